From an optimization exercise on the open Yosys and OpenROAD flow, aimed at small area, a short achievable clock period and few clock cycles per item; shortcuts taken in it are not production practice. At most, simulation tests tie the RTL to the original design; equivalence was not proved. Runs are listed by start time; runs that overlapped did not see each other's results, and the first one shown may already differ from the original design. Not every run is shown, and edits may drop behaviour that the tests do not exercise. For runs 23 and 24, only the layout was checked, not whether the RTL still works.

File: design/flow/design.v
`default_nettype none
package aes_pkg;
	localparam int unsigned AES_NB = 4;
	localparam int unsigned AES_NR = 10;
	localparam int unsigned AES_BLOCK_W = 128;
	localparam int unsigned AES_WORD_W = 32;
	localparam int unsigned AES_BYTE_W = 8;
	typedef logic [AES_BYTE_W-1:0] aes_byte_t;
	typedef logic [AES_WORD_W-1:0] aes_word_t;
	typedef logic [$clog2(AES_NR+1)-1:0] aes_round_t;
	localparam aes_byte_t AES_RCON_INIT = 8'h01;
	localparam aes_byte_t AES_REDUCE = 8'h1b;
	typedef logic [AES_BLOCK_W-1:0] aes_block_u;
	function automatic aes_byte_t aes_xtime(input aes_byte_t b);
		aes_byte_t shifted;
		shifted = {b[AES_BYTE_W-2:0], 1'b0};
		aes_xtime = b[AES_BYTE_W-1] ? (shifted ^ AES_REDUCE) : shifted;
	endfunction
endpackage
`default_nettype wire
`default_nettype none
module aes_sbox (
	input  wire aes_pkg::aes_byte_t byte_i,
	output aes_pkg::aes_byte_t      byte_o
);
	function automatic logic [3:0] gf4_mul(input logic [3:0] x, input logic [3:0] y);
		logic [3:0] m;
		m[0] = (x[0] & y[0]) ^ (x[3] & y[1]) ^ (x[2] & y[2]) ^ (x[1] & y[3]);
		m[1] = (x[1] & y[0]) ^ ((x[0] ^ x[3]) & y[1]) ^ ((x[2] ^ x[3]) & y[2])
			^ ((x[1] ^ x[2]) & y[3]);
		m[2] = (x[2] & y[0]) ^ (x[1] & y[1]) ^ ((x[0] ^ x[3]) & y[2])
			^ ((x[2] ^ x[3]) & y[3]);
		m[3] = (x[3] & y[0]) ^ (x[2] & y[1]) ^ (x[1] & y[2]) ^ ((x[0] ^ x[3]) & y[3]);
		gf4_mul = m;
	endfunction
	logic       map_a;
	logic       map_b;
	logic       map_c;
	logic [3:0] ah;
	logic [3:0] al;
	logic [3:0] sq_h;
	logic [3:0] sq_l;
	logic [3:0] sq_he;
	logic [3:0] xin;
	logic       inv_a;
	logic [3:0] inv;
	logic [3:0] qmh;
	logic [3:0] qml;
	logic       back_a;
	logic       back_b;
	logic [7:0] gf;
	logic       aff_a;
	logic       aff_b;
	logic       aff_c;
	logic       aff_d;
	assign map_a = byte_i[1] ^ byte_i[7];
	assign map_b = byte_i[5] ^ byte_i[7];
	assign map_c = byte_i[4] ^ byte_i[6];
	assign al = {byte_i[2] ^ byte_i[4], map_a, byte_i[1] ^ byte_i[2],
		map_c ^ byte_i[0] ^ byte_i[5]};
	assign ah = {map_b, map_b ^ byte_i[2] ^ byte_i[3], map_a ^ map_c, map_c ^ byte_i[5]};
	assign sq_h = {ah[3], ah[1] ^ ah[3], ah[2], ah[0] ^ ah[2]};
	assign sq_l = {al[3], al[1] ^ al[3], al[2], al[0] ^ al[2]};
	assign sq_he[0] = sq_h[1] ^ sq_h[2] ^ sq_h[3];
	assign sq_he[1] = sq_h[0] ^ sq_h[1];
	assign sq_he[2] = sq_h[0] ^ sq_h[1] ^ sq_h[2];
	assign sq_he[3] = sq_h[0] ^ sq_h[1] ^ sq_h[2] ^ sq_h[3];
	assign xin = sq_he ^ sq_l ^ gf4_mul(ah, al);
	assign inv_a = xin[1] ^ xin[2] ^ xin[3] ^ (xin[1] & xin[2] & xin[3]);
	assign inv[0] = inv_a ^ xin[0] ^ (xin[0] & xin[2]) ^ (xin[1] & xin[2])
		^ (xin[0] & xin[1] & xin[2]);
	assign inv[1] = (xin[0] & xin[1]) ^ (xin[0] & xin[2]) ^ (xin[1] & xin[2]) ^ xin[3]
		^ (xin[1] & xin[3]) ^ (xin[0] & xin[1] & xin[3]);
	assign inv[2] = (xin[0] & xin[1]) ^ xin[2] ^ (xin[0] & xin[2]) ^ xin[3]
		^ (xin[0] & xin[3]) ^ (xin[0] & xin[2] & xin[3]);
	assign inv[3] = inv_a ^ (xin[0] & xin[3]) ^ (xin[1] & xin[3]) ^ (xin[2] & xin[3]);
	assign qmh = gf4_mul(ah, inv);
	assign qml = gf4_mul(ah ^ al, inv);
	assign back_a = qml[1] ^ qmh[3];
	assign back_b = qmh[0] ^ qmh[1];
	assign gf[0] = qml[0] ^ qmh[0];
	assign gf[1] = back_b ^ qmh[3];
	assign gf[2] = back_a ^ back_b;
	assign gf[3] = back_b ^ qml[1] ^ qmh[2];
	assign gf[4] = back_a ^ back_b ^ qml[3];
	assign gf[5] = back_b ^ qml[2];
	assign gf[6] = back_a ^ qml[2] ^ qml[3] ^ qmh[0];
	assign gf[7] = back_b ^ qml[2] ^ qmh[3];
	assign aff_a = gf[0] ^ gf[1];
	assign aff_b = gf[2] ^ gf[3];
	assign aff_c = gf[4] ^ gf[5];
	assign aff_d = gf[6] ^ gf[7];
	assign byte_o = {gf[3] ^ aff_c ^ aff_d, gf[6] ^ aff_b ^ aff_c, gf[1] ^ aff_b ^ aff_c,
		gf[4] ^ aff_a ^ aff_b, gf[7] ^ aff_a ^ aff_b, gf[2] ^ aff_a ^ aff_d,
		gf[5] ^ aff_a ^ aff_d, gf[0] ^ aff_c ^ aff_d} ^ 8'h63;
endmodule
`default_nettype wire
`default_nettype none
module aes_round (
	input  wire aes_pkg::aes_block_u state_i,
	input  wire aes_pkg::aes_block_u round_key_i,
	input  wire                      final_round_i,
	output aes_pkg::aes_block_u      state_o
);
	function automatic aes_pkg::aes_word_t mix_column(input aes_pkg::aes_word_t col);
		aes_pkg::aes_byte_t a0;
		aes_pkg::aes_byte_t a1;
		aes_pkg::aes_byte_t a2;
		aes_pkg::aes_byte_t a3;
		aes_pkg::aes_byte_t x0;
		aes_pkg::aes_byte_t x1;
		aes_pkg::aes_byte_t x2;
		aes_pkg::aes_byte_t x3;
		{a0, a1, a2, a3} = col;
		x0 = aes_pkg::aes_xtime(a0);
		x1 = aes_pkg::aes_xtime(a1);
		x2 = aes_pkg::aes_xtime(a2);
		x3 = aes_pkg::aes_xtime(a3);
		mix_column = {x0 ^ x1 ^ a1 ^ a2 ^ a3, a0 ^ x1 ^ x2 ^ a2 ^ a3,
			a0 ^ a1 ^ x2 ^ x3 ^ a3, x0 ^ a0 ^ a1 ^ a2 ^ x3};
	endfunction
	aes_pkg::aes_block_u sub_state;
	aes_pkg::aes_block_u shift_state;
	aes_pkg::aes_block_u mix_state;
	for (genvar i = 0; i < aes_pkg::AES_BLOCK_W / aes_pkg::AES_BYTE_W; i++) begin : g_sbox
		aes_sbox sbox_i (
			.byte_i(state_i[127-8*i -: 8]),
			.byte_o(sub_state[127-8*i -: 8])
		);
	end
	always_comb begin
		for (int c = 0; c < aes_pkg::AES_NB; c++) begin
			for (int r = 0; r < 4; r++) begin
				shift_state[127-8*(4*c + r) -: 8] = sub_state[127-8*(4*((c + r) % 4) + r) -: 8];
			end
		end
	end
	always_comb begin
		for (int c = 0; c < aes_pkg::AES_NB; c++) begin
			mix_state[127-32*c -: 32] = mix_column(shift_state[127-32*c -: 32]);
		end
	end
	assign state_o = (final_round_i ? shift_state : mix_state) ^ round_key_i;
endmodule
`default_nettype wire
`default_nettype none
module aes_key_expander (
	input  wire                      clock_clk_i,
	input  wire                      arst_n_i,
	input  wire                      load_i,
	input  wire aes_pkg::aes_block_u key_i,
	input  wire                      step_i,
	output aes_pkg::aes_block_u      round_key_o
);
	aes_pkg::aes_block_u           key_q;
	aes_pkg::aes_byte_t            rcon_q;
	logic [31:0]                   sub_bytes;
	for (genvar i = 0; i < 4; i++) begin : g_sbox
		aes_sbox sbox_i (
			.byte_i(key_q[127-8*(4*(aes_pkg::AES_NB - 1) + (i + 1) % 4) -: 8]),
			.byte_o(sub_bytes[31-8*i -: 8])
		);
	end
	always_comb begin
		round_key_o[127 -: 32] = key_q[127 -: 32] ^ sub_bytes ^ {rcon_q, 24'h000000};
		for (int i = 1; i < aes_pkg::AES_NB; i++) begin
			round_key_o[127-32*i -: 32] = key_q[127-32*i -: 32] ^ round_key_o[127-32*(i-1) -: 32];
		end
	end
	always_ff @(posedge clock_clk_i) begin
		if (load_i) begin
			key_q <= key_i;
		end else if (step_i) begin
			key_q <= round_key_o;
		end
	end
	always_ff @(posedge clock_clk_i or negedge arst_n_i) begin
		if (!arst_n_i) begin
			rcon_q <= aes_pkg::AES_RCON_INIT;
		end else if (load_i) begin
			rcon_q <= aes_pkg::AES_RCON_INIT;
		end else if (step_i) begin
			rcon_q <= aes_pkg::aes_xtime(rcon_q);
		end
	end
endmodule
`default_nettype wire
`default_nettype none
module aes_cipher_core (
	input  wire                      clock_clk_i,
	input  wire                      arst_n_i,
	input  wire                      blk_valid_i,
	input  wire aes_pkg::aes_block_u blk_text_i,
	input  wire aes_pkg::aes_block_u blk_key_i,
	output logic                     core_ready_o,
	output logic                     res_valid_o,
	output aes_pkg::aes_block_u      res_text_o,
	input  wire                      out_free_i
);
	logic                busy_q;
	logic                done_q;
	aes_pkg::aes_round_t round_q;
	aes_pkg::aes_block_u state_q;
	aes_pkg::aes_block_u round_key;
	aes_pkg::aes_block_u round_out;
	logic                accept;
	logic                step;
	logic                final_round;
	assign core_ready_o = !busy_q;
	assign accept = blk_valid_i && core_ready_o;
	assign step = busy_q && !done_q;
	assign final_round = round_q == aes_pkg::aes_round_t'(aes_pkg::AES_NR);
	aes_key_expander key_expander_i (
		.clock_clk_i(clock_clk_i),
		.arst_n_i   (arst_n_i),
		.load_i     (accept),
		.key_i      (blk_key_i),
		.step_i     (step),
		.round_key_o(round_key)
	);
	aes_round round_i (
		.state_i      (state_q),
		.round_key_i  (round_key),
		.final_round_i(final_round),
		.state_o      (round_out)
	);
	always_ff @(posedge clock_clk_i) begin
		if (accept) begin
			state_q <= blk_text_i ^ blk_key_i;
		end else if (step) begin
			state_q <= round_out;
		end
	end
	always_ff @(posedge clock_clk_i or negedge arst_n_i) begin
		if (!arst_n_i) begin
			busy_q <= 1'b0;
			done_q <= 1'b0;
			round_q <= '0;
		end else if (accept) begin
			busy_q <= 1'b1;
			round_q <= aes_pkg::aes_round_t'(1);
		end else if (step) begin
			if (final_round) begin
				done_q <= 1'b1;
			end else begin
				round_q <= round_q + aes_pkg::aes_round_t'(1);
			end
		end else if (done_q && out_free_i) begin
			busy_q <= 1'b0;
			done_q <= 1'b0;
		end
	end
	assign res_valid_o = done_q;
	assign res_text_o = state_q;
endmodule
`default_nettype wire
`default_nettype none
module aes_block_in (
	input  wire                      clock_clk_i,
	input  wire                      arst_n_i,
	input  wire                      in_req_i,
	output logic                     in_ack_o,
	input  wire aes_pkg::aes_block_u plaintext_i,
	input  wire aes_pkg::aes_block_u key_i,
	output logic                     blk_valid_o,
	output aes_pkg::aes_block_u      blk_text_o,
	output aes_pkg::aes_block_u      blk_key_o,
	input  wire                      core_ready_i
);
	logic ack_q;
	logic full_q;
	logic capture;
	assign capture = in_req_i && !ack_q && !full_q;
	always_ff @(posedge clock_clk_i or negedge arst_n_i) begin
		if (!arst_n_i) begin
			ack_q <= 1'b0;
			full_q <= 1'b0;
		end else begin
			if (capture) begin
				ack_q <= 1'b1;
			end else if (ack_q && !in_req_i) begin
				ack_q <= 1'b0;
			end
			if (capture) begin
				full_q <= 1'b1;
			end else if (full_q && core_ready_i) begin
				full_q <= 1'b0;
			end
		end
	end
	always_ff @(posedge clock_clk_i) begin
		if (capture) begin
			blk_text_o <= plaintext_i;
			blk_key_o <= key_i;
		end
	end
	assign in_ack_o = ack_q;
	assign blk_valid_o = full_q;
endmodule
`default_nettype wire
`default_nettype none
module aes_block_out (
	input  wire                      clock_clk_i,
	input  wire                      arst_n_i,
	input  wire                      res_valid_i,
	input  wire aes_pkg::aes_block_u res_text_i,
	output logic                     out_free_o,
	output logic                     out_req_o,
	input  wire                      out_ack_i,
	output aes_pkg::aes_block_u      ciphertext_o
);
	logic full_q;
	logic req_q;
	logic take;
	assign out_free_o = !full_q;
	assign take = res_valid_i && out_free_o;
	always_ff @(posedge clock_clk_i or negedge arst_n_i) begin
		if (!arst_n_i) begin
			full_q <= 1'b0;
			req_q <= 1'b0;
		end else begin
			if (take) begin
				req_q <= 1'b1;
			end else if (req_q && out_ack_i) begin
				req_q <= 1'b0;
			end
			if (take) begin
				full_q <= 1'b1;
			end else if (full_q && !req_q && !out_ack_i) begin
				full_q <= 1'b0;
			end
		end
	end
	always_ff @(posedge clock_clk_i) begin
		if (take) begin
			ciphertext_o <= res_text_i;
		end
	end
	assign out_req_o = req_q;
endmodule
`default_nettype wire
`default_nettype none
module aes128_enc (
	input  wire                      clock_clk_i,
	input  wire                      arst_n_i,
	input  wire                      in_req_i,
	output logic                     in_ack_o,
	input  wire aes_pkg::aes_block_u plaintext_i,
	input  wire aes_pkg::aes_block_u key_i,
	output logic                     out_req_o,
	input  wire                      out_ack_i,
	output aes_pkg::aes_block_u      ciphertext_o
);
	logic                blk_valid;
	aes_pkg::aes_block_u blk_text;
	aes_pkg::aes_block_u blk_key;
	logic                core_ready;
	logic                res_valid;
	aes_pkg::aes_block_u res_text;
	logic                out_free;
	aes_block_in block_in_i (
		.clock_clk_i (clock_clk_i),
		.arst_n_i    (arst_n_i),
		.in_req_i    (in_req_i),
		.in_ack_o    (in_ack_o),
		.plaintext_i (plaintext_i),
		.key_i       (key_i),
		.blk_valid_o (blk_valid),
		.blk_text_o  (blk_text),
		.blk_key_o   (blk_key),
		.core_ready_i(core_ready)
	);
	aes_cipher_core cipher_core_i (
		.clock_clk_i (clock_clk_i),
		.arst_n_i    (arst_n_i),
		.blk_valid_i (blk_valid),
		.blk_text_i  (blk_text),
		.blk_key_i   (blk_key),
		.core_ready_o(core_ready),
		.res_valid_o (res_valid),
		.res_text_o  (res_text),
		.out_free_i  (out_free)
	);
	aes_block_out block_out_i (
		.clock_clk_i (clock_clk_i),
		.arst_n_i    (arst_n_i),
		.res_valid_i (res_valid),
		.res_text_i  (res_text),
		.out_free_o  (out_free),
		.out_req_o   (out_req_o),
		.out_ack_i   (out_ack_i),
		.ciphertext_o(ciphertext_o)
	);
endmodule
`default_nettype wire
File: design/flow/constraint.sdc
create_clock -name core_clock -period 10.0 [get_ports {clock_clk_i}]
set_input_delay 2.0000 -clock core_clock [delete_from_list [all_inputs] [get_ports {clock_clk_i}]]
set_output_delay 2.0000 -clock core_clock [all_outputs]
set_load 0.01 [all_outputs]
File: design/flow/run.sh
#!/bin/bash
# synth_recipe.tcl (not shown) runs the flow's synth.tcl, then flattens the netlist and writes it again
# the make line also repeats each setting of config.mk as NAME=value (left out here)
make -C /OpenROAD-flow-scripts/flow DESIGN_CONFIG=/design/flow/config.mk WORK_HOME=/design/flow/orfs CLKGATE_MAP_FILE= SYNTH_SCRIPT=/design/flow/synth_recipe.tcl finish
File: design/flow/config.mk
export PLATFORM = sky130hd
export DESIGN_NAME = aes128_enc
export DESIGN_NICKNAME = aes128_enc
export VERILOG_FILES = /design/flow/design.v
export SDC_FILE = /design/flow/constraint.sdc
export NUM_CORES = 4
export LEC_CHECK = 0
export CAP_MARGIN = 20
export CORE_MARGIN = 2
export CORE_UTILIZATION = 40
export SLEW_MARGIN = 20
==> results of run 1 <==
## registers in the layout, summed over array words and instances (netlist names)
signal                               cells
block_in_i.blk_key_o                   128
block_in_i.blk_text_o                  128
block_out_i.ciphertext_o               128
cipher_core_i.key_expander_i.key_q     128
cipher_core_i.state_q                  128
cipher_core_i.key_expander_i.rcon_q      8
cipher_core_i.round_q                    4
block_in_i.ack_q                         1
block_in_i.full_q                        1
block_out_i.full_q                       1
block_out_i.req_q                        1
cipher_core_i.busy_q                     1
cipher_core_i.done_q                     1
## cells by family (layout without fill, tap and decap cells)
group | count (synthesis) | in the layout
XOR/XNOR | 2084 | 2084
AO/OA/AOI/OAI | 2314 | 2314
adder cells (fa/ha/maj) | 128 | 128
AND/OR/NAND/NOR | 2362 | 2362
multiplexers | 180 | 180
buffers and inverters | 817 | 926
flip-flops | 658 | 658
other | 0 | 2
## metal layers
| metal | GRT usage | vias to the layer above | part of all wire |
|---|---|---|---|
| met3 | 0.0331 | 565 | 0.072 |
| met4 | 0.152 | 0 | 0.064 |
| met1 | 0.373 | 33300 | 0.41 |
| met2 | 0.445 | 3375 | 0.46 |
| met5 | 0 | - | 0 |
| li1 | - | 31200 | - |
## area by class of cell
type / count / area share
Antenna cell: 2 / 0.0000583
Clock buffer: 98 / 0.0262
Clock inverter: 59 / 0.00818
Inverter: 180 / 0.00801
Multi-Input combinational cell: 7068 / 0.629
Sequential cell: 658 / 0.229
Tap cell: 2511 / 0.0366
Timing Repair Buffer: 589 / 0.0634
## stage by stage
step	area (µm²)	instances	utilization	setup WS, ns
floorplan	76700	8543	-	1.06
CTS	85900	11200	0.452	0.768
global placement	82900	11000	0.436	0.736
global route	85900	11200	0.452	0.167
detailed placement	82900	11000	0.436	0.833
finish	85900	11200	0.452	0.687
## Yosys cell counts (159+ instances only)
cell type | instances | area share
xnor2_1 | 1004 | 0.11
o21ai_0 | 458 | 0.030
buf_2 | 159 | 0.010
edfxtp_1 | 640 | 0.25
xor2_1 | 628 | 0.072
nor3_1 | 199 | 0.013
clkbuf_1 | 384 | 0.019
nor2_1 | 711 | 0.035
a21oi_1 | 577 | 0.038
nand2_1 | 737 | 0.036
nand3_1 | 212 | 0.014
xnor3_1 | 290 | 0.085
## how the worst max path moves through the flow
stage | from | to | slack (ns)
2_1_floorplan | in_req_i | block_in_i.blk_key_o[0] | 1.06
3_3_place_gp | cipher_core_i.state_q[46] | cipher_core_i.state_q[108] | 0.74
3_5_place_dp | cipher_core_i.state_q[46] | cipher_core_i.state_q[109] | 0.83
4_1_cts | cipher_core_i.state_q[46] | cipher_core_i.state_q[109] | 0.77
5_1_grt | cipher_core_i.state_q[46] | cipher_core_i.state_q[109] | 0.17
6_report | cipher_core_i.state_q[46] | cipher_core_i.state_q[109] | 0.69
==> impl_metrics.ini, run 1 <==
[outcome]
outcome = timing/DRC/antenna clean

[timing]
fin_crit_ns = 9.31
final.setup_skew_ns = 0.0421
final_hold_viol_count = 0
tightest_slew_ns = 1.20
slew_headroom = 0.196
whs_ns = 0.506
rsz0062_at_grt = no
finalCritPeriodShare = 0.931
max_freq_mhz = 107
setup_viol = 0
timing.final.max_slew_violations = 0
setup_tns_ns = 0

[cells_and_area]
fin_nets = 8933
fill_cells = 18300
syn2layout_area_growth_pct = 12.1
final_cell_mix = xnor2_1, nand2_1, nor2_1, edfxtp_1, xor2_1
drive_above_1_share = 0.0693
regArea_um2 = 19700
multi_input_area_um2 = 54000
final_common_cell = xnor2_1

[synth]
synthCells = 8543
synth_comb_area_leader = XOR/XNOR gates
synth_xor_area_frac = 0.315
synthesis.nets = 8892
synth_mux_area_frac = 0.0239
async_flop_share = 0.0274
synth_edf_count = 640
synth-main-ff-cell = edfxtp_1
syn_area_um2 = 76600
syn_area_per_cell_um2 = 8.97
ys_types = 114
yosysWarnings = 6
synth_seq_cells = 658
yosys.area_share.simple = 0.142
synth-compound-area-share = 0.198
ys_seq_area_frac = 0.257
synthAdderAreaFrac = 0.0196

[clock_network]
postCtsSetupBuffers = 0
insertion_delay_ns = 0.74
cts_tree = done
clockBufferDepth = 3
numCtsBuffers = 87
htreeDepth = 3
clk_pin_slew_ns = 0.06
root_buffer = clkbuf_16
postCtsHoldBufs = 0
post_cts_resized = 0
clock-sinks = 658

[drt]
dr.first_iter.drc_count = 8775
drt_wl_total_um = 286000
ant_nets = 0
drt_first_pass_iters = 9
vias = 68500
via_per_inst = 6.13
wl_per_cell_um = 25.6
drc_errors = 0

[setup_path]
reg2reg_slack_ns = 0.69
max_stage_delay_ns = 0.95
crit_slowest_cell = xnor2_1
reg2reg_to = cipher_core_i.state_q[109]
r2r-start = cipher_core_i.state_q[46]
critical_path_cell_count = 22
cp_top_family = XOR/XNOR gates
cp_max_fo = 14
critical_path_arrival_ns = 9.69
reg2reg_depth = 22
path_class = reg -> reg
worstPathRequired_ns = 10.37
cp_num_buf_inv = 3
crit_chain = xor2_1 -> inv_1 -> ha_1 -> inv_1 -> ha_1 -> xnor2_1 -> xnor2_1 -> xnor2_1 -> xnor2_1 -> xnor2_1 -> buf_4 -> xnor2_1 -> o221ai_1 -> a2111oi_1 -> xor2_1 -> xor3_2 -> xnor2_2 -> xnor3_2 -> xnor3_1 -> mux2i_1 -> or3_1 -> a31oi_1
critPathCaptureType = flip-flop
crit_top_cell = xnor2_1
critPathLaunchType = flip-flop

[grt]
grt-ovfl-total = 0
grt_util_all_layers = 0.280
grt_first_pass_wirelength_um = 421000
grt_pass1_vias = 63400
antenna_found_initial = 8
grt_max_degree = 147

[place]
gp_congestion = 1.00
port_buffers = 389
hpwlAfterDp_um = 217000

[floorplanning]
die_h_um = 442
fp.coreArea_um2 = 190000
fp.dieW_um = 442
boundaryPins = 390
start_util = 0.403
die_area_um2 = 195000
rows = 160

[hold_path]
worstHoldPathCells = 0
hp-start = cipher_core_i.state_q[88]
min_to = block_out_i.ciphertext_o[88]
hold_class = reg -> reg

[run]
drv_cap = 0
Testbench counts, summed over its fixed seeds: cycles 4,616, items 384.
Power of run 1 is left out: the tool's default activity adds up to more than one toggle a clock period on the data nets, which glitch-free logic cannot reach.
==> run 2: changes to the inputs <==
==> design/flow/design.v (replaced) <==
`default_nettype none
package aes_pkg;
	localparam int unsigned AES_NB = 4;
	localparam int unsigned AES_NR = 10;
	localparam int unsigned AES_BLOCK_W = 128;
	localparam int unsigned AES_WORD_W = 32;
	localparam int unsigned AES_BYTE_W = 8;
	typedef logic [AES_BYTE_W-1:0] aes_byte_t;
	typedef logic [AES_WORD_W-1:0] aes_word_t;
	typedef logic [$clog2(AES_NR+1)-1:0] aes_round_t;
	localparam aes_byte_t AES_RCON_INIT = 8'h01;
	localparam aes_byte_t AES_REDUCE = 8'h1b;
	typedef logic [AES_BLOCK_W-1:0] aes_block_u;
	function automatic aes_byte_t aes_xtime(input aes_byte_t b);
		aes_byte_t shifted;
		shifted = {b[AES_BYTE_W-2:0], 1'b0};
		aes_xtime = b[AES_BYTE_W-1] ? (shifted ^ AES_REDUCE) : shifted;
	endfunction
endpackage
`default_nettype wire
`default_nettype none
module aes_sbox (
	input  wire [7:0] byte_i,
	output wire [7:0] byte_o
);
	wire U0, U1, U2, U3, U4, U5, U6, U7;
	assign {U0, U1, U2, U3, U4, U5, U6, U7} = byte_i;
	wire T1, T2, T3, T4, T5, T6, T7, T8, T9, T10;
	wire T11, T12, T13, T14, T15, T16, T17, T18, T19, T20;
	wire T21, T22, T23, T24, T25, T26, T27, M1, M2, M3;
	wire M4, M5, M6, M7, M8, M9, M10, M11, M12, M13;
	wire M14, M15, M16, M17, M18, M19, M20, M21, M22, M23;
	wire M24, M25, M26, M27, M28, M29, M30, M31, M32, M33;
	wire M34, M35, M36, M37, M38, M39, M40, M41, M42, M43;
	wire M44, M45, M46, M47, M48, M49, M50, M51, M52, M53;
	wire M54, M55, M56, M57, M58, M59, M60, M61, M62, M63;
	wire L0, L1, L2, L3, L4, L5, L6, L7, L8, L9;
	wire L10, L11, L12, L13, L14, L15, L16, L17, L18, L19;
	wire L20, L21, L22, L23, L24, L25, L26, L27, L28, L29;
	wire S0, S1, S2, S3, S4, S5, S6, S7;
	aes_xor2 g0 (.a(U0), .b(U3), .y(T1));
	aes_xor2 g1 (.a(U0), .b(U5), .y(T2));
	aes_xor2 g2 (.a(U0), .b(U6), .y(T3));
	aes_xor2 g3 (.a(U3), .b(U5), .y(T4));
	aes_xor2 g4 (.a(U4), .b(U6), .y(T5));
	aes_xor2 g5 (.a(T1), .b(T5), .y(T6));
	aes_xor2 g6 (.a(U1), .b(U2), .y(T7));
	aes_xor2 g7 (.a(U7), .b(T6), .y(T8));
	aes_xor2 g8 (.a(U7), .b(T7), .y(T9));
	aes_xor2 g9 (.a(T6), .b(T7), .y(T10));
	aes_xor2 g10 (.a(U1), .b(U5), .y(T11));
	aes_xor2 g11 (.a(U2), .b(U5), .y(T12));
	aes_xor2 g12 (.a(T3), .b(T4), .y(T13));
	aes_xor2 g13 (.a(T6), .b(T11), .y(T14));
	aes_xor2 g14 (.a(T5), .b(T11), .y(T15));
	aes_xor2 g15 (.a(T5), .b(T12), .y(T16));
	aes_xor2 g16 (.a(T9), .b(T16), .y(T17));
	aes_xor2 g17 (.a(U3), .b(U7), .y(T18));
	aes_xor2 g18 (.a(T7), .b(T18), .y(T19));
	aes_xor2 g19 (.a(T1), .b(T19), .y(T20));
	aes_xor2 g20 (.a(U6), .b(U7), .y(T21));
	aes_xor2 g21 (.a(T7), .b(T21), .y(T22));
	aes_xor2 g22 (.a(T2), .b(T22), .y(T23));
	aes_xor2 g23 (.a(T2), .b(T10), .y(T24));
	aes_xor2 g24 (.a(T20), .b(T17), .y(T25));
	aes_xor2 g25 (.a(T3), .b(T16), .y(T26));
	aes_xor2 g26 (.a(T1), .b(T12), .y(T27));
	aes_and2 g27 (.a(T13), .b(T6), .y(M1));
	aes_and2 g28 (.a(T23), .b(T8), .y(M2));
	aes_xor2 g29 (.a(T14), .b(M1), .y(M3));
	aes_and2 g30 (.a(T19), .b(U7), .y(M4));
	aes_xor2 g31 (.a(M4), .b(M1), .y(M5));
	aes_and2 g32 (.a(T3), .b(T16), .y(M6));
	aes_and2 g33 (.a(T22), .b(T9), .y(M7));
	aes_xor2 g34 (.a(T26), .b(M6), .y(M8));
	aes_and2 g35 (.a(T20), .b(T17), .y(M9));
	aes_xor2 g36 (.a(M9), .b(M6), .y(M10));
	aes_and2 g37 (.a(T1), .b(T15), .y(M11));
	aes_and2 g38 (.a(T4), .b(T27), .y(M12));
	aes_xor2 g39 (.a(M12), .b(M11), .y(M13));
	aes_and2 g40 (.a(T2), .b(T10), .y(M14));
	aes_xor2 g41 (.a(M14), .b(M11), .y(M15));
	aes_xor2 g42 (.a(M3), .b(M2), .y(M16));
	aes_xor2 g43 (.a(M5), .b(T24), .y(M17));
	aes_xor2 g44 (.a(M8), .b(M7), .y(M18));
	aes_xor2 g45 (.a(M10), .b(M15), .y(M19));
	aes_xor2 g46 (.a(M16), .b(M13), .y(M20));
	aes_xor2 g47 (.a(M17), .b(M15), .y(M21));
	aes_xor2 g48 (.a(M18), .b(M13), .y(M22));
	aes_xor2 g49 (.a(M19), .b(T25), .y(M23));
	aes_xor2 g50 (.a(M22), .b(M23), .y(M24));
	aes_and2 g51 (.a(M22), .b(M20), .y(M25));
	aes_xor2 g52 (.a(M21), .b(M25), .y(M26));
	aes_xor2 g53 (.a(M20), .b(M21), .y(M27));
	aes_xor2 g54 (.a(M23), .b(M25), .y(M28));
	aes_and2 g55 (.a(M28), .b(M27), .y(M29));
	aes_and2 g56 (.a(M26), .b(M24), .y(M30));
	aes_and2 g57 (.a(M20), .b(M23), .y(M31));
	aes_and2 g58 (.a(M27), .b(M31), .y(M32));
	aes_xor2 g59 (.a(M27), .b(M25), .y(M33));
	aes_and2 g60 (.a(M21), .b(M22), .y(M34));
	aes_and2 g61 (.a(M24), .b(M34), .y(M35));
	aes_xor2 g62 (.a(M24), .b(M25), .y(M36));
	aes_xor2 g63 (.a(M21), .b(M29), .y(M37));
	aes_xor2 g64 (.a(M32), .b(M33), .y(M38));
	aes_xor2 g65 (.a(M23), .b(M30), .y(M39));
	aes_xor2 g66 (.a(M35), .b(M36), .y(M40));
	aes_xor2 g67 (.a(M38), .b(M40), .y(M41));
	aes_xor2 g68 (.a(M37), .b(M39), .y(M42));
	aes_xor2 g69 (.a(M37), .b(M38), .y(M43));
	aes_xor2 g70 (.a(M39), .b(M40), .y(M44));
	aes_xor2 g71 (.a(M42), .b(M41), .y(M45));
	aes_and2 g72 (.a(M44), .b(T6), .y(M46));
	aes_and2 g73 (.a(M40), .b(T8), .y(M47));
	aes_and2 g74 (.a(M39), .b(U7), .y(M48));
	aes_and2 g75 (.a(M43), .b(T16), .y(M49));
	aes_and2 g76 (.a(M38), .b(T9), .y(M50));
	aes_and2 g77 (.a(M37), .b(T17), .y(M51));
	aes_and2 g78 (.a(M42), .b(T15), .y(M52));
	aes_and2 g79 (.a(M45), .b(T27), .y(M53));
	aes_and2 g80 (.a(M41), .b(T10), .y(M54));
	aes_and2 g81 (.a(M44), .b(T13), .y(M55));
	aes_and2 g82 (.a(M40), .b(T23), .y(M56));
	aes_and2 g83 (.a(M39), .b(T19), .y(M57));
	aes_and2 g84 (.a(M43), .b(T3), .y(M58));
	aes_and2 g85 (.a(M38), .b(T22), .y(M59));
	aes_and2 g86 (.a(M37), .b(T20), .y(M60));
	aes_and2 g87 (.a(M42), .b(T1), .y(M61));
	aes_and2 g88 (.a(M45), .b(T4), .y(M62));
	aes_and2 g89 (.a(M41), .b(T2), .y(M63));
	aes_xor2 g90 (.a(M61), .b(M62), .y(L0));
	aes_xor2 g91 (.a(M50), .b(M56), .y(L1));
	aes_xor2 g92 (.a(M46), .b(M48), .y(L2));
	aes_xor2 g93 (.a(M47), .b(M55), .y(L3));
	aes_xor2 g94 (.a(M54), .b(M58), .y(L4));
	aes_xor2 g95 (.a(M49), .b(M61), .y(L5));
	aes_xor2 g96 (.a(M62), .b(L5), .y(L6));
	aes_xor2 g97 (.a(M46), .b(L3), .y(L7));
	aes_xor2 g98 (.a(M51), .b(M59), .y(L8));
	aes_xor2 g99 (.a(M52), .b(M53), .y(L9));
	aes_xor2 g100 (.a(M53), .b(L4), .y(L10));
	aes_xor2 g101 (.a(M60), .b(L2), .y(L11));
	aes_xor2 g102 (.a(M48), .b(M51), .y(L12));
	aes_xor2 g103 (.a(M50), .b(L0), .y(L13));
	aes_xor2 g104 (.a(M52), .b(M61), .y(L14));
	aes_xor2 g105 (.a(M55), .b(L1), .y(L15));
	aes_xor2 g106 (.a(M56), .b(L0), .y(L16));
	aes_xor2 g107 (.a(M57), .b(L1), .y(L17));
	aes_xor2 g108 (.a(M58), .b(L8), .y(L18));
	aes_xor2 g109 (.a(M63), .b(L4), .y(L19));
	aes_xor2 g110 (.a(L0), .b(L1), .y(L20));
	aes_xor2 g111 (.a(L1), .b(L7), .y(L21));
	aes_xor2 g112 (.a(L3), .b(L12), .y(L22));
	aes_xor2 g113 (.a(L18), .b(L2), .y(L23));
	aes_xor2 g114 (.a(L15), .b(L9), .y(L24));
	aes_xor2 g115 (.a(L6), .b(L10), .y(L25));
	aes_xor2 g116 (.a(L7), .b(L9), .y(L26));
	aes_xor2 g117 (.a(L8), .b(L10), .y(L27));
	aes_xor2 g118 (.a(L11), .b(L14), .y(L28));
	aes_xor2 g119 (.a(L11), .b(L17), .y(L29));
	aes_xor2 g120 (.a(L6), .b(L24), .y(S0));
	aes_xnor2 g121 (.a(L16), .b(L26), .y(S1));
	aes_xnor2 g122 (.a(L19), .b(L28), .y(S2));
	aes_xor2 g123 (.a(L6), .b(L21), .y(S3));
	aes_xor2 g124 (.a(L20), .b(L22), .y(S4));
	aes_xor2 g125 (.a(L25), .b(L29), .y(S5));
	aes_xnor2 g126 (.a(L13), .b(L27), .y(S6));
	aes_xnor2 g127 (.a(L6), .b(L23), .y(S7));
	assign byte_o = {S0, S1, S2, S3, S4, S5, S6, S7};
endmodule
module aes_xor2 (input wire a, input wire b, output wire y);
	assign y = a ^ b;
endmodule
module aes_xnor2 (input wire a, input wire b, output wire y);
	assign y = ~(a ^ b);
endmodule
module aes_and2 (input wire a, input wire b, output wire y);
	assign y = a & b;
endmodule
`default_nettype wire
`default_nettype none
module aes_round (
	input  wire aes_pkg::aes_block_u state_i,
	input  wire aes_pkg::aes_block_u round_key_i,
	output aes_pkg::aes_block_u      state_o,
	output aes_pkg::aes_block_u      final_o
);
	function automatic aes_pkg::aes_word_t mix_column(input aes_pkg::aes_word_t col);
		aes_pkg::aes_byte_t a0;
		aes_pkg::aes_byte_t a1;
		aes_pkg::aes_byte_t a2;
		aes_pkg::aes_byte_t a3;
		aes_pkg::aes_byte_t x0;
		aes_pkg::aes_byte_t x1;
		aes_pkg::aes_byte_t x2;
		aes_pkg::aes_byte_t x3;
		{a0, a1, a2, a3} = col;
		x0 = aes_pkg::aes_xtime(a0);
		x1 = aes_pkg::aes_xtime(a1);
		x2 = aes_pkg::aes_xtime(a2);
		x3 = aes_pkg::aes_xtime(a3);
		mix_column = {x0 ^ x1 ^ a1 ^ a2 ^ a3, a0 ^ x1 ^ x2 ^ a2 ^ a3,
			a0 ^ a1 ^ x2 ^ x3 ^ a3, x0 ^ a0 ^ a1 ^ a2 ^ x3};
	endfunction
	aes_pkg::aes_block_u sub_state;
	aes_pkg::aes_block_u shift_state;
	aes_pkg::aes_block_u mix_state;
	for (genvar i = 0; i < 16; i++) begin : g_sbox
		aes_sbox sbox_i (
			.byte_i(state_i[127-8*i -: 8]),
			.byte_o(sub_state[127-8*i -: 8])
		);
	end
	always_comb begin
		for (int c = 0; c < 4; c++) begin
			for (int r = 0; r < 4; r++) begin
				shift_state[127-8*(4*c + r) -: 8] = sub_state[127-8*(4*((c + r) % 4) + r) -: 8];
			end
		end
	end
	always_comb begin
		for (int c = 0; c < 4; c++) begin
			mix_state[127-32*c -: 32] = mix_column(shift_state[127-32*c -: 32]);
		end
	end
	assign state_o = mix_state ^ round_key_i;
	assign final_o = shift_state ^ round_key_i;
endmodule
`default_nettype wire
`default_nettype none
module aes_key_expander (
	input  wire aes_pkg::aes_block_u key_i,
	input  wire aes_pkg::aes_byte_t  rcon_i,
	output aes_pkg::aes_block_u      key_o
);
	logic [31:0] sub_bytes;
	for (genvar i = 0; i < 4; i++) begin : g_sbox
		aes_sbox sbox_i (
			.byte_i(key_i[127-8*(12 + (i + 1) % 4) -: 8]),
			.byte_o(sub_bytes[31-8*i -: 8])
		);
	end
	always_comb begin
		key_o[127 -: 32] = key_i[127 -: 32] ^ sub_bytes ^ {rcon_i, 24'h000000};
		for (int i = 1; i < 4; i++) begin
			key_o[127-32*i -: 32] = key_i[127-32*i -: 32] ^ key_o[127-32*(i-1) -: 32];
		end
	end
endmodule
`default_nettype wire
`default_nettype none
module aes128_enc (
	input  wire                      clock_clk_i,
	input  wire                      arst_n_i,
	input  wire                      in_req_i,
	output logic                     in_ack_o,
	input  wire aes_pkg::aes_block_u plaintext_i,
	input  wire aes_pkg::aes_block_u key_i,
	output logic                     out_req_o,
	input  wire                      out_ack_i,
	output aes_pkg::aes_block_u      ciphertext_o
);
	logic ack_q;
	logic seen_q;         
	logic                busy_q;
	aes_pkg::aes_byte_t  rcon_q;
	aes_pkg::aes_block_u state_q;
	aes_pkg::aes_block_u key_q;
	logic                out_full_q;
	logic                out_req_q;
	aes_pkg::aes_block_u ct_q;
	aes_pkg::aes_block_u round_key;
	aes_pkg::aes_block_u round_out;
	aes_pkg::aes_block_u final_out;
	logic final_round;
	logic finish;
	logic step;
	logic capture;
	assign final_round = rcon_q == 8'h36;
	assign finish = busy_q && final_round && !out_full_q;
	assign step = busy_q && !final_round;
	assign capture = seen_q && (!busy_q || finish);
	aes_key_expander key_expander_i (
		.key_i (key_q),
		.rcon_i(rcon_q),
		.key_o (round_key)
	);
	aes_round round_i (
		.state_i    (state_q),
		.round_key_i(round_key),
		.state_o    (round_out),
		.final_o    (final_out)
	);
	always_ff @(posedge clock_clk_i or negedge arst_n_i) begin
		if (!arst_n_i) begin
			ack_q <= 1'b0;
			seen_q <= 1'b0;
			busy_q <= 1'b0;
			rcon_q <= 8'h01;
			out_full_q <= 1'b0;
			out_req_q <= 1'b0;
		end else begin
			seen_q <= in_req_i && !ack_q && !capture;
			if (capture) begin
				ack_q <= 1'b1;
			end else if (!in_req_i) begin
				ack_q <= 1'b0;
			end
			if (capture) begin
				busy_q <= 1'b1;
				rcon_q <= 8'h01;
			end else if (finish) begin
				busy_q <= 1'b0;
			end else if (step) begin
				rcon_q <= aes_pkg::aes_xtime(rcon_q);
			end
			if (finish) begin
				out_req_q <= 1'b1;
				out_full_q <= 1'b1;
			end else begin
				if (out_ack_i) begin
					out_req_q <= 1'b0;
				end
				if (!out_req_q && !out_ack_i) begin
					out_full_q <= 1'b0;
				end
			end
		end
	end
	always_ff @(posedge clock_clk_i) begin
		if (capture) begin
			state_q <= plaintext_i ^ key_i;
			key_q <= key_i;
		end else if (step) begin
			state_q <= round_out;
			key_q <= round_key;
		end
		if (finish) begin
			ct_q <= final_out;
		end
	end
	assign in_ack_o = ack_q;
	assign out_req_o = out_req_q;
	assign ciphertext_o = ct_q;
endmodule
`default_nettype wire
--- a/design/flow/config.mk
+++ b/design/flow/config.mk
@@ -10,2 +10,3 @@
 export CORE_UTILIZATION = 40
 export SLEW_MARGIN = 20
+export SYNTH_HIERARCHICAL = 1
==> impl_metrics.ini, run 2 <==
[timing]
timing.final.max_slew_violations = 0
max_freq_mhz = 129
fin_ws_ns = 2.25
tightest_slew_ns = 1.26
final.setup_skew_ns = 0.0394
slew_headroom = 0.152
setup_viol = 0
rsz0062_at_grt = no
whs_ns = 0.477
final_hold_viol_count = 0
finalCritPeriodShare = 0.775
fin_crit_ns = 7.75
setup_tns_ns = 0

[setup_path]
critical_path_arrival_ns = 8.10
crit_chain = xor2_1 -> xor2_1 -> xor2_1 -> and2_1 -> xor2_1 -> xor2_1 -> xor2_1 -> xor2_1 -> and2_1 -> xor2_1 -> xor2_1 -> and2_1 -> xor2_1 -> xor2_1 -> xor2_1 -> xor2_1 -> xor2_2 -> xnor2_2 -> xor2_1 -> xnor2_1 -> xnor2_1 -> xnor2_1 -> a21oi_1 -> a21oi_1
critPathLaunchType = flip-flop
cp_max_fo = 5
reg2reg_depth = 24
r2r-start = key_q[12]
reg2reg_to = state_q[18]
critPathCaptureType = flip-flop
path_class = reg -> reg
crit_slowest_cell = xor2_2
crit_top_cell = xor2_1
max_stage_delay_ns = 0.68
reg2reg_slack_ns = 2.25
worstPathRequired_ns = 10.35

[clock_network]
htreeDepth = 2
numCtsBuffers = 52
root_buffer = clkbuf_16
clockBufferDepth = 3
cts_tree = done
postCtsSetupBuffers = 0
post_cts_resized = 0
insertion_delay_ns = 0.66
clk_pin_slew_ns = 0.06
clock-sinks = 397
postCtsHoldBufs = 0

[synth]
synth-main-ff-cell = edfxtp_1
ys_seq_area_frac = 0.257
yosys.area.top_type = xor2_1
yosys-top-cells-count = xor2_1, xnor2_1, and2_1
syn_area_um2 = 46100
synth_seq_cells = 397
synthesis.nets = 4880
synthMostInstantiatedCell = xor2_1
synth_edf_count = 384
ys_types = 35
yosysWarnings = 9
async_flop_share = 0.0327
synthCells = 4620
yosysTopAreaCellShare = 0.398
ys_top_cells_by_area = xor2_1, edfxtp_1, xnor2_1
syn_area_per_cell_um2 = 9.99

[cells_and_area]
syn2layout_area_growth_pct = 13.9
fin_nets = 5132
drive_above_1_share = 0.0397
final_common_cell = xor2_1
top_regs = ct_q x128, key_q x128, state_q x128
final_cell_mix = xor2_1, xnor2_1, and2_1, clkdlybuf4s50_1, edfxtp_1

[floorplanning]
rows = 124
die_area_um2 = 118000
fp.dieW_um = 344
die_h_um = 344
boundaryPins = 390
fp.coreArea_um2 = 114000
start_util = 0.404

[grt]
grt_pass1_vias = 31900
grt_util_all_layers = 0.257
grt-ovfl-total = 0
grt_max_degree = 174
grt_first_pass_wirelength_um = 221000
antenna_found_initial = 8

[place]
hpwlAfterDp_um = 127000
port_buffers = 389
post-place-ws_ns = 2.36
gp_congestion = 0.961

[run]
drv_cap = 0

[hold_path]
min_to = seen_q
hold_class = reg -> reg
worstHoldPathCells = 1
hp-start = ack_q

[drt]
wl_per_cell_um = 24.0
drt_first_pass_iters = 6
dr.first_iter.drc_count = 2397
via_per_inst = 4.92
drc_errors = 0
vias = 31600
ant_nets = 0
drt_wl_total_um = 154000

[outcome]
outcome = timing/DRC/antenna clean
run 2: cell count changes after synthesis, sizes merged, moves of 157 or more:
cell / change
edfxtp: -256
nor3: -201
o21ai: -532
xnor3: -281
nor2: -709
a21oi: -321
xnor2: -324
xor2: +1451
mux2i: -157
clkbuf: -345
nand2: -727
and2: +624
nand3: -211
inv: -171
run 2: Yosys stat by module, one instance, submodules excluded:
module / times used / flops+latches / cell area, µm² / cells
aes128_enc: 1 / 397 / 16300 / 1011
aes_key_expander: 1 / 0 / 1550 / 175
aes_sbox: 20 / 0 / 60.1 / 8
aes_and2: 680 / 0 / 6.26 / 1
aes_round: 1 / 0 / 6370 / 714
aes_xnor2: 80 / 0 / 8.76 / 1
aes_xor2: 1800 / 0 / 8.76 / 1
run 2: worst max-delay path, delay by kind of cell (launching register included):
kind	cells	cell delay [ns]
and+or+nand+nor	3	0.63
DFF	1	0.49
xor gates and xnor gates	19	6.15
AOI/OAI and AO/OA	2	0.17
run 2: worst max-delay path by stage:
stage / start / to / slack, ns / cells past startpoint
floorplan: seen_q / key_q[0] / 2.22 / 4
global placement: key_q[12] / state_q[18] / 1.93 / 24
detailed placement: key_q[28] / state_q[4] / 2.36 / 25
CTS: key_q[28] / state_q[4] / 2.33 / 25
global route: key_q[12] / state_q[18] / 1.76 / 24
finish: key_q[12] / state_q[18] / 2.25 / 24
run 2: cells by family (layout without fill, tap and decap cells):
kind of cell	after synthesis	after routing	share of synthesized area
compound gates	269	269	0.0297
buf+inv	260	554	0.0373
mux	128	128	0.0312
xor+xnor	2860	2860	0.549
flops	397	397	0.257
simple gates	706	706	0.0955
other cells	0	1	0
run 2: through the flow:
step,instances,utilization,instance area (µm²)
floorplan,4620,-,46200
global placement,6330,0.444,50800
detailed placement,6330,0.445,50800
CTS,6426,0.460,52600
global route,6426,0.460,52600
finish,6427,0.460,52600
run 2: layout make-up:
| cell class | count | area [µm²] |
|---|---|---|
| multi-input combinational | 3963 | 32700 |
| fill | 10900 | 61800 |
| inverter | 3 | 11.3 |
| tap | 1512 | 1890 |
| sequential | 397 | 11900 |
| clock buffer | 61 | 1390 |
| antenna | 1 | 2.50 |
| clock inverter | 35 | 342 |
| timing repair buffer | 455 | 4400 |
run 2: layer usage:
layer / track usage / up-vias / wire (µm)
met5: 0 / - / 57
met4: 0.0880 / 8 / 5880
met3: 0.0390 / 200 / 9240
met2: 0.420 / 1011 / 71200
met1: 0.344 / 15400 / 67900
li1: - / 15100 / -
Testbench counts for the RTL of run 2, summed over its fixed seeds: cycles 3,856, items 384.
Power of run 2 is left out for the same reason.
==> run 3: changes to the inputs <==
==> design/flow/design.v (replaced) <==
`default_nettype none
package aes_pkg;
	localparam int unsigned AES_NB = 4;
	localparam int unsigned AES_NR = 10;
	localparam int unsigned AES_BLOCK_W = 128;
	localparam int unsigned AES_WORD_W = 32;
	localparam int unsigned AES_BYTE_W = 8;
	typedef logic [AES_BYTE_W-1:0] aes_byte_t;
	typedef logic [AES_WORD_W-1:0] aes_word_t;
	typedef logic [$clog2(AES_NR+1)-1:0] aes_round_t;
	localparam aes_byte_t AES_RCON_INIT = 8'h01;
	localparam aes_byte_t AES_REDUCE = 8'h1b;
	typedef logic [AES_BLOCK_W-1:0] aes_block_u;
	function automatic aes_byte_t aes_xtime(input aes_byte_t b);
		aes_byte_t shifted;
		shifted = {b[AES_BYTE_W-2:0], 1'b0};
		aes_xtime = b[AES_BYTE_W-1] ? (shifted ^ AES_REDUCE) : shifted;
	endfunction
endpackage
`default_nettype wire
`default_nettype none
module aes_sbox_nl (
	input  wire [7:0]  byte_i,
	output wire [17:0] prod_n_o
);
	wire U0, U1, U2, U3, U4, U5, U6, U7;
	assign {U0, U1, U2, U3, U4, U5, U6, U7} = byte_i;
	wire T1, T2, T3, T4, T5, T6, T7, T8, T9, T10;
	wire T11, T12, T13, T14, T15, T16, T17, T18, T19, T20;
	wire T21, T22, T23, T24, T25, T26, T27, M1, M2, M3;
	wire M4, M5, M6, M7, M8, M9, M10, M11, M12, M13;
	wire M14, M15, M16, M17, M18, M19, M20, M21, M22, M23;
	wire M24, M25, M26, M27, M28, M29, M30, M31, M32, M33;
	wire M34, M35, M36, M37, M38, M39, M40, M41, M42, M43;
	wire M44, M45, M46, M47, M48, M49, M50, M51, M52, M53;
	wire M54, M55, M56, M57, M58, M59, M60, M61, M62, M63;
	aes_xor2 g0 (.a(U0), .b(U3), .y(T1));
	aes_xor2 g1 (.a(U0), .b(U5), .y(T2));
	aes_xor2 g2 (.a(U0), .b(U6), .y(T3));
	aes_xor2 g3 (.a(U3), .b(U5), .y(T4));
	aes_xor2 g4 (.a(U4), .b(U6), .y(T5));
	aes_xor2 g5 (.a(T1), .b(T5), .y(T6));
	aes_xor2 g6 (.a(U1), .b(U2), .y(T7));
	aes_xor2 g7 (.a(U7), .b(T6), .y(T8));
	aes_xor2 g8 (.a(U7), .b(T7), .y(T9));
	aes_xor2 g9 (.a(T6), .b(T7), .y(T10));
	aes_xor2 g10 (.a(U1), .b(U5), .y(T11));
	aes_xor2 g11 (.a(U2), .b(U5), .y(T12));
	aes_xor2 g12 (.a(T3), .b(T4), .y(T13));
	aes_xor2 g13 (.a(T6), .b(T11), .y(T14));
	aes_xor2 g14 (.a(T5), .b(T11), .y(T15));
	aes_xor2 g15 (.a(T5), .b(T12), .y(T16));
	aes_xor2 g16 (.a(T9), .b(T16), .y(T17));
	aes_xor2 g17 (.a(U3), .b(U7), .y(T18));
	aes_xor2 g18 (.a(T7), .b(T18), .y(T19));
	aes_xor2 g19 (.a(T1), .b(T19), .y(T20));
	aes_xor2 g20 (.a(U6), .b(U7), .y(T21));
	aes_xor2 g21 (.a(T7), .b(T21), .y(T22));
	aes_xor2 g22 (.a(T2), .b(T22), .y(T23));
	aes_xor2 g23 (.a(T2), .b(T10), .y(T24));
	aes_xor2 g24 (.a(T20), .b(T17), .y(T25));
	aes_xor2 g25 (.a(T3), .b(T16), .y(T26));
	aes_xor2 g26 (.a(T1), .b(T12), .y(T27));
	aes_nand2 g27 (.a(T13), .b(T6), .y(M1));
	aes_nand2 g28 (.a(T23), .b(T8), .y(M2));
	aes_xnor2 g29 (.a(T14), .b(M1), .y(M3));
	aes_nand2 g30 (.a(T19), .b(U7), .y(M4));
	aes_xor2 g31 (.a(M4), .b(M1), .y(M5));
	aes_nand2 g32 (.a(T3), .b(T16), .y(M6));
	aes_nand2 g33 (.a(T22), .b(T9), .y(M7));
	aes_xnor2 g34 (.a(T26), .b(M6), .y(M8));
	aes_nand2 g35 (.a(T20), .b(T17), .y(M9));
	aes_xor2 g36 (.a(M9), .b(M6), .y(M10));
	aes_nand2 g37 (.a(T1), .b(T15), .y(M11));
	aes_nand2 g38 (.a(T4), .b(T27), .y(M12));
	aes_xor2 g39 (.a(M12), .b(M11), .y(M13));
	aes_nand2 g40 (.a(T2), .b(T10), .y(M14));
	aes_xor2 g41 (.a(M14), .b(M11), .y(M15));
	aes_xnor2 g42 (.a(M3), .b(M2), .y(M16));
	aes_xor2 g43 (.a(M5), .b(T24), .y(M17));
	aes_xnor2 g44 (.a(M8), .b(M7), .y(M18));
	aes_xor2 g45 (.a(M10), .b(M15), .y(M19));
	aes_xor2 g46 (.a(M16), .b(M13), .y(M20));
	aes_xor2 g47 (.a(M17), .b(M15), .y(M21));
	aes_xor2 g48 (.a(M18), .b(M13), .y(M22));
	aes_xor2 g49 (.a(M19), .b(T25), .y(M23));
	aes_xnor2 g50 (.a(M22), .b(M23), .y(M24));
	aes_nand2 g51 (.a(M22), .b(M20), .y(M25));
	aes_xor2 g52 (.a(M21), .b(M25), .y(M26));
	aes_xnor2 g53 (.a(M20), .b(M21), .y(M27));
	aes_xor2 g54 (.a(M23), .b(M25), .y(M28));
	aes_nor2 g55 (.a(M28), .b(M27), .y(M29));
	aes_nor2 g56 (.a(M26), .b(M24), .y(M30));
	aes_nand2 g57 (.a(M20), .b(M23), .y(M31));
	aes_nor2 g58 (.a(M27), .b(M31), .y(M32));
	aes_xor2 g59 (.a(M27), .b(M25), .y(M33));
	aes_nand2 g60 (.a(M21), .b(M22), .y(M34));
	aes_nor2 g61 (.a(M24), .b(M34), .y(M35));
	aes_xor2 g62 (.a(M24), .b(M25), .y(M36));
	aes_xor2 g63 (.a(M21), .b(M29), .y(M37));
	aes_xor2 g64 (.a(M32), .b(M33), .y(M38));
	aes_xor2 g65 (.a(M23), .b(M30), .y(M39));
	aes_xor2 g66 (.a(M35), .b(M36), .y(M40));
	aes_xor2 g67 (.a(M38), .b(M40), .y(M41));
	aes_xor2 g68 (.a(M37), .b(M39), .y(M42));
	aes_xor2 g69 (.a(M37), .b(M38), .y(M43));
	aes_xor2 g70 (.a(M39), .b(M40), .y(M44));
	aes_xor2 g71 (.a(M42), .b(M41), .y(M45));
	aes_nand2 g72 (.a(M44), .b(T6), .y(M46));
	aes_nand2 g73 (.a(M40), .b(T8), .y(M47));
	aes_nand2 g74 (.a(M39), .b(U7), .y(M48));
	aes_nand2 g75 (.a(M43), .b(T16), .y(M49));
	aes_nand2 g76 (.a(M38), .b(T9), .y(M50));
	aes_nand2 g77 (.a(M37), .b(T17), .y(M51));
	aes_nand2 g78 (.a(M42), .b(T15), .y(M52));
	aes_nand2 g79 (.a(M45), .b(T27), .y(M53));
	aes_nand2 g80 (.a(M41), .b(T10), .y(M54));
	aes_nand2 g81 (.a(M44), .b(T13), .y(M55));
	aes_nand2 g82 (.a(M40), .b(T23), .y(M56));
	aes_nand2 g83 (.a(M39), .b(T19), .y(M57));
	aes_nand2 g84 (.a(M43), .b(T3), .y(M58));
	aes_nand2 g85 (.a(M38), .b(T22), .y(M59));
	aes_nand2 g86 (.a(M37), .b(T20), .y(M60));
	aes_nand2 g87 (.a(M42), .b(T1), .y(M61));
	aes_nand2 g88 (.a(M45), .b(T4), .y(M62));
	aes_nand2 g89 (.a(M41), .b(T2), .y(M63));
	assign prod_n_o = {M46, M47, M48, M49, M50, M51, M52, M53, M54, M55, M56, M57, M58, M59, M60, M61, M62, M63};
endmodule
module aes_sbox_lin (
	input  wire [17:0] prod_n_i,
	output wire [7:0]  byte_o
);
	wire M46, M47, M48, M49, M50, M51, M52, M53, M54, M55;
	wire M56, M57, M58, M59, M60, M61, M62, M63;
	assign {M46, M47, M48, M49, M50, M51, M52, M53, M54, M55, M56, M57, M58, M59, M60, M61, M62, M63} = prod_n_i;
	wire L0, L1, L2, L3, L4, L5, L6, L7, L8, L9;
	wire L10, L11, L12, L13, L14, L15, L16, L17, L18, L19;
	wire L20, L21, L22, L23, L24, L25, L26, L27, L28, L29;
	wire S0, S1, S2, S3, S4, S5, S6, S7;
	aes_xor2 g0 (.a(M61), .b(M62), .y(L0));
	aes_xor2 g1 (.a(M50), .b(M56), .y(L1));
	aes_xor2 g2 (.a(M46), .b(M48), .y(L2));
	aes_xor2 g3 (.a(M47), .b(M55), .y(L3));
	aes_xor2 g4 (.a(M54), .b(M58), .y(L4));
	aes_xor2 g5 (.a(M49), .b(M61), .y(L5));
	aes_xnor2 g6 (.a(M62), .b(L5), .y(L6));
	aes_xnor2 g7 (.a(M46), .b(L3), .y(L7));
	aes_xor2 g8 (.a(M51), .b(M59), .y(L8));
	aes_xor2 g9 (.a(M52), .b(M53), .y(L9));
	aes_xnor2 g10 (.a(M53), .b(L4), .y(L10));
	aes_xnor2 g11 (.a(M60), .b(L2), .y(L11));
	aes_xor2 g12 (.a(M48), .b(M51), .y(L12));
	aes_xnor2 g13 (.a(M50), .b(L0), .y(L13));
	aes_xor2 g14 (.a(M52), .b(M61), .y(L14));
	aes_xnor2 g15 (.a(M55), .b(L1), .y(L15));
	aes_xnor2 g16 (.a(M56), .b(L0), .y(L16));
	aes_xnor2 g17 (.a(M57), .b(L1), .y(L17));
	aes_xnor2 g18 (.a(M58), .b(L8), .y(L18));
	aes_xnor2 g19 (.a(M63), .b(L4), .y(L19));
	aes_xor2 g20 (.a(L0), .b(L1), .y(L20));
	aes_xor2 g21 (.a(L1), .b(L7), .y(L21));
	aes_xor2 g22 (.a(L3), .b(L12), .y(L22));
	aes_xor2 g23 (.a(L18), .b(L2), .y(L23));
	aes_xor2 g24 (.a(L15), .b(L9), .y(L24));
	aes_xor2 g25 (.a(L6), .b(L10), .y(L25));
	aes_xor2 g26 (.a(L7), .b(L9), .y(L26));
	aes_xor2 g27 (.a(L8), .b(L10), .y(L27));
	aes_xor2 g28 (.a(L11), .b(L14), .y(L28));
	aes_xor2 g29 (.a(L11), .b(L17), .y(L29));
	aes_xor2 g30 (.a(L6), .b(L24), .y(S0));
	aes_xnor2 g31 (.a(L16), .b(L26), .y(S1));
	aes_xnor2 g32 (.a(L19), .b(L28), .y(S2));
	aes_xor2 g33 (.a(L6), .b(L21), .y(S3));
	aes_xor2 g34 (.a(L20), .b(L22), .y(S4));
	aes_xor2 g35 (.a(L25), .b(L29), .y(S5));
	aes_xnor2 g36 (.a(L13), .b(L27), .y(S6));
	aes_xnor2 g37 (.a(L6), .b(L23), .y(S7));
	assign byte_o = {S0, S1, S2, S3, S4, S5, S6, S7};
endmodule
module aes_sbox (
	input  wire [7:0] byte_i,
	output wire [7:0] byte_o
);
	wire [17:0] prod_n;
	aes_sbox_nl nl_i (.byte_i(byte_i), .prod_n_o(prod_n));
	aes_sbox_lin lin_i (.prod_n_i(prod_n), .byte_o(byte_o));
endmodule
module aes_xor2 (
	input  wire a,
	input  wire b,
	output wire y
);
	assign y = a ^ b;
endmodule
module aes_xnor2 (
	input  wire a,
	input  wire b,
	output wire y
);
	assign y = ~(a ^ b);
endmodule
module aes_nand2 (
	input  wire a,
	input  wire b,
	output wire y
);
	assign y = ~(a & b);
endmodule
module aes_nor2 (
	input  wire a,
	input  wire b,
	output wire y
);
	assign y = ~(a | b);
endmodule
`default_nettype wire
`default_nettype none
module aes_round (
	input  wire aes_pkg::aes_block_u sub_i,
	input  wire aes_pkg::aes_block_u round_key_i,
	output aes_pkg::aes_block_u      state_o,
	output aes_pkg::aes_block_u      final_o
);
	function automatic aes_pkg::aes_word_t mix_column(input aes_pkg::aes_word_t col);
		aes_pkg::aes_byte_t a0;
		aes_pkg::aes_byte_t a1;
		aes_pkg::aes_byte_t a2;
		aes_pkg::aes_byte_t a3;
		aes_pkg::aes_byte_t p01;
		aes_pkg::aes_byte_t p12;
		aes_pkg::aes_byte_t p23;
		aes_pkg::aes_byte_t p30;
		{a0, a1, a2, a3} = col;
		p01 = a0 ^ a1;
		p12 = a1 ^ a2;
		p23 = a2 ^ a3;
		p30 = a3 ^ a0;
		mix_column = {(a1 ^ p23) ^ aes_pkg::aes_xtime(p01), (a2 ^ p30) ^ aes_pkg::aes_xtime(p12),
			(a3 ^ p01) ^ aes_pkg::aes_xtime(p23), (a0 ^ p12) ^ aes_pkg::aes_xtime(p30)};
	endfunction
	aes_pkg::aes_block_u shift_state;
	aes_pkg::aes_block_u mix_state;
	always_comb begin
		for (int c = 0; c < 4; c++) begin
			for (int r = 0; r < 4; r++) begin
				shift_state[127-8*(4*c + r) -: 8] = sub_i[127-8*(4*((c + r) % 4) + r) -: 8];
			end
		end
	end
	always_comb begin
		for (int c = 0; c < 4; c++) begin
			mix_state[127-32*c -: 32] = mix_column(shift_state[127-32*c -: 32]);
		end
	end
	assign state_o = mix_state ^ round_key_i;
	assign final_o = shift_state ^ round_key_i;
endmodule
`default_nettype wire
`default_nettype none
module aes_key_expander (
	input  wire aes_pkg::aes_block_u key_i,
	input  wire aes_pkg::aes_byte_t  rcon_i,
	input  wire aes_pkg::aes_word_t  sub_i,
	output aes_pkg::aes_block_u      key_o
);
	aes_pkg::aes_word_t w01;
	aes_pkg::aes_word_t w23;
	aes_pkg::aes_word_t sub;
	assign sub = sub_i ^ {rcon_i, 24'h000000};
	assign w01 = key_i[127:96] ^ key_i[95:64];
	assign w23 = key_i[63:32] ^ key_i[31:0];
	assign key_o[127:96] = key_i[127:96] ^ sub;
	assign key_o[95:64] = w01 ^ sub;
	assign key_o[63:32] = (w01 ^ key_i[63:32]) ^ sub;
	assign key_o[31:0] = (w01 ^ w23) ^ sub;
endmodule
`default_nettype wire
`default_nettype none
module aes128_enc (
	input  wire                      clock_clk_i,
	input  wire                      arst_n_i,
	input  wire                      in_req_i,
	output logic                     in_ack_o,
	input  wire aes_pkg::aes_block_u plaintext_i,
	input  wire aes_pkg::aes_block_u key_i,
	output logic                     out_req_o,
	input  wire                      out_ack_i,
	output aes_pkg::aes_block_u      ciphertext_o
);
	logic ack_q;
	logic seen_q;         
	logic                a_valid_q;
	logic                a_parked_q;
	logic                a_first_q;
	aes_pkg::aes_byte_t  a_rcon_q;
	aes_pkg::aes_block_u a_state_q;
	aes_pkg::aes_block_u a_key_q;
	logic                b_valid_q;
	logic                b_parked_q;
	logic                b_first_q;
	aes_pkg::aes_byte_t  b_rcon_q;
	logic [16*18-1:0]    b_prod_q;
	aes_pkg::aes_block_u b_key_q;
	logic [4*18-1:0]     b_kprod_q;
	logic                out_full_q;
	logic                out_req_q;
	aes_pkg::aes_block_u ct_q;
	logic [16*18-1:0]    prod;
	logic [4*18-1:0]     kprod;
	aes_pkg::aes_block_u sub_state;
	aes_pkg::aes_word_t  key_sub;
	aes_pkg::aes_block_u round_key;
	aes_pkg::aes_block_u round_out;
	aes_pkg::aes_block_u final_out;
	logic b_final;
	logic b_done;
	logic other_parked;
	logic deliver;
	logic park;
	logic capture;
	assign b_final = b_valid_q && !b_parked_q && b_rcon_q == 8'h36;
	assign b_done = b_final || (b_valid_q && b_parked_q);
	assign other_parked = a_valid_q && a_parked_q;
	assign deliver = b_done && !out_full_q && (!other_parked || (b_parked_q && b_first_q));
	assign park = b_done && !deliver;
	assign capture = seen_q && (!b_valid_q || deliver);
	for (genvar i = 0; i < 16; i++) begin : g_sbox
		aes_sbox_nl sbox_i (
			.byte_i(a_state_q[127-8*i -: 8]),
			.prod_n_o(prod[18*i +: 18])
		);
	end
	for (genvar i = 0; i < 4; i++) begin : g_ksbox
		aes_sbox_nl sbox_i (
			.byte_i(a_key_q[127-8*(12 + (i + 1) % 4) -: 8]),
			.prod_n_o(kprod[18*i +: 18])
		);
	end
	for (genvar i = 0; i < 16; i++) begin : g_sbox_out
		aes_sbox_lin sbox_i (
			.prod_n_i(b_prod_q[18*i +: 18]),
			.byte_o(sub_state[127-8*i -: 8])
		);
	end
	for (genvar i = 0; i < 4; i++) begin : g_ksbox_out
		aes_sbox_lin sbox_i (
			.prod_n_i(b_kprod_q[18*i +: 18]),
			.byte_o(key_sub[31-8*i -: 8])
		);
	end
	aes_key_expander key_expander_i (
		.key_i (b_key_q),
		.rcon_i(b_rcon_q),
		.sub_i (key_sub),
		.key_o (round_key)
	);
	aes_round round_i (
		.sub_i      (sub_state),
		.round_key_i(round_key),
		.state_o    (round_out),
		.final_o    (final_out)
	);
	always_ff @(posedge clock_clk_i or negedge arst_n_i) begin
		if (!arst_n_i) begin
			ack_q <= 1'b0;
			seen_q <= 1'b0;
			a_valid_q <= 1'b0;
			a_parked_q <= 1'b0;
			a_first_q <= 1'b0;
			b_valid_q <= 1'b0;
			b_parked_q <= 1'b0;
			b_first_q <= 1'b0;
			out_full_q <= 1'b0;
			out_req_q <= 1'b0;
		end else begin
			seen_q <= in_req_i && !ack_q && !capture;
			if (capture) begin
				ack_q <= 1'b1;
			end else if (!in_req_i) begin
				ack_q <= 1'b0;
			end
			a_valid_q <= capture || (b_valid_q && !deliver);
			a_parked_q <= park;
			a_first_q <= park && (b_first_q || !other_parked);
			b_valid_q <= a_valid_q;
			b_parked_q <= a_parked_q;
			b_first_q <= a_first_q;
			if (deliver) begin
				out_req_q <= 1'b1;
				out_full_q <= 1'b1;
			end else begin
				if (out_ack_i) begin
					out_req_q <= 1'b0;
				end
				if (!out_req_q && !out_ack_i) begin
					out_full_q <= 1'b0;
				end
			end
		end
	end
	always_ff @(posedge clock_clk_i) begin
		if (capture) begin
			a_state_q <= plaintext_i ^ key_i;
			a_key_q <= key_i;
			a_rcon_q <= 8'h01;
		end else begin
			a_state_q <= round_out;
			if (park) begin
				a_key_q <= b_parked_q ? b_key_q : final_out;
			end else begin
				a_key_q <= round_key;
			end
			a_rcon_q <= aes_pkg::aes_xtime(b_rcon_q);
		end
		b_prod_q <= prod;
		b_key_q <= a_key_q;
		b_kprod_q <= kprod;
		b_rcon_q <= a_rcon_q;
		if (deliver) begin
			ct_q <= b_parked_q ? b_key_q : final_out;
		end
	end
	assign in_ack_o = ack_q;
	assign out_req_o = out_req_q;
	assign ciphertext_o = ct_q;
endmodule
`default_nettype wire
==> impl_metrics.ini, run 3 <==
[timing]
tightest_slew_ns = 1.23
finalCritPeriodShare = 0.443
setup_tns_ns = 0
setup_viol = 0
rsz0062_at_grt = no
slew_headroom = 0.180
fin_crit_ns = 4.43
final.setup_skew_ns = 0.0382
final_hold_viol_count = 0
max_freq_mhz = 226
timing.final.max_slew_violations = 0

[synth]
synthMostInstantiatedCell = xor2_1
syn_area_per_cell_um2 = 9.90
synthCells = 5908
synthAdderAreaFrac = 0
yosys-top-cells-count = xor2_1, xnor2_1, dfxtp_1
synth_edf_count = 128
yosysTopAreaCellShare = 0.281
yosysWarnings = 8
ys_seq_area_frac = 0.330
synth_mux_area_frac = 0.0493
synth_seq_cells = 898
yosys.area.top_type = xor2_1
ys_types = 35
synth_comb_area_leader = XOR/XNOR gates
async_flop_share = 0.0111
synth_xor_area_frac = 0.439
synthesis.nets = 6168
yosys.area_share.simple = 0.0593
syn_area_um2 = 58500
synth-compound-area-share = 0.0343
synth-main-ff-cell = dfxtp_1
ys_top_cells_by_area = xor2_1, dfxtp_1, xnor2_1

[setup_path]
reg2reg_depth = 13
worstPathRequired_ns = 10.56
path_class = reg -> reg
critPathLaunchType = flip-flop
cp_max_fo = 5
critical_path_arrival_ns = 4.99
critPathCaptureType = flip-flop

[grt]
grt_max_degree = 145
grt_first_pass_wirelength_um = 268000
grt-ovfl-total = 0
grt_util_all_layers = 0.247
antenna_found_initial = 8
grt_pass1_vias = 38500

[floorplanning]
die_h_um = 386
fp.coreArea_um2 = 145000
fp.dieW_um = 386
boundaryPins = 390
rows = 140
start_util = 0.402
die_area_um2 = 149000

[drt]
via_per_inst = 4.94
ant_nets = 0
dr.first_iter.drc_count = 3020
drc_errors = 0
drt_first_pass_iters = 5
vias = 38500
wl_per_cell_um = 24.1
drt_wl_total_um = 188000

[place]
hpwlAfterDp_um = 149000
gp_congestion = 0.955
port_buffers = 389

[hold_path]
hold_class = reg -> reg
worstHoldPathCells = 0

[clock_network]
post_cts_resized = 0
htreeDepth = 3
postCtsSetupBuffers = 0
cts_tree = done
insertion_delay_ns = 0.71
clk_pin_slew_ns = 0.07
root_buffer = clkbuf_16
clockBufferDepth = 3
numCtsBuffers = 99
postCtsHoldBufs = 0
clock-sinks = 898

[cells_and_area]
syn2layout_area_growth_pct = 9.63
top_register = b_prod_q
drive_above_1_share = 0.0723
largest_register_ffs = 288
final_common_cell = xor2_1
fin_nets = 6036
final_cell_mix = xor2_1, xnor2_1, dfxtp_1, nand2_1, clkdlybuf4s50_1

[run]
drv_cap = 0

[outcome]
outcome = timing/DRC/antenna clean
run 3: cell types whose count changed after synthesis, sizes merged, moves of 129 or more:
cell / before / now
dfxtp: 0 / 760
buf: 216 / 555
and2: 681 / 5
inv: 3 / 132
xnor2: 739 / 914
xor2: 2104 / 1913
edfxtp: 384 / 128
a21oi: 259 / 6
nand2: 11 / 605
run 3: final timing paths:
| path | from | slack [ns] | to |
|---|---|---|---|
| setup / recovery | a_state_q[111] | 5.57 | b_prod_q[37] |
| max in group asynchronous | arst_n_i | 8.03 | b_valid_q |
| hold / removal | a_key_q[118] | 0.31 | b_key_q[118] |
| hold reg to reg | a_key_q[118] | 0.31 | b_key_q[118] |
| min in group asynchronous | arst_n_i | 1.63 | out_full_q |
| setup reg to reg | a_state_q[111] | 5.57 | b_prod_q[37] |
run 3: cells by family after synthesis:
group | Yosys count
buf+inv | 806
mux | 256
xor+xnor | 2851
flops | 898
compound gates | 270
simple gates | 827
run 3: final cells by class:
cell class | count | area (µm²)
fillers | 13900 | 81300
multi-input cells | 4204 | 34100
flip-flops and latches | 898 | 19300
repair buffers | 441 | 4310
clock buffers | 132 | 2800
well taps | 1917 | 2400
clock inverters | 54 | 652
inverters | 132 | 495
diodes | 4 | 10.0
run 3: layer usage:
layer,share of wire,global-route usage
met2,0.43,0.381
met4,0.058,0.128
met5,0.00030,0
met3,0.075,0.0444
met1,0.43,0.328
run 3: critical path, stage by stage (launching register included):
cell and delay, ns:
dfxtp_1 0.48, xor2_1 0.47, xor2_1 0.47, xor2_1 0.36
nand2_1 0.11, xor2_1 0.27, xor2_1 0.21, xor2_1 0.42
xnor2_1 0.25, xor2_1 0.22, xor2_1 0.40, xor2_1 0.29
xor2_1 0.22, nand2_1 0.07
run 3: per-stage QoR:
stage / std cells / utilization / setup slack [ns] / area (µm²) / hold WS [ns]
4_1_cts: 7778 / 0.441 / 5.67 / 64100 / 0.321
3_3_place_gp: 7592 / 0.417 / 5.67 / 60600 / 0.310
2_1_floorplan: 5908 / - / 2.71 / 58500 / 0.310
6_report: 7782 / 0.441 / 5.57 / 64100 / 0.305
5_1_grt: 7778 / 0.441 / 5.30 / 64100 / 0.326
3_5_place_dp: 7592 / 0.417 / 5.73 / 60700 / 0.312
run 3: per-module statistics from Yosys, one instance, submodules excluded, excerpt:
| module | flip-flops and latches | cell area (µm²) |
|---|---|---|
| aes128_enc | 898 | 27400 |
| aes_xnor2 | 0 | 8.76 |
| aes_key_expander | 0 | 1900 |
| aes_nor2 | 0 | 3.75 |
| aes_sbox_nl | 0 | 135 |
| aes_round | 0 | 6280 |
| aes_sbox_lin | 0 | 60.1 |
| aes_nand2 | 0 | 3.75 |
Testbench counts for the RTL of run 3, summed over its fixed seeds: cycles 3,880, items 384.
Power of run 3 is left out for the same reason.
==> run 4: changes to the inputs <==
--- a/design/flow/design.v
+++ b/design/flow/design.v
@@ -20,7 +20,7 @@
 `default_nettype wire
 `default_nettype none
-module aes_sbox_nl (
+module aes_sbox_a (
 	input  wire [7:0]  byte_i,
-	output wire [17:0] prod_n_o
+	output wire [11:0] mid_o
 );
 	wire U0, U1, U2, U3, U4, U5, U6, U7;
@@ -32,7 +32,5 @@
 	wire M14, M15, M16, M17, M18, M19, M20, M21, M22, M23;
 	wire M24, M25, M26, M27, M28, M29, M30, M31, M32, M33;
-	wire M34, M35, M36, M37, M38, M39, M40, M41, M42, M43;
-	wire M44, M45, M46, M47, M48, M49, M50, M51, M52, M53;
-	wire M54, M55, M56, M57, M58, M59, M60, M61, M62, M63;
+	wire M34, M35, M36, M37, M38, M39, M40;
 	aes_xor2 g0 (.a(U0), .b(U3), .y(T1));
 	aes_xor2 g1 (.a(U0), .b(U5), .y(T2));
@@ -102,87 +100,281 @@
 	aes_xor2 g65 (.a(M23), .b(M30), .y(M39));
 	aes_xor2 g66 (.a(M35), .b(M36), .y(M40));
-	aes_xor2 g67 (.a(M38), .b(M40), .y(M41));
-	aes_xor2 g68 (.a(M37), .b(M39), .y(M42));
-	aes_xor2 g69 (.a(M37), .b(M38), .y(M43));
-	aes_xor2 g70 (.a(M39), .b(M40), .y(M44));
-	aes_xor2 g71 (.a(M42), .b(M41), .y(M45));
-	aes_nand2 g72 (.a(M44), .b(T6), .y(M46));
-	aes_nand2 g73 (.a(M40), .b(T8), .y(M47));
-	aes_nand2 g74 (.a(M39), .b(U7), .y(M48));
-	aes_nand2 g75 (.a(M43), .b(T16), .y(M49));
-	aes_nand2 g76 (.a(M38), .b(T9), .y(M50));
-	aes_nand2 g77 (.a(M37), .b(T17), .y(M51));
-	aes_nand2 g78 (.a(M42), .b(T15), .y(M52));
-	aes_nand2 g79 (.a(M45), .b(T27), .y(M53));
-	aes_nand2 g80 (.a(M41), .b(T10), .y(M54));
-	aes_nand2 g81 (.a(M44), .b(T13), .y(M55));
-	aes_nand2 g82 (.a(M40), .b(T23), .y(M56));
-	aes_nand2 g83 (.a(M39), .b(T19), .y(M57));
-	aes_nand2 g84 (.a(M43), .b(T3), .y(M58));
-	aes_nand2 g85 (.a(M38), .b(T22), .y(M59));
-	aes_nand2 g86 (.a(M37), .b(T20), .y(M60));
-	aes_nand2 g87 (.a(M42), .b(T1), .y(M61));
-	aes_nand2 g88 (.a(M45), .b(T4), .y(M62));
-	aes_nand2 g89 (.a(M41), .b(T2), .y(M63));
-	assign prod_n_o = {M46, M47, M48, M49, M50, M51, M52, M53, M54, M55, M56, M57, M58, M59, M60, M61, M62, M63};
+	assign mid_o = {M37, M38, M39, M40, T7, T10, T3, T1, T4, T22, T15, U7};
 endmodule
-module aes_sbox_lin (
-	input  wire [17:0] prod_n_i,
+module aes_sbox_ak (
+	input  wire [7:0]  byte_i,
+	output wire [3:0] mid_o
+);
+	wire U0, U1, U2, U3, U4, U5, U6, U7;
+	assign {U0, U1, U2, U3, U4, U5, U6, U7} = byte_i;
+	wire T1, T2, T3, T4, T5, T6, T7, T8, T9, T10;
+	wire T11, T12, T13, T14, T15, T16, T17, T18, T19, T20;
+	wire T21, T22, T23, T24, T25, T26, T27, M1, M2, M3;
+	wire M4, M5, M6, M7, M8, M9, M10, M11, M12, M13;
+	wire M14, M15, M16, M17, M18, M19, M20, M21, M22, M23;
+	wire M24, M25, M26, M27, M28, M29, M30, M31, M32, M33;
+	wire M34, M35, M36, M37, M38, M39, M40;
+	aes_xor2 g0 (.a(U0), .b(U3), .y(T1));
+	aes_xor2 g1 (.a(U0), .b(U5), .y(T2));
+	aes_xor2 g2 (.a(U0), .b(U6), .y(T3));
+	aes_xor2 g3 (.a(U3), .b(U5), .y(T4));
+	aes_xor2 g4 (.a(U4), .b(U6), .y(T5));
+	aes_xor2 g5 (.a(T1), .b(T5), .y(T6));
+	aes_xor2 g6 (.a(U1), .b(U2), .y(T7));
+	aes_xor2 g7 (.a(U7), .b(T6), .y(T8));
+	aes_xor2 g8 (.a(U7), .b(T7), .y(T9));
+	aes_xor2 g9 (.a(T6), .b(T7), .y(T10));
+	aes_xor2 g10 (.a(U1), .b(U5), .y(T11));
+	aes_xor2 g11 (.a(U2), .b(U5), .y(T12));
+	aes_xor2 g12 (.a(T3), .b(T4), .y(T13));
+	aes_xor2 g13 (.a(T6), .b(T11), .y(T14));
+	aes_xor2 g14 (.a(T5), .b(T11), .y(T15));
+	aes_xor2 g15 (.a(T5), .b(T12), .y(T16));
+	aes_xor2 g16 (.a(T9), .b(T16), .y(T17));
+	aes_xor2 g17 (.a(U3), .b(U7), .y(T18));
+	aes_xor2 g18 (.a(T7), .b(T18), .y(T19));
+	aes_xor2 g19 (.a(T1), .b(T19), .y(T20));
+	aes_xor2 g20 (.a(U6), .b(U7), .y(T21));
+	aes_xor2 g21 (.a(T7), .b(T21), .y(T22));
+	aes_xor2 g22 (.a(T2), .b(T22), .y(T23));
+	aes_xor2 g23 (.a(T2), .b(T10), .y(T24));
+	aes_xor2 g24 (.a(T20), .b(T17), .y(T25));
+	aes_xor2 g25 (.a(T3), .b(T16), .y(T26));
+	aes_xor2 g26 (.a(T1), .b(T12), .y(T27));
+	aes_nand2 g27 (.a(T13), .b(T6), .y(M1));
+	aes_nand2 g28 (.a(T23), .b(T8), .y(M2));
+	aes_xnor2 g29 (.a(T14), .b(M1), .y(M3));
+	aes_nand2 g30 (.a(T19), .b(U7), .y(M4));
+	aes_xor2 g31 (.a(M4), .b(M1), .y(M5));
+	aes_nand2 g32 (.a(T3), .b(T16), .y(M6));
+	aes_nand2 g33 (.a(T22), .b(T9), .y(M7));
+	aes_xnor2 g34 (.a(T26), .b(M6), .y(M8));
+	aes_nand2 g35 (.a(T20), .b(T17), .y(M9));
+	aes_xor2 g36 (.a(M9), .b(M6), .y(M10));
+	aes_nand2 g37 (.a(T1), .b(T15), .y(M11));
+	aes_nand2 g38 (.a(T4), .b(T27), .y(M12));
+	aes_xor2 g39 (.a(M12), .b(M11), .y(M13));
+	aes_nand2 g40 (.a(T2), .b(T10), .y(M14));
+	aes_xor2 g41 (.a(M14), .b(M11), .y(M15));
+	aes_xnor2 g42 (.a(M3), .b(M2), .y(M16));
+	aes_xor2 g43 (.a(M5), .b(T24), .y(M17));
+	aes_xnor2 g44 (.a(M8), .b(M7), .y(M18));
+	aes_xor2 g45 (.a(M10), .b(M15), .y(M19));
+	aes_xor2 g46 (.a(M16), .b(M13), .y(M20));
+	aes_xor2 g47 (.a(M17), .b(M15), .y(M21));
+	aes_xor2 g48 (.a(M18), .b(M13), .y(M22));
+	aes_xor2 g49 (.a(M19), .b(T25), .y(M23));
+	aes_xnor2 g50 (.a(M22), .b(M23), .y(M24));
+	aes_nand2 g51 (.a(M22), .b(M20), .y(M25));
+	aes_xor2 g52 (.a(M21), .b(M25), .y(M26));
+	aes_xnor2 g53 (.a(M20), .b(M21), .y(M27));
+	aes_xor2 g54 (.a(M23), .b(M25), .y(M28));
+	aes_nor2 g55 (.a(M28), .b(M27), .y(M29));
+	aes_nor2 g56 (.a(M26), .b(M24), .y(M30));
+	aes_nand2 g57 (.a(M20), .b(M23), .y(M31));
+	aes_nor2 g58 (.a(M27), .b(M31), .y(M32));
+	aes_xor2 g59 (.a(M27), .b(M25), .y(M33));
+	aes_nand2 g60 (.a(M21), .b(M22), .y(M34));
+	aes_nor2 g61 (.a(M24), .b(M34), .y(M35));
+	aes_xor2 g62 (.a(M24), .b(M25), .y(M36));
+	aes_xor2 g63 (.a(M21), .b(M29), .y(M37));
+	aes_xor2 g64 (.a(M32), .b(M33), .y(M38));
+	aes_xor2 g65 (.a(M23), .b(M30), .y(M39));
+	aes_xor2 g66 (.a(M35), .b(M36), .y(M40));
+	assign mid_o = {M37, M38, M39, M40};
+endmodule
+module aes_sbox_b (
+	input  wire [11:0] mid_i,
 	output wire [7:0]  byte_o
 );
-	wire M46, M47, M48, M49, M50, M51, M52, M53, M54, M55;
-	wire M56, M57, M58, M59, M60, M61, M62, M63;
-	assign {M46, M47, M48, M49, M50, M51, M52, M53, M54, M55, M56, M57, M58, M59, M60, M61, M62, M63} = prod_n_i;
-	wire L0, L1, L2, L3, L4, L5, L6, L7, L8, L9;
-	wire L10, L11, L12, L13, L14, L15, L16, L17, L18, L19;
-	wire L20, L21, L22, L23, L24, L25, L26, L27, L28, L29;
-	wire S0, S1, S2, S3, S4, S5, S6, S7;
-	aes_xor2 g0 (.a(M61), .b(M62), .y(L0));
-	aes_xor2 g1 (.a(M50), .b(M56), .y(L1));
-	aes_xor2 g2 (.a(M46), .b(M48), .y(L2));
-	aes_xor2 g3 (.a(M47), .b(M55), .y(L3));
-	aes_xor2 g4 (.a(M54), .b(M58), .y(L4));
-	aes_xor2 g5 (.a(M49), .b(M61), .y(L5));
-	aes_xnor2 g6 (.a(M62), .b(L5), .y(L6));
-	aes_xnor2 g7 (.a(M46), .b(L3), .y(L7));
-	aes_xor2 g8 (.a(M51), .b(M59), .y(L8));
-	aes_xor2 g9 (.a(M52), .b(M53), .y(L9));
-	aes_xnor2 g10 (.a(M53), .b(L4), .y(L10));
-	aes_xnor2 g11 (.a(M60), .b(L2), .y(L11));
-	aes_xor2 g12 (.a(M48), .b(M51), .y(L12));
-	aes_xnor2 g13 (.a(M50), .b(L0), .y(L13));
-	aes_xor2 g14 (.a(M52), .b(M61), .y(L14));
-	aes_xnor2 g15 (.a(M55), .b(L1), .y(L15));
-	aes_xnor2 g16 (.a(M56), .b(L0), .y(L16));
-	aes_xnor2 g17 (.a(M57), .b(L1), .y(L17));
-	aes_xnor2 g18 (.a(M58), .b(L8), .y(L18));
-	aes_xnor2 g19 (.a(M63), .b(L4), .y(L19));
-	aes_xor2 g20 (.a(L0), .b(L1), .y(L20));
-	aes_xor2 g21 (.a(L1), .b(L7), .y(L21));
-	aes_xor2 g22 (.a(L3), .b(L12), .y(L22));
-	aes_xor2 g23 (.a(L18), .b(L2), .y(L23));
-	aes_xor2 g24 (.a(L15), .b(L9), .y(L24));
-	aes_xor2 g25 (.a(L6), .b(L10), .y(L25));
-	aes_xor2 g26 (.a(L7), .b(L9), .y(L26));
-	aes_xor2 g27 (.a(L8), .b(L10), .y(L27));
-	aes_xor2 g28 (.a(L11), .b(L14), .y(L28));
-	aes_xor2 g29 (.a(L11), .b(L17), .y(L29));
-	aes_xor2 g30 (.a(L6), .b(L24), .y(S0));
-	aes_xnor2 g31 (.a(L16), .b(L26), .y(S1));
-	aes_xnor2 g32 (.a(L19), .b(L28), .y(S2));
-	aes_xor2 g33 (.a(L6), .b(L21), .y(S3));
-	aes_xor2 g34 (.a(L20), .b(L22), .y(S4));
-	aes_xor2 g35 (.a(L25), .b(L29), .y(S5));
-	aes_xnor2 g36 (.a(L13), .b(L27), .y(S6));
-	aes_xnor2 g37 (.a(L6), .b(L23), .y(S7));
+	wire M37, M38, M39, M40, T7, T10, T3, T1, T4, T22;
+	wire T15, U7;
+	assign {M37, M38, M39, M40, T7, T10, T3, T1, T4, T22, T15, U7} = mid_i;
+	wire R0, R1, R2, R3, R4, R5, R6, R7, R8, R9;
+	wire R10;
+	wire M41, M42, M43, M44, M45, M46, M47, M48, M49, M50;
+	wire M51, M52, M53, M54, M55, M56, M57, M58, M59, M60;
+	wire M61, M62, M63, L0, L1, L2, L3, L4, L5, L6;
+	wire L7, L8, L9, L10, L11, L12, L13, L14, L15, L16;
+	wire L17, L18, L19, L20, L21, L22, L23, L24, L25, L26;
+	wire L27, L28, L29, S0, S1, S2, S3, S4, S5, S6;
+	wire S7;
+	aes_xor2 g0 (.a(T1), .b(T4), .y(R0));
+	aes_xor2 g1 (.a(T7), .b(T10), .y(R1));
+	aes_xor2 g2 (.a(T7), .b(U7), .y(R2));
+	aes_xor2 g3 (.a(T3), .b(T4), .y(R3));
+	aes_xor2 g4 (.a(T7), .b(T15), .y(R4));
+	aes_xor2 g5 (.a(T15), .b(U7), .y(R5));
+	aes_xor2 g6 (.a(T3), .b(T22), .y(R6));
+	aes_xor2 g7 (.a(T10), .b(T15), .y(R7));
+	aes_xor2 g8 (.a(T10), .b(R2), .y(R8));
+	aes_xor2 g9 (.a(T1), .b(R6), .y(R9));
+	aes_xor2 g10 (.a(T22), .b(R0), .y(R10));
+	aes_xor2 g11 (.a(M38), .b(M40), .y(M41));
+	aes_xor2 g12 (.a(M37), .b(M39), .y(M42));
+	aes_xor2 g13 (.a(M37), .b(M38), .y(M43));
+	aes_xor2 g14 (.a(M39), .b(M40), .y(M44));
+	aes_xor2 g15 (.a(M42), .b(M41), .y(M45));
+	aes_nand2 g16 (.a(M44), .b(R1), .y(M46));
+	aes_nand2 g17 (.a(M40), .b(R8), .y(M47));
+	aes_nand2 g18 (.a(M39), .b(U7), .y(M48));
+	aes_nand2 g19 (.a(M43), .b(R4), .y(M49));
+	aes_nand2 g20 (.a(M38), .b(R2), .y(M50));
+	aes_nand2 g21 (.a(M37), .b(R5), .y(M51));
+	aes_nand2 g22 (.a(M42), .b(T15), .y(M52));
+	aes_nand2 g23 (.a(M45), .b(R7), .y(M53));
+	aes_nand2 g24 (.a(M41), .b(T10), .y(M54));
+	aes_nand2 g25 (.a(M44), .b(R3), .y(M55));
+	aes_nand2 g26 (.a(M40), .b(R10), .y(M56));
+	aes_nand2 g27 (.a(M39), .b(R9), .y(M57));
+	aes_nand2 g28 (.a(M43), .b(T3), .y(M58));
+	aes_nand2 g29 (.a(M38), .b(T22), .y(M59));
+	aes_nand2 g30 (.a(M37), .b(R6), .y(M60));
+	aes_nand2 g31 (.a(M42), .b(T1), .y(M61));
+	aes_nand2 g32 (.a(M45), .b(T4), .y(M62));
+	aes_nand2 g33 (.a(M41), .b(R0), .y(M63));
+	aes_xor2 g34 (.a(M61), .b(M62), .y(L0));
+	aes_xor2 g35 (.a(M50), .b(M56), .y(L1));
+	aes_xor2 g36 (.a(M46), .b(M48), .y(L2));
+	aes_xor2 g37 (.a(M47), .b(M55), .y(L3));
+	aes_xor2 g38 (.a(M54), .b(M58), .y(L4));
+	aes_xor2 g39 (.a(M49), .b(M61), .y(L5));
+	aes_xnor2 g40 (.a(M62), .b(L5), .y(L6));
+	aes_xnor2 g41 (.a(M46), .b(L3), .y(L7));
+	aes_xor2 g42 (.a(M51), .b(M59), .y(L8));
+	aes_xor2 g43 (.a(M52), .b(M53), .y(L9));
+	aes_xnor2 g44 (.a(M53), .b(L4), .y(L10));
+	aes_xnor2 g45 (.a(M60), .b(L2), .y(L11));
+	aes_xor2 g46 (.a(M48), .b(M51), .y(L12));
+	aes_xnor2 g47 (.a(M50), .b(L0), .y(L13));
+	aes_xor2 g48 (.a(M52), .b(M61), .y(L14));
+	aes_xnor2 g49 (.a(M55), .b(L1), .y(L15));
+	aes_xnor2 g50 (.a(M56), .b(L0), .y(L16));
+	aes_xnor2 g51 (.a(M57), .b(L1), .y(L17));
+	aes_xnor2 g52 (.a(M58), .b(L8), .y(L18));
+	aes_xnor2 g53 (.a(M63), .b(L4), .y(L19));
+	aes_xor2 g54 (.a(L0), .b(L1), .y(L20));
+	aes_xor2 g55 (.a(L1), .b(L7), .y(L21));
+	aes_xor2 g56 (.a(L3), .b(L12), .y(L22));
+	aes_xor2 g57 (.a(L18), .b(L2), .y(L23));
+	aes_xor2 g58 (.a(L15), .b(L9), .y(L24));
+	aes_xor2 g59 (.a(L6), .b(L10), .y(L25));
+	aes_xor2 g60 (.a(L7), .b(L9), .y(L26));
+	aes_xor2 g61 (.a(L8), .b(L10), .y(L27));
+	aes_xor2 g62 (.a(L11), .b(L14), .y(L28));
+	aes_xor2 g63 (.a(L11), .b(L17), .y(L29));
+	aes_xor2 g64 (.a(L6), .b(L24), .y(S0));
+	aes_xnor2 g65 (.a(L16), .b(L26), .y(S1));
+	aes_xnor2 g66 (.a(L19), .b(L28), .y(S2));
+	aes_xor2 g67 (.a(L6), .b(L21), .y(S3));
+	aes_xor2 g68 (.a(L20), .b(L22), .y(S4));
+	aes_xor2 g69 (.a(L25), .b(L29), .y(S5));
+	aes_xnor2 g70 (.a(L13), .b(L27), .y(S6));
+	aes_xnor2 g71 (.a(L6), .b(L23), .y(S7));
 	assign byte_o = {S0, S1, S2, S3, S4, S5, S6, S7};
 endmodule
-module aes_sbox (
-	input  wire [7:0] byte_i,
-	output wire [7:0] byte_o
-);
-	wire [17:0] prod_n;
-	aes_sbox_nl nl_i (.byte_i(byte_i), .prod_n_o(prod_n));
-	aes_sbox_lin lin_i (.prod_n_i(prod_n), .byte_o(byte_o));
+module aes_sbox_bk (
+	input  wire [11:0] mid_i,
+	output wire [7:0]  byte_o
+);
+	wire M37, M38, M39, M40, U0, U1, U2, U3, U4, U5;
+	wire U6, U7;
+	assign {M37, M38, M39, M40, U0, U1, U2, U3, U4, U5, U6, U7} = mid_i;
+	wire R0, R1, R2, R3, R4, R5, R6, R7, R8, R9;
+	wire R10, R11, R12, R13, R14, R15, R16, R17, R18, R19;
+	wire R20, R21, R22, R23;
+	wire M41, M42, M43, M44, M45, M46, M47, M48, M49, M50;
+	wire M51, M52, M53, M54, M55, M56, M57, M58, M59, M60;
+	wire M61, M62, M63, L0, L1, L2, L3, L4, L5, L6;
+	wire L7, L8, L9, L10, L11, L12, L13, L14, L15, L16;
+	wire L17, L18, L19, L20, L21, L22, L23, L24, L25, L26;
+	wire L27, L28, L29, S0, S1, S2, S3, S4, S5, S6;
+	wire S7;
+	aes_xor2 g0 (.a(U0), .b(U3), .y(R0));
+	aes_xor2 g1 (.a(U0), .b(U5), .y(R1));
+	aes_xor2 g2 (.a(U0), .b(U6), .y(R2));
+	aes_xor2 g3 (.a(U3), .b(U5), .y(R3));
+	aes_xor2 g4 (.a(U4), .b(U6), .y(R4));
+	aes_xor2 g5 (.a(R0), .b(R4), .y(R5));
+	aes_xor2 g6 (.a(U2), .b(U7), .y(R6));
+	aes_xor2 g7 (.a(U1), .b(R6), .y(R7));
+	aes_xor2 g8 (.a(R2), .b(R3), .y(R8));
+	aes_xor2 g9 (.a(U1), .b(U5), .y(R9));
+	aes_xor2 g10 (.a(R4), .b(R9), .y(R10));
+	aes_xor2 g11 (.a(U2), .b(U5), .y(R11));
+	aes_xor2 g12 (.a(R4), .b(R11), .y(R12));
+	aes_xor2 g13 (.a(U1), .b(U3), .y(R13));
+	aes_xor2 g14 (.a(R6), .b(R13), .y(R14));
+	aes_xor2 g15 (.a(U0), .b(U1), .y(R15));
+	aes_xor2 g16 (.a(R6), .b(R15), .y(R16));
+	aes_xor2 g17 (.a(U1), .b(U6), .y(R17));
+	aes_xor2 g18 (.a(R6), .b(R17), .y(R18));
+	aes_xor2 g19 (.a(R0), .b(R11), .y(R19));
+	aes_xor2 g20 (.a(U7), .b(R5), .y(R20));
+	aes_xor2 g21 (.a(R10), .b(R19), .y(R21));
+	aes_xor2 g22 (.a(U7), .b(R10), .y(R22));
+	aes_xor2 g23 (.a(R1), .b(R18), .y(R23));
+	aes_xor2 g24 (.a(M38), .b(M40), .y(M41));
+	aes_xor2 g25 (.a(M37), .b(M39), .y(M42));
+	aes_xor2 g26 (.a(M37), .b(M38), .y(M43));
+	aes_xor2 g27 (.a(M39), .b(M40), .y(M44));
+	aes_xor2 g28 (.a(M42), .b(M41), .y(M45));
+	aes_nand2 g29 (.a(M44), .b(R5), .y(M46));
+	aes_nand2 g30 (.a(M40), .b(R20), .y(M47));
+	aes_nand2 g31 (.a(M39), .b(U7), .y(M48));
+	aes_nand2 g32 (.a(M43), .b(R12), .y(M49));
+	aes_nand2 g33 (.a(M38), .b(R7), .y(M50));
+	aes_nand2 g34 (.a(M37), .b(R22), .y(M51));
+	aes_nand2 g35 (.a(M42), .b(R10), .y(M52));
+	aes_nand2 g36 (.a(M45), .b(R19), .y(M53));
+	aes_nand2 g37 (.a(M41), .b(R21), .y(M54));
+	aes_nand2 g38 (.a(M44), .b(R8), .y(M55));
+	aes_nand2 g39 (.a(M40), .b(R23), .y(M56));
+	aes_nand2 g40 (.a(M39), .b(R14), .y(M57));
+	aes_nand2 g41 (.a(M43), .b(R2), .y(M58));
+	aes_nand2 g42 (.a(M38), .b(R18), .y(M59));
+	aes_nand2 g43 (.a(M37), .b(R16), .y(M60));
+	aes_nand2 g44 (.a(M42), .b(R0), .y(M61));
+	aes_nand2 g45 (.a(M45), .b(R3), .y(M62));
+	aes_nand2 g46 (.a(M41), .b(R1), .y(M63));
+	aes_xor2 g47 (.a(M61), .b(M62), .y(L0));
+	aes_xor2 g48 (.a(M50), .b(M56), .y(L1));
+	aes_xor2 g49 (.a(M46), .b(M48), .y(L2));
+	aes_xor2 g50 (.a(M47), .b(M55), .y(L3));
+	aes_xor2 g51 (.a(M54), .b(M58), .y(L4));
+	aes_xor2 g52 (.a(M49), .b(M61), .y(L5));
+	aes_xnor2 g53 (.a(M62), .b(L5), .y(L6));
+	aes_xnor2 g54 (.a(M46), .b(L3), .y(L7));
+	aes_xor2 g55 (.a(M51), .b(M59), .y(L8));
+	aes_xor2 g56 (.a(M52), .b(M53), .y(L9));
+	aes_xnor2 g57 (.a(M53), .b(L4), .y(L10));
+	aes_xnor2 g58 (.a(M60), .b(L2), .y(L11));
+	aes_xor2 g59 (.a(M48), .b(M51), .y(L12));
+	aes_xnor2 g60 (.a(M50), .b(L0), .y(L13));
+	aes_xor2 g61 (.a(M52), .b(M61), .y(L14));
+	aes_xnor2 g62 (.a(M55), .b(L1), .y(L15));
+	aes_xnor2 g63 (.a(M56), .b(L0), .y(L16));
+	aes_xnor2 g64 (.a(M57), .b(L1), .y(L17));
+	aes_xnor2 g65 (.a(M58), .b(L8), .y(L18));
+	aes_xnor2 g66 (.a(M63), .b(L4), .y(L19));
+	aes_xor2 g67 (.a(L0), .b(L1), .y(L20));
+	aes_xor2 g68 (.a(L1), .b(L7), .y(L21));
+	aes_xor2 g69 (.a(L3), .b(L12), .y(L22));
+	aes_xor2 g70 (.a(L18), .b(L2), .y(L23));
+	aes_xor2 g71 (.a(L15), .b(L9), .y(L24));
+	aes_xor2 g72 (.a(L6), .b(L10), .y(L25));
+	aes_xor2 g73 (.a(L7), .b(L9), .y(L26));
+	aes_xor2 g74 (.a(L8), .b(L10), .y(L27));
+	aes_xor2 g75 (.a(L11), .b(L14), .y(L28));
+	aes_xor2 g76 (.a(L11), .b(L17), .y(L29));
+	aes_xor2 g77 (.a(L6), .b(L24), .y(S0));
+	aes_xnor2 g78 (.a(L16), .b(L26), .y(S1));
+	aes_xnor2 g79 (.a(L19), .b(L28), .y(S2));
+	aes_xor2 g80 (.a(L6), .b(L21), .y(S3));
+	aes_xor2 g81 (.a(L20), .b(L22), .y(S4));
+	aes_xor2 g82 (.a(L25), .b(L29), .y(S5));
+	aes_xnor2 g83 (.a(L13), .b(L27), .y(S6));
+	aes_xnor2 g84 (.a(L6), .b(L23), .y(S7));
+	assign byte_o = {S0, S1, S2, S3, S4, S5, S6, S7};
 endmodule
 module aes_xor2 (
@@ -216,4 +408,40 @@
 `default_nettype wire
 `default_nettype none
+module aes_xorv #(
+	parameter int W = 8
+) (
+	input  wire [W-1:0] a,
+	input  wire [W-1:0] b,
+	output wire [W-1:0] y
+);
+	assign y = a ^ b;
+endmodule
+module aes_xtime (
+	input  wire [7:0] a,
+	output wire [7:0] y
+);
+	aes_xorv #(.W(3)) red_i (
+		.a({a[3], a[2], a[0]}),
+		.b({3{a[7]}}),
+		.y({y[4], y[3], y[1]})
+	);
+	assign {y[7], y[6], y[5], y[2], y[0]} = {a[6], a[5], a[4], a[1], a[7]};
+endmodule
+module aes_mix_column (
+	input  wire [31:0] col_i,
+	output wire [31:0] col_o
+);
+	wire [7:0] a [4];
+	wire [7:0] p [4];    
+	wire [7:0] x [4];    
+	wire [7:0] q [4];    
+	for (genvar i = 0; i < 4; i++) begin : g_col
+		assign a[i] = col_i[31-8*i -: 8];
+		aes_xorv #(.W(8)) p_i (.a(a[i]), .b(a[(i + 1) % 4]), .y(p[i]));
+		aes_xtime x_i (.a(p[i]), .y(x[i]));
+		aes_xorv #(.W(8)) q_i (.a(a[(i + 1) % 4]), .b(p[(i + 2) % 4]), .y(q[i]));
+		aes_xorv #(.W(8)) o_i (.a(q[i]), .b(x[i]), .y(col_o[31-8*i -: 8]));
+	end
+endmodule
 module aes_round (
 	input  wire aes_pkg::aes_block_u sub_i,
@@ -222,21 +450,4 @@
 	output aes_pkg::aes_block_u      final_o
 );
-	function automatic aes_pkg::aes_word_t mix_column(input aes_pkg::aes_word_t col);
-		aes_pkg::aes_byte_t a0;
-		aes_pkg::aes_byte_t a1;
-		aes_pkg::aes_byte_t a2;
-		aes_pkg::aes_byte_t a3;
-		aes_pkg::aes_byte_t p01;
-		aes_pkg::aes_byte_t p12;
-		aes_pkg::aes_byte_t p23;
-		aes_pkg::aes_byte_t p30;
-		{a0, a1, a2, a3} = col;
-		p01 = a0 ^ a1;
-		p12 = a1 ^ a2;
-		p23 = a2 ^ a3;
-		p30 = a3 ^ a0;
-		mix_column = {(a1 ^ p23) ^ aes_pkg::aes_xtime(p01), (a2 ^ p30) ^ aes_pkg::aes_xtime(p12),
-			(a3 ^ p01) ^ aes_pkg::aes_xtime(p23), (a0 ^ p12) ^ aes_pkg::aes_xtime(p30)};
-	endfunction
 	aes_pkg::aes_block_u shift_state;
 	aes_pkg::aes_block_u mix_state;
@@ -248,11 +459,12 @@
 		end
 	end
-	always_comb begin
-		for (int c = 0; c < 4; c++) begin
-			mix_state[127-32*c -: 32] = mix_column(shift_state[127-32*c -: 32]);
-		end
+	for (genvar c = 0; c < 4; c++) begin : g_mix
+		aes_mix_column mix_i (
+			.col_i(shift_state[127-32*c -: 32]),
+			.col_o(mix_state[127-32*c -: 32])
+		);
 	end
-	assign state_o = mix_state ^ round_key_i;
-	assign final_o = shift_state ^ round_key_i;
+	aes_xorv #(.W(128)) ark_i (.a(mix_state), .b(round_key_i), .y(state_o));
+	aes_xorv #(.W(128)) fin_i (.a(shift_state), .b(round_key_i), .y(final_o));
 endmodule
 `default_nettype wire
@@ -264,14 +476,13 @@
 	output aes_pkg::aes_block_u      key_o
 );
+	aes_pkg::aes_word_t w0;
 	aes_pkg::aes_word_t w01;
 	aes_pkg::aes_word_t w23;
-	aes_pkg::aes_word_t sub;
-	assign sub = sub_i ^ {rcon_i, 24'h000000};
-	assign w01 = key_i[127:96] ^ key_i[95:64];
+	aes_pkg::aes_block_u early;
+	assign w0 = key_i[127:96] ^ {rcon_i, 24'h000000};
+	assign w01 = w0 ^ key_i[95:64];
 	assign w23 = key_i[63:32] ^ key_i[31:0];
-	assign key_o[127:96] = key_i[127:96] ^ sub;
-	assign key_o[95:64] = w01 ^ sub;
-	assign key_o[63:32] = (w01 ^ key_i[63:32]) ^ sub;
-	assign key_o[31:0] = (w01 ^ w23) ^ sub;
+	assign early = {w0, w01, w01 ^ key_i[63:32], w01 ^ w23};
+	aes_xorv #(.W(128)) sub_x (.a(early), .b({4{sub_i}}), .y(key_o));
 endmodule
 `default_nettype wire
@@ -300,12 +511,12 @@
 	logic                b_first_q;
 	aes_pkg::aes_byte_t  b_rcon_q;
-	logic [16*18-1:0]    b_prod_q;
+	logic [16*12-1:0]    b_mid_q;
 	aes_pkg::aes_block_u b_key_q;
-	logic [4*18-1:0]     b_kprod_q;
+	logic [4*4-1:0]      b_kmid_q;
 	logic                out_full_q;
 	logic                out_req_q;
 	aes_pkg::aes_block_u ct_q;
-	logic [16*18-1:0]    prod;
-	logic [4*18-1:0]     kprod;
+	logic [16*12-1:0]    mid;
+	logic [4*4-1:0]      kmid;
 	aes_pkg::aes_block_u sub_state;
 	aes_pkg::aes_word_t  key_sub;
@@ -326,24 +537,24 @@
 	assign capture = seen_q && (!b_valid_q || deliver);
 	for (genvar i = 0; i < 16; i++) begin : g_sbox
-		aes_sbox_nl sbox_i (
+		aes_sbox_a sbox_i (
 			.byte_i(a_state_q[127-8*i -: 8]),
-			.prod_n_o(prod[18*i +: 18])
+			.mid_o (mid[12*i +: 12])
 		);
 	end
 	for (genvar i = 0; i < 4; i++) begin : g_ksbox
-		aes_sbox_nl sbox_i (
+		aes_sbox_ak sbox_i (
 			.byte_i(a_key_q[127-8*(12 + (i + 1) % 4) -: 8]),
-			.prod_n_o(kprod[18*i +: 18])
+			.mid_o (kmid[4*i +: 4])
 		);
 	end
 	for (genvar i = 0; i < 16; i++) begin : g_sbox_out
-		aes_sbox_lin sbox_i (
-			.prod_n_i(b_prod_q[18*i +: 18]),
+		aes_sbox_b sbox_i (
+			.mid_i (b_mid_q[12*i +: 12]),
 			.byte_o(sub_state[127-8*i -: 8])
 		);
 	end
 	for (genvar i = 0; i < 4; i++) begin : g_ksbox_out
-		aes_sbox_lin sbox_i (
-			.prod_n_i(b_kprod_q[18*i +: 18]),
+		aes_sbox_bk sbox_i (
+			.mid_i ({b_kmid_q[4*i +: 4], b_key_q[127-8*(12 + (i + 1) % 4) -: 8]}),
 			.byte_o(key_sub[31-8*i -: 8])
 		);
@@ -413,7 +624,7 @@
 			a_rcon_q <= aes_pkg::aes_xtime(b_rcon_q);
 		end
-		b_prod_q <= prod;
+		b_mid_q <= mid;
 		b_key_q <= a_key_q;
-		b_kprod_q <= kprod;
+		b_kmid_q <= kmid;
 		b_rcon_q <= a_rcon_q;
 		if (deliver) begin
==> impl_metrics.ini, run 4 <==
[cells_and_area]
final_common_cell = xor2_1
syn2layout_area_growth_pct = 10.1
multi_input_area_um2 = 37100
fin_nets = 6260
top_register = b_mid_q
final_cell_mix = xor2_1, dfxtp_1, nand2_1, xnor2_1, clkdlybuf4s50_1
regArea_um2 = 16300
drive_above_1_share = 0.0588
fin_cells = 7977
largest_register_ffs = 192
fill_cells = 13900

[synth]
synth-main-ff-cell = dfxtp_1
ys_types = 33
async_flop_share = 0.0134
yosys-top-cells-count = xor2_1, dfxtp_1, nand2_1
ys_top_cells_by_area = xor2_1, dfxtp_1, xnor2_1
yosys.area.top_type = xor2_1
synth_seq_cells = 746
synthCells = 6044
yosysTopAreaCellShare = 0.410
synth_edf_count = 128
yosysWarnings = 9
synthMostInstantiatedCell = xor2_1
synthesis.nets = 6304
ys_seq_area_frac = 0.281
syn_area_um2 = 57800
syn_area_per_cell_um2 = 9.57

[grt]
antenna_found_initial = 6
grt_util_all_layers = 0.261
grt_pass1_vias = 40100
grt-ovfl-total = 0
grt_max_degree = 116
grt_first_pass_wirelength_um = 281000

[drt]
drt_first_pass_iters = 5
drt_wl_total_um = 198000
dr.first_iter.drc_count = 3299
via_per_inst = 5.02
wl_per_cell_um = 24.8
ant_nets = 0
vias = 40100
drc_errors = 0

[hold_path]
hold_class = reg -> reg
hp-start = a_key_q[51]

[setup_path]
cp-startpoint = b_key_q[8]
critPathCaptureType = flip-flop
critPathLaunchType = flip-flop
path_class = reg -> reg
cp_max_fo = 6
worstPathRequired_ns = 10.56
critical_path_arrival_ns = 5.30
r2r-start = b_key_q[8]

[run]
drv_cap = 0

[timing]
rsz0062_at_grt = no
fin_crit_ns = 4.74
final.setup_skew_ns = 0.0300
finalCritPeriodShare = 0.474
max_freq_mhz = 211
setup_viol = 0
slew_headroom = 0.206
tightest_slew_ns = 1.19
timing.final.max_slew_violations = 0
setup_tns_ns = 0
final_hold_viol_count = 0

[clock_network]
cts_tree = done
htreeDepth = 3
postCtsHoldBufs = 0
postCtsSetupBuffers = 0
clock-sinks = 746
root_buffer = clkbuf_16
clockBufferDepth = 3
numCtsBuffers = 89
post_cts_resized = 0
clk_pin_slew_ns = 0.07
insertion_delay_ns = 0.71

[floorplanning]
rows = 139
start_util = 0.403
fp.coreArea_um2 = 143000
die_area_um2 = 148000
boundaryPins = 390
fp.dieW_um = 384
die_h_um = 384

[place]
dp.cells = 7811
port_buffers = 389
gp_congestion = 0.974
hpwlAfterDp_um = 156000

[outcome]
outcome = timing/DRC/antenna clean
-- run 4: cell count changes after synthesis, moves of 16 or more --
cell      delta
xor2_1     +826
xnor2_1    -440
dfxtp_1    -152
buf_4       -72
xnor3_1     +32
xor2_2      -25
inv_1       +24
xor3_2      -24
clkbuf_1    -16
-- run 4: logic make-up after synthesis --
| family | Yosys count | share of synthesized area |
|---|---|---|
| flops | 746 | 0.281 |
| buf+inv | 734 | 0.0791 |
| compound gates | 270 | 0.0347 |
| mux | 256 | 0.0499 |
| xor+xnor | 3211 | 0.495 |
| simple gates | 827 | 0.0600 |
-- run 4: worst paths after layout --
kind / endpoint / slack, ns / cells past startpoint
max reg2reg: a_key_q[87] / 5.26 / 13
min: b_key_q[51] / 0.31 / 0
min in group asynchronous: ack_q / 1.66 / 1
max: a_key_q[87] / 5.26 / 13
max in group asynchronous: b_parked_q / 7.89 / 1
min reg2reg: b_key_q[51] / 0.31 / 0
-- run 4: per-stage QoR --
| step | util | instance area [µm²] | hold slack, ns | setup slack (ns) |
|---|---|---|---|---|
| 2_1_floorplan | - | 57800 | 0.310 | 2.68 |
| 3_3_place_gp | 0.422 | 60600 | 0.310 | 5.40 |
| 3_5_place_dp | 0.423 | 60600 | 0.312 | 5.44 |
| 4_1_cts | 0.443 | 63600 | 0.307 | 5.43 |
| 5_1_grt | 0.444 | 63700 | 0.318 | 5.17 |
| 6_report | 0.444 | 63700 | 0.310 | 5.26 |
-- run 4: cell type report --
cell class | instances | share of cell area
multi-input cells | 4564 | 0.583
flip-flops and latches | 746 | 0.256
diodes | 1 | 0.0000393
clock inverters | 43 | 0.00709
well taps | 1903 | 0.0374
repair buffers | 443 | 0.0682
clock buffers | 121 | 0.0397
inverters | 156 | 0.00920
-- run 4: critical path, cell delays in order, from the launching register on --
cell and delay, ns:
dfxtp_1 0.60, xor2_1 0.44, xor2_1 0.27, xor2_1 0.18
nand2_1 0.11, xor2_1 0.45, xnor2_1 0.19, xor2_1 0.20
xor2_1 0.91, xor2_1 0.52, xor2_1 0.18, mux2_2 0.33
nand4_1 0.10, o211ai_1 0.11
-- run 4: routing by layer --
metal / track usage / share of wire / up-vias
met2: 0.409 / 0.44 / 1494
met5: 0 / 0.000066 / -
met3: 0.0416 / 0.066 / 299
met1: 0.355 / 0.44 / 19600
li1: - / - / 18700
met4: 0.111 / 0.046 / 2
-- run 4: Yosys stat by module (local to each module, per instance), excerpt --
module            flops+latches  cells  times used  cell area, µm²
aes_xtime                     0      5          16            37.5
aes_key_expander              0    136           1            1570
aes_nand2                     0      1         600            3.75
aes_xnor2                     0      1         400            8.76
aes_sbox_b                    0      8          16            60.1
aes_sbox_bk                   0      8           4            60.1
aes_sbox_ak                   0      4           4            30.0
aes_nor2                      0      1          80            3.75
aes_xor2                      0      1        1752            8.76
aes128_enc                  746   1812           1           24300
aes_sbox_a                    0     12          16            90.1
Testbench counts for the RTL of run 4, summed over its fixed seeds: cycles 3,880, items 384.
Power of run 4 is left out for the same reason.
==> run 5: changes to the inputs <==
==> design/flow/flow/run.sh (new file) <==
#!/bin/bash
# Standard layout (standard.sh, unchanged synthesis) with the
# resizer asked for more setup margin than the 10 ns clock needs, so that it
# sizes up the slow XOR chains; the clock period and constraints are the standard flow's.
cp standard.sh standard_sh.log
export SETUP_SLACK_MARGIN=6.5
bash standard.sh > standard.log 2>&1
==> design/flow/standard.sh (new file) <==
#!/bin/bash
# synth_recipe.tcl (not shown) runs the flow's synth.tcl, then flattens the netlist and writes it again
# the make line also repeats each setting of config.mk as NAME=value (left out here)
make -C /OpenROAD-flow-scripts/flow DESIGN_CONFIG=/design/flow/config.mk WORK_HOME=/design/flow/orfs CLKGATE_MAP_FILE= SYNTH_SCRIPT=/design/flow/synth_recipe.tcl "${@:-finish}"
removed: design/flow/run.sh
==> impl_metrics.ini, run 5 <==
[outcome]
outcome = timing/DRC/antenna clean

[clock_network]
cts_tree = done
root_buffer = clkbuf_16
htreeDepth = 3
insertion_delay_ns = 0.73
postCtsHoldBufs = 0
clockBufferDepth = 3
numCtsBuffers = 87
clock-sinks = 746
clk_pin_slew_ns = 0.06

[drt]
drc_errors = 0
drt_wl_total_um = 205000
ant_nets = 0
vias = 41800
drt_first_pass_iters = 6
wl_per_cell_um = 24.7
via_per_inst = 5.03
dr.first_iter.drc_count = 3609

[setup_path]
crit_slowest_cell = dfxtp_1
cp_num_buf_inv = 1
crit_chain = xor2_2 -> xor2_1 -> nand2_1 -> xor2_4 -> xnor2_1 -> xor2_1 -> xor2_2 -> buf_4 -> xor2_2 -> xor2_1 -> xor2_1 -> xor2_1 -> mux2_1
critPathCaptureType = flip-flop
cp_max_fo = 4
worstPathRequired_ns = 10.60
crit_top_cell = xor2_1
max_stage_delay_ns = 0.46
critical_path_arrival_ns = 4.20
cp_top_family = XOR/XNOR gates
critPathLaunchType = flip-flop
path_class = reg -> reg

[timing]
final.setup_skew_ns = 0.0476
slew_headroom = 0.225
tightest_slew_ns = 1.15
setup_tns_ns = 0
max_freq_mhz = 278
rsz0062_at_grt = yes
setup_viol = 0
final_hold_viol_count = 0
fin_crit_ns = 3.60
finalCritPeriodShare = 0.360
timing.final.max_slew_violations = 0

[synth]
synth-main-ff-cell = dfxtp_1
yosysWarnings = 9
yosys-top-cells-count = xor2_1, dfxtp_1, nand2_1
syn_area_um2 = 57800
ys_types = 33
ys_top_cells_by_area = xor2_1, dfxtp_1, xnor2_1
yosys.area.top_type = xor2_1
synthCells = 6044
yosysTopAreaCellShare = 0.410
synth_edf_count = 128
synth_seq_cells = 746
synthesis.nets = 6304
ys_seq_area_frac = 0.281
synthMostInstantiatedCell = xor2_1
async_flop_share = 0.0134
syn_area_per_cell_um2 = 9.57

[grt]
antenna_found_initial = 14
grt_max_degree = 72
grt_first_pass_wirelength_um = 284000
grt_util_all_layers = 0.264
grt_pass1_vias = 41700
grt-ovfl-total = 0

[floorplanning]
rows = 139
boundaryPins = 390
die_h_um = 384
fp.dieW_um = 384
die_area_um2 = 148000
fp.coreArea_um2 = 143000
start_util = 0.403

[run]
drv_cap = 0

[cells_and_area]
syn2layout_area_growth_pct = 26.0
top_register = b_mid_q
largest_register_ffs = 192
drive_above_1_share = 0.223
final_common_cell = xor2_1
final_cell_mix = xor2_1, nand2_1, dfxtp_1, xor2_2, xnor2_1
fin_nets = 6589

[hold_path]
hold_class = reg -> reg

[place]
port_buffers = 389
gp_congestion = 0.981
hpwlAfterDp_um = 153000
==> run 5: cell types whose count changed in the layout (fill, tap and decap cells not counted), sizes merged, moves of 3 or more <==
cell           previous run  this run
clkdlybuf4s15             0        32
a21o                      2         6
dlygate4sd2               0        62
clkinv                   22        28
clkinvlp                  4         8
inv                     166       162
clkbuf                  121       113
diode                     1         4
clkdlybuf4s50           389       259
buf                      54       416
==> run 5: modules after synthesis (local to each module, per instance), a selection <==
module | copies in the design | area, µm² | flip-flops and latches
aes128_enc | 1 | 24300 | 746
aes_key_expander | 1 | 1570 | 0
aes_sbox_a | 16 | 90.1 | 0
aes_sbox_ak | 4 | 30.0 | 0
aes_xor2 | 1752 | 8.76 | 0
aes_nand2 | 600 | 3.75 | 0
==> run 5: worst paths after layout <==
kind                         startpoint             end  slack, ns  cells after the start
setup / recovery           b_mid_q[123]  a_state_q[122]       6.40                     13
hold / removal             a_key_q[103]    b_key_q[103]       0.31                      0
setup reg to reg           b_mid_q[123]  a_state_q[122]       6.40                     13
hold reg to reg            a_key_q[103]    b_key_q[103]       0.31                      0
max in group asynchronous      arst_n_i       b_valid_q       7.90                      1
min in group asynchronous      arst_n_i      a_parked_q       1.66                      1
==> run 5: cells by family (layout without fill, tap and decap cells) <==
family / after synthesis / after routing / share of synthesized area
buf+inv: 734 / 1088 / 0.0791
flops: 746 / 746 / 0.281
simple gates: 827 / 828 / 0.0600
mux: 256 / 256 / 0.0499
other cells: 0 / 4 / 0
xor+xnor: 3211 / 3211 / 0.495
compound gates: 270 / 274 / 0.0347
==> run 5: layout make-up <==
class                   count  area, µm²
diodes                      4       10.0
repair buffers            769       6850
clock inverters            50        561
well taps                1903       2380
inverters                 156        586
clock buffers             113       2420
flip-flops and latches    746      16400
multi-input cells        4569      43700
fillers                 12700      70600
==> run 5: worst reg2reg max path: stages (launching register included) <==
cell     delay [ns]
dfxtp_1        0.46
xor2_2         0.24
xor2_1         0.18
nand2_1        0.18
xor2_4         0.30
xnor2_1        0.19
xor2_1         0.29
xor2_2         0.17
buf_4          0.17
xor2_2         0.25
xor2_1         0.21
xor2_1         0.30
xor2_1         0.20
mux2_1         0.33
==> run 5: stage by stage <==
| step | hold WS, ns | instance area (µm²) | util | setup WS (ns) | cells |
|---|---|---|---|---|---|
| 2_1_floorplan | 0.310 | 57900 | - | 6.50 | 6044 |
| 3_3_place_gp | 0.310 | 60600 | 0.423 | 5.56 | 7813 |
| 3_5_place_dp | 0.312 | 60600 | 0.423 | 5.52 | 7813 |
| 4_1_cts | 0.310 | 68300 | 0.476 | 6.34 | 8139 |
| 5_1_grt | 0.315 | 72900 | 0.508 | 6.26 | 8306 |
| 6_report | 0.308 | 72900 | 0.508 | 6.40 | 8310 |
==> run 5: repair_timing <==
| item | 4_1_cts | 5_1_grt |
|---|---|---|
| gates resized for setup | 735 | 450 |
| endpoints found under the setup margin | 607 | 398 |
| hold endpoints to repair | 0 | 0 |
| gates cloned | 4 | 1 |
| pin swaps | 83 | 154 |
| setup buffers | 159 | 166 |
==> run 5: layer usage <==
layer	up-vias	global-route usage	routed length [µm]
met5	-	0	0
met4	0	0.114	9420
met3	362	0.0417	15700
met2	1796	0.417	93200
met1	20700	0.356	86600
li1	19000	-	-
Power of run 5 is left out for the same reason.
==> run 6: changes to the inputs <==
==> design/flow/flow/run.sh (replaced) <==
#!/bin/bash
# Standard layout (standard.sh, unchanged synthesis) with the
# resizer asked for more setup margin than the 10 ns clock needs, so that it
# sizes up the slow XOR chains, and plain buffers on the ports; the clock
# period and constraints are the standard flow's.
cp standard.sh standard_sh.log
export SETUP_SLACK_MARGIN=6.6
export BUFFER_PORTS_ARGS="-buffer_cell sky130_fd_sc_hd__buf_2"
bash standard.sh > standard.log 2>&1
==> impl_metrics.ini, run 6 <==
[floorplanning]
die_area_um2 = 148000
rows = 139
die_h_um = 384
boundaryPins = 390
fp.coreArea_um2 = 143000
fp.dieW_um = 384
start_util = 0.403

[synth]
synth_edf_count = 128
yosys.area.top_type = xor2_1
async_flop_share = 0.0134
syn_area_per_cell_um2 = 9.57
synth_seq_cells = 746
ys_top_cells_by_area = xor2_1, dfxtp_1, xnor2_1
yosys-top-cells-count = xor2_1, dfxtp_1, nand2_1
synthCells = 6044
synthesis.nets = 6304
yosysWarnings = 9
synth-main-ff-cell = dfxtp_1
synthMostInstantiatedCell = xor2_1
ys_types = 33
syn_area_um2 = 57800
ys_seq_area_frac = 0.281
yosysTopAreaCellShare = 0.410

[setup_path]
cp_max_fo = 5
path_class = reg -> reg
critPathLaunchType = flip-flop
critical_path_arrival_ns = 4.12
worstPathRequired_ns = 10.57
critPathCaptureType = flip-flop

[drt]
drc_errors = 0
drt_first_pass_iters = 6
via_per_inst = 5.09
ant_nets = 0
drt_wl_total_um = 213000
dr.first_iter.drc_count = 3626
wl_per_cell_um = 25.2
vias = 43000

[cells_and_area]
final_core_util = 0.529
regArea_um2 = 16500
final_common_cell = xor2_1
multi_input_area_um2 = 46700
fin_nets = 6719
largest_register_ffs = 192
final_cell_mix = xor2_1, nand2_1, xor2_2, dfxtp_1, buf_4
top_register = b_mid_q
drive_above_1_share = 0.348
fill_cells = 12200
fin_cells = 8444
syn2layout_area_growth_pct = 31.4

[hold_path]
hold_class = reg -> reg

[timing]
rsz0062_at_grt = yes
slew_headroom = 0.190
final_hold_viol_count = 0
tightest_slew_ns = 1.21
fin_crit_ns = 3.55
final.setup_skew_ns = 0.0285
max_freq_mhz = 282
timing.final.max_slew_violations = 0
finalCritPeriodShare = 0.355
setup_viol = 0
setup_tns_ns = 0

[grt]
grt-ovfl-total = 0
met1_usage = 0.360
grt_first_pass_wirelength_um = 291000
grt.busiest_layer = met2
antenna_found_initial = 10
grt_pass1_vias = 42200
met2_usage = 0.419
grt_max_degree = 154
grt_util_all_layers = 0.271
use_met3 = 0.0531

[clock_network]
clk_pin_slew_ns = 0.07
insertion_delay_ns = 0.72
cts_tree = done
clockBufferDepth = 3
htreeDepth = 3
postCtsHoldBufs = 0
root_buffer = clkbuf_16
numCtsBuffers = 91
clock-sinks = 746

[outcome]
outcome = timing/DRC/antenna clean

[place]
dp.cells = 7808
port_buffers = 389
gp_congestion = 0.971
hpwlAfterDp_um = 155000

[run]
drv_cap = 0
-- run 6: cell counts after synthesis --
No cell type changed its count.
-- run 6: worst paths after layout --
kind                       cells past startpoint         from  slack [ns]       endpoint
max reg2reg                                   14  b_mid_q[87]        6.45  a_state_q[41]
min in group asynchronous                      1     arst_n_i        1.15     out_full_q
min                                            0  a_key_q[71]        0.32    b_key_q[71]
max                                           14  b_mid_q[87]        6.45  a_state_q[41]
min reg2reg                                    0  a_key_q[71]        0.32    b_key_q[71]
max in group asynchronous                      1     arst_n_i        8.61      b_valid_q
-- run 6: logic make-up after synthesis --
group	synth area share
AO/OA/AOI/OAI	0.0347
flip-flops	0.281
AND/OR/NAND/NOR	0.0600
buffers and inverters	0.0791
multiplexers	0.0499
XOR/XNOR	0.495
-- run 6: layout make-up --
cell class / count / area share
multi-input cells: 4564 / 0.614
flip-flops and latches: 746 / 0.218
repair buffers: 900 / 0.0858
clock buffers: 122 / 0.0353
well taps: 1903 / 0.0313
clock inverters: 50 / 0.00772
inverters: 156 / 0.00771
diodes: 3 / 0.0000988
-- run 6: modules after synthesis, one instance, submodules excluded, excerpt --
module	cells	cell area, µm²	copies in the design
aes_sbox_b	8	60.1	16
aes_nand2	1	3.75	600
aes_sbox_a	12	90.1	16
aes_xor2	1	8.76	1752
aes_sbox_ak	4	30.0	4
aes_xnor2	1	8.76	400
aes_nor2	1	3.75	80
aes128_enc	1812	24300	1
aes_xtime	5	37.5	16
aes_sbox_bk	8	60.1	4
aes_key_expander	136	1570	1
-- run 6: layer usage --
| metal | wire (µm) | vias up | part of all wire |
|---|---|---|---|
| li1 | - | 19000 | - |
| met1 | 86300 | 21400 | 0.41 |
| met2 | 95600 | 2087 | 0.45 |
| met3 | 18200 | 474 | 0.085 |
| met4 | 13000 | 4 | 0.061 |
| met5 | 26 | - | 0.00012 |
-- run 6: timing repair --
action | CTS | global route
setup buffers | 209 | 252
gates resized for setup | 628 | 787
hold endpoints to repair | 0 | 0
endpoints found under the setup margin | 430 | 460
pin swaps | 142 | 312
-- run 6: through the flow --
| stage | area [µm²] | worst slack, ns | hold WS (ns) |
|---|---|---|---|
| after global placement | 58700 | 5.49 | 0.310 |
| after detailed placement | 58700 | 5.43 | 0.312 |
| after CTS | 68700 | 6.46 | 0.318 |
| after floorplan | 57900 | 6.54 | 0.310 |
| final | 76000 | 6.45 | 0.321 |
| after global routing | 76000 | 6.32 | 0.321 |
-- run 6: critical path: stages (launching register included) --
cell,delay [ns]
dfxtp_2,0.37
xor2_2,0.17
xor2_1,0.20
nand2_1,0.15
xor2_2,0.22
xnor2_1,0.32
xor2_2,0.23
xor2_2,0.15
buf_4,0.19
xor2_4,0.27
buf_4,0.17
xor2_1,0.25
xor2_1,0.25
xor2_1,0.10
mux2_1,0.37
Power of run 6 is left out for the same reason.
==> run 7: changes to the inputs <==
--- a/design/flow/flow/run.sh
+++ b/design/flow/flow/run.sh
@@ -5,5 +5,5 @@
 # period and constraints are the standard flow's.
 cp standard.sh standard_sh.log
-export SETUP_SLACK_MARGIN=6.6
+export SETUP_SLACK_MARGIN=6.2
 export BUFFER_PORTS_ARGS="-buffer_cell sky130_fd_sc_hd__buf_2"
 bash standard.sh > standard.log 2>&1
==> impl_metrics.ini, run 7 <==
[synth]
syn_area_um2 = 57800
async_flop_share = 0.0134
yosys-top-cells-count = xor2_1, dfxtp_1, nand2_1
synth_seq_cells = 746
synthCells = 6044
ys_top_cells_by_area = xor2_1, dfxtp_1, xnor2_1
syn_area_per_cell_um2 = 9.57
synth_edf_count = 128
synthMostInstantiatedCell = xor2_1
synthesis.nets = 6304
yosysTopAreaCellShare = 0.410
yosys.area.top_type = xor2_1
ys_types = 33
yosysWarnings = 9
ys_seq_area_frac = 0.281
synth-main-ff-cell = dfxtp_1

[drt]
drt_first_pass_iters = 5
met1Wirelength_um = 85200
top_layer = met4
wl_per_cell_um = 24.5
dr.first_iter.drc_count = 3414
vias = 40500
via_per_inst = 5.01
ant_nets = 0
wl_met2_um = 89100
drc_errors = 0
wl_met3_um = 15000
drt_wl_total_um = 198000

[timing]
timing.final.max_slew_violations = 0
rsz0062_at_grt = yes
setup_viol = 0
max_freq_mhz = 263
final.setup_skew_ns = 0.0381
finalCritPeriodShare = 0.380
fin_crit_ns = 3.80
tightest_slew_ns = 1.12
final_hold_viol_count = 0
setup_tns_ns = 0
slew_headroom = 0.250

[grt]
grt_util_all_layers = 0.259
grt_first_pass_wirelength_um = 278000
antenna_found_initial = 6
grt_pass1_vias = 39900
grt_max_degree = 118
grt-ovfl-total = 0

[clock_network]
cts_tree = done
clk_pin_slew_ns = 0.06
htreeDepth = 3
insertion_delay_ns = 0.73
numCtsBuffers = 89
clockBufferDepth = 3
root_buffer = clkbuf_16
clock-sinks = 746

[cells_and_area]
largest_register_ffs = 192
drive_above_1_share = 0.192
fill_cells = 13600
multi_input_area_um2 = 40100
final_cell_mix = xor2_1, nand2_1, dfxtp_1, xnor2_1, buf_2
regArea_um2 = 16300
final_common_cell = xor2_1
top_register = b_mid_q
syn2layout_area_growth_pct = 13.8
fin_nets = 6354

[setup_path]
critPathCaptureType = flip-flop
r2r-start = b_mid_q[116]
worstPathRequired_ns = 10.60
cp_max_fo = 4
crit_slowest_cell = dfxtp_1
reg2reg_slack_ns = 6.20
max_stage_delay_ns = 0.44
critPathLaunchType = flip-flop
path_class = reg -> reg
crit_top_cell = xor2_1
crit_chain = xor2_1 -> xor2_1 -> nand2_1 -> xor2_1 -> xor2_1 -> xor2_2 -> xor2_1 -> xor2_1 -> xor2_2 -> xor2_1 -> mux2_1
reg2reg_to = a_state_q[75]
critical_path_arrival_ns = 4.40
reg2reg_depth = 11

[run]
drv_cap = 0

[floorplanning]
fp.coreArea_um2 = 143000
boundaryPins = 390
rows = 139
die_h_um = 384
start_util = 0.403
die_area_um2 = 148000
fp.dieW_um = 384

[hold_path]
hold_class = reg -> reg
worstHoldPathCells = 0
min_to = b_key_q[117]
hp-start = a_key_q[117]

[place]
port_buffers = 389
hpwlAfterDp_um = 153000
gp_congestion = 0.958

[outcome]
outcome = timing/DRC/antenna clean
[run 7: cell counts after synthesis]
Identical to the previous run, type by type.
[run 7: stage by stage]
stage                     hold slack [ns]  std cells  setup WS, ns   util  area [µm²]
after floorplan                     0.310       6044          6.26      -       57800
after global placement              0.310       7803          5.34  0.409       58600
after detailed placement            0.312       7803          5.32  0.409       58600
after CTS                           0.316       8011          6.08  0.444       63600
after global routing                0.323       8074          6.08  0.459       65800
final                               0.299       8079          6.20  0.459       65800
[run 7: worst max-delay path: cells and delay by family (launching register included)]
family / cells / cell delay, ns
flip-flops: 1 / 0.44
AND/OR/NAND/NOR: 1 / 0.19
multiplexers: 1 / 0.31
XOR/XNOR: 9 / 2.73
[run 7: layout make-up]
class,count,share of cell area
sequential,746,0.248
clock buffer,126,0.0405
tap,1903,0.0362
timing repair buffer,536,0.0504
antenna,5,0.000190
inverter,156,0.00890
clock inverter,42,0.00658
multi-input combinational,4565,0.609
[run 7: routing by layer]
layer / GRT usage / up-vias
li1: - / 18700
met1: 0.353 / 19900
met2: 0.411 / 1590
met3: 0.0375 / 304
met4: 0.106 / 0
met5: 0 / -
[run 7: repair_timing]
| item | in CTS | in global routing |
|---|---|---|
| endpoints found under the setup margin | 446 | 425 |
| cloned | 1 | 0 |
| pin swaps | 14 | 38 |
| hold buffers | 0 | 0 |
| setup buffers | 39 | 63 |
| gates resized for setup | 187 | 214 |
[run 7: per-module statistics from Yosys, one instance, submodules excluded, a selection]
| module | cells | cell area [µm²] | flops+latches | copies in the design |
|---|---|---|---|---|
| aes128_enc | 1812 | 24300 | 746 | 1 |
| aes_key_expander | 136 | 1570 | 0 | 1 |
| aes_nand2 | 1 | 3.75 | 0 | 600 |
| aes_nor2 | 1 | 3.75 | 0 | 80 |
| aes_sbox_a | 12 | 90.1 | 0 | 16 |
| aes_sbox_ak | 4 | 30.0 | 0 | 4 |
| aes_sbox_b | 8 | 60.1 | 0 | 16 |
| aes_sbox_bk | 8 | 60.1 | 0 | 4 |
| aes_xnor2 | 1 | 8.76 | 0 | 400 |
| aes_xor2 | 1 | 8.76 | 0 | 1752 |
| aes_xtime | 5 | 37.5 | 0 | 16 |
[run 7: worst max path at each step]
stage	startpoint	endpoint	slack [ns]
floorplan	b_rcon_q[7]	ct_q[0]	6.26
global placement	b_key_q[13]	a_key_q[87]	5.34
detailed placement	b_key_q[13]	a_key_q[87]	5.32
CTS	b_mid_q[160]	a_state_q[39]	6.08
global route	b_mid_q[119]	a_state_q[75]	6.08
finish	b_mid_q[116]	a_state_q[75]	6.20
[run 7: cell families (layout without fill, tap and decap cells)]
kind of cell | Yosys count | in the layout | share of synthesized area
multiplexers | 256 | 256 | 0.0499
buffers and inverters | 734 | 860 | 0.0791
AND/OR/NAND/NOR | 827 | 827 | 0.0600
flip-flops | 746 | 746 | 0.281
other | 0 | 5 | 0
XOR/XNOR | 3211 | 3211 | 0.495
AO/OA/AOI/OAI | 270 | 271 | 0.0347
Power of run 7 is left out for the same reason.
==> run 8: changes to the inputs <==
--- a/design/flow/design.v
+++ b/design/flow/design.v
@@ -417,4 +417,13 @@
 	assign y = a ^ b;
 endmodule
+module aes_andnv #(
+	parameter int W = 8
+) (
+	input  wire [W-1:0] a,
+	input  wire         s,
+	output wire [W-1:0] y
+);
+	assign y = a & ~{W{s}};
+endmodule
 module aes_xtime (
 	input  wire [7:0] a,
@@ -465,5 +474,5 @@
 		);
 	end
-	aes_xorv #(.W(128)) ark_i (.a(mix_state), .b(round_key_i), .y(state_o));
+	assign state_o = mix_state;
 	aes_xorv #(.W(128)) fin_i (.a(shift_state), .b(round_key_i), .y(final_o));
 endmodule
@@ -500,5 +509,4 @@
 );
 	logic ack_q;
-	logic seen_q;         
 	logic                a_valid_q;
 	logic                a_parked_q;
@@ -514,4 +522,7 @@
 	aes_pkg::aes_block_u b_key_q;
 	logic [4*4-1:0]      b_kmid_q;
+	logic                capture_q;
+	logic                deliver_q;
+	logic                park_q;
 	logic                out_full_q;
 	logic                out_req_q;
@@ -522,18 +533,22 @@
 	aes_pkg::aes_word_t  key_sub;
 	aes_pkg::aes_block_u round_key;
-	aes_pkg::aes_block_u round_out;
+	aes_pkg::aes_block_u mix_state;
 	aes_pkg::aes_block_u final_out;
-	logic b_final;
-	logic b_done;
+	aes_pkg::aes_block_u mix_kept;
+	aes_pkg::aes_block_u whitened;
+	aes_pkg::aes_block_u add_key;
+	aes_pkg::aes_block_u state_next;
 	logic other_parked;
-	logic deliver;
-	logic park;
-	logic capture;
-	assign b_final = b_valid_q && !b_parked_q && b_rcon_q == 8'h36;
-	assign b_done = b_final || (b_valid_q && b_parked_q);
+	logic out_full_next;
+	logic n_done;
+	logic n_deliver;
+	logic n_park;
+	logic n_capture;
 	assign other_parked = a_valid_q && a_parked_q;
-	assign deliver = b_done && !out_full_q && (!other_parked || (b_parked_q && b_first_q));
-	assign park = b_done && !deliver;
-	assign capture = seen_q && (!b_valid_q || deliver);
+	assign out_full_next = deliver_q || (out_full_q && (out_req_q || out_ack_i));
+	assign n_done = a_valid_q && (a_parked_q || a_rcon_q == 8'h36);
+	assign n_deliver = n_done && !out_full_next && (!park_q || (a_parked_q && a_first_q));
+	assign n_park = n_done && !n_deliver;
+	assign n_capture = in_req_i && !ack_q && !capture_q && (!a_valid_q || n_deliver);
 	for (genvar i = 0; i < 16; i++) begin : g_sbox
 		aes_sbox_a sbox_i (
@@ -569,11 +584,14 @@
 		.sub_i      (sub_state),
 		.round_key_i(round_key),
-		.state_o    (round_out),
+		.state_o    (mix_state),
 		.final_o    (final_out)
 	);
+	aes_andnv #(.W(128)) mix_kept_i (.a(mix_state), .s(capture_q), .y(mix_kept));
+	aes_xorv #(.W(128)) whiten_i (.a(plaintext_i), .b(key_i), .y(whitened));
+	assign add_key = capture_q ? whitened : round_key;
+	aes_xorv #(.W(128)) ark_i (.a(mix_kept), .b(add_key), .y(state_next));
 	always_ff @(posedge clock_clk_i or negedge arst_n_i) begin
 		if (!arst_n_i) begin
 			ack_q <= 1'b0;
-			seen_q <= 1'b0;
 			a_valid_q <= 1'b0;
 			a_parked_q <= 1'b0;
@@ -582,40 +600,39 @@
 			b_parked_q <= 1'b0;
 			b_first_q <= 1'b0;
+			capture_q <= 1'b0;
+			deliver_q <= 1'b0;
+			park_q <= 1'b0;
 			out_full_q <= 1'b0;
 			out_req_q <= 1'b0;
 		end else begin
-			seen_q <= in_req_i && !ack_q && !capture;
-			if (capture) begin
+			if (capture_q) begin
 				ack_q <= 1'b1;
 			end else if (!in_req_i) begin
 				ack_q <= 1'b0;
 			end
-			a_valid_q <= capture || (b_valid_q && !deliver);
-			a_parked_q <= park;
-			a_first_q <= park && (b_first_q || !other_parked);
+			a_valid_q <= capture_q || (b_valid_q && !deliver_q);
+			a_parked_q <= park_q;
+			a_first_q <= park_q && (b_first_q || !other_parked);
 			b_valid_q <= a_valid_q;
 			b_parked_q <= a_parked_q;
 			b_first_q <= a_first_q;
-			if (deliver) begin
+			capture_q <= n_capture;
+			deliver_q <= n_deliver;
+			park_q <= n_park;
+			if (deliver_q) begin
 				out_req_q <= 1'b1;
-				out_full_q <= 1'b1;
-			end else begin
-				if (out_ack_i) begin
-					out_req_q <= 1'b0;
-				end
-				if (!out_req_q && !out_ack_i) begin
-					out_full_q <= 1'b0;
-				end
+			end else if (out_ack_i) begin
+				out_req_q <= 1'b0;
 			end
+			out_full_q <= out_full_next;
 		end
 	end
 	always_ff @(posedge clock_clk_i) begin
-		if (capture) begin
-			a_state_q <= plaintext_i ^ key_i;
+		a_state_q <= state_next;
+		if (capture_q) begin
 			a_key_q <= key_i;
 			a_rcon_q <= 8'h01;
 		end else begin
-			a_state_q <= round_out;
-			if (park) begin
+			if (park_q) begin
 				a_key_q <= b_parked_q ? b_key_q : final_out;
 			end else begin
@@ -628,5 +645,5 @@
 		b_kmid_q <= kmid;
 		b_rcon_q <= a_rcon_q;
-		if (deliver) begin
+		if (deliver_q) begin
 			ct_q <= b_parked_q ? b_key_q : final_out;
 		end
==> impl_metrics.ini, run 8 <==
[synth]
syn_area_um2 = 58300
synth_seq_cells = 748
yosysWarnings = 9
synthesis.nets = 6256
yosysTopAreaCellShare = 0.406
synthCells = 5996
yosys.area.top_type = xor2_1
synth-main-ff-cell = dfxtp_1
ys_seq_area_frac = 0.280
synth_edf_count = 128
async_flop_share = 0.0160
synthMostInstantiatedCell = xor2_1
ys_types = 35
ys_top_cells_by_area = xor2_1, dfxtp_1, xnor2_1
syn_area_per_cell_um2 = 9.73
yosys-top-cells-count = xor2_1, nand2_1, dfxtp_1

[drt]
wl_per_cell_um = 22.8
drt_wl_total_um = 184000
via_per_inst = 4.76
drc_errors = 0
drt_first_pass_iters = 5
dr.first_iter.drc_count = 2773
vias = 38400
ant_nets = 0

[run]
drv_cap = 0

[cells_and_area]
final_cell_mix = xor2_1, nand2_1, dfxtp_1, xnor2_1, buf_2
largest_register_ffs = 192
fin_nets = 6321
top_register = b_mid_q
drive_above_1_share = 0.196
syn2layout_area_growth_pct = 11.9
final_common_cell = xor2_1
diodes = 0

[clock_network]
cts_tree = done
clockBufferDepth = 3
postCtsHoldBufs = 0
insertion_delay_ns = 0.74
clk_pin_slew_ns = 0.06
root_buffer = clkbuf_16
htreeDepth = 3
numCtsBuffers = 88
clock-sinks = 748

[setup_path]
critPathCaptureType = flip-flop
critPathLaunchType = flip-flop
critical_path_arrival_ns = 4.29
cp-startpoint = b_key_q[17]
worstPathRequired_ns = 10.59
r2r-start = b_key_q[17]
cp_max_fo = 5
path_class = reg -> reg

[timing]
slew_headroom = 0.195
finalCritPeriodShare = 0.370
setup_viol = 0
timing.final.max_slew_violations = 0
tightest_slew_ns = 1.20
fin_crit_ns = 3.70
final_hold_viol_count = 0
rsz0062_at_grt = yes
setup_tns_ns = 0
max_freq_mhz = 270
final.setup_skew_ns = 0.0391

[floorplanning]
start_util = 0.402
rows = 140
boundaryPins = 390
die_h_um = 386
die_area_um2 = 149000
fp.dieW_um = 386
fp.coreArea_um2 = 145000

[hold_path]
hp-start = a_key_q[102]
hold_class = reg -> reg

[grt]
grt_util_all_layers = 0.240
grt-ovfl-total = 0
antenna_found_initial = 10
grt_pass1_vias = 38100
grt_max_degree = 83
grt_first_pass_wirelength_um = 259000

[place]
hpwlAfterDp_um = 149000
port_buffers = 389
gp_congestion = 0.952

[outcome]
outcome = timing/DRC/antenna clean
-- run 8: cell types whose count changed in the layout (fill, tap and decap cells not counted), sizes merged, moves of 5 or more --
| cell | previous run | this run |
|---|---|---|
| nand4 | 128 | 1 |
| inv | 170 | 38 |
| buf | 536 | 510 |
| nor2b | 0 | 133 |
| o211ai | 128 | 0 |
| diode | 5 | 0 |
| mux2i | 0 | 128 |
| o31ai | 128 | 0 |
| a21oi | 6 | 0 |
| nand2 | 605 | 729 |
| o21ai | 3 | 130 |
-- run 8: critical path, cell delays in order (launching register included) --
cell	delay, ns
dfxtp_1	0.49
xor2_2	0.31
xor2_1	0.26
nand2_1	0.17
xor2_1	0.20
xnor2_1	0.32
xor2_1	0.13
xnor2_1	0.38
buf_4	0.30
xor2_4	0.34
xor2_1	0.13
mux2_4	0.33
mux2i_1	0.13
o21ai_1	0.07
-- run 8: cell type report --
class	count	area (µm²)
Inverter	28	105
Clock inverter	40	478
Multi-Input combinational cell	4685	40400
Fill cell	13800	79900
Sequential cell	748	16400
Clock buffer	125	2510
Tap cell	1917	2400
Timing Repair Buffer	510	3070
-- run 8: metal layers --
metal	GRT usage	up-vias	share of wire
met5	0	-	0
met4	0.0911	0	0.040
met3	0.0321	227	0.063
met2	0.382	1120	0.45
met1	0.329	18700	0.45
li1	-	18300	-
-- run 8: modules after synthesis, one instance, submodules excluded, a selection --
module            times used  flip-flops and latches  cells inside  cell area [µm²]
aes_nor2                  80                       0             1             3.75
aes_key_expander           1                       0           136             1570
aes_xtime                 16                       0             5             37.5
aes_sbox_ak                4                       0             4             30.0
aes_xor2                1752                       0             1             8.76
aes_xnor2                400                       0             1             8.76
aes_nand2                600                       0             1             3.75
aes_sbox_a                16                       0            12             90.1
aes128_enc                 1                     748          1494            22800
aes_sbox_bk                4                       0             8             60.1
aes_sbox_b                16                       0             8             60.1
-- run 8: stage by stage --
stage / std cells / setup slack (ns) / utilization / hold WS [ns] / cell area (µm²)
after floorplan: 5996 / 6.27 / - / 0.310 / 58300
after global placement: 7808 / 5.51 / 0.406 / 0.310 / 59000
after detailed placement: 7808 / 5.50 / 0.406 / 0.312 / 59000
after CTS: 8001 / 6.15 / 0.437 / 0.320 / 63500
after global routing: 8053 / 6.15 / 0.450 / 0.325 / 65300
final: 8053 / 6.30 / 0.450 / 0.314 / 65300
-- run 8: final timing paths --
| check | endpoint | cells after the start | slack [ns] |
|---|---|---|---|
| hold / removal | b_key_q[102] | 0 | 0.31 |
| hold reg to reg | b_key_q[102] | 0 | 0.31 |
| setup / recovery | a_key_q[125] | 13 | 6.30 |
| max in group asynchronous | b_parked_q | 1 | 8.60 |
| min in group asynchronous | out_full_q | 1 | 1.14 |
| setup reg to reg | a_key_q[125] | 13 | 6.30 |
-- run 8: kinds of logic after synthesis --
logic type      Yosys count  share of synthesized area
mux                     384                     0.0791
compound gates          136                     0.0120
buf+inv                 563                     0.0712
xor+xnor               3211                      0.491
simple gates            954                     0.0674
flops                   748                      0.280
-- run 8: repair_timing --
action	CTS	global route
pin swaps	14	26
cloned	0	0
gates resized for setup	142	184
setup endpoints to repair	311	287
setup buffers	28	52
Testbench counts for the RTL of run 8, summed over its fixed seeds: cycles 3,880, items 384.
Power of run 8 is left out for the same reason.
==> run 9: changes to the inputs <==
--- a/design/flow/config.mk
+++ b/design/flow/config.mk
@@ -8,5 +8,5 @@
 export CAP_MARGIN = 20
 export CORE_MARGIN = 2
-export CORE_UTILIZATION = 40
+export CORE_UTILIZATION = 55
 export SLEW_MARGIN = 20
 export SYNTH_HIERARCHICAL = 1
==> impl_metrics.ini, run 9 <==
[synth]
yosysWarnings = 9
syn_area_um2 = 58300
synth_edf_count = 128
yosysTopAreaCellShare = 0.406
ys_top_cells_by_area = xor2_1, dfxtp_1, xnor2_1
synthesis.nets = 6256
synth_seq_cells = 748
async_flop_share = 0.0160
ys_seq_area_frac = 0.280
synth-main-ff-cell = dfxtp_1
synthCells = 5996
syn_area_per_cell_um2 = 9.73
ys_types = 35
yosys.area.top_type = xor2_1
synthMostInstantiatedCell = xor2_1
yosys-top-cells-count = xor2_1, nand2_1, dfxtp_1

[cells_and_area]
final_cell_mix = xor2_1, nand2_1, dfxtp_1, xnor2_1, buf_2
fin_nets = 6346
syn2layout_area_growth_pct = 11.1
drive_above_1_share = 0.198
top_register = b_mid_q
largest_register_ffs = 192
final_common_cell = xor2_1

[clock_network]
htreeDepth = 3
clk_pin_slew_ns = 0.07
insertion_delay_ns = 0.68
root_buffer = clkbuf_16
cts_tree = done
clock-sinks = 748
clockBufferDepth = 3
numCtsBuffers = 86

[timing]
max_freq_mhz = 266
finalCritPeriodShare = 0.376
final.setup_skew_ns = 0.0309
fin_crit_ns = 3.76
tightest_slew_ns = 1.22
final_hold_viol_count = 0
slew_headroom = 0.188
setup_tns_ns = 0
timing.final.max_slew_violations = 0
setup_viol = 0
rsz0062_at_grt = yes

[floorplanning]
fp.coreArea_um2 = 105000
fp.dieW_um = 330
die_area_um2 = 109000
start_util = 0.554
boundaryPins = 390
die_h_um = 330
rows = 119

[drt]
drc_errors = 0
drt_wl_total_um = 176000
via_per_inst = 5.03
drt_first_pass_iters = 6
dr.first_iter.drc_count = 2587
vias = 38000
wl_per_cell_um = 23.3
ant_nets = 0

[grt]
grt_first_pass_wirelength_um = 251000
grt_max_degree = 156
grt_util_all_layers = 0.317
grt_pass1_vias = 37700
antenna_found_initial = 5
grt-ovfl-total = 0

[setup_path]
critPathCaptureType = flip-flop
worstPathRequired_ns = 10.55
critPathLaunchType = flip-flop
path_class = reg -> reg
critical_path_arrival_ns = 4.31
cp_max_fo = 4

[place]
gp_congestion = 0.963
port_buffers = 389
hpwlAfterDp_um = 139000

[run]
drv_cap = 0

[hold_path]
hold_class = reg -> reg

[outcome]
outcome = timing/DRC/antenna clean
run 9: worst paths after layout:
path / start / endpoint / slack (ns) / depth (start not counted)
worst max-delay path: b_mid_q[135] / a_state_q[18] / 6.24 / 13
worst min-delay path: a_key_q[78] / b_key_q[78] / 0.31 / 0
worst max register to register: b_mid_q[135] / a_state_q[18] / 6.24 / 13
worst min register to register: a_key_q[78] / b_key_q[78] / 0.31 / 0
max in group asynchronous: arst_n_i / b_parked_q / 8.58 / 1
min in group asynchronous: arst_n_i / out_full_q / 1.19 / 1
run 9: final cells by class:
| class | count | area, µm² |
|---|---|---|
| Antenna cell | 5 | 12.5 |
| Clock buffer | 117 | 2510 |
| Clock inverter | 40 | 400 |
| Fill cell | 9047 | 40400 |
| Inverter | 28 | 105 |
| Multi-Input combinational cell | 4685 | 40400 |
| Sequential cell | 748 | 16400 |
| Tap cell | 1391 | 1740 |
| Timing Repair Buffer | 537 | 3350 |
run 9: stage by stage:
stage	setup WS (ns)	hold slack, ns	utilization	instance area, µm²	instances
after global routing	6.04	0.317	0.616	64800	7546
after floorplan	6.27	0.310	-	58300	5996
after CTS	6.11	0.313	0.597	62800	7476
after global placement	5.51	0.310	0.556	58500	7291
final	6.24	0.307	0.616	64800	7551
after detailed placement	5.50	0.312	0.556	58500	7291
run 9: Yosys stat by module (local to each module, per instance), excerpt:
module / flip-flops and latches / area (µm²) / copies in the design / cells
aes_xtime: 0 / 37.5 / 16 / 5
aes128_enc: 748 / 22800 / 1 / 1494
aes_nor2: 0 / 3.75 / 80 / 1
aes_sbox_b: 0 / 60.1 / 16 / 8
aes_key_expander: 0 / 1570 / 1 / 136
aes_xor2: 0 / 8.76 / 1752 / 1
aes_sbox_ak: 0 / 30.0 / 4 / 4
aes_sbox_a: 0 / 90.1 / 16 / 12
aes_nand2: 0 / 3.75 / 600 / 1
run 9: critical path, stage by stage, from the launching register on:
cell	delay [ns]
dfxtp_1	0.41
xor2_1	0.28
xor2_1	0.19
nand2_1	0.18
xor2_4	0.22
xnor2_1	0.22
xor2_1	0.20
xor2_1	0.32
buf_4	0.25
xor2_1	0.28
xor2_1	0.27
xor2_2	0.29
nor2b_1	0.20
xor2_1	0.33
run 9: routing by layer:
metal  vias up  global-route usage  wire [µm]
met3       267              0.0463      10900
li1      18300                   -          -
met5         -                   0         13
met2      1033               0.494      77600
met4         2               0.117       7700
met1     18400               0.445      79900
run 9: logic make-up after synthesis:
group                     Yosys count  synth area share
AOI/OAI and AO/OA                 136            0.0120
xor gates and xnor gates         3211             0.491
muxes                             384            0.0791
and+or+nand+nor                   954            0.0674
DFF                               748             0.280
buffers and inverters             563            0.0712
run 9: what timing repair did:
action,CTS,global route
setup endpoints to repair,310,296
gates resized for setup,131,182
setup buffers,28,70
pin swaps,19,34
hold endpoints to repair,0,0
hold buffers,0,0
gates cloned,0,0
Power of run 9 is left out for the same reason.
==> run 10: changes to the inputs <==
--- a/design/flow/config.mk
+++ b/design/flow/config.mk
@@ -8,5 +8,6 @@
 export CAP_MARGIN = 20
 export CORE_MARGIN = 2
-export CORE_UTILIZATION = 55
+export CORE_UTILIZATION = 40
+export CTS_BUF_LIST = sky130_fd_sc_hd__clkbuf_8
 export SLEW_MARGIN = 20
 export SYNTH_HIERARCHICAL = 1
==> impl_metrics.ini, run 10 <==
[outcome]
outcome = timing/DRC/antenna clean

[cells_and_area]
syn2layout_area_growth_pct = 11.9
fin_cells = 8140
largest_register_ffs = 192
drive_above_1_share = 0.204
final_cell_mix = xor2_1, nand2_1, dfxtp_1, xnor2_1, buf_2
fill_cells = 13900
top_register = b_mid_q
final_common_cell = xor2_1
fin_nets = 6366
fin_area_um2 = 65300

[timing]
final_hold_viol_count = 0
max_freq_mhz = 267
setup_tns_ns = 0
whs_ns = 0.299
final.setup_skew_ns = 0.0475
tightest_slew_ns = 1.17
finalCritPeriodShare = 0.375
rsz0062_at_grt = yes
timing.final.max_slew_violations = 0
setup_viol = 0
slew_headroom = 0.215
fin_crit_ns = 3.75

[floorplanning]
rows = 140
die_h_um = 386
boundaryPins = 390
fp.coreArea_um2 = 145000
die_area_um2 = 149000
fp.dieW_um = 386
start_util = 0.402

[drt]
via_per_inst = 4.77
wl_per_cell_um = 22.8
drc_errors = 0
dr.first_iter.drc_count = 2848
drt_wl_total_um = 185000
ant_nets = 0
vias = 38800
drt_first_pass_iters = 7

[place]
port_buffers = 389
hpwlAfterDp_um = 149000
gp_congestion = 0.952
place_area_um2 = 59000
dp.cells = 7808

[synth]
async_flop_share = 0.0160
synthMostInstantiatedCell = xor2_1
synthCells = 5996
syn_area_um2 = 58300
ys_seq_area_frac = 0.280
synthesis.nets = 6256
synth_seq_cells = 748
yosys.area.top_type = xor2_1
synth_edf_count = 128
yosys-top-cells-count = xor2_1, nand2_1, dfxtp_1
syn_area_per_cell_um2 = 9.73
yosysWarnings = 9
ys_top_cells_by_area = xor2_1, dfxtp_1, xnor2_1
synth-main-ff-cell = dfxtp_1
ys_types = 35
yosysTopAreaCellShare = 0.406

[clock_network]
clock-sinks = 748
htreeDepth = 4
postCtsHoldBufs = 0
clk_pin_slew_ns = 0.07
insertion_delay_ns = 0.91
cts_tree = done
numCtsBuffers = 138
clockBufferDepth = 3
root_buffer = clkbuf_8

[setup_path]
path_class = reg -> reg
reg2reg_slack_ns = 6.25
critical_path_arrival_ns = 4.51
critPathLaunchType = flip-flop
reg2reg_depth = 14
crit_end = a_key_q[72]
worstPathRequired_ns = 10.76
r2r-start = b_key_q[3]
cp_max_fo = 4
reg2reg_to = a_key_q[72]
critPathCaptureType = flip-flop
cp-startpoint = b_key_q[3]

[run]
drv_cap = 0

[grt]
grt-ovfl-total = 0
antenna_found_initial = 15
grt_pass1_vias = 38700
grt_max_degree = 83
grt_util_all_layers = 0.242
grt_first_pass_wirelength_um = 260000

[hold_path]
hold_class = reg -> reg
## run 10: how the worst min path moves through the flow
stage	startpoint	endpoint	slack (ns)	cells past startpoint
3_3_place_gp	a_key_q[111]	b_key_q[111]	0.31	0
6_report	a_key_q[45]	b_key_q[45]	0.30	0
2_1_floorplan	a_key_q[100]	b_key_q[100]	0.31	0
4_1_cts	a_key_q[45]	b_key_q[45]	0.30	0
5_1_grt	a_key_q[45]	b_key_q[45]	0.31	0
3_5_place_dp	a_key_q[49]	b_key_q[49]	0.31	0
## run 10: layout make-up
type | instances | area [µm²] | area share
antenna | 2 | 5.00 | 0.0000767
multi-input combinational | 4685 | 40400 | 0.618
inverter | 28 | 105 | 0.00161
timing repair buffer | 505 | 3020 | 0.0463
tap | 1917 | 2400 | 0.0367
sequential | 748 | 16400 | 0.251
clock inverter | 84 | 686 | 0.0105
clock buffer | 171 | 2350 | 0.0360
## run 10: kinds of logic (layout without fill, tap and decap cells)
family / Yosys count / after routing / synth area share
buf+inv: 563 / 788 / 0.0712
simple gates: 954 / 954 / 0.0674
other cells: 0 / 2 / 0
mux: 384 / 384 / 0.0791
xor+xnor: 3211 / 3211 / 0.491
compound gates: 136 / 136 / 0.0120
flops: 748 / 748 / 0.280
## run 10: Yosys stat by module (local to each module, per instance), excerpt
module | flip-flops and latches | cell area (µm²)
aes_xtime | 0 | 37.5
aes_sbox_bk | 0 | 60.1
aes_xnor2 | 0 | 8.76
aes_sbox_ak | 0 | 30.0
aes_nand2 | 0 | 3.75
aes128_enc | 748 | 22800
aes_nor2 | 0 | 3.75
aes_xor2 | 0 | 8.76
## run 10: stage by stage
stage / utilization / worst slack, ns
6_report: 0.450 / 6.25
4_1_cts: 0.438 / 6.11
3_3_place_gp: 0.406 / 5.51
3_5_place_dp: 0.406 / 5.50
2_1_floorplan: - / 6.27
5_1_grt: 0.450 / 6.11
## run 10: routing by layer
layer	part of all wire	vias to the layer above	track usage	routed length (µm)
li1	-	18400	-	-
met5	0.00015	-	0	27
met3	0.060	280	0.0379	11200
met1	0.45	18900	0.327	82700
met4	0.041	4	0.0962	7590
met2	0.45	1227	0.383	83800
## run 10: critical path: stages, from the launching register on
cell     delay, ns
dfxtp_1       0.47
xor2_2        0.31
xor2_2        0.26
xor2_1        0.19
nand2_1       0.11
xor2_1        0.33
xnor2_1       0.22
xor2_2        0.28
xnor2_4       0.16
buf_12        0.16
xor2_1        0.45
xor2_1        0.14
mux2_4        0.30
mux2i_1       0.14
o21ai_1       0.07
## run 10: timing repair
| item | CTS | global route |
|---|---|---|
| setup buffers | 27 | 48 |
| endpoints found under the setup margin | 311 | 287 |
| gates resized for setup | 145 | 181 |
| pin swaps | 15 | 27 |
| endpoints found under the hold margin | 0 | 0 |
Power of run 10 is left out for the same reason.
==> run 11: changes to the inputs <==
--- a/design/flow/flow/run.sh
+++ b/design/flow/flow/run.sh
@@ -5,5 +5,5 @@
 # period and constraints are the standard flow's.
 cp standard.sh standard_sh.log
-export SETUP_SLACK_MARGIN=6.2
+export SETUP_SLACK_MARGIN=6.0
 export BUFFER_PORTS_ARGS="-buffer_cell sky130_fd_sc_hd__buf_2"
 bash standard.sh > standard.log 2>&1
--- a/design/flow/config.mk
+++ b/design/flow/config.mk
@@ -9,5 +9,4 @@
 export CORE_MARGIN = 2
 export CORE_UTILIZATION = 40
-export CTS_BUF_LIST = sky130_fd_sc_hd__clkbuf_8
 export SLEW_MARGIN = 20
 export SYNTH_HIERARCHICAL = 1
==> impl_metrics.ini, run 11 <==
[floorplanning]
boundaryPins = 390
start_util = 0.402
fp.coreArea_um2 = 145000
fp.dieW_um = 386
die_area_um2 = 149000
rows = 140
die_h_um = 386

[place]
gp_congestion = 0.952
hpwlAfterDp_um = 149000
post-place-ws_ns = 5.50
port_buffers = 389

[clock_network]
clk_pin_slew_ns = 0.06
clockBufferDepth = 3
root_buffer = clkbuf_16
numCtsBuffers = 88
insertion_delay_ns = 0.73
postCtsHoldBufs = 0
htreeDepth = 3
cts_tree = done
clock-sinks = 748

[synth]
syn_area_per_cell_um2 = 9.73
yosysTopAreaCellShare = 0.406
yosys-top-cells-count = xor2_1, nand2_1, dfxtp_1
yosysWarnings = 9
syn_area_um2 = 58300
synth_edf_count = 128
async_flop_share = 0.0160
synthCells = 5996
synth-main-ff-cell = dfxtp_1
ys_top_cells_by_area = xor2_1, dfxtp_1, xnor2_1
yosys.area.top_type = xor2_1
synth_seq_cells = 748
ys_types = 35
synthesis.nets = 6256
synthMostInstantiatedCell = xor2_1
ys_seq_area_frac = 0.280

[timing]
finalCritPeriodShare = 0.399
max_freq_mhz = 251
timing.final.max_slew_violations = 0
setup_tns_ns = 0
fin_ws_ns = 6.01
slew_headroom = 0.200
fin_crit_ns = 3.99
final_hold_viol_count = 0
final.setup_skew_ns = 0.0342
tightest_slew_ns = 1.19
rsz0062_at_grt = yes
setup_viol = 0

[setup_path]
reg2reg_slack_ns = 6.01
crit_slowest_cell = xor2_1
path_class = reg -> reg
critPathCaptureType = flip-flop
critical_path_cell_count = 12
r2r-start = b_mid_q[27]
critPathLaunchType = flip-flop
cp_top_family = XOR/XNOR gates
cp_max_fo = 5
crit_chain = xor2_1 -> xor2_1 -> nand2_1 -> xor2_1 -> xnor2_1 -> xor2_1 -> xor2_1 -> xor2_1 -> xor2_1 -> xor2_1 -> nor2b_1 -> xor2_1
reg2reg_depth = 12
critical_path_arrival_ns = 4.60
max_stage_delay_ns = 0.62
crit_top_cell = xor2_1
cp_num_buf_inv = 0
reg2reg_to = a_state_q[41]
worstPathRequired_ns = 10.61

[grt]
antenna_found_initial = 13
met1_usage = 0.329
grt.busiest_layer = met2
grt_util_all_layers = 0.239
grt_pass1_vias = 38000
met2_usage = 0.383
grt_max_degree = 83
use_met3 = 0.0299
grt_first_pass_wirelength_um = 258000
grt-ovfl-total = 0

[hold_path]
hold_class = reg -> reg
hp-start = a_key_q[102]
worstHoldPathCells = 0
min_to = b_key_q[102]

[drt]
ant_nets = 0
drt_wl_total_um = 183000
dr.first_iter.drc_count = 2895
via_per_inst = 4.77
vias = 38200
drt_first_pass_iters = 7
drc_errors = 0
wl_per_cell_um = 22.8

[cells_and_area]
largest_register_ffs = 192
final_common_cell = xor2_1
fin_nets = 6279
final_cell_mix = xor2_1, nand2_1, dfxtp_1, xnor2_1, buf_2
drive_above_1_share = 0.169
syn2layout_area_growth_pct = 9.24
top_register = b_mid_q

[run]
drv_cap = 0

[outcome]
outcome = timing/DRC/antenna clean
[run 11: changes by cell type in the layout (fill, tap and decap cells not counted), moves of 6 or more]
cell,previous run,this run
buf_12,16,10
buf_4,99,69
clkbuf_1,0,22
clkbuf_16,0,90
clkbuf_8,171,13
dfxtp_1,583,600
dfxtp_2,24,8
inv_1,69,28
xnor2_1,413,444
xnor2_2,42,15
xor2_1,2500,2584
xor2_2,176,111
xor2_4,36,17
[run 11: cell type report]
class	instances	area, µm²
inverters	28	105
clock buffers	125	2510
fillers	14000	81500
repair buffers	468	2670
multi-input cells	4685	39200
well taps	1917	2400
diodes	1	2.50
clock inverters	40	478
flip-flops and latches	748	16300
[run 11: modules after synthesis, one instance, submodules excluded, excerpt]
| module | cell area, µm² | copies in the design | flops+latches | cells |
|---|---|---|---|---|
| aes_key_expander | 1570 | 1 | 0 | 136 |
| aes_nor2 | 3.75 | 80 | 0 | 1 |
| aes_nand2 | 3.75 | 600 | 0 | 1 |
| aes_sbox_b | 60.1 | 16 | 0 | 8 |
| aes128_enc | 22800 | 1 | 748 | 1494 |
| aes_xtime | 37.5 | 16 | 0 | 5 |
[run 11: metal layers]
metal	vias to the layer above	routed length (µm)
met2	1135	82300
li1	18200	-
met4	4	7040
met3	228	11100
met1	18600	82300
met5	-	23
[run 11: logic make-up (layout without fill, tap and decap cells)]
group,Yosys count,in the layout,synth area share
flops,748,748,0.280
mux,384,384,0.0791
compound gates,136,136,0.0120
xor+xnor,3211,3211,0.491
buf+inv,563,661,0.0712
simple gates,954,954,0.0674
other cells,0,1,0
[run 11: repair_timing]
action | in CTS | in global routing
pin swaps | 7 | 15
setup buffers | 11 | 27
endpoints found under the setup margin | 216 | 198
gates resized for setup | 73 | 95
[run 11: per-stage QoR]
stage | instance area [µm²] | instances | utilization | hold WS (ns)
6_report | 63700 | 8012 | 0.439 | 0.312
5_1_grt | 63700 | 8011 | 0.439 | 0.325
4_1_cts | 62700 | 7984 | 0.432 | 0.320
3_5_place_dp | 59000 | 7808 | 0.406 | 0.312
3_3_place_gp | 59000 | 7808 | 0.406 | 0.310
2_1_floorplan | 58300 | 5996 | - | 0.310
[run 11: how the worst max path moves through the flow]
stage,from,slack [ns],end
detailed placement,b_key_q[16],5.50,a_key_q[26]
finish,b_mid_q[27],6.01,a_state_q[41]
global placement,b_key_q[16],5.51,a_key_q[26]
global route,b_mid_q[88],5.88,a_state_q[41]
CTS,b_key_q[1],5.88,a_key_q[46]
floorplan,deliver_q,6.27,park_q
Power of run 11 is left out for the same reason.
==> run 12: changes to the inputs <==
--- a/design/flow/design.v
+++ b/design/flow/design.v
@@ -22,5 +22,5 @@
 module aes_sbox_a (
 	input  wire [7:0]  byte_i,
-	output wire [11:0] mid_o
+	output wire [17:0] mid_o
 );
 	wire U0, U1, U2, U3, U4, U5, U6, U7;
@@ -32,5 +32,6 @@
 	wire M14, M15, M16, M17, M18, M19, M20, M21, M22, M23;
 	wire M24, M25, M26, M27, M28, M29, M30, M31, M32, M33;
-	wire M34, M35, M36, M37, M38, M39, M40;
+	wire M34, M35, M36, M37, M38, M39, M40, M41, M42, M43;
+	wire M44;
 	aes_xor2 g0 (.a(U0), .b(U3), .y(T1));
 	aes_xor2 g1 (.a(U0), .b(U5), .y(T2));
@@ -100,9 +101,13 @@
 	aes_xor2 g65 (.a(M23), .b(M30), .y(M39));
 	aes_xor2 g66 (.a(M35), .b(M36), .y(M40));
-	assign mid_o = {M37, M38, M39, M40, T7, T10, T3, T1, T4, T22, T15, U7};
+	aes_xor2 g67 (.a(M38), .b(M40), .y(M41));
+	aes_xor2 g68 (.a(M37), .b(M39), .y(M42));
+	aes_xor2 g69 (.a(M37), .b(M38), .y(M43));
+	aes_xor2 g70 (.a(M39), .b(M40), .y(M44));
+	assign mid_o = {M37, M38, M39, M40, M41, M42, M43, M44, T10, T13, T15, T16, T2, T20, T23, T4, T8, U7};
 endmodule
 module aes_sbox_ak (
 	input  wire [7:0]  byte_i,
-	output wire [3:0] mid_o
+	output wire [13:0] mid_o
 );
 	wire U0, U1, U2, U3, U4, U5, U6, U7;
@@ -114,5 +119,6 @@
 	wire M14, M15, M16, M17, M18, M19, M20, M21, M22, M23;
 	wire M24, M25, M26, M27, M28, M29, M30, M31, M32, M33;
-	wire M34, M35, M36, M37, M38, M39, M40;
+	wire M34, M35, M36, M37, M38, M39, M40, M41, M42, M43;
+	wire M44;
 	aes_xor2 g0 (.a(U0), .b(U3), .y(T1));
 	aes_xor2 g1 (.a(U0), .b(U5), .y(T2));
@@ -182,198 +188,175 @@
 	aes_xor2 g65 (.a(M23), .b(M30), .y(M39));
 	aes_xor2 g66 (.a(M35), .b(M36), .y(M40));
-	assign mid_o = {M37, M38, M39, M40};
+	aes_xor2 g67 (.a(M38), .b(M40), .y(M41));
+	aes_xor2 g68 (.a(M37), .b(M39), .y(M42));
+	aes_xor2 g69 (.a(M37), .b(M38), .y(M43));
+	aes_xor2 g70 (.a(M39), .b(M40), .y(M44));
+	assign mid_o = {M37, M38, M39, M40, M41, M42, M43, M44, T13, T17, T23, T27, T8, T9};
 endmodule
 module aes_sbox_b (
-	input  wire [11:0] mid_i,
+	input  wire [17:0] mid_i,
 	output wire [7:0]  byte_o
 );
-	wire M37, M38, M39, M40, T7, T10, T3, T1, T4, T22;
-	wire T15, U7;
-	assign {M37, M38, M39, M40, T7, T10, T3, T1, T4, T22, T15, U7} = mid_i;
-	wire R0, R1, R2, R3, R4, R5, R6, R7, R8, R9;
-	wire R10;
-	wire M41, M42, M43, M44, M45, M46, M47, M48, M49, M50;
-	wire M51, M52, M53, M54, M55, M56, M57, M58, M59, M60;
-	wire M61, M62, M63, L0, L1, L2, L3, L4, L5, L6;
-	wire L7, L8, L9, L10, L11, L12, L13, L14, L15, L16;
-	wire L17, L18, L19, L20, L21, L22, L23, L24, L25, L26;
-	wire L27, L28, L29, S0, S1, S2, S3, S4, S5, S6;
-	wire S7;
-	aes_xor2 g0 (.a(T1), .b(T4), .y(R0));
-	aes_xor2 g1 (.a(T7), .b(T10), .y(R1));
-	aes_xor2 g2 (.a(T7), .b(U7), .y(R2));
-	aes_xor2 g3 (.a(T3), .b(T4), .y(R3));
-	aes_xor2 g4 (.a(T7), .b(T15), .y(R4));
-	aes_xor2 g5 (.a(T15), .b(U7), .y(R5));
-	aes_xor2 g6 (.a(T3), .b(T22), .y(R6));
+	wire M37, M38, M39, M40, M41, M42, M43, M44, T10, T13;
+	wire T15, T16, T2, T20, T23, T4, T8, U7;
+	assign {M37, M38, M39, M40, M41, M42, M43, M44, T10, T13, T15, T16, T2, T20, T23, T4, T8, U7} = mid_i;
+	wire R0, R1, R2, R3, R4, R5, R6, R7;
+	wire M45, M46, M47, M48, M49, M50, M51, M52, M53, M54;
+	wire M55, M56, M57, M58, M59, M60, M61, M62, M63, L0;
+	wire L1, L2, L3, L4, L5, L6, L7, L8, L9, L10;
+	wire L11, L12, L13, L14, L15, L16, L17, L18, L19, L20;
+	wire L21, L22, L23, L24, L25, L26, L27, L28, L29, S0;
+	wire S1, S2, S3, S4, S5, S6, S7;
+	aes_xor2 g0 (.a(T2), .b(T4), .y(R0));
+	aes_xor2 g1 (.a(T13), .b(T4), .y(R1));
+	aes_xor2 g2 (.a(T8), .b(U7), .y(R2));
+	aes_xor2 g3 (.a(T10), .b(T8), .y(R3));
+	aes_xor2 g4 (.a(T15), .b(U7), .y(R4));
+	aes_xor2 g5 (.a(T13), .b(T23), .y(R5));
+	aes_xor2 g6 (.a(T2), .b(T23), .y(R6));
 	aes_xor2 g7 (.a(T10), .b(T15), .y(R7));
-	aes_xor2 g8 (.a(T10), .b(R2), .y(R8));
-	aes_xor2 g9 (.a(T1), .b(R6), .y(R9));
-	aes_xor2 g10 (.a(T22), .b(R0), .y(R10));
-	aes_xor2 g11 (.a(M38), .b(M40), .y(M41));
-	aes_xor2 g12 (.a(M37), .b(M39), .y(M42));
-	aes_xor2 g13 (.a(M37), .b(M38), .y(M43));
-	aes_xor2 g14 (.a(M39), .b(M40), .y(M44));
-	aes_xor2 g15 (.a(M42), .b(M41), .y(M45));
-	aes_nand2 g16 (.a(M44), .b(R1), .y(M46));
-	aes_nand2 g17 (.a(M40), .b(R8), .y(M47));
-	aes_nand2 g18 (.a(M39), .b(U7), .y(M48));
-	aes_nand2 g19 (.a(M43), .b(R4), .y(M49));
-	aes_nand2 g20 (.a(M38), .b(R2), .y(M50));
-	aes_nand2 g21 (.a(M37), .b(R5), .y(M51));
-	aes_nand2 g22 (.a(M42), .b(T15), .y(M52));
-	aes_nand2 g23 (.a(M45), .b(R7), .y(M53));
-	aes_nand2 g24 (.a(M41), .b(T10), .y(M54));
-	aes_nand2 g25 (.a(M44), .b(R3), .y(M55));
-	aes_nand2 g26 (.a(M40), .b(R10), .y(M56));
-	aes_nand2 g27 (.a(M39), .b(R9), .y(M57));
-	aes_nand2 g28 (.a(M43), .b(T3), .y(M58));
-	aes_nand2 g29 (.a(M38), .b(T22), .y(M59));
-	aes_nand2 g30 (.a(M37), .b(R6), .y(M60));
-	aes_nand2 g31 (.a(M42), .b(T1), .y(M61));
-	aes_nand2 g32 (.a(M45), .b(T4), .y(M62));
-	aes_nand2 g33 (.a(M41), .b(R0), .y(M63));
-	aes_xor2 g34 (.a(M61), .b(M62), .y(L0));
-	aes_xor2 g35 (.a(M50), .b(M56), .y(L1));
-	aes_xor2 g36 (.a(M46), .b(M48), .y(L2));
-	aes_xor2 g37 (.a(M47), .b(M55), .y(L3));
-	aes_xor2 g38 (.a(M54), .b(M58), .y(L4));
-	aes_xor2 g39 (.a(M49), .b(M61), .y(L5));
-	aes_xnor2 g40 (.a(M62), .b(L5), .y(L6));
-	aes_xnor2 g41 (.a(M46), .b(L3), .y(L7));
-	aes_xor2 g42 (.a(M51), .b(M59), .y(L8));
-	aes_xor2 g43 (.a(M52), .b(M53), .y(L9));
-	aes_xnor2 g44 (.a(M53), .b(L4), .y(L10));
-	aes_xnor2 g45 (.a(M60), .b(L2), .y(L11));
-	aes_xor2 g46 (.a(M48), .b(M51), .y(L12));
-	aes_xnor2 g47 (.a(M50), .b(L0), .y(L13));
-	aes_xor2 g48 (.a(M52), .b(M61), .y(L14));
-	aes_xnor2 g49 (.a(M55), .b(L1), .y(L15));
-	aes_xnor2 g50 (.a(M56), .b(L0), .y(L16));
-	aes_xnor2 g51 (.a(M57), .b(L1), .y(L17));
-	aes_xnor2 g52 (.a(M58), .b(L8), .y(L18));
-	aes_xnor2 g53 (.a(M63), .b(L4), .y(L19));
-	aes_xor2 g54 (.a(L0), .b(L1), .y(L20));
-	aes_xor2 g55 (.a(L1), .b(L7), .y(L21));
-	aes_xor2 g56 (.a(L3), .b(L12), .y(L22));
-	aes_xor2 g57 (.a(L18), .b(L2), .y(L23));
-	aes_xor2 g58 (.a(L15), .b(L9), .y(L24));
-	aes_xor2 g59 (.a(L6), .b(L10), .y(L25));
-	aes_xor2 g60 (.a(L7), .b(L9), .y(L26));
-	aes_xor2 g61 (.a(L8), .b(L10), .y(L27));
-	aes_xor2 g62 (.a(L11), .b(L14), .y(L28));
-	aes_xor2 g63 (.a(L11), .b(L17), .y(L29));
-	aes_xor2 g64 (.a(L6), .b(L24), .y(S0));
-	aes_xnor2 g65 (.a(L16), .b(L26), .y(S1));
-	aes_xnor2 g66 (.a(L19), .b(L28), .y(S2));
-	aes_xor2 g67 (.a(L6), .b(L21), .y(S3));
-	aes_xor2 g68 (.a(L20), .b(L22), .y(S4));
-	aes_xor2 g69 (.a(L25), .b(L29), .y(S5));
-	aes_xnor2 g70 (.a(L13), .b(L27), .y(S6));
-	aes_xnor2 g71 (.a(L6), .b(L23), .y(S7));
+	aes_xor2 g8 (.a(M42), .b(M41), .y(M45));
+	aes_nand2 g9 (.a(M44), .b(R2), .y(M46));
+	aes_nand2 g10 (.a(M40), .b(T8), .y(M47));
+	aes_nand2 g11 (.a(M39), .b(U7), .y(M48));
+	aes_nand2 g12 (.a(M43), .b(T16), .y(M49));
+	aes_nand2 g13 (.a(M38), .b(R3), .y(M50));
+	aes_nand2 g14 (.a(M37), .b(R4), .y(M51));
+	aes_nand2 g15 (.a(M42), .b(T15), .y(M52));
+	aes_nand2 g16 (.a(M45), .b(R7), .y(M53));
+	aes_nand2 g17 (.a(M41), .b(T10), .y(M54));
+	aes_nand2 g18 (.a(M44), .b(T13), .y(M55));
+	aes_nand2 g19 (.a(M40), .b(T23), .y(M56));
+	aes_nand2 g20 (.a(M39), .b(R5), .y(M57));
+	aes_nand2 g21 (.a(M43), .b(R1), .y(M58));
+	aes_nand2 g22 (.a(M38), .b(R6), .y(M59));
+	aes_nand2 g23 (.a(M37), .b(T20), .y(M60));
+	aes_nand2 g24 (.a(M42), .b(R0), .y(M61));
+	aes_nand2 g25 (.a(M45), .b(T4), .y(M62));
+	aes_nand2 g26 (.a(M41), .b(T2), .y(M63));
+	aes_xor2 g27 (.a(M61), .b(M62), .y(L0));
+	aes_xor2 g28 (.a(M50), .b(M56), .y(L1));
+	aes_xor2 g29 (.a(M46), .b(M48), .y(L2));
+	aes_xor2 g30 (.a(M47), .b(M55), .y(L3));
+	aes_xor2 g31 (.a(M54), .b(M58), .y(L4));
+	aes_xor2 g32 (.a(M49), .b(M61), .y(L5));
+	aes_xnor2 g33 (.a(M62), .b(L5), .y(L6));
+	aes_xnor2 g34 (.a(M46), .b(L3), .y(L7));
+	aes_xor2 g35 (.a(M51), .b(M59), .y(L8));
+	aes_xor2 g36 (.a(M52), .b(M53), .y(L9));
+	aes_xnor2 g37 (.a(M53), .b(L4), .y(L10));
+	aes_xnor2 g38 (.a(M60), .b(L2), .y(L11));
+	aes_xor2 g39 (.a(M48), .b(M51), .y(L12));
+	aes_xnor2 g40 (.a(M50), .b(L0), .y(L13));
+	aes_xor2 g41 (.a(M52), .b(M61), .y(L14));
+	aes_xnor2 g42 (.a(M55), .b(L1), .y(L15));
+	aes_xnor2 g43 (.a(M56), .b(L0), .y(L16));
+	aes_xnor2 g44 (.a(M57), .b(L1), .y(L17));
+	aes_xnor2 g45 (.a(M58), .b(L8), .y(L18));
+	aes_xnor2 g46 (.a(M63), .b(L4), .y(L19));
+	aes_xor2 g47 (.a(L0), .b(L1), .y(L20));
+	aes_xor2 g48 (.a(L1), .b(L7), .y(L21));
+	aes_xor2 g49 (.a(L3), .b(L12), .y(L22));
+	aes_xor2 g50 (.a(L18), .b(L2), .y(L23));
+	aes_xor2 g51 (.a(L15), .b(L9), .y(L24));
+	aes_xor2 g52 (.a(L6), .b(L10), .y(L25));
+	aes_xor2 g53 (.a(L7), .b(L9), .y(L26));
+	aes_xor2 g54 (.a(L8), .b(L10), .y(L27));
+	aes_xor2 g55 (.a(L11), .b(L14), .y(L28));
+	aes_xor2 g56 (.a(L11), .b(L17), .y(L29));
+	aes_xor2 g57 (.a(L6), .b(L24), .y(S0));
+	aes_xnor2 g58 (.a(L16), .b(L26), .y(S1));
+	aes_xnor2 g59 (.a(L19), .b(L28), .y(S2));
+	aes_xor2 g60 (.a(L6), .b(L21), .y(S3));
+	aes_xor2 g61 (.a(L20), .b(L22), .y(S4));
+	aes_xor2 g62 (.a(L25), .b(L29), .y(S5));
+	aes_xnor2 g63 (.a(L13), .b(L27), .y(S6));
+	aes_xnor2 g64 (.a(L6), .b(L23), .y(S7));
 	assign byte_o = {S0, S1, S2, S3, S4, S5, S6, S7};
 endmodule
 module aes_sbox_bk (
-	input  wire [11:0] mid_i,
+	input  wire [21:0] mid_i,
 	output wire [7:0]  byte_o
 );
-	wire M37, M38, M39, M40, U0, U1, U2, U3, U4, U5;
+	wire M37, M38, M39, M40, M41, M42, M43, M44, T13, T17;
+	wire T23, T27, T8, T9, U0, U1, U2, U3, U4, U5;
 	wire U6, U7;
-	assign {M37, M38, M39, M40, U0, U1, U2, U3, U4, U5, U6, U7} = mid_i;
+	assign {M37, M38, M39, M40, M41, M42, M43, M44, T13, T17, T23, T27, T8, T9, U0, U1, U2, U3, U4, U5, U6, U7} = mid_i;
 	wire R0, R1, R2, R3, R4, R5, R6, R7, R8, R9;
-	wire R10, R11, R12, R13, R14, R15, R16, R17, R18, R19;
-	wire R20, R21, R22, R23;
-	wire M41, M42, M43, M44, M45, M46, M47, M48, M49, M50;
-	wire M51, M52, M53, M54, M55, M56, M57, M58, M59, M60;
-	wire M61, M62, M63, L0, L1, L2, L3, L4, L5, L6;
-	wire L7, L8, L9, L10, L11, L12, L13, L14, L15, L16;
-	wire L17, L18, L19, L20, L21, L22, L23, L24, L25, L26;
-	wire L27, L28, L29, S0, S1, S2, S3, S4, S5, S6;
-	wire S7;
+	wire R10;
+	wire M45, M46, M47, M48, M49, M50, M51, M52, M53, M54;
+	wire M55, M56, M57, M58, M59, M60, M61, M62, M63, L0;
+	wire L1, L2, L3, L4, L5, L6, L7, L8, L9, L10;
+	wire L11, L12, L13, L14, L15, L16, L17, L18, L19, L20;
+	wire L21, L22, L23, L24, L25, L26, L27, L28, L29, S0;
+	wire S1, S2, S3, S4, S5, S6, S7;
 	aes_xor2 g0 (.a(U0), .b(U3), .y(R0));
 	aes_xor2 g1 (.a(U0), .b(U5), .y(R1));
 	aes_xor2 g2 (.a(U0), .b(U6), .y(R2));
 	aes_xor2 g3 (.a(U3), .b(U5), .y(R3));
-	aes_xor2 g4 (.a(U4), .b(U6), .y(R4));
-	aes_xor2 g5 (.a(R0), .b(R4), .y(R5));
-	aes_xor2 g6 (.a(U2), .b(U7), .y(R6));
-	aes_xor2 g7 (.a(U1), .b(R6), .y(R7));
-	aes_xor2 g8 (.a(R2), .b(R3), .y(R8));
-	aes_xor2 g9 (.a(U1), .b(U5), .y(R9));
-	aes_xor2 g10 (.a(R4), .b(R9), .y(R10));
-	aes_xor2 g11 (.a(U2), .b(U5), .y(R11));
-	aes_xor2 g12 (.a(R4), .b(R11), .y(R12));
-	aes_xor2 g13 (.a(U1), .b(U3), .y(R13));
-	aes_xor2 g14 (.a(R6), .b(R13), .y(R14));
-	aes_xor2 g15 (.a(U0), .b(U1), .y(R15));
-	aes_xor2 g16 (.a(R6), .b(R15), .y(R16));
-	aes_xor2 g17 (.a(U1), .b(U6), .y(R17));
-	aes_xor2 g18 (.a(R6), .b(R17), .y(R18));
-	aes_xor2 g19 (.a(R0), .b(R11), .y(R19));
-	aes_xor2 g20 (.a(U7), .b(R5), .y(R20));
-	aes_xor2 g21 (.a(R10), .b(R19), .y(R21));
-	aes_xor2 g22 (.a(U7), .b(R10), .y(R22));
-	aes_xor2 g23 (.a(R1), .b(R18), .y(R23));
-	aes_xor2 g24 (.a(M38), .b(M40), .y(M41));
-	aes_xor2 g25 (.a(M37), .b(M39), .y(M42));
-	aes_xor2 g26 (.a(M37), .b(M38), .y(M43));
-	aes_xor2 g27 (.a(M39), .b(M40), .y(M44));
-	aes_xor2 g28 (.a(M42), .b(M41), .y(M45));
-	aes_nand2 g29 (.a(M44), .b(R5), .y(M46));
-	aes_nand2 g30 (.a(M40), .b(R20), .y(M47));
-	aes_nand2 g31 (.a(M39), .b(U7), .y(M48));
-	aes_nand2 g32 (.a(M43), .b(R12), .y(M49));
-	aes_nand2 g33 (.a(M38), .b(R7), .y(M50));
-	aes_nand2 g34 (.a(M37), .b(R22), .y(M51));
-	aes_nand2 g35 (.a(M42), .b(R10), .y(M52));
-	aes_nand2 g36 (.a(M45), .b(R19), .y(M53));
-	aes_nand2 g37 (.a(M41), .b(R21), .y(M54));
-	aes_nand2 g38 (.a(M44), .b(R8), .y(M55));
-	aes_nand2 g39 (.a(M40), .b(R23), .y(M56));
-	aes_nand2 g40 (.a(M39), .b(R14), .y(M57));
-	aes_nand2 g41 (.a(M43), .b(R2), .y(M58));
-	aes_nand2 g42 (.a(M38), .b(R18), .y(M59));
-	aes_nand2 g43 (.a(M37), .b(R16), .y(M60));
-	aes_nand2 g44 (.a(M42), .b(R0), .y(M61));
-	aes_nand2 g45 (.a(M45), .b(R3), .y(M62));
-	aes_nand2 g46 (.a(M41), .b(R1), .y(M63));
-	aes_xor2 g47 (.a(M61), .b(M62), .y(L0));
-	aes_xor2 g48 (.a(M50), .b(M56), .y(L1));
-	aes_xor2 g49 (.a(M46), .b(M48), .y(L2));
-	aes_xor2 g50 (.a(M47), .b(M55), .y(L3));
-	aes_xor2 g51 (.a(M54), .b(M58), .y(L4));
-	aes_xor2 g52 (.a(M49), .b(M61), .y(L5));
-	aes_xnor2 g53 (.a(M62), .b(L5), .y(L6));
-	aes_xnor2 g54 (.a(M46), .b(L3), .y(L7));
-	aes_xor2 g55 (.a(M51), .b(M59), .y(L8));
-	aes_xor2 g56 (.a(M52), .b(M53), .y(L9));
-	aes_xnor2 g57 (.a(M53), .b(L4), .y(L10));
-	aes_xnor2 g58 (.a(M60), .b(L2), .y(L11));
-	aes_xor2 g59 (.a(M48), .b(M51), .y(L12));
-	aes_xnor2 g60 (.a(M50), .b(L0), .y(L13));
-	aes_xor2 g61 (.a(M52), .b(M61), .y(L14));
-	aes_xnor2 g62 (.a(M55), .b(L1), .y(L15));
-	aes_xnor2 g63 (.a(M56), .b(L0), .y(L16));
-	aes_xnor2 g64 (.a(M57), .b(L1), .y(L17));
-	aes_xnor2 g65 (.a(M58), .b(L8), .y(L18));
-	aes_xnor2 g66 (.a(M63), .b(L4), .y(L19));
-	aes_xor2 g67 (.a(L0), .b(L1), .y(L20));
-	aes_xor2 g68 (.a(L1), .b(L7), .y(L21));
-	aes_xor2 g69 (.a(L3), .b(L12), .y(L22));
-	aes_xor2 g70 (.a(L18), .b(L2), .y(L23));
-	aes_xor2 g71 (.a(L15), .b(L9), .y(L24));
-	aes_xor2 g72 (.a(L6), .b(L10), .y(L25));
-	aes_xor2 g73 (.a(L7), .b(L9), .y(L26));
-	aes_xor2 g74 (.a(L8), .b(L10), .y(L27));
-	aes_xor2 g75 (.a(L11), .b(L14), .y(L28));
-	aes_xor2 g76 (.a(L11), .b(L17), .y(L29));
-	aes_xor2 g77 (.a(L6), .b(L24), .y(S0));
-	aes_xnor2 g78 (.a(L16), .b(L26), .y(S1));
-	aes_xnor2 g79 (.a(L19), .b(L28), .y(S2));
-	aes_xor2 g80 (.a(L6), .b(L21), .y(S3));
-	aes_xor2 g81 (.a(L20), .b(L22), .y(S4));
-	aes_xor2 g82 (.a(L25), .b(L29), .y(S5));
-	aes_xnor2 g83 (.a(L13), .b(L27), .y(S6));
-	aes_xnor2 g84 (.a(L6), .b(L23), .y(S7));
+	aes_xor2 g4 (.a(T8), .b(U7), .y(R4));
+	aes_xor2 g5 (.a(T8), .b(T9), .y(R5));
+	aes_xor2 g6 (.a(T17), .b(U7), .y(R6));
+	aes_xor2 g7 (.a(T17), .b(T9), .y(R7));
+	aes_xor2 g8 (.a(T13), .b(T23), .y(R8));
+	aes_xor2 g9 (.a(T9), .b(U0), .y(R9));
+	aes_xor2 g10 (.a(T9), .b(U6), .y(R10));
+	aes_xor2 g11 (.a(M42), .b(M41), .y(M45));
+	aes_nand2 g12 (.a(M44), .b(R4), .y(M46));
+	aes_nand2 g13 (.a(M40), .b(T8), .y(M47));
+	aes_nand2 g14 (.a(M39), .b(U7), .y(M48));
+	aes_nand2 g15 (.a(M43), .b(R7), .y(M49));
+	aes_nand2 g16 (.a(M38), .b(T9), .y(M50));
+	aes_nand2 g17 (.a(M37), .b(T17), .y(M51));
+	aes_nand2 g18 (.a(M42), .b(R6), .y(M52));
+	aes_nand2 g19 (.a(M45), .b(T27), .y(M53));
+	aes_nand2 g20 (.a(M41), .b(R5), .y(M54));
+	aes_nand2 g21 (.a(M44), .b(T13), .y(M55));
+	aes_nand2 g22 (.a(M40), .b(T23), .y(M56));
+	aes_nand2 g23 (.a(M39), .b(R8), .y(M57));
+	aes_nand2 g24 (.a(M43), .b(R2), .y(M58));
+	aes_nand2 g25 (.a(M38), .b(R10), .y(M59));
+	aes_nand2 g26 (.a(M37), .b(R9), .y(M60));
+	aes_nand2 g27 (.a(M42), .b(R0), .y(M61));
+	aes_nand2 g28 (.a(M45), .b(R3), .y(M62));
+	aes_nand2 g29 (.a(M41), .b(R1), .y(M63));
+	aes_xor2 g30 (.a(M61), .b(M62), .y(L0));
+	aes_xor2 g31 (.a(M50), .b(M56), .y(L1));
+	aes_xor2 g32 (.a(M46), .b(M48), .y(L2));
+	aes_xor2 g33 (.a(M47), .b(M55), .y(L3));
+	aes_xor2 g34 (.a(M54), .b(M58), .y(L4));
+	aes_xor2 g35 (.a(M49), .b(M61), .y(L5));
+	aes_xnor2 g36 (.a(M62), .b(L5), .y(L6));
+	aes_xnor2 g37 (.a(M46), .b(L3), .y(L7));
+	aes_xor2 g38 (.a(M51), .b(M59), .y(L8));
+	aes_xor2 g39 (.a(M52), .b(M53), .y(L9));
+	aes_xnor2 g40 (.a(M53), .b(L4), .y(L10));
+	aes_xnor2 g41 (.a(M60), .b(L2), .y(L11));
+	aes_xor2 g42 (.a(M48), .b(M51), .y(L12));
+	aes_xnor2 g43 (.a(M50), .b(L0), .y(L13));
+	aes_xor2 g44 (.a(M52), .b(M61), .y(L14));
+	aes_xnor2 g45 (.a(M55), .b(L1), .y(L15));
+	aes_xnor2 g46 (.a(M56), .b(L0), .y(L16));
+	aes_xnor2 g47 (.a(M57), .b(L1), .y(L17));
+	aes_xnor2 g48 (.a(M58), .b(L8), .y(L18));
+	aes_xnor2 g49 (.a(M63), .b(L4), .y(L19));
+	aes_xor2 g50 (.a(L0), .b(L1), .y(L20));
+	aes_xor2 g51 (.a(L1), .b(L7), .y(L21));
+	aes_xor2 g52 (.a(L3), .b(L12), .y(L22));
+	aes_xor2 g53 (.a(L18), .b(L2), .y(L23));
+	aes_xor2 g54 (.a(L15), .b(L9), .y(L24));
+	aes_xor2 g55 (.a(L6), .b(L10), .y(L25));
+	aes_xor2 g56 (.a(L7), .b(L9), .y(L26));
+	aes_xor2 g57 (.a(L8), .b(L10), .y(L27));
+	aes_xor2 g58 (.a(L11), .b(L14), .y(L28));
+	aes_xor2 g59 (.a(L11), .b(L17), .y(L29));
+	aes_xor2 g60 (.a(L6), .b(L24), .y(S0));
+	aes_xnor2 g61 (.a(L16), .b(L26), .y(S1));
+	aes_xnor2 g62 (.a(L19), .b(L28), .y(S2));
+	aes_xor2 g63 (.a(L6), .b(L21), .y(S3));
+	aes_xor2 g64 (.a(L20), .b(L22), .y(S4));
+	aes_xor2 g65 (.a(L25), .b(L29), .y(S5));
+	aes_xnor2 g66 (.a(L13), .b(L27), .y(S6));
+	aes_xnor2 g67 (.a(L6), .b(L23), .y(S7));
 	assign byte_o = {S0, S1, S2, S3, S4, S5, S6, S7};
 endmodule
@@ -519,7 +502,7 @@
 	logic                b_first_q;
 	aes_pkg::aes_byte_t  b_rcon_q;
-	logic [16*12-1:0]    b_mid_q;
+	logic [16*18-1:0]    b_mid_q;
 	aes_pkg::aes_block_u b_key_q;
-	logic [4*4-1:0]      b_kmid_q;
+	logic [4*14-1:0]     b_kmid_q;
 	logic                capture_q;
 	logic                deliver_q;
@@ -528,6 +511,6 @@
 	logic                out_req_q;
 	aes_pkg::aes_block_u ct_q;
-	logic [16*12-1:0]    mid;
-	logic [4*4-1:0]      kmid;
+	logic [16*18-1:0]    mid;
+	logic [4*14-1:0]     kmid;
 	aes_pkg::aes_block_u sub_state;
 	aes_pkg::aes_word_t  key_sub;
@@ -554,5 +537,5 @@
 		aes_sbox_a sbox_i (
 			.byte_i(a_state_q[127-8*i -: 8]),
-			.mid_o (mid[12*i +: 12])
+			.mid_o (mid[18*i +: 18])
 		);
 	end
@@ -560,10 +543,10 @@
 		aes_sbox_ak sbox_i (
 			.byte_i(a_key_q[127-8*(12 + (i + 1) % 4) -: 8]),
-			.mid_o (kmid[4*i +: 4])
+			.mid_o (kmid[14*i +: 14])
 		);
 	end
 	for (genvar i = 0; i < 16; i++) begin : g_sbox_out
 		aes_sbox_b sbox_i (
-			.mid_i (b_mid_q[12*i +: 12]),
+			.mid_i (b_mid_q[18*i +: 18]),
 			.byte_o(sub_state[127-8*i -: 8])
 		);
@@ -571,5 +554,5 @@
 	for (genvar i = 0; i < 4; i++) begin : g_ksbox_out
 		aes_sbox_bk sbox_i (
-			.mid_i ({b_kmid_q[4*i +: 4], b_key_q[127-8*(12 + (i + 1) % 4) -: 8]}),
+			.mid_i ({b_kmid_q[14*i +: 14], b_key_q[127-8*(12 + (i + 1) % 4) -: 8]}),
 			.byte_o(key_sub[31-8*i -: 8])
 		);
--- a/design/flow/flow/run.sh
+++ b/design/flow/flow/run.sh
@@ -5,5 +5,5 @@
 # period and constraints are the standard flow's.
 cp standard.sh standard_sh.log
-export SETUP_SLACK_MARGIN=6.0
+export SETUP_SLACK_MARGIN=6.2
 export BUFFER_PORTS_ARGS="-buffer_cell sky130_fd_sc_hd__buf_2"
 bash standard.sh > standard.log 2>&1
==> impl_metrics.ini, run 12 <==
[timing]
final.setup_skew_ns = 0.0379
max_freq_mhz = 266
rsz0062_at_grt = yes
finalCritPeriodShare = 0.377
fin_crit_ns = 3.77
setup_tns_ns = 0
timing.final.max_slew_violations = 0
slew_headroom = 0.198
setup_viol = 0
final_hold_viol_count = 0
tightest_slew_ns = 1.19

[setup_path]
critPathLaunchType = flip-flop
worstPathRequired_ns = 10.67
cp_max_fo = 4
critical_path_arrival_ns = 4.43
path_class = reg -> reg
critPathCaptureType = flip-flop

[outcome]
outcome = timing/DRC/antenna clean

[synth]
ys_types = 35
yosys.area.top_type = xor2_1
synthesis.nets = 6428
synthMostInstantiatedCell = xor2_1
async_flop_share = 0.0136
syn_area_um2 = 61200
yosys-top-cells-count = xor2_1, dfxtp_1, nand2_1
synth_edf_count = 128
ys_top_cells_by_area = xor2_1, dfxtp_1, buf_4
yosysWarnings = 9
synth-main-ff-cell = dfxtp_1
synth_seq_cells = 884
yosysTopAreaCellShare = 0.373
syn_area_per_cell_um2 = 9.92
synthCells = 6168
ys_seq_area_frac = 0.311

[cells_and_area]
fin_nets = 6291
final_cell_mix = xor2_1, dfxtp_1, nand2_1, xnor2_1, buf_2
fill_cells = 14600
fin_cells = 8148
drive_above_1_share = 0.154
syn2layout_area_growth_pct = 5.93
largest_register_ffs = 288
top_register = b_mid_q
final_common_cell = xor2_1

[place]
hpwlAfterDp_um = 153000
port_buffers = 389
dp.cells = 7961
gp_congestion = 0.949

[grt]
grt-ovfl-total = 0
grt_max_degree = 148
grt_first_pass_wirelength_um = 265000
grt_pass1_vias = 38400
grt_util_all_layers = 0.233
antenna_found_initial = 17

[drt]
vias = 38000
ant_nets = 0
wl_met2_um = 82200
wl_met3_um = 9910
drc_errors = 0
top_layer = met5
wl_per_cell_um = 22.9
drt_wl_total_um = 187000
via_per_inst = 4.67
dr.first_iter.drc_count = 2743
drt_first_pass_iters = 5
met1Wirelength_um = 84900

[floorplanning]
boundaryPins = 390
die_h_um = 395
rows = 143
fp.coreArea_um2 = 152000
start_util = 0.403
fp.dieW_um = 395
die_area_um2 = 156000

[clock_network]
cts_tree = done
clock-sinks = 884
clockBufferDepth = 3
numCtsBuffers = 98
clk_pin_slew_ns = 0.07
htreeDepth = 3
root_buffer = clkbuf_16
postCtsHoldBufs = 0
insertion_delay_ns = 0.74

[hold_path]
hold_class = reg -> reg

[run]
drv_cap = 0
## run 12: cell count changes in the layout (fill, tap and decap cells not counted), sizes merged
cell | previous run | this run
clkinvlp | 1 | 5
buf | 468 | 434
xor2 | 2712 | 2612
clkbuf | 125 | 130
inv | 38 | 39
dfxtp | 608 | 744
bufinv | 6 | 5
clkinv | 23 | 32
diode | 1 | 4
## run 12: through the flow
stage               hold WS (ns)  cell area (µm²)  setup slack, ns  utilization
global route               0.326            64800             6.12        0.427
detailed placement         0.312            61100             5.86        0.402
floorplan                  0.310            61200             6.27            -
CTS                        0.322            64400             6.18        0.424
finish                     0.317            64800             6.23        0.427
global placement           0.310            61000             5.86        0.402
## run 12: cell families after synthesis
group           share of synthesized area
buf+inv                            0.0845
compound gates                     0.0114
flops                               0.311
simple gates                       0.0643
xor+xnor                            0.453
mux                                0.0754
## run 12: layout make-up
class	count	area [µm²]	share of cell area
diodes	4	10.0	0.000154
clock buffers	130	2760	0.0426
clock inverters	53	499	0.00770
inverters	28	105	0.00162
multi-input cells	4585	37600	0.580
flip-flops and latches	884	19100	0.294
well taps	2030	2540	0.0392
repair buffers	434	2300	0.0354
## run 12: worst max-delay path: stages, from the launching register on
cell and delay [ns]:
dfxtp_1 0.60, xor2_1 0.18, nand2_1 0.14, xor2_1 0.21, xnor2_2 0.43, xor2_2 0.57
xor2_2 0.47, xor2_1 0.59, mux2_4 0.29, mux2i_1 0.08, o21ai_1 0.13
## run 12: worst paths after layout
kind / from / end / slack, ns / cells after the start
worst max-delay path: b_key_q[4] / a_key_q[79] / 6.23 / 10
worst min-delay path: a_key_q[102] / b_key_q[102] / 0.32 / 0
worst max register to register: b_key_q[4] / a_key_q[79] / 6.23 / 10
worst min register to register: a_key_q[102] / b_key_q[102] / 0.32 / 0
max in group asynchronous: arst_n_i / b_parked_q / 8.62 / 1
min in group asynchronous: arst_n_i / out_full_q / 1.14 / 1
## run 12: metal layers
layer  vias to the layer above  global-route usage
li1                      18400                   -
met1                     18400               0.317
met2                      1039               0.362
met3                       263              0.0297
met4                         2               0.112
met5                         -                   0
## run 12: repair_timing
action,4_1_cts,5_1_grt
gates resized for setup,4,62
setup buffers,0,0
setup endpoints to repair,9,114
## run 12: Yosys stat by module (local to each module, per instance), a selection
module	times used	flops+latches
aes_key_expander	1	0
aes_xor2	1652	0
aes_sbox_a	16	0
aes_sbox_ak	4	0
aes_sbox_b	16	0
aes_nand2	600	0
aes_xnor2	400	0
aes_nor2	80	0
aes128_enc	1	884
aes_xtime	16	0
aes_sbox_bk	4	0
Testbench counts for the RTL of run 12, summed over its fixed seeds: cycles 3,880, items 384.
Power of run 12 is left out for the same reason.
==> run 13: changes to the inputs <==
==> design/flow/design.v: back to that of run 8 <==
--- a/design/flow/flow/run.sh
+++ b/design/flow/flow/run.sh
@@ -5,5 +5,5 @@
 # period and constraints are the standard flow's.
 cp standard.sh standard_sh.log
-export SETUP_SLACK_MARGIN=6.2
+export SETUP_SLACK_MARGIN=6.35
 export BUFFER_PORTS_ARGS="-buffer_cell sky130_fd_sc_hd__buf_2"
 bash standard.sh > standard.log 2>&1
==> impl_metrics.ini, run 13 <==
[outcome]
outcome = timing/DRC/antenna clean

[synth]
synthCells = 5996
async_flop_share = 0.0160
yosys.area.top_type = xor2_1
synth_seq_cells = 748
synthesis.nets = 6256
yosys-top-cells-count = xor2_1, nand2_1, dfxtp_1
ys_seq_area_frac = 0.280
syn_area_per_cell_um2 = 9.73
synth_edf_count = 128
ys_top_cells_by_area = xor2_1, dfxtp_1, xnor2_1
ys_types = 35
synthMostInstantiatedCell = xor2_1
syn_area_um2 = 58300
yosysTopAreaCellShare = 0.406
synth-main-ff-cell = dfxtp_1
yosysWarnings = 9

[timing]
setup_viol = 0
max_freq_mhz = 270
fin_crit_ns = 3.70
tightest_slew_ns = 1.17
final.setup_skew_ns = 0.0430
setup_tns_ns = 0
timing.final.max_slew_violations = 0
slew_headroom = 0.223
final_hold_viol_count = 0
rsz0062_at_grt = yes
finalCritPeriodShare = 0.370

[drt]
top_layer = met4
dr.first_iter.drc_count = 2840
met1Wirelength_um = 80500
drt_wl_total_um = 186000
wl_per_cell_um = 23.0
drt_first_pass_iters = 8
drc_errors = 0
ant_nets = 0
wl_met2_um = 84500
vias = 38600
wl_met3_um = 12600
via_per_inst = 4.76

[clock_network]
numCtsBuffers = 89
cts_tree = done
clock-sinks = 748
clk_pin_slew_ns = 0.06
insertion_delay_ns = 0.73
root_buffer = clkbuf_16
htreeDepth = 3
clockBufferDepth = 3
postCtsHoldBufs = 0

[floorplanning]
rows = 140
die_h_um = 386
start_util = 0.402
fp.dieW_um = 386
fp.coreArea_um2 = 145000
boundaryPins = 390
die_area_um2 = 149000

[cells_and_area]
drive_above_1_share = 0.222
final_cell_mix = xor2_1, nand2_1, dfxtp_1, buf_2, xnor2_1
syn2layout_area_growth_pct = 15.1
final_common_cell = xor2_1
fin_nets = 6376
fill_cells = 13500
top_register = b_mid_q
largest_register_ffs = 192

[setup_path]
reg2reg_depth = 13
reg2reg_slack_ns = 6.30
critPathCaptureType = flip-flop
path_class = reg -> reg
critPathLaunchType = flip-flop
r2r-start = b_mid_q[115]
reg2reg_to = a_state_q[78]
critical_path_arrival_ns = 4.33
worstPathRequired_ns = 10.63
cp_max_fo = 3

[hold_path]
worstHoldPathCells = 0
hold_class = reg -> reg
hp-start = a_key_q[110]
min_to = b_key_q[110]

[run]
drv_cap = 0

[grt]
grt_max_degree = 129
grt-ovfl-total = 0
grt_first_pass_wirelength_um = 262000
grt_pass1_vias = 38800
grt_util_all_layers = 0.242
antenna_found_initial = 10

[place]
gp_congestion = 0.939
hpwlAfterDp_um = 149000
port_buffers = 389
run 13: changes by cell type in the layout (fill, tap and decap cells not counted), sizes merged:
| cell | delta |
|---|---|
| clkinv | -4 |
| inv | -6 |
| dfxtp | -136 |
| diode | -3 |
| clkbuf | -7 |
| xor2 | +100 |
| clkinvlp | -3 |
| buf | +130 |
| bufinv | +3 |
run 13: cells by family after synthesis:
logic type                count (synthesis)  share of synthesized area
AOI/OAI and AO/OA                       136                     0.0120
xor gates and xnor gates               3211                      0.491
buffers and inverters                   563                     0.0712
DFF                                     748                      0.280
muxes                                   384                     0.0791
and+or+nand+nor                         954                     0.0674
run 13: critical path, cell delays in order, from the launching register on:
cell and delay [ns]:
dfxtp_1 0.40, xor2_1 0.25, xor2_1 0.17, nand2_1 0.08, xor2_1 0.17, xnor2_1 0.35
xor2_1 0.29, xnor2_2 0.14, buf_4 0.17, xor2_1 0.30, xor2_1 0.29, xor2_2 0.45
nor2b_2 0.33, xor2_1 0.22
run 13: timing repair:
action | in CTS | in global routing
gates resized for setup | 237 | 249
setup buffers | 62 | 78
setup endpoints to repair | 367 | 317
pin swaps | 33 | 52
hold endpoints to repair | 0 | 0
run 13: area by class of cell:
cell class | count | area, µm² | share of cell area
Multi-Input combinational cell | 4685 | 41600 | 0.619
Sequential cell | 748 | 16400 | 0.244
Timing Repair Buffer | 564 | 3620 | 0.0539
Clock buffer | 123 | 2570 | 0.0383
Tap cell | 1917 | 2400 | 0.0357
Clock inverter | 43 | 479 | 0.00714
Inverter | 28 | 105 | 0.00157
Antenna cell | 1 | 2.50 | 0.0000373
run 13: worst max path at each step:
stage / slack, ns / cells past startpoint / start / to
finish: 6.30 / 13 / b_mid_q[115] / a_state_q[78]
global route: 6.10 / 12 / b_mid_q[117] / a_state_q[78]
CTS: 6.22 / 13 / b_key_q[28] / a_key_q[38]
detailed placement: 5.34 / 13 / b_key_q[0] / a_key_q[47]
global placement: 5.34 / 13 / b_key_q[0] / a_key_q[47]
floorplan: 6.79 / 14 / b_key_q[16] / a_key_q[122]
run 13: modules after synthesis, one instance, submodules excluded, a selection:
module	cell area [µm²]	flip-flops and latches
aes_xor2	8.76	0
aes_key_expander	1570	0
aes_sbox_bk	60.1	0
aes128_enc	22800	748
aes_nor2	3.75	0
aes_xnor2	8.76	0
run 13: per-stage QoR:
step | hold WS (ns) | util | worst slack, ns | cells | cell area [µm²]
after detailed placement | 0.312 | 0.406 | 5.34 | 7802 | 59000
after floorplan | 0.310 | - | 6.79 | 5996 | 58300
after global placement | 0.310 | 0.406 | 5.34 | 7802 | 59000
final | 0.309 | 0.462 | 6.30 | 8109 | 67200
after global routing | 0.302 | 0.462 | 6.10 | 8108 | 67200
after CTS | 0.300 | 0.445 | 6.22 | 8030 | 64600
run 13: metal layers:
metal / vias to the layer above / track usage
li1: 18300 / -
met1: 18900 / 0.319
met2: 1159 / 0.388
met3: 275 / 0.0436
met4: 0 / 0.103
met5: - / 0
Testbench counts for the RTL of run 13, summed over its fixed seeds: cycles 3,880, items 384.
Power of run 13 is left out for the same reason.
==> run 14: changes to the inputs <==
--- a/design/flow/flow/run.sh
+++ b/design/flow/flow/run.sh
@@ -5,5 +5,5 @@
 # period and constraints are the standard flow's.
 cp standard.sh standard_sh.log
-export SETUP_SLACK_MARGIN=6.35
+export SETUP_SLACK_MARGIN=6.2
 export BUFFER_PORTS_ARGS="-buffer_cell sky130_fd_sc_hd__buf_2"
 bash standard.sh > standard.log 2>&1
--- a/design/flow/config.mk
+++ b/design/flow/config.mk
@@ -9,4 +9,5 @@
 export CORE_MARGIN = 2
 export CORE_UTILIZATION = 40
+export GPL_TIMING_DRIVEN = 1
 export SLEW_MARGIN = 20
 export SYNTH_HIERARCHICAL = 1
==> impl_metrics.ini, run 14 <==
[synth]
yosysTopAreaCellShare = 0.406
ys_seq_area_frac = 0.280
synth_seq_cells = 748
yosys.area.top_type = xor2_1
yosys-top-cells-count = xor2_1, nand2_1, dfxtp_1
synth-main-ff-cell = dfxtp_1
synthCells = 5996
syn_area_per_cell_um2 = 9.73
synthesis.nets = 6256
synthMostInstantiatedCell = xor2_1
async_flop_share = 0.0160
yosysWarnings = 9
ys_types = 35
syn_area_um2 = 58300
synth_edf_count = 128
ys_top_cells_by_area = xor2_1, dfxtp_1, xnor2_1

[setup_path]
cp_top_family = XOR/XNOR gates
crit_slowest_cell = dfxtp_1
path_class = reg -> reg
worstPathRequired_ns = 10.59
critPathCaptureType = flip-flop
cp-startpoint = b_key_q[17]
max_stage_delay_ns = 0.49
critical_path_arrival_ns = 4.29
critPathLaunchType = flip-flop
crit_chain = xor2_2 -> xor2_1 -> nand2_1 -> xor2_1 -> xnor2_1 -> xor2_1 -> xnor2_1 -> buf_4 -> xor2_4 -> xor2_1 -> mux2_4 -> mux2i_1 -> o21ai_1
cp_num_buf_inv = 1
crit_top_cell = xor2_1
cp_max_fo = 5
r2r-start = b_key_q[17]

[drt]
drc_errors = 0
drt_first_pass_iters = 5
wl_per_cell_um = 22.8
drt_wl_total_um = 184000
via_per_inst = 4.76
ant_nets = 0
vias = 38400
dr.first_iter.drc_count = 2773

[cells_and_area]
largest_register_ffs = 192
final_cell_mix = xor2_1, nand2_1, dfxtp_1, xnor2_1, buf_2
final_core_util = 0.450
drive_above_1_share = 0.196
fin_nets = 6321
final_common_cell = xor2_1
top_register = b_mid_q
diodes = 0
syn2layout_area_growth_pct = 11.9

[timing]
setup_viol = 0
finalCritPeriodShare = 0.370
final_hold_viol_count = 0
setup_tns_ns = 0
slew_headroom = 0.195
max_freq_mhz = 270
tightest_slew_ns = 1.20
timing.final.max_slew_violations = 0
final.setup_skew_ns = 0.0391
rsz0062_at_grt = yes
fin_crit_ns = 3.70

[clock_network]
clock-sinks = 748
insertion_delay_ns = 0.74
cts_tree = done
clk_pin_slew_ns = 0.06
clockBufferDepth = 3
htreeDepth = 3
root_buffer = clkbuf_16
numCtsBuffers = 88
postCtsHoldBufs = 0

[grt]
grt-ovfl-total = 0
grt_util_all_layers = 0.240
grt_first_pass_wirelength_um = 259000
grt_pass1_vias = 38100
antenna_found_initial = 10
grt_max_degree = 83

[place]
hpwlAfterDp_um = 149000
gp_congestion = 0.952
port_buffers = 389

[outcome]
outcome = timing/DRC/antenna clean

[run]
drv_cap = 0

[floorplanning]
start_util = 0.402
rows = 140
boundaryPins = 390
die_h_um = 386
die_area_um2 = 149000
fp.dieW_um = 386
fp.coreArea_um2 = 145000

[hold_path]
hold_class = reg -> reg
hp-start = a_key_q[102]
==> run 14: logic make-up after synthesis <==
kind of cell | Yosys count | synth area share
AOI/OAI and AO/OA | 136 | 0.0120
DFF | 748 | 0.280
muxes | 384 | 0.0791
and+or+nand+nor | 954 | 0.0674
buffers and inverters | 563 | 0.0712
xor gates and xnor gates | 3211 | 0.491
==> run 14: repair_timing <==
item / 4_1_cts / 5_1_grt
setup buffers: 28 / 52
setup endpoints to repair: 311 / 287
gates resized for setup: 142 / 184
pin swaps: 14 / 26
==> run 14: through the flow <==
step | hold slack [ns] | setup WS (ns) | area, µm² | std cells
2_1_floorplan | 0.310 | 6.27 | 58300 | 5996
3_3_place_gp | 0.310 | 5.51 | 59000 | 7808
3_5_place_dp | 0.312 | 5.50 | 59000 | 7808
4_1_cts | 0.320 | 6.15 | 63500 | 8001
5_1_grt | 0.325 | 6.15 | 65300 | 8053
6_report | 0.314 | 6.30 | 65300 | 8053
==> run 14: final cells by class <==
cell class                 count  area (µm²)
multi-input combinational   4685       40400
clock inverter                40         478
clock buffer                 125        2510
tap                         1917        2400
timing repair buffer         510        3070
inverter                      28         105
fill                       13800       79900
sequential                   748       16400
==> run 14: routing by layer <==
metal | global-route usage | vias up | share of wire
met5 | 0 | - | 0
met4 | 0.0911 | 0 | 0.040
met3 | 0.0321 | 227 | 0.063
met2 | 0.382 | 1120 | 0.45
met1 | 0.329 | 18700 | 0.45
li1 | - | 18300 | -
==> run 14: worst register-to-register path, delay by kind of cell (launching register included) <==
| kind | cells | cell delay, ns |
|---|---|---|
| and+or+nand+nor | 1 | 0.17 |
| DFF | 1 | 0.49 |
| buffers and inverters | 1 | 0.30 |
| xor gates and xnor gates | 8 | 2.08 |
| muxes | 2 | 0.46 |
| AOI/OAI and AO/OA | 1 | 0.07 |
==> run 14: final timing paths <==
check	slack, ns	to	cells past startpoint
max in group asynchronous	8.60	b_parked_q	1
setup / recovery	6.30	a_key_q[125]	13
hold reg to reg	0.31	b_key_q[102]	0
hold / removal	0.31	b_key_q[102]	0
setup reg to reg	6.30	a_key_q[125]	13
min in group asynchronous	1.14	out_full_q	1
==> run 14: modules after synthesis (local to each module, per instance), a selection <==
| module | times used | flops+latches | cell area, µm² | cells inside |
|---|---|---|---|---|
| aes128_enc | 1 | 748 | 22800 | 1494 |
| aes_sbox_b | 16 | 0 | 60.1 | 8 |
| aes_nand2 | 600 | 0 | 3.75 | 1 |
| aes_sbox_bk | 4 | 0 | 60.1 | 8 |
| aes_xnor2 | 400 | 0 | 8.76 | 1 |
| aes_nor2 | 80 | 0 | 3.75 | 1 |
| aes_xtime | 16 | 0 | 37.5 | 5 |
| aes_sbox_a | 16 | 0 | 90.1 | 12 |
| aes_key_expander | 1 | 0 | 1570 | 136 |
| aes_xor2 | 1752 | 0 | 8.76 | 1 |
| aes_sbox_ak | 4 | 0 | 30.0 | 4 |
Power of run 14 is left out for the same reason.
==> run 15: changes to the inputs <==
==> design/flow/design.v: back to that of run 12 <==
--- a/design/flow/flow/run.sh
+++ b/design/flow/flow/run.sh
@@ -5,5 +5,5 @@
 # period and constraints are the standard flow's.
 cp standard.sh standard_sh.log
-export SETUP_SLACK_MARGIN=6.2
+export SETUP_SLACK_MARGIN=6.8
 export BUFFER_PORTS_ARGS="-buffer_cell sky130_fd_sc_hd__buf_2"
 bash standard.sh > standard.log 2>&1
--- a/design/flow/config.mk
+++ b/design/flow/config.mk
@@ -9,5 +9,4 @@
 export CORE_MARGIN = 2
 export CORE_UTILIZATION = 40
-export GPL_TIMING_DRIVEN = 1
 export SLEW_MARGIN = 20
 export SYNTH_HIERARCHICAL = 1
==> impl_metrics.ini, run 15 <==
[timing]
setup_viol = 0
finalCritPeriodShare = 0.349
timing.final.max_slew_violations = 0
max_freq_mhz = 286
slew_headroom = 0.195
whs_ns = 0.308
tightest_slew_ns = 1.20
final_hold_viol_count = 0
setup_tns_ns = 0
rsz0062_at_grt = yes
final.setup_skew_ns = 0.0373
fin_crit_ns = 3.49

[clock_network]
insertion_delay_ns = 0.73
cts_tree = done
numCtsBuffers = 98
clock-sinks = 884
htreeDepth = 3
postCtsHoldBufs = 0
clk_pin_slew_ns = 0.07
clockBufferDepth = 3
root_buffer = clkbuf_16

[synth]
yosys-top-cells-count = xor2_1, dfxtp_1, nand2_1
yosysWarnings = 9
ys_top_cells_by_area = xor2_1, dfxtp_1, buf_4
ys_types = 35
synth-main-ff-cell = dfxtp_1
yosys.area.top_type = xor2_1
yosysTopAreaCellShare = 0.373
async_flop_share = 0.0136
synthMostInstantiatedCell = xor2_1
syn_area_um2 = 61200
syn_area_per_cell_um2 = 9.92
synthCells = 6168
synth_seq_cells = 884
synth_edf_count = 128
synthesis.nets = 6428
ys_seq_area_frac = 0.311

[setup_path]
cp_top_family = flip-flops
critPathLaunchType = flip-flop
worstPathRequired_ns = 8.00
critPathCaptureType = output port
cp_num_buf_inv = 1
max_stage_delay_ns = 0.55
crit_chain = buf_2
critical_path_arrival_ns = 1.49
path_class = reg -> out
cp_max_fo = 1
crit_slowest_cell = edfxtp_1

[outcome]
outcome = timing/DRC/antenna clean

[grt]
grt_first_pass_wirelength_um = 270000
grt_util_all_layers = 0.237
grt_pass1_vias = 39700
antenna_found_initial = 14
grt_max_degree = 164
grt-ovfl-total = 0

[floorplanning]
die_area_um2 = 156000
boundaryPins = 390
fp.coreArea_um2 = 152000
rows = 143
start_util = 0.403
die_h_um = 395
fp.dieW_um = 395

[place]
gp_congestion = 0.954
hpwlAfterDp_um = 153000
place_area_um2 = 61200
port_buffers = 389

[cells_and_area]
fin_area_um2 = 74300
fin_nets = 6626
fill_cells = 13600
final_cell_mix = xor2_1, nand2_1, dfxtp_1, xor2_2, buf_2
drive_above_1_share = 0.311
largest_register_ffs = 288
top_register = b_mid_q
final_common_cell = xor2_1
regArea_um2 = 19200
syn2layout_area_growth_pct = 21.3
multi_input_area_um2 = 43700

[drt]
ant_nets = 0
drt_first_pass_iters = 7
dr.first_iter.drc_count = 2756
vias = 39800
drt_wl_total_um = 195000
wl_per_cell_um = 23.0
drc_errors = 0
via_per_inst = 4.69

[hold_path]
hold_class = reg -> reg

[run]
drv_cap = 0
run 15: stage by stage:
step / worst slack [ns] / util / std cells
2_1_floorplan: 6.83 / - / 6168
3_3_place_gp: 6.06 / 0.403 / 7974
3_5_place_dp: 6.09 / 0.403 / 7974
4_1_cts: 6.49 / 0.450 / 8237
5_1_grt: 6.50 / 0.489 / 8481
6_report: 6.51 / 0.489 / 8488
run 15: path summary, 6_finish.rpt:
check	start	endpoint	slack [ns]	cells past startpoint
min in group asynchronous	arst_n_i	a_first_q	1.15	1
min reg2reg	a_key_q[108]	b_key_q[108]	0.31	0
max reg2reg	b_mid_q[56]	a_state_q[82]	6.70	12
max	ct_q[21]	ciphertext_o[21]	6.51	1
min	a_key_q[108]	b_key_q[108]	0.31	0
max in group asynchronous	arst_n_i	park_q	8.59	1
run 15: kinds of logic after synthesis:
family | after synthesis | share of synthesized area
compound gates | 136 | 0.0114
mux | 384 | 0.0754
buf+inv | 699 | 0.0845
simple gates | 954 | 0.0643
xor+xnor | 3111 | 0.453
flops | 884 | 0.311
run 15: per-module statistics from Yosys (local to each module, per instance), a selection:
module            copies in the design  flops+latches  cells inside  area (µm²)
aes_nand2                          600              0             1        3.75
aes_key_expander                     1              0           136        1570
aes_sbox_a                          16              0            18         135
aes_sbox_ak                          4              0            14         105
aes_sbox_bk                          4              0             8        60.1
aes128_enc                           1            884          1630       25600
aes_xtime                           16              0             5        37.5
run 15: final cells by class:
class,count,share of cell area
multi-input combinational,4585,0.589
sequential,884,0.259
timing repair buffer,769,0.0698
clock buffer,135,0.0389
tap,2030,0.0342
clock inverter,50,0.00738
inverter,28,0.00142
antenna,7,0.000236
run 15: repair_timing:
item / CTS / global route
resized for setup: 412 / 562
pin swaps: 67 / 204
setup buffers: 78 / 244
setup endpoints to repair: 577 / 518
hold endpoints to repair: 0 / 0
run 15: routing by layer:
layer,share of wire,GRT usage,wire length (µm),vias to the layer above
li1,-,-,-,18600
met1,0.43,0.320,84100,19700
met2,0.45,0.372,87900,1209
met3,0.060,0.0294,11700,303
met4,0.058,0.121,11300,2
met5,0.000067,0,13,-
Testbench counts for the RTL of run 15, summed over its fixed seeds: cycles 3,880, items 384.
Power of run 15 is left out for the same reason.
==> run 16: changes to the inputs <==
--- a/design/flow/flow/run.sh
+++ b/design/flow/flow/run.sh
@@ -5,5 +5,5 @@
 # period and constraints are the standard flow's.
 cp standard.sh standard_sh.log
-export SETUP_SLACK_MARGIN=6.8
+export SETUP_SLACK_MARGIN=6.5
 export BUFFER_PORTS_ARGS="-buffer_cell sky130_fd_sc_hd__buf_2"
 bash standard.sh > standard.log 2>&1
==> impl_metrics.ini, run 16 <==
[outcome]
outcome = timing/DRC/antenna clean

[timing]
rsz0062_at_grt = yes
timing.final.max_slew_violations = 0
final_hold_viol_count = 0
setup_viol = 0
final.setup_skew_ns = 0.0380
fin_crit_ns = 3.51
slew_headroom = 0.208
tightest_slew_ns = 1.18
max_freq_mhz = 285
setup_tns_ns = 0
finalCritPeriodShare = 0.351

[grt]
grt-ovfl-total = 0
grt_first_pass_wirelength_um = 265000
antenna_found_initial = 11
grt_pass1_vias = 38800
grt_max_degree = 164
grt_util_all_layers = 0.234

[floorplanning]
fp.dieW_um = 395
die_h_um = 395
start_util = 0.403
fp.coreArea_um2 = 152000
boundaryPins = 390
rows = 143
die_area_um2 = 156000

[synth]
yosys.area.top_type = xor2_1
synthMostInstantiatedCell = xor2_1
syn_area_um2 = 61200
yosysWarnings = 9
syn_area_per_cell_um2 = 9.92
synth_edf_count = 128
synth-main-ff-cell = dfxtp_1
ys_top_cells_by_area = xor2_1, dfxtp_1, buf_4
ys_types = 35
ys_seq_area_frac = 0.311
async_flop_share = 0.0136
synthesis.nets = 6428
synth_seq_cells = 884
yosys-top-cells-count = xor2_1, dfxtp_1, nand2_1
yosysTopAreaCellShare = 0.373
synthCells = 6168

[drt]
wl_per_cell_um = 23.0
drt_first_pass_iters = 5
dr.first_iter.drc_count = 2743
drt_wl_total_um = 189000
ant_nets = 0
drc_errors = 0
vias = 38400
via_per_inst = 4.69

[setup_path]
crit_chain = buf_2
critPathLaunchType = flip-flop
max_stage_delay_ns = 0.56
path_class = reg -> out
cp-startpoint = ct_q[117]
r2r-start = b_mid_q[223]
critical_path_arrival_ns = 1.51
cp_num_buf_inv = 1
worstPathRequired_ns = 8.00
cp_top_family = flip-flops
crit_slowest_cell = edfxtp_1
cp_max_fo = 1
critPathCaptureType = output port

[clock_network]
numCtsBuffers = 98
insertion_delay_ns = 0.73
clockBufferDepth = 3
root_buffer = clkbuf_16
clk_pin_slew_ns = 0.07
cts_tree = done
htreeDepth = 3
clock-sinks = 884

[hold_path]
hp-start = a_key_q[108]
hold_class = reg -> reg

[cells_and_area]
top_register = b_mid_q
largest_register_ffs = 288
drive_above_1_share = 0.194
final_cell_mix = xor2_1, nand2_1, dfxtp_1, xnor2_1, buf_2
final_common_cell = xor2_1
syn2layout_area_growth_pct = 9.76
fin_area_um2 = 67200
fin_nets = 6327
fill_cells = 14300

[run]
drv_cap = 0

[place]
gp_congestion = 0.954
port_buffers = 389
place_area_um2 = 61200
hpwlAfterDp_um = 153000
==> run 16: cell counts after synthesis <==
No cell type changed its count.
==> run 16: modules after synthesis, one instance, submodules excluded, a selection <==
module	copies in the design	area, µm²
aes_key_expander	1	1570
aes_nand2	600	3.75
aes_xtime	16	37.5
aes_sbox_ak	4	105
aes_xor2	1652	8.76
aes_sbox_a	16	135
aes128_enc	1	25600
aes_sbox_b	16	60.1
aes_nor2	80	3.75
aes_sbox_bk	4	60.1
aes_xnor2	400	8.76
==> run 16: routing by layer <==
layer	vias to the layer above	global-route usage	part of all wire
met4	0	0.111	0.051
met1	18700	0.318	0.45
met5	-	0	0
met3	267	0.0274	0.053
met2	1111	0.368	0.45
li1	18300	-	-
==> run 16: path summary, 6_finish.rpt <==
kind                                      to  slack [ns]  cells after the start
max                        ciphertext_o[117]        6.49                      1
min reg2reg                     b_key_q[108]        0.31                      0
max in group asynchronous             park_q        8.59                      1
min                             b_key_q[108]        0.31                      0
max reg2reg                    a_state_q[16]        6.54                     11
min in group asynchronous          a_first_q        1.15                      1
==> run 16: cells by family after synthesis <==
kind of cell,synth area share
buf+inv,0.0845
flops,0.311
simple gates,0.0643
mux,0.0754
xor+xnor,0.453
compound gates,0.0114
==> run 16: area by class of cell <==
| class | count | area, µm² | share of cell area |
|---|---|---|---|
| Sequential cell | 884 | 19100 | 0.284 |
| Clock buffer | 135 | 2890 | 0.0430 |
| Clock inverter | 50 | 548 | 0.00816 |
| Multi-Input combinational cell | 4585 | 39400 | 0.586 |
| Timing Repair Buffer | 470 | 2640 | 0.0393 |
| Tap cell | 2030 | 2540 | 0.0378 |
| Antenna cell | 5 | 12.5 | 0.000186 |
| Inverter | 28 | 105 | 0.00156 |
==> run 16: timing repair <==
item | in CTS | in global routing
setup buffers | 0 | 23
endpoints found under the hold margin | 0 | 0
resized for setup | 91 | 221
pin swaps | 1 | 24
hold buffers | 0 | 0
setup endpoints to repair | 161 | 262
==> run 16: stage by stage <==
stage,cells,hold slack [ns],util,worst slack (ns)
3_3_place_gp,7974,0.310,0.403,6.06
2_1_floorplan,6168,0.310,-,6.83
6_report,8187,0.310,0.442,6.49
5_1_grt,8182,0.323,0.442,6.34
3_5_place_dp,7974,0.312,0.403,6.09
4_1_cts,8159,0.306,0.430,6.42
Power of run 16 is left out for the same reason.
==> run 17: changes to the inputs <==
--- a/design/flow/config.mk
+++ b/design/flow/config.mk
@@ -9,4 +9,5 @@
 export CORE_MARGIN = 2
 export CORE_UTILIZATION = 40
+export PLACE_DENSITY = 0.75
 export SLEW_MARGIN = 20
 export SYNTH_HIERARCHICAL = 1
==> impl_metrics.ini, run 17 <==
[setup_path]
cp_num_buf_inv = 0
critical_path_arrival_ns = 4.15
crit_top_cell = xor2_1
critPathCaptureType = flip-flop
crit_slowest_cell = xor2_1
critPathLaunchType = flip-flop
path_class = reg -> reg
cp_top_family = XOR/XNOR gates
cp_max_fo = 6
crit_chain = xor2_1 -> nand2_1 -> xor2_1 -> xnor2_4 -> xor2_1 -> xor2_2 -> xor2_1 -> xor2_1 -> mux2_4 -> mux2i_1 -> o21ai_1
worstPathRequired_ns = 10.58
max_stage_delay_ns = 0.51

[drt]
via_per_inst = 4.80
ant_nets = 0
dr.first_iter.drc_count = 2903
vias = 39300
drc_errors = 0
wl_per_cell_um = 23.3
drt_wl_total_um = 191000
drt_first_pass_iters = 6

[synth]
synth-main-ff-cell = dfxtp_1
syn_area_per_cell_um2 = 9.92
ys_seq_area_frac = 0.311
synthesis.nets = 6428
yosys-top-cells-count = xor2_1, dfxtp_1, nand2_1
synth_edf_count = 128
yosysTopAreaCellShare = 0.373
ys_top_cells_by_area = xor2_1, dfxtp_1, buf_4
ys_types = 35
async_flop_share = 0.0136
yosys.area.top_type = xor2_1
yosysWarnings = 9
synth_seq_cells = 884
syn_area_um2 = 61200
synthMostInstantiatedCell = xor2_1
synthCells = 6168

[place]
port_buffers = 389
hpwlAfterDp_um = 154000
gp_congestion = 1.00

[timing]
finalCritPeriodShare = 0.357
final.setup_skew_ns = 0.0297
max_freq_mhz = 280
rsz0062_at_grt = yes
setup_viol = 0
setup_tns_ns = 0
fin_crit_ns = 3.57
timing.final.max_slew_violations = 0
slew_headroom = 0.184
tightest_slew_ns = 1.22
final_hold_viol_count = 0

[clock_network]
clk_pin_slew_ns = 0.07
numCtsBuffers = 99
postCtsHoldBufs = 0
insertion_delay_ns = 0.73
clock-sinks = 884
clockBufferDepth = 3
root_buffer = clkbuf_16
htreeDepth = 3
cts_tree = done

[floorplanning]
die_area_um2 = 156000
start_util = 0.403
die_h_um = 395
boundaryPins = 390
rows = 143
fp.coreArea_um2 = 152000
fp.dieW_um = 395

[grt]
antenna_found_initial = 19
grt-ovfl-total = 0
grt_pass1_vias = 39400
grt_util_all_layers = 0.234
grt_first_pass_wirelength_um = 268000
grt_max_degree = 166

[cells_and_area]
final_common_cell = xor2_1
top_register = b_mid_q
fin_nets = 6317
final_cell_mix = xor2_1, nand2_1, dfxtp_1, xnor2_1, buf_2
syn2layout_area_growth_pct = 9.94
drive_above_1_share = 0.198
largest_register_ffs = 288
diodes = 0

[outcome]
outcome = timing/DRC/antenna clean

[run]
drv_cap = 0

[hold_path]
hold_class = reg -> reg
[run 17: cell types whose count changed in the layout (fill, tap and decap cells not counted), moves of 6 or more]
cell and delta:
xnor2_1 -6, xor2_1 -29, buf_4 -11, xor2_2 +30
[run 17: stage by stage]
stage | cells | hold slack, ns | worst slack [ns] | area (µm²) | util
after floorplan | 6168 | 0.310 | 6.83 | 61200 | -
after global placement | 7953 | 0.310 | 5.86 | 61000 | 0.402
after detailed placement | 7953 | 0.312 | 5.92 | 61000 | 0.402
after CTS | 8139 | 0.314 | 6.42 | 65000 | 0.428
after global routing | 8172 | 0.319 | 6.32 | 67300 | 0.443
final | 8172 | 0.317 | 6.43 | 67300 | 0.443
[run 17: cell families after synthesis]
kind of cell | Yosys count | share of synthesized area
compound gates | 136 | 0.0114
xor+xnor | 3111 | 0.453
buf+inv | 699 | 0.0845
flops | 884 | 0.311
mux | 384 | 0.0754
simple gates | 954 | 0.0643
[run 17: routing by layer]
metal  part of all wire  up-vias  track usage
li1                   -    18300            -
met1               0.42    19200        0.309
met2               0.44     1462        0.361
met3              0.076      357       0.0420
met4              0.061        8        0.131
met5            0.00019        -            0
[run 17: layout make-up]
cell class	instances	area (µm²)
multi-input combinational	4585	39600
sequential	884	19100
clock inverter	46	453
fill	14100	84600
inverter	28	105
timing repair buffer	459	2560
tap	2030	2540
clock buffer	140	2930
[run 17: path summary, 6_finish.rpt]
| check | cells after the start | slack [ns] | from | endpoint |
|---|---|---|---|---|
| max | 11 | 6.43 | b_key_q[7] | a_key_q[10] |
| min | 0 | 0.32 | a_key_q[114] | b_key_q[114] |
| max reg2reg | 11 | 6.43 | b_key_q[7] | a_key_q[10] |
| min reg2reg | 0 | 0.32 | a_key_q[114] | b_key_q[114] |
| max in group asynchronous | 1 | 8.53 | arst_n_i | b_parked_q |
| min in group asynchronous | 1 | 1.17 | arst_n_i | deliver_q |
[run 17: repair_timing]
action / CTS / global route
endpoints found under the hold margin: 0 / 0
cloned: 0 / 0
setup buffers: 0 / 33
pin swaps: 0 / 32
gates resized for setup: 86 / 269
endpoints found under the setup margin: 171 / 281
[run 17: Yosys stat by module (local to each module, per instance), a selection]
module | area (µm²) | flip-flops and latches | cells inside
aes_nor2 | 3.75 | 0 | 1
aes_xnor2 | 8.76 | 0 | 1
aes_sbox_ak | 105 | 0 | 14
aes_sbox_b | 60.1 | 0 | 8
aes_xtime | 37.5 | 0 | 5
aes_xor2 | 8.76 | 0 | 1
aes_sbox_a | 135 | 0 | 18
aes128_enc | 25600 | 884 | 1630
aes_key_expander | 1570 | 0 | 136
aes_nand2 | 3.75 | 0 | 1
aes_sbox_bk | 60.1 | 0 | 8
Power of run 17 is left out for the same reason.
==> run 18: changes to the inputs <==
--- a/design/flow/flow/run.sh
+++ b/design/flow/flow/run.sh
@@ -5,5 +5,5 @@
 # period and constraints are the standard flow's.
 cp standard.sh standard_sh.log
-export SETUP_SLACK_MARGIN=6.5
+export SETUP_SLACK_MARGIN=6.4
 export BUFFER_PORTS_ARGS="-buffer_cell sky130_fd_sc_hd__buf_2"
 bash standard.sh > standard.log 2>&1
--- a/design/flow/config.mk
+++ b/design/flow/config.mk
@@ -9,5 +9,4 @@
 export CORE_MARGIN = 2
 export CORE_UTILIZATION = 40
-export PLACE_DENSITY = 0.75
 export SLEW_MARGIN = 20
 export SYNTH_HIERARCHICAL = 1
==> impl_metrics.ini, run 18 <==
[outcome]
outcome = timing/DRC/antenna clean

[setup_path]
cp_max_fo = 4
r2r-start = b_mid_q[170]
crit_chain = xor2_1 -> nand2_1 -> xor2_1 -> xnor2_1 -> xor2_1 -> xnor2_1 -> xor2_1 -> xor2_1 -> xor2_1 -> nor2b_1 -> xor2_1
critical_path_cell_count = 11
reg2reg_depth = 11
cp_top_family = XOR/XNOR gates
cp_num_buf_inv = 0
worstPathRequired_ns = 10.59
crit_slowest_cell = xnor2_1
critical_path_arrival_ns = 4.35
crit_top_cell = xor2_1
cp-startpoint = b_mid_q[170]
reg2reg_to = a_state_q[73]
critPathLaunchType = flip-flop
path_class = reg -> reg
crit_end = a_state_q[73]
max_stage_delay_ns = 0.93
critPathCaptureType = flip-flop
reg2reg_slack_ns = 6.24

[cells_and_area]
fill_cells = 14500
top_register = b_mid_q
largest_register_ffs = 288
drive_above_1_share = 0.178
final_cell_mix = xor2_1, dfxtp_1, nand2_1, xnor2_1, buf_2
fin_nets = 6319
syn2layout_area_growth_pct = 8.27
final_common_cell = xor2_1

[grt]
grt-ovfl-total = 0
grt_max_degree = 164
antenna_found_initial = 11
grt_util_all_layers = 0.233
grt_first_pass_wirelength_um = 265000
grt_pass1_vias = 38800

[synth]
synthMostInstantiatedCell = xor2_1
syn_area_per_cell_um2 = 9.92
synth-compound-area-share = 0.0114
synth_xor_area_frac = 0.453
ys_top_cells_by_area = xor2_1, dfxtp_1, buf_4
synthesis.nets = 6428
yosysWarnings = 9
synth-main-ff-cell = dfxtp_1
synth_mux_area_frac = 0.0754
synthCells = 6168
synth_comb_area_leader = XOR/XNOR gates
ys_seq_area_frac = 0.311
syn_area_um2 = 61200
synthAdderAreaFrac = 0
ys_types = 35
async_flop_share = 0.0136
synth_seq_cells = 884
yosys.area.top_type = xor2_1
yosys.area_share.simple = 0.0643
synth_edf_count = 128
yosysTopAreaCellShare = 0.373
yosys-top-cells-count = xor2_1, dfxtp_1, nand2_1

[timing]
rsz0062_at_grt = yes
finalCritPeriodShare = 0.376
fin_ws_ns = 6.24
max_freq_mhz = 266
final.setup_skew_ns = 0.0372
fin_crit_ns = 3.76
timing.final.max_slew_violations = 0
tightest_slew_ns = 1.17
setup_tns_ns = 0
final_hold_viol_count = 0
setup_viol = 0
slew_headroom = 0.212

[place]
post-place-ws_ns = 6.09
port_buffers = 389
gp_congestion = 0.954
hpwlAfterDp_um = 153000

[clock_network]
htreeDepth = 3
root_buffer = clkbuf_16
postCtsHoldBufs = 0
clockBufferDepth = 3
insertion_delay_ns = 0.73
clk_pin_slew_ns = 0.06
clock-sinks = 884
cts_tree = done
numCtsBuffers = 98

[hold_path]
hold_class = reg -> reg

[floorplanning]
start_util = 0.403
boundaryPins = 390
die_h_um = 395
fp.coreArea_um2 = 152000
fp.dieW_um = 395
rows = 143
die_area_um2 = 156000

[drt]
via_per_inst = 4.68
wl_per_cell_um = 23.0
drc_errors = 0
drt_first_pass_iters = 5
drt_wl_total_um = 188000
vias = 38300
ant_nets = 0
dr.first_iter.drc_count = 2735

[run]
drv_cap = 0
==> run 18: what timing repair did <==
action,CTS,global route
gates resized for setup,38,161
gates cloned,0,0
setup buffers,0,15
endpoints found under the setup margin,77,228
pin swaps,0,8
==> run 18: worst min-delay path by stage <==
stage | start | to | slack (ns) | depth (start not counted)
6_report | a_key_q[50] | b_key_q[50] | 0.31 | 0
5_1_grt | a_key_q[110] | b_key_q[110] | 0.32 | 0
4_1_cts | a_key_q[108] | b_key_q[108] | 0.31 | 0
3_5_place_dp | a_key_q[111] | b_key_q[111] | 0.31 | 0
3_3_place_gp | a_key_q[81] | b_key_q[81] | 0.31 | 0
2_1_floorplan | a_key_q[100] | b_key_q[100] | 0.31 | 0
==> run 18: area by class of cell <==
class / instances / area, µm² / share of cell area
diodes: 4 / 10.0 / 0.000151
clock buffers: 135 / 2890 / 0.0436
clock inverters: 50 / 548 / 0.00827
inverters: 28 / 105 / 0.00159
multi-input cells: 4585 / 38500 / 0.582
flip-flops and latches: 884 / 19100 / 0.288
well taps: 2030 / 2540 / 0.0383
repair buffers: 462 / 2570 / 0.0388
==> run 18: modules after synthesis, one instance, submodules excluded, excerpt <==
module            copies in the design  area (µm²)
aes128_enc                           1       25600
aes_key_expander                     1        1570
aes_nand2                          600        3.75
aes_nor2                            80        3.75
aes_sbox_a                          16         135
aes_sbox_ak                          4         105
aes_sbox_b                          16        60.1
aes_sbox_bk                          4        60.1
aes_xnor2                          400        8.76
aes_xor2                          1652        8.76
aes_xtime                           16        37.5
==> run 18: stage by stage <==
stage | instances | cell area [µm²] | utilization | hold slack [ns]
after floorplan | 6168 | 61200 | - | 0.310
after global placement | 7974 | 61200 | 0.403 | 0.310
after detailed placement | 7974 | 61200 | 0.403 | 0.312
after CTS | 8159 | 64900 | 0.427 | 0.306
after global routing | 8174 | 66300 | 0.436 | 0.322
final | 8178 | 66300 | 0.436 | 0.311
==> run 18: routing by layer <==
layer | track usage | vias to the layer above | wire length, µm | part of all wire
met1 | 0.317 | 18600 | 84700 | 0.45
met3 | 0.0278 | 262 | 9840 | 0.052
met2 | 0.367 | 1066 | 83600 | 0.45
li1 | - | 18300 | - | -
met4 | 0.112 | 0 | 9560 | 0.051
met5 | 0 | - | 0 | 0
==> run 18: cell families (layout without fill, tap and decap cells) <==
group / after synthesis / after routing
muxes: 384 / 384
and+or+nand+nor: 954 / 954
buffers and inverters: 699 / 675
xor gates and xnor gates: 3111 / 3111
DFF: 884 / 884
other: 0 / 4
AOI/OAI and AO/OA: 136 / 136
Power of run 18 is left out for the same reason.
==> run 19: changes to the inputs <==
--- a/design/flow/flow/run.sh
+++ b/design/flow/flow/run.sh
@@ -5,5 +5,5 @@
 # period and constraints are the standard flow's.
 cp standard.sh standard_sh.log
-export SETUP_SLACK_MARGIN=6.4
+export SETUP_SLACK_MARGIN=6.6
 export BUFFER_PORTS_ARGS="-buffer_cell sky130_fd_sc_hd__buf_2"
 bash standard.sh > standard.log 2>&1
==> impl_metrics.ini, run 19 <==
[outcome]
outcome = timing/DRC/antenna clean

[floorplanning]
start_util = 0.403
die_h_um = 395
fp.coreArea_um2 = 152000
die_area_um2 = 156000
fp.dieW_um = 395
boundaryPins = 390
rows = 143

[synth]
async_flop_share = 0.0136
synthesis.nets = 6428
synthMostInstantiatedCell = xor2_1
yosysTopAreaCellShare = 0.373
yosys.area.top_type = xor2_1
synth_edf_count = 128
yosysWarnings = 9
synthCells = 6168
syn_area_um2 = 61200
synth-main-ff-cell = dfxtp_1
synth_seq_cells = 884
yosys-top-cells-count = xor2_1, dfxtp_1, nand2_1
ys_seq_area_frac = 0.311
ys_types = 35
syn_area_per_cell_um2 = 9.92
ys_top_cells_by_area = xor2_1, dfxtp_1, buf_4

[setup_path]
critPathCaptureType = output port
max_stage_delay_ns = 0.55
reg2reg_depth = 11
cp_num_buf_inv = 1
path_class = reg -> out
reg2reg_slack_ns = 6.68
crit_chain = buf_2
cp_max_fo = 1
cp_top_family = flip-flops
reg2reg_to = a_key_q[27]
critPathLaunchType = flip-flop
worstPathRequired_ns = 8.00
crit_slowest_cell = edfxtp_1
r2r-start = b_key_q[18]
critical_path_arrival_ns = 1.49

[clock_network]
root_buffer = clkbuf_16
htreeDepth = 3
cts_tree = done
clockBufferDepth = 3
insertion_delay_ns = 0.73
numCtsBuffers = 98
clock-sinks = 884
clk_pin_slew_ns = 0.07
postCtsHoldBufs = 0

[drt]
wl_per_cell_um = 23.0
via_per_inst = 4.70
vias = 38800
drt_first_pass_iters = 5
dr.first_iter.drc_count = 2677
drt_wl_total_um = 190000
drc_errors = 0
ant_nets = 0

[grt]
met1_usage = 0.319
grt.busiest_layer = met2
met2_usage = 0.368
grt_first_pass_wirelength_um = 266000
grt_max_degree = 164
grt_pass1_vias = 38900
grt-ovfl-total = 0
antenna_found_initial = 12
use_met3 = 0.0264
grt_util_all_layers = 0.234

[timing]
rsz0062_at_grt = yes
max_freq_mhz = 287
slew_headroom = 0.206
setup_tns_ns = 0
tightest_slew_ns = 1.18
finalCritPeriodShare = 0.349
final.setup_skew_ns = 0.0392
fin_crit_ns = 3.49
timing.final.max_slew_violations = 0
whs_ns = 0.310
setup_viol = 0
final_hold_viol_count = 0

[run]
drv_cap = 0

[cells_and_area]
final_common_cell = xor2_1
fill_cells = 14200
largest_register_ffs = 288
final_cell_mix = xor2_1, nand2_1, dfxtp_1, xnor2_1, buf_2
syn2layout_area_growth_pct = 12.7
drive_above_1_share = 0.222
fin_nets = 6387
regArea_um2 = 19100
top_register = b_mid_q
multi_input_area_um2 = 40600

[hold_path]
hold_class = reg -> reg
min_to = b_key_q[108]
worstHoldPathCells = 0
hp-start = a_key_q[108]

[place]
gp_congestion = 0.954
hpwlAfterDp_um = 153000
port_buffers = 389
[run 19: kinds of logic after synthesis]
logic type / synth area share
AOI/OAI and AO/OA: 0.0114
xor gates and xnor gates: 0.453
buffers and inverters: 0.0845
DFF: 0.311
muxes: 0.0754
and+or+nand+nor: 0.0643
[run 19: worst max path at each step]
stage	cells past startpoint	slack [ns]	endpoint	from
2_1_floorplan	12	6.83	b_mid_q[100]	a_state_q[87]
6_report	1	6.51	ciphertext_o[21]	ct_q[21]
5_1_grt	1	6.50	ciphertext_o[117]	ct_q[117]
3_5_place_dp	11	6.09	a_key_q[82]	b_key_q[15]
3_3_place_gp	11	6.06	a_key_q[82]	b_key_q[15]
4_1_cts	1	6.49	ciphertext_o[21]	ct_q[21]
[run 19: routing by layer]
metal	wire length [µm]	vias to the layer above
li1	-	18400
met1	84500	19000
met2	84800	1134
met3	10500	272
met4	9990	0
met5	0	-
[run 19: metrics by stage]
step / setup WS, ns / std cells / utilization / area (µm²)
floorplan: 6.83 / 6168 / - / 61200
global placement: 6.06 / 7974 / 0.403 / 61200
detailed placement: 6.09 / 7974 / 0.403 / 61200
CTS: 6.49 / 8167 / 0.435 / 66000
global route: 6.50 / 8242 / 0.454 / 69000
finish: 6.51 / 8246 / 0.454 / 69000
[run 19: repair_timing]
| item | 4_1_cts | 5_1_grt |
|---|---|---|
| resized for setup | 172 | 320 |
| pin swaps | 7 | 76 |
| endpoints found under the setup margin | 319 | 313 |
| setup buffers | 8 | 75 |
[run 19: cell type report]
cell class                 count  share of cell area
timing repair buffer         530              0.0460
clock buffer                 135              0.0419
multi-input combinational   4585               0.589
tap                         2030              0.0368
antenna                        4            0.000145
inverter                      28             0.00152
clock inverter                50             0.00794
sequential                   884               0.277
[run 19: Yosys stat by module (local to each module, per instance), excerpt]
module | area [µm²] | cells | times used | flip-flops and latches
aes128_enc | 25600 | 1630 | 1 | 884
aes_key_expander | 1570 | 136 | 1 | 0
aes_nand2 | 3.75 | 1 | 600 | 0
aes_nor2 | 3.75 | 1 | 80 | 0
aes_sbox_a | 135 | 18 | 16 | 0
aes_sbox_ak | 105 | 14 | 4 | 0
aes_sbox_b | 60.1 | 8 | 16 | 0
aes_sbox_bk | 60.1 | 8 | 4 | 0
aes_xnor2 | 8.76 | 1 | 400 | 0
aes_xor2 | 8.76 | 1 | 1652 | 0
aes_xtime | 37.5 | 5 | 16 | 0
Power of run 19 is left out for the same reason.
==> run 20: changes to the inputs <==
--- a/design/flow/design.v
+++ b/design/flow/design.v
@@ -22,5 +22,5 @@
 module aes_sbox_a (
 	input  wire [7:0]  byte_i,
-	output wire [17:0] mid_o
+	output wire [15:0] mid_o
 );
 	wire U0, U1, U2, U3, U4, U5, U6, U7;
@@ -32,6 +32,5 @@
 	wire M14, M15, M16, M17, M18, M19, M20, M21, M22, M23;
 	wire M24, M25, M26, M27, M28, M29, M30, M31, M32, M33;
-	wire M34, M35, M36, M37, M38, M39, M40, M41, M42, M43;
-	wire M44;
+	wire M34, M35, M36, M37, M38, M39, M40, M41, M42;
 	aes_xor2 g0 (.a(U0), .b(U3), .y(T1));
 	aes_xor2 g1 (.a(U0), .b(U5), .y(T2));
@@ -103,11 +102,9 @@
 	aes_xor2 g67 (.a(M38), .b(M40), .y(M41));
 	aes_xor2 g68 (.a(M37), .b(M39), .y(M42));
-	aes_xor2 g69 (.a(M37), .b(M38), .y(M43));
-	aes_xor2 g70 (.a(M39), .b(M40), .y(M44));
-	assign mid_o = {M37, M38, M39, M40, M41, M42, M43, M44, T10, T13, T15, T16, T2, T20, T23, T4, T8, U7};
+	assign mid_o = {M37, M38, M39, M40, M41, M42, T10, T13, T15, T16, T2, T20, T23, T4, T8, U7};
 endmodule
 module aes_sbox_ak (
 	input  wire [7:0]  byte_i,
-	output wire [13:0] mid_o
+	output wire [11:0] mid_o
 );
 	wire U0, U1, U2, U3, U4, U5, U6, U7;
@@ -119,6 +116,5 @@
 	wire M14, M15, M16, M17, M18, M19, M20, M21, M22, M23;
 	wire M24, M25, M26, M27, M28, M29, M30, M31, M32, M33;
-	wire M34, M35, M36, M37, M38, M39, M40, M41, M42, M43;
-	wire M44;
+	wire M34, M35, M36, M37, M38, M39, M40, M41, M42;
 	aes_xor2 g0 (.a(U0), .b(U3), .y(T1));
 	aes_xor2 g1 (.a(U0), .b(U5), .y(T2));
@@ -190,22 +186,20 @@
 	aes_xor2 g67 (.a(M38), .b(M40), .y(M41));
 	aes_xor2 g68 (.a(M37), .b(M39), .y(M42));
-	aes_xor2 g69 (.a(M37), .b(M38), .y(M43));
-	aes_xor2 g70 (.a(M39), .b(M40), .y(M44));
-	assign mid_o = {M37, M38, M39, M40, M41, M42, M43, M44, T13, T17, T23, T27, T8, T9};
+	assign mid_o = {M37, M38, M39, M40, M41, M42, T13, T17, T23, T27, T8, T9};
 endmodule
 module aes_sbox_b (
-	input  wire [17:0] mid_i,
+	input  wire [15:0] mid_i,
 	output wire [7:0]  byte_o
 );
-	wire M37, M38, M39, M40, M41, M42, M43, M44, T10, T13;
-	wire T15, T16, T2, T20, T23, T4, T8, U7;
-	assign {M37, M38, M39, M40, M41, M42, M43, M44, T10, T13, T15, T16, T2, T20, T23, T4, T8, U7} = mid_i;
+	wire M37, M38, M39, M40, M41, M42, T10, T13, T15, T16;
+	wire T2, T20, T23, T4, T8, U7;
+	assign {M37, M38, M39, M40, M41, M42, T10, T13, T15, T16, T2, T20, T23, T4, T8, U7} = mid_i;
 	wire R0, R1, R2, R3, R4, R5, R6, R7;
-	wire M45, M46, M47, M48, M49, M50, M51, M52, M53, M54;
-	wire M55, M56, M57, M58, M59, M60, M61, M62, M63, L0;
-	wire L1, L2, L3, L4, L5, L6, L7, L8, L9, L10;
-	wire L11, L12, L13, L14, L15, L16, L17, L18, L19, L20;
-	wire L21, L22, L23, L24, L25, L26, L27, L28, L29, S0;
-	wire S1, S2, S3, S4, S5, S6, S7;
+	wire M43, M44, M45, M46, M47, M48, M49, M50, M51, M52;
+	wire M53, M54, M55, M56, M57, M58, M59, M60, M61, M62;
+	wire M63, L0, L1, L2, L3, L4, L5, L6, L7, L8;
+	wire L9, L10, L11, L12, L13, L14, L15, L16, L17, L18;
+	wire L19, L20, L21, L22, L23, L24, L25, L26, L27, L28;
+	wire L29, S0, S1, S2, S3, S4, S5, S6, S7;
 	aes_xor2 g0 (.a(T2), .b(T4), .y(R0));
 	aes_xor2 g1 (.a(T13), .b(T4), .y(R1));
@@ -216,79 +210,80 @@
 	aes_xor2 g6 (.a(T2), .b(T23), .y(R6));
 	aes_xor2 g7 (.a(T10), .b(T15), .y(R7));
-	aes_xor2 g8 (.a(M42), .b(M41), .y(M45));
-	aes_nand2 g9 (.a(M44), .b(R2), .y(M46));
-	aes_nand2 g10 (.a(M40), .b(T8), .y(M47));
-	aes_nand2 g11 (.a(M39), .b(U7), .y(M48));
-	aes_nand2 g12 (.a(M43), .b(T16), .y(M49));
-	aes_nand2 g13 (.a(M38), .b(R3), .y(M50));
-	aes_nand2 g14 (.a(M37), .b(R4), .y(M51));
-	aes_nand2 g15 (.a(M42), .b(T15), .y(M52));
-	aes_nand2 g16 (.a(M45), .b(R7), .y(M53));
-	aes_nand2 g17 (.a(M41), .b(T10), .y(M54));
-	aes_nand2 g18 (.a(M44), .b(T13), .y(M55));
-	aes_nand2 g19 (.a(M40), .b(T23), .y(M56));
-	aes_nand2 g20 (.a(M39), .b(R5), .y(M57));
-	aes_nand2 g21 (.a(M43), .b(R1), .y(M58));
-	aes_nand2 g22 (.a(M38), .b(R6), .y(M59));
-	aes_nand2 g23 (.a(M37), .b(T20), .y(M60));
-	aes_nand2 g24 (.a(M42), .b(R0), .y(M61));
-	aes_nand2 g25 (.a(M45), .b(T4), .y(M62));
-	aes_nand2 g26 (.a(M41), .b(T2), .y(M63));
-	aes_xor2 g27 (.a(M61), .b(M62), .y(L0));
-	aes_xor2 g28 (.a(M50), .b(M56), .y(L1));
-	aes_xor2 g29 (.a(M46), .b(M48), .y(L2));
-	aes_xor2 g30 (.a(M47), .b(M55), .y(L3));
-	aes_xor2 g31 (.a(M54), .b(M58), .y(L4));
-	aes_xor2 g32 (.a(M49), .b(M61), .y(L5));
-	aes_xnor2 g33 (.a(M62), .b(L5), .y(L6));
-	aes_xnor2 g34 (.a(M46), .b(L3), .y(L7));
-	aes_xor2 g35 (.a(M51), .b(M59), .y(L8));
-	aes_xor2 g36 (.a(M52), .b(M53), .y(L9));
-	aes_xnor2 g37 (.a(M53), .b(L4), .y(L10));
-	aes_xnor2 g38 (.a(M60), .b(L2), .y(L11));
-	aes_xor2 g39 (.a(M48), .b(M51), .y(L12));
-	aes_xnor2 g40 (.a(M50), .b(L0), .y(L13));
-	aes_xor2 g41 (.a(M52), .b(M61), .y(L14));
-	aes_xnor2 g42 (.a(M55), .b(L1), .y(L15));
-	aes_xnor2 g43 (.a(M56), .b(L0), .y(L16));
-	aes_xnor2 g44 (.a(M57), .b(L1), .y(L17));
-	aes_xnor2 g45 (.a(M58), .b(L8), .y(L18));
-	aes_xnor2 g46 (.a(M63), .b(L4), .y(L19));
-	aes_xor2 g47 (.a(L0), .b(L1), .y(L20));
-	aes_xor2 g48 (.a(L1), .b(L7), .y(L21));
-	aes_xor2 g49 (.a(L3), .b(L12), .y(L22));
-	aes_xor2 g50 (.a(L18), .b(L2), .y(L23));
-	aes_xor2 g51 (.a(L15), .b(L9), .y(L24));
-	aes_xor2 g52 (.a(L6), .b(L10), .y(L25));
-	aes_xor2 g53 (.a(L7), .b(L9), .y(L26));
-	aes_xor2 g54 (.a(L8), .b(L10), .y(L27));
-	aes_xor2 g55 (.a(L11), .b(L14), .y(L28));
-	aes_xor2 g56 (.a(L11), .b(L17), .y(L29));
-	aes_xor2 g57 (.a(L6), .b(L24), .y(S0));
-	aes_xnor2 g58 (.a(L16), .b(L26), .y(S1));
-	aes_xnor2 g59 (.a(L19), .b(L28), .y(S2));
-	aes_xor2 g60 (.a(L6), .b(L21), .y(S3));
-	aes_xor2 g61 (.a(L20), .b(L22), .y(S4));
-	aes_xor2 g62 (.a(L25), .b(L29), .y(S5));
-	aes_xnor2 g63 (.a(L13), .b(L27), .y(S6));
-	aes_xnor2 g64 (.a(L6), .b(L23), .y(S7));
+	aes_xor2 g8 (.a(M37), .b(M38), .y(M43));
+	aes_xor2 g9 (.a(M39), .b(M40), .y(M44));
+	aes_xor2 g10 (.a(M42), .b(M41), .y(M45));
+	aes_nand2 g11 (.a(M44), .b(R2), .y(M46));
+	aes_nand2 g12 (.a(M40), .b(T8), .y(M47));
+	aes_nand2 g13 (.a(M39), .b(U7), .y(M48));
+	aes_nand2 g14 (.a(M43), .b(T16), .y(M49));
+	aes_nand2 g15 (.a(M38), .b(R3), .y(M50));
+	aes_nand2 g16 (.a(M37), .b(R4), .y(M51));
+	aes_nand2 g17 (.a(M42), .b(T15), .y(M52));
+	aes_nand2 g18 (.a(M45), .b(R7), .y(M53));
+	aes_nand2 g19 (.a(M41), .b(T10), .y(M54));
+	aes_nand2 g20 (.a(M44), .b(T13), .y(M55));
+	aes_nand2 g21 (.a(M40), .b(T23), .y(M56));
+	aes_nand2 g22 (.a(M39), .b(R5), .y(M57));
+	aes_nand2 g23 (.a(M43), .b(R1), .y(M58));
+	aes_nand2 g24 (.a(M38), .b(R6), .y(M59));
+	aes_nand2 g25 (.a(M37), .b(T20), .y(M60));
+	aes_nand2 g26 (.a(M42), .b(R0), .y(M61));
+	aes_nand2 g27 (.a(M45), .b(T4), .y(M62));
+	aes_nand2 g28 (.a(M41), .b(T2), .y(M63));
+	aes_xor2 g29 (.a(M61), .b(M62), .y(L0));
+	aes_xor2 g30 (.a(M50), .b(M56), .y(L1));
+	aes_xor2 g31 (.a(M46), .b(M48), .y(L2));
+	aes_xor2 g32 (.a(M47), .b(M55), .y(L3));
+	aes_xor2 g33 (.a(M54), .b(M58), .y(L4));
+	aes_xor2 g34 (.a(M49), .b(M61), .y(L5));
+	aes_xnor2 g35 (.a(M62), .b(L5), .y(L6));
+	aes_xnor2 g36 (.a(M46), .b(L3), .y(L7));
+	aes_xor2 g37 (.a(M51), .b(M59), .y(L8));
+	aes_xor2 g38 (.a(M52), .b(M53), .y(L9));
+	aes_xnor2 g39 (.a(M53), .b(L4), .y(L10));
+	aes_xnor2 g40 (.a(M60), .b(L2), .y(L11));
+	aes_xor2 g41 (.a(M48), .b(M51), .y(L12));
+	aes_xnor2 g42 (.a(M50), .b(L0), .y(L13));
+	aes_xor2 g43 (.a(M52), .b(M61), .y(L14));
+	aes_xnor2 g44 (.a(M55), .b(L1), .y(L15));
+	aes_xnor2 g45 (.a(M56), .b(L0), .y(L16));
+	aes_xnor2 g46 (.a(M57), .b(L1), .y(L17));
+	aes_xnor2 g47 (.a(M58), .b(L8), .y(L18));
+	aes_xnor2 g48 (.a(M63), .b(L4), .y(L19));
+	aes_xor2 g49 (.a(L0), .b(L1), .y(L20));
+	aes_xor2 g50 (.a(L1), .b(L7), .y(L21));
+	aes_xor2 g51 (.a(L3), .b(L12), .y(L22));
+	aes_xor2 g52 (.a(L18), .b(L2), .y(L23));
+	aes_xor2 g53 (.a(L15), .b(L9), .y(L24));
+	aes_xor2 g54 (.a(L6), .b(L10), .y(L25));
+	aes_xor2 g55 (.a(L7), .b(L9), .y(L26));
+	aes_xor2 g56 (.a(L8), .b(L10), .y(L27));
+	aes_xor2 g57 (.a(L11), .b(L14), .y(L28));
+	aes_xor2 g58 (.a(L11), .b(L17), .y(L29));
+	aes_xor2 g59 (.a(L6), .b(L24), .y(S0));
+	aes_xnor2 g60 (.a(L16), .b(L26), .y(S1));
+	aes_xnor2 g61 (.a(L19), .b(L28), .y(S2));
+	aes_xor2 g62 (.a(L6), .b(L21), .y(S3));
+	aes_xor2 g63 (.a(L20), .b(L22), .y(S4));
+	aes_xor2 g64 (.a(L25), .b(L29), .y(S5));
+	aes_xnor2 g65 (.a(L13), .b(L27), .y(S6));
+	aes_xnor2 g66 (.a(L6), .b(L23), .y(S7));
 	assign byte_o = {S0, S1, S2, S3, S4, S5, S6, S7};
 endmodule
 module aes_sbox_bk (
-	input  wire [21:0] mid_i,
+	input  wire [19:0] mid_i,
 	output wire [7:0]  byte_o
 );
-	wire M37, M38, M39, M40, M41, M42, M43, M44, T13, T17;
-	wire T23, T27, T8, T9, U0, U1, U2, U3, U4, U5;
-	wire U6, U7;
-	assign {M37, M38, M39, M40, M41, M42, M43, M44, T13, T17, T23, T27, T8, T9, U0, U1, U2, U3, U4, U5, U6, U7} = mid_i;
+	wire M37, M38, M39, M40, M41, M42, T13, T17, T23, T27;
+	wire T8, T9, U0, U1, U2, U3, U4, U5, U6, U7;
+	assign {M37, M38, M39, M40, M41, M42, T13, T17, T23, T27, T8, T9, U0, U1, U2, U3, U4, U5, U6, U7} = mid_i;
 	wire R0, R1, R2, R3, R4, R5, R6, R7, R8, R9;
 	wire R10;
-	wire M45, M46, M47, M48, M49, M50, M51, M52, M53, M54;
-	wire M55, M56, M57, M58, M59, M60, M61, M62, M63, L0;
-	wire L1, L2, L3, L4, L5, L6, L7, L8, L9, L10;
-	wire L11, L12, L13, L14, L15, L16, L17, L18, L19, L20;
-	wire L21, L22, L23, L24, L25, L26, L27, L28, L29, S0;
-	wire S1, S2, S3, S4, S5, S6, S7;
+	wire M43, M44, M45, M46, M47, M48, M49, M50, M51, M52;
+	wire M53, M54, M55, M56, M57, M58, M59, M60, M61, M62;
+	wire M63, L0, L1, L2, L3, L4, L5, L6, L7, L8;
+	wire L9, L10, L11, L12, L13, L14, L15, L16, L17, L18;
+	wire L19, L20, L21, L22, L23, L24, L25, L26, L27, L28;
+	wire L29, S0, S1, S2, S3, S4, S5, S6, S7;
 	aes_xor2 g0 (.a(U0), .b(U3), .y(R0));
 	aes_xor2 g1 (.a(U0), .b(U5), .y(R1));
@@ -302,61 +297,63 @@
 	aes_xor2 g9 (.a(T9), .b(U0), .y(R9));
 	aes_xor2 g10 (.a(T9), .b(U6), .y(R10));
-	aes_xor2 g11 (.a(M42), .b(M41), .y(M45));
-	aes_nand2 g12 (.a(M44), .b(R4), .y(M46));
-	aes_nand2 g13 (.a(M40), .b(T8), .y(M47));
-	aes_nand2 g14 (.a(M39), .b(U7), .y(M48));
-	aes_nand2 g15 (.a(M43), .b(R7), .y(M49));
-	aes_nand2 g16 (.a(M38), .b(T9), .y(M50));
-	aes_nand2 g17 (.a(M37), .b(T17), .y(M51));
-	aes_nand2 g18 (.a(M42), .b(R6), .y(M52));
-	aes_nand2 g19 (.a(M45), .b(T27), .y(M53));
-	aes_nand2 g20 (.a(M41), .b(R5), .y(M54));
-	aes_nand2 g21 (.a(M44), .b(T13), .y(M55));
-	aes_nand2 g22 (.a(M40), .b(T23), .y(M56));
-	aes_nand2 g23 (.a(M39), .b(R8), .y(M57));
-	aes_nand2 g24 (.a(M43), .b(R2), .y(M58));
-	aes_nand2 g25 (.a(M38), .b(R10), .y(M59));
-	aes_nand2 g26 (.a(M37), .b(R9), .y(M60));
-	aes_nand2 g27 (.a(M42), .b(R0), .y(M61));
-	aes_nand2 g28 (.a(M45), .b(R3), .y(M62));
-	aes_nand2 g29 (.a(M41), .b(R1), .y(M63));
-	aes_xor2 g30 (.a(M61), .b(M62), .y(L0));
-	aes_xor2 g31 (.a(M50), .b(M56), .y(L1));
-	aes_xor2 g32 (.a(M46), .b(M48), .y(L2));
-	aes_xor2 g33 (.a(M47), .b(M55), .y(L3));
-	aes_xor2 g34 (.a(M54), .b(M58), .y(L4));
-	aes_xor2 g35 (.a(M49), .b(M61), .y(L5));
-	aes_xnor2 g36 (.a(M62), .b(L5), .y(L6));
-	aes_xnor2 g37 (.a(M46), .b(L3), .y(L7));
-	aes_xor2 g38 (.a(M51), .b(M59), .y(L8));
-	aes_xor2 g39 (.a(M52), .b(M53), .y(L9));
-	aes_xnor2 g40 (.a(M53), .b(L4), .y(L10));
-	aes_xnor2 g41 (.a(M60), .b(L2), .y(L11));
-	aes_xor2 g42 (.a(M48), .b(M51), .y(L12));
-	aes_xnor2 g43 (.a(M50), .b(L0), .y(L13));
-	aes_xor2 g44 (.a(M52), .b(M61), .y(L14));
-	aes_xnor2 g45 (.a(M55), .b(L1), .y(L15));
-	aes_xnor2 g46 (.a(M56), .b(L0), .y(L16));
-	aes_xnor2 g47 (.a(M57), .b(L1), .y(L17));
-	aes_xnor2 g48 (.a(M58), .b(L8), .y(L18));
-	aes_xnor2 g49 (.a(M63), .b(L4), .y(L19));
-	aes_xor2 g50 (.a(L0), .b(L1), .y(L20));
-	aes_xor2 g51 (.a(L1), .b(L7), .y(L21));
-	aes_xor2 g52 (.a(L3), .b(L12), .y(L22));
-	aes_xor2 g53 (.a(L18), .b(L2), .y(L23));
-	aes_xor2 g54 (.a(L15), .b(L9), .y(L24));
-	aes_xor2 g55 (.a(L6), .b(L10), .y(L25));
-	aes_xor2 g56 (.a(L7), .b(L9), .y(L26));
-	aes_xor2 g57 (.a(L8), .b(L10), .y(L27));
-	aes_xor2 g58 (.a(L11), .b(L14), .y(L28));
-	aes_xor2 g59 (.a(L11), .b(L17), .y(L29));
-	aes_xor2 g60 (.a(L6), .b(L24), .y(S0));
-	aes_xnor2 g61 (.a(L16), .b(L26), .y(S1));
-	aes_xnor2 g62 (.a(L19), .b(L28), .y(S2));
-	aes_xor2 g63 (.a(L6), .b(L21), .y(S3));
-	aes_xor2 g64 (.a(L20), .b(L22), .y(S4));
-	aes_xor2 g65 (.a(L25), .b(L29), .y(S5));
-	aes_xnor2 g66 (.a(L13), .b(L27), .y(S6));
-	aes_xnor2 g67 (.a(L6), .b(L23), .y(S7));
+	aes_xor2 g11 (.a(M37), .b(M38), .y(M43));
+	aes_xor2 g12 (.a(M39), .b(M40), .y(M44));
+	aes_xor2 g13 (.a(M42), .b(M41), .y(M45));
+	aes_nand2 g14 (.a(M44), .b(R4), .y(M46));
+	aes_nand2 g15 (.a(M40), .b(T8), .y(M47));
+	aes_nand2 g16 (.a(M39), .b(U7), .y(M48));
+	aes_nand2 g17 (.a(M43), .b(R7), .y(M49));
+	aes_nand2 g18 (.a(M38), .b(T9), .y(M50));
+	aes_nand2 g19 (.a(M37), .b(T17), .y(M51));
+	aes_nand2 g20 (.a(M42), .b(R6), .y(M52));
+	aes_nand2 g21 (.a(M45), .b(T27), .y(M53));
+	aes_nand2 g22 (.a(M41), .b(R5), .y(M54));
+	aes_nand2 g23 (.a(M44), .b(T13), .y(M55));
+	aes_nand2 g24 (.a(M40), .b(T23), .y(M56));
+	aes_nand2 g25 (.a(M39), .b(R8), .y(M57));
+	aes_nand2 g26 (.a(M43), .b(R2), .y(M58));
+	aes_nand2 g27 (.a(M38), .b(R10), .y(M59));
+	aes_nand2 g28 (.a(M37), .b(R9), .y(M60));
+	aes_nand2 g29 (.a(M42), .b(R0), .y(M61));
+	aes_nand2 g30 (.a(M45), .b(R3), .y(M62));
+	aes_nand2 g31 (.a(M41), .b(R1), .y(M63));
+	aes_xor2 g32 (.a(M61), .b(M62), .y(L0));
+	aes_xor2 g33 (.a(M50), .b(M56), .y(L1));
+	aes_xor2 g34 (.a(M46), .b(M48), .y(L2));
+	aes_xor2 g35 (.a(M47), .b(M55), .y(L3));
+	aes_xor2 g36 (.a(M54), .b(M58), .y(L4));
+	aes_xor2 g37 (.a(M49), .b(M61), .y(L5));
+	aes_xnor2 g38 (.a(M62), .b(L5), .y(L6));
+	aes_xnor2 g39 (.a(M46), .b(L3), .y(L7));
+	aes_xor2 g40 (.a(M51), .b(M59), .y(L8));
+	aes_xor2 g41 (.a(M52), .b(M53), .y(L9));
+	aes_xnor2 g42 (.a(M53), .b(L4), .y(L10));
+	aes_xnor2 g43 (.a(M60), .b(L2), .y(L11));
+	aes_xor2 g44 (.a(M48), .b(M51), .y(L12));
+	aes_xnor2 g45 (.a(M50), .b(L0), .y(L13));
+	aes_xor2 g46 (.a(M52), .b(M61), .y(L14));
+	aes_xnor2 g47 (.a(M55), .b(L1), .y(L15));
+	aes_xnor2 g48 (.a(M56), .b(L0), .y(L16));
+	aes_xnor2 g49 (.a(M57), .b(L1), .y(L17));
+	aes_xnor2 g50 (.a(M58), .b(L8), .y(L18));
+	aes_xnor2 g51 (.a(M63), .b(L4), .y(L19));
+	aes_xor2 g52 (.a(L0), .b(L1), .y(L20));
+	aes_xor2 g53 (.a(L1), .b(L7), .y(L21));
+	aes_xor2 g54 (.a(L3), .b(L12), .y(L22));
+	aes_xor2 g55 (.a(L18), .b(L2), .y(L23));
+	aes_xor2 g56 (.a(L15), .b(L9), .y(L24));
+	aes_xor2 g57 (.a(L6), .b(L10), .y(L25));
+	aes_xor2 g58 (.a(L7), .b(L9), .y(L26));
+	aes_xor2 g59 (.a(L8), .b(L10), .y(L27));
+	aes_xor2 g60 (.a(L11), .b(L14), .y(L28));
+	aes_xor2 g61 (.a(L11), .b(L17), .y(L29));
+	aes_xor2 g62 (.a(L6), .b(L24), .y(S0));
+	aes_xnor2 g63 (.a(L16), .b(L26), .y(S1));
+	aes_xnor2 g64 (.a(L19), .b(L28), .y(S2));
+	aes_xor2 g65 (.a(L6), .b(L21), .y(S3));
+	aes_xor2 g66 (.a(L20), .b(L22), .y(S4));
+	aes_xor2 g67 (.a(L25), .b(L29), .y(S5));
+	aes_xnor2 g68 (.a(L13), .b(L27), .y(S6));
+	aes_xnor2 g69 (.a(L6), .b(L23), .y(S7));
 	assign byte_o = {S0, S1, S2, S3, S4, S5, S6, S7};
 endmodule
@@ -502,7 +499,7 @@
 	logic                b_first_q;
 	aes_pkg::aes_byte_t  b_rcon_q;
-	logic [16*18-1:0]    b_mid_q;
+	logic [16*16-1:0]    b_mid_q;
 	aes_pkg::aes_block_u b_key_q;
-	logic [4*14-1:0]     b_kmid_q;
+	logic [4*12-1:0]     b_kmid_q;
 	logic                capture_q;
 	logic                deliver_q;
@@ -511,6 +508,6 @@
 	logic                out_req_q;
 	aes_pkg::aes_block_u ct_q;
-	logic [16*18-1:0]    mid;
-	logic [4*14-1:0]     kmid;
+	logic [16*16-1:0]    mid;
+	logic [4*12-1:0]     kmid;
 	aes_pkg::aes_block_u sub_state;
 	aes_pkg::aes_word_t  key_sub;
@@ -537,5 +534,5 @@
 		aes_sbox_a sbox_i (
 			.byte_i(a_state_q[127-8*i -: 8]),
-			.mid_o (mid[18*i +: 18])
+			.mid_o (mid[16*i +: 16])
 		);
 	end
@@ -543,10 +540,10 @@
 		aes_sbox_ak sbox_i (
 			.byte_i(a_key_q[127-8*(12 + (i + 1) % 4) -: 8]),
-			.mid_o (kmid[14*i +: 14])
+			.mid_o (kmid[12*i +: 12])
 		);
 	end
 	for (genvar i = 0; i < 16; i++) begin : g_sbox_out
 		aes_sbox_b sbox_i (
-			.mid_i (b_mid_q[18*i +: 18]),
+			.mid_i (b_mid_q[16*i +: 16]),
 			.byte_o(sub_state[127-8*i -: 8])
 		);
@@ -554,5 +551,5 @@
 	for (genvar i = 0; i < 4; i++) begin : g_ksbox_out
 		aes_sbox_bk sbox_i (
-			.mid_i ({b_kmid_q[14*i +: 14], b_key_q[127-8*(12 + (i + 1) % 4) -: 8]}),
+			.mid_i ({b_kmid_q[12*i +: 12], b_key_q[127-8*(12 + (i + 1) % 4) -: 8]}),
 			.byte_o(key_sub[31-8*i -: 8])
 		);
==> impl_metrics.ini, run 20 <==
[outcome]
outcome = timing/DRC/antenna clean

[setup_path]
crit_slowest_cell = edfxtp_1
reg2reg_to = a_key_q[4]
critPathLaunchType = flip-flop
reg2reg_slack_ns = 6.60
cp_top_family = flip-flops
cp_num_buf_inv = 1
reg2reg_depth = 10
critical_path_arrival_ns = 1.52
cp_max_fo = 1
crit_chain = buf_6
path_class = reg -> out
max_stage_delay_ns = 0.58
r2r-start = b_key_q[31]
worstPathRequired_ns = 8.00
critPathCaptureType = output port

[timing]
slew_headroom = 0.203
setup_tns_ns = 0
max_freq_mhz = 284
final.setup_skew_ns = 0.0347
tightest_slew_ns = 1.19
rsz0062_at_grt = yes
finalCritPeriodShare = 0.352
fin_crit_ns = 3.52
final_hold_viol_count = 0
timing.final.max_slew_violations = 0
setup_viol = 0

[hold_path]
min_to = b_key_q[123]
hp-start = a_key_q[123]
hold_class = reg -> reg
worstHoldPathCells = 0

[place]
gp_congestion = 0.950
hpwlAfterDp_um = 152000
port_buffers = 389

[drt]
drc_errors = 0
ant_nets = 0
drt_wl_total_um = 188000
wl_per_cell_um = 23.0
via_per_inst = 4.67
drt_first_pass_iters = 7
vias = 38200
dr.first_iter.drc_count = 2736

[synth]
ys_top_cells_by_area = xor2_1, dfxtp_1, buf_4
synthesis.nets = 6348
yosysWarnings = 9
yosysTopAreaCellShare = 0.379
synthCells = 6088
synth_edf_count = 128
synth-main-ff-cell = dfxtp_1
ys_seq_area_frac = 0.303
synth_seq_cells = 844
yosys-top-cells-count = xor2_1, nand2_1, dfxtp_1
syn_area_per_cell_um2 = 9.87
async_flop_share = 0.0142
syn_area_um2 = 60100
synthMostInstantiatedCell = xor2_1
ys_types = 35
yosys.area.top_type = xor2_1

[grt]
antenna_found_initial = 13
grt_first_pass_wirelength_um = 261000
grt_util_all_layers = 0.236
grt_pass1_vias = 37900
grt_max_degree = 180
grt-ovfl-total = 0

[clock_network]
root_buffer = clkbuf_16
clk_pin_slew_ns = 0.06
cts_tree = done
numCtsBuffers = 96
insertion_delay_ns = 0.73
htreeDepth = 3
clockBufferDepth = 3
clock-sinks = 844

[floorplanning]
boundaryPins = 390
die_area_um2 = 153000
die_h_um = 392
start_util = 0.402
rows = 142
fp.coreArea_um2 = 150000
fp.dieW_um = 392

[cells_and_area]
fin_nets = 6334
drive_above_1_share = 0.219
largest_register_ffs = 256
syn2layout_area_growth_pct = 12.8
final_common_cell = xor2_1
top_register = b_mid_q
final_cell_mix = xor2_1, nand2_1, dfxtp_1, xnor2_1, buf_2

[run]
drv_cap = 0
==> run 20: changes by cell type after synthesis <==
| cell | delta |
|---|---|
| buf_4 | -40 |
| dfxtp_1 | -40 |
==> run 20: area by class of cell <==
class                   instances  area (µm²)
well taps                    2016        2520
clock buffers                 125        2760
diodes                          5        12.5
inverters                      28         105
repair buffers                519        3110
multi-input cells            4585       40400
fillers                     14300       81800
clock inverters                54         591
flip-flops and latches        844       18300
==> run 20: routing by layer <==
layer / part of all wire / up-vias / global-route usage / wire [µm]
met2: 0.44 / 1161 / 0.371 / 83100
met3: 0.062 / 279 / 0.0339 / 11700
met1: 0.44 / 18500 / 0.319 / 82600
met4: 0.055 / 0 / 0.112 / 10300
li1: - / 18200 / - / -
met5: 0 / - / 0 / 0
==> run 20: logic make-up after synthesis <==
| family | count (synthesis) | synth area share |
|---|---|---|
| XOR/XNOR | 3111 | 0.462 |
| AND/OR/NAND/NOR | 954 | 0.0655 |
| flip-flops | 844 | 0.303 |
| buffers and inverters | 659 | 0.0811 |
| multiplexers | 384 | 0.0768 |
| AO/OA/AOI/OAI | 136 | 0.0117 |
==> run 20: modules after synthesis (local to each module, per instance), a selection <==
module / cell area, µm² / flops+latches
aes128_enc: 24800 / 844
aes_key_expander: 1570 / 0
aes_nand2: 3.75 / 0
aes_nor2: 3.75 / 0
aes_sbox_ak: 90.1 / 0
aes_sbox_b: 60.1 / 0
aes_sbox_bk: 60.1 / 0
aes_xnor2: 8.76 / 0
==> run 20: worst max-delay path by stage <==
stage	from	endpoint	slack, ns	depth (start not counted)
6_report	ct_q[127]	ciphertext_o[127]	6.48	1
5_1_grt	b_kmid_q[44]	a_key_q[4]	6.43	11
4_1_cts	b_mid_q[229]	a_state_q[75]	6.44	11
3_5_place_dp	b_key_q[4]	a_key_q[42]	6.05	11
3_3_place_gp	b_key_q[4]	a_key_q[108]	6.08	10
2_1_floorplan	a_state_q[79]	b_mid_q[107]	6.92	12
==> run 20: worst register-to-register path: cells and delay by family, from the launching register on <==
kind / cells / cell delay, ns
compound gates: 1 / 0.12
xor+xnor: 6 / 1.92
simple gates: 1 / 0.15
flops: 1 / 0.52
mux: 2 / 0.55
==> run 20: what timing repair did <==
action,4_1_cts,5_1_grt
hold buffers,0,0
resized for setup,173,290
setup buffers,6,85
endpoints found under the setup margin,340,278
pin swaps,5,63
==> run 20: per-stage QoR <==
stage	std cells	hold WS [ns]	setup WS (ns)	cell area [µm²]	util
finish	8176	0.319	6.48	67800	0.453
global route	8172	0.326	6.43	67800	0.453
CTS	8086	0.318	6.44	64900	0.434
detailed placement	7901	0.312	6.05	60200	0.402
global placement	7901	0.310	6.08	60200	0.402
floorplan	6088	0.310	6.92	60100	-
Testbench counts for the RTL of run 20, summed over its fixed seeds: cycles 3,880, items 384.
Power of run 20 is left out for the same reason.
==> run 21: changes to the inputs <==
--- a/design/flow/flow/run.sh
+++ b/design/flow/flow/run.sh
@@ -5,5 +5,5 @@
 # period and constraints are the standard flow's.
 cp standard.sh standard_sh.log
-export SETUP_SLACK_MARGIN=6.6
+export SETUP_SLACK_MARGIN=6.5
 export BUFFER_PORTS_ARGS="-buffer_cell sky130_fd_sc_hd__buf_2"
 bash standard.sh > standard.log 2>&1
==> impl_metrics.ini, run 21 <==
[outcome]
outcome = timing/DRC/antenna clean

[timing]
max_freq_mhz = 286
final_hold_viol_count = 0
final.setup_skew_ns = 0.0435
tightest_slew_ns = 1.15
slew_headroom = 0.226
rsz0062_at_grt = yes
finalCritPeriodShare = 0.349
setup_viol = 0
fin_crit_ns = 3.49
timing.final.max_slew_violations = 0
setup_tns_ns = 0

[drt]
via_per_inst = 4.67
drt_first_pass_iters = 5
wl_per_cell_um = 23.0
drc_errors = 0
ant_nets = 0
vias = 37800
drt_wl_total_um = 186000
dr.first_iter.drc_count = 2586

[setup_path]
crit_slowest_cell = edfxtp_1
reg2reg_depth = 11
critical_path_arrival_ns = 1.49
worstPathRequired_ns = 8.00
max_stage_delay_ns = 0.54
critical_path_cell_count = 1
cp_max_fo = 1
critPathLaunchType = flip-flop
path_class = reg -> out
crit_chain = buf_2
cp_num_buf_inv = 1
cp_top_family = flip-flops
reg2reg_to = a_state_q[84]
r2r-start = b_mid_q[61]
critPathCaptureType = output port
reg2reg_slack_ns = 6.53

[cells_and_area]
fin_nets = 6267
largest_register_ffs = 256
top_register = b_mid_q
final_cell_mix = xor2_1, nand2_1, dfxtp_1, xnor2_1, buf_2
final_common_cell = xor2_1
syn2layout_area_growth_pct = 9.75
fill_cells = 14500
drive_above_1_share = 0.189

[grt]
grt_first_pass_wirelength_um = 260000
grt-ovfl-total = 0
grt_pass1_vias = 37700
grt_max_degree = 180
grt_util_all_layers = 0.235
antenna_found_initial = 14

[synth]
synthMostInstantiatedCell = xor2_1
synthesis.nets = 6348
synth_edf_count = 128
ys_seq_area_frac = 0.303
synth_seq_cells = 844
syn_area_um2 = 60100
syn_area_per_cell_um2 = 9.87
synth-main-ff-cell = dfxtp_1
yosysTopAreaCellShare = 0.379
yosysWarnings = 9
yosys-top-cells-count = xor2_1, nand2_1, dfxtp_1
synthCells = 6088
async_flop_share = 0.0142
ys_types = 35
ys_top_cells_by_area = xor2_1, dfxtp_1, buf_4
yosys.area.top_type = xor2_1

[clock_network]
root_buffer = clkbuf_16
clk_pin_slew_ns = 0.06
numCtsBuffers = 96
clockBufferDepth = 3
insertion_delay_ns = 0.74
htreeDepth = 3
cts_tree = done
clock-sinks = 844
postCtsHoldBufs = 0

[floorplanning]
fp.coreArea_um2 = 150000
die_area_um2 = 153000
die_h_um = 392
fp.dieW_um = 392
start_util = 0.402
rows = 142
boundaryPins = 390

[hold_path]
hp-start = a_key_q[123]
hold_class = reg -> reg
min_to = b_key_q[123]
worstHoldPathCells = 0

[place]
gp_congestion = 0.950
port_buffers = 389
hpwlAfterDp_um = 152000

[run]
drv_cap = 0
-- run 21: per-module statistics from Yosys (local to each module, per instance), excerpt --
module            area, µm²  times used  cells inside  flip-flops and latches
aes128_enc            24800           1          1590                     844
aes_key_expander       1570           1           136                       0
aes_nand2              3.75         600             1                       0
aes_nor2               3.75          80             1                       0
aes_sbox_a              120          16            16                       0
aes_sbox_ak            90.1           4            12                       0
aes_sbox_b             60.1          16             8                       0
aes_sbox_bk            60.1           4             8                       0
aes_xnor2              8.76         400             1                       0
aes_xor2               8.76        1652             1                       0
aes_xtime              37.5          16             5                       0
-- run 21: routing by layer --
metal,share of wire,track usage,up-vias
met5,0.00014,0,-
met4,0.051,0.112,4
met3,0.061,0.0321,279
met2,0.44,0.369,1139
met1,0.44,0.319,18200
li1,-,-,18200
-- run 21: area by class of cell --
cell class / instances / area (µm²) / share of cell area
timing repair buffer: 452 / 2500 / 0.0378
sequential: 844 / 18300 / 0.277
antenna: 3 / 7.51 / 0.000114
multi-input combinational: 4585 / 39200 / 0.595
clock buffer: 125 / 2760 / 0.0418
tap: 2016 / 2520 / 0.0382
inverter: 28 / 105 / 0.00159
clock inverter: 54 / 591 / 0.00895
-- run 21: metrics by stage --
| stage | setup WS (ns) | instance area (µm²) | cells | hold WS [ns] | util |
|---|---|---|---|---|---|
| 2_1_floorplan | 6.92 | 60100 | 6088 | 0.310 | - |
| 6_report | 6.51 | 66000 | 8107 | 0.319 | 0.441 |
| 4_1_cts | 6.42 | 64200 | 8083 | 0.318 | 0.429 |
| 3_3_place_gp | 6.08 | 60200 | 7901 | 0.310 | 0.402 |
| 3_5_place_dp | 6.05 | 60200 | 7901 | 0.312 | 0.402 |
| 5_1_grt | 6.37 | 66000 | 8104 | 0.326 | 0.441 |
-- run 21: what timing repair did --
| action | 4_1_cts | 5_1_grt |
|---|---|---|
| pin swaps | 0 | 20 |
| setup buffers | 3 | 21 |
| setup endpoints to repair | 213 | 236 |
| resized for setup | 85 | 207 |
| hold endpoints to repair | 0 | 0 |
-- run 21: kinds of logic after synthesis --
group | count (synthesis) | share of synthesized area
AO/OA/AOI/OAI | 136 | 0.0117
multiplexers | 384 | 0.0768
AND/OR/NAND/NOR | 954 | 0.0655
buffers and inverters | 659 | 0.0811
XOR/XNOR | 3111 | 0.462
flip-flops | 844 | 0.303
-- run 21: worst max-delay path by stage --
stage	from	endpoint	slack [ns]
floorplan	a_state_q[79]	b_mid_q[107]	6.92
detailed placement	b_key_q[4]	a_key_q[42]	6.05
global placement	b_key_q[4]	a_key_q[108]	6.08
finish	ct_q[122]	ciphertext_o[122]	6.51
global route	b_mid_q[61]	a_state_q[92]	6.37
CTS	b_key_q[4]	a_key_q[42]	6.42
Power of run 21 is left out for the same reason.
==> run 22: changes to the inputs <==
--- a/design/flow/config.mk
+++ b/design/flow/config.mk
@@ -9,4 +9,6 @@
 export CORE_MARGIN = 2
 export CORE_UTILIZATION = 40
+export CTS_CLUSTER_DIAMETER = 60
+export CTS_CLUSTER_SIZE = 20
 export SLEW_MARGIN = 20
 export SYNTH_HIERARCHICAL = 1
==> impl_metrics.ini, run 22 <==
[setup_path]
crit_slowest_cell = edfxtp_1
max_stage_delay_ns = 0.58
crit_chain = buf_2
critical_path_cell_count = 1
cp_max_fo = 1
critical_path_arrival_ns = 1.50
reg2reg_to = a_key_q[102]
cp-startpoint = ct_q[127]
critPathLaunchType = flip-flop
worstPathRequired_ns = 8.00
cp_num_buf_inv = 1
cp_top_family = flip-flops
path_class = reg -> out
critPathCaptureType = output port
reg2reg_depth = 10
r2r-start = b_key_q[26]
crit_end = ciphertext_o[127]
reg2reg_slack_ns = 6.52

[clock_network]
clk_pin_slew_ns = 0.08
clock-sinks = 844
insertion_delay_ns = 0.72
root_buffer = clkbuf_16
htreeDepth = 3
numCtsBuffers = 88
cts_tree = done
clockBufferDepth = 3

[grt]
grt_max_degree = 180
grt_pass1_vias = 37700
grt_first_pass_wirelength_um = 260000
met2_usage = 0.369
use_met3 = 0.0329
grt-ovfl-total = 0
grt.busiest_layer = met2
antenna_found_initial = 15
met1_usage = 0.319
grt_util_all_layers = 0.235

[cells_and_area]
top_register = b_mid_q
drive_above_1_share = 0.194
syn2layout_area_growth_pct = 9.90
final_common_cell = xor2_1
fin_nets = 6268
final_cell_mix = xor2_1, nand2_1, dfxtp_1, xnor2_1, buf_2
final_core_util = 0.442
largest_register_ffs = 256

[synth]
yosys-top-cells-count = xor2_1, nand2_1, dfxtp_1
synthMostInstantiatedCell = xor2_1
synth_seq_cells = 844
ys_top_cells_by_area = xor2_1, dfxtp_1, buf_4
yosys.area.top_type = xor2_1
yosysWarnings = 9
yosysTopAreaCellShare = 0.379
synth-main-ff-cell = dfxtp_1
syn_area_per_cell_um2 = 9.87
synthesis.nets = 6348
async_flop_share = 0.0142
syn_area_um2 = 60100
ys_seq_area_frac = 0.303
ys_types = 35
synthCells = 6088
synth_edf_count = 128

[timing]
max_freq_mhz = 286
setup_viol = 0
finalCritPeriodShare = 0.350
rsz0062_at_grt = yes
setup_tns_ns = 0
final_hold_viol_count = 0
fin_crit_ns = 3.50
timing.final.max_slew_violations = 0
tightest_slew_ns = 1.19
final.setup_skew_ns = 0.0403
slew_headroom = 0.203

[run]
drv_cap = 0

[floorplanning]
die_area_um2 = 153000
fp.dieW_um = 392
fp.coreArea_um2 = 150000
die_h_um = 392
start_util = 0.402
boundaryPins = 390
rows = 142

[drt]
dr.first_iter.drc_count = 2697
ant_nets = 0
drt_wl_total_um = 186000
drc_errors = 0
drt_first_pass_iters = 5
wl_per_cell_um = 23.0
vias = 38000
via_per_inst = 4.69

[hold_path]
hp-start = a_key_q[58]
hold_class = reg -> reg

[place]
gp_congestion = 0.950
hpwlAfterDp_um = 152000
port_buffers = 389

[outcome]
outcome = timing/DRC/antenna clean
-- run 22: cell counts after synthesis --
No cell type changed its count.
-- run 22: kinds of logic after synthesis --
family / after synthesis / synth area share
simple gates: 954 / 0.0655
mux: 384 / 0.0768
xor+xnor: 3111 / 0.462
flops: 844 / 0.303
compound gates: 136 / 0.0117
buf+inv: 659 / 0.0811
-- run 22: timing repair --
| item | in CTS | in global routing |
|---|---|---|
| gates resized for setup | 85 | 225 |
| setup buffers | 6 | 27 |
| setup endpoints to repair | 213 | 240 |
| hold buffers | 0 | 0 |
| pin swaps | 1 | 23 |
| hold endpoints to repair | 0 | 0 |
-- run 22: modules after synthesis (local to each module, per instance), excerpt --
module / cell area, µm² / cells / flip-flops and latches / copies in the design
aes128_enc: 24800 / 1590 / 844 / 1
aes_sbox_bk: 60.1 / 8 / 0 / 4
aes_xtime: 37.5 / 5 / 0 / 16
aes_xnor2: 8.76 / 1 / 0 / 400
aes_xor2: 8.76 / 1 / 0 / 1652
aes_nand2: 3.75 / 1 / 0 / 600
aes_nor2: 3.75 / 1 / 0 / 80
-- run 22: layout make-up --
type                       instances  area [µm²]
sequential                       844       18300
antenna                            8        20.0
clock buffer                      96        2360
multi-input combinational       4585       39400
fill                           14500       83500
tap                             2016        2520
inverter                          28         105
clock inverter                    69         847
timing repair buffer             461        2580
-- run 22: metrics by stage --
stage,cells,setup WS [ns],hold WS (ns),cell area (µm²)
2_1_floorplan,6088,6.92,0.310,60100
4_1_cts,8072,6.44,0.321,64100
3_5_place_dp,7901,6.05,0.312,60200
3_3_place_gp,7901,6.08,0.310,60200
5_1_grt,8099,6.36,0.326,66000
6_report,8107,6.50,0.309,66100
-- run 22: how the worst min path moves through the flow --
| stage | to | slack, ns | depth (start not counted) |
|---|---|---|---|
| 2_1_floorplan | b_key_q[100] | 0.31 | 0 |
| 6_report | b_key_q[58] | 0.31 | 0 |
| 4_1_cts | b_key_q[80] | 0.32 | 0 |
| 5_1_grt | b_key_q[119] | 0.33 | 0 |
| 3_3_place_gp | b_key_q[115] | 0.31 | 0 |
| 3_5_place_dp | b_key_q[40] | 0.31 | 0 |
-- run 22: metal layers --
layer / share of wire / wire length, µm
met3: 0.060 / 11100
met2: 0.45 / 82900
met4: 0.050 / 9300
met5: 0.000086 / 16
met1: 0.45 / 83000
Power of run 22 is left out for the same reason.
==> run 23: changes to the inputs <==
--- a/design/flow/design.v
+++ b/design/flow/design.v
@@ -406,4 +406,14 @@
 	assign y = a & ~{W{s}};
 endmodule
+module aes_mux2v #(
+	parameter int W = 8
+) (
+	input  wire         s,
+	input  wire [W-1:0] a,
+	input  wire [W-1:0] b,
+	output wire [W-1:0] y
+);
+	assign y = s ? b : a;
+endmodule
 module aes_xtime (
 	input  wire [7:0] a,
@@ -519,4 +529,6 @@
 	aes_pkg::aes_block_u add_key;
 	aes_pkg::aes_block_u state_next;
+	aes_pkg::aes_block_u park_val;
+	aes_pkg::aes_block_u ct_next;
 	logic other_parked;
 	logic out_full_next;
@@ -571,4 +583,6 @@
 	assign add_key = capture_q ? whitened : round_key;
 	aes_xorv #(.W(128)) ark_i (.a(mix_kept), .b(add_key), .y(state_next));
+	assign park_val = b_parked_q ? b_key_q : final_out;
+	aes_mux2v #(.W(128)) ct_next_i (.s(deliver_q), .a(ct_q), .b(park_val), .y(ct_next));
 	always_ff @(posedge clock_clk_i or negedge arst_n_i) begin
 		if (!arst_n_i) begin
@@ -615,5 +629,5 @@
 		end else begin
 			if (park_q) begin
-				a_key_q <= b_parked_q ? b_key_q : final_out;
+				a_key_q <= park_val;
 			end else begin
 				a_key_q <= round_key;
@@ -625,7 +639,5 @@
 		b_kmid_q <= kmid;
 		b_rcon_q <= a_rcon_q;
-		if (deliver_q) begin
-			ct_q <= b_parked_q ? b_key_q : final_out;
-		end
+		ct_q <= ct_next;
 	end
 	assign in_ack_o = ack_q;
--- a/design/flow/flow/run.sh
+++ b/design/flow/flow/run.sh
@@ -5,5 +5,5 @@
 # period and constraints are the standard flow's.
 cp standard.sh standard_sh.log
-export SETUP_SLACK_MARGIN=6.5
+export SETUP_SLACK_MARGIN=6.65
 export BUFFER_PORTS_ARGS="-buffer_cell sky130_fd_sc_hd__buf_2"
 bash standard.sh > standard.log 2>&1
--- a/design/flow/config.mk
+++ b/design/flow/config.mk
@@ -9,6 +9,4 @@
 export CORE_MARGIN = 2
 export CORE_UTILIZATION = 40
-export CTS_CLUSTER_DIAMETER = 60
-export CTS_CLUSTER_SIZE = 20
 export SLEW_MARGIN = 20
 export SYNTH_HIERARCHICAL = 1
==> impl_metrics.ini, run 23 <==
[synth]
yosys-top-cells-count = xor2_1, dfxtp_1, nand2_1
yosys.area.top_type = xor2_1
synth-main-ff-cell = dfxtp_1
yosysTopAreaCellShare = 0.377
async_flop_share = 0.0142
syn_area_per_cell_um2 = 9.70
synthesis.nets = 6490
synth_edf_count = 0
synthMostInstantiatedCell = xor2_1
synthCells = 6230
ys_types = 35
synth_seq_cells = 844
ys_seq_area_frac = 0.281
syn_area_um2 = 60400
yosysWarnings = 9
ys_top_cells_by_area = xor2_1, dfxtp_1, buf_4

[timing]
slew_headroom = 0.202
timing.final.max_slew_violations = 0
setup_tns_ns = 0
setup_viol = 0
final_hold_viol_count = 0
max_freq_mhz = 292
final.setup_skew_ns = 0.0386
rsz0062_at_grt = yes
tightest_slew_ns = 1.20
fin_crit_ns = 3.43
finalCritPeriodShare = 0.343

[clock_network]
insertion_delay_ns = 0.73
numCtsBuffers = 99
clockBufferDepth = 3
clk_pin_slew_ns = 0.06
root_buffer = clkbuf_16
cts_tree = done
clock-sinks = 844
htreeDepth = 3

[drt]
drc_errors = 0
via_per_inst = 4.68
vias = 39100
wl_per_cell_um = 22.4
drt_wl_total_um = 188000
drt_first_pass_iters = 5
ant_nets = 1
dr.first_iter.drc_count = 2337

[setup_path]
cp-startpoint = b_key_q[31]
reg2reg_slack_ns = 6.57
cp_max_fo = 6
critPathCaptureType = flip-flop
worstPathRequired_ns = 10.56
critical_path_arrival_ns = 3.99
r2r-start = b_key_q[31]
critPathLaunchType = flip-flop
reg2reg_depth = 10
path_class = reg -> reg
reg2reg_to = a_key_q[3]
crit_end = a_key_q[3]

[grt]
grt-ovfl-total = 0
grt_max_degree = 105
antenna_found_initial = 15
grt.busiest_layer = met2
met2_usage = 0.374
grt_first_pass_wirelength_um = 264000
use_met3 = 0.0268
grt_util_all_layers = 0.236
met1_usage = 0.316
grt_pass1_vias = 39000

[outcome]
outcome = complete, but fails checks
so_faults = antenna rules

[place]
port_buffers = 389
hpwlAfterDp_um = 151000
gp_congestion = 0.925

[floorplanning]
die_area_um2 = 154000
start_util = 0.403
rows = 142
fp.dieW_um = 393
die_h_um = 393
boundaryPins = 390
fp.coreArea_um2 = 150000

[cells_and_area]
final_common_cell = xor2_1
largest_register_ffs = 256
fill_cells = 14200
multi_input_area_um2 = 42400
top_register = b_mid_q
fin_nets = 6510
final_cell_mix = xor2_1, dfxtp_1, nand2_1, buf_2, xnor2_1
syn2layout_area_growth_pct = 14.1
regArea_um2 = 17100
drive_above_1_share = 0.253

[run]
drv_cap = 0

[hold_path]
hold_class = reg -> reg
## run 23: cell count changes in the layout (fill, tap and decap cells not counted), sizes merged
cell,change
clkbuf,+32
buf,+103
dfxtp,+128
clkinv,+15
inv,-41
edfxtp,-128
clkinvlp,+6
mux2,+128
diode,-1
bufinv,+10
## run 23: cell families after synthesis
| group | share of synthesized area |
|---|---|
| buf+inv | 0.0836 |
| simple gates | 0.0651 |
| compound gates | 0.0116 |
| xor+xnor | 0.459 |
| mux | 0.100 |
| flops | 0.281 |
## run 23: worst min-delay path by stage
| stage | start | endpoint | depth (start not counted) |
|---|---|---|---|
| after global placement | a_key_q[82] | b_key_q[82] | 0 |
| after detailed placement | a_key_q[50] | b_key_q[50] | 0 |
| after floorplan | a_key_q[100] | b_key_q[100] | 0 |
| after CTS | a_key_q[83] | b_key_q[83] | 0 |
| final | a_key_q[83] | b_key_q[83] | 0 |
| after global routing | a_key_q[122] | b_key_q[122] | 0 |
## run 23: per-module statistics from Yosys, one instance, submodules excluded, a selection
module / cell area [µm²] / cells
aes_sbox_ak: 90.1 / 12
aes_sbox_b: 60.1 / 8
aes_xnor2: 8.76 / 1
aes_xor2: 8.76 / 1
aes_xtime: 37.5 / 5
aes_key_expander: 1570 / 136
aes_sbox_a: 120 / 16
aes_sbox_bk: 60.1 / 8
aes128_enc: 23500 / 1590
aes_nor2: 3.75 / 1
aes_nand2: 3.75 / 1
## run 23: cell type report
class / count / area share
multi-input combinational: 4713 / 0.615
sequential: 844 / 0.247
tap: 2016 / 0.0366
clock buffer: 128 / 0.0402
timing repair buffer: 564 / 0.0498
antenna: 7 / 0.000254
inverter: 28 / 0.00152
clock inverter: 59 / 0.00960
## run 23: critical path, cell delays in order (launching register included)
cell	delay (ns)
dfxtp_1	0.50
xor2_1	0.17
nand2_1	0.13
xor2_1	0.38
xor2_1	0.37
xor2_4	0.43
xor2_1	0.60
xor2_1	0.14
mux2_2	0.31
mux2i_1	0.13
o21ai_0	0.09
## run 23: per-layer routing
metal / vias to the layer above / share of wire / wire [µm]
met5: - / 0.00011 / 21
met4: 4 / 0.054 / 10100
met3: 268 / 0.049 / 9110
met2: 989 / 0.45 / 84500
met1: 19100 / 0.45 / 83900
li1: 18700 / - / -
## run 23: metrics by stage
step | hold WS, ns | cells | area, µm² | utilization | setup slack, ns
2_1_floorplan | 0.310 | 6230 | 60400 | - | 6.92
3_3_place_gp | 0.310 | 8030 | 60400 | 0.403 | 5.91
3_5_place_dp | 0.312 | 8030 | 60400 | 0.403 | 5.90
4_1_cts | 0.324 | 8235 | 65600 | 0.437 | 6.59
5_1_grt | 0.329 | 8352 | 68900 | 0.460 | 6.47
6_report | 0.322 | 8359 | 69000 | 0.460 | 6.57
## run 23: repair_timing
| item | 4_1_cts | 5_1_grt |
|---|---|---|
| pin swaps | 11 | 87 |
| gates resized for setup | 214 | 323 |
| setup endpoints to repair | 342 | 328 |
| setup buffers | 18 | 117 |
| hold buffers | 0 | 0 |
Power of run 23 is left out for the same reason.
==> run 24: changes to the inputs <==
--- a/design/flow/flow/run.sh
+++ b/design/flow/flow/run.sh
@@ -5,5 +5,5 @@
 # period and constraints are the standard flow's.
 cp standard.sh standard_sh.log
-export SETUP_SLACK_MARGIN=6.65
+export SETUP_SLACK_MARGIN=6.75
 export BUFFER_PORTS_ARGS="-buffer_cell sky130_fd_sc_hd__buf_2"
 bash standard.sh > standard.log 2>&1
==> impl_metrics.ini, run 24 <==
[outcome]
outcome = timing/DRC/antenna clean

[timing]
final_hold_viol_count = 0
setup_tns_ns = 0
finalCritPeriodShare = 0.332
final.setup_skew_ns = 0.0437
timing.final.max_slew_violations = 0
slew_headroom = 0.180
max_freq_mhz = 301
rsz0062_at_grt = yes
fin_crit_ns = 3.32
tightest_slew_ns = 1.23
setup_viol = 0

[hold_path]
hold_class = reg -> reg
hp-start = a_key_q[41]
min_to = b_key_q[41]
worstHoldPathCells = 0

[synth]
yosysWarnings = 9
synth_seq_cells = 844
ys_seq_area_frac = 0.281
synthesis.nets = 6490
yosysTopAreaCellShare = 0.377
yosys.area.top_type = xor2_1
yosys-top-cells-count = xor2_1, dfxtp_1, nand2_1
synthCells = 6230
syn_area_um2 = 60400
synthMostInstantiatedCell = xor2_1
ys_top_cells_by_area = xor2_1, dfxtp_1, buf_4
async_flop_share = 0.0142
ys_types = 35
synth-main-ff-cell = dfxtp_1
synth_edf_count = 0
syn_area_per_cell_um2 = 9.70

[cells_and_area]
multi_input_area_um2 = 44100
drive_above_1_share = 0.306
fill_cells = 13800
final_cell_mix = xor2_1, nand2_1, dfxtp_1, xnor2_1, xor2_2
regArea_um2 = 17200
top_register = b_mid_q
fin_nets = 6666
final_common_cell = xor2_1
largest_register_ffs = 256
fin_cells = 8514
syn2layout_area_growth_pct = 20.0

[floorplanning]
fp.coreArea_um2 = 150000
boundaryPins = 390
fp.dieW_um = 393
die_area_um2 = 154000
die_h_um = 393
rows = 142
start_util = 0.403

[setup_path]
max_stage_delay_ns = 0.41
worstPathRequired_ns = 10.60
crit_slowest_cell = dfxtp_1
path_class = reg -> reg
crit_chain = xor2_1 -> nand2_1 -> xor2_1 -> xor2_1 -> xor2_1 -> buf_6 -> xor2_4 -> xor2_1 -> xor2_1 -> nor2b_1 -> xor2_1
critical_path_arrival_ns = 3.93
critPathLaunchType = flip-flop
reg2reg_depth = 11
r2r-start = b_mid_q[171]
critPathCaptureType = flip-flop
reg2reg_to = a_state_q[115]
cp_max_fo = 5
reg2reg_slack_ns = 6.68
crit_top_cell = xor2_1

[drt]
wl_per_cell_um = 22.4
drt_first_pass_iters = 5
drc_errors = 0
via_per_inst = 4.69
ant_nets = 0
drt_wl_total_um = 191000
dr.first_iter.drc_count = 2505
vias = 39900

[place]
dp.cells = 8030
hpwlAfterDp_um = 151000
gp_congestion = 0.925
port_buffers = 389

[clock_network]
cts_tree = done
clk_pin_slew_ns = 0.06
numCtsBuffers = 99
root_buffer = clkbuf_16
insertion_delay_ns = 0.74
clockBufferDepth = 3
htreeDepth = 3
clock-sinks = 844

[grt]
grt_first_pass_wirelength_um = 266000
grt_max_degree = 105
antenna_found_initial = 13
grt_pass1_vias = 39600
grt_util_all_layers = 0.238
grt-ovfl-total = 0

[run]
drv_cap = 0
==> run 24: changes by cell type in the layout (fill, tap and decap cells not counted), moves of 15 or more <==
cell | before | now
dfxtp_1 | 768 | 695
xor2_2 | 256 | 344
buf_6 | 2 | 62
buf_4 | 160 | 301
dfxtp_2 | 59 | 107
xor2_1 | 2290 | 2161
xor2_4 | 66 | 107
buf_2 | 389 | 329
buf_12 | 13 | 28
dfxtp_4 | 5 | 30
xnor2_1 | 381 | 357
xnor2_2 | 69 | 87
==> run 24: layout make-up <==
class                   instances  area share
inverters                      28     0.00145
flip-flops and latches        844       0.237
repair buffers                720      0.0712
well taps                    2016      0.0348
diodes                          6    0.000207
clock buffers                 128      0.0382
clock inverters                59     0.00912
multi-input cells            4713       0.608
==> run 24: cells by family after synthesis <==
kind of cell / share of synthesized area
buffers and inverters: 0.0836
xor gates and xnor gates: 0.459
DFF: 0.281
muxes: 0.100
and+or+nand+nor: 0.0651
AOI/OAI and AO/OA: 0.0116
==> run 24: stage by stage <==
| step | util | hold WS, ns | setup WS [ns] | cell area (µm²) |
|---|---|---|---|---|
| 6_report | 0.484 | 0.325 | 6.68 | 72500 |
| 5_1_grt | 0.484 | 0.328 | 6.62 | 72500 |
| 4_1_cts | 0.449 | 0.324 | 6.64 | 67300 |
| 3_5_place_dp | 0.403 | 0.312 | 5.90 | 60400 |
| 3_3_place_gp | 0.403 | 0.310 | 5.91 | 60400 |
| 2_1_floorplan | - | 0.310 | 6.92 | 60400 |
==> run 24: how the worst max path moves through the flow <==
stage	end	slack, ns	from	cells past startpoint
floorplan	b_mid_q[107]	6.92	a_state_q[79]	12
CTS	a_state_q[115]	6.64	b_mid_q[165]	12
global placement	ct_q[127]	5.91	b_key_q[23]	9
finish	a_state_q[115]	6.68	b_mid_q[171]	11
global route	a_state_q[115]	6.62	b_mid_q[174]	13
detailed placement	ct_q[127]	5.90	b_key_q[23]	9
==> run 24: critical path: cells and delay by family, from the launching register on <==
family / cells / cell delay (ns)
buffers and inverters: 1 / 0.23
XOR/XNOR: 8 / 2.15
AND/OR/NAND/NOR: 2 / 0.41
flip-flops: 1 / 0.41
==> run 24: what timing repair did <==
item	CTS	global route
resized for setup	485	439
gates cloned	0	0
pin swaps	30	140
setup endpoints to repair	469	396
hold buffers	0	0
setup buffers	54	237
==> run 24: Yosys stat by module, one instance, submodules excluded, a selection <==
module,times used,flops+latches,cells
aes128_enc,1,844,1590
aes_key_expander,1,0,136
aes_sbox_a,16,0,16
aes_sbox_ak,4,0,12
aes_sbox_b,16,0,8
aes_sbox_bk,4,0,8
aes_xtime,16,0,5
aes_xnor2,400,0,1
aes_xor2,1652,0,1
aes_nand2,600,0,1
aes_nor2,80,0,1
==> run 24: metal layers <==
layer  global-route usage  part of all wire  vias up  routed length, µm
li1                     -                 -    18900                  -
met2                0.375              0.45     1108              85900
met5                    0          0.000079        -                 15
met3               0.0311             0.055      312              10600
met1                0.316              0.44    19600              83300
met4                0.126             0.059        4              11300
Power of run 24 is left out for the same reason.
==> run 25: changes to the inputs <==
--- a/design/flow/design.v
+++ b/design/flow/design.v
@@ -406,14 +406,4 @@
 	assign y = a & ~{W{s}};
 endmodule
-module aes_mux2v #(
-	parameter int W = 8
-) (
-	input  wire         s,
-	input  wire [W-1:0] a,
-	input  wire [W-1:0] b,
-	output wire [W-1:0] y
-);
-	assign y = s ? b : a;
-endmodule
 module aes_xtime (
 	input  wire [7:0] a,
@@ -529,6 +519,4 @@
 	aes_pkg::aes_block_u add_key;
 	aes_pkg::aes_block_u state_next;
-	aes_pkg::aes_block_u park_val;
-	aes_pkg::aes_block_u ct_next;
 	logic other_parked;
 	logic out_full_next;
@@ -583,6 +571,4 @@
 	assign add_key = capture_q ? whitened : round_key;
 	aes_xorv #(.W(128)) ark_i (.a(mix_kept), .b(add_key), .y(state_next));
-	assign park_val = b_parked_q ? b_key_q : final_out;
-	aes_mux2v #(.W(128)) ct_next_i (.s(deliver_q), .a(ct_q), .b(park_val), .y(ct_next));
 	always_ff @(posedge clock_clk_i or negedge arst_n_i) begin
 		if (!arst_n_i) begin
@@ -629,5 +615,5 @@
 		end else begin
 			if (park_q) begin
-				a_key_q <= park_val;
+				a_key_q <= b_parked_q ? b_key_q : final_out;
 			end else begin
 				a_key_q <= round_key;
@@ -639,5 +625,7 @@
 		b_kmid_q <= kmid;
 		b_rcon_q <= a_rcon_q;
-		ct_q <= ct_next;
+		if (deliver_q) begin
+			ct_q <= b_parked_q ? b_key_q : final_out;
+		end
 	end
 	assign in_ack_o = ack_q;
--- a/design/flow/flow/run.sh
+++ b/design/flow/flow/run.sh
@@ -5,5 +5,5 @@
 # period and constraints are the standard flow's.
 cp standard.sh standard_sh.log
-export SETUP_SLACK_MARGIN=6.75
-export BUFFER_PORTS_ARGS="-buffer_cell sky130_fd_sc_hd__buf_2"
+export SETUP_SLACK_MARGIN=6.5
+export BUFFER_PORTS_ARGS="-buffer_cell sky130_fd_sc_hd__buf_1"
 bash standard.sh > standard.log 2>&1
==> impl_metrics.ini, run 25 <==
[floorplanning]
die_h_um = 392
boundaryPins = 390
fp.dieW_um = 392
rows = 142
die_area_um2 = 153000
fp.coreArea_um2 = 150000
start_util = 0.402

[clock_network]
clockBufferDepth = 3
clock-sinks = 844
cts_tree = done
numCtsBuffers = 95
clk_pin_slew_ns = 0.07
htreeDepth = 3
insertion_delay_ns = 0.75
root_buffer = clkbuf_16

[timing]
final.setup_skew_ns = 0.0527
setup_tns_ns = 0
tightest_slew_ns = 1.11
finalCritPeriodShare = 0.358
fin_crit_ns = 3.58
final_hold_viol_count = 0
rsz0062_at_grt = yes
slew_headroom = 0.256
setup_viol = 0
timing.final.max_slew_violations = 0
max_freq_mhz = 280

[setup_path]
cp_max_fo = 4
reg2reg_depth = 11
worstPathRequired_ns = 10.60
path_class = reg -> reg
critical_path_arrival_ns = 4.18
critPathLaunchType = flip-flop
critPathCaptureType = flip-flop

[synth]
yosysWarnings = 9
synth_seq_cells = 844
yosysTopAreaCellShare = 0.379
ys_types = 35
syn_area_um2 = 60100
synth_edf_count = 128
yosys.area.top_type = xor2_1
synthMostInstantiatedCell = xor2_1
ys_top_cells_by_area = xor2_1, dfxtp_1, buf_4
yosys-top-cells-count = xor2_1, nand2_1, dfxtp_1
synth-main-ff-cell = dfxtp_1
synthesis.nets = 6348
ys_seq_area_frac = 0.303
synthCells = 6088
syn_area_per_cell_um2 = 9.87
async_flop_share = 0.0142

[place]
port_buffers = 389
gp_congestion = 0.958
hpwlAfterDp_um = 153000

[drt]
vias = 38100
drc_errors = 0
drt_first_pass_iters = 6
drt_wl_total_um = 188000
wl_per_cell_um = 23.1
via_per_inst = 4.68
dr.first_iter.drc_count = 2583
ant_nets = 0

[grt]
grt_pass1_vias = 37900
grt_max_degree = 176
grt_util_all_layers = 0.238
antenna_found_initial = 9
grt-ovfl-total = 0
grt_first_pass_wirelength_um = 262000

[cells_and_area]
final_cell_mix = xor2_1, nand2_1, dfxtp_1, xnor2_1, buf_1
final_common_cell = xor2_1
drive_above_1_share = 0.129
syn2layout_area_growth_pct = 8.87
final_core_util = 0.437
largest_register_ffs = 256
fin_nets = 6287
top_register = b_mid_q

[run]
drv_cap = 0

[outcome]
outcome = timing/DRC/antenna clean

[hold_path]
worstHoldPathCells = 0
hold_class = reg -> reg
run 25: cell count changes after synthesis, sizes merged:
cell / previous run / this run
edfxtp: 0 / 128
clkbuf: 26 / 18
dfxtp: 832 / 704
mux2: 384 / 256
buf: 619 / 613
run 25: through the flow:
step	setup slack, ns	area, µm²	instances	hold slack (ns)
final	6.42	65400	8130	0.300
after global routing	6.31	65400	8125	0.320
after CTS	6.44	63600	8084	0.306
after detailed placement	5.94	59700	7903	0.312
after global placement	5.91	59700	7903	0.310
after floorplan	6.92	60100	6088	0.310
run 25: final timing paths:
| path | startpoint | endpoint | slack (ns) |
|---|---|---|---|
| hold reg to reg | a_key_q[122] | b_key_q[122] | 0.30 |
| setup reg to reg | b_mid_q[77] | a_state_q[84] | 6.42 |
| hold / removal | a_key_q[122] | b_key_q[122] | 0.30 |
| setup / recovery | b_mid_q[77] | a_state_q[84] | 6.42 |
| max in group asynchronous | arst_n_i | capture_q | 8.17 |
| min in group asynchronous | arst_n_i | a_parked_q | 1.29 |
run 25: cell families (layout without fill, tap and decap cells):
kind of cell    Yosys count  after routing  synth area share
mux                     384            384            0.0768
xor+xnor               3111           3111             0.462
compound gates          136            136            0.0117
flops                   844            844             0.303
buf+inv                 659            680            0.0811
other cells               0              5                 0
simple gates            954            954            0.0655
run 25: area by class of cell:
type / instances / area, µm²
well taps: 2016 / 2520
flip-flops and latches: 844 / 18300
inverters: 28 / 105
fillers: 14500 / 84200
diodes: 5 / 12.5
clock inverters: 49 / 414
multi-input cells: 4585 / 39200
repair buffers: 473 / 2180
clock buffers: 130 / 2760
run 25: routing by layer:
metal / routed length [µm] / track usage
met2: 83500 / 0.372
met3: 10900 / 0.0306
met5: 10 / 0
met1: 83800 / 0.322
met4: 9830 / 0.118
run 25: critical path, cell delays in order (launching register included):
cell	delay, ns
dfxtp_1	0.41
xor2_1	0.21
nand2_1	0.13
xor2_1	0.29
xnor2_1	0.22
xor2_1	0.20
xor2_1	0.52
xor2_1	0.51
xor2_1	0.23
xor2_1	0.17
nor2b_1	0.44
xor2_1	0.13
run 25: timing repair:
item,4_1_cts,5_1_grt
setup buffers,2,41
pin swaps,3,26
hold buffers,0,0
endpoints found under the setup margin,192,227
resized for setup,96,193
run 25: Yosys stat by module, one instance, submodules excluded, excerpt:
module	copies in the design	cells inside
aes_nand2	600	1
aes_sbox_b	16	8
aes_xor2	1652	1
aes_xtime	16	5
aes_key_expander	1	136
aes_sbox_bk	4	8
aes_nor2	80	1
aes_sbox_a	16	16
aes128_enc	1	1590
aes_xnor2	400	1
aes_sbox_ak	4	12
Testbench counts for the RTL of run 25, summed over its fixed seeds: cycles 3,880, items 384.
Power of run 25 is left out for the same reason.

-- afterwards: timing with drivers on the ports --
The flow's constraints put no driver on any port. The routed layouts listed below were extracted and timed again, unchanged, in two steps. Step 1: set_driving_cell puts a clkbuf_16 on clock_clk_i and a buf_2 on each other input, an assumption about the parent block. Step 2 moves the port delays by t, midway between the first and last clock arrival at a register: inputs arrive t later, outputs are due t later. That takes back most of the time a late clock gives input paths. Slacks: ideal ports / drivers / drivers and shift; pairs: ideal ports / drivers.
run	shift t [ns]	slack for setup (ns)	worst hold slack (ns)	worst data-port slew with drivers (ns)
run 1	0.816	0.687 / 0.687 / 0.687	0.506 / 0.506 / 0.506	0.12
run 2	0.716	2.251 / 2.251 / 2.251	0.477 / 0.477 / 0.477	0.15
run 3	0.770	5.573 / 5.573 / 5.573	0.305 / 0.305 / 0.305	0.07
run 4	0.772	5.265 / 5.265 / 5.265	0.310 / 0.310 / 0.310	0.05
run 5	0.784	6.403 / 6.403 / 5.935	0.308 / 0.308 / 0.308	0.05
run 6	0.784	6.452 / 6.452 / 6.452	0.321 / 0.321 / 0.321	0.07
run 7	0.798	6.202 / 6.202 / 6.202	0.299 / 0.299 / 0.299	0.07
run 8	0.801	6.296 / 6.296 / 6.296	0.314 / 0.314 / 0.314	0.12
run 9	0.746	6.240 / 6.240 / 6.240	0.307 / 0.307 / 0.307	0.06
run 10	0.970	6.251 / 6.224 / 6.251	0.299 / 0.299 / 0.299	0.11
run 11	0.804	6.010 / 6.010 / 6.010	0.312 / 0.312 / 0.312	0.12
run 12	0.796	6.234 / 6.234 / 6.234	0.317 / 0.317 / 0.317	0.22
run 13	0.793	6.301 / 6.301 / 6.301	0.309 / 0.309 / 0.309	0.12
run 14	0.801	6.296 / 6.296 / 6.296	0.314 / 0.314 / 0.314	0.12
run 15	0.796	6.507 / 6.424 / 6.491	0.308 / 0.308 / 0.308	0.06
run 16	0.800	6.495 / 6.407 / 6.468	0.310 / 0.310 / 0.310	0.06
run 17	0.791	6.428 / 6.419 / 6.428	0.317 / 0.317 / 0.317	0.08
run 18	0.800	6.244 / 6.244 / 6.244	0.311 / 0.311 / 0.311	0.06
run 19	0.796	6.513 / 6.429 / 6.472	0.310 / 0.310 / 0.310	0.06
run 20	0.798	6.484 / 6.395 / 6.445	0.319 / 0.319 / 0.319	0.04
run 21	0.800	6.506 / 6.419 / 6.370	0.319 / 0.319 / 0.319	0.04
run 22	0.791	6.501 / 6.415 / 6.269	0.309 / 0.309 / 0.309	0.04
run 23	0.790	6.572 / 6.572 / 6.328	0.322 / 0.322 / 0.322	0.16
run 24	0.795	6.675 / 6.665 / 6.336	0.325 / 0.325 / 0.325	0.14
run 25	0.797	6.424 / 6.401 / 6.423	0.300 / 0.300 / 0.300	0.20
For run 5, which loses most, drivers alone change the setup slack by 0.000 ns; drivers and shift together by -0.468 ns.
